From an optimization exercise on the open Yosys and OpenROAD flow, aimed at small area, a short achievable clock period and few clock cycles per item; shortcuts taken in it are not production practice. At most, simulation tests tie the RTL to the original design; equivalence was not proved. Order is by start time. A run may have started before the one above it ended, and the first run may already hold edits. Not every run is shown, and edits may drop behaviour that the tests do not exercise. For runs 3 to 5, 9, 11, 12, 26, 27, 32 and 33, only the layout was checked, not whether the RTL still works.

==> config.mk <==
export PLATFORM = sky130hd
export DESIGN_NAME = xtea_block_cipher
export DESIGN_NICKNAME = xtea_block_cipher
export VERILOG_FILES = /design/flow/design.v
export SDC_FILE = /design/flow/constraint.sdc
export NUM_CORES = 4
export LEC_CHECK = 0
export CAP_MARGIN = 20
export CORE_MARGIN = 2
export CORE_UTILIZATION = 40
export SLEW_MARGIN = 20
==> constraint.sdc <==
create_clock -name core_clock -period 12.0 [get_ports {clk}]
set_input_delay 2.4000 -clock core_clock [delete_from_list [all_inputs] [get_ports {clk}]]
set_output_delay 2.4000 -clock core_clock [all_outputs]
set_load 0.01 [all_outputs]
==> design.v <==
`default_nettype none
package xtea_pkg;
  localparam logic [31:0] DELTA      = 32'h9E37_79B9;
  localparam int          KEY_SHIFT  = 11;
  localparam int          WORD_W     = 32;
  localparam int          ROUND_W    = 7;
  localparam int          CFG_IDX_W  = 3;
  localparam logic [ROUND_W-1:0] ROUND_RESET = 7'd32;
  localparam logic [WORD_W-1:0]  DEC_SUM_RESET = WORD_W'(DELTA * 32'd32);
  localparam logic [CFG_IDX_W-1:0] REG_KEY0  = 3'd0;
  localparam logic [CFG_IDX_W-1:0] REG_KEY1  = 3'd1;
  localparam logic [CFG_IDX_W-1:0] REG_KEY2  = 3'd2;
  localparam logic [CFG_IDX_W-1:0] REG_KEY3  = 3'd3;
  localparam logic [CFG_IDX_W-1:0] REG_ROUND = 3'd4;
  localparam logic FUNC_ENC = 1'b0;
  localparam logic FUNC_DEC = 1'b1;
  typedef struct packed {
    logic              func;
    logic [WORD_W-1:0] block_first;
    logic [WORD_W-1:0] block_second;
  } in_t;
  typedef struct packed {
    logic [WORD_W-1:0] result_first;
    logic [WORD_W-1:0] result_second;
  } out_t;
  typedef enum logic [1:0] {
    ST_IDLE,
    ST_ROUND,
    ST_FLUSH
  } state_t;
  typedef struct packed {
    logic load;       
    logic step;       
    logic load_out;   
  } cmd_t;
  typedef struct packed {
    logic rounds_zero;  
    logic last_round;   
    logic out_free;     
  } sts_t;
  function automatic logic [WORD_W-1:0] mix(input logic [WORD_W-1:0] w);
    mix = ((w << 4) ^ (w >> 5)) + w;
  endfunction
  function automatic logic [WORD_W-1:0] half_term(input logic [WORD_W-1:0] w,
                                                  input logic [WORD_W-1:0] sum,
                                                  input logic [WORD_W-1:0] key);
    half_term = mix(w) ^ (sum + key);
  endfunction
endpackage
`default_nettype wire
`default_nettype none
module xtea_ctrl (
  input  wire logic             clk,
  input  wire logic             rst,
  input  wire logic             in_valid,
  output logic                  in_stall,
  input  wire xtea_pkg::sts_t   sts,
  output xtea_pkg::cmd_t        cmd
);
  xtea_pkg::state_t state;
  xtea_pkg::state_t state_next;
  always_ff @(posedge clk) begin
    if (rst) begin
      state <= xtea_pkg::ST_IDLE;
    end else begin
      state <= state_next;
    end
  end
  always_comb begin
    state_next = state;
    case (state)
      xtea_pkg::ST_IDLE: begin
        if (in_valid) begin
          state_next = sts.rounds_zero ? xtea_pkg::ST_FLUSH : xtea_pkg::ST_ROUND;
        end
      end
      xtea_pkg::ST_ROUND: begin
        if (sts.last_round) begin
          state_next = xtea_pkg::ST_FLUSH;
        end
      end
      xtea_pkg::ST_FLUSH: begin
        if (sts.out_free) begin
          state_next = xtea_pkg::ST_IDLE;
        end
      end
      default: begin
        state_next = xtea_pkg::ST_IDLE;
      end
    endcase
  end
  always_comb begin
    in_stall     = 1'b1;
    cmd.load     = 1'b0;
    cmd.step     = 1'b0;
    cmd.load_out = 1'b0;
    case (state)
      xtea_pkg::ST_IDLE: begin
        in_stall = 1'b0;
        cmd.load = in_valid;
      end
      xtea_pkg::ST_ROUND: begin
        cmd.step = 1'b1;
      end
      xtea_pkg::ST_FLUSH: begin
        cmd.load_out = sts.out_free;
      end
      default: begin
        in_stall = 1'b1;
      end
    endcase
  end
endmodule
`default_nettype wire
`default_nettype none
module xtea_datapath (
  input  wire logic                                clk,
  input  wire logic                                rst,
  input  wire logic                                cfg_wr,
  input  wire logic [xtea_pkg::CFG_IDX_W-1:0]      cfg_index,
  input  wire logic [xtea_pkg::WORD_W-1:0]         cfg_data,
  input  wire xtea_pkg::in_t                       in_data,
  input  wire xtea_pkg::cmd_t                      cmd,
  output xtea_pkg::sts_t                           sts,
  output logic                                     out_valid,
  input  wire logic                                out_stall,
  output xtea_pkg::out_t                           out_data
);
  logic [xtea_pkg::WORD_W-1:0]  key [4];
  logic [xtea_pkg::ROUND_W-1:0] round_count;
  logic [xtea_pkg::WORD_W-1:0]  dec_sum;
  logic                         func;
  logic [xtea_pkg::WORD_W-1:0]  v0;
  logic [xtea_pkg::WORD_W-1:0]  v1;
  logic [xtea_pkg::WORD_W-1:0]  sum;
  logic [xtea_pkg::ROUND_W-1:0] count;
  logic [xtea_pkg::WORD_W-1:0]  v0_next;
  logic [xtea_pkg::WORD_W-1:0]  v1_next;
  logic [xtea_pkg::WORD_W-1:0]  sum_next;
  always_ff @(posedge clk) begin
    if (rst) begin
      key[0]      <= '0;
      key[1]      <= '0;
      key[2]      <= '0;
      key[3]      <= '0;
      round_count <= xtea_pkg::ROUND_RESET;
      dec_sum     <= xtea_pkg::DEC_SUM_RESET;
    end else if (cfg_wr) begin
      case (cfg_index)
        xtea_pkg::REG_KEY0:  key[0] <= cfg_data;
        xtea_pkg::REG_KEY1:  key[1] <= cfg_data;
        xtea_pkg::REG_KEY2:  key[2] <= cfg_data;
        xtea_pkg::REG_KEY3:  key[3] <= cfg_data;
        xtea_pkg::REG_ROUND: begin
          round_count <= cfg_data[xtea_pkg::ROUND_W-1:0];
          dec_sum     <= xtea_pkg::WORD_W'(xtea_pkg::DELTA *
                         xtea_pkg::WORD_W'(cfg_data[xtea_pkg::ROUND_W-1:0]));
        end
        default: begin
        end
      endcase
    end
  end
  always_comb begin
    if (func == xtea_pkg::FUNC_ENC) begin
      sum_next = sum + xtea_pkg::DELTA;
      v0_next  = v0 + xtea_pkg::half_term(v1, sum, key[sum[1:0]]);
      v1_next  = v1 + xtea_pkg::half_term(v0_next, sum_next,
                 key[sum_next[xtea_pkg::KEY_SHIFT+1:xtea_pkg::KEY_SHIFT]]);
    end else begin
      sum_next = sum - xtea_pkg::DELTA;
      v1_next  = v1 - xtea_pkg::half_term(v0, sum,
                 key[sum[xtea_pkg::KEY_SHIFT+1:xtea_pkg::KEY_SHIFT]]);
      v0_next  = v0 - xtea_pkg::half_term(v1_next, sum_next, key[sum_next[1:0]]);
    end
  end
  always_ff @(posedge clk) begin
    if (cmd.load) begin
      func  <= in_data.func;
      v0    <= in_data.block_first;
      v1    <= in_data.block_second;
      sum   <= (in_data.func == xtea_pkg::FUNC_DEC) ? dec_sum : '0;
      count <= round_count;
    end else if (cmd.step) begin
      v0    <= v0_next;
      v1    <= v1_next;
      sum   <= sum_next;
      count <= count - xtea_pkg::ROUND_W'(1);
    end
  end
  always_ff @(posedge clk) begin
    if (rst) begin
      out_valid <= 1'b0;
    end else if (cmd.load_out) begin
      out_valid <= 1'b1;
    end else if (!out_stall) begin
      out_valid <= 1'b0;
    end
  end
  always_ff @(posedge clk) begin
    if (cmd.load_out) begin
      out_data.result_first  <= v0;
      out_data.result_second <= v1;
    end
  end
  assign sts.rounds_zero = (round_count == '0);
  assign sts.last_round  = (count == xtea_pkg::ROUND_W'(1));
  assign sts.out_free    = !out_valid || !out_stall;
endmodule
`default_nettype wire
`default_nettype none
module xtea_block_cipher (
  input  wire logic                           clk,
  input  wire logic                           rst,
  input  wire logic                           cfg_valid,
  output logic                                cfg_ready,
  input  wire logic [xtea_pkg::CFG_IDX_W-1:0] cfg_index,
  input  wire logic [xtea_pkg::WORD_W-1:0]    cfg_data,
  input  wire logic                           in_valid,
  output logic                                in_stall,
  input  wire logic [64:0]                    in_data,
  output logic                                out_valid,
  input  wire logic                           out_stall,
  output logic [63:0]                         out_data
);
  xtea_pkg::cmd_t cmd;
  xtea_pkg::sts_t sts;
  xtea_pkg::in_t  in_req;
  xtea_pkg::out_t out_res;
  assign in_req   = xtea_pkg::in_t'(in_data);
  assign out_data = 64'(out_res);
  assign cfg_ready = 1'b1;
  xtea_ctrl u_ctrl (
    .clk      (clk),
    .rst      (rst),
    .in_valid (in_valid),
    .in_stall (in_stall),
    .sts      (sts),
    .cmd      (cmd)
  );
  xtea_datapath u_datapath (
    .clk       (clk),
    .rst       (rst),
    .cfg_wr    (cfg_valid && cfg_ready),
    .cfg_index (cfg_index),
    .cfg_data  (cfg_data),
    .in_data   (in_req),
    .cmd       (cmd),
    .sts       (sts),
    .out_valid (out_valid),
    .out_stall (out_stall),
    .out_data  (out_res)
  );
endmodule
`default_nettype wire
==> run.sh <==
#!/bin/bash
# synth_recipe.tcl (not shown) runs the flow's synth.tcl, then flattens the netlist and writes it again
# the make line also repeats each setting of config.mk as NAME=value (left out here)
make -C /OpenROAD-flow-scripts/flow DESIGN_CONFIG=/design/flow/config.mk WORK_HOME=/design/flow/orfs CLKGATE_MAP_FILE= SYNTH_SCRIPT=/design/flow/synth_recipe.tcl finish
==> results.json, run 1 <==
{
  "outcome": "finished clean",
  "setup.worst_path.start": "u_datapath.sum[11]$_DFFE_PP_",
  "chip_height_um": 318,
  "area_share_of_the_leading_cell_type_in_the_synthesized_netlist_pct": 14.6,
  "timing_hold_violations_final": 0,
  "antenna-diode-count": 0,
  "tritoncts_clock_tree": "built",
  "number_of_buffers_inserted_by_post_cts_setup_repair": 0,
  "vias_cell": 5.99,
  "report.final.slew_viol_count": 0,
  "io_port_bufs": 170,
  "worstSetupEndpointType": "flip-flop",
  "ys_dominant_reg_cell": "sky130_fd_sc_hd__edfxtp_1",
  "dieWidth_um": 318,
  "antenna_found_initial": 4,
  "hp-class": "reg -> reg",
  "critPathMaxStageDelay_ns": 0.65,
  "multi_input_comb_area_mm2": 0.0298,
  "critPathMostFrequentCell": "sky130_fd_sc_hd__xnor2_1",
  "clk_skew_ns": 0.0167,
  "layout-area-overhead-vs-synth_pct": 11.2,
  "effective_utilization_at_floorplan_pct": 40.3,
  "post-route-cell-area_mm2": 0.0440,
  "unrepaired_setup_endpoints_after_global_routing": "no",
  "die_area_mm2": 0.101,
  "setup-tns-final_ns": 0,
  "clock.fmax_ghz": 0.0878,
  "worst_path_max_delay_cell": "sky130_fd_sc_hd__o21ai_0",
  "number_of_setup_violations_in_the_final_report": 0,
  "min_period_over_period_pct": 95.0,
  "worst-slew-pin-transition_ns": 1.08,
  "clock_transition_time_at_the_flip_flop_clock_pins_of_the_worst_setup_and_hold_paths_ns": 0.06,
  "cts_htree_levels": 2,
  "placement_rows": 115,
  "utilization_pct": 44.8,
  "hold_path.startpoint": "u_datapath.dec_sum[20]$_SDFFE_PP0P_",
  "max-slew-margin-rel_pct": 27.7,
  "synth_area_mm2": 0.0395,
  "min_period_ns": 11.39,
  "yosys-top-cells-area": "sky130_fd_sc_hd__ha_1 15%, sky130_fd_sc_hd__edfxtp_1 13%, sky130_fd_sc_hd__xnor2_1 9.8%",
  "post_dp_hpwl_um": 116000,
  "post_dp_cell_area_mm2": 0.0426,
  "dpl_worst_slack_ns": 0.639,
  "synth_cells": 4646,
  "drv.max_cap_violation_count": 0,
  "critPathLaunchType": "flip-flop",
  "post_cts_hold_buffer_count": 0,
  "critical_path.reg2reg.startpoint": "u_datapath.sum[11]$_DFFE_PP_",
  "grt_use_met3_pct": 3.50,
  "layout-drive-gt1-share_pct": 5.21,
  "fin_nets": 5356,
  "cts.root.buffer_cell": "sky130_fd_sc_hd__clkbuf_16",
  "grt_pass1_vias": 33800,
  "boundaryPins": 172,
  "routed_wire_length_per_instance_um": 23.8,
  "synth_enable_flop_cells": 168,
  "wire_length_of_the_first_global_routing_pass_um": 212000,
  "grt.met2_usage_pct": 43.5,
  "drt_first_iter_violations": 3961,
  "cts_max_path_buffers": 3,
  "drt-pass1-iter-count": 10,
  "worstPathRequired_ns": 12.34,
  "synth_fp_nets": 5270,
  "regArea_mm2": 0.00839,
  "overall_via_count_from_detail_route": 36200,
  "ys_ff_latch": 335,
  "share_of_flip_flops_with_an_asynchronous_set_or_reset_pct": 0,
  "final.fill_count": 9766,
  "synth_warnings": 3,
  "gp_congestion": 0.989,
  "coreArea_mm2": 0.0981,
  "grt_remaining_overflow": 0,
  "clock_latency_at_the_later_pin_of_the_worst_skew_pair_ns": 0.60,
  "critPathBufInv": 2,
  "ant_nets_after_route": 0,
  "grt_use_total_pct": 27.3,
  "synthDistinctLibCells": 100,
  "ys_seq_area_share_pct": 21.2,
  "post-synth-top-area-cell": "sky130_fd_sc_hd__ha_1",
  "syn_avg_cell_area_um2": 8.51,
  "fin_ws_ns": 0.606,
  "wl_um": 144000,
  "numCtsBuffers": 40,
  "arrival_ns": 11.73,
  "global_route.usage.met1_pct": 38.8,
  "post-route-drc-count": 0,
  "critPathMaxFanout": 21,
  "grt_busiest_layer": "met2",
  "worst-setup-path-type": "reg -> reg",
  "crit_family": "compound AO/OA/AOI/OAI gates",
  "grt_max_degree": 89,
  "cts_sinks": 335
}
layout by cell type (no fill, tap or decap), drive strengths merged, types with 47 or more instances in the layout:
| cell | synthesis | final |
|---|---|---|
| and3 | 47 | 47 |
| nor2 | 244 | 244 |
| nand2 | 522 | 522 |
| inv | 214 | 220 |
| nor3 | 68 | 68 |
| clkdlybuf4s50 | 0 | 169 |
| clkbuf | 143 | 52 |
| edfxtp | 168 | 168 |
| a21o | 222 | 222 |
| ha | 462 | 462 |
| fa | 57 | 57 |
| o21ai | 230 | 230 |
| mux2i | 118 | 118 |
| o21a | 50 | 50 |
| a21oi | 518 | 518 |
| dfxtp | 167 | 167 |
| a222oi | 62 | 62 |
| xor2 | 215 | 215 |
| xnor2 | 442 | 442 |
| nand3 | 93 | 93 |
| mux4 | 63 | 63 |
| o21bai | 48 | 48 |
worst paths after layout:
| check | to | depth (start not counted) | slack, ns |
|---|---|---|---|
| worst min register to register | u_datapath.dec_sum[20]$_SDFFE_PP0P_ | 2 | 0.45 |
| worst max register to register | u_datapath.v0[31]$_DFFE_PP_ | 41 | 0.61 |
| worst min-delay path | u_datapath.dec_sum[20]$_SDFFE_PP0P_ | 2 | 0.45 |
| worst max-delay path | u_datapath.v0[31]$_DFFE_PP_ | 41 | 0.61 |
registers in the layout, summed over array words and instances, names as in the netlist:
register                flops
u_datapath.count            7
u_datapath.round_count      4
u_datapath.dec_sum         32
u_datapath.out_data        64
u_datapath.key            128
u_datapath.out_valid        1
u_datapath.func             1
u_datapath.v1              32
u_ctrl.state                2
u_datapath.sum             32
u_datapath.v0              32
through the flow:
step                      instances  hold slack (ns)
after floorplan                4646            0.432
after global placement         5977            0.440
after detailed placement       5977            0.445
after CTS                      6050            0.453
after global routing           6050            0.473
final                          6050            0.453
cell type report:
cell class              instances  share of cell area, %
well taps                    1287                   3.66
inverters                     216                   1.85
repair buffers                212                   4.59
clock inverters                21                  0.603
flip-flops and latches        335                   19.1
multi-input cells            3927                   67.7
clock buffers                  52                   2.54
cells in the mapped netlist (27+ instances only):
master / n
sky130_fd_sc_hd__ha_1: 462
sky130_fd_sc_hd__nand3_1: 93
sky130_fd_sc_hd__nor2b_1: 42
sky130_fd_sc_hd__inv_1: 214
sky130_fd_sc_hd__o211ai_1: 33
sky130_fd_sc_hd__fa_1: 57
sky130_fd_sc_hd__clkbuf_1: 143
sky130_fd_sc_hd__nor3_1: 66
sky130_fd_sc_hd__a21oi_1: 517
sky130_fd_sc_hd__o21a_1: 50
sky130_fd_sc_hd__a21o_1: 222
sky130_fd_sc_hd__xnor2_1: 442
sky130_fd_sc_hd__a222oi_1: 62
sky130_fd_sc_hd__mux2i_1: 118
sky130_fd_sc_hd__a31oi_1: 36
sky130_fd_sc_hd__nand2b_1: 39
sky130_fd_sc_hd__o21bai_1: 47
sky130_fd_sc_hd__and3_1: 47
sky130_fd_sc_hd__nor2_1: 244
sky130_fd_sc_hd__a211oi_1: 27
sky130_fd_sc_hd__o21ai_0: 220
sky130_fd_sc_hd__xor2_1: 214
sky130_fd_sc_hd__edfxtp_1: 168
sky130_fd_sc_hd__mux4_2: 63
sky130_fd_sc_hd__dfxtp_1: 167
sky130_fd_sc_hd__nand2_1: 522
worst min-delay path: stages, from the launching register on:
cell and delay [ns]:
sky130_fd_sc_hd__dfxtp_1 0.31, sky130_fd_sc_hd__nand2_1 0.05, sky130_fd_sc_hd__a21oi_1 0.05
repair_timing:
item,in CTS,in global routing
hold endpoints to repair,0,0
resized for setup,0,4
endpoints found under the setup margin,0,3
logic make-up after synthesis:
kind of cell	Yosys count	share of synthesized area (%)
compound gates	1390	22.8
simple gates	1173	13.4
xor+xnor	661	14.8
fa+ha+maj	519	17.5
buf+inv	384	3.68
flops	335	21.2
mux	183	6.63
other cells	1	0.00948
metal layers:
layer	up-vias	wire, um
li1	17100	-
met1	17500	64700
met4	8	4170
met5	-	51
met2	1465	63900
met3	215	11100
Testbench counts, summed over its fixed seeds: cycles 17,456, items 512.
Power of run 1 is left out: the tool's default activity adds up to more than one toggle a clock period on the data nets, which glitch-free logic cannot reach.
==> run 2, diff against run 1 <==
==> design.v (replaced) <==
`default_nettype none
module xtea_block_cipher (
  input  wire logic        clk,
  input  wire logic        rst,
  input  wire logic        cfg_valid,
  output logic             cfg_ready,
  input  wire logic [2:0]  cfg_index,
  input  wire logic [31:0] cfg_data,
  input  wire logic        in_valid,
  output logic             in_stall,
  input  wire logic [64:0] in_data,
  output logic             out_valid,
  input  wire logic        out_stall,
  output logic [63:0]      out_data
);
  localparam logic [31:0] DELTA     = 32'h9E37_79B9;
  localparam logic [31:0] NEG_DELTA = 32'h61C8_8647;   
  logic [31:0] key [4];
  logic [3:0]  key_zero;   
  logic [6:0]  nrounds;
  logic [31:0] dec_sum;
  logic        idle;       
  logic        pre;        
  logic        busy;       
  logic        outv;       
  logic        stall_q;    
  logic        swp;        
  logic        ph;         
  logic [6:0]  cnt;
  logic        func;
  logic [31:0] a, b, sum;
  wire cfg_wr    = cfg_valid;
  wire wr_rounds = cfg_wr && (cfg_index == 3'd4);
  wire trigger   = rst || wr_rounds;
  wire cnt_zero  = (cnt == 7'd0);
  wire n_zero    = (nrounds == 7'd0);
  wire accept    = idle && in_valid;
  wire [1:0]  ksel    = (ph ^ func) ? sum[12:11] : sum[1:0];
  wire [31:0] kword   = key[ksel] & {32{!key_zero[ksel]}};
  wire [31:0] sk      = (sum + kword) ^ {32{func}};
  wire [31:0] mixed   = ((b << 4) ^ (b >> 5)) + b;
  wire [31:0] g       = (mixed ^ sk) & {32{!swp}};
  wire [31:0] b_step  = a + g + {31'd0, func & !swp};
  wire        last    = !swp && ph && (cnt == 7'd1);
  wire        sum_upd = (pre && !cnt_zero) || (busy && !swp && !ph);
  wire [31:0] sum_add = sum + ((busy && func) ? NEG_DELTA : DELTA);
  assign cfg_ready = 1'b1;
  assign in_stall  = stall_q;
  assign out_valid = outv;
  assign out_data  = {a, b};
  always_ff @(posedge clk) begin
    for (int i = 0; i < 4; i++) begin
      if (cfg_wr && cfg_index == 3'(i)) key[i] <= cfg_data;
    end
    if (rst) begin
      key_zero <= 4'hF;
      nrounds  <= 7'd32;
    end else if (cfg_wr) begin
      for (int i = 0; i < 4; i++) begin
        if (cfg_index == 3'(i)) key_zero[i] <= 1'b0;
      end
      if (wr_rounds) nrounds <= cfg_data[6:0];
    end
    if (pre && cnt_zero) dec_sum <= sum;
  end
  always_ff @(posedge clk) begin
    if (trigger) begin
      idle    <= 1'b0;
      pre     <= 1'b1;
      busy    <= 1'b0;
      outv    <= 1'b0;
      stall_q <= 1'b1;
    end else begin
      if (idle && in_valid) begin
        idle    <= 1'b0;
        stall_q <= 1'b1;
        if (n_zero) outv <= 1'b1;
        else        busy <= 1'b1;
      end
      if (pre && cnt_zero) begin
        pre     <= 1'b0;
        idle    <= 1'b1;
        stall_q <= 1'b0;
      end
      if (busy && (last && !func || swp && cnt_zero)) begin
        busy <= 1'b0;
        outv <= 1'b1;
      end
      if (outv && !out_stall) begin
        outv    <= 1'b0;
        idle    <= 1'b1;
        stall_q <= 1'b0;
      end
    end
  end
  always_ff @(posedge clk) begin
    if (trigger) begin
      cnt <= rst ? 7'd32 : cfg_data[6:0];
    end else if (idle) begin
      cnt  <= nrounds;
      func <= in_data[64];
      swp  <= in_data[64];
      ph   <= 1'b0;
    end else if (pre) begin
      if (!cnt_zero) cnt <= cnt - 7'd1;
    end else if (busy) begin
      if (swp) begin
        swp <= 1'b0;
        ph  <= 1'b0;
      end else begin
        ph <= !ph;
        if (ph) cnt <= cnt - 7'd1;
        if (last && func) swp <= 1'b1;
      end
    end
  end
  always_ff @(posedge clk) begin
    if (trigger)      sum <= '0;
    else if (idle)    sum <= in_data[64] ? dec_sum : '0;
    else if (sum_upd) sum <= sum_add;
  end
  always_ff @(posedge clk) begin
    if (idle) begin
      a <= in_data[63:32];
      b <= in_data[31:0];
    end else if (busy) begin
      a <= b;
      b <= b_step;
    end
  end
endmodule
`default_nettype wire
==> results.json, run 2 <==
{
  "outcome": "finished clean",
  "grt_use_total_pct": 19.8,
  "wl_um": 45600,
  "clk_skew_ns": 0.0132,
  "ys_dominant_reg_cell": "sky130_fd_sc_hd__edfxtp_1",
  "share_of_flip_flops_with_an_asynchronous_set_or_reset_pct": 0,
  "post-route-drc-count": 0,
  "number_of_setup_violations_in_the_final_report": 0,
  "cts_sinks": 282,
  "critPathMaxStageDelay_ns": 0.88,
  "routed_wire_length_per_instance_um": 18.9,
  "cts_max_path_buffers": 3,
  "hp-class": "reg -> reg",
  "min_period_ns": 8.44,
  "critPathMaxFanout": 34,
  "syn_avg_cell_area_um2": 10.9,
  "post_cts_hold_buffer_count": 0,
  "layout-drive-gt1-share_pct": 8.57,
  "worstSetupEndpointType": "flip-flop",
  "largest_reg_flops": 128,
  "critPathLaunchType": "flip-flop",
  "wire_length_of_the_first_global_routing_pass_um": 72100,
  "die_area_mm2": 0.0460,
  "fin_ws_ns": 3.56,
  "drv.max_cap_violation_count": 0,
  "report.final.slew_viol_count": 0,
  "tritoncts_clock_tree": "built",
  "drt_first_iter_violations": 1023,
  "ys_seq_area_share_pct": 45.1,
  "post_dp_hpwl_um": 33500,
  "gp_congestion": 0.932,
  "io_port_bufs": 170,
  "synth_top_cells_by_count": "234 x sky130_fd_sc_hd__edfxtp_1, 133 x sky130_fd_sc_hd__xnor2_1, 130 x sky130_fd_sc_hd__a21oi_1",
  "timing_hold_violations_final": 0,
  "post_dp_cell_area_mm2": 0.0201,
  "max-slew-margin-rel_pct": 36.7,
  "fin_nets": 2031,
  "coreArea_mm2": 0.0439,
  "synthDistinctLibCells": 86,
  "layout-area-overhead-vs-synth_pct": 19.7,
  "grt_pass1_vias": 13000,
  "finalHoldWorstSlack_ns": 0.465,
  "cts_htree_levels": 2,
  "synth_enable_flop_cells": 234,
  "area_share_of_the_leading_cell_type_in_the_synthesized_netlist_pct": 39.7,
  "cts.root.buffer_cell": "sky130_fd_sc_hd__clkbuf_16",
  "chip_height_um": 214,
  "arrival_ns": 8.74,
  "synth.most_common_cell": "sky130_fd_sc_hd__edfxtp_1",
  "unrepaired_setup_endpoints_after_global_routing": "no",
  "worstPathRequired_ns": 12.30,
  "clock.fmax_ghz": 0.119,
  "largest_register": "key",
  "min_period_over_period_pct": 70.3,
  "worst_path_max_delay_cell": "sky130_fd_sc_hd__mux4_2",
  "synth_fp_nets": 1861,
  "leading_cell_types_in_the_layout_fill_and_taps_excluded": "234 x sky130_fd_sc_hd__edfxtp_1, 170 x sky130_fd_sc_hd__clkdlybuf4s50_1, 133 x sky130_fd_sc_hd__xnor2_1, 129 x sky130_fd_sc_hd__a21oi_1",
  "boundaryPins": 172,
  "post-synth-top-area-cell": "sky130_fd_sc_hd__edfxtp_1",
  "drt-pass1-iter-count": 5,
  "dpl_worst_slack_ns": 3.53,
  "antenna-diode-count": 0,
  "antenna_found_initial": 0,
  "numCtsBuffers": 35,
  "setup-tns-final_ns": 0,
  "synth_cells": 1627,
  "yosys-top-cells-area": "sky130_fd_sc_hd__edfxtp_1 40%, sky130_fd_sc_hd__ha_1 8.8%, sky130_fd_sc_hd__xnor2_1 6.6%",
  "grt_remaining_overflow": 0,
  "post-route-cell-area_mm2": 0.0212,
  "synth_warnings": 2,
  "grt_max_degree": 90,
  "placement_rows": 77,
  "clock_latency_at_the_later_pin_of_the_worst_skew_pair_ns": 0.54,
  "cts.repair.resized": 0,
  "overall_via_count_from_detail_route": 13000,
  "dieWidth_um": 214,
  "mostFrequentLayoutCell": "sky130_fd_sc_hd__edfxtp_1",
  "number_of_buffers_inserted_by_post_cts_setup_repair": 0,
  "vias_cell": 5.37,
  "ys_ff_latch": 282,
  "ant_nets_after_route": 0,
  "worst-setup-path-type": "reg -> reg",
  "synth_area_mm2": 0.0177,
  "clock_transition_time_at_the_flip_flop_clock_pins_of_the_worst_setup_and_hold_paths_ns": 0.06,
  "effective_utilization_at_floorplan_pct": 40.3,
  "worst-slew-pin-transition_ns": 0.949
}
run 2: layer usage:
layer	track usage (%)	up-vias	share of wire, %
li1	-	6381	-
met1	27.8	6220	48
met2	31.9	300	45
met3	3.06	58	5.2
met4	5.81	0	2.1
met5	0	-	0
run 2: worst max-delay path, delay by kind of cell (launching register included):
family / cells / cell delay [ns]
fa+ha+maj: 3 / 0.92
xor+xnor: 4 / 0.93
mux: 2 / 1.13
flops: 1 / 0.47
simple gates: 11 / 1.62
buf+inv: 2 / 0.63
compound gates: 12 / 2.44
run 2: cell type report:
class / count / area [um2]
fill: 4096 / 22700
multi-input combinational: 1263 / 9430
sequential: 282 / 7990
timing repair buffer: 186 / 1820
clock buffer: 45 / 933
tap: 592 / 741
clock inverter: 16 / 183
inverter: 29 / 109
run 2: worst paths after layout:
check,to,depth (start not counted),slack [ns],startpoint
setup / recovery,b[31]$_DFFE_PN_,34,3.56,func$_DFFE_PP_
setup reg to reg,b[31]$_DFFE_PN_,34,3.56,func$_DFFE_PP_
hold / removal,key_zero[3]$_SDFFE_PP1P_,2,0.46,key_zero[3]$_SDFFE_PP1P_
hold reg to reg,key_zero[3]$_SDFFE_PP1P_,2,0.46,key_zero[3]$_SDFFE_PP1P_
run 2: cells by family after synthesis:
group	count (synthesis)	synth area share, %
other	1	0.0212
buffers and inverters	82	1.82
XOR/XNOR	203	10.3
flip-flops	282	45.1
AND/OR/NAND/NOR	422	11.5
multiplexers	70	6.48
adder cells (fa/ha/maj)	129	9.32
AO/OA/AOI/OAI	438	15.5
run 2: through the flow:
| stage | cells | util (%) |
|---|---|---|
| global placement | 2352 | 45.7 |
| global route | 2413 | 48.3 |
| finish | 2413 | 48.3 |
| detailed placement | 2352 | 45.7 |
| CTS | 2413 | 48.3 |
| floorplan | 1627 | - |
Testbench counts for the RTL of run 2, summed over its fixed seeds: cycles 34,612, items 512.
Power of run 2 is not shown: the default activity estimate is doubtful for this run.
==> run 3, diff against run 2 <==
==> design.v (replaced) <==
`default_nettype none
module xtea_add32 (
  input  wire logic [31:0] x,
  input  wire logic [31:0] y,
  input  wire logic        ci,
  output logic [31:0]      s
);
  logic [31:0] p0;
  logic [31:0] g [6];
  logic [31:0] p [6];
  always_comb begin
    p0   = x ^ y;
    p[0] = p0;
    g[0] = x & y;
    g[0][0] = g[0][0] | (p0[0] & ci);
    for (int l = 0; l < 5; l++) begin
      for (int i = 0; i < 32; i++) begin
        if (((i >> l) & 1) == 1) begin
          g[l+1][i] = g[l][i] | (p[l][i] & g[l][((i >> l) << l) - 1]);
          p[l+1][i] = p[l][i] & p[l][((i >> l) << l) - 1];
        end else begin
          g[l+1][i] = g[l][i];
          p[l+1][i] = p[l][i];
        end
      end
    end
    s = p0 ^ {g[5][30:0], ci};
  end
endmodule
`default_nettype wire
`default_nettype none
module xtea_block_cipher (
  input  wire logic        clk,
  input  wire logic        rst,
  input  wire logic        cfg_valid,
  output logic             cfg_ready,
  input  wire logic [2:0]  cfg_index,
  input  wire logic [31:0] cfg_data,
  input  wire logic        in_valid,
  output logic             in_stall,
  input  wire logic [64:0] in_data,
  output logic             out_valid,
  input  wire logic        out_stall,
  output logic [63:0]      out_data
);
  localparam logic [31:0] DELTA     = 32'h9E37_79B9;
  localparam logic [31:0] NEG_DELTA = 32'h61C8_8647;   
  logic [31:0] key [4];
  logic [3:0]  key_zero;   
  logic [6:0]  nrounds;
  logic [31:0] dec_sum;
  logic        init;       
  logic        pre;        
  logic        idle;       
  logic        busy;       
  logic        outv;       
  logic        stall_q;    
  logic        swp;        
  logic        ph;         
  logic [6:0]  cnt;
  logic        func;
  logic [31:0] a, b, sum;
  logic [31:0] kword;      
  wire trigger   = rst || (cfg_valid && cfg_index == 3'd4);
  wire cnt_zero  = (cnt == 7'd0);
  wire n_zero    = (nrounds == 7'd0);
  wire pre_swap  = busy && swp && !cnt_zero;
  logic [31:0] sk_sum, mixed, b_step;
  xtea_add32 u_add_sk  (.x(sum), .y(kword), .ci(1'b0), .s(sk_sum));
  xtea_add32 u_add_mix (.x((b << 4) ^ (b >> 5)), .y(b), .ci(1'b0), .s(mixed));
  wire [31:0] sk = sk_sum ^ {32{func}};
  wire [31:0] g  = (mixed ^ sk) & {32{!swp}};
  xtea_add32 u_add_b   (.x(a), .y(g), .ci(func && !swp), .s(b_step));
  wire        last    = !swp && ph && (cnt == 7'd1);
  wire        sum_upd = (pre && !cnt_zero) || (busy && !swp && !ph);
  wire [31:0] sum_add = sum + ((busy && func) ? NEG_DELTA : DELTA);
  wire [31:0] sum_nx  = pre_swap ? dec_sum : (!swp && !ph) ? sum_add : sum;
  wire        ph_nx   = !ph && !swp;
  wire [1:0]  ksel_nx = idle ? 2'd0 : (ph_nx ^ func) ? sum_nx[12:11] : sum_nx[1:0];
  assign cfg_ready = 1'b1;
  assign in_stall  = stall_q;
  assign out_valid = outv;
  assign out_data  = {a, b};
  always_ff @(posedge clk) begin
    for (int i = 0; i < 4; i++) begin
      if (cfg_valid && cfg_index == 3'(i)) key[i] <= cfg_data;
    end
    if (rst) begin
      key_zero <= 4'hF;
      nrounds  <= 7'd32;
    end else if (cfg_valid) begin
      for (int i = 0; i < 4; i++) begin
        if (cfg_index == 3'(i)) key_zero[i] <= 1'b0;
      end
      if (cfg_index == 3'd4) nrounds <= cfg_data[6:0];
    end
    if (pre && cnt_zero) dec_sum <= sum;
  end
  always_ff @(posedge clk) begin
    if (trigger) begin
      init    <= 1'b1;
      pre     <= 1'b0;
      idle    <= 1'b0;
      busy    <= 1'b0;
      outv    <= 1'b0;
      stall_q <= 1'b1;
    end else begin
      if (init) begin
        init <= 1'b0;
        pre  <= 1'b1;
      end
      if (pre && cnt_zero) begin
        pre     <= 1'b0;
        idle    <= 1'b1;
        stall_q <= 1'b0;
      end
      if (idle && in_valid) begin
        idle    <= 1'b0;
        stall_q <= 1'b1;
        if (n_zero) outv <= 1'b1;
        else        busy <= 1'b1;
      end
      if (busy && (last && !func || swp && cnt_zero)) begin
        busy <= 1'b0;
        outv <= 1'b1;
      end
      if (outv && !out_stall) begin
        outv    <= 1'b0;
        idle    <= 1'b1;
        stall_q <= 1'b0;
      end
    end
  end
  always_ff @(posedge clk) begin
    if (init || idle) begin
      cnt <= nrounds;
    end else if (pre) begin
      if (!cnt_zero) cnt <= cnt - 7'd1;
    end else if (busy && !swp && ph) begin
      cnt <= cnt - 7'd1;
    end
    if (idle) begin
      func <= in_data[64];
      swp  <= in_data[64];
      ph   <= 1'b0;
    end else if (busy) begin
      if (swp) begin
        swp <= 1'b0;
        ph  <= 1'b0;
      end else begin
        ph <= !ph;
        if (last && func) swp <= 1'b1;
      end
    end
  end
  always_ff @(posedge clk) begin
    if (init || idle)               sum <= '0;
    else if (pre_swap)              sum <= dec_sum;
    else if (sum_upd)               sum <= sum_add;
    kword <= key[ksel_nx] & {32{!key_zero[ksel_nx]}};
  end
  always_ff @(posedge clk) begin
    if (idle) begin
      a <= in_data[63:32];
      b <= in_data[31:0];
    end else if (busy) begin
      a <= b;
      b <= b_step;
    end
  end
endmodule
`default_nettype wire
--- a/config.mk
+++ b/config.mk
@@ -8,4 +8,5 @@
 export CAP_MARGIN = 20
 export CORE_MARGIN = 2
 export CORE_UTILIZATION = 40
+export SETUP_SLACK_MARGIN = 5
 export SLEW_MARGIN = 20
==> results.json, run 3 <==
{
  "drt_first_iter_violations": 849,
  "met2RoutedLength_um": 20500,
  "grt_max_degree": 99,
  "synth_warnings": 5,
  "cts.root.buffer_cell": "sky130_fd_sc_hd__clkbuf_16",
  "setup-tns-final_ns": 0,
  "regToRegSetupSlack_ns": 5.96,
  "grt_pass1_vias": 13200,
  "hp-class": "reg -> reg",
  "synthDistinctLibCells": 74,
  "clock_latency_at_the_later_pin_of_the_worst_skew_pair_ns": 0.55,
  "min_period_over_period_pct": 50.3,
  "leading_cell_types_in_the_layout_fill_and_taps_excluded": "233 x sky130_fd_sc_hd__edfxtp_1, 170 x sky130_fd_sc_hd__clkdlybuf4s50_1, 138 x sky130_fd_sc_hd__nand2_1, 124 x sky130_fd_sc_hd__xnor2_1, 122 x sky130_fd_sc_hd__ha_1",
  "yosys-top-cells-area": "sky130_fd_sc_hd__edfxtp_1 38%, sky130_fd_sc_hd__dfxtp_1 9.0%, sky130_fd_sc_hd__ha_1 8.4%",
  "max-slew-margin-rel_pct": 35.5,
  "synth_simple_gate_area_share_pct": 11.5,
  "number_of_buffers_inserted_by_post_cts_setup_repair": 0,
  "number_of_setup_violations_in_the_final_report": 0,
  "finalHoldWorstSlack_ns": 0.480,
  "cts_max_path_buffers": 3,
  "synth_area_mm2": 0.0182,
  "post_cts_hold_buffer_count": 0,
  "cts_htree_levels": 2,
  "effective_utilization_at_floorplan_pct": 40.3,
  "dieWidth_um": 217,
  "grt_use_total_pct": 19.2,
  "share_of_flip_flops_with_an_asynchronous_set_or_reset_pct": 0,
  "coreArea_mm2": 0.0452,
  "drv.max_cap_violation_count": 0,
  "outcome": "finished clean",
  "synth_top_cells_by_count": "233 x sky130_fd_sc_hd__edfxtp_1, 138 x sky130_fd_sc_hd__nand2_1, 124 x sky130_fd_sc_hd__xnor2_1",
  "chip_height_um": 217,
  "report.final.slew_viol_count": 0,
  "drt-pass1-iter-count": 5,
  "numCtsBuffers": 37,
  "synth_enable_flop_cells": 233,
  "syn_avg_cell_area_um2": 10.9,
  "worstSetupEndpointType": "flip-flop",
  "yosys-mux-area-fraction_pct": 4.08,
  "largest_register": "key",
  "synth_comb_area_leader": "compound AO/OA/AOI/OAI gates",
  "tritoncts_clock_tree": "built",
  "clock_transition_time_at_the_flip_flop_clock_pins_of_the_worst_setup_and_hold_paths_ns": 0.06,
  "cts_sinks": 315,
  "post-route-drc-count": 0,
  "post-synth-top-area-cell": "sky130_fd_sc_hd__edfxtp_1",
  "worst-setup-path-type": "reg -> reg",
  "layout-drive-gt1-share_pct": 7.53,
  "synth-xor-area-share_pct": 8.90,
  "clock.fmax_ghz": 0.166,
  "utilization_pct": 47.9,
  "overall_via_count_from_detail_route": 13100,
  "arrival_ns": 6.45,
  "met1Wirelength_um": 21200,
  "unrepaired_setup_endpoints_after_global_routing": "no",
  "routed_wire_length_per_instance_um": 18.4,
  "worst-slew-pin-transition_ns": 0.967,
  "gp_congestion": 0.868,
  "synth_fp_nets": 1908,
  "dr_wl_met3_um": 2430,
  "critPathLaunchType": "flip-flop",
  "cts.repair.resized": 0,
  "min_period_ns": 6.04,
  "ys_dominant_reg_cell": "sky130_fd_sc_hd__edfxtp_1",
  "synth_cells": 1664,
  "synth_compound_gate_area_share_pct": 14.9,
  "worstPathRequired_ns": 12.41,
  "io_port_bufs": 170,
  "wire_length_of_the_first_global_routing_pass_um": 72000,
  "vias_cell": 5.35,
  "largest_reg_flops": 128,
  "ant_nets_after_route": 0,
  "wl_um": 45100,
  "critPathMaxFanout": 8,
  "layout-area-overhead-vs-synth_pct": 19.0,
  "antenna_found_initial": 3,
  "final.fill_count": 4128,
  "synthAdderAreaFrac_pct": 10.3,
  "ys_seq_area_share_pct": 47.5,
  "area_share_of_the_leading_cell_type_in_the_synthesized_netlist_pct": 38.4,
  "placement_rows": 78,
  "mostFrequentLayoutCell": "sky130_fd_sc_hd__edfxtp_1",
  "grt_remaining_overflow": 0,
  "timing_hold_violations_final": 0,
  "ys_ff_latch": 315,
  "post_dp_hpwl_um": 31700,
  "synth.most_common_cell": "sky130_fd_sc_hd__edfxtp_1",
  "boundaryPins": 172,
  "highest_routing_layer_actually_used": "met5",
  "clk_skew_ns": 0.0139,
  "die_area_mm2": 0.0472,
  "fin_nets": 2060
}
-- run 3: changes by cell type after synthesis, moves of 12 or more --
| cell | delta |
|---|---|
| sky130_fd_sc_hd__nand2_1 | +14 |
| sky130_fd_sc_hd__nor2b_1 | -48 |
| sky130_fd_sc_hd__dfxtp_1 | +34 |
| sky130_fd_sc_hd__mux2i_1 | +33 |
| sky130_fd_sc_hd__a31oi_1 | +71 |
| sky130_fd_sc_hd__nor3b_1 | +48 |
| sky130_fd_sc_hd__nor2_1 | -18 |
| sky130_fd_sc_hd__fa_1 | +12 |
| sky130_fd_sc_hd__mux4_2 | -30 |
| sky130_fd_sc_hd__a21oi_1 | -33 |
| sky130_fd_sc_hd__o21ai_1 | -24 |
| sky130_fd_sc_hd__a21o_1 | -19 |
| sky130_fd_sc_hd__inv_1 | +22 |
-- run 3: critical path: stages (launching register included) --
cell and delay, ns:
sky130_fd_sc_hd__dfxtp_1 0.51, sky130_fd_sc_hd__ha_1 0.20, sky130_fd_sc_hd__inv_1 0.05, sky130_fd_sc_hd__fa_1 0.40
sky130_fd_sc_hd__nand2b_1 0.18, sky130_fd_sc_hd__a21oi_1 0.27, sky130_fd_sc_hd__nor2_1 0.09, sky130_fd_sc_hd__o31ai_1 0.39
sky130_fd_sc_hd__a21o_1 0.20, sky130_fd_sc_hd__a21o_1 0.19, sky130_fd_sc_hd__a2111oi_0 0.11, sky130_fd_sc_hd__a311o_1 0.35
sky130_fd_sc_hd__xor2_1 0.16, sky130_fd_sc_hd__nor2_1 0.07, sky130_fd_sc_hd__ha_1 0.37, sky130_fd_sc_hd__and3_1 0.20
sky130_fd_sc_hd__a21boi_0 0.38, sky130_fd_sc_hd__o32ai_1 0.16, sky130_fd_sc_hd__a21oi_2 0.23, sky130_fd_sc_hd__a221o_1 0.33
sky130_fd_sc_hd__a31oi_4 0.14, sky130_fd_sc_hd__a31oi_1 0.24, sky130_fd_sc_hd__o31ai_2 0.13, sky130_fd_sc_hd__or4_1 0.48
sky130_fd_sc_hd__nand3_1 0.07
-- run 3: cell families after synthesis --
| group | Yosys count |
|---|---|
| AO/OA/AOI/OAI | 425 |
| XOR/XNOR | 185 |
| adder cells (fa/ha/maj) | 139 |
| buffers and inverters | 124 |
| flip-flops | 315 |
| multiplexers | 69 |
| other | 1 |
| AND/OR/NAND/NOR | 406 |
-- run 3: layout make-up --
class	instances	area, um2	area share (%)
antenna	1	2.50	0.0116
clock buffer	55	1090	5.05
clock inverter	13	95.1	0.439
inverter	50	188	0.866
multi-input combinational	1225	9060	41.8
sequential	315	8640	39.9
tap	600	751	3.47
timing repair buffer	187	1830	8.44
-- run 3: worst paths after layout --
path | start | end | depth (start not counted)
worst min register to register | nrounds[2]$_SDFFE_PP0P_ | nrounds[2]$_SDFFE_PP0P_ | 2
worst min-delay path | nrounds[2]$_SDFFE_PP0P_ | nrounds[2]$_SDFFE_PP0P_ | 2
worst max register to register | sum[0]$_SDFFE_PN0P_ | b[31]$_DFFE_PP_ | 24
worst max-delay path | sum[0]$_SDFFE_PN0P_ | b[31]$_DFFE_PP_ | 24
-- run 3: metrics by stage --
| step | setup slack, ns | area [um2] | instances |
|---|---|---|---|
| final | 5.96 | 21700 | 2446 |
| after global routing | 5.53 | 21700 | 2445 |
| after CTS | 6.05 | 21700 | 2445 |
| after detailed placement | 6.07 | 20500 | 2377 |
| after global placement | 6.21 | 20500 | 2377 |
| after floorplan | 6.72 | 18200 | 1664 |
-- run 3: layer usage --
layer / vias up / global-route usage, %
met5: - / 0
met4: 6 / 5.55
met3: 66 / 3.61
met2: 283 / 31.3
met1: 6257 / 26.0
li1: 6462 / -
Power of run 3 is not shown: the default activity estimate is doubtful for this run.
==> run 4, diff against run 3 <==
--- a/config.mk
+++ b/config.mk
@@ -8,5 +8,4 @@
 export CAP_MARGIN = 20
 export CORE_MARGIN = 2
 export CORE_UTILIZATION = 40
-export SETUP_SLACK_MARGIN = 5
 export SLEW_MARGIN = 20
==> results.json, run 4 <==
{
  "ys_dominant_reg_cell": "sky130_fd_sc_hd__edfxtp_1",
  "grt_remaining_overflow": 0,
  "fin_ws_ns": 5.96,
  "post_dp_hpwl_um": 31700,
  "cts_max_path_buffers": 3,
  "die_area_mm2": 0.0472,
  "chip_height_um": 217,
  "min_period_over_period_pct": 50.3,
  "post-route-drc-count": 0,
  "arrival_ns": 6.45,
  "synth_enable_flop_cells": 233,
  "dieWidth_um": 217,
  "synth_cells": 1664,
  "post_cts_hold_buffer_count": 0,
  "ys_ff_latch": 315,
  "boundaryPins": 172,
  "antenna_found_initial": 3,
  "critPathMaxFanout": 8,
  "utilization_pct": 47.9,
  "coreArea_mm2": 0.0452,
  "reg2reg_depth": 24,
  "numCtsBuffers": 37,
  "synth.most_common_cell": "sky130_fd_sc_hd__edfxtp_1",
  "ys_seq_area_share_pct": 47.5,
  "synth_fp_nets": 1908,
  "number_of_buffers_inserted_by_post_cts_setup_repair": 0,
  "path_cells": "ha_1 > inv_1 > fa_1 > nand2b_1 > a21oi_1 > nor2_1 > o31ai_1 > a21o_1 > a21o_1 > a2111oi_0 > a311o_1 > xor2_1 > nor2_1 > ha_1 > and3_1 > a21boi_0 > o32ai_1 > a21oi_2 > a221o_1 > a31oi_4 > a31oi_1 > o31ai_2 > or4_1 > nand3_1",
  "critical_path.reg2reg.startpoint": "sum[0]$_SDFFE_PN0P_",
  "fin_nets": 2060,
  "worst_path_max_delay_cell": "sky130_fd_sc_hd__dfxtp_1",
  "crit_family": "compound AO/OA/AOI/OAI gates",
  "post-route-cell-area_mm2": 0.0217,
  "tritoncts_clock_tree": "built",
  "yosys-top-cells-area": "sky130_fd_sc_hd__edfxtp_1 38%, sky130_fd_sc_hd__dfxtp_1 9.0%, sky130_fd_sc_hd__ha_1 8.4%",
  "hp-class": "reg -> reg",
  "grt_pass1_vias": 13200,
  "area_share_of_the_leading_cell_type_in_the_synthesized_netlist_pct": 38.4,
  "wire_length_of_the_first_global_routing_pass_um": 72000,
  "leading_cell_types_in_the_layout_fill_and_taps_excluded": "233 x sky130_fd_sc_hd__edfxtp_1, 170 x sky130_fd_sc_hd__clkdlybuf4s50_1, 138 x sky130_fd_sc_hd__nand2_1, 124 x sky130_fd_sc_hd__xnor2_1, 122 x sky130_fd_sc_hd__ha_1",
  "synth_top_cells_by_count": "233 x sky130_fd_sc_hd__edfxtp_1, 138 x sky130_fd_sc_hd__nand2_1, 124 x sky130_fd_sc_hd__xnor2_1",
  "wl_um": 45100,
  "critPathMaxStageDelay_ns": 0.51,
  "number_of_setup_violations_in_the_final_report": 0,
  "worstSetupEndpointType": "flip-flop",
  "io_port_bufs": 170,
  "grt_max_degree": 99,
  "report.final.slew_viol_count": 0,
  "min_path_cells": 2,
  "mostFrequentLayoutCell": "sky130_fd_sc_hd__edfxtp_1",
  "ant_nets_after_route": 0,
  "syn_avg_cell_area_um2": 10.9,
  "hold_path_end": "nrounds[2]$_SDFFE_PP0P_",
  "routed_wire_length_per_instance_um": 18.4,
  "regToRegSetupSlack_ns": 5.96,
  "critPathBufInv": 1,
  "clock_transition_time_at_the_flip_flop_clock_pins_of_the_worst_setup_and_hold_paths_ns": 0.06,
  "dpl_worst_slack_ns": 6.07,
  "overall_via_count_from_detail_route": 13100,
  "synth_warnings": 5,
  "gp_congestion": 0.868,
  "clk_skew_ns": 0.0139,
  "synthDistinctLibCells": 74,
  "drt_first_iter_violations": 849,
  "grt_use_total_pct": 19.2,
  "largest_register": "key",
  "setup-tns-final_ns": 0,
  "worst-slew-pin-transition_ns": 0.967,
  "effective_utilization_at_floorplan_pct": 40.3,
  "timing_hold_violations_final": 0,
  "largest_reg_flops": 128,
  "outcome": "finished clean",
  "post-synth-top-area-cell": "sky130_fd_sc_hd__edfxtp_1",
  "clock_latency_at_the_later_pin_of_the_worst_skew_pair_ns": 0.55,
  "cts_sinks": 315,
  "post_dp_cell_area_mm2": 0.0205,
  "drv.max_cap_violation_count": 0,
  "clock.fmax_ghz": 0.166,
  "share_of_flip_flops_with_an_asynchronous_set_or_reset_pct": 0,
  "hold_path.startpoint": "nrounds[2]$_SDFFE_PP0P_",
  "layout-drive-gt1-share_pct": 7.53,
  "drt-pass1-iter-count": 5,
  "layout-area-overhead-vs-synth_pct": 19.0,
  "placement_rows": 78,
  "worstPathRequired_ns": 12.41,
  "vias_cell": 5.35,
  "cts.repair.resized": 0,
  "cts.root.buffer_cell": "sky130_fd_sc_hd__clkbuf_16",
  "max-slew-margin-rel_pct": 35.5,
  "critPathLaunchType": "flip-flop",
  "cts_htree_levels": 2,
  "synth_area_mm2": 0.0182,
  "worst-setup-path-type": "reg -> reg",
  "unrepaired_setup_endpoints_after_global_routing": "no",
  "worstReg2RegEnd": "b[31]$_DFFE_PP_",
  "min_period_ns": 6.04
}
run 4: how the worst max path moves through the flow:
| stage | cells past startpoint | to | startpoint |
|---|---|---|---|
| after floorplan | 23 | b[28]$_DFFE_PP_ | b[5]$_DFFE_PP_ |
| after global placement | 24 | b[28]$_DFFE_PP_ | sum[0]$_SDFFE_PN0P_ |
| after detailed placement | 24 | b[31]$_DFFE_PP_ | sum[0]$_SDFFE_PN0P_ |
| after CTS | 24 | b[31]$_DFFE_PP_ | sum[0]$_SDFFE_PN0P_ |
| after global routing | 24 | b[28]$_DFFE_PP_ | sum[0]$_SDFFE_PN0P_ |
| final | 24 | b[31]$_DFFE_PP_ | sum[0]$_SDFFE_PN0P_ |
run 4: kinds of logic (layout without fill, tap and decap cells):
| family | after synthesis | count (layout) | synth area share [%] |
|---|---|---|---|
| compound gates | 425 | 425 | 14.9 |
| simple gates | 406 | 406 | 11.5 |
| flops | 315 | 315 | 47.5 |
| xor+xnor | 185 | 185 | 8.90 |
| fa+ha+maj | 139 | 139 | 10.3 |
| buf+inv | 124 | 305 | 2.96 |
| mux | 69 | 69 | 4.08 |
| other cells | 1 | 2 | 0.0206 |
run 4: worst min-delay path: stages (launching register included):
cell                      delay [ns]
sky130_fd_sc_hd__dfxtp_1        0.32
sky130_fd_sc_hd__nand2_1        0.06
sky130_fd_sc_hd__a21oi_1        0.06
run 4: area by class of cell:
| class | count | area (um2) |
|---|---|---|
| inverter | 50 | 188 |
| clock buffer | 55 | 1090 |
| clock inverter | 13 | 95.1 |
| fill | 4128 | 23500 |
| timing repair buffer | 187 | 1830 |
| sequential | 315 | 8640 |
| antenna | 1 | 2.50 |
| tap | 600 | 751 |
| multi-input combinational | 1225 | 9060 |
run 4: metrics by stage:
stage / std cells / hold slack, ns
detailed placement: 2377 / 0.472
CTS: 2445 / 0.480
global placement: 2377 / 0.457
finish: 2446 / 0.480
global route: 2445 / 0.504
floorplan: 1664 / 0.437
run 4: metal layers:
metal  GRT usage [%]  share of wire, %  up-vias
met2            31.3                46      283
met1            26.0                47     6257
met5               0             0.091        -
met4            5.55               1.9        6
met3            3.61               5.4       66
li1                -                 -     6462
Power of run 4 is not shown: the default activity estimate is doubtful for this run.
==> run 5, diff against run 4 <==
==> design.v (replaced) <==
`default_nettype none
module xtea_block_cipher (
  input  wire logic        clk,
  input  wire logic        rst,
  input  wire logic        cfg_valid,
  output logic             cfg_ready,
  input  wire logic [2:0]  cfg_index,
  input  wire logic [31:0] cfg_data,
  input  wire logic        in_valid,
  output logic             in_stall,
  input  wire logic [64:0] in_data,
  output logic             out_valid,
  input  wire logic        out_stall,
  output logic [63:0]      out_data
);
  localparam logic [31:0] DELTA     = 32'h9E37_79B9;
  localparam logic [31:0] NEG_DELTA = 32'h61C8_8647;   
  logic [31:0] key [4];
  logic [3:0]  key_zero;   
  logic [6:0]  nrounds;
  logic [31:0] dec_sum;
  logic        idle;       
  logic        pre;        
  logic        busy;       
  logic        outv;       
  logic        stall_q;    
  logic        first;      
  logic [6:0]  cnt;
  logic        func;
  logic [31:0] a, b, sum;
  wire trigger   = rst || (cfg_valid && cfg_index == 3'd4);
  wire cnt_zero  = (cnt == 7'd0);
  wire n_zero    = (nrounds == 7'd0);
  wire [31:0] sum_add = sum + ((busy && func) ? NEG_DELTA : DELTA);
  function automatic logic [31:0] mix(input logic [31:0] w);
    mix = ((w << 4) ^ (w >> 5)) + w;
  endfunction
  wire        gate1 = first;
  wire [1:0]  sel1  = sum[1:0];
  wire [31:0] k1    = key[sel1] & {32{!key_zero[sel1]}};
  wire [31:0] sk1   = (sum + k1) ^ {32{func}};
  wire [31:0] g1    = (mix(b) ^ sk1) & {32{!gate1}};
  wire [31:0] b1    = a + g1 + {31'd0, func && !gate1};
  wire        gate2 = func && cnt_zero;
  wire [31:0] s2    = func ? sum : sum_add;
  wire [1:0]  sel2  = s2[12:11];
  wire [31:0] k2    = key[sel2] & {32{!key_zero[sel2]}};
  wire [31:0] sk2   = (s2 + k2) ^ {32{func}};
  wire [31:0] g2    = (mix(b1) ^ sk2) & {32{!gate2}};
  wire [31:0] b2    = b + g2 + {31'd0, func && !gate2};
  wire        last  = func ? cnt_zero : (cnt == 7'd1);
  assign cfg_ready = 1'b1;
  assign in_stall  = stall_q;
  assign out_valid = outv;
  assign out_data  = {a, b};
  always_ff @(posedge clk) begin
    for (int i = 0; i < 4; i++) begin
      if (cfg_valid && cfg_index == 3'(i)) key[i] <= cfg_data;
    end
    if (rst) begin
      key_zero <= 4'hF;
      nrounds  <= 7'd32;
    end else if (cfg_valid) begin
      for (int i = 0; i < 4; i++) begin
        if (cfg_index == 3'(i)) key_zero[i] <= 1'b0;
      end
      if (cfg_index == 3'd4) nrounds <= cfg_data[6:0];
    end
    if (pre && cnt_zero) dec_sum <= sum;
  end
  always_ff @(posedge clk) begin
    if (trigger) begin
      idle    <= 1'b0;
      pre     <= 1'b1;
      busy    <= 1'b0;
      outv    <= 1'b0;
      stall_q <= 1'b1;
    end else begin
      if (idle && in_valid) begin
        idle    <= 1'b0;
        stall_q <= 1'b1;
        if (n_zero) outv <= 1'b1;
        else        busy <= 1'b1;
      end
      if (pre && cnt_zero) begin
        pre     <= 1'b0;
        idle    <= 1'b1;
        stall_q <= 1'b0;
      end
      if (busy && last) begin
        busy <= 1'b0;
        outv <= 1'b1;
      end
      if (outv && !out_stall) begin
        outv    <= 1'b0;
        idle    <= 1'b1;
        stall_q <= 1'b0;
      end
    end
  end
  always_ff @(posedge clk) begin
    if (trigger) begin
      cnt <= rst ? 7'd32 : cfg_data[6:0];
    end else if (idle) begin
      cnt   <= nrounds;
      func  <= in_data[64];
      first <= in_data[64];
    end else if (pre || busy) begin
      if (!cnt_zero) cnt <= cnt - 7'd1;
      first <= 1'b0;
    end
  end
  always_ff @(posedge clk) begin
    if (trigger)                           sum <= '0;
    else if (idle)                         sum <= in_data[64] ? dec_sum : '0;
    else if ((pre && !cnt_zero) || busy)   sum <= sum_add;
  end
  always_ff @(posedge clk) begin
    if (idle) begin
      a <= in_data[63:32];
      b <= in_data[31:0];
    end else if (busy) begin
      a <= b1;
      b <= b2;
    end
  end
endmodule
`default_nettype wire
--- a/config.mk
+++ b/config.mk
@@ -8,4 +8,5 @@
 export CAP_MARGIN = 20
 export CORE_MARGIN = 2
 export CORE_UTILIZATION = 40
+export SETUP_SLACK_MARGIN = 5
 export SLEW_MARGIN = 20
==> results.json, run 5 <==
{
  "layout-area-overhead-vs-synth_pct": 25.7,
  "syn_avg_cell_area_um2": 9.25,
  "synth.most_common_cell": "sky130_fd_sc_hd__nand2_1",
  "grt_max_degree": 83,
  "outcome": "finished clean",
  "yosys-top-cells-area": "sky130_fd_sc_hd__edfxtp_1 28%, sky130_fd_sc_hd__ha_1 11%, sky130_fd_sc_hd__xnor2_1 8.0%",
  "ant_nets_after_route": 0,
  "clock_latency_at_the_later_pin_of_the_worst_skew_pair_ns": 0.57,
  "timing_hold_violations_final": 0,
  "synth_top_cells_by_count": "320 x sky130_fd_sc_hd__nand2_1, 233 x sky130_fd_sc_hd__edfxtp_1, 226 x sky130_fd_sc_hd__xnor2_1",
  "effective_utilization_at_floorplan_pct": 40.6,
  "synth_warnings": 2,
  "final.fill_count": 5487,
  "cts_max_path_buffers": 3,
  "critPathMaxFanout": 5,
  "grt_use_total_pct": 24.8,
  "coreArea_mm2": 0.0606,
  "post-route-drc-count": 0,
  "worstPathRequired_ns": 12.30,
  "numCtsBuffers": 35,
  "ys_dominant_reg_cell": "sky130_fd_sc_hd__edfxtp_1",
  "arrival_ns": 9.64,
  "cts_htree_levels": 2,
  "ys_ff_latch": 281,
  "unrepaired_setup_endpoints_after_global_routing": "yes",
  "mostFrequentLayoutCell": "sky130_fd_sc_hd__nand2_1",
  "chip_height_um": 252,
  "ys_seq_area_share_pct": 32.3,
  "antenna_found_initial": 0,
  "post_dp_hpwl_um": 59800,
  "placement_rows": 90,
  "synthDistinctLibCells": 84,
  "min_period_over_period_pct": 77.9,
  "synth_enable_flop_cells": 233,
  "instances_no_fill": 3745,
  "regArea_mm2": 0.00797,
  "max-slew-margin-rel_pct": 35.7,
  "vias_cell": 5.77,
  "synth_area_mm2": 0.0246,
  "setup-tns-final_ns": 0,
  "critPathMaxStageDelay_ns": 0.61,
  "tritoncts_clock_tree": "built",
  "synth_cells": 2662,
  "area_share_of_the_leading_cell_type_in_the_synthesized_netlist_pct": 28.4,
  "boundaryPins": 172,
  "drt_first_iter_violations": 1738,
  "cts_sinks": 281,
  "io_port_bufs": 170,
  "largest_register": "key",
  "drt-pass1-iter-count": 5,
  "multi_input_comb_area_mm2": 0.0174,
  "min_period_ns": 9.34,
  "report.final.slew_viol_count": 0,
  "dieWidth_um": 252,
  "worst_path_max_delay_cell": "sky130_fd_sc_hd__mux4_2",
  "gp_congestion": 0.956,
  "largest_reg_flops": 128,
  "overall_via_count_from_detail_route": 21600,
  "worstSetupEndpointType": "flip-flop",
  "cts.root.buffer_cell": "sky130_fd_sc_hd__clkbuf_16",
  "post-place-cells": 3546,
  "wire_length_of_the_first_global_routing_pass_um": 122000,
  "number_of_setup_violations_in_the_final_report": 0,
  "critPathLaunchType": "flip-flop",
  "leading_cell_types_in_the_layout_fill_and_taps_excluded": "315 x sky130_fd_sc_hd__nand2_1, 233 x sky130_fd_sc_hd__edfxtp_1, 191 x sky130_fd_sc_hd__ha_1, 189 x sky130_fd_sc_hd__xnor2_1, 170 x sky130_fd_sc_hd__clkdlybuf4s50_1",
  "clock_transition_time_at_the_flip_flop_clock_pins_of_the_worst_setup_and_hold_paths_ns": 0.06,
  "hp-class": "reg -> reg",
  "wl_um": 82200,
  "die_area_mm2": 0.0636,
  "synth_fp_nets": 2995,
  "layout-drive-gt1-share_pct": 17.5,
  "share_of_flip_flops_with_an_asynchronous_set_or_reset_pct": 0,
  "post-synth-top-area-cell": "sky130_fd_sc_hd__edfxtp_1",
  "worst-setup-path-type": "reg -> reg",
  "routed_wire_length_per_instance_um": 22.0,
  "clock.fmax_ghz": 0.107,
  "drv.max_cap_violation_count": 0,
  "clk_skew_ns": 0.0222,
  "grt_pass1_vias": 21000,
  "grt_remaining_overflow": 0,
  "worst-slew-pin-transition_ns": 0.959,
  "fin_nets": 3268
}
[run 5: changes by cell type after synthesis, sizes merged, moves of 58 or more]
cell / before / now
nor3b: 65 / 7
o21ai: 101 / 198
ha: 122 / 219
a21oi: 98 / 187
a21o: 40 / 116
nand2: 139 / 320
nor2: 90 / 155
xnor2: 124 / 227
[run 5: final timing paths]
check | start | to | slack, ns | cells after the start
worst min register to register | nrounds[5]$_SDFFE_PP1P_ | nrounds[5]$_SDFFE_PP1P_ | 0.46 | 2
worst min-delay path | nrounds[5]$_SDFFE_PP1P_ | nrounds[5]$_SDFFE_PP1P_ | 0.46 | 2
worst max register to register | sum[0]$_SDFFE_PN0P_ | b[31]$_DFFE_PP_ | 2.66 | 47
worst max-delay path | sum[0]$_SDFFE_PN0P_ | b[31]$_DFFE_PP_ | 2.66 | 47
[run 5: metal layers]
metal  global-route usage (%)  wire length, um  vias up
li1                         -                -    10300
met1                     34.2            37200    10500
met2                     40.4            37700      712
met3                     3.69             5030      120
met4                     6.93             2340        0
met5                        0                0        -
[run 5: through the flow]
stage	worst slack (ns)	hold slack [ns]	utilization, %	area, um2
2_1_floorplan	3.57	0.435	-	24800
3_3_place_gp	1.14	0.455	45.1	27300
3_5_place_dp	1.07	0.466	45.1	27300
4_1_cts	2.78	0.475	49.4	29900
5_1_grt	2.33	0.501	51.1	30900
6_report	2.66	0.464	51.1	30900
[run 5: final cells by class]
cell class,instances,area share (%)
inverter,74,0.914
timing repair buffer,328,9.72
multi-input combinational,2215,56.4
clock inverter,22,1.06
clock buffer,42,3.02
tap,782,3.16
antenna,1,0.00809
sequential,281,25.8
[run 5: logic make-up (layout without fill, tap and decap cells)]
group / after synthesis / after routing / synth area share, %
simple gates: 776 / 776 / 14.7
compound gates: 740 / 740 / 19.3
xor+xnor: 346 / 346 / 12.5
flops: 281 / 281 / 32.3
fa+ha+maj: 228 / 228 / 11.9
buf+inv: 167 / 466 / 2.58
mux: 123 / 124 / 6.73
other cells: 1 / 2 / 0.0152
[run 5: critical path, delay by kind of cell (launching register included)]
kind / cells / cell delay, ns
AOI/OAI and AO/OA: 22 / 3.28
DFF: 1 / 0.41
adders and majority gates: 5 / 1.51
xor gates and xnor gates: 4 / 0.67
buffers and inverters: 3 / 0.36
and+or+nand+nor: 10 / 1.77
muxes: 3 / 1.07
[run 5: what timing repair did]
item | in CTS | in global routing
gates cloned | 1 | 1
pin swaps | 98 | 109
setup buffers | 78 | 54
hold buffers | 0 | 0
endpoints found under the setup margin | 33 | 27
resized for setup | 143 | 127
Power of run 5 is not shown: default switching activity piles up to over one toggle a cycle in this logic, so the estimate is an artifact.
==> run 6, diff against run 5 <==
==> design.v (replaced) <==
`default_nettype none
module xtea_block_cipher (
  input  wire logic        clk,
  input  wire logic        rst,
  input  wire logic        cfg_valid,
  output logic             cfg_ready,
  input  wire logic [2:0]  cfg_index,
  input  wire logic [31:0] cfg_data,
  input  wire logic        in_valid,
  output logic             in_stall,
  input  wire logic [64:0] in_data,
  output logic             out_valid,
  input  wire logic        out_stall,
  output logic [63:0]      out_data
);
  localparam logic [31:0] DELTA     = 32'h9E37_79B9;
  localparam logic [31:0] NEG_DELTA = 32'h61C8_8647;   
  logic [31:0] key [4];
  logic [3:0]  key_zero;   
  logic [6:0]  nrounds;
  logic [31:0] dec_sum;
  logic        init;       
  logic        pre;        
  logic        idle;       
  logic        busy;       
  logic        outv;       
  logic        stall_q;    
  logic        swp;        
  logic        ph;         
  logic [6:0]  cnt;
  logic        func;
  logic [31:0] a, b;
  logic [31:0] s;          
  logic [31:0] sk;         
  wire trigger   = rst || (cfg_valid && cfg_index == 3'd4);
  wire cnt_zero  = (cnt == 7'd0);
  wire n_zero    = (nrounds == 7'd0);
  wire [31:0] mixed  = ((b << 4) ^ (b >> 5)) + b;
  wire [31:0] b_step = a + (mixed ^ sk) + {31'd0, func};
  wire        last   = !swp && ph && (cnt == 7'd1);
  wire [1:0]  ksel   = (!ph ^ func) ? s[12:11] : s[1:0];
  wire [31:0] kword  = key[ksel] & {32{!key_zero[ksel]}};
  wire [31:0] sk_nx  = (s + kword) ^ {32{func}};
  wire [31:0] s_add  = s + ((busy && func) ? NEG_DELTA : DELTA);
  assign cfg_ready = 1'b1;
  assign in_stall  = stall_q;
  assign out_valid = outv;
  assign out_data  = {a, b};
  always_ff @(posedge clk) begin
    for (int i = 0; i < 4; i++) begin
      if (cfg_valid && cfg_index == 3'(i)) key[i] <= cfg_data;
    end
    if (rst) begin
      key_zero <= 4'hF;
      nrounds  <= 7'd32;
    end else if (cfg_valid) begin
      for (int i = 0; i < 4; i++) begin
        if (cfg_index == 3'(i)) key_zero[i] <= 1'b0;
      end
      if (cfg_index == 3'd4) nrounds <= cfg_data[6:0];
    end
    if (pre && cnt_zero) dec_sum <= s;
  end
  always_ff @(posedge clk) begin
    if (trigger) begin
      init    <= 1'b1;
      pre     <= 1'b0;
      idle    <= 1'b0;
      busy    <= 1'b0;
      outv    <= 1'b0;
      stall_q <= 1'b1;
    end else begin
      if (init) begin
        init <= 1'b0;
        pre  <= 1'b1;
      end
      if (pre && cnt_zero) begin
        pre     <= 1'b0;
        idle    <= 1'b1;
        stall_q <= 1'b0;
      end
      if (idle && in_valid) begin
        idle    <= 1'b0;
        stall_q <= 1'b1;
        if (n_zero) outv <= 1'b1;
        else        busy <= 1'b1;
      end
      if (busy && (last && !func || swp && cnt_zero)) begin
        busy <= 1'b0;
        outv <= 1'b1;
      end
      if (outv && !out_stall) begin
        outv    <= 1'b0;
        idle    <= 1'b1;
        stall_q <= 1'b0;
      end
    end
  end
  always_ff @(posedge clk) begin
    if (init || idle) begin
      cnt <= nrounds;
    end else if (pre) begin
      if (!cnt_zero) cnt <= cnt - 7'd1;
    end else if (busy && !swp && ph) begin
      cnt <= cnt - 7'd1;
    end
    if (idle) begin
      func <= in_data[64];
      swp  <= in_data[64];
      ph   <= in_data[64];
    end else if (busy) begin
      ph <= !ph;
      if (swp)               swp <= 1'b0;
      else if (last && func) swp <= 1'b1;
    end
  end
  always_ff @(posedge clk) begin
    if (init)                         s <= '0;
    else if (idle)                    s <= in_data[64] ? dec_sum : DELTA;
    else if ((pre && !cnt_zero) || (busy && ph)) s <= s_add;
    if (idle) sk <= key[0] & {32{!key_zero[0]}};
    else      sk <= sk_nx;
  end
  always_ff @(posedge clk) begin
    if (idle) begin
      a <= in_data[63:32];
      b <= in_data[31:0];
    end else if (busy) begin
      a <= b;
      b <= swp ? a : b_step;
    end
  end
endmodule
`default_nettype wire
--- a/config.mk
+++ b/config.mk
@@ -8,5 +8,4 @@
 export CAP_MARGIN = 20
 export CORE_MARGIN = 2
 export CORE_UTILIZATION = 40
-export SETUP_SLACK_MARGIN = 5
 export SLEW_MARGIN = 20
==> results.json, run 6 <==
{
  "yosys-mux-area-fraction_pct": 6.55,
  "synth_fp_nets": 2042,
  "hold_path.startpoint": "key_zero[3]$_SDFFE_PP1P_",
  "synth_comb_area_leader": "compound AO/OA/AOI/OAI gates",
  "max-slew-margin-rel_pct": 27.4,
  "chip_height_um": 223,
  "drv.max_cap_violation_count": 0,
  "layout-drive-gt1-share_pct": 8.32,
  "synth_compound_gate_area_share_pct": 17.6,
  "synthDistinctLibCells": 69,
  "placement_rows": 80,
  "tritoncts_clock_tree": "built",
  "regToRegSetupSlack_ns": 6.32,
  "regArea_mm2": 0.00865,
  "number_of_setup_violations_in_the_final_report": 0,
  "outcome": "finished clean",
  "worst-setup-path-type": "reg -> reg",
  "hp-class": "reg -> reg",
  "synthAdderAreaFrac_pct": 9.05,
  "grt_max_degree": 59,
  "coreArea_mm2": 0.0475,
  "io_port_bufs": 170,
  "setup-tns-final_ns": 0,
  "cts_max_path_buffers": 3,
  "multi_input_comb_area_mm2": 0.0102,
  "grt_use_total_pct": 21.4,
  "worstPathRequired_ns": 12.31,
  "worstReg2RegEnd": "b[31]$_DFFE_PP_",
  "effective_utilization_at_floorplan_pct": 40.4,
  "dieWidth_um": 223,
  "min_period_over_period_pct": 47.3,
  "ys_dominant_reg_cell": "sky130_fd_sc_hd__edfxtp_1",
  "hold_path_end": "key_zero[3]$_SDFFE_PP1P_",
  "grt_remaining_overflow": 0,
  "yosys-top-cells-area": "sky130_fd_sc_hd__edfxtp_1 37%, sky130_fd_sc_hd__ha_1 8.5%, sky130_fd_sc_hd__dfxtp_1 8.4%",
  "post_dp_hpwl_um": 39900,
  "clk_skew_ns": 0.0207,
  "critPathLaunchType": "flip-flop",
  "routed_wire_length_per_instance_um": 20.8,
  "report.final.slew_viol_count": 0,
  "mostFrequentLayoutCell": "sky130_fd_sc_hd__edfxtp_1",
  "min_period_ns": 5.68,
  "critPathMaxFanout": 7,
  "grt_pass1_vias": 14400,
  "clock_transition_time_at_the_flip_flop_clock_pins_of_the_worst_setup_and_hold_paths_ns": 0.06,
  "final.fill_count": 4321,
  "synth_area_mm2": 0.0192,
  "synth_simple_gate_area_share_pct": 10.6,
  "drt-pass1-iter-count": 7,
  "synth_top_cells_by_count": "234 x sky130_fd_sc_hd__edfxtp_1, 160 x sky130_fd_sc_hd__a21oi_1, 153 x sky130_fd_sc_hd__nand2_1",
  "gp_congestion": 0.919,
  "wl_um": 54200,
  "arrival_ns": 5.99,
  "syn_avg_cell_area_um2": 10.7,
  "post_cts_hold_buffer_count": 0,
  "boundaryPins": 172,
  "leading_cell_types_in_the_layout_fill_and_taps_excluded": "234 x sky130_fd_sc_hd__edfxtp_1, 170 x sky130_fd_sc_hd__clkdlybuf4s50_1, 159 x sky130_fd_sc_hd__a21oi_1, 153 x sky130_fd_sc_hd__nand2_1, 131 x sky130_fd_sc_hd__ha_1",
  "timing_hold_violations_final": 0,
  "ys_seq_area_share_pct": 45.0,
  "ys_ff_latch": 315,
  "reg2reg_depth": 20,
  "synth_cells": 1801,
  "largest_register": "key",
  "numCtsBuffers": 38,
  "synth.most_common_cell": "sky130_fd_sc_hd__edfxtp_1",
  "wire_length_of_the_first_global_routing_pass_um": 82800,
  "drt_first_iter_violations": 929,
  "synth_enable_flop_cells": 234,
  "layout-area-overhead-vs-synth_pct": 19.0,
  "critical_path.reg2reg.startpoint": "b[5]$_DFFE_PP_",
  "cts_htree_levels": 2,
  "min_path_cells": 2,
  "worstSetupEndpointType": "flip-flop",
  "post-synth-top-area-cell": "sky130_fd_sc_hd__edfxtp_1",
  "largest_reg_flops": 128,
  "die_area_mm2": 0.0498,
  "ant_nets_after_route": 0,
  "worst-slew-pin-transition_ns": 1.09,
  "synth_warnings": 2,
  "synth-xor-area-share_pct": 8.97,
  "post-route-drc-count": 0,
  "overall_via_count_from_detail_route": 14800,
  "antenna_found_initial": 0,
  "share_of_flip_flops_with_an_asynchronous_set_or_reset_pct": 0,
  "cts.repair.resized": 0,
  "vias_cell": 5.67,
  "antenna-diode-count": 0,
  "clock.fmax_ghz": 0.176,
  "area_share_of_the_leading_cell_type_in_the_synthesized_netlist_pct": 36.6,
  "number_of_buffers_inserted_by_post_cts_setup_repair": 0,
  "fin_nets": 2206,
  "cts.root.buffer_cell": "sky130_fd_sc_hd__clkbuf_16",
  "cts_sinks": 315,
  "unrepaired_setup_endpoints_after_global_routing": "no",
  "clock_latency_at_the_later_pin_of_the_worst_skew_pair_ns": 0.57
}
run 6: logic make-up after synthesis:
family | Yosys count
simple gates | 436
other cells | 1
mux | 80
xor+xnor | 195
flops | 315
buf+inv | 106
fa+ha+maj | 136
compound gates | 532
run 6: metal layers:
layer,wire (um),GRT usage [%]
met1,25700,30.9
met2,22700,31.6
met3,3490,3.81
met4,2280,9.27
met5,0,0
run 6: worst max-delay path by stage:
stage	from	end	slack, ns	depth (start not counted)
after global placement	b[5]$_DFFE_PP_	b[31]$_DFFE_PP_	6.50	21
after CTS	b[5]$_DFFE_PP_	b[31]$_DFFE_PP_	6.32	20
after floorplan	cfg_index[2]	key[1][0]$_DFFE_PP_	6.53	2
final	b[5]$_DFFE_PP_	b[31]$_DFFE_PP_	6.32	20
after detailed placement	b[5]$_DFFE_PP_	b[31]$_DFFE_PP_	6.33	20
after global routing	b[5]$_DFFE_PP_	b[31]$_DFFE_PP_	5.86	20
run 6: critical path, stage by stage, from the launching register on:
cell	delay (ns)
sky130_fd_sc_hd__edfxtp_1	0.50
sky130_fd_sc_hd__ha_1	0.28
sky130_fd_sc_hd__fa_1	0.41
sky130_fd_sc_hd__a21o_1	0.17
sky130_fd_sc_hd__a21oi_1	0.19
sky130_fd_sc_hd__o21ai_0	0.22
sky130_fd_sc_hd__a21oi_1	0.35
sky130_fd_sc_hd__nor2_1	0.14
sky130_fd_sc_hd__a21oi_1	0.26
sky130_fd_sc_hd__o21ai_0	0.15
sky130_fd_sc_hd__a311o_1	0.38
sky130_fd_sc_hd__xnor2_1	0.17
sky130_fd_sc_hd__ha_1	0.42
sky130_fd_sc_hd__nand2_1	0.15
sky130_fd_sc_hd__or3_1	0.43
sky130_fd_sc_hd__nor3_1	0.27
sky130_fd_sc_hd__o2111ai_1	0.18
sky130_fd_sc_hd__a221o_1	0.38
sky130_fd_sc_hd__nor3_1	0.15
sky130_fd_sc_hd__mux2_2	0.18
sky130_fd_sc_hd__nor3_1	0.05
run 6: through the flow:
step / util [%] / worst slack (ns) / instances / hold WS, ns / cell area, um2
6_report: 48.1 / 6.32 / 2610 / 0.465 / 22900
5_1_grt: 48.1 / 5.86 / 2610 / 0.488 / 22900
4_1_cts: 48.1 / 6.32 / 2610 / 0.467 / 22900
3_5_place_dp: 45.5 / 6.33 / 2540 / 0.458 / 21600
3_3_place_gp: 45.5 / 6.50 / 2540 / 0.448 / 21600
2_1_floorplan: - / 6.53 / 1801 / 0.432 / 19200
run 6: cell type report:
type,count,area share (%)
timing repair buffer,189,8.06
clock buffer,44,4.34
clock inverter,26,1.14
sequential,315,37.8
inverter,41,0.673
tap,615,3.36
multi-input combinational,1380,44.6
Testbench counts for the RTL of run 6, summed over its fixed seeds: cycles 34,620, items 512.
Power of run 6 is not shown: the default activity estimate is doubtful for this run.
==> run 7, diff against run 6 <==
==> flow/run.sh (new file) <==
#!/bin/bash
set -euo pipefail
bash standard.sh SETUP_SLACK_MARGIN=8 finish > standard_flow.log 2>&1
==> standard.sh (new file) <==
#!/bin/bash
# synth_recipe.tcl (not shown) runs the flow's synth.tcl, then flattens the netlist and writes it again
# the make line also repeats each setting of config.mk as NAME=value (left out here)
make -C /OpenROAD-flow-scripts/flow DESIGN_CONFIG=/design/flow/config.mk WORK_HOME=/design/flow/orfs CLKGATE_MAP_FILE= SYNTH_SCRIPT=/design/flow/synth_recipe.tcl "${@:-finish}"
removed: run.sh
==> results.json, run 7 <==
{
  "hp-class": "reg -> reg",
  "drv.max_cap_violation_count": 0,
  "path_cells": "xor2_1 > ha_1 > buf_4 > a21o_1 > a21oi_2 > o21ai_2 > a221o_1 > a21oi_2 > o21ai_1 > a311o_1 > xnor2_2 > ha_4 > nand2_4 > or3_4 > a211o_1 > o211ai_1 > nor2_1 > a221o_1 > nor3_2 > mux2_4 > nor3_2",
  "clock.fmax_ghz": 0.199,
  "tritoncts_clock_tree": "built",
  "ys_dominant_reg_cell": "sky130_fd_sc_hd__edfxtp_1",
  "reg2reg_depth": 21,
  "gp_congestion": 0.865,
  "numCtsBuffers": 37,
  "drt-pass1-iter-count": 5,
  "synth_top_cells_by_count": "234 x sky130_fd_sc_hd__edfxtp_1, 160 x sky130_fd_sc_hd__a21oi_1, 153 x sky130_fd_sc_hd__nand2_1",
  "io_port_bufs": 170,
  "clock_latency_at_the_later_pin_of_the_worst_skew_pair_ns": 0.57,
  "max-slew-margin-rel_pct": 31.3,
  "synth_fp_nets": 2042,
  "antenna_found_initial": 1,
  "grt_use_total_pct": 22.9,
  "post_cts_hold_buffer_count": 0,
  "critPathMaxStageDelay_ns": 0.48,
  "cts.root.buffer_cell": "sky130_fd_sc_hd__clkbuf_16",
  "dieWidth_um": 223,
  "post_dp_hpwl_um": 38300,
  "post_dp_cell_area_mm2": 0.0218,
  "largest_reg_flops": 128,
  "post-synth-top-area-cell": "sky130_fd_sc_hd__edfxtp_1",
  "vias_cell": 5.64,
  "share_of_flip_flops_with_an_asynchronous_set_or_reset_pct": 0,
  "min_path_cells": 2,
  "cts_max_path_buffers": 3,
  "synth_cells": 1801,
  "ys_ff_latch": 315,
  "min_period_ns": 5.02,
  "drt_first_iter_violations": 946,
  "layout-drive-gt1-share_pct": 23.4,
  "ys_seq_area_share_pct": 45.0,
  "leading_cell_types_in_the_layout_fill_and_taps_excluded": "234 x sky130_fd_sc_hd__edfxtp_1, 149 x sky130_fd_sc_hd__nand2_1, 143 x sky130_fd_sc_hd__buf_4, 135 x sky130_fd_sc_hd__clkdlybuf4s50_1, 128 x sky130_fd_sc_hd__a21oi_1",
  "report.final.slew_viol_count": 0,
  "outcome": "finished clean",
  "die_area_mm2": 0.0498,
  "instances_no_fill": 2790,
  "synth_area_mm2": 0.0192,
  "timing_hold_violations_final": 0,
  "boundaryPins": 172,
  "area_share_of_the_leading_cell_type_in_the_synthesized_netlist_pct": 36.6,
  "setup-tns-final_ns": 0,
  "grt_max_degree": 67,
  "post-route-drc-count": 0,
  "chip_height_um": 223,
  "critPathMaxFanout": 5,
  "dpl_worst_slack_ns": 6.35,
  "layout-area-overhead-vs-synth_pct": 33.0,
  "synth_enable_flop_cells": 234,
  "post-place-cells": 2540,
  "number_of_setup_violations_in_the_final_report": 0,
  "coreArea_mm2": 0.0475,
  "largest_register": "key",
  "fin_nets": 2387,
  "worstPathRequired_ns": 12.30,
  "worst-setup-path-type": "reg -> reg",
  "placement_rows": 80,
  "wire_length_of_the_first_global_routing_pass_um": 88800,
  "arrival_ns": 5.32,
  "clock_transition_time_at_the_flip_flop_clock_pins_of_the_worst_setup_and_hold_paths_ns": 0.06,
  "worst_path_max_delay_cell": "sky130_fd_sc_hd__edfxtp_1",
  "critPathLaunchType": "flip-flop",
  "routed_wire_length_per_instance_um": 21.0,
  "clk_skew_ns": 0.0193,
  "synth.most_common_cell": "sky130_fd_sc_hd__edfxtp_1",
  "ant_nets_after_route": 0,
  "yosys-top-cells-area": "sky130_fd_sc_hd__edfxtp_1 37%, sky130_fd_sc_hd__ha_1 8.5%, sky130_fd_sc_hd__dfxtp_1 8.4%",
  "unrepaired_setup_endpoints_after_global_routing": "yes",
  "synth_warnings": 2,
  "worst-slew-pin-transition_ns": 1.03,
  "wl_um": 58600,
  "fin_ws_ns": 6.98,
  "final.fill_count": 4094,
  "mostFrequentLayoutCell": "sky130_fd_sc_hd__edfxtp_1",
  "cts_htree_levels": 2,
  "grt_remaining_overflow": 0,
  "min_period_over_period_pct": 41.8,
  "syn_avg_cell_area_um2": 10.7,
  "synthDistinctLibCells": 69,
  "effective_utilization_at_floorplan_pct": 40.4,
  "overall_via_count_from_detail_route": 15700,
  "grt_pass1_vias": 15300,
  "worstSetupEndpointType": "flip-flop",
  "cts_sinks": 315,
  "post-route-cell-area_mm2": 0.0255
}
[run 7: per-stage QoR]
step                hold WS [ns]  utilization, %
floorplan                  0.432               -
global placement           0.447            45.8
detailed placement         0.456            45.8
CTS                        0.475            52.2
global route               0.498            53.7
finish                     0.467            53.7
[run 7: cells by family (layout without fill, tap and decap cells)]
kind of cell,Yosys count,in the layout,share of synthesized area [%]
AO/OA/AOI/OAI,532,532,17.6
AND/OR/NAND/NOR,436,436,10.6
flip-flops,315,315,45.0
XOR/XNOR,195,195,8.97
adder cells (fa/ha/maj),136,136,9.05
buffers and inverters,106,477,2.13
multiplexers,80,82,6.55
other,1,2,0.0195
[run 7: path summary, 6_finish.rpt]
kind / startpoint / endpoint / slack [ns]
max: b[8]$_DFFE_PP_ / b[31]$_DFFE_PP_ / 6.98
min: key[0][17]$_DFFE_PP_ / sk[17]$_DFF_P_ / 0.47
max reg2reg: b[8]$_DFFE_PP_ / b[31]$_DFFE_PP_ / 6.98
min reg2reg: key[0][17]$_DFFE_PP_ / sk[17]$_DFF_P_ / 0.47
[run 7: layout make-up]
type | count | area, um2 | share of cell area, %
multi-input combinational | 1382 | 11200 | 44.0
timing repair buffer | 369 | 3470 | 13.6
inverter | 41 | 158 | 0.617
tap | 615 | 769 | 3.01
antenna | 1 | 2.50 | 0.00980
clock inverter | 18 | 209 | 0.818
clock buffer | 49 | 1050 | 4.13
sequential | 315 | 8650 | 33.9
[run 7: what timing repair did]
item,in CTS,in global routing
setup buffers,140,37
pin swaps,85,65
gates resized for setup,202,112
setup endpoints to repair,111,63
cloned,5,0
[run 7: layer usage]
metal	share of wire (%)	vias to the layer above	track usage, %
li1	-	7476	-
met1	46	7706	31.8
met2	47	470	37.5
met3	5.6	88	3.60
met4	2.2	0	5.78
met5	0	-	0
[run 7: critical path, delay by kind of cell (launching register included)]
| kind | cells | cell delay, ns |
|---|---|---|
| AOI/OAI and AO/OA | 10 | 2.18 |
| adders and majority gates | 2 | 0.69 |
| and+or+nand+nor | 5 | 0.68 |
| DFF | 1 | 0.48 |
| xor gates and xnor gates | 2 | 0.37 |
| buffers and inverters | 1 | 0.17 |
| muxes | 1 | 0.16 |
Power of run 7 is not shown: the default activity estimate is doubtful for this run.
==> run 8, diff against run 7 <==
==> flow/run.sh (replaced) <==
#!/bin/bash
set -euo pipefail
bash standard.sh SETUP_SLACK_MARGIN=7 finish > standard_flow.log 2>&1
==> results.json, run 8 <==
{
  "vias_cell": 5.66,
  "arrival_ns": 5.28,
  "worstPathRequired_ns": 12.32,
  "cts_htree_levels": 2,
  "instances_no_fill": 2664,
  "yosys-top-cells-area": "sky130_fd_sc_hd__edfxtp_1 37%, sky130_fd_sc_hd__ha_1 8.5%, sky130_fd_sc_hd__dfxtp_1 8.4%",
  "synthDistinctLibCells": 69,
  "boundaryPins": 172,
  "antenna_found_initial": 0,
  "critPathMaxFanout": 4,
  "post-synth-top-area-cell": "sky130_fd_sc_hd__edfxtp_1",
  "syn_avg_cell_area_um2": 10.7,
  "timing_hold_violations_final": 0,
  "post-place-cells": 2539,
  "critPathLaunchType": "flip-flop",
  "cts_sinks": 315,
  "chip_height_um": 223,
  "unrepaired_setup_endpoints_after_global_routing": "yes",
  "clock_transition_time_at_the_flip_flop_clock_pins_of_the_worst_setup_and_hold_paths_ns": 0.06,
  "worst_path_max_delay_cell": "sky130_fd_sc_hd__a2111oi_4",
  "share_of_flip_flops_with_an_asynchronous_set_or_reset_pct": 0,
  "regArea_mm2": 0.00865,
  "drt_first_iter_violations": 1161,
  "wl_um": 55600,
  "placement_rows": 80,
  "fin_nets": 2261,
  "routed_wire_length_per_instance_um": 20.9,
  "ys_seq_area_share_pct": 45.0,
  "synth_warnings": 2,
  "overall_via_count_from_detail_route": 15100,
  "grt_pass1_vias": 14400,
  "largest_reg_flops": 128,
  "multi_input_comb_area_mm2": 0.0106,
  "ys_dominant_reg_cell": "sky130_fd_sc_hd__edfxtp_1",
  "grt_use_total_pct": 21.6,
  "clk_skew_ns": 0.0165,
  "layout-drive-gt1-share_pct": 13.6,
  "post-route-drc-count": 0,
  "outcome": "finished clean",
  "layout-area-overhead-vs-synth_pct": 23.5,
  "synth_cells": 1801,
  "worst-setup-path-type": "reg -> reg",
  "synth_top_cells_by_count": "234 x sky130_fd_sc_hd__edfxtp_1, 160 x sky130_fd_sc_hd__a21oi_1, 153 x sky130_fd_sc_hd__nand2_1",
  "gp_congestion": 0.933,
  "mostFrequentLayoutCell": "sky130_fd_sc_hd__edfxtp_1",
  "largest_register": "key",
  "setup-tns-final_ns": 0,
  "path_cells": "buf_6 > xor2_1 > ha_1 > o211ai_1 > o21ai_2 > o211ai_1 > a2111oi_4 > nor3_2 > nor4b_2 > o21ai_1 > nand2b_1 > xnor2_2 > ha_1 > nand2_1 > or3_4 > a211o_1 > o211ai_1 > nor2_1 > a221o_1 > nor3_2 > mux2_4 > nor3_1",
  "final.fill_count": 4268,
  "drt-pass1-iter-count": 5,
  "post_dp_hpwl_um": 39300,
  "critPathMostFrequentCell": "sky130_fd_sc_hd__o211ai_1",
  "dieWidth_um": 223,
  "die_area_mm2": 0.0498,
  "min_period_ns": 4.96,
  "io_port_bufs": 170,
  "min_period_over_period_pct": 41.3,
  "antenna-diode-count": 0,
  "synth.most_common_cell": "sky130_fd_sc_hd__edfxtp_1",
  "ant_nets_after_route": 0,
  "ys_ff_latch": 315,
  "area_share_of_the_leading_cell_type_in_the_synthesized_netlist_pct": 36.6,
  "post_cts_hold_buffer_count": 0,
  "max-slew-margin-rel_pct": 28.4,
  "drv.max_cap_violation_count": 0,
  "tritoncts_clock_tree": "built",
  "worst-slew-pin-transition_ns": 1.07,
  "critPathMaxStageDelay_ns": 0.47,
  "cts.root.buffer_cell": "sky130_fd_sc_hd__clkbuf_16",
  "coreArea_mm2": 0.0475,
  "synth_enable_flop_cells": 234,
  "effective_utilization_at_floorplan_pct": 40.4,
  "number_of_setup_violations_in_the_final_report": 0,
  "leading_cell_types_in_the_layout_fill_and_taps_excluded": "234 x sky130_fd_sc_hd__edfxtp_1, 170 x sky130_fd_sc_hd__clkdlybuf4s50_1, 151 x sky130_fd_sc_hd__nand2_1, 144 x sky130_fd_sc_hd__a21oi_1, 120 x sky130_fd_sc_hd__xnor2_1",
  "synth_fp_nets": 2042,
  "worstSetupEndpointType": "flip-flop",
  "report.final.slew_viol_count": 0,
  "clock_latency_at_the_later_pin_of_the_worst_skew_pair_ns": 0.56,
  "hp-class": "reg -> reg",
  "wire_length_of_the_first_global_routing_pass_um": 83700,
  "clock.fmax_ghz": 0.202,
  "grt_max_degree": 72,
  "synth_area_mm2": 0.0192,
  "numCtsBuffers": 38,
  "grt_remaining_overflow": 0,
  "cts_max_path_buffers": 3
}
==> run 8: cell type report <==
cell class	instances	share of cell area, %
Multi-Input combinational cell	1382	44.7
Sequential cell	315	36.5
Timing Repair Buffer	242	9.61
Clock buffer	57	4.57
Tap cell	615	3.24
Clock inverter	12	0.723
Inverter	41	0.649
==> run 8: timing repair <==
item	in CTS	in global routing
pin swaps	7	38
setup buffers	17	36
gates cloned	1	2
resized for setup	24	65
endpoints found under the setup margin	22	30
==> run 8: worst max-delay path: cells and delay by family, from the launching register on <==
family	cells	cell delay (ns)
adder cells (fa/ha/maj)	2	0.69
flip-flops	1	0.43
AND/OR/NAND/NOR	8	1.18
AO/OA/AOI/OAI	8	1.85
multiplexers	1	0.17
buffers and inverters	1	0.15
XOR/XNOR	2	0.24
==> run 8: cell families (layout without fill, tap and decap cells) <==
logic type / after synthesis / count (layout) / synth area share, %
adder cells (fa/ha/maj): 136 / 136 / 9.05
other: 1 / 1 / 0.0195
flip-flops: 315 / 315 / 45.0
AND/OR/NAND/NOR: 436 / 436 / 10.6
XOR/XNOR: 195 / 195 / 8.97
buffers and inverters: 106 / 352 / 2.13
AO/OA/AOI/OAI: 532 / 532 / 17.6
multiplexers: 80 / 82 / 6.55
==> run 8: final timing paths <==
check	to	depth (start not counted)	slack, ns	startpoint
max	b[31]$_DFFE_PP_	22	7.04	b[0]$_DFFE_PP_
min	sk[0]$_DFF_P_	2	0.50	key[0][0]$_DFFE_PP_
max reg2reg	b[31]$_DFFE_PP_	22	7.04	b[0]$_DFFE_PP_
min reg2reg	sk[0]$_DFF_P_	2	0.50	key[0][0]$_DFFE_PP_
==> run 8: through the flow <==
stage               worst slack (ns)  area [um2]  utilization (%)  hold WS (ns)
floorplan                       7.02       19200                -         0.432
global placement                6.60       21600             45.5         0.447
detailed placement              6.47       21600             45.5         0.451
CTS                             7.01       23100             48.6         0.504
global route                    6.84       23700             49.9         0.535
finish                          7.04       23700             49.9         0.498
==> run 8: per-layer routing <==
metal / GRT usage, % / wire length, um
met4: 7.82 / 1780
met3: 2.99 / 3070
met5: 0 / 0
met2: 33.2 / 24600
met1: 31.3 / 26200
Power of run 8 is not shown: the default activity estimate is doubtful for this run.
==> run 9, diff against run 8 <==
--- a/design.v
+++ b/design.v
@@ -1,3 +1,33 @@
+`default_nettype none
+module xtea_add32 (
+  input  wire logic [31:0] x,
+  input  wire logic [31:0] y,
+  input  wire logic        ci,
+  output logic [31:0]      s
+);
+  logic [31:0] p0;
+  logic [31:0] g [6];
+  logic [31:0] p [6];
+  always_comb begin
+    p0   = x ^ y;
+    p[0] = p0;
+    g[0] = x & y;
+    g[0][0] = g[0][0] | (p0[0] & ci);
+    for (int l = 0; l < 5; l++) begin
+      for (int i = 0; i < 32; i++) begin
+        if (((i >> l) & 1) == 1) begin
+          g[l+1][i] = g[l][i] | (p[l][i] & g[l][((i >> l) << l) - 1]);
+          p[l+1][i] = p[l][i] & p[l][((i >> l) << l) - 1];
+        end else begin
+          g[l+1][i] = g[l][i];
+          p[l+1][i] = p[l][i];
+        end
+      end
+    end
+    s = p0 ^ {g[5][30:0], ci};
+  end
+endmodule
+`default_nettype wire
 `default_nettype none
 module xtea_block_cipher (
   input  wire logic        clk,
@@ -35,12 +65,14 @@
   wire trigger   = rst || (cfg_valid && cfg_index == 3'd4);
   wire cnt_zero  = (cnt == 7'd0);
   wire n_zero    = (nrounds == 7'd0);
-  wire [31:0] mixed  = ((b << 4) ^ (b >> 5)) + b;
-  wire [31:0] b_step = a + (mixed ^ sk) + {31'd0, func};
+  logic [31:0] mixed, b_step, sk_sum;
+  xtea_add32 u_add_mix (.x((b << 4) ^ (b >> 5)), .y(b), .ci(1'b0), .s(mixed));
+  xtea_add32 u_add_b   (.x(a), .y(mixed ^ sk), .ci(func), .s(b_step));
   wire        last   = !swp && ph && (cnt == 7'd1);
   wire [1:0]  ksel   = (!ph ^ func) ? s[12:11] : s[1:0];
   wire [31:0] kword  = key[ksel] & {32{!key_zero[ksel]}};
-  wire [31:0] sk_nx  = (s + kword) ^ {32{func}};
+  xtea_add32 u_add_sk  (.x(s), .y(kword), .ci(1'b0), .s(sk_sum));
+  wire [31:0] sk_nx  = sk_sum ^ {32{func}};
   wire [31:0] s_add  = s + ((busy && func) ? NEG_DELTA : DELTA);
   assign cfg_ready = 1'b1;
   assign in_stall  = stall_q;
==> results.json, run 9 <==
{
  "outcome": "finished clean",
  "cts_htree_levels": 2,
  "vias_cell": 5.53,
  "antenna-diode-count": 0,
  "wl_um": 50500,
  "clock_latency_at_the_later_pin_of_the_worst_skew_pair_ns": 0.56,
  "critPathMaxFanout": 3,
  "drv.max_cap_violation_count": 0,
  "overall_via_count_from_detail_route": 13700,
  "critPathMaxStageDelay_ns": 0.43,
  "placement_rows": 78,
  "min_period_ns": 5.08,
  "critPathBufInv": 1,
  "crit_family": "compound AO/OA/AOI/OAI gates",
  "synth_warnings": 5,
  "dieWidth_um": 218,
  "fin_ws_ns": 6.92,
  "post-route-cell-area_mm2": 0.0226,
  "synth_cells": 1653,
  "io_port_bufs": 170,
  "drt_first_iter_violations": 1072,
  "boundaryPins": 172,
  "drt-pass1-iter-count": 5,
  "hp-class": "reg -> reg",
  "post-place-cells": 2383,
  "layout-drive-gt1-share_pct": 11.8,
  "leading_cell_types_in_the_layout_fill_and_taps_excluded": "234 x sky130_fd_sc_hd__edfxtp_1, 170 x sky130_fd_sc_hd__clkdlybuf4s50_1, 144 x sky130_fd_sc_hd__nand2_1, 121 x sky130_fd_sc_hd__ha_1, 117 x sky130_fd_sc_hd__a21oi_1",
  "mostFrequentLayoutCell": "sky130_fd_sc_hd__edfxtp_1",
  "synth_fp_nets": 1896,
  "share_of_flip_flops_with_an_asynchronous_set_or_reset_pct": 0,
  "worstSetupEndpointType": "flip-flop",
  "max-slew-margin-rel_pct": 35.4,
  "effective_utilization_at_floorplan_pct": 40.5,
  "setup-tns-final_ns": 0,
  "worst_path_max_delay_cell": "sky130_fd_sc_hd__edfxtp_1",
  "synth.most_common_cell": "sky130_fd_sc_hd__edfxtp_1",
  "ant_nets_after_route": 0,
  "die_area_mm2": 0.0476,
  "timing_hold_violations_final": 0,
  "post_cts_hold_buffer_count": 0,
  "reg2reg_depth": 20,
  "synth_top_cells_by_count": "234 x sky130_fd_sc_hd__edfxtp_1, 144 x sky130_fd_sc_hd__nand2_1, 125 x sky130_fd_sc_hd__a21oi_1",
  "largest_reg_flops": 128,
  "worstPathRequired_ns": 12.42,
  "unrepaired_setup_endpoints_after_global_routing": "yes",
  "grt_pass1_vias": 13400,
  "yosys-top-cells-area": "sky130_fd_sc_hd__edfxtp_1 38%, sky130_fd_sc_hd__dfxtp_1 8.8%, sky130_fd_sc_hd__ha_1 8.2%",
  "path_cells": "buf_4 > xor2_2 > ha_1 > nand3_1 > a41oi_2 > a211oi_2 > o31a_1 > fa_2 > xor2_1 > xnor2_1 > ha_1 > a21oi_2 > o21ai_1 > nor2b_1 > or3_4 > o2111ai_4 > a311oi_4 > mux2i_1 > a2111o_1 > nand3_1",
  "clk_skew_ns": 0.0138,
  "grt_use_total_pct": 21.0,
  "cts_max_path_buffers": 3,
  "crit_cells": 20,
  "clock.fmax_ghz": 0.197,
  "min_path_cells": 2,
  "layout-area-overhead-vs-synth_pct": 22.9,
  "dpl_worst_slack_ns": 5.99,
  "synth_area_mm2": 0.0184,
  "ys_seq_area_share_pct": 47.1,
  "antenna_found_initial": 1,
  "critPathLaunchType": "flip-flop",
  "grt_remaining_overflow": 0,
  "clock_transition_time_at_the_flip_flop_clock_pins_of_the_worst_setup_and_hold_paths_ns": 0.06,
  "arrival_ns": 5.50,
  "coreArea_mm2": 0.0454,
  "cts_sinks": 315,
  "worst-slew-pin-transition_ns": 0.969,
  "post-synth-top-area-cell": "sky130_fd_sc_hd__edfxtp_1",
  "min_period_over_period_pct": 42.4,
  "ys_ff_latch": 315,
  "routed_wire_length_per_instance_um": 20.4,
  "post-route-drc-count": 0,
  "worst-setup-path-type": "reg -> reg",
  "synthDistinctLibCells": 70,
  "post_dp_hpwl_um": 35300,
  "wire_length_of_the_first_global_routing_pass_um": 77100,
  "numCtsBuffers": 37,
  "gp_congestion": 0.901,
  "cts.root.buffer_cell": "sky130_fd_sc_hd__clkbuf_16",
  "tritoncts_clock_tree": "built",
  "syn_avg_cell_area_um2": 11.1,
  "number_of_setup_violations_in_the_final_report": 0,
  "synth_enable_flop_cells": 234,
  "report.final.slew_viol_count": 0,
  "fin_nets": 2102,
  "grt_max_degree": 75,
  "chip_height_um": 218,
  "instances_no_fill": 2483,
  "final.fill_count": 4107,
  "ys_dominant_reg_cell": "sky130_fd_sc_hd__edfxtp_1",
  "post_dp_cell_area_mm2": 0.0208,
  "area_share_of_the_leading_cell_type_in_the_synthesized_netlist_pct": 38.3,
  "largest_register": "key"
}
## run 9: cell types whose count changed after synthesis, sizes merged, moves of 11 or more
| cell | previous run | this run |
|---|---|---|
| a21oi | 161 | 125 |
| xnor2 | 127 | 102 |
| a211oi | 39 | 15 |
| nor2 | 104 | 81 |
| a21o | 54 | 32 |
| inv | 41 | 56 |
| o22ai | 15 | 0 |
| fa | 5 | 17 |
| nor3 | 34 | 23 |
## run 9: cell type report
type                    instances  area (um2)  area share, %
clock buffers                  47         983           4.36
inverters                      56         210          0.932
multi-input cells            1224        9560           42.4
flip-flops and latches        315        8650           38.4
repair buffers                225        2170           9.62
well taps                     600         751           3.33
clock inverters                16         225          0.999
## run 9: path summary, 6_finish.rpt
path                   startpoint              end  slack (ns)
min reg2reg  key[0][19]$_DFFE_PP_   sk[19]$_DFF_P_        0.52
min          key[0][19]$_DFFE_PP_   sk[19]$_DFF_P_        0.52
max reg2reg        b[0]$_DFFE_PP_  b[31]$_DFFE_PP_        6.92
max                b[0]$_DFFE_PP_  b[31]$_DFFE_PP_        6.92
## run 9: logic make-up after synthesis
family                     Yosys count  share of synthesized area (%)
buffers and inverters              115                           2.43
AOI/OAI and AO/OA                  433                           15.0
and+or+nand+nor                    400                           10.4
muxes                               82                           6.87
adders and majority gates          138                           10.1
xor gates and xnor gates           169                           8.10
DFF                                315                           47.1
other                                1                         0.0204
## run 9: layer usage
| layer | share of wire [%] | up-vias | track usage [%] |
|---|---|---|---|
| met5 | 0 | - | 0 |
| met4 | 2.0 | 0 | 5.78 |
| met3 | 5.6 | 61 | 2.77 |
| met2 | 45 | 402 | 33.0 |
| met1 | 48 | 6682 | 30.5 |
| li1 | - | 6575 | - |
## run 9: per-stage QoR
stage,hold WS (ns),utilization (%)
6_report,0.521,49.7
5_1_grt,0.541,49.7
4_1_cts,0.518,49.3
3_5_place_dp,0.448,45.8
3_3_place_gp,0.446,45.8
2_1_floorplan,0.436,-
## run 9: worst register-to-register path, stage by stage, from the launching register on
cell and delay (ns):
sky130_fd_sc_hd__edfxtp_1 0.43, sky130_fd_sc_hd__buf_4 0.17, sky130_fd_sc_hd__xor2_2 0.15, sky130_fd_sc_hd__ha_1 0.33, sky130_fd_sc_hd__nand3_1 0.13, sky130_fd_sc_hd__a41oi_2 0.27
sky130_fd_sc_hd__a211oi_2 0.12, sky130_fd_sc_hd__o31a_1 0.39, sky130_fd_sc_hd__fa_2 0.36, sky130_fd_sc_hd__xor2_1 0.17, sky130_fd_sc_hd__xnor2_1 0.14, sky130_fd_sc_hd__ha_1 0.35
sky130_fd_sc_hd__a21oi_2 0.17, sky130_fd_sc_hd__o21ai_1 0.09, sky130_fd_sc_hd__nor2b_1 0.14, sky130_fd_sc_hd__or3_4 0.40, sky130_fd_sc_hd__o2111ai_4 0.27, sky130_fd_sc_hd__a311oi_4 0.18
sky130_fd_sc_hd__mux2i_1 0.18, sky130_fd_sc_hd__a2111o_1 0.42, sky130_fd_sc_hd__nand3_1 0.07
## run 9: what timing repair did
action,in CTS,in global routing
gates cloned,2,0
setup endpoints to repair,35,18
pin swaps,25,6
setup buffers,23,12
gates resized for setup,38,16
Power of run 9 is not shown: the default activity estimate is doubtful for this run.
==> run 10, diff against run 9 <==
--- a/design.v
+++ b/design.v
@@ -1,33 +1,3 @@
-`default_nettype none
-module xtea_add32 (
-  input  wire logic [31:0] x,
-  input  wire logic [31:0] y,
-  input  wire logic        ci,
-  output logic [31:0]      s
-);
-  logic [31:0] p0;
-  logic [31:0] g [6];
-  logic [31:0] p [6];
-  always_comb begin
-    p0   = x ^ y;
-    p[0] = p0;
-    g[0] = x & y;
-    g[0][0] = g[0][0] | (p0[0] & ci);
-    for (int l = 0; l < 5; l++) begin
-      for (int i = 0; i < 32; i++) begin
-        if (((i >> l) & 1) == 1) begin
-          g[l+1][i] = g[l][i] | (p[l][i] & g[l][((i >> l) << l) - 1]);
-          p[l+1][i] = p[l][i] & p[l][((i >> l) << l) - 1];
-        end else begin
-          g[l+1][i] = g[l][i];
-          p[l+1][i] = p[l][i];
-        end
-      end
-    end
-    s = p0 ^ {g[5][30:0], ci};
-  end
-endmodule
-`default_nettype wire
 `default_nettype none
 module xtea_block_cipher (
   input  wire logic        clk,
@@ -65,14 +35,12 @@
   wire trigger   = rst || (cfg_valid && cfg_index == 3'd4);
   wire cnt_zero  = (cnt == 7'd0);
   wire n_zero    = (nrounds == 7'd0);
-  logic [31:0] mixed, b_step, sk_sum;
-  xtea_add32 u_add_mix (.x((b << 4) ^ (b >> 5)), .y(b), .ci(1'b0), .s(mixed));
-  xtea_add32 u_add_b   (.x(a), .y(mixed ^ sk), .ci(func), .s(b_step));
+  wire [31:0] mixed  = ((b << 4) ^ (b >> 5)) + b;
+  wire [31:0] b_step = a + (mixed ^ sk) + {31'd0, func};
   wire        last   = !swp && ph && (cnt == 7'd1);
   wire [1:0]  ksel   = (!ph ^ func) ? s[12:11] : s[1:0];
   wire [31:0] kword  = key[ksel] & {32{!key_zero[ksel]}};
-  xtea_add32 u_add_sk  (.x(s), .y(kword), .ci(1'b0), .s(sk_sum));
-  wire [31:0] sk_nx  = sk_sum ^ {32{func}};
+  wire [31:0] sk_nx  = (s + kword) ^ {32{func}};
   wire [31:0] s_add  = s + ((busy && func) ? NEG_DELTA : DELTA);
   assign cfg_ready = 1'b1;
   assign in_stall  = stall_q;
==> flow/run.sh (replaced) <==
#!/bin/bash
set -euo pipefail
bash standard.sh SETUP_SLACK_MARGIN=6.5 finish > standard_flow.log 2>&1
==> results.json, run 10 <==
{
  "critPathMaxFanout": 5,
  "worstPathRequired_ns": 12.31,
  "clock_transition_time_at_the_flip_flop_clock_pins_of_the_worst_setup_and_hold_paths_ns": 0.06,
  "min_period_over_period_pct": 44.4,
  "layout-area-overhead-vs-synth_pct": 19.7,
  "drt_first_iter_violations": 1026,
  "syn_avg_cell_area_um2": 10.7,
  "post-synth-top-area-cell": "sky130_fd_sc_hd__edfxtp_1",
  "cts_sinks": 315,
  "cts_htree_levels": 2,
  "placement_rows": 80,
  "grt_max_degree": 59,
  "synth_warnings": 2,
  "worst-setup-path-type": "reg -> reg",
  "wire_length_of_the_first_global_routing_pass_um": 82900,
  "worst-slew-pin-transition_ns": 1.09,
  "critPathBufInv": 1,
  "synth_fp_nets": 2042,
  "yosys-top-cells-area": "sky130_fd_sc_hd__edfxtp_1 37%, sky130_fd_sc_hd__ha_1 8.5%, sky130_fd_sc_hd__dfxtp_1 8.4%",
  "setup-tns-final_ns": 0,
  "synth-xor-area-share_pct": 8.97,
  "gp_congestion": 0.919,
  "antenna-diode-count": 0,
  "critPathLaunchType": "flip-flop",
  "synth_compound_gate_area_share_pct": 17.6,
  "worstSetupEndpointType": "flip-flop",
  "grt.met2_usage_pct": 31.6,
  "routed_wire_length_per_instance_um": 20.9,
  "synth_top_cells_by_count": "234 x sky130_fd_sc_hd__edfxtp_1, 160 x sky130_fd_sc_hd__a21oi_1, 153 x sky130_fd_sc_hd__nand2_1",
  "synthDistinctLibCells": 69,
  "timing_hold_violations_final": 0,
  "fin_nets": 2216,
  "crit_cells": 22,
  "synth_cells": 1801,
  "worst_path_max_delay_cell": "sky130_fd_sc_hd__edfxtp_1",
  "post_dp_hpwl_um": 39900,
  "synth.most_common_cell": "sky130_fd_sc_hd__edfxtp_1",
  "hp-class": "reg -> reg",
  "grt_remaining_overflow": 0,
  "synth_enable_flop_cells": 234,
  "arrival_ns": 5.63,
  "leading_cell_types_in_the_layout_fill_and_taps_excluded": "234 x sky130_fd_sc_hd__edfxtp_1, 170 x sky130_fd_sc_hd__clkdlybuf4s50_1, 157 x sky130_fd_sc_hd__a21oi_1, 153 x sky130_fd_sc_hd__nand2_1, 130 x sky130_fd_sc_hd__ha_1",
  "critPathMaxStageDelay_ns": 0.51,
  "report.final.slew_viol_count": 0,
  "outcome": "finished clean",
  "drv.max_cap_violation_count": 0,
  "post-route-drc-count": 0,
  "overall_via_count_from_detail_route": 14900,
  "number_of_setup_violations_in_the_final_report": 0,
  "grt_use_total_pct": 21.4,
  "chip_height_um": 223,
  "coreArea_mm2": 0.0475,
  "critPathMostFrequentCell": "sky130_fd_sc_hd__o21ai_0",
  "largest_register": "key",
  "grt_use_met3_pct": 3.81,
  "area_share_of_the_leading_cell_type_in_the_synthesized_netlist_pct": 36.6,
  "yosys-mux-area-fraction_pct": 6.55,
  "boundaryPins": 172,
  "grt_busiest_layer": "met2",
  "tritoncts_clock_tree": "built",
  "die_area_mm2": 0.0498,
  "wl_um": 54700,
  "effective_utilization_at_floorplan_pct": 40.4,
  "largest_reg_flops": 128,
  "max-slew-margin-rel_pct": 27.0,
  "ys_dominant_reg_cell": "sky130_fd_sc_hd__edfxtp_1",
  "io_port_bufs": 170,
  "cts_max_path_buffers": 3,
  "min_path_cells": 2,
  "clock.fmax_ghz": 0.188,
  "clock_latency_at_the_later_pin_of_the_worst_skew_pair_ns": 0.57,
  "drt-pass1-iter-count": 7,
  "ys_seq_area_share_pct": 45.0,
  "grt_pass1_vias": 14400,
  "global_route.usage.met1_pct": 30.9,
  "unrepaired_setup_endpoints_after_global_routing": "yes",
  "min_period_ns": 5.33,
  "path_cells": "xor2_1 > ha_1 > a21o_1 > a21o_1 > a21oi_1 > o21ai_0 > a221o_1 > a21oi_2 > o21ai_0 > a311o_1 > xnor2_1 > ha_2 > buf_4 > a21oi_1 > o21ai_0 > a41oi_1 > o211ai_1 > and2_1 > a221o_1 > nor3_1 > mux2_2 > nor3_1",
  "post_cts_hold_buffer_count": 0,
  "cts.root.buffer_cell": "sky130_fd_sc_hd__clkbuf_16",
  "vias_cell": 5.70,
  "share_of_flip_flops_with_an_asynchronous_set_or_reset_pct": 0,
  "reg2reg_depth": 22,
  "clk_skew_ns": 0.0202,
  "numCtsBuffers": 38,
  "synth_comb_area_leader": "compound AO/OA/AOI/OAI gates",
  "ant_nets_after_route": 0,
  "antenna_found_initial": 0,
  "ys_ff_latch": 315,
  "synth_area_mm2": 0.0192,
  "dieWidth_um": 223,
  "synth_simple_gate_area_share_pct": 10.6,
  "layout-drive-gt1-share_pct": 8.98,
  "mostFrequentLayoutCell": "sky130_fd_sc_hd__edfxtp_1",
  "crit_family": "compound AO/OA/AOI/OAI gates",
  "synthAdderAreaFrac_pct": 9.05
}
run 10: cell types whose count changed after synthesis, moves of 11 or more:
cell                       delta
sky130_fd_sc_hd__a21oi_1     +35
sky130_fd_sc_hd__a211oi_1    +24
sky130_fd_sc_hd__nor2_1      +23
sky130_fd_sc_hd__xnor2_1     +23
sky130_fd_sc_hd__a21o_1      +22
sky130_fd_sc_hd__inv_1       -15
sky130_fd_sc_hd__o22ai_1     +15
sky130_fd_sc_hd__fa_1        -12
sky130_fd_sc_hd__nor3_1      +11
run 10: cell type report:
cell class,instances,area [um2]
clock buffer,44,993
clock inverter,26,262
timing repair buffer,198,1920
fill,4314,24600
tap,615,769
multi-input combinational,1381,10200
sequential,315,8650
inverter,41,154
run 10: per-layer routing:
metal  vias up  share of wire [%]
met4         0                4.2
li1       7124                  -
met5         -                  0
met2       528                 42
met1      7188                 47
met3       102                6.9
run 10: kinds of logic (layout without fill, tap and decap cells):
group	after synthesis	count (layout)
fa+ha+maj	136	136
xor+xnor	195	195
other cells	1	1
simple gates	436	436
compound gates	532	532
mux	80	81
flops	315	315
buf+inv	106	309
run 10: worst reg2reg max path, stage by stage, from the launching register on:
cell                       delay (ns)
sky130_fd_sc_hd__edfxtp_1        0.51
sky130_fd_sc_hd__xor2_1          0.22
sky130_fd_sc_hd__ha_1            0.36
sky130_fd_sc_hd__a21o_1          0.18
sky130_fd_sc_hd__a21o_1          0.17
sky130_fd_sc_hd__a21oi_1         0.18
sky130_fd_sc_hd__o21ai_0         0.15
sky130_fd_sc_hd__a221o_1         0.40
sky130_fd_sc_hd__a21oi_2         0.16
sky130_fd_sc_hd__o21ai_0         0.13
sky130_fd_sc_hd__a311o_1         0.38
sky130_fd_sc_hd__xnor2_1         0.26
sky130_fd_sc_hd__ha_2            0.35
sky130_fd_sc_hd__buf_4           0.15
sky130_fd_sc_hd__a21oi_1         0.16
sky130_fd_sc_hd__o21ai_0         0.12
sky130_fd_sc_hd__a41oi_1         0.25
sky130_fd_sc_hd__o211ai_1        0.12
sky130_fd_sc_hd__and2_1          0.17
sky130_fd_sc_hd__a221o_1         0.31
sky130_fd_sc_hd__nor3_1          0.14
sky130_fd_sc_hd__mux2_2          0.17
sky130_fd_sc_hd__nor3_1          0.05
run 10: worst paths after layout:
kind,endpoint,slack [ns],from
max,b[31]$_DFFE_PP_,6.67,b[16]$_DFFE_PP_
min,sk[0]$_DFF_P_,0.48,key[0][0]$_DFFE_PP_
max reg2reg,b[31]$_DFFE_PP_,6.67,b[16]$_DFFE_PP_
min reg2reg,sk[0]$_DFF_P_,0.48,key[0][0]$_DFFE_PP_
run 10: stage by stage:
| step | setup WS, ns | hold WS, ns | cell area, um2 | std cells | util, % |
|---|---|---|---|---|---|
| 2_1_floorplan | 6.53 | 0.432 | 19200 | 1801 | - |
| 3_3_place_gp | 6.50 | 0.448 | 21600 | 2540 | 45.5 |
| 3_5_place_dp | 6.33 | 0.458 | 21600 | 2540 | 45.5 |
| 4_1_cts | 6.42 | 0.467 | 22900 | 2610 | 48.1 |
| 5_1_grt | 6.32 | 0.521 | 23000 | 2620 | 48.4 |
| 6_report | 6.67 | 0.481 | 23000 | 2620 | 48.4 |
run 10: repair_timing:
action | in CTS | in global routing
pin swaps | 0 | 2
cloned | 0 | 1
setup endpoints to repair | 2 | 11
setup buffers | 0 | 9
gates resized for setup | 2 | 9
Testbench counts for the RTL of run 10, summed over its fixed seeds: cycles 34,620, items 512.
Power of run 10 is not shown: the default activity estimate is doubtful for this run.
==> run 11, diff against run 10 <==
--- a/design.v
+++ b/design.v
@@ -1,3 +1,33 @@
+`default_nettype none
+module xtea_add32 (
+  input  wire logic [31:0] x,
+  input  wire logic [31:0] y,
+  input  wire logic        ci,
+  output logic [31:0]      s
+);
+  logic [31:0] p0;
+  logic [31:0] g [6];
+  logic [31:0] p [6];
+  always_comb begin
+    p0   = x ^ y;
+    p[0] = p0;
+    g[0] = x & y;
+    g[0][0] = g[0][0] | (p0[0] & ci);
+    for (int l = 0; l < 5; l++) begin
+      for (int i = 0; i < 32; i++) begin
+        if (((i >> l) & 1) == 1) begin
+          g[l+1][i] = g[l][i] | (p[l][i] & g[l][((i >> l) << l) - 1]);
+          p[l+1][i] = p[l][i] & p[l][((i >> l) << l) - 1];
+        end else begin
+          g[l+1][i] = g[l][i];
+          p[l+1][i] = p[l][i];
+        end
+      end
+    end
+    s = p0 ^ {g[5][30:0], ci};
+  end
+endmodule
+`default_nettype wire
 `default_nettype none
 module xtea_block_cipher (
   input  wire logic        clk,
@@ -35,12 +65,14 @@
   wire trigger   = rst || (cfg_valid && cfg_index == 3'd4);
   wire cnt_zero  = (cnt == 7'd0);
   wire n_zero    = (nrounds == 7'd0);
-  wire [31:0] mixed  = ((b << 4) ^ (b >> 5)) + b;
-  wire [31:0] b_step = a + (mixed ^ sk) + {31'd0, func};
+  logic [31:0] mixed, b_step, sk_sum;
+  xtea_add32 u_add_mix (.x((b << 4) ^ (b >> 5)), .y(b), .ci(1'b0), .s(mixed));
+  xtea_add32 u_add_b   (.x(a), .y(mixed ^ sk), .ci(func), .s(b_step));
   wire        last   = !swp && ph && (cnt == 7'd1);
   wire [1:0]  ksel   = (!ph ^ func) ? s[12:11] : s[1:0];
   wire [31:0] kword  = key[ksel] & {32{!key_zero[ksel]}};
-  wire [31:0] sk_nx  = (s + kword) ^ {32{func}};
+  xtea_add32 u_add_sk  (.x(s), .y(kword), .ci(1'b0), .s(sk_sum));
+  wire [31:0] sk_nx  = sk_sum ^ {32{func}};
   wire [31:0] s_add  = s + ((busy && func) ? NEG_DELTA : DELTA);
   assign cfg_ready = 1'b1;
   assign in_stall  = stall_q;
==> flow/run.sh (replaced) <==
#!/bin/bash
set -euo pipefail
bash standard.sh SETUP_SLACK_MARGIN=7.5 finish > standard_flow.log 2>&1
==> results.json, run 11 <==
{
  "yosys-top-cells-area": "sky130_fd_sc_hd__edfxtp_1 38%, sky130_fd_sc_hd__dfxtp_1 8.8%, sky130_fd_sc_hd__ha_1 8.2%",
  "synth-xor-area-share_pct": 8.10,
  "layout-area-overhead-vs-synth_pct": 28.1,
  "largest_reg_flops": 128,
  "clock_transition_time_at_the_flip_flop_clock_pins_of_the_worst_setup_and_hold_paths_ns": 0.06,
  "largest_register": "key",
  "worst-slew-pin-transition_ns": 1.03,
  "antenna_found_initial": 1,
  "setup.worst_path.start": "b[5]$_DFFE_PP_",
  "synth_compound_gate_area_share_pct": 15.0,
  "synth_warnings": 5,
  "area_share_of_the_leading_cell_type_in_the_synthesized_netlist_pct": 38.3,
  "report.final.slew_viol_count": 0,
  "synthDistinctLibCells": 70,
  "worstSetupEndpointType": "flip-flop",
  "timing_hold_violations_final": 0,
  "synth_top_cells_by_count": "234 x sky130_fd_sc_hd__edfxtp_1, 144 x sky130_fd_sc_hd__nand2_1, 125 x sky130_fd_sc_hd__a21oi_1",
  "max-slew-margin-rel_pct": 31.1,
  "ys_ff_latch": 315,
  "clock.fmax_ghz": 0.191,
  "chip_height_um": 218,
  "min_period_over_period_pct": 43.5,
  "post_dp_hpwl_um": 36100,
  "grt_remaining_overflow": 0,
  "critical_path.reg2reg.startpoint": "b[5]$_DFFE_PP_",
  "number_of_setup_violations_in_the_final_report": 0,
  "cts_htree_levels": 2,
  "ys_seq_area_share_pct": 47.1,
  "post-synth-top-area-cell": "sky130_fd_sc_hd__edfxtp_1",
  "vias_cell": 5.51,
  "grt_max_degree": 68,
  "numCtsBuffers": 36,
  "share_of_flip_flops_with_an_asynchronous_set_or_reset_pct": 0,
  "leading_cell_types_in_the_layout_fill_and_taps_excluded": "234 x sky130_fd_sc_hd__edfxtp_1, 170 x sky130_fd_sc_hd__clkdlybuf4s50_1, 141 x sky130_fd_sc_hd__nand2_1, 116 x sky130_fd_sc_hd__ha_1, 107 x sky130_fd_sc_hd__a21oi_1",
  "synthAdderAreaFrac_pct": 10.1,
  "hold_path.startpoint": "key[0][9]$_DFFE_PP_",
  "synth_simple_gate_area_share_pct": 10.4,
  "drt_first_iter_violations": 1026,
  "synth_enable_flop_cells": 234,
  "die_area_mm2": 0.0476,
  "routed_wire_length_per_instance_um": 20.7,
  "synth.most_common_cell": "sky130_fd_sc_hd__edfxtp_1",
  "grt_use_total_pct": 21.5,
  "critPathLaunchType": "flip-flop",
  "synth_fp_nets": 1896,
  "effective_utilization_at_floorplan_pct": 40.5,
  "syn_avg_cell_area_um2": 11.1,
  "synth_area_mm2": 0.0184,
  "min_period_ns": 5.22,
  "overall_via_count_from_detail_route": 14100,
  "worst-setup-path-type": "reg -> reg",
  "placement_rows": 78,
  "io_port_bufs": 170,
  "hp-class": "reg -> reg",
  "final.fill_count": 4040,
  "clock_latency_at_the_later_pin_of_the_worst_skew_pair_ns": 0.58,
  "outcome": "finished clean",
  "boundaryPins": 172,
  "tritoncts_clock_tree": "built",
  "dieWidth_um": 218,
  "gp_congestion": 0.906,
  "ant_nets_after_route": 0,
  "yosys-mux-area-fraction_pct": 6.87,
  "fin_nets": 2168,
  "post-route-drc-count": 0,
  "synth_cells": 1653,
  "synth_comb_area_leader": "compound AO/OA/AOI/OAI gates",
  "wl_um": 52700,
  "wire_length_of_the_first_global_routing_pass_um": 78900,
  "cts_sinks": 315,
  "worstPathRequired_ns": 12.44,
  "drt-pass1-iter-count": 5,
  "setup-tns-final_ns": 0,
  "antenna-diode-count": 0,
  "unrepaired_setup_endpoints_after_global_routing": "yes",
  "coreArea_mm2": 0.0454,
  "critPathMaxFanout": 3,
  "arrival_ns": 5.66,
  "drv.max_cap_violation_count": 0,
  "clk_skew_ns": 0.0355,
  "ys_dominant_reg_cell": "sky130_fd_sc_hd__edfxtp_1",
  "mostFrequentLayoutCell": "sky130_fd_sc_hd__edfxtp_1",
  "grt_pass1_vias": 13500,
  "cts.root.buffer_cell": "sky130_fd_sc_hd__clkbuf_16",
  "cts_max_path_buffers": 3,
  "layout-drive-gt1-share_pct": 17.6
}
==> run 11: changes by cell type in the layout (fill, tap and decap cells not counted), moves of 14 or more <==
cell,delta
sky130_fd_sc_hd__a211oi_1,-27
sky130_fd_sc_hd__a21o_1,-22
sky130_fd_sc_hd__a21oi_1,-50
sky130_fd_sc_hd__buf_4,+72
sky130_fd_sc_hd__ha_1,-14
sky130_fd_sc_hd__nor2_1,-27
sky130_fd_sc_hd__o21ai_1,+16
sky130_fd_sc_hd__o22ai_1,-15
sky130_fd_sc_hd__xnor2_1,-27
==> run 11: what timing repair did <==
item | 4_1_cts | 5_1_grt
gates resized for setup | 51 | 92
gates cloned | 3 | 1
endpoints found under the setup margin | 59 | 38
setup buffers | 49 | 51
hold buffers | 0 | 0
pin swaps | 37 | 70
==> run 11: routing by layer <==
metal  global-route usage (%)  vias to the layer above  part of all wire, %
li1                         -                     6698                    -
met1                     30.6                     6884                   46
met2                     33.4                      415                   45
met3                     3.27                       77                  6.2
met4                     7.55                        0                  2.8
met5                        0                        -                    0
==> run 11: worst max-delay path, cell delays in order, from the launching register on <==
cell and delay (ns):
sky130_fd_sc_hd__edfxtp_1 0.42, sky130_fd_sc_hd__ha_2 0.23, sky130_fd_sc_hd__inv_2 0.04, sky130_fd_sc_hd__fa_2 0.36, sky130_fd_sc_hd__nor2b_4 0.14, sky130_fd_sc_hd__o2111ai_2 0.16, sky130_fd_sc_hd__a41oi_2 0.22, sky130_fd_sc_hd__a211oi_2 0.12
sky130_fd_sc_hd__o31a_1 0.34, sky130_fd_sc_hd__buf_6 0.15, sky130_fd_sc_hd__fa_2 0.32, sky130_fd_sc_hd__xor2_1 0.17, sky130_fd_sc_hd__xnor2_1 0.14, sky130_fd_sc_hd__ha_1 0.33, sky130_fd_sc_hd__buf_6 0.11, sky130_fd_sc_hd__nand4_1 0.11
sky130_fd_sc_hd__or2_4 0.26, sky130_fd_sc_hd__a21oi_4 0.18, sky130_fd_sc_hd__o2111ai_4 0.20, sky130_fd_sc_hd__a311oi_4 0.44, sky130_fd_sc_hd__mux2i_1 0.15, sky130_fd_sc_hd__a2111o_1 0.43, sky130_fd_sc_hd__nand3_2 0.07
==> run 11: area by class of cell <==
class	instances	area, um2	share of cell area, %
clock buffer	44	931	3.96
timing repair buffer	292	2830	12.0
inverter	56	214	0.910
sequential	315	8650	36.8
clock inverter	22	290	1.23
multi-input combinational	1224	9860	41.9
tap	600	751	3.19
==> run 11: worst paths after layout <==
path,slack [ns],endpoint,cells after the start
worst min-delay path,0.51,sk[9]$_DFF_P_,2
worst max register to register,6.78,b[31]$_DFFE_PP_,22
worst max-delay path,6.78,b[31]$_DFFE_PP_,22
worst min register to register,0.51,sk[9]$_DFF_P_,2
==> run 11: per-stage QoR <==
step / instance area [um2] / hold WS (ns) / setup WS [ns] / instances / utilization, %
floorplan: 18500 / 0.436 / 7.23 / 1653 / -
global placement: 20900 / 0.447 / 5.61 / 2383 / 45.9
detailed placement: 20900 / 0.452 / 5.55 / 2383 / 45.9
CTS: 22800 / 0.487 / 6.89 / 2501 / 50.2
global route: 23500 / 0.536 / 6.57 / 2553 / 51.8
finish: 23500 / 0.507 / 6.78 / 2553 / 51.8
==> run 11: cell families (layout without fill, tap and decap cells) <==
family / count (synthesis) / after routing
xor+xnor: 169 / 169
simple gates: 400 / 400
other cells: 1 / 1
flops: 315 / 315
compound gates: 433 / 433
mux: 82 / 83
fa+ha+maj: 138 / 138
buf+inv: 115 / 414
Power of run 11 is not shown: the default activity estimate is doubtful for this run.
==> run 12, diff against run 11 <==
==> flow/run.sh (replaced) <==
#!/bin/bash
set -euo pipefail
bash standard.sh SETUP_SLACK_MARGIN=7 finish > standard_flow.log 2>&1
--- a/config.mk
+++ b/config.mk
@@ -7,5 +7,6 @@
 export LEC_CHECK = 0
 export CAP_MARGIN = 20
 export CORE_MARGIN = 2
-export CORE_UTILIZATION = 40
+export CORE_UTILIZATION = 60
+export PLACE_DENSITY = 0.7
 export SLEW_MARGIN = 20
==> results.json, run 12 <==
{
  "outcome": "finished clean",
  "synth_warnings": 5,
  "min_period_ns": 5.09,
  "cts_htree_levels": 2,
  "antenna_found_initial": 0,
  "path_cells": "ha_1 > inv_1 > fa_2 > nor2b_4 > o2111ai_2 > a41oi_2 > a211oi_2 > buf_4 > o31a_1 > fa_2 > xor2_1 > xnor2_1 > ha_1 > a21oi_2 > o21ai_2 > nor2b_1 > or3_4 > o2111ai_4 > a311oi_4 > buf_4 > xnor2_2 > o211ai_1 > o21a_1",
  "ys_dominant_reg_cell": "sky130_fd_sc_hd__edfxtp_1",
  "wl_um": 49700,
  "timing_hold_violations_final": 0,
  "area_share_of_the_leading_cell_type_in_the_synthesized_netlist_pct": 38.3,
  "mostFrequentLayoutCell": "sky130_fd_sc_hd__edfxtp_1",
  "post-route-cell-area_mm2": 0.0222,
  "crit_family": "compound AO/OA/AOI/OAI gates",
  "layout-area-overhead-vs-synth_pct": 20.8,
  "vias_cell": 6.17,
  "worstPathRequired_ns": 12.26,
  "yosys-top-cells-area": "sky130_fd_sc_hd__edfxtp_1 38%, sky130_fd_sc_hd__dfxtp_1 8.8%, sky130_fd_sc_hd__ha_1 8.2%",
  "synth.most_common_cell": "sky130_fd_sc_hd__edfxtp_1",
  "arrival_ns": 5.35,
  "numCtsBuffers": 35,
  "critical_path.reg2reg.startpoint": "b[5]$_DFFE_PP_",
  "fin_ws_ns": 6.91,
  "layout-drive-gt1-share_pct": 12.0,
  "drt_first_iter_violations": 1194,
  "post-synth-top-area-cell": "sky130_fd_sc_hd__edfxtp_1",
  "critPathLaunchType": "flip-flop",
  "grt_use_total_pct": 30.8,
  "leading_cell_types_in_the_layout_fill_and_taps_excluded": "234 x sky130_fd_sc_hd__edfxtp_1, 170 x sky130_fd_sc_hd__clkdlybuf4s50_1, 144 x sky130_fd_sc_hd__nand2_1, 120 x sky130_fd_sc_hd__ha_1, 116 x sky130_fd_sc_hd__a21oi_1",
  "setup-tns-final_ns": 0,
  "number_of_setup_violations_in_the_final_report": 0,
  "critPathMaxFanout": 4,
  "cts.root.buffer_cell": "sky130_fd_sc_hd__clkbuf_16",
  "tritoncts_clock_tree": "built",
  "min_path_cells": 2,
  "cts_sinks": 315,
  "final.fill_count": 2158,
  "clock.fmax_ghz": 0.196,
  "worst_path_max_delay_cell": "sky130_fd_sc_hd__edfxtp_1",
  "grt_remaining_overflow": 0,
  "synth_enable_flop_cells": 234,
  "coreArea_mm2": 0.0303,
  "placement_rows": 64,
  "worstReg2RegEnd": "b[29]$_DFFE_PP_",
  "ys_ff_latch": 315,
  "grt_max_degree": 69,
  "largest_register": "key",
  "post_dp_cell_area_mm2": 0.0205,
  "antenna-diode-count": 0,
  "worst-slew-pin-transition_ns": 0.966,
  "synth_top_cells_by_count": "234 x sky130_fd_sc_hd__edfxtp_1, 144 x sky130_fd_sc_hd__nand2_1, 125 x sky130_fd_sc_hd__a21oi_1",
  "dpl_worst_slack_ns": 6.22,
  "largest_reg_flops": 128,
  "routed_wire_length_per_instance_um": 21.8,
  "min_period_over_period_pct": 42.4,
  "clk_skew_ns": 0.0137,
  "effective_utilization_at_floorplan_pct": 60.5,
  "syn_avg_cell_area_um2": 11.1,
  "share_of_flip_flops_with_an_asynchronous_set_or_reset_pct": 0,
  "worst-setup-path-type": "reg -> reg",
  "grt_pass1_vias": 13300,
  "finalHoldWorstSlack_ns": 0.516,
  "clock_latency_at_the_later_pin_of_the_worst_skew_pair_ns": 0.51,
  "gp_congestion": 0.924,
  "synthDistinctLibCells": 70,
  "drt-pass1-iter-count": 5,
  "max-slew-margin-rel_pct": 35.6,
  "chip_height_um": 179,
  "synth_cells": 1653,
  "boundaryPins": 172,
  "unrepaired_setup_endpoints_after_global_routing": "yes",
  "fin_nets": 2102,
  "overall_via_count_from_detail_route": 14100,
  "ys_seq_area_share_pct": 47.1,
  "ant_nets_after_route": 0,
  "clock_transition_time_at_the_flip_flop_clock_pins_of_the_worst_setup_and_hold_paths_ns": 0.06,
  "reg2reg_depth": 23,
  "post_dp_hpwl_um": 34800,
  "io_port_bufs": 170,
  "hp-class": "reg -> reg",
  "drv.max_cap_violation_count": 0,
  "critPathMaxStageDelay_ns": 0.39,
  "hold_path.startpoint": "nrounds[4]$_SDFFE_PP0P_",
  "wire_length_of_the_first_global_routing_pass_um": 74600,
  "post-route-drc-count": 0,
  "regToRegSetupSlack_ns": 6.91,
  "cts_max_path_buffers": 3,
  "dieWidth_um": 179,
  "synth_fp_nets": 1896,
  "worstSetupEndpointType": "flip-flop",
  "hold_path_end": "nrounds[4]$_SDFFE_PP0P_",
  "critPathBufInv": 3,
  "post_cts_hold_buffer_count": 0,
  "report.final.slew_viol_count": 0,
  "die_area_mm2": 0.0320,
  "synth_area_mm2": 0.0184
}
[run 12: cell counts after synthesis]
Identical to the previous run, type by type.
[run 12: cells by family after synthesis]
| kind of cell | Yosys count | share of synthesized area (%) |
|---|---|---|
| simple gates | 400 | 10.4 |
| other cells | 1 | 0.0204 |
| compound gates | 433 | 15.0 |
| mux | 82 | 6.87 |
| flops | 315 | 47.1 |
| xor+xnor | 169 | 8.10 |
| fa+ha+maj | 138 | 10.1 |
| buf+inv | 115 | 2.43 |
[run 12: through the flow]
stage / std cells / utilization (%)
finish: 2278 / 73.1
global route: 2278 / 73.1
CTS: 2260 / 72.2
detailed placement: 2179 / 67.6
global placement: 2179 / 67.6
floorplan: 1653 / -
[run 12: repair_timing]
action / 4_1_cts / 5_1_grt
pin swaps: 19 / 7
setup endpoints to repair: 34 / 23
gates cloned: 1 / 1
gates resized for setup: 38 / 20
setup buffers: 20 / 17
[run 12: worst max-delay path by stage]
stage                                 end            from  cells after the start
after floorplan           b[30]$_DFFE_PP_  b[5]$_DFFE_PP_                     21
after global placement     sk[30]$_DFF_P_    ph$_DFFE_PP_                     17
after detailed placement   sk[30]$_DFF_P_    ph$_DFFE_PP_                     17
after CTS                 b[29]$_DFFE_PP_  b[0]$_DFFE_PP_                     22
after global routing      b[29]$_DFFE_PP_  b[5]$_DFFE_PP_                     23
final                     b[29]$_DFFE_PP_  b[5]$_DFFE_PP_                     23
[run 12: worst reg2reg max path: stages, from the launching register on]
cell,delay [ns]
sky130_fd_sc_hd__edfxtp_1,0.39
sky130_fd_sc_hd__ha_1,0.17
sky130_fd_sc_hd__inv_1,0.05
sky130_fd_sc_hd__fa_2,0.37
sky130_fd_sc_hd__nor2b_4,0.15
sky130_fd_sc_hd__o2111ai_2,0.15
sky130_fd_sc_hd__a41oi_2,0.21
sky130_fd_sc_hd__a211oi_2,0.09
sky130_fd_sc_hd__buf_4,0.15
sky130_fd_sc_hd__o31a_1,0.32
sky130_fd_sc_hd__fa_2,0.36
sky130_fd_sc_hd__xor2_1,0.17
sky130_fd_sc_hd__xnor2_1,0.14
sky130_fd_sc_hd__ha_1,0.33
sky130_fd_sc_hd__a21oi_2,0.18
sky130_fd_sc_hd__o21ai_2,0.08
sky130_fd_sc_hd__nor2b_1,0.14
sky130_fd_sc_hd__or3_4,0.39
sky130_fd_sc_hd__o2111ai_4,0.28
sky130_fd_sc_hd__a311oi_4,0.17
sky130_fd_sc_hd__buf_4,0.19
sky130_fd_sc_hd__xnor2_2,0.12
sky130_fd_sc_hd__o211ai_1,0.10
sky130_fd_sc_hd__o21a_1,0.15
[run 12: final cells by class]
class	instances	area [um2]	share of cell area, %
multi-input combinational	1224	9570	43.2
sequential	315	8650	39.0
timing repair buffer	227	2190	9.89
clock buffer	46	957	4.32
tap	396	495	2.23
inverter	56	210	0.948
clock inverter	14	98.8	0.446
[run 12: layer usage]
layer	GRT usage, %	part of all wire, %	up-vias
li1	-	-	6572
met1	43.5	42	6737
met2	49.1	46	656
met3	4.62	8.6	86
met4	9.62	3.0	0
met5	0	0	-
Power of run 12 is not shown: the default activity estimate is doubtful for this run.
==> run 13, diff against run 12 <==
--- a/design.v
+++ b/design.v
@@ -55,7 +55,6 @@
   logic        busy;       
   logic        outv;       
   logic        stall_q;    
-  logic        swp;        
   logic        ph;         
   logic [6:0]  cnt;
   logic        func;
@@ -65,15 +64,19 @@
   wire trigger   = rst || (cfg_valid && cfg_index == 3'd4);
   wire cnt_zero  = (cnt == 7'd0);
   wire n_zero    = (nrounds == 7'd0);
+  wire accept    = idle && in_valid;
+  wire in_dec    = in_data[64];
+  wire in_swap   = in_dec && !n_zero;   
   logic [31:0] mixed, b_step, sk_sum;
   xtea_add32 u_add_mix (.x((b << 4) ^ (b >> 5)), .y(b), .ci(1'b0), .s(mixed));
   xtea_add32 u_add_b   (.x(a), .y(mixed ^ sk), .ci(func), .s(b_step));
-  wire        last   = !swp && ph && (cnt == 7'd1);
-  wire [1:0]  ksel   = (!ph ^ func) ? s[12:11] : s[1:0];
+  wire        last   = ph && (cnt == 7'd1);
+  wire        neg    = idle || func;
+  wire [1:0]  ksel   = (idle || (!ph ^ func)) ? s[12:11] : s[1:0];
   wire [31:0] kword  = key[ksel] & {32{!key_zero[ksel]}};
   xtea_add32 u_add_sk  (.x(s), .y(kword), .ci(1'b0), .s(sk_sum));
-  wire [31:0] sk_nx  = sk_sum ^ {32{func}};
-  wire [31:0] s_add  = s + ((busy && func) ? NEG_DELTA : DELTA);
+  wire [31:0] sk_nx  = sk_sum ^ {32{neg}};
+  wire [31:0] s_add  = s + ((idle || (busy && func)) ? NEG_DELTA : DELTA);
   assign cfg_ready = 1'b1;
   assign in_stall  = stall_q;
   assign out_valid = outv;
@@ -111,13 +114,13 @@
         idle    <= 1'b1;
         stall_q <= 1'b0;
       end
-      if (idle && in_valid) begin
+      if (accept) begin
         idle    <= 1'b0;
         stall_q <= 1'b1;
         if (n_zero) outv <= 1'b1;
         else        busy <= 1'b1;
       end
-      if (busy && (last && !func || swp && cnt_zero)) begin
+      if (busy && last) begin
         busy <= 1'b0;
         outv <= 1'b1;
       end
@@ -133,33 +136,31 @@
       cnt <= nrounds;
     end else if (pre) begin
       if (!cnt_zero) cnt <= cnt - 7'd1;
-    end else if (busy && !swp && ph) begin
+    end else if (busy && ph) begin
       cnt <= cnt - 7'd1;
     end
     if (idle) begin
-      func <= in_data[64];
-      swp  <= in_data[64];
-      ph   <= in_data[64];
+      func <= in_dec;
+      ph   <= 1'b0;
     end else if (busy) begin
       ph <= !ph;
-      if (swp)               swp <= 1'b0;
-      else if (last && func) swp <= 1'b1;
     end
   end
   always_ff @(posedge clk) begin
-    if (init)                         s <= '0;
-    else if (idle)                    s <= in_data[64] ? dec_sum : DELTA;
+    if (init)                                s <= '0;
+    else if (outv)                           s <= dec_sum;
+    else if (accept)                         s <= in_dec ? s_add : DELTA;
     else if ((pre && !cnt_zero) || (busy && ph)) s <= s_add;
-    if (idle) sk <= key[0] & {32{!key_zero[0]}};
-    else      sk <= sk_nx;
+    if (idle && !in_dec) sk <= key[0] & {32{!key_zero[0]}};
+    else                 sk <= sk_nx;
   end
   always_ff @(posedge clk) begin
     if (idle) begin
-      a <= in_data[63:32];
-      b <= in_data[31:0];
+      a <= in_swap ? in_data[31:0] : in_data[63:32];
+      b <= in_swap ? in_data[63:32] : in_data[31:0];
     end else if (busy) begin
-      a <= b;
-      b <= swp ? a : b_step;
+      a <= (last && func) ? b_step : b;
+      if (!(last && func)) b <= b_step;
     end
   end
 endmodule
--- a/config.mk
+++ b/config.mk
@@ -7,6 +7,5 @@
 export LEC_CHECK = 0
 export CAP_MARGIN = 20
 export CORE_MARGIN = 2
-export CORE_UTILIZATION = 60
-export PLACE_DENSITY = 0.7
+export CORE_UTILIZATION = 40
 export SLEW_MARGIN = 20
==> results.json, run 13 <==
{
  "worstPathRequired_ns": 12.24,
  "drv.max_cap_violation_count": 0,
  "post-route-drc-count": 0,
  "synth_top_cells_by_count": "239 x sky130_fd_sc_hd__nand2_1, 232 x sky130_fd_sc_hd__edfxtp_1, 121 x sky130_fd_sc_hd__ha_1",
  "cts_htree_levels": 2,
  "clock_transition_time_at_the_flip_flop_clock_pins_of_the_worst_setup_and_hold_paths_ns": 0.06,
  "critPathMaxStageDelay_ns": 0.43,
  "synth_area_mm2": 0.0188,
  "hold_path.startpoint": "nrounds[0]$_SDFFE_PP0P_",
  "final.fill_count": 4275,
  "routed_wire_length_per_instance_um": 22.0,
  "clock_latency_at_the_later_pin_of_the_worst_skew_pair_ns": 0.56,
  "worstSetupEndpointType": "flip-flop",
  "reg2reg_depth": 21,
  "setup-tns-final_ns": 0,
  "synthDistinctLibCells": 80,
  "ys_ff_latch": 314,
  "post-synth-top-area-cell": "sky130_fd_sc_hd__edfxtp_1",
  "largest_reg_flops": 128,
  "effective_utilization_at_floorplan_pct": 40.4,
  "grt_remaining_overflow": 0,
  "synth_warnings": 5,
  "critPathLaunchType": "flip-flop",
  "worst-setup-path-type": "reg -> reg",
  "grt_max_degree": 104,
  "synth_fp_nets": 2012,
  "hold_path_end": "nrounds[0]$_SDFFE_PP0P_",
  "clk_skew_ns": 0.0248,
  "overall_via_count_from_detail_route": 14800,
  "hp-class": "reg -> reg",
  "antenna_found_initial": 2,
  "max-slew-margin-rel_pct": 31.0,
  "drt_first_iter_violations": 1117,
  "timing_hold_violations_final": 0,
  "numCtsBuffers": 36,
  "area_share_of_the_leading_cell_type_in_the_synthesized_netlist_pct": 37.1,
  "path_cells": "buf_4 > xor2_2 > ha_1 > o211ai_4 > a21oi_4 > o2111ai_4 > o311a_4 > fa_2 > xor2_2 > xnor2_2 > ha_1 > a21oi_2 > o21a_1 > o21ai_1 > a21o_1 > a32o_2 > a311o_1 > a21oi_2 > xnor2_1 > nor2_1 > a31oi_1",
  "tritoncts_clock_tree": "built",
  "largest_register": "key",
  "chip_height_um": 221,
  "arrival_ns": 5.15,
  "ys_dominant_reg_cell": "sky130_fd_sc_hd__edfxtp_1",
  "worst-slew-pin-transition_ns": 1.04,
  "worstReg2RegEnd": "b[31]$_DFFE_PP_",
  "critPathBufInv": 1,
  "fin_nets": 2200,
  "wire_length_of_the_first_global_routing_pass_um": 84800,
  "leading_cell_types_in_the_layout_fill_and_taps_excluded": "237 x sky130_fd_sc_hd__nand2_1, 232 x sky130_fd_sc_hd__edfxtp_1, 170 x sky130_fd_sc_hd__clkdlybuf4s50_1, 120 x sky130_fd_sc_hd__ha_1, 100 x sky130_fd_sc_hd__xnor2_1",
  "cts_max_path_buffers": 3,
  "unrepaired_setup_endpoints_after_global_routing": "yes",
  "synth_enable_flop_cells": 232,
  "min_period_ns": 4.91,
  "ant_nets_after_route": 0,
  "post_cts_hold_buffer_count": 0,
  "regToRegSetupSlack_ns": 7.09,
  "dieWidth_um": 221,
  "min_period_over_period_pct": 40.9,
  "layout-drive-gt1-share_pct": 10.4,
  "io_port_bufs": 170,
  "mostFrequentLayoutCell": "sky130_fd_sc_hd__nand2_1",
  "critPathMaxFanout": 5,
  "vias_cell": 5.70,
  "gp_congestion": 0.926,
  "layout-area-overhead-vs-synth_pct": 21.3,
  "synth_cells": 1769,
  "report.final.slew_viol_count": 0,
  "crit_family": "compound AO/OA/AOI/OAI gates",
  "coreArea_mm2": 0.0465,
  "share_of_flip_flops_with_an_asynchronous_set_or_reset_pct": 0,
  "critical_path.reg2reg.startpoint": "b[0]$_DFFE_PP_",
  "wl_um": 57100,
  "die_area_mm2": 0.0487,
  "drt-pass1-iter-count": 6,
  "syn_avg_cell_area_um2": 10.6,
  "worst_path_max_delay_cell": "sky130_fd_sc_hd__edfxtp_1",
  "cts_sinks": 314,
  "post_dp_hpwl_um": 40100,
  "boundaryPins": 172,
  "yosys-top-cells-area": "sky130_fd_sc_hd__edfxtp_1 37%, sky130_fd_sc_hd__dfxtp_1 8.7%, sky130_fd_sc_hd__ha_1 8.1%",
  "grt_use_total_pct": 23.0,
  "synth.most_common_cell": "sky130_fd_sc_hd__nand2_1",
  "outcome": "finished clean",
  "number_of_setup_violations_in_the_final_report": 0,
  "clock.fmax_ghz": 0.204,
  "grt_pass1_vias": 14400,
  "cts.root.buffer_cell": "sky130_fd_sc_hd__clkbuf_16",
  "ys_seq_area_share_pct": 45.8,
  "placement_rows": 79,
  "min_path_cells": 2
}
-- run 13: cell types whose count changed after synthesis, sizes merged, moves of 12 or more --
| cell | before | now |
|---|---|---|
| a221oi | 0 | 12 |
| a21o | 32 | 47 |
| a21oi | 125 | 109 |
| o21a | 40 | 14 |
| o21ai | 114 | 74 |
| a221o | 2 | 16 |
| mux2 | 32 | 4 |
| and3 | 10 | 34 |
| clkbuf | 47 | 61 |
| a31oi | 5 | 50 |
| nand2 | 144 | 239 |
| nor3 | 23 | 39 |
| nor2 | 81 | 97 |
-- run 13: kinds of logic (layout without fill, tap and decap cells) --
kind of cell | after synthesis | count (layout) | synth area share [%]
buffers and inverters | 125 | 338 | 2.60
muxes | 50 | 52 | 4.91
DFF | 314 | 314 | 45.8
AOI/OAI and AO/OA | 426 | 426 | 15.4
adders and majority gates | 138 | 138 | 9.87
and+or+nand+nor | 546 | 547 | 13.5
xor gates and xnor gates | 169 | 169 | 7.88
other | 1 | 2 | 0.0200
-- run 13: worst max path at each step --
| stage | startpoint | endpoint | cells past startpoint |
|---|---|---|---|
| 2_1_floorplan | b[5]$_DFFE_PP_ | a[31]$_DFFE_PP_ | 21 |
| 3_3_place_gp | func$_DFFE_PP_ | sk[27]$_DFF_P_ | 19 |
| 3_5_place_dp | func$_DFFE_PP_ | sk[27]$_DFF_P_ | 19 |
| 4_1_cts | b[0]$_DFFE_PP_ | a[31]$_DFFE_PP_ | 23 |
| 5_1_grt | b[10]$_DFFE_PP_ | a[31]$_DFFE_PP_ | 22 |
| 6_report | b[0]$_DFFE_PP_ | b[31]$_DFFE_PP_ | 21 |
-- run 13: stage by stage --
| step | util [%] | setup WS [ns] | cell area (um2) | hold slack (ns) | instances |
|---|---|---|---|---|---|
| after global placement | 45.6 | 6.43 | 21200 | 0.451 | 2494 |
| final | 49.1 | 7.09 | 22800 | 0.488 | 2593 |
| after CTS | 48.6 | 7.01 | 22600 | 0.485 | 2583 |
| after global routing | 49.1 | 6.84 | 22800 | 0.506 | 2593 |
| after detailed placement | 45.6 | 6.33 | 21200 | 0.458 | 2494 |
| after floorplan | - | 7.25 | 18800 | 0.429 | 1769 |
-- run 13: timing repair --
item / 4_1_cts / 5_1_grt
setup buffers: 21 / 7
pin swaps: 15 / 26
endpoints found under the setup margin: 49 / 32
gates cloned: 2 / 2
resized for setup: 15 / 27
hold endpoints to repair: 0 / 0
-- run 13: layer usage --
metal / wire (um) / vias up / global-route usage, %
met1: 25200 / 7236 / 31.4
met4: 2090 / 0 / 9.84
met2: 25700 / 501 / 35.9
li1: - / 6949 / -
met3: 4150 / 98 / 4.29
met5: 0 / - / 0
-- run 13: layout make-up --
class	instances	area [um2]	area share, %
Tap cell	607	759	3.33
Clock inverter	14	123	0.538
Sequential cell	314	8610	37.8
Multi-Input combinational cell	1333	9980	43.8
Inverter	49	184	0.807
Antenna cell	1	2.50	0.0110
Timing Repair Buffer	223	2140	9.41
Clock buffer	52	992	4.35
-- run 13: worst min-delay path, stage by stage, from the launching register on --
cell and delay, ns:
sky130_fd_sc_hd__dfxtp_1 0.33, sky130_fd_sc_hd__nand2_1 0.06, sky130_fd_sc_hd__a21oi_1 0.05
Testbench counts for the RTL of run 13, summed over its fixed seeds: cycles 34,104, items 512.
Power of run 13 is not shown: the default activity estimate is doubtful for this run.
==> run 14, diff against run 13 <==
==> flow/run.sh (replaced) <==
#!/bin/bash
set -euo pipefail
bash standard.sh SETUP_SLACK_MARGIN=7 "BUFFER_PORTS_ARGS=-buffer_cell sky130_fd_sc_hd__buf_1" finish > standard_flow.log 2>&1
==> results.json, run 14 <==
{
  "overall_via_count_from_detail_route": 14800,
  "met2RoutedLength_um": 25600,
  "boundaryPins": 172,
  "critPathMaxFanout": 5,
  "largest_register": "key",
  "die_area_mm2": 0.0487,
  "grt_remaining_overflow": 0,
  "grt_max_degree": 59,
  "highest_routing_layer_actually_used": "met4",
  "clock_latency_at_the_later_pin_of_the_worst_skew_pair_ns": 0.56,
  "clock_transition_time_at_the_flip_flop_clock_pins_of_the_worst_setup_and_hold_paths_ns": 0.06,
  "synth_enable_flop_cells": 232,
  "gp_congestion": 0.892,
  "syn_avg_cell_area_um2": 10.6,
  "numCtsBuffers": 36,
  "synth_warnings": 5,
  "min_period_over_period_pct": 41.5,
  "clock.fmax_ghz": 0.201,
  "dr_wl_met3_um": 3600,
  "synth_area_mm2": 0.0188,
  "tritoncts_clock_tree": "built",
  "setup-tns-final_ns": 0,
  "drt_first_iter_violations": 1169,
  "grt_pass1_vias": 14100,
  "drt-pass1-iter-count": 8,
  "report.final.slew_viol_count": 0,
  "outcome": "finished clean",
  "worst-setup-path-type": "reg -> reg",
  "cts.root.buffer_cell": "sky130_fd_sc_hd__clkbuf_16",
  "chip_height_um": 221,
  "yosys-top-cells-area": "sky130_fd_sc_hd__edfxtp_1 37%, sky130_fd_sc_hd__dfxtp_1 8.7%, sky130_fd_sc_hd__ha_1 8.1%",
  "placement_rows": 79,
  "dieWidth_um": 221,
  "synth_fp_nets": 2012,
  "share_of_flip_flops_with_an_asynchronous_set_or_reset_pct": 0,
  "number_of_setup_violations_in_the_final_report": 0,
  "io_port_bufs": 170,
  "cts_max_path_buffers": 3,
  "worst-slew-pin-transition_ns": 1.04,
  "leading_cell_types_in_the_layout_fill_and_taps_excluded": "237 x sky130_fd_sc_hd__nand2_1, 232 x sky130_fd_sc_hd__edfxtp_1, 170 x sky130_fd_sc_hd__buf_1, 120 x sky130_fd_sc_hd__ha_1, 99 x sky130_fd_sc_hd__xnor2_1",
  "grt_use_total_pct": 22.4,
  "routed_wire_length_per_instance_um": 21.4,
  "largest_reg_flops": 128,
  "min_period_ns": 4.98,
  "unrepaired_setup_endpoints_after_global_routing": "yes",
  "drv.max_cap_violation_count": 0,
  "post-route-drc-count": 0,
  "synth_top_cells_by_count": "239 x sky130_fd_sc_hd__nand2_1, 232 x sky130_fd_sc_hd__edfxtp_1, 121 x sky130_fd_sc_hd__ha_1",
  "ys_ff_latch": 314,
  "layout-drive-gt1-share_pct": 10.2,
  "timing_hold_violations_final": 0,
  "clk_skew_ns": 0.0307,
  "antenna_found_initial": 3,
  "effective_utilization_at_floorplan_pct": 40.4,
  "synth_cells": 1769,
  "worstPathRequired_ns": 12.29,
  "max-slew-margin-rel_pct": 30.7,
  "post-synth-top-area-cell": "sky130_fd_sc_hd__edfxtp_1",
  "area_share_of_the_leading_cell_type_in_the_synthesized_netlist_pct": 37.1,
  "wire_length_of_the_first_global_routing_pass_um": 83000,
  "vias_cell": 5.71,
  "arrival_ns": 5.27,
  "critPathLaunchType": "flip-flop",
  "cts_sinks": 314,
  "ant_nets_after_route": 0,
  "ys_seq_area_share_pct": 45.8,
  "wl_um": 55300,
  "synthDistinctLibCells": 80,
  "mostFrequentLayoutCell": "sky130_fd_sc_hd__nand2_1",
  "coreArea_mm2": 0.0465,
  "synth.most_common_cell": "sky130_fd_sc_hd__nand2_1",
  "worstSetupEndpointType": "flip-flop",
  "ys_dominant_reg_cell": "sky130_fd_sc_hd__edfxtp_1",
  "layout-area-overhead-vs-synth_pct": 15.7,
  "cts_htree_levels": 2,
  "met1Wirelength_um": 25100,
  "post_dp_hpwl_um": 39400,
  "hp-class": "reg -> reg",
  "fin_nets": 2196,
  "post_cts_hold_buffer_count": 0
}
-- run 14: cell types whose count changed in the layout (fill, tap and decap cells not counted), moves of 2 or more --
cell	before	now
sky130_fd_sc_hd__buf_1	0	170
sky130_fd_sc_hd__clkdlybuf4s50_1	170	0
sky130_fd_sc_hd__buf_4	49	45
sky130_fd_sc_hd__clkbuf_1	14	10
sky130_fd_sc_hd__clkinv_1	5	8
sky130_fd_sc_hd__clkinv_2	6	3
sky130_fd_sc_hd__a21oi_2	11	13
sky130_fd_sc_hd__buf_12	1	3
sky130_fd_sc_hd__diode_2	1	3
sky130_fd_sc_hd__inv_6	2	0
sky130_fd_sc_hd__nor2b_1	37	39
sky130_fd_sc_hd__nor2b_2	2	0
sky130_fd_sc_hd__xor2_1	65	67
sky130_fd_sc_hd__xor2_2	2	0
-- run 14: path summary, 6_finish.rpt --
| kind | depth (start not counted) | slack, ns | start | to |
|---|---|---|---|---|
| max | 21 | 7.02 | b[10]$_DFFE_PP_ | a[31]$_DFFE_PP_ |
| min | 2 | 0.48 | nrounds[4]$_SDFFE_PP0P_ | nrounds[4]$_SDFFE_PP0P_ |
| max reg2reg | 21 | 7.02 | b[10]$_DFFE_PP_ | a[31]$_DFFE_PP_ |
| min reg2reg | 2 | 0.48 | nrounds[4]$_SDFFE_PP0P_ | nrounds[4]$_SDFFE_PP0P_ |
-- run 14: area by class of cell --
class / count / area, um2
sequential: 314 / 8610
fill: 4338 / 24700
clock buffer: 49 / 1000
inverter: 49 / 184
multi-input combinational: 1331 / 9940
tap: 607 / 759
antenna: 3 / 7.51
clock inverter: 15 / 156
timing repair buffer: 221 / 1090
-- run 14: cell families after synthesis --
kind of cell	count (synthesis)	share of synthesized area [%]
AO/OA/AOI/OAI	426	15.4
buffers and inverters	125	2.60
other	1	0.0200
flip-flops	314	45.8
AND/OR/NAND/NOR	546	13.5
XOR/XNOR	169	7.88
adder cells (fa/ha/maj)	138	9.87
multiplexers	50	4.91
-- run 14: through the flow --
stage / hold WS (ns) / worst slack [ns] / area [um2] / cells / utilization [%]
detailed placement: 0.455 / 6.30 / 20100 / 2493 / 43.3
global placement: 0.451 / 6.44 / 20100 / 2493 / 43.3
global route: 0.518 / 6.81 / 21700 / 2589 / 46.8
finish: 0.480 / 7.02 / 21700 / 2589 / 46.8
CTS: 0.480 / 7.00 / 21500 / 2574 / 46.3
floorplan: 0.429 / 7.25 / 18800 / 1769 / -
-- run 14: per-layer routing --
layer  vias to the layer above  track usage, %
met5                         -               0
met4                         0            6.04
met3                        63            3.02
met2                       498            35.9
met1                      7295            32.0
li1                       6931               -
-- run 14: what timing repair did --
action / 4_1_cts / 5_1_grt
pin swaps: 9 / 31
resized for setup: 15 / 27
cloned: 2 / 0
setup endpoints to repair: 46 / 36
setup buffers: 15 / 12
-- run 14: worst max-delay path, stage by stage, from the launching register on --
cell and delay [ns]:
sky130_fd_sc_hd__edfxtp_1 0.48, sky130_fd_sc_hd__xor2_1 0.20, sky130_fd_sc_hd__ha_1 0.37, sky130_fd_sc_hd__o211ai_2 0.14, sky130_fd_sc_hd__a21oi_4 0.19, sky130_fd_sc_hd__o2111ai_4 0.15
sky130_fd_sc_hd__o311a_4 0.43, sky130_fd_sc_hd__buf_6 0.13, sky130_fd_sc_hd__fa_2 0.32, sky130_fd_sc_hd__xor2_1 0.18, sky130_fd_sc_hd__xnor2_1 0.19, sky130_fd_sc_hd__ha_1 0.29
sky130_fd_sc_hd__a21oi_2 0.17, sky130_fd_sc_hd__o21a_1 0.15, sky130_fd_sc_hd__o21ai_1 0.07, sky130_fd_sc_hd__a21o_1 0.17, sky130_fd_sc_hd__a32o_2 0.27, sky130_fd_sc_hd__a311o_1 0.38
sky130_fd_sc_hd__a21oi_2 0.16, sky130_fd_sc_hd__xnor2_1 0.10, sky130_fd_sc_hd__nor2_1 0.09, sky130_fd_sc_hd__o22ai_1 0.07
Power of run 14 is not shown: the default activity estimate is doubtful for this run.
==> run 15, diff against run 14 <==
==> flow/run.sh (replaced) <==
#!/bin/bash
set -euo pipefail
bash standard.sh SETUP_SLACK_MARGIN=7 \
  "BUFFER_PORTS_ARGS=-buffer_cell sky130_fd_sc_hd__buf_1" \
  "CTS_ARGS=-sink_clustering_enable -repair_clock_nets -dont_use_dummy_load -buf_list {sky130_fd_sc_hd__clkbuf_4 sky130_fd_sc_hd__clkbuf_8}" \
  finish > standard_flow.log 2>&1
==> results.json, run 15 <==
{
  "min_path_cells": 0,
  "worst-setup-path-type": "reg -> reg",
  "cts_htree_levels": 2,
  "critical_path.reg2reg.startpoint": "b[10]$_DFFE_PP_",
  "reg2reg_depth": 21,
  "cts.root.buffer_cell": "sky130_fd_sc_hd__clkbuf_8",
  "path_cells": "xor2_1 > ha_1 > o211ai_2 > a21oi_2 > o2111ai_2 > buf_4 > o311a_4 > fa_2 > xor2_1 > xnor2_1 > ha_1 > a21oi_2 > o21a_1 > o21ai_0 > a21o_1 > a32o_2 > o21a_1 > nor2_1 > xor2_1 > o211a_1 > a31oi_1",
  "number_of_setup_violations_in_the_final_report": 0,
  "regToRegSetupSlack_ns": 7.03,
  "hp-class": "reg -> reg",
  "vias_cell": 5.75,
  "synthDistinctLibCells": 80,
  "tritoncts_clock_tree": "built",
  "outcome": "finished clean",
  "io_port_bufs": 170,
  "worstSetupEndpointType": "flip-flop",
  "ant_nets_after_route": 0,
  "drv.max_cap_violation_count": 0,
  "min_period_ns": 4.97,
  "numCtsBuffers": 54,
  "coreArea_mm2": 0.0465,
  "synth_cells": 1769,
  "area_share_of_the_leading_cell_type_in_the_synthesized_netlist_pct": 37.1,
  "yosys-top-cells-area": "sky130_fd_sc_hd__edfxtp_1 37%, sky130_fd_sc_hd__dfxtp_1 8.7%, sky130_fd_sc_hd__ha_1 8.1%",
  "timing_hold_violations_final": 0,
  "grt_pass1_vias": 14100,
  "synth_fp_nets": 2012,
  "routed_wire_length_per_instance_um": 21.5,
  "layout-area-overhead-vs-synth_pct": 13.7,
  "boundaryPins": 172,
  "chip_height_um": 221,
  "mostFrequentLayoutCell": "sky130_fd_sc_hd__nand2_1",
  "worst-slew-pin-transition_ns": 1.02,
  "hold_path_end": "dec_sum[18]$_DFFE_PP_",
  "grt_remaining_overflow": 0,
  "critPathLaunchType": "flip-flop",
  "synth_enable_flop_cells": 232,
  "antenna_found_initial": 3,
  "largest_register": "key",
  "grt_max_degree": 59,
  "critPathBufInv": 1,
  "clock_transition_time_at_the_flip_flop_clock_pins_of_the_worst_setup_and_hold_paths_ns": 0.05,
  "synth_warnings": 5,
  "drt-pass1-iter-count": 6,
  "worstReg2RegEnd": "a[26]$_DFFE_PP_",
  "effective_utilization_at_floorplan_pct": 40.4,
  "max-slew-margin-rel_pct": 31.9,
  "wire_length_of_the_first_global_routing_pass_um": 82500,
  "cts_max_path_buffers": 3,
  "finalHoldWorstSlack_ns": 0.456,
  "syn_avg_cell_area_um2": 10.6,
  "worst_path_max_delay_cell": "sky130_fd_sc_hd__edfxtp_1",
  "synth_top_cells_by_count": "239 x sky130_fd_sc_hd__nand2_1, 232 x sky130_fd_sc_hd__edfxtp_1, 121 x sky130_fd_sc_hd__ha_1",
  "gp_congestion": 0.892,
  "worstPathRequired_ns": 12.31,
  "cts_sinks": 314,
  "wl_um": 55700,
  "crit_family": "compound AO/OA/AOI/OAI gates",
  "layout-drive-gt1-share_pct": 10.9,
  "placement_rows": 79,
  "arrival_ns": 5.27,
  "critPathMaxFanout": 5,
  "hold_path.startpoint": "s[18]$_SDFFE_PP0P_",
  "post-route-drc-count": 0,
  "clock_latency_at_the_later_pin_of_the_worst_skew_pair_ns": 0.66,
  "fin_nets": 2220,
  "ys_ff_latch": 314,
  "drt_first_iter_violations": 1068,
  "leading_cell_types_in_the_layout_fill_and_taps_excluded": "238 x sky130_fd_sc_hd__nand2_1, 232 x sky130_fd_sc_hd__edfxtp_1, 170 x sky130_fd_sc_hd__buf_1, 119 x sky130_fd_sc_hd__ha_1, 100 x sky130_fd_sc_hd__xnor2_1",
  "dieWidth_um": 221,
  "post-synth-top-area-cell": "sky130_fd_sc_hd__edfxtp_1",
  "ys_dominant_reg_cell": "sky130_fd_sc_hd__edfxtp_1",
  "ys_seq_area_share_pct": 45.8,
  "min_period_over_period_pct": 41.4,
  "critPathMostFrequentCell": "sky130_fd_sc_hd__xor2_1",
  "synth.most_common_cell": "sky130_fd_sc_hd__nand2_1",
  "share_of_flip_flops_with_an_asynchronous_set_or_reset_pct": 0,
  "unrepaired_setup_endpoints_after_global_routing": "yes",
  "synth_area_mm2": 0.0188,
  "largest_reg_flops": 128,
  "post_dp_hpwl_um": 39400,
  "grt_use_total_pct": 22.4,
  "overall_via_count_from_detail_route": 14900,
  "setup-tns-final_ns": 0,
  "clock.fmax_ghz": 0.201,
  "critPathMaxStageDelay_ns": 0.49,
  "clk_skew_ns": 0.101,
  "report.final.slew_viol_count": 0,
  "die_area_mm2": 0.0487
}
run 15: cell types whose count changed in the layout (fill, tap and decap cells not counted), moves of 2 or more:
cell	before	now
sky130_fd_sc_hd__buf_6	2	0
sky130_fd_sc_hd__clkbuf_1	10	0
sky130_fd_sc_hd__clkbuf_16	38	0
sky130_fd_sc_hd__bufinv_16	2	0
sky130_fd_sc_hd__a21oi_2	13	15
sky130_fd_sc_hd__clkbuf_8	1	55
sky130_fd_sc_hd__clkinv_2	3	0
sky130_fd_sc_hd__buf_4	45	52
sky130_fd_sc_hd__clkinv_1	8	1
run 15: logic make-up after synthesis:
| family | synth area share, % |
|---|---|
| flops | 45.8 |
| buf+inv | 2.60 |
| mux | 4.91 |
| other cells | 0.0200 |
| simple gates | 13.5 |
| xor+xnor | 7.88 |
| compound gates | 15.4 |
| fa+ha+maj | 9.87 |
run 15: layer usage:
metal	wire length (um)	vias up	global-route usage (%)	share of wire (%)
li1	-	6950	-	-
met1	25200	7318	31.4	45
met2	25400	498	35.4	46
met3	3650	104	3.31	6.5
met4	1470	0	7.78	2.6
met5	0	-	0	0
run 15: layout make-up:
type | count | area, um2
sequential | 314 | 8610
fill | 4362 | 25100
antenna | 4 | 10.0
clock buffer | 54 | 743
inverter | 49 | 184
timing repair buffer | 226 | 1110
multi-input combinational | 1332 | 9930
tap | 607 | 759
run 15: worst max path at each step:
stage / from / to / slack (ns) / depth (start not counted)
finish: b[10]$_DFFE_PP_ / a[26]$_DFFE_PP_ / 7.03 / 21
detailed placement: func$_DFFE_PP_ / sk[27]$_DFF_P_ / 6.30 / 19
CTS: b[5]$_DFFE_PP_ / a[28]$_DFFE_PP_ / 6.97 / 21
global route: b[10]$_DFFE_PP_ / a[26]$_DFFE_PP_ / 6.87 / 21
global placement: func$_DFFE_PP_ / sk[27]$_DFF_P_ / 6.44 / 19
floorplan: b[5]$_DFFE_PP_ / a[31]$_DFFE_PP_ / 7.25 / 21
run 15: metrics by stage:
step / worst slack [ns] / utilization (%) / cell area (um2) / instances
floorplan: 7.25 / - / 18800 / 1769
global placement: 6.44 / 43.3 / 20100 / 2493
detailed placement: 6.30 / 43.3 / 20100 / 2493
CTS: 6.97 / 45.3 / 21100 / 2563
global route: 6.87 / 46.0 / 21400 / 2585
finish: 7.03 / 46.0 / 21400 / 2586
run 15: what timing repair did:
item | 4_1_cts | 5_1_grt
pin swaps | 3 | 45
hold buffers | 0 | 0
hold endpoints to repair | 0 | 0
setup buffers | 14 | 18
gates cloned | 2 | 1
setup endpoints to repair | 47 | 34
gates resized for setup | 11 | 30
Power of run 15 is not shown: the default activity estimate is doubtful for this run.
==> run 16, diff against run 15 <==
--- a/design.v
+++ b/design.v
@@ -46,7 +46,6 @@
   localparam logic [31:0] DELTA     = 32'h9E37_79B9;
   localparam logic [31:0] NEG_DELTA = 32'h61C8_8647;   
   logic [31:0] key [4];
-  logic [3:0]  key_zero;   
   logic [6:0]  nrounds;
   logic [31:0] dec_sum;
   logic        init;       
@@ -73,7 +72,7 @@
   wire        last   = ph && (cnt == 7'd1);
   wire        neg    = idle || func;
   wire [1:0]  ksel   = (idle || (!ph ^ func)) ? s[12:11] : s[1:0];
-  wire [31:0] kword  = key[ksel] & {32{!key_zero[ksel]}};
+  wire [31:0] kword  = key[ksel];
   xtea_add32 u_add_sk  (.x(s), .y(kword), .ci(1'b0), .s(sk_sum));
   wire [31:0] sk_nx  = sk_sum ^ {32{neg}};
   wire [31:0] s_add  = s + ((idle || (busy && func)) ? NEG_DELTA : DELTA);
@@ -83,17 +82,10 @@
   assign out_data  = {a, b};
   always_ff @(posedge clk) begin
     for (int i = 0; i < 4; i++) begin
-      if (cfg_valid && cfg_index == 3'(i)) key[i] <= cfg_data;
+      if (rst || (cfg_valid && cfg_index == 3'(i))) key[i] <= cfg_data & {32{!rst}};
     end
-    if (rst) begin
-      key_zero <= 4'hF;
-      nrounds  <= 7'd32;
-    end else if (cfg_valid) begin
-      for (int i = 0; i < 4; i++) begin
-        if (cfg_index == 3'(i)) key_zero[i] <= 1'b0;
-      end
-      if (cfg_index == 3'd4) nrounds <= cfg_data[6:0];
-    end
+    if (rst)                               nrounds <= 7'd32;
+    else if (cfg_valid && cfg_index == 3'd4) nrounds <= cfg_data[6:0];
     if (pre && cnt_zero) dec_sum <= s;
   end
   always_ff @(posedge clk) begin
@@ -151,7 +143,7 @@
     else if (outv)                           s <= dec_sum;
     else if (accept)                         s <= in_dec ? s_add : DELTA;
     else if ((pre && !cnt_zero) || (busy && ph)) s <= s_add;
-    if (idle && !in_dec) sk <= key[0] & {32{!key_zero[0]}};
+    if (idle && !in_dec) sk <= key[0];
     else                 sk <= sk_nx;
   end
   always_ff @(posedge clk) begin
--- a/config.mk
+++ b/config.mk
@@ -7,5 +7,6 @@
 export LEC_CHECK = 0
 export CAP_MARGIN = 20
 export CORE_MARGIN = 2
-export CORE_UTILIZATION = 40
+export CORE_UTILIZATION = 60
+export PLACE_DENSITY = 0.7
 export SLEW_MARGIN = 20
==> results.json, run 16 <==
{
  "wire_length_of_the_first_global_routing_pass_um": 78700,
  "synth_cells": 1731,
  "synth_fp_nets": 1974,
  "clock.fmax_ghz": 0.199,
  "worstPathRequired_ns": 12.30,
  "final.fill_count": 2325,
  "drv.max_cap_violation_count": 0,
  "share_of_flip_flops_with_an_asynchronous_set_or_reset_pct": 0,
  "worstSetupEndpointType": "flip-flop",
  "dieWidth_um": 180,
  "setup-tns-final_ns": 0,
  "numCtsBuffers": 51,
  "cts_htree_levels": 2,
  "worst_path_max_delay_cell": "sky130_fd_sc_hd__edfxtp_1",
  "clock_latency_at_the_later_pin_of_the_worst_skew_pair_ns": 0.58,
  "crit_family": "compound AO/OA/AOI/OAI gates",
  "setup.worst_path.start": "b[2]$_DFFE_PP_",
  "tritoncts_clock_tree": "built",
  "yosys-top-cells-area": "sky130_fd_sc_hd__edfxtp_1 37%, sky130_fd_sc_hd__dfxtp_1 8.4%, sky130_fd_sc_hd__ha_1 8.1%",
  "critical_path.reg2reg.startpoint": "b[2]$_DFFE_PP_",
  "post_cts_hold_buffer_count": 0,
  "worst-setup-path-type": "reg -> reg",
  "ys_ff_latch": 310,
  "timing_hold_violations_final": 0,
  "hp-class": "reg -> reg",
  "max-slew-margin-rel_pct": 29.2,
  "syn_avg_cell_area_um2": 10.8,
  "synth.most_common_cell": "sky130_fd_sc_hd__edfxtp_1",
  "synth_area_mm2": 0.0186,
  "grt_use_total_pct": 30.8,
  "layout-area-overhead-vs-synth_pct": 13.2,
  "post-synth-top-area-cell": "sky130_fd_sc_hd__edfxtp_1",
  "area_share_of_the_leading_cell_type_in_the_synthesized_netlist_pct": 37.4,
  "reg2reg_depth": 22,
  "critPathLaunchType": "flip-flop",
  "post-route-drc-count": 0,
  "min_path_cells": 2,
  "die_area_mm2": 0.0324,
  "synth_top_cells_by_count": "232 x sky130_fd_sc_hd__edfxtp_1, 212 x sky130_fd_sc_hd__nand2_1, 121 x sky130_fd_sc_hd__ha_1",
  "cts.root.buffer_cell": "sky130_fd_sc_hd__clkbuf_8",
  "clk_skew_ns": 0.0389,
  "antenna_found_initial": 1,
  "unrepaired_setup_endpoints_after_global_routing": "yes",
  "placement_rows": 64,
  "largest_register": "key",
  "mostFrequentLayoutCell": "sky130_fd_sc_hd__edfxtp_1",
  "outcome": "finished clean",
  "hold_path_end": "nrounds[3]$_SDFFE_PP0P_",
  "critPathMaxFanout": 5,
  "synthDistinctLibCells": 78,
  "ant_nets_after_route": 0,
  "ys_seq_area_share_pct": 45.8,
  "ys_dominant_reg_cell": "sky130_fd_sc_hd__edfxtp_1",
  "grt_pass1_vias": 13900,
  "effective_utilization_at_floorplan_pct": 60.8,
  "multi_input_comb_area_mm2": 0.00990,
  "post_dp_hpwl_um": 35900,
  "grt_max_degree": 83,
  "path_cells": "xor2_1 > ha_1 > nand4_1 > buf_4 > o22ai_4 > o21bai_2 > a31o_2 > fa_2 > xor2_1 > xnor2_1 > ha_1 > a21oi_2 > o21ai_1 > a21oi_1 > o221a_2 > o31ai_4 > a221o_1 > a21o_1 > buf_4 > xor2_2 > nor2_1 > a31oi_1",
  "leading_cell_types_in_the_layout_fill_and_taps_excluded": "232 x sky130_fd_sc_hd__edfxtp_1, 211 x sky130_fd_sc_hd__nand2_1, 169 x sky130_fd_sc_hd__buf_1, 118 x sky130_fd_sc_hd__ha_1, 108 x sky130_fd_sc_hd__a21oi_1",
  "min_period_over_period_pct": 41.9,
  "utilization_pct": 68.9,
  "drt_first_iter_violations": 1134,
  "coreArea_mm2": 0.0306,
  "min_period_ns": 5.02,
  "chip_height_um": 180,
  "layout-drive-gt1-share_pct": 12.5,
  "overall_via_count_from_detail_route": 14700,
  "report.final.slew_viol_count": 0,
  "regArea_mm2": 0.00853,
  "cts_sinks": 310,
  "number_of_setup_violations_in_the_final_report": 0,
  "synth_warnings": 5,
  "fin_nets": 2184,
  "boundaryPins": 172,
  "worstReg2RegEnd": "b[29]$_DFFE_PP_",
  "largest_reg_flops": 128,
  "vias_cell": 6.29,
  "worst-slew-pin-transition_ns": 1.06,
  "routed_wire_length_per_instance_um": 22.0,
  "cts_max_path_buffers": 3,
  "hold_path.startpoint": "nrounds[3]$_SDFFE_PP0P_",
  "drt-pass1-iter-count": 7,
  "wl_um": 51400,
  "clock_transition_time_at_the_flip_flop_clock_pins_of_the_worst_setup_and_hold_paths_ns": 0.05,
  "io_port_bufs": 170,
  "gp_congestion": 0.902,
  "arrival_ns": 5.33,
  "critPathMaxStageDelay_ns": 0.54,
  "grt_remaining_overflow": 0,
  "regToRegSetupSlack_ns": 6.98,
  "critPathBufInv": 2,
  "synth_enable_flop_cells": 232
}
==> run 16: how the worst max path moves through the flow <==
| stage | endpoint | slack (ns) | cells after the start |
|---|---|---|---|
| 5_1_grt | a[29]$_DFFE_PP_ | 6.77 | 22 |
| 3_3_place_gp | sk[18]$_DFF_P_ | 6.31 | 16 |
| 6_report | b[29]$_DFFE_PP_ | 6.98 | 22 |
| 3_5_place_dp | sk[30]$_DFF_P_ | 6.15 | 17 |
| 2_1_floorplan | b[30]$_DFFE_PP_ | 7.09 | 21 |
| 4_1_cts | a[21]$_DFFE_PP_ | 6.97 | 23 |
==> run 16: layer usage <==
metal  wire [um]  up-vias  track usage (%)  share of wire [%]
li1            -     6824                -                  -
met1       22000     7085             44.1                 43
met2       23400      669             48.0                 46
met3        4560      108             5.44                8.9
met4        1500        0             9.84                2.9
met5           0        -                0                  0
==> run 16: repair_timing <==
item / 4_1_cts / 5_1_grt
setup buffers: 23 / 21
gates cloned: 0 / 1
resized for setup: 23 / 40
pin swaps: 16 / 50
setup endpoints to repair: 49 / 37
==> run 16: cells by family (layout without fill, tap and decap cells) <==
family | Yosys count | count (layout) | synth area share (%)
AOI/OAI and AO/OA | 438 | 438 | 16.0
DFF | 310 | 310 | 45.8
muxes | 62 | 62 | 5.57
xor gates and xnor gates | 177 | 177 | 8.33
buffers and inverters | 139 | 347 | 2.87
and+or+nand+nor | 466 | 466 | 11.5
other | 1 | 2 | 0.0201
adders and majority gates | 138 | 138 | 9.96
==> run 16: area by class of cell <==
type / instances / area share [%]
sequential: 310 / 40.5
clock buffer: 51 / 3.33
tap: 396 / 2.35
multi-input combinational: 1282 / 47.0
timing repair buffer: 236 / 5.74
antenna: 1 / 0.0119
inverter: 60 / 1.07
==> run 16: worst min-delay path: cells and delay by family (launching register included) <==
family             cells  cell delay, ns
AOI/OAI and AO/OA      1            0.05
DFF                    1            0.32
and+or+nand+nor        1            0.06
==> run 16: through the flow <==
step / hold slack [ns] / setup slack [ns] / cell area [um2] / std cells
after floorplan: 0.432 / 7.09 / 18600 / 1731
after detailed placement: 0.472 / 6.15 / 19700 / 2239
after global placement: 0.460 / 6.31 / 19600 / 2238
after CTS: 0.480 / 6.97 / 20700 / 2313
final: 0.480 / 6.98 / 21100 / 2336
after global routing: 0.515 / 6.77 / 21100 / 2336
Testbench counts for the RTL of run 16, summed over its fixed seeds: cycles 34,104, items 512.
Power of run 16 is not shown: the default activity estimate is doubtful for this run.
==> run 17, diff against run 16 <==
--- a/config.mk
+++ b/config.mk
@@ -7,6 +7,5 @@
 export LEC_CHECK = 0
 export CAP_MARGIN = 20
 export CORE_MARGIN = 2
-export CORE_UTILIZATION = 60
-export PLACE_DENSITY = 0.7
+export CORE_UTILIZATION = 40
 export SLEW_MARGIN = 20
==> results.json, run 17 <==
{
  "syn_avg_cell_area_um2": 10.8,
  "synthDistinctLibCells": 78,
  "mostFrequentLayoutCell": "sky130_fd_sc_hd__edfxtp_1",
  "min_period_ns": 4.96,
  "synth_warnings": 5,
  "post_cts_hold_buffer_count": 0,
  "worst-setup-path-type": "reg -> reg",
  "fin_nets": 2194,
  "effective_utilization_at_floorplan_pct": 40.2,
  "io_port_bufs": 170,
  "overall_via_count_from_detail_route": 14500,
  "grt_pass1_vias": 13800,
  "leading_cell_types_in_the_layout_fill_and_taps_excluded": "232 x sky130_fd_sc_hd__edfxtp_1, 211 x sky130_fd_sc_hd__nand2_1, 169 x sky130_fd_sc_hd__buf_1, 121 x sky130_fd_sc_hd__ha_1, 107 x sky130_fd_sc_hd__a21oi_1",
  "share_of_flip_flops_with_an_asynchronous_set_or_reset_pct": 0,
  "drv.max_cap_violation_count": 0,
  "synth_cells": 1731,
  "gp_congestion": 0.891,
  "ys_ff_latch": 310,
  "numCtsBuffers": 53,
  "met1Wirelength_um": 24500,
  "timing_hold_violations_final": 0,
  "wl_um": 53500,
  "coreArea_mm2": 0.0463,
  "worst-slew-pin-transition_ns": 1.07,
  "cts_max_path_buffers": 3,
  "dieWidth_um": 220,
  "post-route-drc-count": 0,
  "synth_area_mm2": 0.0186,
  "layout-drive-gt1-share_pct": 12.5,
  "critPathLaunchType": "flip-flop",
  "area_share_of_the_leading_cell_type_in_the_synthesized_netlist_pct": 37.4,
  "min_path_cells": 2,
  "cts_sinks": 310,
  "worstPathRequired_ns": 12.34,
  "cts_htree_levels": 2,
  "number_of_setup_violations_in_the_final_report": 0,
  "boundaryPins": 172,
  "routed_wire_length_per_instance_um": 20.9,
  "critPathMaxFanout": 4,
  "max-slew-margin-rel_pct": 28.6,
  "arrival_ns": 5.30,
  "ys_seq_area_share_pct": 45.8,
  "grt_remaining_overflow": 0,
  "vias_cell": 5.67,
  "final.fill_count": 4320,
  "wire_length_of_the_first_global_routing_pass_um": 79900,
  "grt_use_total_pct": 21.7,
  "clock.fmax_ghz": 0.202,
  "outcome": "finished clean",
  "clk_skew_ns": 0.0586,
  "cts.root.buffer_cell": "sky130_fd_sc_hd__clkbuf_8",
  "drt_first_iter_violations": 1301,
  "clock_latency_at_the_later_pin_of_the_worst_skew_pair_ns": 0.64,
  "worstSetupEndpointType": "flip-flop",
  "hp-class": "reg -> reg",
  "antenna-diode-count": 0,
  "layout-area-overhead-vs-synth_pct": 14.5,
  "dr_wl_met3_um": 3730,
  "synth_top_cells_by_count": "232 x sky130_fd_sc_hd__edfxtp_1, 212 x sky130_fd_sc_hd__nand2_1, 121 x sky130_fd_sc_hd__ha_1",
  "synth.most_common_cell": "sky130_fd_sc_hd__edfxtp_1",
  "yosys-top-cells-area": "sky130_fd_sc_hd__edfxtp_1 37%, sky130_fd_sc_hd__dfxtp_1 8.4%, sky130_fd_sc_hd__ha_1 8.1%",
  "grt_max_degree": 99,
  "post_dp_hpwl_um": 36900,
  "post-synth-top-area-cell": "sky130_fd_sc_hd__edfxtp_1",
  "report.final.slew_viol_count": 0,
  "largest_reg_flops": 128,
  "ant_nets_after_route": 0,
  "synth_fp_nets": 1974,
  "highest_routing_layer_actually_used": "met4",
  "chip_height_um": 220,
  "reg2reg_depth": 23,
  "hold_path.startpoint": "nrounds[2]$_SDFFE_PP0P_",
  "clock_transition_time_at_the_flip_flop_clock_pins_of_the_worst_setup_and_hold_paths_ns": 0.07,
  "min_period_over_period_pct": 41.3,
  "placement_rows": 79,
  "largest_register": "key",
  "drt-pass1-iter-count": 5,
  "met2RoutedLength_um": 23200,
  "antenna_found_initial": 0,
  "critical_path.reg2reg.startpoint": "b[5]$_DFFE_PP_",
  "die_area_mm2": 0.0483,
  "synth_enable_flop_cells": 232,
  "tritoncts_clock_tree": "built",
  "unrepaired_setup_endpoints_after_global_routing": "yes",
  "ys_dominant_reg_cell": "sky130_fd_sc_hd__edfxtp_1",
  "setup.worst_path.start": "b[5]$_DFFE_PP_",
  "setup-tns-final_ns": 0
}
-- run 17: cell counts after synthesis --
No cell type changed its count.
-- run 17: logic make-up (layout without fill, tap and decap cells) --
| logic type | Yosys count | count (layout) | share of synthesized area [%] |
|---|---|---|---|
| other | 1 | 1 | 0.0201 |
| XOR/XNOR | 177 | 177 | 8.33 |
| AO/OA/AOI/OAI | 438 | 438 | 16.0 |
| flip-flops | 310 | 310 | 45.8 |
| buffers and inverters | 139 | 357 | 2.87 |
| AND/OR/NAND/NOR | 466 | 466 | 11.5 |
| adder cells (fa/ha/maj) | 138 | 138 | 9.96 |
| multiplexers | 62 | 62 | 5.57 |
-- run 17: metal layers --
metal	up-vias	track usage [%]
li1	6832	-
met1	7030	30.9
met2	542	32.8
met3	99	3.73
met4	0	8.41
met5	-	0
-- run 17: final cells by class --
| class | count | area, um2 | share of cell area [%] |
|---|---|---|---|
| clock buffer | 53 | 729 | 3.42 |
| tap | 607 | 759 | 3.56 |
| timing repair buffer | 244 | 1250 | 5.88 |
| inverter | 60 | 225 | 1.06 |
| multi-input combinational | 1282 | 9820 | 46.1 |
| sequential | 310 | 8530 | 40.0 |
-- run 17: what timing repair did --
action	in CTS	in global routing
gates cloned	0	1
gates resized for setup	19	32
setup buffers	31	21
endpoints found under the setup margin	42	35
pin swaps	15	29
-- run 17: metrics by stage --
step           utilization [%]  hold WS (ns)  std cells  cell area [um2]  worst slack, ns
2_1_floorplan                -         0.432       1731            18600             7.09
3_3_place_gp              43.0         0.463       2450            19900             6.32
3_5_place_dp              43.0         0.472       2450            19900             6.23
4_1_cts                   45.3         0.479       2534            21000             6.97
5_1_grt                   46.1         0.495       2556            21300             6.87
6_report                  46.1         0.475       2556            21300             7.04
-- run 17: final timing paths --
| path | slack [ns] | endpoint |
|---|---|---|
| min reg2reg | 0.48 | nrounds[2]$_SDFFE_PP0P_ |
| max reg2reg | 7.04 | b[30]$_DFFE_PP_ |
| max | 7.04 | b[30]$_DFFE_PP_ |
| min | 0.48 | nrounds[2]$_SDFFE_PP0P_ |
-- run 17: worst max-delay path: stages, from the launching register on --
cell and delay [ns]:
sky130_fd_sc_hd__edfxtp_1 0.46, sky130_fd_sc_hd__buf_6 0.16, sky130_fd_sc_hd__xor2_2 0.14, sky130_fd_sc_hd__ha_1 0.31, sky130_fd_sc_hd__nand4_1 0.17, sky130_fd_sc_hd__buf_4 0.20, sky130_fd_sc_hd__o22ai_4 0.12, sky130_fd_sc_hd__o21bai_2 0.09
sky130_fd_sc_hd__a31o_2 0.28, sky130_fd_sc_hd__fa_2 0.35, sky130_fd_sc_hd__xor2_2 0.15, sky130_fd_sc_hd__xnor2_1 0.17, sky130_fd_sc_hd__ha_1 0.31, sky130_fd_sc_hd__buf_6 0.14, sky130_fd_sc_hd__nand2_1 0.05, sky130_fd_sc_hd__nor2_1 0.05
sky130_fd_sc_hd__a21oi_2 0.14, sky130_fd_sc_hd__o221a_2 0.23, sky130_fd_sc_hd__o31ai_4 0.07, sky130_fd_sc_hd__a221o_1 0.36, sky130_fd_sc_hd__a21o_1 0.22, sky130_fd_sc_hd__a211o_1 0.32, sky130_fd_sc_hd__a21oi_2 0.15, sky130_fd_sc_hd__a31oi_1 0.05
Power of run 17 is not shown: the default activity estimate is doubtful for this run.
==> run 18, diff against run 17 <==
==> flow/run.sh (replaced) <==
#!/bin/bash
set -euo pipefail
bash standard.sh SETUP_SLACK_MARGIN=7.3 \
  "BUFFER_PORTS_ARGS=-buffer_cell sky130_fd_sc_hd__buf_1" \
  "CTS_ARGS=-sink_clustering_enable -repair_clock_nets -dont_use_dummy_load -buf_list {sky130_fd_sc_hd__clkbuf_4 sky130_fd_sc_hd__clkbuf_8}" \
  finish > standard_flow.log 2>&1
==> results.json, run 18 <==
{
  "largest_register": "key",
  "report.final.slew_viol_count": 0,
  "synth.most_common_cell": "sky130_fd_sc_hd__edfxtp_1",
  "die_area_mm2": 0.0483,
  "leading_cell_types_in_the_layout_fill_and_taps_excluded": "232 x sky130_fd_sc_hd__edfxtp_1, 211 x sky130_fd_sc_hd__nand2_1, 169 x sky130_fd_sc_hd__buf_1, 120 x sky130_fd_sc_hd__ha_1, 101 x sky130_fd_sc_hd__a21oi_1",
  "post_cts_hold_buffer_count": 0,
  "tritoncts_clock_tree": "built",
  "worst-slew-pin-transition_ns": 1.03,
  "finalHoldWorstSlack_ns": 0.473,
  "critPathMostFrequentCell": "sky130_fd_sc_hd__a21oi_2",
  "io_port_bufs": 170,
  "antenna_found_initial": 0,
  "post-synth-top-area-cell": "sky130_fd_sc_hd__edfxtp_1",
  "synth_fp_nets": 1974,
  "ys_dominant_reg_cell": "sky130_fd_sc_hd__edfxtp_1",
  "vias_cell": 5.66,
  "grt_pass1_vias": 13800,
  "min_period_ns": 4.97,
  "post_dp_hpwl_um": 37300,
  "min_path_cells": 2,
  "drv.max_cap_violation_count": 0,
  "boundaryPins": 172,
  "clock.fmax_ghz": 0.201,
  "worstReg2RegEnd": "b[30]$_DFFE_PP_",
  "timing_hold_violations_final": 0,
  "reg2reg_depth": 20,
  "hold_path.startpoint": "nrounds[2]$_SDFFE_PP0P_",
  "critPathLaunchType": "flip-flop",
  "outcome": "finished clean",
  "layout-drive-gt1-share_pct": 14.2,
  "setup-tns-final_ns": 0,
  "hold_path_end": "nrounds[2]$_SDFFE_PP0P_",
  "hp-class": "reg -> reg",
  "critPathMaxStageDelay_ns": 0.56,
  "regToRegSetupSlack_ns": 7.03,
  "cts_htree_levels": 2,
  "clock_transition_time_at_the_flip_flop_clock_pins_of_the_worst_setup_and_hold_paths_ns": 0.06,
  "worst-setup-path-type": "reg -> reg",
  "post-route-drc-count": 0,
  "coreArea_mm2": 0.0463,
  "grt_max_degree": 70,
  "grt_use_total_pct": 21.8,
  "largest_reg_flops": 128,
  "wl_um": 53400,
  "share_of_flip_flops_with_an_asynchronous_set_or_reset_pct": 0,
  "drt-pass1-iter-count": 7,
  "antenna-diode-count": 0,
  "max-slew-margin-rel_pct": 31.1,
  "placement_rows": 79,
  "synthDistinctLibCells": 78,
  "synth_enable_flop_cells": 232,
  "cts_max_path_buffers": 3,
  "mostFrequentLayoutCell": "sky130_fd_sc_hd__edfxtp_1",
  "min_period_over_period_pct": 41.4,
  "critPathMaxFanout": 5,
  "number_of_setup_violations_in_the_final_report": 0,
  "numCtsBuffers": 53,
  "ys_seq_area_share_pct": 45.8,
  "clk_skew_ns": 0.0583,
  "worstSetupEndpointType": "flip-flop",
  "fin_nets": 2208,
  "path_cells": "xor2_1 > ha_1 > o21ai_0 > o221a_2 > buf_4 > a31o_4 > fa_2 > xor2_2 > xnor2_1 > ha_1 > a21oi_2 > o21ai_1 > a21oi_2 > o221a_2 > o31ai_4 > a221o_2 > a21o_1 > a211o_1 > a21oi_2 > a31oi_1",
  "worstPathRequired_ns": 12.36,
  "effective_utilization_at_floorplan_pct": 40.2,
  "gp_congestion": 0.917,
  "syn_avg_cell_area_um2": 10.8,
  "arrival_ns": 5.33,
  "drt_first_iter_violations": 1145,
  "clock_latency_at_the_later_pin_of_the_worst_skew_pair_ns": 0.65,
  "worst_path_max_delay_cell": "sky130_fd_sc_hd__edfxtp_1",
  "area_share_of_the_leading_cell_type_in_the_synthesized_netlist_pct": 37.4,
  "layout-area-overhead-vs-synth_pct": 16.0,
  "final.fill_count": 4274,
  "cts.root.buffer_cell": "sky130_fd_sc_hd__clkbuf_8",
  "synth_top_cells_by_count": "232 x sky130_fd_sc_hd__edfxtp_1, 212 x sky130_fd_sc_hd__nand2_1, 121 x sky130_fd_sc_hd__ha_1",
  "dieWidth_um": 220,
  "wire_length_of_the_first_global_routing_pass_um": 80500,
  "ys_ff_latch": 310,
  "unrepaired_setup_endpoints_after_global_routing": "yes",
  "cts_sinks": 310,
  "yosys-top-cells-area": "sky130_fd_sc_hd__edfxtp_1 37%, sky130_fd_sc_hd__dfxtp_1 8.4%, sky130_fd_sc_hd__ha_1 8.1%",
  "grt_remaining_overflow": 0,
  "routed_wire_length_per_instance_um": 20.8,
  "chip_height_um": 220,
  "ant_nets_after_route": 0,
  "synth_area_mm2": 0.0186,
  "synth_warnings": 5,
  "critical_path.reg2reg.startpoint": "b[19]$_DFFE_PP_",
  "overall_via_count_from_detail_route": 14600,
  "synth_cells": 1731
}
[run 18: cell types whose count changed in the layout (fill, tap and decap cells not counted), moves of 3 or more]
cell                       change
sky130_fd_sc_hd__a21oi_1       -6
sky130_fd_sc_hd__xnor2_2       +3
sky130_fd_sc_hd__o21ai_0       -4
sky130_fd_sc_hd__a21oi_2       +5
sky130_fd_sc_hd__buf_4        +14
sky130_fd_sc_hd__o21ai_1       +4
sky130_fd_sc_hd__a211oi_2      +4
sky130_fd_sc_hd__a211oi_1      -3
sky130_fd_sc_hd__xnor2_1       -3
[run 18: per-layer routing]
| metal | routed length (um) | track usage [%] | vias to the layer above |
|---|---|---|---|
| li1 | - | - | 6859 |
| met1 | 24100 | 31.1 | 7036 |
| met2 | 23400 | 33.5 | 553 |
| met3 | 3760 | 2.91 | 102 |
| met4 | 2140 | 8.95 | 0 |
| met5 | 0 | 0 | - |
[run 18: worst max path at each step]
stage                                from              end  cells after the start
after CTS                  b[0]$_DFFE_PP_  b[30]$_DFFE_PP_                     21
after detailed placement   func$_DFFE_PP_   sk[30]$_DFF_P_                     15
after global routing      b[10]$_DFFE_PP_  b[30]$_DFFE_PP_                     21
final                     b[19]$_DFFE_PP_  b[30]$_DFFE_PP_                     20
after global placement     func$_DFFE_PP_   sk[30]$_DFF_P_                     15
after floorplan           b[10]$_DFFE_PP_  b[30]$_DFFE_PP_                     21
[run 18: layout make-up]
class	count	area, um2	area share (%)
multi-input combinational	1282	9980	46.2
sequential	310	8530	39.5
timing repair buffer	258	1360	6.30
tap	607	759	3.52
clock buffer	53	729	3.38
inverter	60	225	1.04
[run 18: cell families (layout without fill, tap and decap cells)]
| family | Yosys count | after routing | synth area share [%] |
|---|---|---|---|
| compound gates | 438 | 438 | 16.0 |
| other cells | 1 | 1 | 0.0201 |
| simple gates | 466 | 466 | 11.5 |
| buf+inv | 139 | 371 | 2.87 |
| mux | 62 | 62 | 5.57 |
| xor+xnor | 177 | 177 | 8.33 |
| fa+ha+maj | 138 | 138 | 9.96 |
| flops | 310 | 310 | 45.8 |
[run 18: through the flow]
step	instances	area, um2	util, %	setup WS [ns]
5_1_grt	2570	21600	46.7	6.82
2_1_floorplan	1731	18700	-	7.25
4_1_cts	2549	21200	45.9	7.02
3_3_place_gp	2448	19900	43.1	6.34
3_5_place_dp	2448	19900	43.1	6.21
6_report	2570	21600	46.7	7.03
[run 18: repair_timing]
item	in CTS	in global routing
pin swaps	48	25
endpoints found under the hold margin	0	0
setup buffers	48	21
endpoints found under the setup margin	57	51
gates resized for setup	33	40
[run 18: worst max-delay path, delay by kind of cell (launching register included)]
family          cells  cell delay (ns)
compound gates     13             2.38
flops               1             0.56
buf+inv             1             0.14
fa+ha+maj           3             1.03
xor+xnor            3             0.60
Power of run 18 is not shown: the default activity estimate is doubtful for this run.
==> run 19, diff against run 18 <==
==> flow/run.sh (replaced) <==
#!/bin/bash
set -euo pipefail
bash standard.sh SETUP_SLACK_MARGIN=7 \
  "BUFFER_PORTS_ARGS=-buffer_cell sky130_fd_sc_hd__buf_1" \
  "CTS_ARGS=-sink_clustering_enable -repair_clock_nets -dont_use_dummy_load -buf_list {sky130_fd_sc_hd__clkbuf_4 sky130_fd_sc_hd__clkbuf_8}" \
  finish > standard_flow.log 2>&1
--- a/config.mk
+++ b/config.mk
@@ -7,5 +7,6 @@
 export LEC_CHECK = 0
 export CAP_MARGIN = 20
 export CORE_MARGIN = 2
-export CORE_UTILIZATION = 40
+export CORE_UTILIZATION = 30
+export PLACE_DENSITY = 0.5
 export SLEW_MARGIN = 20
==> results.json, run 19 <==
{
  "setup-tns-final_ns": 0,
  "critPathLaunchType": "flip-flop",
  "cts.root.buffer_cell": "sky130_fd_sc_hd__clkbuf_8",
  "wl_um": 57100,
  "clk_skew_ns": 0.0708,
  "ys_dominant_reg_cell": "sky130_fd_sc_hd__edfxtp_1",
  "post-synth-top-area-cell": "sky130_fd_sc_hd__edfxtp_1",
  "worst-setup-path-type": "reg -> reg",
  "worstReg2RegEnd": "b[30]$_DFFE_PP_",
  "worstSetupEndpointType": "flip-flop",
  "outcome": "finished clean",
  "number_of_setup_violations_in_the_final_report": 0,
  "largest_reg_flops": 128,
  "synth_cells": 1731,
  "critPathMaxFanout": 4,
  "layout-area-overhead-vs-synth_pct": 16.0,
  "drv.max_cap_violation_count": 0,
  "yosys-top-cells-area": "sky130_fd_sc_hd__edfxtp_1 37%, sky130_fd_sc_hd__dfxtp_1 8.4%, sky130_fd_sc_hd__ha_1 8.1%",
  "placement_rows": 91,
  "report.final.slew_viol_count": 0,
  "boundaryPins": 172,
  "overall_via_count_from_detail_route": 14300,
  "tritoncts_clock_tree": "built",
  "unrepaired_setup_endpoints_after_global_routing": "yes",
  "gp_congestion": 0.817,
  "clock_transition_time_at_the_flip_flop_clock_pins_of_the_worst_setup_and_hold_paths_ns": 0.05,
  "numCtsBuffers": 56,
  "regToRegSetupSlack_ns": 6.98,
  "min_period_over_period_pct": 41.8,
  "chip_height_um": 253,
  "layout-drive-gt1-share_pct": 12.6,
  "hp-class": "reg -> reg",
  "worst-slew-pin-transition_ns": 1.08,
  "min_path_cells": 2,
  "synth_area_mm2": 0.0186,
  "fin_ws_ns": 6.98,
  "hold_path.startpoint": "nrounds[3]$_SDFFE_PP0P_",
  "leading_cell_types_in_the_layout_fill_and_taps_excluded": "232 x sky130_fd_sc_hd__edfxtp_1, 210 x sky130_fd_sc_hd__nand2_1, 169 x sky130_fd_sc_hd__buf_1, 119 x sky130_fd_sc_hd__ha_1, 107 x sky130_fd_sc_hd__a21oi_1",
  "cts_htree_levels": 2,
  "synth_warnings": 5,
  "synth.most_common_cell": "sky130_fd_sc_hd__edfxtp_1",
  "cts_max_path_buffers": 3,
  "effective_utilization_at_floorplan_pct": 30.3,
  "arrival_ns": 5.35,
  "worstPathRequired_ns": 12.33,
  "max-slew-margin-rel_pct": 28.0,
  "fin_nets": 2193,
  "clock.fmax_ghz": 0.199,
  "syn_avg_cell_area_um2": 10.8,
  "timing_hold_violations_final": 0,
  "clock_latency_at_the_later_pin_of_the_worst_skew_pair_ns": 0.66,
  "hold_path_end": "nrounds[3]$_SDFFE_PP0P_",
  "synth_enable_flop_cells": 232,
  "final.fill_count": 6125,
  "regArea_mm2": 0.00853,
  "multi_input_comb_area_mm2": 0.00985,
  "post-route-drc-count": 0,
  "coreArea_mm2": 0.0615,
  "post_cts_hold_buffer_count": 0,
  "grt_pass1_vias": 13700,
  "cts_sinks": 310,
  "grt_use_total_pct": 17.4,
  "ant_nets_after_route": 0,
  "ys_seq_area_share_pct": 45.8,
  "drt_first_iter_violations": 1070,
  "mostFrequentLayoutCell": "sky130_fd_sc_hd__edfxtp_1",
  "dpl_worst_slack_ns": 6.05,
  "reg2reg_depth": 21,
  "largest_register": "key",
  "min_period_ns": 5.02,
  "area_share_of_the_leading_cell_type_in_the_synthesized_netlist_pct": 37.4,
  "synthDistinctLibCells": 78,
  "drt-pass1-iter-count": 5,
  "post_dp_hpwl_um": 39700,
  "die_area_mm2": 0.0640,
  "grt_max_degree": 79,
  "io_port_bufs": 170,
  "share_of_flip_flops_with_an_asynchronous_set_or_reset_pct": 0,
  "grt_remaining_overflow": 0,
  "critical_path.reg2reg.startpoint": "b[3]$_DFFE_PP_",
  "routed_wire_length_per_instance_um": 20.9,
  "ys_ff_latch": 310,
  "antenna_found_initial": 5,
  "wire_length_of_the_first_global_routing_pass_um": 84200,
  "dieWidth_um": 253,
  "synth_fp_nets": 1974,
  "vias_cell": 5.22,
  "synth_top_cells_by_count": "232 x sky130_fd_sc_hd__edfxtp_1, 212 x sky130_fd_sc_hd__nand2_1, 121 x sky130_fd_sc_hd__ha_1"
}
[run 19: cell count changes in the layout (fill, tap and decap cells not counted), sizes merged]
cell / before / now
clkbuf: 54 / 58
buf: 257 / 238
diode: 0 / 1
[run 19: how the worst max path moves through the flow]
stage                          startpoint              end  slack [ns]  cells past startpoint
after detailed placement   func$_DFFE_PP_   sk[30]$_DFF_P_        6.05                     17
after floorplan           b[10]$_DFFE_PP_  b[30]$_DFFE_PP_        7.09                     21
after CTS                 b[10]$_DFFE_PP_  b[30]$_DFFE_PP_        7.00                     21
after global routing       b[5]$_DFFE_PP_  b[30]$_DFFE_PP_        6.77                     21
final                      b[3]$_DFFE_PP_  b[30]$_DFFE_PP_        6.98                     21
after global placement     func$_DFFE_PP_   sk[30]$_DFF_P_        6.09                     17
[run 19: routing by layer]
layer  global-route usage [%]  vias up  part of all wire (%)
li1                         -     6838                     -
met1                     24.9     6936                    47
met2                     26.3      433                    43
met3                     3.39       92                   6.4
met4                     5.41        4                   2.9
met5                        0        -                 0.046
[run 19: cell families after synthesis]
family / synth area share (%)
xor+xnor: 8.33
fa+ha+maj: 9.96
compound gates: 16.0
simple gates: 11.5
other cells: 0.0201
buf+inv: 2.87
flops: 45.8
mux: 5.57
[run 19: critical path, stage by stage, from the launching register on]
cell and delay, ns:
sky130_fd_sc_hd__edfxtp_1 0.46, sky130_fd_sc_hd__buf_4 0.18, sky130_fd_sc_hd__xor2_1 0.14, sky130_fd_sc_hd__ha_1 0.36
sky130_fd_sc_hd__nand4_1 0.22, sky130_fd_sc_hd__a211oi_4 0.32, sky130_fd_sc_hd__o21bai_2 0.10, sky130_fd_sc_hd__a31o_2 0.28
sky130_fd_sc_hd__fa_2 0.34, sky130_fd_sc_hd__xor2_1 0.15, sky130_fd_sc_hd__xnor2_1 0.13, sky130_fd_sc_hd__ha_1 0.32
sky130_fd_sc_hd__a21oi_2 0.15, sky130_fd_sc_hd__o21ai_2 0.06, sky130_fd_sc_hd__a21oi_2 0.13, sky130_fd_sc_hd__o221a_2 0.23
sky130_fd_sc_hd__o31ai_4 0.08, sky130_fd_sc_hd__a221o_1 0.36, sky130_fd_sc_hd__a21o_1 0.23, sky130_fd_sc_hd__a211o_1 0.32
sky130_fd_sc_hd__a21oi_2 0.15, sky130_fd_sc_hd__a31oi_1 0.05
[run 19: final cells by class]
| type | instances | share of cell area (%) |
|---|---|---|
| multi-input cells | 1282 | 45.6 |
| flip-flops and latches | 310 | 39.5 |
| repair buffers | 240 | 5.71 |
| well taps | 790 | 4.58 |
| clock buffers | 56 | 3.57 |
| inverters | 60 | 1.04 |
| diodes | 1 | 0.0116 |
[run 19: per-stage QoR]
step | cells | area (um2) | hold WS [ns] | utilization [%]
2_1_floorplan | 1731 | 18600 | 0.432 | -
3_3_place_gp | 2634 | 20200 | 0.466 | 32.8
3_5_place_dp | 2634 | 20200 | 0.467 | 32.8
4_1_cts | 2727 | 21300 | 0.476 | 34.7
5_1_grt | 2738 | 21600 | 0.498 | 35.1
6_report | 2739 | 21600 | 0.482 | 35.1
[run 19: timing repair]
item	in CTS	in global routing
resized for setup	22	33
pin swaps	21	34
setup endpoints to repair	55	30
setup buffers	37	9
cloned	0	1
Power of run 19 is not shown: the default activity estimate is doubtful for this run.
==> run 20, diff against run 19 <==
==> flow/run.sh (replaced) <==
#!/bin/bash
set -euo pipefail
bash standard.sh SETUP_SLACK_MARGIN=7 \
  "BUFFER_PORTS_ARGS=-buffer_cell sky130_fd_sc_hd__buf_1" \
  "CTS_ARGS=-sink_clustering_enable -repair_clock_nets -dont_use_dummy_load -buf_list {sky130_fd_sc_hd__clkbuf_2 sky130_fd_sc_hd__clkbuf_4}" \
  finish > standard_flow.log 2>&1
--- a/config.mk
+++ b/config.mk
@@ -7,6 +7,5 @@
 export LEC_CHECK = 0
 export CAP_MARGIN = 20
 export CORE_MARGIN = 2
-export CORE_UTILIZATION = 30
-export PLACE_DENSITY = 0.5
+export CORE_UTILIZATION = 40
 export SLEW_MARGIN = 20
==> results.json, run 20 <==
{
  "synth_top_cells_by_count": "232 x sky130_fd_sc_hd__edfxtp_1, 212 x sky130_fd_sc_hd__nand2_1, 121 x sky130_fd_sc_hd__ha_1",
  "dieWidth_um": 220,
  "effective_utilization_at_floorplan_pct": 40.2,
  "clock_latency_at_the_later_pin_of_the_worst_skew_pair_ns": 0.82,
  "clk_skew_ns": 0.0778,
  "io_port_bufs": 170,
  "worst_path_max_delay_cell": "sky130_fd_sc_hd__edfxtp_1",
  "mostFrequentLayoutCell": "sky130_fd_sc_hd__edfxtp_1",
  "post-synth-top-area-cell": "sky130_fd_sc_hd__edfxtp_1",
  "drt_first_iter_violations": 1160,
  "worst-setup-path-type": "reg -> reg",
  "final.fill_count": 4355,
  "multi_input_comb_area_mm2": 0.00983,
  "layout-drive-gt1-share_pct": 13.9,
  "wl_um": 53500,
  "post_cts_hold_buffer_count": 0,
  "crit_family": "compound AO/OA/AOI/OAI gates",
  "largest_register": "key",
  "synth_area_mm2": 0.0186,
  "drv.max_cap_violation_count": 0,
  "routed_wire_length_per_instance_um": 20.7,
  "chip_height_um": 220,
  "synth_cells": 1731,
  "worstSetupEndpointType": "flip-flop",
  "dpl_worst_slack_ns": 6.23,
  "hp-class": "reg -> reg",
  "placement_rows": 79,
  "leading_cell_types_in_the_layout_fill_and_taps_excluded": "232 x sky130_fd_sc_hd__edfxtp_1, 211 x sky130_fd_sc_hd__nand2_1, 169 x sky130_fd_sc_hd__buf_1, 119 x sky130_fd_sc_hd__ha_1, 108 x sky130_fd_sc_hd__a21oi_1",
  "unrepaired_setup_endpoints_after_global_routing": "yes",
  "cts.root.buffer_cell": "sky130_fd_sc_hd__clkbuf_4",
  "post_dp_hpwl_um": 36900,
  "report.final.slew_viol_count": 0,
  "cts_htree_levels": 3,
  "regArea_mm2": 0.00853,
  "number_of_setup_violations_in_the_final_report": 0,
  "grt_pass1_vias": 14100,
  "finalHoldWorstSlack_ns": 0.476,
  "synth.most_common_cell": "sky130_fd_sc_hd__edfxtp_1",
  "grt_max_degree": 99,
  "worst-slew-pin-transition_ns": 1.07,
  "min_period_over_period_pct": 41.3,
  "post-route-drc-count": 0,
  "coreArea_mm2": 0.0463,
  "ant_nets_after_route": 0,
  "tritoncts_clock_tree": "built",
  "ys_dominant_reg_cell": "sky130_fd_sc_hd__edfxtp_1",
  "antenna_found_initial": 2,
  "share_of_flip_flops_with_an_asynchronous_set_or_reset_pct": 0,
  "critPathMostFrequentCell": "sky130_fd_sc_hd__a21oi_2",
  "yosys-top-cells-area": "sky130_fd_sc_hd__edfxtp_1 37%, sky130_fd_sc_hd__dfxtp_1 8.4%, sky130_fd_sc_hd__ha_1 8.1%",
  "critPathBufInv": 0,
  "synthDistinctLibCells": 78,
  "syn_avg_cell_area_um2": 10.8,
  "path_cells": "xor2_2 > ha_1 > nand4_1 > a211oi_4 > o21bai_2 > a31o_2 > fa_2 > xor2_2 > xnor2_1 > ha_1 > a21oi_2 > o21ai_2 > a21oi_2 > o221a_2 > o31ai_4 > a221o_1 > a21o_1 > a211o_1 > a21oi_2 > a31oi_1",
  "max-slew-margin-rel_pct": 28.8,
  "numCtsBuffers": 85,
  "clock_transition_time_at_the_flip_flop_clock_pins_of_the_worst_setup_and_hold_paths_ns": 0.06,
  "wire_length_of_the_first_global_routing_pass_um": 80500,
  "min_period_ns": 4.95,
  "worstPathRequired_ns": 12.49,
  "gp_congestion": 0.891,
  "synth_enable_flop_cells": 232,
  "largest_reg_flops": 128,
  "overall_via_count_from_detail_route": 14700,
  "drt-pass1-iter-count": 5,
  "fin_nets": 2224,
  "critPathMaxFanout": 4,
  "critPathLaunchType": "flip-flop",
  "fin_ws_ns": 7.05,
  "synth_warnings": 5,
  "layout-area-overhead-vs-synth_pct": 14.1,
  "die_area_mm2": 0.0483,
  "setup-tns-final_ns": 0,
  "cts_sinks": 310,
  "clock.fmax_ghz": 0.202,
  "critPathMaxStageDelay_ns": 0.51,
  "area_share_of_the_leading_cell_type_in_the_synthesized_netlist_pct": 37.4,
  "synth_fp_nets": 1974,
  "arrival_ns": 5.45,
  "boundaryPins": 172,
  "outcome": "finished clean",
  "grt_use_total_pct": 21.9,
  "cts_max_path_buffers": 3,
  "grt_remaining_overflow": 0,
  "ys_ff_latch": 310,
  "vias_cell": 5.68,
  "ys_seq_area_share_pct": 45.8,
  "timing_hold_violations_final": 0
}
==> run 20: worst register-to-register path: stages (launching register included) <==
cell	delay, ns
sky130_fd_sc_hd__edfxtp_1	0.51
sky130_fd_sc_hd__xor2_2	0.20
sky130_fd_sc_hd__ha_1	0.34
sky130_fd_sc_hd__nand4_1	0.21
sky130_fd_sc_hd__a211oi_4	0.30
sky130_fd_sc_hd__o21bai_2	0.10
sky130_fd_sc_hd__a31o_2	0.27
sky130_fd_sc_hd__fa_2	0.35
sky130_fd_sc_hd__xor2_2	0.15
sky130_fd_sc_hd__xnor2_1	0.18
sky130_fd_sc_hd__ha_1	0.30
sky130_fd_sc_hd__a21oi_2	0.16
sky130_fd_sc_hd__o21ai_2	0.06
sky130_fd_sc_hd__a21oi_2	0.13
sky130_fd_sc_hd__o221a_2	0.23
sky130_fd_sc_hd__o31ai_4	0.07
sky130_fd_sc_hd__a221o_1	0.36
sky130_fd_sc_hd__a21o_1	0.23
sky130_fd_sc_hd__a211o_1	0.32
sky130_fd_sc_hd__a21oi_2	0.14
sky130_fd_sc_hd__a31oi_1	0.05
==> run 20: cell families (layout without fill, tap and decap cells) <==
kind of cell | after synthesis | count (layout) | synth area share [%]
buffers and inverters | 139 | 387 | 2.87
other | 1 | 4 | 0.0201
AO/OA/AOI/OAI | 438 | 438 | 16.0
adder cells (fa/ha/maj) | 138 | 138 | 9.96
XOR/XNOR | 177 | 177 | 8.33
AND/OR/NAND/NOR | 466 | 466 | 11.5
flip-flops | 310 | 310 | 45.8
multiplexers | 62 | 62 | 5.57
==> run 20: final timing paths <==
check / startpoint / end / slack, ns / cells after the start
worst max-delay path: b[4]$_DFFE_PP_ / b[30]$_DFFE_PP_ / 7.05 / 20
worst min-delay path: nrounds[2]$_SDFFE_PP0P_ / nrounds[2]$_SDFFE_PP0P_ / 0.48 / 2
worst max register to register: b[4]$_DFFE_PP_ / b[30]$_DFFE_PP_ / 7.05 / 20
worst min register to register: nrounds[2]$_SDFFE_PP0P_ / nrounds[2]$_SDFFE_PP0P_ / 0.48 / 2
==> run 20: final cells by class <==
class	instances	area share (%)
clock buffers	85	3.00
well taps	607	3.58
repair buffers	242	5.86
inverters	60	1.06
multi-input cells	1282	46.3
diodes	3	0.0353
flip-flops and latches	310	40.2
==> run 20: per-layer routing <==
layer / track usage [%] / vias to the layer above / routed length (um)
met2: 33.4 / 580 / 23700
met5: 0 / - / 0
met3: 4.31 / 95 / 4000
met1: 30.7 / 7086 / 24200
met4: 8.28 / 0 / 1700
li1: - / 6934 / -
==> run 20: metrics by stage <==
stage / util (%) / std cells / instance area (um2)
floorplan: - / 1731 / 18600
global placement: 43.0 / 2450 / 19900
detailed placement: 43.0 / 2450 / 19900
CTS: 45.2 / 2568 / 20900
global route: 45.9 / 2589 / 21200
finish: 45.9 / 2589 / 21200
==> run 20: what timing repair did <==
| item | in CTS | in global routing |
|---|---|---|
| resized for setup | 25 | 31 |
| gates cloned | 0 | 1 |
| setup buffers | 33 | 17 |
| endpoints found under the setup margin | 43 | 33 |
| pin swaps | 21 | 42 |
Power of run 20 is not shown: the default activity estimate is doubtful for this run.
==> run 21, diff against run 20 <==
==> run.sh (new file) <==
#!/bin/bash
# synth_recipe.tcl (not shown) runs the flow's synth.tcl, then flattens the netlist and writes it again
# the make line also repeats each setting of config.mk as NAME=value (left out here)
make -C /OpenROAD-flow-scripts/flow DESIGN_CONFIG=/design/flow/config.mk WORK_HOME=/design/flow/orfs CLKGATE_MAP_FILE= SYNTH_SCRIPT=/design/flow/synth_recipe.tcl finish
removed: flow/run.sh
removed: standard.sh
==> results.json, run 21 <==
{
  "outcome": "finished clean",
  "critPathMaxFanout": 32,
  "wire_length_of_the_first_global_routing_pass_um": 79700,
  "synth_warnings": 5,
  "synth_top_cells_by_count": "232 x sky130_fd_sc_hd__edfxtp_1, 212 x sky130_fd_sc_hd__nand2_1, 121 x sky130_fd_sc_hd__ha_1",
  "grt_max_degree": 122,
  "path_cells": "xnor2_1 > nor2_1 > mux2i_4 > buf_4 > mux4_2 > ha_1 > fa_1 > a211oi_1 > o311a_1 > o21ai_1 > a31o_2 > nor3b_1 > a2111oi_2 > xor2_1 > nor3_1 > a221o_1",
  "drt-pass1-iter-count": 7,
  "synth_comb_area_leader": "compound AO/OA/AOI/OAI gates",
  "crit_family": "compound AO/OA/AOI/OAI gates",
  "critPathMaxStageDelay_ns": 0.93,
  "post-route-drc-count": 0,
  "fin_nets": 2125,
  "coreArea_mm2": 0.0463,
  "clock.fmax_ghz": 0.176,
  "synth_cells": 1731,
  "min_period_ns": 5.68,
  "tritoncts_clock_tree": "built",
  "synth_simple_gate_area_share_pct": 11.5,
  "ant_nets_after_route": 0,
  "overall_via_count_from_detail_route": 14000,
  "layout-drive-gt1-share_pct": 8.42,
  "post-synth-top-area-cell": "sky130_fd_sc_hd__edfxtp_1",
  "synth_enable_flop_cells": 232,
  "yosys-mux-area-fraction_pct": 5.57,
  "die_area_mm2": 0.0483,
  "cts.root.buffer_cell": "sky130_fd_sc_hd__clkbuf_16",
  "worst-setup-path-type": "reg -> reg",
  "worstPathRequired_ns": 12.44,
  "post_dp_hpwl_um": 37300,
  "number_of_setup_violations_in_the_final_report": 0,
  "cts_htree_levels": 2,
  "report.final.slew_viol_count": 0,
  "synthDistinctLibCells": 78,
  "hp-class": "reg -> reg",
  "ys_dominant_reg_cell": "sky130_fd_sc_hd__edfxtp_1",
  "arrival_ns": 6.12,
  "critPathLaunchType": "flip-flop",
  "layout-area-overhead-vs-synth_pct": 19.5,
  "cts.repair.resized": 0,
  "drt_first_iter_violations": 1131,
  "vias_cell": 5.55,
  "worst_path_max_delay_cell": "sky130_fd_sc_hd__edfxtp_1",
  "share_of_flip_flops_with_an_asynchronous_set_or_reset_pct": 0,
  "area_share_of_the_leading_cell_type_in_the_synthesized_netlist_pct": 37.4,
  "timing_hold_violations_final": 0,
  "cts_sinks": 310,
  "synth_fp_nets": 1974,
  "gp_congestion": 0.860,
  "antenna-diode-count": 0,
  "routed_wire_length_per_instance_um": 20.7,
  "ys_seq_area_share_pct": 45.8,
  "grt_pass1_vias": 13500,
  "largest_reg_flops": 128,
  "effective_utilization_at_floorplan_pct": 40.2,
  "grt_use_total_pct": 21.5,
  "clock_latency_at_the_later_pin_of_the_worst_skew_pair_ns": 0.55,
  "synthAdderAreaFrac_pct": 9.96,
  "setup-tns-final_ns": 0,
  "placement_rows": 79,
  "boundaryPins": 172,
  "dieWidth_um": 220,
  "worstSetupEndpointType": "flip-flop",
  "post_cts_hold_buffer_count": 0,
  "min_period_over_period_pct": 47.3,
  "cts_max_path_buffers": 3,
  "worst-slew-pin-transition_ns": 1.08,
  "drv.max_cap_violation_count": 0,
  "mostFrequentLayoutCell": "sky130_fd_sc_hd__edfxtp_1",
  "yosys-top-cells-area": "sky130_fd_sc_hd__edfxtp_1 37%, sky130_fd_sc_hd__dfxtp_1 8.4%, sky130_fd_sc_hd__ha_1 8.1%",
  "critPathBufInv": 1,
  "synth_compound_gate_area_share_pct": 16.0,
  "wl_um": 52000,
  "chip_height_um": 220,
  "antenna_found_initial": 0,
  "clock_transition_time_at_the_flip_flop_clock_pins_of_the_worst_setup_and_hold_paths_ns": 0.06,
  "ys_ff_latch": 310,
  "largest_register": "key",
  "number_of_buffers_inserted_by_post_cts_setup_repair": 0,
  "numCtsBuffers": 38,
  "synth-xor-area-share_pct": 8.33,
  "syn_avg_cell_area_um2": 10.8,
  "leading_cell_types_in_the_layout_fill_and_taps_excluded": "232 x sky130_fd_sc_hd__edfxtp_1, 212 x sky130_fd_sc_hd__nand2_1, 170 x sky130_fd_sc_hd__clkdlybuf4s50_1, 121 x sky130_fd_sc_hd__ha_1, 116 x sky130_fd_sc_hd__a21oi_1",
  "clk_skew_ns": 0.0154,
  "io_port_bufs": 170,
  "grt_remaining_overflow": 0,
  "synth_area_mm2": 0.0186,
  "unrepaired_setup_endpoints_after_global_routing": "no",
  "max-slew-margin-rel_pct": 28.3,
  "final.fill_count": 4252,
  "synth.most_common_cell": "sky130_fd_sc_hd__edfxtp_1"
}
[run 21: worst reg2reg max path: stages, from the launching register on]
cell	delay, ns
sky130_fd_sc_hd__edfxtp_1	0.93
sky130_fd_sc_hd__xnor2_1	0.14
sky130_fd_sc_hd__nor2_1	0.38
sky130_fd_sc_hd__mux2i_4	0.29
sky130_fd_sc_hd__buf_4	0.54
sky130_fd_sc_hd__mux4_2	0.59
sky130_fd_sc_hd__ha_1	0.21
sky130_fd_sc_hd__fa_1	0.45
sky130_fd_sc_hd__a211oi_1	0.24
sky130_fd_sc_hd__o311a_1	0.22
sky130_fd_sc_hd__o21ai_1	0.13
sky130_fd_sc_hd__a31o_2	0.32
sky130_fd_sc_hd__nor3b_1	0.16
sky130_fd_sc_hd__a2111oi_2	0.41
sky130_fd_sc_hd__xor2_1	0.22
sky130_fd_sc_hd__nor3_1	0.06
sky130_fd_sc_hd__a221o_1	0.28
[run 21: path summary, 6_finish.rpt]
path	from	endpoint	slack [ns]	cells past startpoint
worst min-delay path	nrounds[1]$_SDFFE_PP0P_	nrounds[1]$_SDFFE_PP0P_	0.48	2
worst min register to register	nrounds[1]$_SDFFE_PP0P_	nrounds[1]$_SDFFE_PP0P_	0.48	2
worst max register to register	func$_DFFE_PP_	sk[18]$_DFF_P_	6.32	16
worst max-delay path	func$_DFFE_PP_	sk[18]$_DFF_P_	6.32	16
[run 21: cell type report]
| type | count | area (um2) | share of cell area (%) |
|---|---|---|---|
| multi-input cells | 1282 | 9600 | 43.2 |
| flip-flops and latches | 310 | 8530 | 38.4 |
| clock buffers | 49 | 1050 | 4.74 |
| well taps | 607 | 759 | 3.42 |
| inverters | 60 | 225 | 1.01 |
| repair buffers | 190 | 1860 | 8.35 |
| clock inverters | 21 | 209 | 0.940 |
[run 21: metrics by stage]
step	utilization (%)	instance area, um2	setup WS (ns)	cells	hold slack (ns)
after CTS	48.1	22200	6.26	2519	0.480
final	48.1	22200	6.32	2519	0.480
after global placement	45.3	21000	6.35	2449	0.462
after detailed placement	45.3	21000	6.28	2449	0.471
after floorplan	-	18600	7.09	1731	0.432
after global routing	48.1	22200	5.83	2519	0.499
[run 21: layer usage]
| metal | share of wire (%) | vias to the layer above | GRT usage (%) | wire (um) |
|---|---|---|---|---|
| met4 | 2.1 | 0 | 5.86 | 1080 |
| li1 | - | 6740 | - | - |
| met5 | 0 | - | 0 | 0 |
| met2 | 44 | 436 | 33.4 | 23100 |
| met3 | 6.4 | 57 | 3.17 | 3340 |
| met1 | 47 | 6739 | 31.3 | 24500 |
[run 21: logic make-up (layout without fill, tap and decap cells)]
kind of cell               Yosys count  in the layout
xor gates and xnor gates           177            177
and+or+nand+nor                    466            466
DFF                                310            310
buffers and inverters              139            320
AOI/OAI and AO/OA                  438            438
muxes                               62             62
adders and majority gates          138            138
other                                1              1
Power of run 21 is not shown: the default activity estimate is doubtful for this run.
==> run 22, diff against run 21 <==
==> flow/run.sh (new file) <==
#!/bin/bash
set -euo pipefail
bash standard.sh SETUP_SLACK_MARGIN=7 \
  "BUFFER_PORTS_ARGS=-buffer_cell sky130_fd_sc_hd__buf_1" \
  "CTS_ARGS=-sink_clustering_enable -repair_clock_nets -dont_use_dummy_load -buf_list {sky130_fd_sc_hd__clkbuf_2 sky130_fd_sc_hd__clkbuf_4}" \
  finish > standard_flow.log 2>&1
==> standard.sh (new file) <==
#!/bin/bash
# synth_recipe.tcl (not shown) runs the flow's synth.tcl, then flattens the netlist and writes it again
# the make line also repeats each setting of config.mk as NAME=value (left out here)
make -C /OpenROAD-flow-scripts/flow DESIGN_CONFIG=/design/flow/config.mk WORK_HOME=/design/flow/orfs CLKGATE_MAP_FILE= SYNTH_SCRIPT=/design/flow/synth_recipe.tcl "${@:-finish}"
--- a/config.mk
+++ b/config.mk
@@ -7,5 +7,5 @@
 export LEC_CHECK = 0
 export CAP_MARGIN = 20
 export CORE_MARGIN = 2
-export CORE_UTILIZATION = 40
+export CORE_UTILIZATION = 55
 export SLEW_MARGIN = 20
removed: run.sh
==> results.json, run 22 <==
{
  "cts_htree_levels": 3,
  "synth_fp_nets": 1974,
  "worstSetupEndpointType": "flip-flop",
  "ys_ff_latch": 310,
  "boundaryPins": 172,
  "synth_warnings": 5,
  "cts_sinks": 310,
  "tritoncts_clock_tree": "built",
  "outcome": "finished clean",
  "drt_first_iter_violations": 1015,
  "synth_enable_flop_cells": 232,
  "ant_nets_after_route": 0,
  "numCtsBuffers": 85,
  "setup-tns-final_ns": 0,
  "overall_via_count_from_detail_route": 14700,
  "placement_rows": 67,
  "drv.max_cap_violation_count": 0,
  "post_dp_hpwl_um": 36900,
  "grt_use_total_pct": 29.6,
  "largest_reg_flops": 128,
  "post-route-drc-count": 0,
  "fin_nets": 2235,
  "clock_latency_at_the_later_pin_of_the_worst_skew_pair_ns": 0.79,
  "coreArea_mm2": 0.0334,
  "min_period_ns": 4.99,
  "yosys-top-cells-area": "sky130_fd_sc_hd__edfxtp_1 37%, sky130_fd_sc_hd__dfxtp_1 8.4%, sky130_fd_sc_hd__ha_1 8.1%",
  "dieWidth_um": 188,
  "ys_seq_area_share_pct": 45.8,
  "synth_cells": 1731,
  "timing_hold_violations_final": 0,
  "worst-setup-path-type": "reg -> reg",
  "area_share_of_the_leading_cell_type_in_the_synthesized_netlist_pct": 37.4,
  "vias_cell": 6.01,
  "clk_skew_ns": 0.0615,
  "clock_transition_time_at_the_flip_flop_clock_pins_of_the_worst_setup_and_hold_paths_ns": 0.06,
  "number_of_setup_violations_in_the_final_report": 0,
  "synth_simple_gate_area_share_pct": 11.5,
  "hp-class": "reg -> reg",
  "max-slew-margin-rel_pct": 34.3,
  "share_of_flip_flops_with_an_asynchronous_set_or_reset_pct": 0,
  "effective_utilization_at_floorplan_pct": 55.6,
  "report.final.slew_viol_count": 0,
  "synthAdderAreaFrac_pct": 9.96,
  "synth_area_mm2": 0.0186,
  "wl_um": 52900,
  "synth.most_common_cell": "sky130_fd_sc_hd__edfxtp_1",
  "worst-slew-pin-transition_ns": 0.986,
  "layout-area-overhead-vs-synth_pct": 13.9,
  "synth_comb_area_leader": "compound AO/OA/AOI/OAI gates",
  "arrival_ns": 5.49,
  "cts.root.buffer_cell": "sky130_fd_sc_hd__clkbuf_4",
  "mostFrequentLayoutCell": "sky130_fd_sc_hd__edfxtp_1",
  "worstPathRequired_ns": 12.49,
  "drt-pass1-iter-count": 5,
  "wire_length_of_the_first_global_routing_pass_um": 80100,
  "synthDistinctLibCells": 78,
  "final.fill_count": 2831,
  "leading_cell_types_in_the_layout_fill_and_taps_excluded": "232 x sky130_fd_sc_hd__edfxtp_1, 211 x sky130_fd_sc_hd__nand2_1, 169 x sky130_fd_sc_hd__buf_1, 120 x sky130_fd_sc_hd__ha_1, 104 x sky130_fd_sc_hd__a21oi_1",
  "unrepaired_setup_endpoints_after_global_routing": "yes",
  "layout-drive-gt1-share_pct": 14.9,
  "ys_dominant_reg_cell": "sky130_fd_sc_hd__edfxtp_1",
  "clock.fmax_ghz": 0.200,
  "critPathLaunchType": "flip-flop",
  "synth-xor-area-share_pct": 8.33,
  "routed_wire_length_per_instance_um": 21.7,
  "syn_avg_cell_area_um2": 10.8,
  "cts_max_path_buffers": 3,
  "min_period_over_period_pct": 41.6,
  "synth_compound_gate_area_share_pct": 16.0,
  "largest_register": "key",
  "post_cts_hold_buffer_count": 0,
  "critPathMaxFanout": 4,
  "grt_remaining_overflow": 0,
  "grt_max_degree": 85,
  "antenna_found_initial": 3,
  "io_port_bufs": 170,
  "gp_congestion": 0.881,
  "chip_height_um": 188,
  "synth_top_cells_by_count": "232 x sky130_fd_sc_hd__edfxtp_1, 212 x sky130_fd_sc_hd__nand2_1, 121 x sky130_fd_sc_hd__ha_1",
  "yosys-mux-area-fraction_pct": 5.57,
  "die_area_mm2": 0.0353,
  "post-synth-top-area-cell": "sky130_fd_sc_hd__edfxtp_1",
  "grt_pass1_vias": 13900
}
run 22: worst paths after layout:
kind	startpoint	endpoint	slack [ns]	depth (start not counted)
setup / recovery	b[9]$_DFFE_PP_	b[30]$_DFFE_PP_	7.01	22
hold / removal	nrounds[3]$_SDFFE_PP0P_	nrounds[3]$_SDFFE_PP0P_	0.48	2
hold reg to reg	nrounds[3]$_SDFFE_PP0P_	nrounds[3]$_SDFFE_PP0P_	0.48	2
setup reg to reg	b[9]$_DFFE_PP_	b[30]$_DFFE_PP_	7.01	22
run 22: final cells by class:
type / instances / area (um2) / area share [%]
repair buffers: 253 / 1330 / 6.26
inverters: 60 / 225 / 1.06
flip-flops and latches: 310 / 8530 / 40.2
well taps: 448 / 561 / 2.64
diodes: 5 / 12.5 / 0.0590
clock buffers: 85 / 638 / 3.01
multi-input cells: 1282 / 9910 / 46.7
run 22: cell families (layout without fill, tap and decap cells):
group / count (synthesis) / count (layout)
adders and majority gates: 138 / 138
DFF: 310 / 310
muxes: 62 / 62
AOI/OAI and AO/OA: 438 / 438
other: 1 / 6
xor gates and xnor gates: 177 / 177
buffers and inverters: 139 / 398
and+or+nand+nor: 466 / 466
run 22: repair_timing:
item                       CTS  global route
pin swaps                   15            50
setup buffers               37            23
cloned                       1             0
resized for setup           21            51
setup endpoints to repair   35            36
run 22: metrics by stage:
| stage | utilization [%] | instances | setup WS [ns] | hold slack (ns) | cell area, um2 |
|---|---|---|---|---|---|
| after floorplan | - | 1731 | 7.09 | 0.432 | 18600 |
| after global placement | 59.0 | 2292 | 6.66 | 0.456 | 19700 |
| after detailed placement | 59.0 | 2292 | 6.53 | 0.468 | 19700 |
| after CTS | 62.1 | 2415 | 7.00 | 0.479 | 20800 |
| after global routing | 63.4 | 2443 | 6.87 | 0.507 | 21200 |
| final | 63.4 | 2443 | 7.01 | 0.479 | 21200 |
run 22: layer usage:
| layer | vias to the layer above | GRT usage [%] | share of wire, % |
|---|---|---|---|
| li1 | 6966 | - | - |
| met1 | 7027 | 43.0 | 45 |
| met2 | 586 | 43.3 | 43 |
| met3 | 92 | 7.36 | 8.7 |
| met4 | 0 | 10.3 | 2.8 |
| met5 | - | 0 | 0 |
run 22: critical path, stage by stage, from the launching register on:
cell and delay (ns):
sky130_fd_sc_hd__edfxtp_1 0.40, sky130_fd_sc_hd__buf_6 0.14, sky130_fd_sc_hd__xor2_2 0.18, sky130_fd_sc_hd__ha_1 0.30
sky130_fd_sc_hd__o211ai_1 0.13, sky130_fd_sc_hd__a21o_1 0.13, sky130_fd_sc_hd__nand2_2 0.08, sky130_fd_sc_hd__a31o_4 0.24
sky130_fd_sc_hd__a41o_1 0.19, sky130_fd_sc_hd__a21oi_2 0.19, sky130_fd_sc_hd__o21bai_2 0.10, sky130_fd_sc_hd__a21o_1 0.19
sky130_fd_sc_hd__xnor2_2 0.14, sky130_fd_sc_hd__ha_1 0.31, sky130_fd_sc_hd__and3_4 0.20, sky130_fd_sc_hd__a221o_1 0.36
sky130_fd_sc_hd__a31oi_4 0.23, sky130_fd_sc_hd__o31ai_4 0.13, sky130_fd_sc_hd__a221o_1 0.39, sky130_fd_sc_hd__a21o_1 0.24
sky130_fd_sc_hd__a211o_1 0.28, sky130_fd_sc_hd__a21oi_1 0.12, sky130_fd_sc_hd__a31oi_1 0.06
Power of run 22 is not shown: the default activity estimate is doubtful for this run.
==> run 23, diff against run 22 <==
==> flow/run.sh (replaced) <==
#!/bin/bash
set -euo pipefail
bash standard.sh SETUP_SLACK_MARGIN=7 \
  "BUFFER_PORTS_ARGS=-buffer_cell sky130_fd_sc_hd__buf_1" \
  "CTS_ARGS=-sink_clustering_enable -repair_clock_nets -dont_use_dummy_load -buf_list {sky130_fd_sc_hd__clkbuf_1 sky130_fd_sc_hd__clkbuf_2}" \
  finish > standard_flow.log 2>&1
--- a/config.mk
+++ b/config.mk
@@ -7,5 +7,5 @@
 export LEC_CHECK = 0
 export CAP_MARGIN = 20
 export CORE_MARGIN = 2
-export CORE_UTILIZATION = 55
+export CORE_UTILIZATION = 40
 export SLEW_MARGIN = 20
==> results.json, run 23 <==
{
  "synth_fp_nets": 1974,
  "synth_top_cells_by_count": "232 x sky130_fd_sc_hd__edfxtp_1, 212 x sky130_fd_sc_hd__nand2_1, 121 x sky130_fd_sc_hd__ha_1",
  "worst-setup-path-type": "reg -> reg",
  "hold_path.startpoint": "nrounds[2]$_SDFFE_PP0P_",
  "tritoncts_clock_tree": "built",
  "synth_warnings": 5,
  "dieWidth_um": 220,
  "effective_utilization_at_floorplan_pct": 40.2,
  "crit_family": "compound AO/OA/AOI/OAI gates",
  "timing_hold_violations_final": 0,
  "fin_ws_ns": 7.08,
  "regToRegSetupSlack_ns": 7.08,
  "antenna_found_initial": 1,
  "worst_path_max_delay_cell": "sky130_fd_sc_hd__edfxtp_1",
  "critPathBufInv": 1,
  "path_cells": "ha_2 > inv_2 > fa_2 > nand2b_4 > a21o_1 > nand2_2 > a31o_4 > a41o_1 > a21oi_2 > o21bai_1 > a21o_1 > xnor2_1 > ha_1 > and3_4 > a221o_1 > a31oi_4 > o31ai_4 > a221o_1 > a21o_1 > a211o_1 > a21oi_2 > a31oi_1",
  "post-route-cell-area_mm2": 0.0209,
  "ant_nets_after_route": 0,
  "overall_via_count_from_detail_route": 14700,
  "mostFrequentLayoutCell": "sky130_fd_sc_hd__edfxtp_1",
  "coreArea_mm2": 0.0463,
  "min_path_cells": 2,
  "drt-pass1-iter-count": 5,
  "arrival_ns": 5.57,
  "grt_remaining_overflow": 0,
  "io_port_bufs": 170,
  "post_dp_hpwl_um": 36900,
  "numCtsBuffers": 84,
  "die_area_mm2": 0.0483,
  "worstPathRequired_ns": 12.65,
  "post-route-drc-count": 0,
  "ys_dominant_reg_cell": "sky130_fd_sc_hd__edfxtp_1",
  "chip_height_um": 220,
  "clock_transition_time_at_the_flip_flop_clock_pins_of_the_worst_setup_and_hold_paths_ns": 0.08,
  "clk_skew_ns": 0.122,
  "unrepaired_setup_endpoints_after_global_routing": "yes",
  "post-synth-top-area-cell": "sky130_fd_sc_hd__edfxtp_1",
  "largest_reg_flops": 128,
  "layout-drive-gt1-share_pct": 13.4,
  "cts_max_path_buffers": 3,
  "critPathLaunchType": "flip-flop",
  "min_period_over_period_pct": 41.0,
  "syn_avg_cell_area_um2": 10.8,
  "critPathMaxStageDelay_ns": 0.49,
  "vias_cell": 5.69,
  "leading_cell_types_in_the_layout_fill_and_taps_excluded": "232 x sky130_fd_sc_hd__edfxtp_1, 211 x sky130_fd_sc_hd__nand2_1, 169 x sky130_fd_sc_hd__buf_1, 119 x sky130_fd_sc_hd__ha_1, 107 x sky130_fd_sc_hd__a21oi_1",
  "ys_seq_area_share_pct": 45.8,
  "critical_path.reg2reg.startpoint": "b[0]$_DFFE_PP_",
  "critPathMostFrequentCell": "sky130_fd_sc_hd__a21o_1",
  "min_period_ns": 4.92,
  "grt_use_total_pct": 21.8,
  "hp-class": "reg -> reg",
  "grt_max_degree": 99,
  "clock_latency_at_the_later_pin_of_the_worst_skew_pair_ns": 0.99,
  "yosys-top-cells-area": "sky130_fd_sc_hd__edfxtp_1 37%, sky130_fd_sc_hd__dfxtp_1 8.4%, sky130_fd_sc_hd__ha_1 8.1%",
  "gp_congestion": 0.891,
  "worstReg2RegEnd": "b[30]$_DFFE_PP_",
  "area_share_of_the_leading_cell_type_in_the_synthesized_netlist_pct": 37.4,
  "cts.root.buffer_cell": "sky130_fd_sc_hd__clkbuf_2",
  "post_dp_cell_area_mm2": 0.0199,
  "dpl_worst_slack_ns": 6.23,
  "outcome": "finished clean",
  "max-slew-margin-rel_pct": 29.8,
  "drv.max_cap_violation_count": 0,
  "largest_register": "key",
  "cts_htree_levels": 3,
  "report.final.slew_viol_count": 0,
  "routed_wire_length_per_instance_um": 20.7,
  "wl_um": 53400,
  "setup-tns-final_ns": 0,
  "share_of_flip_flops_with_an_asynchronous_set_or_reset_pct": 0,
  "number_of_setup_violations_in_the_final_report": 0,
  "final.fill_count": 4374,
  "layout-area-overhead-vs-synth_pct": 12.4,
  "reg2reg_depth": 22,
  "worst-slew-pin-transition_ns": 1.05,
  "wire_length_of_the_first_global_routing_pass_um": 80400,
  "boundaryPins": 172,
  "worstSetupEndpointType": "flip-flop",
  "ys_ff_latch": 310,
  "clock.fmax_ghz": 0.203,
  "synth_area_mm2": 0.0186,
  "drt_first_iter_violations": 1132,
  "synth_cells": 1731,
  "cts_sinks": 310,
  "synth_enable_flop_cells": 232,
  "fin_nets": 2216,
  "critPathMaxFanout": 4,
  "grt_pass1_vias": 14100,
  "synthDistinctLibCells": 78,
  "post_cts_hold_buffer_count": 0,
  "hold_path_end": "nrounds[2]$_SDFFE_PP0P_",
  "placement_rows": 79,
  "synth.most_common_cell": "sky130_fd_sc_hd__edfxtp_1"
}
## run 23: worst max path at each step
stage / cells past startpoint / end / start
after floorplan: 21 / b[30]$_DFFE_PP_ / b[10]$_DFFE_PP_
after global placement: 16 / sk[18]$_DFF_P_ / func$_DFFE_PP_
after detailed placement: 16 / sk[18]$_DFF_P_ / func$_DFFE_PP_
after CTS: 21 / b[30]$_DFFE_PP_ / b[0]$_DFFE_PP_
after global routing: 22 / a[23]$_DFFE_PP_ / b[0]$_DFFE_PP_
final: 22 / b[30]$_DFFE_PP_ / b[0]$_DFFE_PP_
## run 23: per-layer routing
| layer | vias up | track usage, % | wire length, um |
|---|---|---|---|
| li1 | 6913 | - | - |
| met4 | 0 | 8.19 | 1720 |
| met3 | 97 | 4.38 | 4140 |
| met2 | 610 | 33.2 | 23600 |
| met1 | 7046 | 30.6 | 23900 |
| met5 | - | 0 | 0 |
## run 23: kinds of logic after synthesis
logic type | count (synthesis) | share of synthesized area [%]
AND/OR/NAND/NOR | 466 | 11.5
multiplexers | 62 | 5.57
adder cells (fa/ha/maj) | 138 | 9.96
buffers and inverters | 139 | 2.87
AO/OA/AOI/OAI | 438 | 16.0
XOR/XNOR | 177 | 8.33
other | 1 | 0.0201
flip-flops | 310 | 45.8
## run 23: final cells by class
class,instances,area [um2],area share (%)
diodes,1,2.50,0.0120
clock buffers,84,420,2.01
inverters,60,225,1.08
multi-input cells,1282,9800,46.8
flip-flops and latches,310,8530,40.8
well taps,607,759,3.63
repair buffers,235,1180,5.63
## run 23: timing repair
item,in CTS,in global routing
pin swaps,26,19
endpoints found under the setup margin,39,35
cloned,0,1
resized for setup,25,24
setup buffers,29,14
## run 23: per-stage QoR
step / hold WS [ns] / std cells / utilization [%]
3_3_place_gp: 0.463 / 2450 / 43.0
6_report: 0.478 / 2579 / 45.2
2_1_floorplan: 0.432 / 1731 / -
3_5_place_dp: 0.472 / 2450 / 43.0
5_1_grt: 0.501 / 2579 / 45.2
4_1_cts: 0.483 / 2563 / 44.7
## run 23: worst min-delay path, cell delays in order, from the launching register on
cell and delay (ns):
sky130_fd_sc_hd__dfxtp_1 0.33, sky130_fd_sc_hd__nand2_1 0.06, sky130_fd_sc_hd__a21oi_1 0.05
Power of run 23 is not shown: the default activity estimate is doubtful for this run.
==> run 24, diff against run 23 <==
--- a/design.v
+++ b/design.v
@@ -52,6 +52,7 @@
   logic        pre;        
   logic        idle;       
   logic        busy;       
+  logic        fin;        
   logic        outv;       
   logic        stall_q;    
   logic        ph;         
@@ -65,26 +66,26 @@
   wire n_zero    = (nrounds == 7'd0);
   wire accept    = idle && in_valid;
   wire in_dec    = in_data[64];
-  wire in_swap   = in_dec && !n_zero;   
   logic [31:0] mixed, b_step, sk_sum;
   xtea_add32 u_add_mix (.x((b << 4) ^ (b >> 5)), .y(b), .ci(1'b0), .s(mixed));
   xtea_add32 u_add_b   (.x(a), .y(mixed ^ sk), .ci(func), .s(b_step));
   wire        last   = ph && (cnt == 7'd1);
+  wire [31:0] x      = idle ? dec_sum : s;
   wire        neg    = idle || func;
-  wire [1:0]  ksel   = (idle || (!ph ^ func)) ? s[12:11] : s[1:0];
+  wire [1:0]  ksel   = (idle || (!ph ^ func)) ? x[12:11] : x[1:0];
   wire [31:0] kword  = key[ksel];
-  xtea_add32 u_add_sk  (.x(s), .y(kword), .ci(1'b0), .s(sk_sum));
+  xtea_add32 u_add_sk  (.x(x), .y(kword), .ci(1'b0), .s(sk_sum));
   wire [31:0] sk_nx  = sk_sum ^ {32{neg}};
-  wire [31:0] s_add  = s + ((idle || (busy && func)) ? NEG_DELTA : DELTA);
+  wire [31:0] s_add  = x + ((idle || (busy && func)) ? NEG_DELTA : DELTA);
   assign cfg_ready = 1'b1;
   assign in_stall  = stall_q;
   assign out_valid = outv;
-  assign out_data  = {a, b};
+  assign out_data  = {a, s};
   always_ff @(posedge clk) begin
     for (int i = 0; i < 4; i++) begin
       if (rst || (cfg_valid && cfg_index == 3'(i))) key[i] <= cfg_data & {32{!rst}};
     end
-    if (rst)                               nrounds <= 7'd32;
+    if (rst)                                 nrounds <= 7'd32;
     else if (cfg_valid && cfg_index == 3'd4) nrounds <= cfg_data[6:0];
     if (pre && cnt_zero) dec_sum <= s;
   end
@@ -94,6 +95,7 @@
       pre     <= 1'b0;
       idle    <= 1'b0;
       busy    <= 1'b0;
+      fin     <= 1'b0;
       outv    <= 1'b0;
       stall_q <= 1'b1;
     end else begin
@@ -109,11 +111,15 @@
       if (accept) begin
         idle    <= 1'b0;
         stall_q <= 1'b1;
-        if (n_zero) outv <= 1'b1;
+        if (n_zero) fin  <= 1'b1;
         else        busy <= 1'b1;
       end
       if (busy && last) begin
         busy <= 1'b0;
+        fin  <= 1'b1;
+      end
+      if (fin) begin
+        fin  <= 1'b0;
         outv <= 1'b1;
       end
       if (outv && !out_stall) begin
@@ -140,20 +146,17 @@
   end
   always_ff @(posedge clk) begin
     if (init)                                s <= '0;
-    else if (outv)                           s <= dec_sum;
+    else if (fin)                            s <= func ? a : b;
     else if (accept)                         s <= in_dec ? s_add : DELTA;
     else if ((pre && !cnt_zero) || (busy && ph)) s <= s_add;
     if (idle && !in_dec) sk <= key[0];
     else                 sk <= sk_nx;
   end
   always_ff @(posedge clk) begin
-    if (idle) begin
-      a <= in_swap ? in_data[31:0] : in_data[63:32];
-      b <= in_swap ? in_data[63:32] : in_data[31:0];
-    end else if (busy) begin
-      a <= (last && func) ? b_step : b;
-      if (!(last && func)) b <= b_step;
-    end
+    if (idle)      a <= in_dec ? in_data[31:0] : in_data[63:32];
+    else if (busy) a <= b;
+    else if (fin && func) a <= b;
+    b <= idle ? (in_dec ? in_data[63:32] : in_data[31:0]) : b_step;
   end
 endmodule
 `default_nettype wire
==> results.json, run 24 <==
{
  "ys_ff_latch": 311,
  "cts_sinks": 311,
  "synth_cells": 1750,
  "drt-pass1-iter-count": 6,
  "critPathMostFrequentCell": "sky130_fd_sc_hd__mux2_2",
  "path_cells": "buf_16 > mux2_2 > mux2_2 > buf_12 > mux4_2 > ha_1 > fa_1 > a21o_1 > a311o_1 > nand3_1 > and2_2 > o21ai_1 > fa_2 > xnor2_2 > nor3_1 > a221o_1",
  "grt_pass1_vias": 14000,
  "largest_register": "key",
  "worst-setup-path-type": "reg -> reg",
  "min_period_ns": 4.78,
  "synth.most_common_cell": "sky130_fd_sc_hd__edfxtp_1",
  "cts_max_path_buffers": 3,
  "layout-area-overhead-vs-synth_pct": 9.78,
  "number_of_setup_violations_in_the_final_report": 0,
  "critPathBufInv": 2,
  "worstReg2RegEnd": "sk[17]$_DFF_P_",
  "synth_top_cells_by_count": "200 x sky130_fd_sc_hd__edfxtp_1, 156 x sky130_fd_sc_hd__a21oi_1, 121 x sky130_fd_sc_hd__ha_1",
  "ys_dominant_reg_cell": "sky130_fd_sc_hd__edfxtp_1",
  "synth_warnings": 5,
  "worst-slew-pin-transition_ns": 0.940,
  "cts_htree_levels": 3,
  "leading_cell_types_in_the_layout_fill_and_taps_excluded": "200 x sky130_fd_sc_hd__edfxtp_1, 168 x sky130_fd_sc_hd__buf_1, 153 x sky130_fd_sc_hd__a21oi_1, 121 x sky130_fd_sc_hd__ha_1, 114 x sky130_fd_sc_hd__nor2_1",
  "boundaryPins": 172,
  "io_port_bufs": 170,
  "largest_reg_flops": 128,
  "drt_first_iter_violations": 1080,
  "clk_skew_ns": 0.125,
  "post_dp_hpwl_um": 37700,
  "synth_enable_flop_cells": 200,
  "min_path_cells": 0,
  "grt_use_total_pct": 20.1,
  "critPathMaxFanout": 32,
  "placement_rows": 79,
  "chip_height_um": 222,
  "area_share_of_the_leading_cell_type_in_the_synthesized_netlist_pct": 31.6,
  "critPathLaunchType": "flip-flop",
  "dieWidth_um": 222,
  "synth_area_mm2": 0.0190,
  "timing_hold_violations_final": 0,
  "synthDistinctLibCells": 92,
  "ant_nets_after_route": 0,
  "critical_path.reg2reg.startpoint": "idle$_SDFFE_PP0P_",
  "effective_utilization_at_floorplan_pct": 40.7,
  "worstSetupEndpointType": "flip-flop",
  "worst_path_max_delay_cell": "sky130_fd_sc_hd__fa_1",
  "clock_transition_time_at_the_flip_flop_clock_pins_of_the_worst_setup_and_hold_paths_ns": 0.08,
  "unrepaired_setup_endpoints_after_global_routing": "no",
  "post_cts_hold_buffer_count": 0,
  "arrival_ns": 5.53,
  "worstPathRequired_ns": 12.75,
  "wire_length_of_the_first_global_routing_pass_um": 77600,
  "max-slew-margin-rel_pct": 37.3,
  "die_area_mm2": 0.0493,
  "fin_nets": 2196,
  "reg2reg_depth": 16,
  "setup-tns-final_ns": 0,
  "hp-class": "reg -> reg",
  "critPathMaxStageDelay_ns": 0.47,
  "hold_path_end": "dec_sum[11]$_DFFE_PP_",
  "share_of_flip_flops_with_an_asynchronous_set_or_reset_pct": 0,
  "min_period_over_period_pct": 39.8,
  "outcome": "finished clean",
  "post-synth-top-area-cell": "sky130_fd_sc_hd__edfxtp_1",
  "vias_cell": 5.52,
  "coreArea_mm2": 0.0468,
  "clock_latency_at_the_later_pin_of_the_worst_skew_pair_ns": 0.91,
  "layout-drive-gt1-share_pct": 12.6,
  "report.final.slew_viol_count": 0,
  "antenna_found_initial": 1,
  "hold_path.startpoint": "s[11]$_SDFFE_PP0P_",
  "wl_um": 50400,
  "drv.max_cap_violation_count": 0,
  "cts.root.buffer_cell": "sky130_fd_sc_hd__clkbuf_2",
  "tritoncts_clock_tree": "built",
  "yosys-top-cells-area": "sky130_fd_sc_hd__edfxtp_1 32%, sky130_fd_sc_hd__dfxtp_1 12%, sky130_fd_sc_hd__ha_1 8.0%",
  "gp_congestion": 0.899,
  "routed_wire_length_per_instance_um": 19.7,
  "grt_remaining_overflow": 0,
  "grt_max_degree": 76,
  "crit_family": "multiplexers",
  "synth_fp_nets": 1993,
  "mostFrequentLayoutCell": "sky130_fd_sc_hd__edfxtp_1",
  "clock.fmax_ghz": 0.209,
  "numCtsBuffers": 78,
  "syn_avg_cell_area_um2": 10.9,
  "regToRegSetupSlack_ns": 7.22,
  "ys_seq_area_share_pct": 43.2,
  "overall_via_count_from_detail_route": 14100,
  "post-route-drc-count": 0
}
## run 24: changes by cell type in the layout (fill, tap and decap cells not counted), sizes merged, moves of 12 or more
cell	change
a211oi	-19
a21oi	+42
a31oi	-39
buf	-40
dfxtp	+33
edfxtp	-32
inv	-16
mux2	+38
mux2i	+54
nand2	-105
nand3	+12
nor2	+23
o21a	+13
o21ai	+12
## run 24: layout make-up
class	instances	area [um2]
repair buffers	197	921
inverters	45	171
flip-flops and latches	311	8240
clock buffers	78	390
fillers	4461	25900
well taps	607	759
diodes	1	2.50
multi-input cells	1320	10400
## run 24: how the worst max path moves through the flow
stage	start	end	slack, ns	depth (start not counted)
2_1_floorplan	cfg_valid	key[1][0]$_DFFE_PP_	7.36	3
3_3_place_gp	idle$_SDFFE_PP0P_	sk[17]$_DFF_P_	6.28	16
3_5_place_dp	idle$_SDFFE_PP0P_	sk[17]$_DFF_P_	6.23	16
4_1_cts	idle$_SDFFE_PP0P_	sk[17]$_DFF_P_	7.00	16
5_1_grt	idle$_SDFFE_PP0P_	sk[17]$_DFF_P_	7.03	16
6_report	idle$_SDFFE_PP0P_	sk[17]$_DFF_P_	7.22	16
## run 24: worst reg2reg max path, delay by kind of cell, from the launching register on
kind                       cells  cell delay [ns]
muxes                          3             1.16
adders and majority gates      3             1.12
AOI/OAI and AO/OA              4             1.01
DFF                            1             0.41
and+or+nand+nor                3             0.41
buffers and inverters          2             0.37
xor gates and xnor gates       1             0.18
## run 24: per-layer routing
layer / part of all wire (%) / wire [um] / up-vias / GRT usage, %
met3: 6.3 / 3160 / 73 / 4.17
met4: 1.9 / 949 / 0 / 6.36
li1: - / - / 6922 / -
met5: 0 / 0 / - / 0
met2: 45 / 22600 / 382 / 31.6
met1: 47 / 23700 / 6759 / 27.7
## run 24: cells by family after synthesis
group | after synthesis | share of synthesized area [%]
adder cells (fa/ha/maj) | 138 | 9.74
flip-flops | 311 | 43.2
AO/OA/AOI/OAI | 446 | 15.6
XOR/XNOR | 177 | 8.14
multiplexers | 154 | 10.6
other | 1 | 0.0197
buffers and inverters | 119 | 2.46
AND/OR/NAND/NOR | 404 | 10.2
## run 24: through the flow
| stage | utilization (%) | setup WS, ns | cells | instance area, um2 | hold WS (ns) |
|---|---|---|---|---|---|
| after CTS | 44.5 | 7.00 | 2555 | 20800 | 0.366 |
| final | 44.7 | 7.22 | 2559 | 20900 | 0.399 |
| after detailed placement | 43.5 | 6.23 | 2473 | 20300 | 0.462 |
| after global routing | 44.7 | 7.03 | 2559 | 20900 | 0.432 |
| after floorplan | - | 7.36 | 1750 | 19000 | 0.439 |
| after global placement | 43.5 | 6.28 | 2473 | 20300 | 0.460 |
## run 24: what timing repair did
action / CTS / global route
resized for setup: 12 / 11
endpoints found under the setup margin: 31 / 10
cloned: 1 / 1
pin swaps: 0 / 1
setup buffers: 3 / 2
Testbench counts for the RTL of run 24, summed over its fixed seeds: cycles 34,616, items 512.
Power of run 24 is not shown: the default activity estimate is doubtful for this run.
==> run 25, diff against run 24 <==
==> flow/run.sh (replaced) <==
#!/bin/bash
set -euo pipefail
bash standard.sh SETUP_SLACK_MARGIN=8 \
  "BUFFER_PORTS_ARGS=-buffer_cell sky130_fd_sc_hd__buf_1" \
  "CTS_ARGS=-sink_clustering_enable -repair_clock_nets -dont_use_dummy_load -buf_list {sky130_fd_sc_hd__clkbuf_1 sky130_fd_sc_hd__clkbuf_2}" \
  finish > standard_flow.log 2>&1
==> results.json, run 25 <==
{
  "min_period_over_period_pct": 36.0,
  "die_area_mm2": 0.0493,
  "grt_remaining_overflow": 0,
  "gp_congestion": 0.903,
  "share_of_flip_flops_with_an_asynchronous_set_or_reset_pct": 0,
  "cts_htree_levels": 3,
  "worst_path_max_delay_cell": "sky130_fd_sc_hd__dfxtp_4",
  "critPathLaunchType": "flip-flop",
  "timing_hold_violations_final": 0,
  "worst-setup-path-type": "reg -> reg",
  "cts.root.buffer_cell": "sky130_fd_sc_hd__clkbuf_2",
  "min_period_ns": 4.32,
  "ys_seq_area_share_pct": 43.2,
  "boundaryPins": 172,
  "arrival_ns": 5.14,
  "worst-slew-pin-transition_ns": 1.05,
  "post-route-drc-count": 0,
  "layout-drive-gt1-share_pct": 27.3,
  "synth_area_mm2": 0.0190,
  "drt-pass1-iter-count": 7,
  "drv.max_cap_violation_count": 0,
  "wl_um": 55200,
  "ant_nets_after_route": 0,
  "effective_utilization_at_floorplan_pct": 40.7,
  "hp-class": "reg -> reg",
  "tritoncts_clock_tree": "built",
  "coreArea_mm2": 0.0468,
  "chip_height_um": 222,
  "ys_dominant_reg_cell": "sky130_fd_sc_hd__edfxtp_1",
  "clock_latency_at_the_later_pin_of_the_worst_skew_pair_ns": 0.98,
  "unrepaired_setup_endpoints_after_global_routing": "yes",
  "number_of_setup_violations_in_the_final_report": 0,
  "path_cells": "ha_4 > inv_2 > fa_2 > nand2b_4 > a21oi_4 > nor3b_4 > o31ai_4 > fa_2 > xor2_1 > xnor2_1 > ha_1 > a21oi_2 > o21ai_2 > a21oi_2 > o32ai_2 > a31o_2 > a21oi_4 > o21ba_4 > nor4_1 > or3b_1",
  "setup-tns-final_ns": 0,
  "cts_max_path_buffers": 3,
  "max-slew-margin-rel_pct": 30.1,
  "grt_pass1_vias": 14900,
  "yosys-top-cells-area": "sky130_fd_sc_hd__edfxtp_1 32%, sky130_fd_sc_hd__dfxtp_1 12%, sky130_fd_sc_hd__ha_1 8.0%",
  "post-route-cell-area_mm2": 0.0230,
  "routed_wire_length_per_instance_um": 20.5,
  "synthDistinctLibCells": 92,
  "area_share_of_the_leading_cell_type_in_the_synthesized_netlist_pct": 31.6,
  "drt_first_iter_violations": 895,
  "final.fill_count": 4233,
  "largest_reg_flops": 128,
  "synth_enable_flop_cells": 200,
  "synth_warnings": 5,
  "overall_via_count_from_detail_route": 14900,
  "clock_transition_time_at_the_flip_flop_clock_pins_of_the_worst_setup_and_hold_paths_ns": 0.08,
  "leading_cell_types_in_the_layout_fill_and_taps_excluded": "200 x sky130_fd_sc_hd__edfxtp_1, 144 x sky130_fd_sc_hd__buf_4, 136 x sky130_fd_sc_hd__a21oi_1, 117 x sky130_fd_sc_hd__buf_1, 111 x sky130_fd_sc_hd__nor2_1",
  "post_dp_cell_area_mm2": 0.0204,
  "layout-area-overhead-vs-synth_pct": 20.8,
  "critPathMaxStageDelay_ns": 0.40,
  "critPathMaxFanout": 4,
  "largest_register": "key",
  "fin_nets": 2335,
  "synth_fp_nets": 1993,
  "report.final.slew_viol_count": 0,
  "numCtsBuffers": 79,
  "synth_cells": 1750,
  "synth_top_cells_by_count": "200 x sky130_fd_sc_hd__edfxtp_1, 156 x sky130_fd_sc_hd__a21oi_1, 121 x sky130_fd_sc_hd__ha_1",
  "post_dp_hpwl_um": 38300,
  "synth.most_common_cell": "sky130_fd_sc_hd__edfxtp_1",
  "grt_use_total_pct": 22.3,
  "io_port_bufs": 170,
  "worstPathRequired_ns": 12.81,
  "ys_ff_latch": 311,
  "antenna_found_initial": 2,
  "vias_cell": 5.52,
  "clk_skew_ns": 0.0838,
  "post-synth-top-area-cell": "sky130_fd_sc_hd__edfxtp_1",
  "mostFrequentLayoutCell": "sky130_fd_sc_hd__edfxtp_1",
  "outcome": "finished clean",
  "dieWidth_um": 222,
  "cts_sinks": 311,
  "finalHoldWorstSlack_ns": 0.466,
  "clock.fmax_ghz": 0.231,
  "wire_length_of_the_first_global_routing_pass_um": 84900,
  "syn_avg_cell_area_um2": 10.9,
  "grt_max_degree": 67,
  "placement_rows": 79,
  "worstSetupEndpointType": "flip-flop"
}
run 25: cell counts after synthesis:
No cell type changed its count.
run 25: stage by stage:
stage | util, % | setup slack [ns] | std cells
floorplan | - | 7.96 | 1750
finish | 49.2 | 7.68 | 2698
global placement | 43.6 | 6.51 | 2471
CTS | 48.1 | 7.68 | 2667
global route | 49.2 | 7.47 | 2698
detailed placement | 43.6 | 6.40 | 2471
run 25: path summary, 6_finish.rpt:
| path | start | to | slack (ns) | cells past startpoint |
|---|---|---|---|---|
| hold reg to reg | s[29]$_SDFFE_PP0P_ | dec_sum[29]$_DFFE_PP_ | 0.47 | 0 |
| hold / removal | s[29]$_SDFFE_PP0P_ | dec_sum[29]$_DFFE_PP_ | 0.47 | 0 |
| setup reg to reg | b[0]$_DFF_P_ | b[28]$_DFF_P_ | 7.68 | 20 |
| setup / recovery | b[0]$_DFF_P_ | b[28]$_DFF_P_ | 7.68 | 20 |
run 25: cell type report:
type | instances | area (um2) | share of cell area [%]
tap | 607 | 759 | 3.30
timing repair buffer | 333 | 2220 | 9.65
antenna | 1 | 2.50 | 0.0109
multi-input combinational | 1322 | 11100 | 48.2
sequential | 311 | 8370 | 36.4
clock buffer | 79 | 395 | 1.72
inverter | 45 | 178 | 0.773
run 25: worst max-delay path, delay by kind of cell, from the launching register on:
family                   cells  cell delay (ns)
AO/OA/AOI/OAI                9             1.47
adder cells (fa/ha/maj)      4             1.16
buffers and inverters        1             0.03
XOR/XNOR                     2             0.29
AND/OR/NAND/NOR              4             0.84
flip-flops                   1             0.40
run 25: kinds of logic after synthesis:
kind of cell,after synthesis,share of synthesized area [%]
multiplexers,154,10.6
adder cells (fa/ha/maj),138,9.74
AO/OA/AOI/OAI,446,15.6
flip-flops,311,43.2
other,1,0.0197
XOR/XNOR,177,8.14
AND/OR/NAND/NOR,404,10.2
buffers and inverters,119,2.46
run 25: what timing repair did:
item / CTS / global route
setup buffers: 113 / 30
endpoints found under the setup margin: 135 / 74
gates cloned: 4 / 0
pin swaps: 65 / 55
resized for setup: 217 / 75
hold buffers: 0 / 0
run 25: per-layer routing:
metal / global-route usage [%] / part of all wire [%] / vias up / wire length (um)
met2: 34.4 / 45 / 413 / 24700
met4: 8.74 / 2.9 / 2 / 1590
met1: 31.3 / 47 / 7145 / 26000
li1: - / - / 7213 / -
met5: 0 / 0.024 / - / 13
met3: 3.66 / 5.2 / 111 / 2890
Power of run 25 is not shown: the default activity estimate is doubtful for this run.
==> run 26, diff against run 25 <==
--- a/design.v
+++ b/design.v
@@ -70,7 +70,7 @@
   xtea_add32 u_add_mix (.x((b << 4) ^ (b >> 5)), .y(b), .ci(1'b0), .s(mixed));
   xtea_add32 u_add_b   (.x(a), .y(mixed ^ sk), .ci(func), .s(b_step));
   wire        last   = ph && (cnt == 7'd1);
-  wire [31:0] x      = idle ? dec_sum : s;
+  wire [31:0] x      = s;   
   wire        neg    = idle || func;
   wire [1:0]  ksel   = (idle || (!ph ^ func)) ? x[12:11] : x[1:0];
   wire [31:0] kword  = key[ksel];
@@ -147,6 +147,7 @@
   always_ff @(posedge clk) begin
     if (init)                                s <= '0;
     else if (fin)                            s <= func ? a : b;
+    else if (outv)                           s <= out_stall ? s : dec_sum;
     else if (accept)                         s <= in_dec ? s_add : DELTA;
     else if ((pre && !cnt_zero) || (busy && ph)) s <= s_add;
     if (idle && !in_dec) sk <= key[0];
==> flow/run.sh (replaced) <==
#!/bin/bash
set -euo pipefail
bash standard.sh SETUP_SLACK_MARGIN=7 \
  "BUFFER_PORTS_ARGS=-buffer_cell sky130_fd_sc_hd__buf_1" \
  "CTS_ARGS=-sink_clustering_enable -repair_clock_nets -dont_use_dummy_load -buf_list {sky130_fd_sc_hd__clkbuf_1 sky130_fd_sc_hd__clkbuf_2}" \
  finish > standard_flow.log 2>&1
==> results.json, run 26 <==
{
  "effective_utilization_at_floorplan_pct": 40.2,
  "overall_via_count_from_detail_route": 13900,
  "cts_htree_levels": 3,
  "synth_enable_flop_cells": 200,
  "ant_nets_after_route": 0,
  "cts_max_path_buffers": 3,
  "hp-class": "reg -> reg",
  "worstSetupEndpointType": "flip-flop",
  "critPathLaunchType": "flip-flop",
  "arrival_ns": 5.51,
  "post-route-cell-area_mm2": 0.0206,
  "setup-tns-final_ns": 0,
  "worst-slew-pin-transition_ns": 1.00,
  "path_cells": "ha_1 > inv_1 > fa_2 > nor2b_2 > o31ai_4 > nand2_1 > a21o_1 > a21o_1 > fa_1 > xor2_2 > ha_1 > and3_1 > and3_1 > a21oi_4 > a211o_1 > a21oi_2 > or2_2 > a221oi_4 > xnor2_1 > xnor2_1 > mux2i_1",
  "gp_congestion": 0.878,
  "unrepaired_setup_endpoints_after_global_routing": "no",
  "ys_dominant_reg_cell": "sky130_fd_sc_hd__edfxtp_1",
  "boundaryPins": 172,
  "share_of_flip_flops_with_an_asynchronous_set_or_reset_pct": 0,
  "ys_ff_latch": 311,
  "wl_um": 50400,
  "synth_area_mm2": 0.0186,
  "placement_rows": 79,
  "coreArea_mm2": 0.0463,
  "synth_cells": 1727,
  "critPathMaxStageDelay_ns": 0.50,
  "numCtsBuffers": 79,
  "post-synth-top-area-cell": "sky130_fd_sc_hd__edfxtp_1",
  "yosys-top-cells-area": "sky130_fd_sc_hd__edfxtp_1 32%, sky130_fd_sc_hd__dfxtp_1 12%, sky130_fd_sc_hd__ha_1 8.1%",
  "dieWidth_um": 220,
  "area_share_of_the_leading_cell_type_in_the_synthesized_netlist_pct": 32.3,
  "cts.root.buffer_cell": "sky130_fd_sc_hd__clkbuf_2",
  "report.final.slew_viol_count": 0,
  "wire_length_of_the_first_global_routing_pass_um": 76000,
  "outcome": "finished clean",
  "routed_wire_length_per_instance_um": 19.9,
  "post_dp_cell_area_mm2": 0.0199,
  "leading_cell_types_in_the_layout_fill_and_taps_excluded": "200 x sky130_fd_sc_hd__edfxtp_1, 168 x sky130_fd_sc_hd__buf_1, 150 x sky130_fd_sc_hd__a21oi_1, 133 x sky130_fd_sc_hd__nor2_1, 121 x sky130_fd_sc_hd__ha_1",
  "critPathMaxFanout": 5,
  "cts_sinks": 311,
  "largest_register": "key",
  "layout-area-overhead-vs-synth_pct": 10.6,
  "number_of_setup_violations_in_the_final_report": 0,
  "clock.fmax_ghz": 0.209,
  "grt_pass1_vias": 13600,
  "drt-pass1-iter-count": 5,
  "vias_cell": 5.48,
  "min_period_over_period_pct": 39.9,
  "largest_reg_flops": 128,
  "synth_warnings": 5,
  "tritoncts_clock_tree": "built",
  "synth.most_common_cell": "sky130_fd_sc_hd__edfxtp_1",
  "timing_hold_violations_final": 0,
  "post-route-drc-count": 0,
  "min_period_ns": 4.79,
  "grt_remaining_overflow": 0,
  "synth_top_cells_by_count": "200 x sky130_fd_sc_hd__edfxtp_1, 157 x sky130_fd_sc_hd__a21oi_1, 135 x sky130_fd_sc_hd__nor2_1",
  "antenna_found_initial": 1,
  "grt_use_total_pct": 20.7,
  "layout-drive-gt1-share_pct": 10.5,
  "fin_nets": 2172,
  "worst-setup-path-type": "reg -> reg",
  "worstPathRequired_ns": 12.73,
  "synth_fp_nets": 1970,
  "grt_max_degree": 99,
  "post_dp_hpwl_um": 37000,
  "drv.max_cap_violation_count": 0,
  "clk_skew_ns": 0.134,
  "die_area_mm2": 0.0482,
  "final.fill_count": 4395,
  "chip_height_um": 220,
  "ys_seq_area_share_pct": 44.2,
  "synthDistinctLibCells": 74,
  "max-slew-margin-rel_pct": 32.9,
  "syn_avg_cell_area_um2": 10.8,
  "clock_transition_time_at_the_flip_flop_clock_pins_of_the_worst_setup_and_hold_paths_ns": 0.10,
  "io_port_bufs": 170,
  "clock_latency_at_the_later_pin_of_the_worst_skew_pair_ns": 0.99,
  "worst_path_max_delay_cell": "sky130_fd_sc_hd__fa_1",
  "mostFrequentLayoutCell": "sky130_fd_sc_hd__edfxtp_1",
  "drt_first_iter_violations": 846
}
run 26: changes by cell type in the layout (fill, tap and decap cells not counted), sizes merged, moves of 13 or more:
cell,previous run,this run
clkbuf,100,82
buf,310,197
a211oi,18,31
nand2,107,94
mux2,53,9
nor2,116,135
nand3,22,8
mux2i,71,88
run 26: worst paths after layout:
| kind | start | to | slack [ns] | cells past startpoint |
|---|---|---|---|---|
| worst min register to register | nrounds[0]$_SDFFE_PP0P_ | nrounds[0]$_SDFFE_PP0P_ | 0.49 | 2 |
| worst max-delay path | b[5]$_DFF_P_ | b[31]$_DFF_P_ | 7.21 | 21 |
| worst max register to register | b[5]$_DFF_P_ | b[31]$_DFF_P_ | 7.21 | 21 |
| worst min-delay path | nrounds[0]$_SDFFE_PP0P_ | nrounds[0]$_SDFFE_PP0P_ | 0.49 | 2 |
run 26: cell type report:
class | instances | area, um2 | area share [%]
Multi-Input combinational cell | 1295 | 10000 | 48.9
Sequential cell | 311 | 8250 | 40.1
Timing Repair Buffer | 200 | 948 | 4.61
Tap cell | 607 | 759 | 3.69
Clock buffer | 79 | 395 | 1.92
Inverter | 42 | 158 | 0.767
Antenna cell | 1 | 2.50 | 0.0122
run 26: metrics by stage:
step	utilization [%]	hold WS, ns	cells	setup WS [ns]
after global routing	44.5	0.519	2535	6.93
after detailed placement	43.0	0.470	2445	6.66
after CTS	44.0	0.492	2525	6.99
after global placement	43.0	0.462	2445	6.67
final	44.5	0.489	2535	7.21
after floorplan	-	0.432	1727	7.07
run 26: routing by layer:
layer | vias to the layer above | GRT usage [%] | part of all wire, %
li1 | 6840 | - | -
met1 | 6611 | 28.9 | 47
met2 | 381 | 33.0 | 45
met3 | 67 | 3.29 | 6.1
met4 | 0 | 6.62 | 1.7
met5 | - | 0 | 0
run 26: worst max-delay path: cells and delay by family (launching register included):
kind	cells	cell delay [ns]
buffers and inverters	1	0.07
XOR/XNOR	3	0.51
adder cells (fa/ha/maj)	4	1.19
AO/OA/AOI/OAI	7	1.45
multiplexers	1	0.08
flip-flops	1	0.38
AND/OR/NAND/NOR	5	0.90
run 26: logic make-up (layout without fill, tap and decap cells):
kind of cell	Yosys count	count (layout)	synth area share [%]
other	1	2	0.0202
DFF	311	311	44.2
muxes	129	129	9.16
adders and majority gates	138	138	9.97
buffers and inverters	121	321	2.48
xor gates and xnor gates	170	170	8.01
AOI/OAI and AO/OA	464	464	16.2
and+or+nand+nor	393	393	9.90
run 26: timing repair:
action	CTS	global route
setup buffers	1	8
pin swaps	1	11
cloned	0	1
hold buffers	0	0
gates resized for setup	16	28
setup endpoints to repair	22	24
Power of run 26 is not shown: the default activity estimate is doubtful for this run.
==> run 27, diff against run 26 <==
==> flow/run.sh (replaced) <==
#!/bin/bash
set -euo pipefail
bash standard.sh SETUP_SLACK_MARGIN=7.5 \
  "BUFFER_PORTS_ARGS=-buffer_cell sky130_fd_sc_hd__buf_1" \
  "CTS_ARGS=-sink_clustering_enable -repair_clock_nets -dont_use_dummy_load -buf_list {sky130_fd_sc_hd__clkbuf_1 sky130_fd_sc_hd__clkbuf_2}" \
  finish > standard_flow.log 2>&1
==> results.json, run 27 <==
{
  "wl_um": 51400,
  "critPathMaxStageDelay_ns": 0.50,
  "crit_family": "compound AO/OA/AOI/OAI gates",
  "min_period_ns": 4.56,
  "clk_skew_ns": 0.0979,
  "ys_ff_latch": 311,
  "tritoncts_clock_tree": "built",
  "arrival_ns": 5.25,
  "coreArea_mm2": 0.0463,
  "layout-drive-gt1-share_pct": 15.0,
  "post_dp_hpwl_um": 37400,
  "post-place-cells": 2444,
  "grt_use_met3_pct": 3.62,
  "routed_wire_length_per_instance_um": 20.0,
  "grt.met2_usage_pct": 33.6,
  "instances_no_fill": 2569,
  "hp-class": "reg -> reg",
  "number_of_setup_violations_in_the_final_report": 0,
  "critPathBufInv": 1,
  "timing_hold_violations_final": 0,
  "grt_remaining_overflow": 0,
  "placement_rows": 79,
  "max-slew-margin-rel_pct": 32.2,
  "drv.max_cap_violation_count": 0,
  "dpl_worst_slack_ns": 6.53,
  "min_period_over_period_pct": 38.0,
  "report.final.slew_viol_count": 0,
  "ys_dominant_reg_cell": "sky130_fd_sc_hd__edfxtp_1",
  "largest_reg_flops": 128,
  "chip_height_um": 220,
  "effective_utilization_at_floorplan_pct": 40.2,
  "synth_area_mm2": 0.0186,
  "worst-slew-pin-transition_ns": 1.02,
  "clock_latency_at_the_later_pin_of_the_worst_skew_pair_ns": 0.89,
  "worstSetupEndpointType": "flip-flop",
  "ys_seq_area_share_pct": 44.2,
  "path_cells": "xor2_1 > ha_1 > o21a_1 > o21ai_2 > a31oi_4 > a2111o_1 > buf_6 > a21o_1 > a21o_1 > a21oi_2 > xnor2_1 > ha_1 > nand4_1 > nor2_1 > a211oi_2 > a21oi_2 > or2_4 > a221oi_4 > xnor2_1 > xnor2_1 > mux2i_1",
  "drt_first_iter_violations": 919,
  "synthDistinctLibCells": 74,
  "grt_use_total_pct": 21.1,
  "critPathMaxFanout": 4,
  "synth_cells": 1727,
  "cts.root.buffer_cell": "sky130_fd_sc_hd__clkbuf_2",
  "antenna_found_initial": 2,
  "cts_sinks": 311,
  "worst_path_max_delay_cell": "sky130_fd_sc_hd__a2111o_1",
  "wire_length_of_the_first_global_routing_pass_um": 78400,
  "drt-pass1-iter-count": 5,
  "largest_register": "key",
  "worstPathRequired_ns": 12.69,
  "overall_via_count_from_detail_route": 14200,
  "grt_pass1_vias": 14100,
  "unrepaired_setup_endpoints_after_global_routing": "yes",
  "cts_htree_levels": 3,
  "clock.fmax_ghz": 0.219,
  "gp_congestion": 0.906,
  "grt_max_degree": 110,
  "critPathMostFrequentCell": "sky130_fd_sc_hd__xnor2_1",
  "ant_nets_after_route": 0,
  "layout-area-overhead-vs-synth_pct": 14.3,
  "clock_transition_time_at_the_flip_flop_clock_pins_of_the_worst_setup_and_hold_paths_ns": 0.09,
  "share_of_flip_flops_with_an_asynchronous_set_or_reset_pct": 0,
  "synth_warnings": 5,
  "post-route-drc-count": 0,
  "boundaryPins": 172,
  "synth.most_common_cell": "sky130_fd_sc_hd__edfxtp_1",
  "leading_cell_types_in_the_layout_fill_and_taps_excluded": "200 x sky130_fd_sc_hd__edfxtp_1, 168 x sky130_fd_sc_hd__buf_1, 142 x sky130_fd_sc_hd__a21oi_1, 130 x sky130_fd_sc_hd__nor2_1, 107 x sky130_fd_sc_hd__ha_1",
  "synth_enable_flop_cells": 200,
  "synth_fp_nets": 1970,
  "dieWidth_um": 220,
  "mostFrequentLayoutCell": "sky130_fd_sc_hd__edfxtp_1",
  "cts_max_path_buffers": 3,
  "vias_cell": 5.52,
  "fin_nets": 2206,
  "syn_avg_cell_area_um2": 10.8,
  "die_area_mm2": 0.0482,
  "area_share_of_the_leading_cell_type_in_the_synthesized_netlist_pct": 32.3,
  "grt_busiest_layer": "met2",
  "worst-setup-path-type": "reg -> reg",
  "fin_ws_ns": 7.44,
  "outcome": "finished clean",
  "post-synth-top-area-cell": "sky130_fd_sc_hd__edfxtp_1",
  "synth_top_cells_by_count": "200 x sky130_fd_sc_hd__edfxtp_1, 157 x sky130_fd_sc_hd__a21oi_1, 135 x sky130_fd_sc_hd__nor2_1",
  "yosys-top-cells-area": "sky130_fd_sc_hd__edfxtp_1 32%, sky130_fd_sc_hd__dfxtp_1 12%, sky130_fd_sc_hd__ha_1 8.1%",
  "io_port_bufs": 170,
  "global_route.usage.met1_pct": 29.4,
  "setup-tns-final_ns": 0,
  "critPathLaunchType": "flip-flop",
  "numCtsBuffers": 79
}
[run 27: cell counts after synthesis]
Identical to the previous run, type by type.
[run 27: cell type report]
class	instances	area, um2
multi-input combinational	1295	10500
antenna	1	2.50
tap	607	759
clock buffer	79	395
timing repair buffer	234	1220
inverter	42	161
fill	4339	25000
sequential	311	8270
[run 27: what timing repair did]
action                                  4_1_cts  5_1_grt
setup buffers                                31       13
endpoints found under the setup margin       44       44
pin swaps                                    49       38
hold buffers                                  0        0
resized for setup                            77       55
gates cloned                                  1        0
[run 27: logic make-up after synthesis]
kind of cell / share of synthesized area, %
AO/OA/AOI/OAI: 16.2
AND/OR/NAND/NOR: 9.90
flip-flops: 44.2
XOR/XNOR: 8.01
adder cells (fa/ha/maj): 9.97
multiplexers: 9.16
buffers and inverters: 2.48
other: 0.0202
[run 27: stage by stage]
stage          hold slack [ns]  instance area, um2  utilization, %
3_3_place_gp             0.465               19900            43.0
6_report                 0.473               21300            46.0
4_1_cts                  0.476               20900            45.1
2_1_floorplan            0.432               18600               -
3_5_place_dp             0.465               19900            43.0
5_1_grt                  0.510               21300            46.0
[run 27: worst paths after layout]
check,startpoint,end,slack [ns],cells past startpoint
max reg2reg,b[2]$_DFF_P_,b[31]$_DFF_P_,7.44,21
min,nrounds[4]$_SDFFE_PP0P_,nrounds[4]$_SDFFE_PP0P_,0.47,2
min reg2reg,nrounds[4]$_SDFFE_PP0P_,nrounds[4]$_SDFFE_PP0P_,0.47,2
max,b[2]$_DFF_P_,b[31]$_DFF_P_,7.44,21
[run 27: worst register-to-register path, cell delays in order (launching register included)]
cell	delay [ns]
sky130_fd_sc_hd__dfxtp_4	0.37
sky130_fd_sc_hd__xor2_1	0.16
sky130_fd_sc_hd__ha_1	0.32
sky130_fd_sc_hd__o21a_1	0.19
sky130_fd_sc_hd__o21ai_2	0.17
sky130_fd_sc_hd__a31oi_4	0.06
sky130_fd_sc_hd__a2111o_1	0.50
sky130_fd_sc_hd__buf_6	0.16
sky130_fd_sc_hd__a21o_1	0.17
sky130_fd_sc_hd__a21o_1	0.20
sky130_fd_sc_hd__a21oi_2	0.15
sky130_fd_sc_hd__xnor2_1	0.15
sky130_fd_sc_hd__ha_1	0.27
sky130_fd_sc_hd__nand4_1	0.11
sky130_fd_sc_hd__nor2_1	0.09
sky130_fd_sc_hd__a211oi_2	0.27
sky130_fd_sc_hd__a21oi_2	0.12
sky130_fd_sc_hd__or2_4	0.27
sky130_fd_sc_hd__a221oi_4	0.27
sky130_fd_sc_hd__xnor2_1	0.16
sky130_fd_sc_hd__xnor2_1	0.14
sky130_fd_sc_hd__mux2i_1	0.09
[run 27: layer usage]
metal / up-vias / routed length (um)
li1: 6910 / -
met2: 392 / 23200
met1: 6793 / 24200
met5: - / 13
met3: 79 / 2940
met4: 2 / 1010
Power of run 27 is not shown: the default activity estimate is doubtful for this run.
==> run 28, diff against run 27 <==
--- a/design.v
+++ b/design.v
@@ -70,7 +70,7 @@
   xtea_add32 u_add_mix (.x((b << 4) ^ (b >> 5)), .y(b), .ci(1'b0), .s(mixed));
   xtea_add32 u_add_b   (.x(a), .y(mixed ^ sk), .ci(func), .s(b_step));
   wire        last   = ph && (cnt == 7'd1);
-  wire [31:0] x      = s;   
+  wire [31:0] x      = idle ? dec_sum : s;
   wire        neg    = idle || func;
   wire [1:0]  ksel   = (idle || (!ph ^ func)) ? x[12:11] : x[1:0];
   wire [31:0] kword  = key[ksel];
@@ -147,7 +147,6 @@
   always_ff @(posedge clk) begin
     if (init)                                s <= '0;
     else if (fin)                            s <= func ? a : b;
-    else if (outv)                           s <= out_stall ? s : dec_sum;
     else if (accept)                         s <= in_dec ? s_add : DELTA;
     else if ((pre && !cnt_zero) || (busy && ph)) s <= s_add;
     if (idle && !in_dec) sk <= key[0];
==> results.json, run 28 <==
{
  "critPathLaunchType": "flip-flop",
  "critical_path.reg2reg.startpoint": "b[5]$_DFF_P_",
  "synthDistinctLibCells": 92,
  "outcome": "finished clean",
  "cts_sinks": 311,
  "mostFrequentLayoutCell": "sky130_fd_sc_hd__edfxtp_1",
  "synth_warnings": 5,
  "critPathMaxFanout": 3,
  "placement_rows": 79,
  "routed_wire_length_per_instance_um": 20.0,
  "wl_um": 51800,
  "timing_hold_violations_final": 0,
  "coreArea_mm2": 0.0468,
  "vias_cell": 5.54,
  "numCtsBuffers": 81,
  "max-slew-margin-rel_pct": 34.1,
  "arrival_ns": 5.19,
  "tritoncts_clock_tree": "built",
  "die_area_mm2": 0.0493,
  "ys_dominant_reg_cell": "sky130_fd_sc_hd__edfxtp_1",
  "largest_reg_flops": 128,
  "cts.root.buffer_cell": "sky130_fd_sc_hd__clkbuf_2",
  "drt_first_iter_violations": 963,
  "unrepaired_setup_endpoints_after_global_routing": "yes",
  "synth_enable_flop_cells": 200,
  "layout-drive-gt1-share_pct": 15.9,
  "setup.worst_path.start": "b[5]$_DFF_P_",
  "clock_latency_at_the_later_pin_of_the_worst_skew_pair_ns": 1.00,
  "dieWidth_um": 222,
  "post_dp_cell_area_mm2": 0.0203,
  "gp_congestion": 0.893,
  "synth.most_common_cell": "sky130_fd_sc_hd__edfxtp_1",
  "number_of_setup_violations_in_the_final_report": 0,
  "yosys-top-cells-area": "sky130_fd_sc_hd__edfxtp_1 32%, sky130_fd_sc_hd__dfxtp_1 12%, sky130_fd_sc_hd__ha_1 8.0%",
  "synth_cells": 1750,
  "largest_register": "key",
  "cts_htree_levels": 3,
  "post-route-cell-area_mm2": 0.0214,
  "grt_remaining_overflow": 0,
  "ant_nets_after_route": 0,
  "clock.fmax_ghz": 0.227,
  "area_share_of_the_leading_cell_type_in_the_synthesized_netlist_pct": 31.6,
  "layout-area-overhead-vs-synth_pct": 12.3,
  "worstSetupEndpointType": "flip-flop",
  "ys_ff_latch": 311,
  "chip_height_um": 222,
  "drv.max_cap_violation_count": 0,
  "post-route-drc-count": 0,
  "grt_max_degree": 61,
  "grt_pass1_vias": 14400,
  "io_port_bufs": 170,
  "syn_avg_cell_area_um2": 10.9,
  "setup-tns-final_ns": 0,
  "worst-setup-path-type": "reg -> reg",
  "synth_area_mm2": 0.0190,
  "clk_skew_ns": 0.116,
  "hp-class": "reg -> reg",
  "overall_via_count_from_detail_route": 14400,
  "synth_top_cells_by_count": "200 x sky130_fd_sc_hd__edfxtp_1, 156 x sky130_fd_sc_hd__a21oi_1, 121 x sky130_fd_sc_hd__ha_1",
  "post-synth-top-area-cell": "sky130_fd_sc_hd__edfxtp_1",
  "worstPathRequired_ns": 12.78,
  "effective_utilization_at_floorplan_pct": 40.7,
  "clock_transition_time_at_the_flip_flop_clock_pins_of_the_worst_setup_and_hold_paths_ns": 0.10,
  "worst-slew-pin-transition_ns": 0.988,
  "ys_seq_area_share_pct": 43.2,
  "fin_nets": 2231,
  "share_of_flip_flops_with_an_asynchronous_set_or_reset_pct": 0,
  "leading_cell_types_in_the_layout_fill_and_taps_excluded": "200 x sky130_fd_sc_hd__edfxtp_1, 168 x sky130_fd_sc_hd__buf_1, 145 x sky130_fd_sc_hd__a21oi_1, 121 x sky130_fd_sc_hd__ha_1, 113 x sky130_fd_sc_hd__nor2_1",
  "boundaryPins": 172,
  "hold_path.startpoint": "nrounds[4]$_SDFFE_PP0P_",
  "wire_length_of_the_first_global_routing_pass_um": 81000,
  "synth_fp_nets": 1993,
  "min_period_ns": 4.41,
  "regToRegSetupSlack_ns": 7.59,
  "grt_use_total_pct": 21.0,
  "post_dp_hpwl_um": 38000,
  "min_period_over_period_pct": 36.8,
  "cts_max_path_buffers": 3,
  "report.final.slew_viol_count": 0,
  "drt-pass1-iter-count": 5,
  "antenna_found_initial": 2
}
-- run 28: cell type report --
type	count	area (um2)
well taps	607	759
fillers	4434	25400
clock buffers	81	405
flip-flops and latches	311	8260
inverters	45	171
diodes	1	2.50
multi-input cells	1321	10600
repair buffers	228	1150
-- run 28: cells by family (layout without fill, tap and decap cells) --
group                    count (synthesis)  count (layout)  synth area share [%]
adder cells (fa/ha/maj)                138             138                  9.74
XOR/XNOR                               177             177                  8.14
multiplexers                           154             155                  10.6
buffers and inverters                  119             354                  2.46
flip-flops                             311             311                  43.2
AO/OA/AOI/OAI                          446             446                  15.6
other                                    1               2                0.0197
AND/OR/NAND/NOR                        404             404                  10.2
-- run 28: path summary, 6_finish.rpt --
path                        endpoint  depth (start not counted)
max                    b[28]$_DFF_P_                         20
min          nrounds[4]$_SDFFE_PP0P_                          2
min reg2reg  nrounds[4]$_SDFFE_PP0P_                          2
max reg2reg            b[28]$_DFF_P_                         20
-- run 28: routing by layer --
metal,routed length [um],vias to the layer above,global-route usage (%)
met4,1580,0,8.33
li1,-,7008,-
met1,24100,6859,28.8
met2,22900,420,32.6
met5,0,-,0
met3,3260,94,4.35
-- run 28: repair_timing --
item / 4_1_cts / 5_1_grt
setup endpoints to repair: 41 / 24
gates cloned: 2 / 0
hold buffers: 0 / 0
gates resized for setup: 44 / 31
pin swaps: 12 / 17
setup buffers: 20 / 16
-- run 28: metrics by stage --
stage                     hold WS, ns  utilization, %  cells  setup slack [ns]
after CTS                       0.472            45.2   2577              7.49
after global routing            0.505            45.7   2594              7.37
after detailed placement        0.468            43.5   2474              6.42
after floorplan                 0.439               -   1750              7.57
after global placement          0.463            43.5   2474              6.53
final                           0.478            45.7   2594              7.59
-- run 28: critical path, cell delays in order, from the launching register on --
cell,delay (ns)
sky130_fd_sc_hd__dfxtp_4,0.38
sky130_fd_sc_hd__ha_1,0.14
sky130_fd_sc_hd__inv_1,0.05
sky130_fd_sc_hd__fa_2,0.35
sky130_fd_sc_hd__nand2b_4,0.17
sky130_fd_sc_hd__a21oi_4,0.16
sky130_fd_sc_hd__nor3b_4,0.27
sky130_fd_sc_hd__o31ai_4,0.12
sky130_fd_sc_hd__fa_2,0.35
sky130_fd_sc_hd__xor2_1,0.18
sky130_fd_sc_hd__xnor2_1,0.14
sky130_fd_sc_hd__ha_1,0.32
sky130_fd_sc_hd__a21oi_1,0.16
sky130_fd_sc_hd__o21ai_1,0.09
sky130_fd_sc_hd__a21oi_2,0.17
sky130_fd_sc_hd__o32ai_2,0.12
sky130_fd_sc_hd__a31o_4,0.24
sky130_fd_sc_hd__a21oi_4,0.21
sky130_fd_sc_hd__o21ba_4,0.17
sky130_fd_sc_hd__nor4_1,0.04
sky130_fd_sc_hd__or3b_1,0.36
Testbench counts for the RTL of run 28, summed over its fixed seeds: cycles 34,616, items 512.
Power of run 28 is not shown: the default activity estimate is doubtful for this run.
==> run 29, diff against run 28 <==
==> flow/run.sh (replaced) <==
#!/bin/bash
set -euo pipefail
bash standard.sh SETUP_SLACK_MARGIN=7.7 \
  "BUFFER_PORTS_ARGS=-buffer_cell sky130_fd_sc_hd__buf_1" \
  "CTS_ARGS=-sink_clustering_enable -repair_clock_nets -dont_use_dummy_load -buf_list {sky130_fd_sc_hd__clkbuf_4 sky130_fd_sc_hd__clkbuf_8}" \
  finish > standard_flow.log 2>&1
==> results.json, run 29 <==
{
  "setup-tns-final_ns": 0,
  "synth_top_cells_by_count": "200 x sky130_fd_sc_hd__edfxtp_1, 156 x sky130_fd_sc_hd__a21oi_1, 121 x sky130_fd_sc_hd__ha_1",
  "cts_htree_levels": 2,
  "boundaryPins": 172,
  "hp-class": "reg -> reg",
  "leading_cell_types_in_the_layout_fill_and_taps_excluded": "200 x sky130_fd_sc_hd__edfxtp_1, 168 x sky130_fd_sc_hd__buf_1, 140 x sky130_fd_sc_hd__a21oi_1, 113 x sky130_fd_sc_hd__nor2_1, 112 x sky130_fd_sc_hd__ha_1",
  "cts.root.buffer_cell": "sky130_fd_sc_hd__clkbuf_8",
  "cts_max_path_buffers": 3,
  "placement_rows": 79,
  "hold_path_end": "nrounds[2]$_SDFFE_PP0P_",
  "drt_first_iter_violations": 930,
  "share_of_flip_flops_with_an_asynchronous_set_or_reset_pct": 0,
  "hold_path.startpoint": "nrounds[2]$_SDFFE_PP0P_",
  "reg2reg_depth": 21,
  "min_path_cells": 2,
  "synth_fp_nets": 1993,
  "die_area_mm2": 0.0493,
  "antenna_found_initial": 0,
  "coreArea_mm2": 0.0468,
  "arrival_ns": 4.80,
  "wl_um": 52500,
  "routed_wire_length_per_instance_um": 20.3,
  "clk_skew_ns": 0.0267,
  "number_of_setup_violations_in_the_final_report": 0,
  "worstReg2RegEnd": "b[28]$_DFF_P_",
  "grt_use_total_pct": 20.5,
  "min_period_ns": 4.33,
  "tritoncts_clock_tree": "built",
  "grt_max_degree": 72,
  "mostFrequentLayoutCell": "sky130_fd_sc_hd__edfxtp_1",
  "worstPathRequired_ns": 12.47,
  "synth.most_common_cell": "sky130_fd_sc_hd__edfxtp_1",
  "syn_avg_cell_area_um2": 10.9,
  "outcome": "finished clean",
  "clock_latency_at_the_later_pin_of_the_worst_skew_pair_ns": 0.59,
  "io_port_bufs": 170,
  "largest_reg_flops": 128,
  "chip_height_um": 222,
  "cts_sinks": 311,
  "wire_length_of_the_first_global_routing_pass_um": 79600,
  "yosys-top-cells-area": "sky130_fd_sc_hd__edfxtp_1 32%, sky130_fd_sc_hd__dfxtp_1 12%, sky130_fd_sc_hd__ha_1 8.0%",
  "fin_nets": 2218,
  "antenna-diode-count": 0,
  "report.final.slew_viol_count": 0,
  "synth_warnings": 5,
  "timing_hold_violations_final": 0,
  "ys_seq_area_share_pct": 43.2,
  "effective_utilization_at_floorplan_pct": 40.7,
  "worstSetupEndpointType": "flip-flop",
  "synth_enable_flop_cells": 200,
  "layout-area-overhead-vs-synth_pct": 16.2,
  "layout-drive-gt1-share_pct": 17.0,
  "vias_cell": 5.49,
  "synth_cells": 1750,
  "dieWidth_um": 222,
  "grt_remaining_overflow": 0,
  "ys_ff_latch": 311,
  "post_dp_hpwl_um": 37900,
  "drt-pass1-iter-count": 7,
  "post_cts_hold_buffer_count": 0,
  "grt_pass1_vias": 14200,
  "largest_register": "key",
  "area_share_of_the_leading_cell_type_in_the_synthesized_netlist_pct": 31.6,
  "post-route-drc-count": 0,
  "critPathMaxFanout": 4,
  "ys_dominant_reg_cell": "sky130_fd_sc_hd__edfxtp_1",
  "clock_transition_time_at_the_flip_flop_clock_pins_of_the_worst_setup_and_hold_paths_ns": 0.06,
  "max-slew-margin-rel_pct": 35.4,
  "regToRegSetupSlack_ns": 7.67,
  "post-synth-top-area-cell": "sky130_fd_sc_hd__edfxtp_1",
  "gp_congestion": 0.904,
  "synth_area_mm2": 0.0190,
  "numCtsBuffers": 51,
  "synthDistinctLibCells": 92,
  "ant_nets_after_route": 0,
  "clock.fmax_ghz": 0.231,
  "critical_path.reg2reg.startpoint": "b[0]$_DFF_P_",
  "worst-setup-path-type": "reg -> reg",
  "drv.max_cap_violation_count": 0,
  "min_period_over_period_pct": 36.1,
  "unrepaired_setup_endpoints_after_global_routing": "yes",
  "overall_via_count_from_detail_route": 14200,
  "worst-slew-pin-transition_ns": 0.969,
  "critPathLaunchType": "flip-flop"
}
-- run 29: cell counts after synthesis --
Identical to the previous run, type by type.
-- run 29: worst max-delay path, cell delays in order, from the launching register on --
cell	delay (ns)
sky130_fd_sc_hd__dfxtp_4	0.36
sky130_fd_sc_hd__buf_6	0.13
sky130_fd_sc_hd__xor2_4	0.14
sky130_fd_sc_hd__ha_1	0.29
sky130_fd_sc_hd__o211ai_1	0.17
sky130_fd_sc_hd__a21oi_4	0.07
sky130_fd_sc_hd__nor3b_4	0.18
sky130_fd_sc_hd__o31ai_4	0.33
sky130_fd_sc_hd__o21bai_1	0.11
sky130_fd_sc_hd__a21o_1	0.22
sky130_fd_sc_hd__a21oi_2	0.15
sky130_fd_sc_hd__xnor2_1	0.14
sky130_fd_sc_hd__ha_1	0.31
sky130_fd_sc_hd__a21oi_2	0.19
sky130_fd_sc_hd__o21ai_2	0.08
sky130_fd_sc_hd__a21oi_2	0.21
sky130_fd_sc_hd__o32ai_4	0.12
sky130_fd_sc_hd__a31o_4	0.24
sky130_fd_sc_hd__a21oi_4	0.20
sky130_fd_sc_hd__o21ba_4	0.19
sky130_fd_sc_hd__nor4_1	0.04
sky130_fd_sc_hd__or3b_1	0.36
-- run 29: how the worst max path moves through the flow --
stage / startpoint / endpoint / slack, ns / cells past startpoint
floorplan: b[5]$_DFF_P_ / b[30]$_DFF_P_ / 7.71 / 20
global placement: idle$_SDFFE_PP0P_ / sk[17]$_DFF_P_ / 6.14 / 17
detailed placement: idle$_SDFFE_PP0P_ / sk[17]$_DFF_P_ / 6.03 / 17
CTS: idle$_SDFFE_PP0P_ / sk[26]$_DFF_P_ / 7.70 / 15
global route: b[0]$_DFF_P_ / b[28]$_DFF_P_ / 7.49 / 19
finish: b[0]$_DFF_P_ / b[28]$_DFF_P_ / 7.67 / 21
-- run 29: cell families (layout without fill, tap and decap cells) --
family	Yosys count	after routing	share of synthesized area [%]
adders and majority gates	138	138	9.74
and+or+nand+nor	404	404	10.2
DFF	311	311	43.2
muxes	154	155	10.6
buffers and inverters	119	341	2.46
other	1	1	0.0197
AOI/OAI and AO/OA	446	446	15.6
xor gates and xnor gates	177	177	8.14
-- run 29: repair_timing --
item	CTS	global route
endpoints found under the setup margin	53	30
endpoints found under the hold margin	0	0
gates cloned	3	2
gates resized for setup	71	57
setup buffers	22	29
pin swaps	23	36
-- run 29: stage by stage --
| stage | worst slack [ns] | area (um2) | hold slack, ns | utilization, % | cells |
|---|---|---|---|---|---|
| after floorplan | 7.71 | 19100 | 0.439 | - | 1750 |
| after global placement | 6.14 | 20300 | 0.461 | 43.5 | 2473 |
| after detailed placement | 6.03 | 20300 | 0.467 | 43.5 | 2473 |
| after CTS | 7.70 | 21600 | 0.477 | 46.1 | 2549 |
| after global routing | 7.49 | 22100 | 0.504 | 47.3 | 2580 |
| final | 7.67 | 22100 | 0.472 | 47.3 | 2580 |
-- run 29: per-layer routing --
layer / global-route usage, % / share of wire [%]
met1: 28.8 / 47
met2: 32.6 / 45
met3: 3.22 / 4.9
met4: 6.04 / 2.4
met5: 0 / 0
-- run 29: area by class of cell --
| class | count | area [um2] |
|---|---|---|
| fill | 4260 | 24600 |
| multi-input combinational | 1321 | 10900 |
| sequential | 311 | 8270 |
| timing repair buffer | 245 | 1360 |
| tap | 607 | 759 |
| clock buffer | 51 | 702 |
| inverter | 45 | 175 |
Power of run 29 is not shown: the default activity estimate is doubtful for this run.
==> run 30, diff against run 29 <==
==> flow/run.sh (replaced) <==
#!/bin/bash
set -euo pipefail
bash standard.sh SETUP_SLACK_MARGIN=7.5 \
  "BUFFER_PORTS_ARGS=-buffer_cell sky130_fd_sc_hd__buf_1" \
  "CTS_ARGS=-sink_clustering_enable -repair_clock_nets -dont_use_dummy_load -buf_list {sky130_fd_sc_hd__clkbuf_2 sky130_fd_sc_hd__clkbuf_4}" \
  finish > standard_flow.log 2>&1
==> results.json, run 30 <==
{
  "finalHoldWorstSlack_ns": 0.479,
  "report.final.slew_viol_count": 0,
  "io_port_bufs": 170,
  "yosys-top-cells-area": "sky130_fd_sc_hd__edfxtp_1 32%, sky130_fd_sc_hd__dfxtp_1 12%, sky130_fd_sc_hd__ha_1 8.0%",
  "grt_pass1_vias": 14400,
  "timing_hold_violations_final": 0,
  "mostFrequentLayoutCell": "sky130_fd_sc_hd__edfxtp_1",
  "leading_cell_types_in_the_layout_fill_and_taps_excluded": "200 x sky130_fd_sc_hd__edfxtp_1, 168 x sky130_fd_sc_hd__buf_1, 144 x sky130_fd_sc_hd__a21oi_1, 120 x sky130_fd_sc_hd__ha_1, 113 x sky130_fd_sc_hd__nor2_1",
  "setup-tns-final_ns": 0,
  "tritoncts_clock_tree": "built",
  "grt_max_degree": 61,
  "drt_first_iter_violations": 974,
  "path_cells": "buf_6 > xor2_2 > ha_1 > a21oi_2 > o21a_1 > o21ai_2 > o31ai_4 > o21bai_1 > a21o_1 > a21oi_2 > xnor2_2 > ha_1 > a21oi_2 > o21ai_2 > a21oi_2 > o32ai_2 > a31o_4 > a21oi_4 > o21ba_4 > nor4_1 > or3b_1",
  "post_dp_hpwl_um": 38000,
  "layout-drive-gt1-share_pct": 16.5,
  "largest_register": "key",
  "synth_top_cells_by_count": "200 x sky130_fd_sc_hd__edfxtp_1, 156 x sky130_fd_sc_hd__a21oi_1, 121 x sky130_fd_sc_hd__ha_1",
  "worstReg2RegEnd": "b[28]$_DFF_P_",
  "overall_via_count_from_detail_route": 14300,
  "post-route-drc-count": 0,
  "effective_utilization_at_floorplan_pct": 40.7,
  "outcome": "finished clean",
  "placement_rows": 79,
  "regToRegSetupSlack_ns": 7.59,
  "critPathMaxStageDelay_ns": 0.38,
  "min_period_over_period_pct": 36.7,
  "synthDistinctLibCells": 92,
  "synth_fp_nets": 1993,
  "synth_area_mm2": 0.0190,
  "dieWidth_um": 222,
  "worstSetupEndpointType": "flip-flop",
  "antenna_found_initial": 3,
  "boundaryPins": 172,
  "cts_sinks": 311,
  "arrival_ns": 5.01,
  "worstPathRequired_ns": 12.60,
  "clock_transition_time_at_the_flip_flop_clock_pins_of_the_worst_setup_and_hold_paths_ns": 0.06,
  "ys_seq_area_share_pct": 43.2,
  "synth.most_common_cell": "sky130_fd_sc_hd__edfxtp_1",
  "grt_remaining_overflow": 0,
  "max-slew-margin-rel_pct": 34.6,
  "hp-class": "reg -> reg",
  "syn_avg_cell_area_um2": 10.9,
  "critical_path.reg2reg.startpoint": "b[5]$_DFF_P_",
  "worst-slew-pin-transition_ns": 0.981,
  "drt-pass1-iter-count": 5,
  "synth_enable_flop_cells": 200,
  "cts_htree_levels": 3,
  "clock_latency_at_the_later_pin_of_the_worst_skew_pair_ns": 0.79,
  "synth_warnings": 5,
  "worst-setup-path-type": "reg -> reg",
  "min_path_cells": 2,
  "ys_ff_latch": 311,
  "reg2reg_depth": 21,
  "post_cts_hold_buffer_count": 0,
  "grt_use_total_pct": 20.9,
  "vias_cell": 5.51,
  "fin_nets": 2236,
  "ant_nets_after_route": 0,
  "routed_wire_length_per_instance_um": 20.0,
  "critPathLaunchType": "flip-flop",
  "cts.root.buffer_cell": "sky130_fd_sc_hd__clkbuf_4",
  "gp_congestion": 0.893,
  "critPathMostFrequentCell": "sky130_fd_sc_hd__a21oi_2",
  "coreArea_mm2": 0.0468,
  "drv.max_cap_violation_count": 0,
  "post-synth-top-area-cell": "sky130_fd_sc_hd__edfxtp_1",
  "wl_um": 51900,
  "hold_path_end": "nrounds[4]$_SDFFE_PP0P_",
  "numCtsBuffers": 83,
  "unrepaired_setup_endpoints_after_global_routing": "no",
  "hold_path.startpoint": "nrounds[4]$_SDFFE_PP0P_",
  "number_of_setup_violations_in_the_final_report": 0,
  "critPathMaxFanout": 5,
  "layout-area-overhead-vs-synth_pct": 13.8,
  "utilization_pct": 46.3,
  "area_share_of_the_leading_cell_type_in_the_synthesized_netlist_pct": 31.6,
  "synth_cells": 1750,
  "cts_max_path_buffers": 3,
  "min_period_ns": 4.41,
  "share_of_flip_flops_with_an_asynchronous_set_or_reset_pct": 0,
  "wire_length_of_the_first_global_routing_pass_um": 80700,
  "clk_skew_ns": 0.0759,
  "chip_height_um": 222,
  "worst_path_max_delay_cell": "sky130_fd_sc_hd__or3b_1",
  "ys_dominant_reg_cell": "sky130_fd_sc_hd__edfxtp_1",
  "largest_reg_flops": 128,
  "die_area_mm2": 0.0493,
  "clock.fmax_ghz": 0.227
}
[run 30: cell count changes in the layout (fill, tap and decap cells not counted), moves of 4 or more]
cell                       before  now
sky130_fd_sc_hd__a21oi_1      140  144
sky130_fd_sc_hd__a21oi_2       17   12
sky130_fd_sc_hd__buf_4         62   55
sky130_fd_sc_hd__buf_6          7    1
sky130_fd_sc_hd__clkbuf_4       1   84
sky130_fd_sc_hd__clkbuf_8      51    0
sky130_fd_sc_hd__ha_1         112  120
sky130_fd_sc_hd__ha_4           7    1
[run 30: stage by stage]
step	setup WS, ns	area [um2]	cells
2_1_floorplan	7.57	19000	1750
3_3_place_gp	6.53	20300	2474
3_5_place_dp	6.42	20300	2474
4_1_cts	7.47	21300	2575
5_1_grt	7.38	21700	2600
6_report	7.59	21700	2600
[run 30: cell families after synthesis]
logic type / synth area share (%)
AOI/OAI and AO/OA: 15.6
buffers and inverters: 2.46
and+or+nand+nor: 10.2
muxes: 10.6
other: 0.0197
xor gates and xnor gates: 8.14
adders and majority gates: 9.74
DFF: 43.2
[run 30: layout make-up]
cell class | instances | area, um2
fill | 4412 | 25100
multi-input combinational | 1321 | 10700
sequential | 311 | 8270
timing repair buffer | 231 | 1170
tap | 607 | 759
clock buffer | 83 | 623
inverter | 45 | 171
antenna | 2 | 5.00
[run 30: repair_timing]
action,4_1_cts,5_1_grt
cloned,1,1
pin swaps,8,33
setup endpoints to repair,41,25
setup buffers,17,22
gates resized for setup,41,48
[run 30: critical path: cells and delay by family, from the launching register on]
family                     cells  cell delay (ns)
DFF                            1             0.37
xor gates and xnor gates       2             0.23
buffers and inverters          1             0.12
and+or+nand+nor                2             0.42
AOI/OAI and AO/OA             14             2.36
adders and majority gates      2             0.70
[run 30: worst max-delay path by stage]
stage	start	endpoint	slack (ns)	cells after the start
after floorplan	func$_DFFE_PP_	s[22]$_SDFFE_PP0P_	7.57	13
after global placement	idle$_SDFFE_PP0P_	sk[17]$_DFF_P_	6.53	16
after detailed placement	idle$_SDFFE_PP0P_	sk[17]$_DFF_P_	6.42	16
after CTS	idle$_SDFFE_PP0P_	sk[17]$_DFF_P_	7.47	15
after global routing	b[5]$_DFF_P_	b[28]$_DFF_P_	7.38	21
final	b[5]$_DFF_P_	b[28]$_DFF_P_	7.59	21
[run 30: layer usage]
metal	global-route usage, %	routed length, um
met3	4.47	3340
met1	28.7	24100
met4	8.24	1560
met5	0	0
met2	32.1	22900
Power of run 30 is not shown: the default activity estimate is doubtful for this run.
==> run 31, diff against run 30 <==
==> flow/run.sh (replaced) <==
#!/bin/bash
set -euo pipefail
bash standard.sh SETUP_SLACK_MARGIN=7.6 \
  "BUFFER_PORTS_ARGS=-buffer_cell sky130_fd_sc_hd__buf_1" \
  "CTS_ARGS=-sink_clustering_enable -repair_clock_nets -dont_use_dummy_load -buf_list {sky130_fd_sc_hd__clkbuf_1 sky130_fd_sc_hd__clkbuf_2}" \
  finish > standard_flow.log 2>&1
==> results.json, run 31 <==
{
  "post-synth-top-area-cell": "sky130_fd_sc_hd__edfxtp_1",
  "layout-area-overhead-vs-synth_pct": 13.8,
  "regToRegSetupSlack_ns": 7.65,
  "ys_dominant_reg_cell": "sky130_fd_sc_hd__edfxtp_1",
  "worstPathRequired_ns": 12.77,
  "tritoncts_clock_tree": "built",
  "max-slew-margin-rel_pct": 34.7,
  "wl_um": 52400,
  "arrival_ns": 5.13,
  "number_of_setup_violations_in_the_final_report": 0,
  "cts_max_path_buffers": 3,
  "hold_path.startpoint": "s[20]$_SDFFE_PP0P_",
  "critPathMaxFanout": 4,
  "synth.most_common_cell": "sky130_fd_sc_hd__edfxtp_1",
  "cts_htree_levels": 3,
  "grt_max_degree": 94,
  "worst-setup-path-type": "reg -> reg",
  "hold_path_end": "dec_sum[20]$_DFFE_PP_",
  "fin_nets": 2245,
  "coreArea_mm2": 0.0468,
  "syn_avg_cell_area_um2": 10.9,
  "effective_utilization_at_floorplan_pct": 40.7,
  "wire_length_of_the_first_global_routing_pass_um": 80400,
  "ys_ff_latch": 311,
  "unrepaired_setup_endpoints_after_global_routing": "yes",
  "synth_enable_flop_cells": 200,
  "dpl_worst_slack_ns": 6.41,
  "die_area_mm2": 0.0493,
  "drt_first_iter_violations": 999,
  "post_dp_hpwl_um": 37800,
  "yosys-top-cells-area": "sky130_fd_sc_hd__edfxtp_1 32%, sky130_fd_sc_hd__dfxtp_1 12%, sky130_fd_sc_hd__ha_1 8.0%",
  "drv.max_cap_violation_count": 0,
  "reg2reg_depth": 19,
  "antenna_found_initial": 2,
  "clock_transition_time_at_the_flip_flop_clock_pins_of_the_worst_setup_and_hold_paths_ns": 0.09,
  "grt_remaining_overflow": 0,
  "share_of_flip_flops_with_an_asynchronous_set_or_reset_pct": 0,
  "min_path_cells": 0,
  "synth_area_mm2": 0.0190,
  "post-route-drc-count": 0,
  "grt_pass1_vias": 14400,
  "mostFrequentLayoutCell": "sky130_fd_sc_hd__edfxtp_1",
  "routed_wire_length_per_instance_um": 20.1,
  "critical_path.reg2reg.startpoint": "b[5]$_DFF_P_",
  "critPathLaunchType": "flip-flop",
  "synth_cells": 1750,
  "largest_reg_flops": 128,
  "ys_seq_area_share_pct": 43.2,
  "cts.root.buffer_cell": "sky130_fd_sc_hd__clkbuf_2",
  "synthDistinctLibCells": 92,
  "synth_warnings": 5,
  "area_share_of_the_leading_cell_type_in_the_synthesized_netlist_pct": 31.6,
  "outcome": "finished clean",
  "numCtsBuffers": 79,
  "clk_skew_ns": 0.0966,
  "cts_sinks": 311,
  "hp-class": "reg -> reg",
  "grt_use_total_pct": 20.9,
  "worst-slew-pin-transition_ns": 0.980,
  "min_period_over_period_pct": 36.3,
  "timing_hold_violations_final": 0,
  "io_port_bufs": 170,
  "placement_rows": 79,
  "boundaryPins": 172,
  "dieWidth_um": 222,
  "worstReg2RegEnd": "b[28]$_DFF_P_",
  "ant_nets_after_route": 0,
  "gp_congestion": 0.865,
  "vias_cell": 5.51,
  "synth_top_cells_by_count": "200 x sky130_fd_sc_hd__edfxtp_1, 156 x sky130_fd_sc_hd__a21oi_1, 121 x sky130_fd_sc_hd__ha_1",
  "report.final.slew_viol_count": 0,
  "largest_register": "key",
  "overall_via_count_from_detail_route": 14400,
  "synth_fp_nets": 1993,
  "worstSetupEndpointType": "flip-flop",
  "layout-drive-gt1-share_pct": 17.8,
  "drt-pass1-iter-count": 5,
  "leading_cell_types_in_the_layout_fill_and_taps_excluded": "200 x sky130_fd_sc_hd__edfxtp_1, 168 x sky130_fd_sc_hd__buf_1, 143 x sky130_fd_sc_hd__a21oi_1, 114 x sky130_fd_sc_hd__ha_1, 113 x sky130_fd_sc_hd__nor2_1",
  "min_period_ns": 4.35,
  "clock_latency_at_the_later_pin_of_the_worst_skew_pair_ns": 0.93,
  "clock.fmax_ghz": 0.230,
  "fin_ws_ns": 7.65,
  "chip_height_um": 222,
  "setup-tns-final_ns": 0,
  "post_cts_hold_buffer_count": 0
}
## run 31: cell counts after synthesis
No cell type changed its count.
## run 31: layout make-up
type                            instances  area (um2)
Antenna cell                            2        5.00
Clock buffer                           79         395
Fill cell                            4381       25100
Inverter                               45         171
Multi-Input combinational cell       1321       10800
Sequential cell                       311        8270
Tap cell                              607         759
Timing Repair Buffer                  244        1280
## run 31: worst max-delay path by stage
stage / start / endpoint / slack (ns) / cells after the start
detailed placement: idle$_SDFFE_PP0P_ / sk[17]$_DFF_P_ / 6.41 / 16
global route: b[5]$_DFF_P_ / b[28]$_DFF_P_ / 7.43 / 20
CTS: func$_DFFE_PP_ / sk[17]$_DFF_P_ / 7.57 / 16
global placement: idle$_SDFFE_PP0P_ / sk[17]$_DFF_P_ / 6.44 / 16
floorplan: b[5]$_DFF_P_ / b[30]$_DFF_P_ / 7.63 / 20
finish: b[5]$_DFF_P_ / b[28]$_DFF_P_ / 7.65 / 19
## run 31: metrics by stage
step | utilization, % | area (um2) | hold WS [ns] | instances
finish | 46.3 | 21700 | 0.462 | 2609
detailed placement | 43.4 | 20300 | 0.458 | 2472
floorplan | - | 19000 | 0.439 | 1750
global route | 46.3 | 21700 | 0.455 | 2609
global placement | 43.4 | 20300 | 0.460 | 2472
CTS | 45.3 | 21200 | 0.459 | 2584
## run 31: cell families (layout without fill, tap and decap cells)
kind of cell             count (synthesis)  after routing  share of synthesized area [%]
buffers and inverters                  119            368                           2.46
AND/OR/NAND/NOR                        404            404                           10.2
flip-flops                             311            311                           43.2
other                                    1              3                         0.0197
XOR/XNOR                               177            177                           8.14
multiplexers                           154            155                           10.6
adder cells (fa/ha/maj)                138            138                           9.74
AO/OA/AOI/OAI                          446            446                           15.6
## run 31: repair_timing
action,CTS,global route
setup buffers,31,23
endpoints found under the setup margin,44,24
pin swaps,17,36
gates cloned,2,0
gates resized for setup,45,62
## run 31: critical path: stages (launching register included)
cell	delay [ns]
sky130_fd_sc_hd__dfxtp_4	0.36
sky130_fd_sc_hd__buf_4	0.16
sky130_fd_sc_hd__xor2_2	0.17
sky130_fd_sc_hd__ha_4	0.31
sky130_fd_sc_hd__nand4_1	0.19
sky130_fd_sc_hd__nor3b_4	0.32
sky130_fd_sc_hd__o31ai_4	0.10
sky130_fd_sc_hd__fa_2	0.39
sky130_fd_sc_hd__xor2_2	0.16
sky130_fd_sc_hd__xnor2_1	0.18
sky130_fd_sc_hd__ha_1	0.29
sky130_fd_sc_hd__a21oi_2	0.18
sky130_fd_sc_hd__o21ai_2	0.07
sky130_fd_sc_hd__a21oi_2	0.18
sky130_fd_sc_hd__o32ai_2	0.12
sky130_fd_sc_hd__a31o_4	0.24
sky130_fd_sc_hd__a21oi_4	0.20
sky130_fd_sc_hd__o21ba_4	0.19
sky130_fd_sc_hd__nor4_1	0.04
sky130_fd_sc_hd__or3b_1	0.38
## run 31: layer usage
metal | vias to the layer above | global-route usage, % | share of wire [%]
met5 | - | 0 | 0
met4 | 0 | 8.20 | 2.9
met3 | 86 | 3.51 | 5.3
met2 | 445 | 32.8 | 45
met1 | 6842 | 29.0 | 47
li1 | 7008 | - | -
Power of run 31 is not shown: the default activity estimate is doubtful for this run.
==> run 32, diff against run 31 <==
--- a/design.v
+++ b/design.v
@@ -72,11 +72,21 @@
   wire        last   = ph && (cnt == 7'd1);
   wire [31:0] x      = idle ? dec_sum : s;
   wire        neg    = idle || func;
-  wire [1:0]  ksel   = (idle || (!ph ^ func)) ? x[12:11] : x[1:0];
-  wire [31:0] kword  = key[ksel];
+  logic [31:0] kword;      
   xtea_add32 u_add_sk  (.x(x), .y(kword), .ci(1'b0), .s(sk_sum));
   wire [31:0] sk_nx  = sk_sum ^ {32{neg}};
   wire [31:0] s_add  = x + ((idle || (busy && func)) ? NEG_DELTA : DELTA);
+  logic [1:0] ksel_nx;
+  always_comb begin
+    if (accept) begin
+      ksel_nx = in_dec ? s_add[1:0] : DELTA[12:11];
+    end else if (busy) begin
+      if (ph ^ func) ksel_nx = ph ? s_add[12:11] : s[12:11];
+      else           ksel_nx = ph ? s_add[1:0]   : s[1:0];
+    end else begin
+      ksel_nx = pre ? s[12:11] : dec_sum[12:11];
+    end
+  end
   assign cfg_ready = 1'b1;
   assign in_stall  = stall_q;
   assign out_valid = outv;
@@ -151,6 +161,7 @@
     else if ((pre && !cnt_zero) || (busy && ph)) s <= s_add;
     if (idle && !in_dec) sk <= key[0];
     else                 sk <= sk_nx;
+    kword <= key[ksel_nx];
   end
   always_ff @(posedge clk) begin
     if (idle)      a <= in_dec ? in_data[31:0] : in_data[63:32];
==> flow/run.sh (replaced) <==
#!/bin/bash
set -euo pipefail
bash standard.sh SETUP_SLACK_MARGIN=7.8 \
  "BUFFER_PORTS_ARGS=-buffer_cell sky130_fd_sc_hd__buf_1" \
  "CTS_ARGS=-sink_clustering_enable -repair_clock_nets -dont_use_dummy_load -buf_list {sky130_fd_sc_hd__clkbuf_1 sky130_fd_sc_hd__clkbuf_2}" \
  finish > standard_flow.log 2>&1
==> results.json, run 32 <==
{
  "area_share_of_the_leading_cell_type_in_the_synthesized_netlist_pct": 30.6,
  "report.final.slew_viol_count": 0,
  "layout-area-overhead-vs-synth_pct": 14.2,
  "setup.worst_path.start": "b[0]$_DFF_P_",
  "layout-drive-gt1-share_pct": 16.1,
  "yosys-top-cells-area": "sky130_fd_sc_hd__edfxtp_1 31%, sky130_fd_sc_hd__dfxtp_1 15%, sky130_fd_sc_hd__mux2i_1 9.3%",
  "critPathMaxFanout": 4,
  "largest_register": "key",
  "largest_reg_flops": 128,
  "post-route-cell-area_mm2": 0.0224,
  "fin_nets": 2332,
  "cts_sinks": 343,
  "clock.fmax_ghz": 0.224,
  "outcome": "finished clean",
  "final.fill_count": 4606,
  "antenna_found_initial": 3,
  "regArea_mm2": 0.00890,
  "chip_height_um": 225,
  "overall_via_count_from_detail_route": 14700,
  "gp_congestion": 0.907,
  "arrival_ns": 5.33,
  "vias_cell": 5.43,
  "ys_ff_latch": 343,
  "synth.most_common_cell": "sky130_fd_sc_hd__edfxtp_1",
  "min_period_over_period_pct": 37.2,
  "post_dp_hpwl_um": 38700,
  "drt_first_iter_violations": 937,
  "syn_avg_cell_area_um2": 10.8,
  "hp-class": "reg -> reg",
  "grt_max_degree": 102,
  "cts.root.buffer_cell": "sky130_fd_sc_hd__clkbuf_2",
  "dieWidth_um": 225,
  "worstPathRequired_ns": 12.87,
  "synth_enable_flop_cells": 200,
  "grt_pass1_vias": 14600,
  "io_port_bufs": 170,
  "grt_remaining_overflow": 0,
  "worstSetupEndpointType": "flip-flop",
  "clk_skew_ns": 0.0852,
  "mostFrequentLayoutCell": "sky130_fd_sc_hd__edfxtp_1",
  "synthDistinctLibCells": 71,
  "synth_area_mm2": 0.0196,
  "placement_rows": 81,
  "synth_cells": 1822,
  "die_area_mm2": 0.0508,
  "max-slew-margin-rel_pct": 31.0,
  "post_cts_hold_buffer_count": 0,
  "boundaryPins": 172,
  "wire_length_of_the_first_global_routing_pass_um": 82400,
  "wl_um": 54300,
  "worst-setup-path-type": "reg -> reg",
  "post-synth-top-area-cell": "sky130_fd_sc_hd__edfxtp_1",
  "post-route-drc-count": 0,
  "grt_use_total_pct": 21.2,
  "ys_seq_area_share_pct": 45.2,
  "hold_path.startpoint": "nrounds[3]$_SDFFE_PP0P_",
  "synth_top_cells_by_count": "200 x sky130_fd_sc_hd__edfxtp_1, 183 x sky130_fd_sc_hd__mux2i_1, 166 x sky130_fd_sc_hd__a21oi_1",
  "coreArea_mm2": 0.0486,
  "drt-pass1-iter-count": 5,
  "clock_latency_at_the_later_pin_of_the_worst_skew_pair_ns": 1.00,
  "tritoncts_clock_tree": "built",
  "drv.max_cap_violation_count": 0,
  "synth_fp_nets": 2065,
  "share_of_flip_flops_with_an_asynchronous_set_or_reset_pct": 0,
  "routed_wire_length_per_instance_um": 20.0,
  "multi_input_comb_area_mm2": 0.0107,
  "leading_cell_types_in_the_layout_fill_and_taps_excluded": "200 x sky130_fd_sc_hd__edfxtp_1, 181 x sky130_fd_sc_hd__mux2i_1, 167 x sky130_fd_sc_hd__buf_1, 154 x sky130_fd_sc_hd__a21oi_1",
  "setup-tns-final_ns": 0,
  "clock_transition_time_at_the_flip_flop_clock_pins_of_the_worst_setup_and_hold_paths_ns": 0.09,
  "synth_warnings": 5,
  "critPathLaunchType": "flip-flop",
  "critical_path.reg2reg.startpoint": "b[0]$_DFF_P_",
  "cts_max_path_buffers": 3,
  "timing_hold_violations_final": 0,
  "min_period_ns": 4.46,
  "ant_nets_after_route": 0,
  "effective_utilization_at_floorplan_pct": 40.3,
  "post_dp_cell_area_mm2": 0.0209,
  "ys_dominant_reg_cell": "sky130_fd_sc_hd__edfxtp_1",
  "number_of_setup_violations_in_the_final_report": 0,
  "numCtsBuffers": 89,
  "unrepaired_setup_endpoints_after_global_routing": "yes",
  "worst-slew-pin-transition_ns": 1.03,
  "cts_htree_levels": 3
}
-- run 32: cell types whose count changed after synthesis, moves of 10 or more --
cell / delta
sky130_fd_sc_hd__xnor2_1: +16
sky130_fd_sc_hd__a22oi_1: +15
sky130_fd_sc_hd__mux2i_1: +113
sky130_fd_sc_hd__xor2_1: -25
sky130_fd_sc_hd__dfxtp_1: +32
sky130_fd_sc_hd__nand3_1: -10
sky130_fd_sc_hd__o21ai_0: +16
sky130_fd_sc_hd__a21o_1: -18
sky130_fd_sc_hd__mux4_2: -32
sky130_fd_sc_hd__nand2_1: -19
sky130_fd_sc_hd__a21oi_1: +10
sky130_fd_sc_hd__o21bai_1: +11
sky130_fd_sc_hd__nor2_1: +15
-- run 32: timing repair --
action / in CTS / in global routing
resized for setup: 73 / 56
pin swaps: 43 / 43
gates cloned: 1 / 2
setup buffers: 44 / 21
endpoints found under the setup margin: 78 / 71
-- run 32: worst paths after layout --
path	slack, ns	to	cells after the start
worst max register to register	7.54	b[28]$_DFF_P_	25
worst min-delay path	0.48	nrounds[3]$_SDFFE_PP0P_	2
worst max-delay path	7.54	b[28]$_DFF_P_	25
worst min register to register	0.48	nrounds[3]$_SDFFE_PP0P_	2
-- run 32: stage by stage --
stage	hold WS (ns)	cells	utilization (%)	worst slack, ns
after floorplan	0.435	1822	-	7.81
after global placement	0.465	2552	43.0	7.14
after detailed placement	0.466	2552	43.0	7.10
after CTS	0.480	2686	45.1	7.51
after global routing	0.507	2710	46.1	7.32
final	0.477	2710	46.1	7.54
-- run 32: layout make-up --
class | count | share of cell area [%]
repair buffers | 258 | 6.36
multi-input cells | 1357 | 47.8
flip-flops and latches | 343 | 39.7
diodes | 1 | 0.0112
well taps | 622 | 3.47
inverters | 40 | 0.670
clock buffers | 89 | 1.99
-- run 32: logic make-up after synthesis --
group / share of synthesized area (%)
and+or+nand+nor: 9.50
AOI/OAI and AO/OA: 13.9
adders and majority gates: 9.45
buffers and inverters: 2.54
other: 0.0191
xor gates and xnor gates: 7.50
DFF: 45.2
muxes: 11.9
-- run 32: layer usage --
layer / vias up / routed length (um) / track usage (%)
met2: 396 / 24200 / 32.6
met1: 7013 / 25600 / 29.5
met5: - / 0 / 0
li1: 7229 / - / -
met3: 90 / 2910 / 3.96
met4: 0 / 1550 / 8.16
-- run 32: worst max-delay path, stage by stage, from the launching register on --
cell and delay (ns):
sky130_fd_sc_hd__dfxtp_4 0.40, sky130_fd_sc_hd__ha_4 0.14, sky130_fd_sc_hd__inv_2 0.03, sky130_fd_sc_hd__fa_2 0.36
sky130_fd_sc_hd__nor2b_2 0.13, sky130_fd_sc_hd__o31a_1 0.21, sky130_fd_sc_hd__o41ai_4 0.07, sky130_fd_sc_hd__buf_4 0.15
sky130_fd_sc_hd__o21bai_4 0.12, sky130_fd_sc_hd__nor2_2 0.05, sky130_fd_sc_hd__o21a_1 0.21, sky130_fd_sc_hd__fa_2 0.35
sky130_fd_sc_hd__xor2_2 0.16, sky130_fd_sc_hd__xnor2_1 0.14, sky130_fd_sc_hd__ha_1 0.33, sky130_fd_sc_hd__a21o_1 0.18
sky130_fd_sc_hd__a21o_1 0.18, sky130_fd_sc_hd__a21oi_2 0.17, sky130_fd_sc_hd__o21ai_2 0.09, sky130_fd_sc_hd__nand4_1 0.13
sky130_fd_sc_hd__nand3_2 0.10, sky130_fd_sc_hd__a21o_1 0.20, sky130_fd_sc_hd__buf_6 0.12, sky130_fd_sc_hd__xor2_2 0.13
sky130_fd_sc_hd__nor2_1 0.12, sky130_fd_sc_hd__a21oi_1 0.05
Power of run 32 is not shown: the default activity estimate is doubtful for this run.
==> run 33, diff against run 32 <==
==> flow/run.sh (replaced) <==
#!/bin/bash
set -euo pipefail
bash standard.sh SETUP_SLACK_MARGIN=7.5 \
  "BUFFER_PORTS_ARGS=-buffer_cell sky130_fd_sc_hd__buf_1" \
  "CTS_ARGS=-sink_clustering_enable -repair_clock_nets -dont_use_dummy_load -buf_list {sky130_fd_sc_hd__clkbuf_1 sky130_fd_sc_hd__clkbuf_2}" \
  finish > standard_flow.log 2>&1
==> results.json, run 33 <==
{
  "boundaryPins": 172,
  "grt_remaining_overflow": 0,
  "synthDistinctLibCells": 71,
  "instances_no_fill": 2681,
  "die_area_mm2": 0.0508,
  "ys_seq_area_share_pct": 45.2,
  "drt_first_iter_violations": 965,
  "fin_nets": 2302,
  "largest_reg_flops": 128,
  "routed_wire_length_per_instance_um": 19.7,
  "drv.max_cap_violation_count": 0,
  "share_of_flip_flops_with_an_asynchronous_set_or_reset_pct": 0,
  "worst-setup-path-type": "reg -> reg",
  "post-synth-top-area-cell": "sky130_fd_sc_hd__edfxtp_1",
  "cts_max_path_buffers": 3,
  "timing_hold_violations_final": 0,
  "ys_ff_latch": 343,
  "grt_pass1_vias": 14400,
  "placement_rows": 81,
  "min_period_over_period_pct": 37.6,
  "synth_top_cells_by_count": "200 x sky130_fd_sc_hd__edfxtp_1, 183 x sky130_fd_sc_hd__mux2i_1, 166 x sky130_fd_sc_hd__a21oi_1",
  "ant_nets_after_route": 0,
  "largest_register": "key",
  "synth_warnings": 5,
  "arrival_ns": 5.33,
  "number_of_setup_violations_in_the_final_report": 0,
  "antenna_found_initial": 1,
  "grt_max_degree": 73,
  "wl_um": 52900,
  "vias_cell": 5.44,
  "synth_fp_nets": 2065,
  "critPathMaxFanout": 4,
  "syn_avg_cell_area_um2": 10.8,
  "post-place-cells": 2552,
  "worst-slew-pin-transition_ns": 0.993,
  "area_share_of_the_leading_cell_type_in_the_synthesized_netlist_pct": 30.6,
  "coreArea_mm2": 0.0486,
  "hp-class": "reg -> reg",
  "gp_congestion": 0.901,
  "setup-tns-final_ns": 0,
  "dieWidth_um": 225,
  "worstSetupEndpointType": "flip-flop",
  "chip_height_um": 225,
  "unrepaired_setup_endpoints_after_global_routing": "yes",
  "ys_dominant_reg_cell": "sky130_fd_sc_hd__edfxtp_1",
  "final.fill_count": 4624,
  "critPathLaunchType": "flip-flop",
  "yosys-top-cells-area": "sky130_fd_sc_hd__edfxtp_1 31%, sky130_fd_sc_hd__dfxtp_1 15%, sky130_fd_sc_hd__mux2i_1 9.3%",
  "worstPathRequired_ns": 12.83,
  "layout-area-overhead-vs-synth_pct": 11.7,
  "synth_cells": 1822,
  "max-slew-margin-rel_pct": 33.8,
  "cts_htree_levels": 3,
  "leading_cell_types_in_the_layout_fill_and_taps_excluded": "200 x sky130_fd_sc_hd__edfxtp_1, 182 x sky130_fd_sc_hd__mux2i_1, 168 x sky130_fd_sc_hd__buf_1, 154 x sky130_fd_sc_hd__a21oi_1, 135 x sky130_fd_sc_hd__dfxtp_1",
  "clock_transition_time_at_the_flip_flop_clock_pins_of_the_worst_setup_and_hold_paths_ns": 0.09,
  "post_dp_cell_area_mm2": 0.0209,
  "drt-pass1-iter-count": 8,
  "clock.fmax_ghz": 0.222,
  "io_port_bufs": 170,
  "grt_use_total_pct": 20.5,
  "synth_area_mm2": 0.0196,
  "outcome": "finished clean",
  "cts_sinks": 343,
  "numCtsBuffers": 90,
  "wire_length_of_the_first_global_routing_pass_um": 79700,
  "finalHoldWorstSlack_ns": 0.398,
  "post-route-cell-area_mm2": 0.0219,
  "report.final.slew_viol_count": 0,
  "clk_skew_ns": 0.0953,
  "clock_latency_at_the_later_pin_of_the_worst_skew_pair_ns": 1.01,
  "cts.root.buffer_cell": "sky130_fd_sc_hd__clkbuf_2",
  "post_dp_hpwl_um": 38900,
  "effective_utilization_at_floorplan_pct": 40.3,
  "tritoncts_clock_tree": "built",
  "post_cts_hold_buffer_count": 0,
  "post-route-drc-count": 0,
  "synth.most_common_cell": "sky130_fd_sc_hd__edfxtp_1",
  "min_period_ns": 4.51,
  "mostFrequentLayoutCell": "sky130_fd_sc_hd__edfxtp_1",
  "synth_enable_flop_cells": 200,
  "overall_via_count_from_detail_route": 14600,
  "layout-drive-gt1-share_pct": 13.0
}
[run 33: layout make-up]
type / instances / area [um2] / share of cell area (%)
inverter: 40 / 156 / 0.714
multi-input combinational: 1357 / 10500 / 47.9
timing repair buffer: 227 / 1140 / 5.21
sequential: 343 / 8890 / 40.5
antenna: 2 / 5.00 / 0.0228
tap: 622 / 778 / 3.55
clock buffer: 90 / 450 / 2.05
[run 33: cells by family after synthesis]
family | after synthesis | synth area share (%)
other | 1 | 0.0191
DFF | 343 | 45.2
and+or+nand+nor | 388 | 9.50
buffers and inverters | 122 | 2.54
adders and majority gates | 138 | 9.45
xor gates and xnor gates | 168 | 7.50
AOI/OAI and AO/OA | 435 | 13.9
muxes | 227 | 11.9
[run 33: metal layers]
metal / up-vias / global-route usage, % / share of wire (%)
met3: 90 / 3.74 / 5.5
met5: - / 0 / 0
li1: 7153 / - / -
met1: 6919 / 28.4 / 48
met2: 427 / 31.6 / 44
met4: 0 / 8.10 / 2.7
[run 33: final timing paths]
check                           to               start  slack [ns]  cells past startpoint
min          dec_sum[13]$_DFFE_PP_  s[13]$_SDFFE_PP0P_        0.40                      0
min reg2reg  dec_sum[13]$_DFFE_PP_  s[13]$_SDFFE_PP0P_        0.40                      0
max reg2reg          b[29]$_DFF_P_        b[0]$_DFF_P_        7.49                     24
max                  b[29]$_DFF_P_        b[0]$_DFF_P_        7.49                     24
[run 33: metrics by stage]
stage,setup WS (ns),util (%)
floorplan,7.54,-
global placement,6.97,42.9
detailed placement,6.85,42.9
CTS,7.51,44.3
global route,7.22,45.1
finish,7.49,45.1
[run 33: repair_timing]
action	CTS	global route
pin swaps	15	50
cloned	0	1
endpoints found under the setup margin	72	68
resized for setup	39	48
setup buffers	11	25
[run 33: critical path: stages (launching register included)]
cell,delay (ns)
sky130_fd_sc_hd__dfxtp_4,0.38
sky130_fd_sc_hd__ha_1,0.14
sky130_fd_sc_hd__inv_1,0.05
sky130_fd_sc_hd__fa_2,0.35
sky130_fd_sc_hd__nor2b_2,0.14
sky130_fd_sc_hd__o31a_1,0.21
sky130_fd_sc_hd__o41ai_4,0.08
sky130_fd_sc_hd__buf_6,0.14
sky130_fd_sc_hd__o21bai_4,0.13
sky130_fd_sc_hd__nor2_1,0.07
sky130_fd_sc_hd__o21a_1,0.20
sky130_fd_sc_hd__fa_2,0.38
sky130_fd_sc_hd__xor2_2,0.15
sky130_fd_sc_hd__xnor2_1,0.17
sky130_fd_sc_hd__ha_1,0.27
sky130_fd_sc_hd__a21o_1,0.18
sky130_fd_sc_hd__a21o_1,0.16
sky130_fd_sc_hd__a21oi_2,0.18
sky130_fd_sc_hd__o21ai_2,0.10
sky130_fd_sc_hd__nand4_1,0.13
sky130_fd_sc_hd__nand3_2,0.10
sky130_fd_sc_hd__a21o_1,0.20
sky130_fd_sc_hd__a211o_1,0.27
sky130_fd_sc_hd__a21oi_2,0.13
sky130_fd_sc_hd__a21oi_1,0.04
Power of run 33 is not shown: the default activity estimate is doubtful for this run.

port drivers added, routing unchanged:
Ports are ideal in the flow. The routed layouts listed here were re-timed in OpenROAD. Step 1: set_driving_cell puts a clkbuf_16 on clk and a buf_2 on each other input, an assumption about the parent block. Step 2, shift: input delay + t, output delay - t, t = (earliest + latest rising clock arrival at the registers) / 2. This alone moves slack from input paths to output paths. a / b / c = no drivers / after step 1 / after step 2; a / b = the first two.
run	t, ns	setup WS [ns]	worst hold slack (ns)	clock arrival spread, ns
run 1	0.661	0.606 / 0.606 / 0.606	0.453 / 0.453 / 0.453	0.016 / 0.017
run 2	0.591	3.561 / 3.561 / 3.561	0.465 / 0.465 / 0.465	0.013 / 0.013
run 3	0.601	5.964 / 5.964 / 5.964	0.480 / 0.480 / 0.480	0.015 / 0.016
run 4	0.601	5.964 / 5.964 / 5.964	0.480 / 0.480 / 0.480	0.015 / 0.016
run 5	0.610	2.658 / 2.658 / 2.658	0.464 / 0.464 / 0.464	0.024 / 0.024
run 6	0.613	6.319 / 6.319 / 6.319	0.465 / 0.465 / 0.465	0.020 / 0.021
run 7	0.613	6.982 / 6.982 / 6.982	0.467 / 0.467 / 0.467	0.019 / 0.019
run 8	0.610	7.039 / 7.039 / 7.039	0.498 / 0.498 / 0.498	0.018 / 0.018
run 9	0.605	6.917 / 6.917 / 6.917	0.521 / 0.521 / 0.521	0.014 / 0.014
run 10	0.614	6.674 / 6.674 / 6.674	0.481 / 0.481 / 0.481	0.020 / 0.020
run 11	0.618	6.776 / 6.776 / 6.776	0.507 / 0.507 / 0.507	0.035 / 0.036
run 12	0.553	6.911 / 6.911 / 6.911	0.516 / 0.516 / 0.516	0.014 / 0.014
run 13	0.600	7.088 / 7.088 / 6.973	0.488 / 0.488 / 0.488	0.026 / 0.026
run 14	0.602	7.019 / 7.019 / 7.019	0.480 / 0.480 / 0.480	0.030 / 0.030
run 15	0.654	7.034 / 7.034 / 7.034	0.456 / 0.456 / 0.456	0.100 / 0.101
run 16	0.609	6.975 / 6.975 / 6.975	0.480 / 0.480 / 0.480	0.039 / 0.039
run 17	0.662	7.040 / 7.040 / 7.040	0.475 / 0.475 / 0.475	0.059 / 0.059
run 18	0.674	7.027 / 7.027 / 7.027	0.473 / 0.473 / 0.473	0.058 / 0.058
run 19	0.676	6.980 / 6.980 / 6.980	0.482 / 0.482 / 0.482	0.071 / 0.071
run 20	0.830	7.047 / 7.047 / 7.047	0.476 / 0.476 / 0.476	0.079 / 0.078
run 21	0.601	6.322 / 6.322 / 6.322	0.480 / 0.480 / 0.480	0.015 / 0.016
run 22	0.812	7.005 / 7.005 / 7.005	0.479 / 0.479 / 0.479	0.062 / 0.062
run 23	0.980	7.080 / 7.080 / 7.080	0.478 / 0.478 / 0.478	0.136 / 0.137
run 24	0.899	7.218 / 7.218 / 7.218	0.399 / 0.399 / 0.399	0.125 / 0.125
run 25	0.991	7.675 / 7.675 / 7.089	0.466 / 0.466 / 0.466	0.086 / 0.087
run 26	0.976	7.215 / 7.215 / 7.153	0.489 / 0.489 / 0.489	0.134 / 0.134
run 27	0.888	7.439 / 7.439 / 7.247	0.473 / 0.473 / 0.473	0.105 / 0.105
run 28	0.987	7.589 / 7.589 / 7.278	0.478 / 0.478 / 0.478	0.119 / 0.120
run 29	0.627	7.669 / 7.669 / 7.393	0.472 / 0.472 / 0.472	0.028 / 0.028
run 30	0.802	7.591 / 7.591 / 7.283	0.479 / 0.479 / 0.479	0.079 / 0.079
run 31	0.934	7.647 / 7.647 / 7.458	0.462 / 0.462 / 0.462	0.097 / 0.097
run 32	1.016	7.542 / 7.542 / 7.334	0.477 / 0.477 / 0.477	0.099 / 0.099
run 33	1.008	7.492 / 7.492 / 7.287	0.398 / 0.398 / 0.398	0.095 / 0.095
After both steps setup and hold are still met in every run listed. For run 25, which loses most, drivers alone change the setup slack by 0.000 ns; drivers and shift together by -0.586 ns.
